What follows belongs to an exercise in optimizing a design on an open flow for small area, a short achievable clock period and few clock cycles per item; a production flow would make more cautious choices.
The RTL was checked by simulation tests, not by an equivalence proof against the original design.
Order is by start time. A run may have started before the one above it ended, and the first run may already hold edits.
Not every run is shown, and edits may drop behaviour that the tests do not exercise.

## design/flow/config.mk

```make
export PLATFORM = sky130hd
export DESIGN_NAME = real_mul_arbiter
export DESIGN_NICKNAME = real_mul_arbiter
export VERILOG_FILES = /design/flow/design.v
export SDC_FILE = /design/flow/constraint.sdc
export NUM_CORES = 4
export LEC_CHECK = 0
export CAP_MARGIN = 20
export CORE_MARGIN = 2
export CORE_UTILIZATION = 40
export SLEW_MARGIN = 20
```

## design/flow/constraint.sdc

```tcl
create_clock -name core_clock -period 18.0 [get_ports {clk}]
set_input_delay 3.6000 -clock core_clock [delete_from_list [all_inputs] [get_ports {clk}]]
set_output_delay 3.6000 -clock core_clock [all_outputs]
set_load 0.01 [all_outputs]
```

## design/flow/design.v

```verilog
package real_mul_arbiter_pkg;
  localparam int OP_W  = 64;   
  localparam int CNT_W = 16;   
  localparam int MID_W = 56;   
endpackage
module real_mul_core (
  input  logic [63:0] op1,
  input  logic [63:0] op2,
  output logic [real_mul_arbiter_pkg::MID_W-1:0] prod_hi,   
  output logic [12:0] esum,      
  output logic        sgn,
  output logic        is_nan,
  output logic        is_inf,
  output logic        is_zero
);
  logic [10:0]  ea, eb;
  logic [52:0]  x, y;
  logic [105:0] r0, r1;
  logic [51:0]  lo_sum;
  logic [54:0]  hi_sum;
  logic [50:0]  zp, zg;
  logic         lo_zero;
  logic neg0, one0, two0;
  logic [53:0] pp0;
  logic [53:0] xn0;
  logic neg1, one1, two1;
  logic [53:0] pp1;
  logic [53:0] xn1;
  logic neg2, one2, two2;
  logic [53:0] pp2;
  logic [53:0] xn2;
  logic neg3, one3, two3;
  logic [53:0] pp3;
  logic [53:0] xn3;
  logic neg4, one4, two4;
  logic [53:0] pp4;
  logic [53:0] xn4;
  logic neg5, one5, two5;
  logic [53:0] pp5;
  logic [53:0] xn5;
  logic neg6, one6, two6;
  logic [53:0] pp6;
  logic [53:0] xn6;
  logic neg7, one7, two7;
  logic [53:0] pp7;
  logic [53:0] xn7;
  logic neg8, one8, two8;
  logic [53:0] pp8;
  logic [53:0] xn8;
  logic neg9, one9, two9;
  logic [53:0] pp9;
  logic [53:0] xn9;
  logic neg10, one10, two10;
  logic [53:0] pp10;
  logic [53:0] xn10;
  logic neg11, one11, two11;
  logic [53:0] pp11;
  logic [53:0] xn11;
  logic neg12, one12, two12;
  logic [53:0] pp12;
  logic [53:0] xn12;
  logic neg13, one13, two13;
  logic [53:0] pp13;
  logic [53:0] xn13;
  logic neg14, one14, two14;
  logic [53:0] pp14;
  logic [53:0] xn14;
  logic neg15, one15, two15;
  logic [53:0] pp15;
  logic [53:0] xn15;
  logic neg16, one16, two16;
  logic [53:0] pp16;
  logic [53:0] xn16;
  logic neg17, one17, two17;
  logic [53:0] pp17;
  logic [53:0] xn17;
  logic neg18, one18, two18;
  logic [53:0] pp18;
  logic [53:0] xn18;
  logic neg19, one19, two19;
  logic [53:0] pp19;
  logic [53:0] xn19;
  logic neg20, one20, two20;
  logic [53:0] pp20;
  logic [53:0] xn20;
  logic neg21, one21, two21;
  logic [53:0] pp21;
  logic [53:0] xn21;
  logic neg22, one22, two22;
  logic [53:0] pp22;
  logic [53:0] xn22;
  logic neg23, one23, two23;
  logic [53:0] pp23;
  logic [53:0] xn23;
  logic neg24, one24, two24;
  logic [53:0] pp24;
  logic [53:0] xn24;
  logic neg25, one25, two25;
  logic [53:0] pp25;
  logic [53:0] xn25;
  logic neg26, one26, two26;
  logic [53:0] pp26;
  logic [53:0] xn26;
  logic t1, t2;
  logic t3, t4;
  logic t5, t6;
  logic t7, t8;
  logic t9, t10;
  logic t11, t12;
  logic t13, t14;
  logic t15, t16;
  logic t17, t18;
  logic t19, t20;
  logic t21, t22;
  logic t23, t24;
  logic t25, t26;
  logic t27, t28;
  logic t29, t30;
  logic t31, t32;
  logic t33, t34;
  logic t35, t36;
  logic t37, t38;
  logic t39, t40;
  logic t41, t42;
  logic t43, t44;
  logic t45, t46;
  logic t47, t48;
  logic t49, t50;
  logic t51, t52;
  logic t53, t54;
  logic t55, t56;
  logic t57, t58;
  logic t59, t60;
  logic t61, t62;
  logic t63, t64;
  logic t65, t66;
  logic t67, t68;
  logic t69, t70;
  logic t71, t72;
  logic t73, t74;
  logic t75, t76;
  logic t77, t78;
  logic t79, t80;
  logic t81, t82;
  logic t83, t84;
  logic t85, t86;
  logic t87, t88;
  logic t89, t90;
  logic t91, t92;
  logic t93, t94;
  logic t95, t96;
  logic t97, t98;
  logic t99, t100;
  logic t101, t102;
  logic t103, t104;
  logic t105, t106;
  logic t107, t108;
  logic t109, t110;
  logic t111, t112;
  logic t113, t114;
  logic t115, t116;
  logic t117, t118;
  logic t119, t120;
  logic t121, t122;
  logic t123, t124;
  logic t125, t126;
  logic t127, t128;
  logic t129, t130;
  logic t131, t132;
  logic t133, t134;
  logic t135, t136;
  logic t137, t138;
  logic t139, t140;
  logic t141, t142;
  logic t143, t144;
  logic t145, t146;
  logic t147, t148;
  logic t149, t150;
  logic t151, t152;
  logic t153, t154;
  logic t155, t156;
  logic t157, t158;
  logic t159, t160;
  logic t161, t162;
  logic t163, t164;
  logic t165, t166;
  logic t167, t168;
  logic t169, t170;
  logic t171, t172;
  logic t173, t174;
  logic t175, t176;
  logic t177, t178;
  logic t179, t180;
  logic t181, t182;
  logic t183, t184;
  logic t185, t186;
  logic t187, t188;
  logic t189, t190;
  logic t191, t192;
  logic t193, t194;
  logic t195, t196;
  logic t197, t198;
  logic t199, t200;
  logic t201, t202;
  logic t203, t204;
  logic t205, t206;
  logic t207, t208;
  logic t209, t210;
  logic t211, t212;
  logic t213, t214;
  logic t215, t216;
  logic t217, t218;
  logic t219, t220;
  logic t221, t222;
  logic t223, t224;
  logic t225, t226;
  logic t227, t228;
  logic t229, t230;
  logic t231, t232;
  logic t233, t234;
  logic t235, t236;
  logic t237, t238;
  logic t239, t240;
  logic t241, t242;
  logic t243, t244;
  logic t245, t246;
  logic t247, t248;
  logic t249, t250;
  logic t251, t252;
  logic t253, t254;
  logic t255, t256;
  logic t257, t258;
  logic t259, t260;
  logic t261, t262;
  logic t263, t264;
  logic t265, t266;
  logic t267, t268;
  logic t269, t270;
  logic t271, t272;
  logic t273, t274;
  logic t275, t276;
  logic t277, t278;
  logic t279, t280;
  logic t281, t282;
  logic t283, t284;
  logic t285, t286;
  logic t287, t288;
  logic t289, t290;
  logic t291, t292;
  logic t293, t294;
  logic t295, t296;
  logic t297, t298;
  logic t299, t300;
  logic t301, t302;
  logic t303, t304;
  logic t305, t306;
  logic t307, t308;
  logic t309, t310;
  logic t311, t312;
  logic t313, t314;
  logic t315, t316;
  logic t317, t318;
  logic t319, t320;
  logic t321, t322;
  logic t323, t324;
  logic t325, t326;
  logic t327, t328;
  logic t329, t330;
  logic t331, t332;
  logic t333, t334;
  logic t335, t336;
  logic t337, t338;
  logic t339, t340;
  logic t341, t342;
  logic t343, t344;
  logic t345, t346;
  logic t347, t348;
  logic t349, t350;
  logic t351, t352;
  logic t353, t354;
  logic t355, t356;
  logic t357, t358;
  logic t359, t360;
  logic t361, t362;
  logic t363, t364;
  logic t365, t366;
  logic t367, t368;
  logic t369, t370;
  logic t371, t372;
  logic t373, t374;
  logic t375, t376;
  logic t377, t378;
  logic t379, t380;
  logic t381, t382;
  logic t383, t384;
  logic t385, t386;
  logic t387, t388;
  logic t389, t390;
  logic t391, t392;
  logic t393, t394;
  logic t395, t396;
  logic t397, t398;
  logic t399, t400;
  logic t401, t402;
  logic t403, t404;
  logic t405, t406;
  logic t407, t408;
  logic t409, t410;
  logic t411, t412;
  logic t413, t414;
  logic t415, t416;
  logic t417, t418;
  logic t419, t420;
  logic t421, t422;
  logic t423, t424;
  logic t425, t426;
  logic t427, t428;
  logic t429, t430;
  logic t431, t432;
  logic t433, t434;
  logic t435, t436;
  logic t437, t438;
  logic t439, t440;
  logic t441, t442;
  logic t443, t444;
  logic t445, t446;
  logic t447, t448;
  logic t449, t450;
  logic t451, t452;
  logic t453, t454;
  logic t455, t456;
  logic t457, t458;
  logic t459, t460;
  logic t461, t462;
  logic t463, t464;
  logic t465, t466;
  logic t467, t468;
  logic t469, t470;
  logic t471, t472;
  logic t473, t474;
  logic t475, t476;
  logic t477, t478;
  logic t479, t480;
  logic t481, t482;
  logic t483, t484;
  logic t485, t486;
  logic t487, t488;
  logic t489, t490;
  logic t491, t492;
  logic t493, t494;
  logic t495, t496;
  logic t497, t498;
  logic t499, t500;
  logic t501, t502;
  logic t503, t504;
  logic t505, t506;
  logic t507, t508;
  logic t509, t510;
  logic t511, t512;
  logic t513, t514;
  logic t515, t516;
  logic t517, t518;
  logic t519, t520;
  logic t521, t522;
  logic t523, t524;
  logic t525, t526;
  logic t527, t528;
  logic t529, t530;
  logic t531, t532;
  logic t533, t534;
  logic t535, t536;
  logic t537, t538;
  logic t539, t540;
  logic t541, t542;
  logic t543, t544;
  logic t545, t546;
  logic t547, t548;
  logic t549, t550;
  logic t551, t552;
  logic t553, t554;
  logic t555, t556;
  logic t557, t558;
  logic t559, t560;
  logic t561, t562;
  logic t563, t564;
  logic t565, t566;
  logic t567, t568;
  logic t569, t570;
  logic t571, t572;
  logic t573, t574;
  logic t575, t576;
  logic t577, t578;
  logic t579, t580;
  logic t581, t582;
  logic t583, t584;
  logic t585, t586;
  logic t587, t588;
  logic t589, t590;
  logic t591, t592;
  logic t593, t594;
  logic t595, t596;
  logic t597, t598;
  logic t599, t600;
  logic t601, t602;
  logic t603, t604;
  logic t605, t606;
  logic t607, t608;
  logic t609, t610;
  logic t611, t612;
  logic t613, t614;
  logic t615, t616;
  logic t617, t618;
  logic t619, t620;
  logic t621, t622;
  logic t623, t624;
  logic t625, t626;
  logic t627, t628;
  logic t629, t630;
  logic t631, t632;
  logic t633, t634;
  logic t635, t636;
  logic t637, t638;
  logic t639, t640;
  logic t641, t642;
  logic t643, t644;
  logic t645, t646;
  logic t647, t648;
  logic t649, t650;
  logic t651, t652;
  logic t653, t654;
  logic t655, t656;
  logic t657, t658;
  logic t659, t660;
  logic t661, t662;
  logic t663, t664;
  logic t665, t666;
  logic t667, t668;
  logic t669, t670;
  logic t671, t672;
  logic t673, t674;
  logic t675, t676;
  logic t677, t678;
  logic t679, t680;
  logic t681, t682;
  logic t683, t684;
  logic t685, t686;
  logic t687, t688;
  logic t689, t690;
  logic t691, t692;
  logic t693, t694;
  logic t695, t696;
  logic t697, t698;
  logic t699, t700;
  logic t701, t702;
  logic t703, t704;
  logic t705, t706;
  logic t707, t708;
  logic t709, t710;
  logic t711, t712;
  logic t713, t714;
  logic t715, t716;
  logic t717, t718;
  logic t719, t720;
  logic t721, t722;
  logic t723, t724;
  logic t725, t726;
  logic t727, t728;
  logic t729, t730;
  logic t731, t732;
  logic t733, t734;
  logic t735, t736;
  logic t737, t738;
  logic t739, t740;
  logic t741, t742;
  logic t743, t744;
  logic t745, t746;
  logic t747, t748;
  logic t749, t750;
  logic t751, t752;
  logic t753, t754;
  logic t755, t756;
  logic t757, t758;
  logic t759, t760;
  logic t761, t762;
  logic t763, t764;
  logic t765, t766;
  logic t767, t768;
  logic t769, t770;
  logic t771, t772;
  logic t773, t774;
  logic t775, t776;
  logic t777, t778;
  logic t779, t780;
  logic t781, t782;
  logic t783, t784;
  logic t785, t786;
  logic t787, t788;
  logic t789, t790;
  logic t791, t792;
  logic t793, t794;
  logic t795, t796;
  logic t797, t798;
  logic t799, t800;
  logic t801, t802;
  logic t803, t804;
  logic t805, t806;
  logic t807, t808;
  logic t809, t810;
  logic t811, t812;
  logic t813, t814;
  logic t815, t816;
  logic t817, t818;
  logic t819, t820;
  logic t821, t822;
  logic t823, t824;
  logic t825, t826;
  logic t827, t828;
  logic t829, t830;
  logic t831, t832;
  logic t833, t834;
  logic t835, t836;
  logic t837, t838;
  logic t839, t840;
  logic t841, t842;
  logic t843, t844;
  logic t845, t846;
  logic t847, t848;
  logic t849, t850;
  logic t851, t852;
  logic t853, t854;
  logic t855, t856;
  logic t857, t858;
  logic t859, t860;
  logic t861, t862;
  logic t863, t864;
  logic t865, t866;
  logic t867, t868;
  logic t869, t870;
  logic t871, t872;
  logic t873, t874;
  logic t875, t876;
  logic t877, t878;
  logic t879, t880;
  logic t881, t882;
  logic t883, t884;
  logic t885, t886;
  logic t887, t888;
  logic t889, t890;
  logic t891, t892;
  logic t893, t894;
  logic t895, t896;
  logic t897, t898;
  logic t899, t900;
  logic t901, t902;
  logic t903, t904;
  logic t905, t906;
  logic t907, t908;
  logic t909, t910;
  logic t911, t912;
  logic t913, t914;
  logic t915, t916;
  logic t917, t918;
  logic t919, t920;
  logic t921, t922;
  logic t923, t924;
  logic t925, t926;
  logic t927, t928;
  logic t929, t930;
  logic t931, t932;
  logic t933, t934;
  logic t935, t936;
  logic t937, t938;
  logic t939, t940;
  logic t941, t942;
  logic t943, t944;
  logic t945, t946;
  logic t947, t948;
  logic t949, t950;
  logic t951, t952;
  logic t953, t954;
  logic t955, t956;
  logic t957, t958;
  logic t959, t960;
  logic t961, t962;
  logic t963, t964;
  logic t965, t966;
  logic t967, t968;
  logic t969, t970;
  logic t971, t972;
  logic t973, t974;
  logic t975, t976;
  logic t977, t978;
  logic t979, t980;
  logic t981, t982;
  logic t983, t984;
  logic t985, t986;
  logic t987, t988;
  logic t989, t990;
  logic t991, t992;
  logic t993, t994;
  logic t995, t996;
  logic t997, t998;
  logic t999, t1000;
  logic t1001, t1002;
  logic t1003, t1004;
  logic t1005, t1006;
  logic t1007, t1008;
  logic t1009, t1010;
  logic t1011, t1012;
  logic t1013, t1014;
  logic t1015, t1016;
  logic t1017, t1018;
  logic t1019, t1020;
  logic t1021, t1022;
  logic t1023, t1024;
  logic t1025, t1026;
  logic t1027, t1028;
  logic t1029, t1030;
  logic t1031, t1032;
  logic t1033, t1034;
  logic t1035, t1036;
  logic t1037, t1038;
  logic t1039, t1040;
  logic t1041, t1042;
  logic t1043, t1044;
  logic t1045, t1046;
  logic t1047, t1048;
  logic t1049, t1050;
  logic t1051, t1052;
  logic t1053, t1054;
  logic t1055, t1056;
  logic t1057, t1058;
  logic t1059, t1060;
  logic t1061, t1062;
  logic t1063, t1064;
  logic t1065, t1066;
  logic t1067, t1068;
  logic t1069, t1070;
  logic t1071, t1072;
  logic t1073, t1074;
  logic t1075, t1076;
  logic t1077, t1078;
  logic t1079, t1080;
  logic t1081, t1082;
  logic t1083, t1084;
  logic t1085, t1086;
  logic t1087, t1088;
  logic t1089, t1090;
  logic t1091, t1092;
  logic t1093, t1094;
  logic t1095, t1096;
  logic t1097, t1098;
  logic t1099, t1100;
  logic t1101, t1102;
  logic t1103, t1104;
  logic t1105, t1106;
  logic t1107, t1108;
  logic t1109, t1110;
  logic t1111, t1112;
  logic t1113, t1114;
  logic t1115, t1116;
  logic t1117, t1118;
  logic t1119, t1120;
  logic t1121, t1122;
  logic t1123, t1124;
  logic t1125, t1126;
  logic t1127, t1128;
  logic t1129, t1130;
  logic t1131, t1132;
  logic t1133, t1134;
  logic t1135, t1136;
  logic t1137, t1138;
  logic t1139, t1140;
  logic t1141, t1142;
  logic t1143, t1144;
  logic t1145, t1146;
  logic t1147, t1148;
  logic t1149, t1150;
  logic t1151, t1152;
  logic t1153, t1154;
  logic t1155, t1156;
  logic t1157, t1158;
  logic t1159, t1160;
  logic t1161, t1162;
  logic t1163, t1164;
  logic t1165, t1166;
  logic t1167, t1168;
  logic t1169, t1170;
  logic t1171, t1172;
  logic t1173, t1174;
  logic t1175, t1176;
  logic t1177, t1178;
  logic t1179, t1180;
  logic t1181, t1182;
  logic t1183, t1184;
  logic t1185, t1186;
  logic t1187, t1188;
  logic t1189, t1190;
  logic t1191, t1192;
  logic t1193, t1194;
  logic t1195, t1196;
  logic t1197, t1198;
  logic t1199, t1200;
  logic t1201, t1202;
  logic t1203, t1204;
  logic t1205, t1206;
  logic t1207, t1208;
  logic t1209, t1210;
  logic t1211, t1212;
  logic t1213, t1214;
  logic t1215, t1216;
  logic t1217, t1218;
  logic t1219, t1220;
  logic t1221, t1222;
  logic t1223, t1224;
  logic t1225, t1226;
  logic t1227, t1228;
  logic t1229, t1230;
  logic t1231, t1232;
  logic t1233, t1234;
  logic t1235, t1236;
  logic t1237, t1238;
  logic t1239, t1240;
  logic t1241, t1242;
  logic t1243, t1244;
  logic t1245, t1246;
  logic t1247, t1248;
  logic t1249, t1250;
  logic t1251, t1252;
  logic t1253, t1254;
  logic t1255, t1256;
  logic t1257, t1258;
  logic t1259, t1260;
  logic t1261, t1262;
  logic t1263, t1264;
  logic t1265, t1266;
  logic t1267, t1268;
  logic t1269, t1270;
  logic t1271, t1272;
  logic t1273, t1274;
  logic t1275, t1276;
  logic t1277, t1278;
  logic t1279, t1280;
  logic t1281, t1282;
  logic t1283, t1284;
  logic t1285, t1286;
  logic t1287, t1288;
  logic t1289, t1290;
  logic t1291, t1292;
  logic t1293, t1294;
  logic t1295, t1296;
  logic t1297, t1298;
  logic t1299, t1300;
  logic t1301, t1302;
  logic t1303, t1304;
  logic t1305, t1306;
  logic t1307, t1308;
  logic t1309, t1310;
  logic t1311, t1312;
  logic t1313, t1314;
  logic t1315, t1316;
  logic t1317, t1318;
  logic t1319, t1320;
  logic t1321, t1322;
  logic t1323, t1324;
  logic t1325, t1326;
  logic t1327, t1328;
  logic t1329, t1330;
  logic t1331, t1332;
  logic t1333, t1334;
  logic t1335, t1336;
  logic t1337, t1338;
  logic t1339, t1340;
  logic t1341, t1342;
  logic t1343, t1344;
  logic t1345, t1346;
  logic t1347, t1348;
  logic t1349, t1350;
  logic t1351, t1352;
  logic t1353, t1354;
  logic t1355, t1356;
  logic t1357, t1358;
  logic t1359, t1360;
  logic t1361, t1362;
  logic t1363, t1364;
  logic t1365, t1366;
  logic t1367, t1368;
  logic t1369, t1370;
  logic t1371, t1372;
  logic t1373, t1374;
  logic t1375, t1376;
  logic t1377, t1378;
  logic t1379, t1380;
  logic t1381, t1382;
  logic t1383, t1384;
  logic t1385, t1386;
  logic t1387, t1388;
  logic t1389, t1390;
  logic t1391, t1392;
  logic t1393, t1394;
  logic t1395, t1396;
  logic t1397, t1398;
  logic t1399, t1400;
  logic t1401, t1402;
  logic t1403, t1404;
  logic t1405, t1406;
  logic t1407, t1408;
  logic t1409, t1410;
  logic t1411, t1412;
  logic t1413, t1414;
  logic t1415, t1416;
  logic t1417, t1418;
  logic t1419, t1420;
  logic t1421, t1422;
  logic t1423, t1424;
  logic t1425, t1426;
  logic t1427, t1428;
  logic t1429, t1430;
  logic t1431, t1432;
  logic t1433, t1434;
  logic t1435, t1436;
  logic t1437, t1438;
  logic t1439, t1440;
  logic t1441, t1442;
  logic t1443, t1444;
  logic t1445, t1446;
  logic t1447, t1448;
  logic t1449, t1450;
  logic t1451, t1452;
  logic t1453, t1454;
  logic t1455, t1456;
  logic t1457, t1458;
  logic t1459, t1460;
  logic t1461, t1462;
  logic t1463, t1464;
  logic t1465, t1466;
  logic t1467, t1468;
  logic t1469, t1470;
  logic t1471, t1472;
  logic t1473, t1474;
  logic t1475, t1476;
  logic t1477, t1478;
  logic t1479, t1480;
  logic t1481, t1482;
  logic t1483, t1484;
  logic t1485, t1486;
  logic t1487, t1488;
  logic t1489, t1490;
  logic t1491, t1492;
  logic t1493, t1494;
  logic t1495, t1496;
  logic t1497, t1498;
  logic t1499, t1500;
  logic t1501, t1502;
  logic t1503, t1504;
  logic t1505, t1506;
  logic t1507, t1508;
  logic t1509, t1510;
  logic t1511, t1512;
  logic t1513, t1514;
  logic t1515, t1516;
  logic t1517, t1518;
  logic t1519, t1520;
  logic t1521, t1522;
  logic t1523, t1524;
  logic t1525, t1526;
  logic t1527, t1528;
  logic t1529, t1530;
  logic t1531, t1532;
  logic t1533, t1534;
  logic t1535, t1536;
  logic t1537, t1538;
  logic t1539, t1540;
  logic t1541, t1542;
  logic t1543, t1544;
  logic t1545, t1546;
  logic t1547, t1548;
  logic t1549, t1550;
  logic t1551, t1552;
  logic t1553, t1554;
  logic t1555, t1556;
  logic t1557, t1558;
  logic t1559, t1560;
  logic t1561, t1562;
  logic t1563, t1564;
  logic t1565, t1566;
  logic t1567, t1568;
  logic t1569, t1570;
  logic t1571, t1572;
  logic t1573, t1574;
  logic t1575, t1576;
  logic t1577, t1578;
  logic t1579, t1580;
  logic t1581, t1582;
  logic t1583, t1584;
  logic t1585, t1586;
  logic t1587, t1588;
  logic t1589, t1590;
  logic t1591, t1592;
  logic t1593, t1594;
  logic t1595, t1596;
  logic t1597, t1598;
  logic t1599, t1600;
  logic t1601, t1602;
  logic t1603, t1604;
  logic t1605, t1606;
  logic t1607, t1608;
  logic t1609, t1610;
  logic t1611, t1612;
  logic t1613, t1614;
  logic t1615, t1616;
  logic t1617, t1618;
  logic t1619, t1620;
  logic t1621, t1622;
  logic t1623, t1624;
  logic t1625, t1626;
  logic t1627, t1628;
  logic t1629, t1630;
  logic t1631, t1632;
  logic t1633, t1634;
  logic t1635, t1636;
  logic t1637, t1638;
  logic t1639, t1640;
  logic t1641, t1642;
  logic t1643, t1644;
  logic t1645, t1646;
  logic t1647, t1648;
  logic t1649, t1650;
  logic t1651, t1652;
  logic t1653, t1654;
  logic t1655, t1656;
  logic t1657, t1658;
  logic t1659, t1660;
  logic t1661, t1662;
  logic t1663, t1664;
  logic t1665, t1666;
  logic t1667, t1668;
  logic t1669, t1670;
  logic t1671, t1672;
  logic t1673, t1674;
  logic t1675, t1676;
  logic t1677, t1678;
  logic t1679, t1680;
  logic t1681, t1682;
  logic t1683, t1684;
  logic t1685, t1686;
  logic t1687, t1688;
  logic t1689, t1690;
  logic t1691, t1692;
  logic t1693, t1694;
  logic t1695, t1696;
  logic t1697, t1698;
  logic t1699, t1700;
  logic t1701, t1702;
  logic t1703, t1704;
  logic t1705, t1706;
  logic t1707, t1708;
  logic t1709, t1710;
  logic t1711, t1712;
  logic t1713, t1714;
  logic t1715, t1716;
  logic t1717, t1718;
  logic t1719, t1720;
  logic t1721, t1722;
  logic t1723, t1724;
  logic t1725, t1726;
  logic t1727, t1728;
  logic t1729, t1730;
  logic t1731, t1732;
  logic t1733, t1734;
  logic t1735, t1736;
  logic t1737, t1738;
  logic t1739, t1740;
  logic t1741, t1742;
  logic t1743, t1744;
  logic t1745, t1746;
  logic t1747, t1748;
  logic t1749, t1750;
  logic t1751, t1752;
  logic t1753, t1754;
  logic t1755, t1756;
  logic t1757, t1758;
  logic t1759, t1760;
  logic t1761, t1762;
  logic t1763, t1764;
  logic t1765, t1766;
  logic t1767, t1768;
  logic t1769, t1770;
  logic t1771, t1772;
  logic t1773, t1774;
  logic t1775, t1776;
  logic t1777, t1778;
  logic t1779, t1780;
  logic t1781, t1782;
  logic t1783, t1784;
  logic t1785, t1786;
  logic t1787, t1788;
  logic t1789, t1790;
  logic t1791, t1792;
  logic t1793, t1794;
  logic t1795, t1796;
  logic t1797, t1798;
  logic t1799, t1800;
  logic t1801, t1802;
  logic t1803, t1804;
  logic t1805, t1806;
  logic t1807, t1808;
  logic t1809, t1810;
  logic t1811, t1812;
  logic t1813, t1814;
  logic t1815, t1816;
  logic t1817, t1818;
  logic t1819, t1820;
  logic t1821, t1822;
  logic t1823, t1824;
  logic t1825, t1826;
  logic t1827, t1828;
  logic t1829, t1830;
  logic t1831, t1832;
  logic t1833, t1834;
  logic t1835, t1836;
  logic t1837, t1838;
  logic t1839, t1840;
  logic t1841, t1842;
  logic t1843, t1844;
  logic t1845, t1846;
  logic t1847, t1848;
  logic t1849, t1850;
  logic t1851, t1852;
  logic t1853, t1854;
  logic t1855, t1856;
  logic t1857, t1858;
  logic t1859, t1860;
  logic t1861, t1862;
  logic t1863, t1864;
  logic t1865, t1866;
  logic t1867, t1868;
  logic t1869, t1870;
  logic t1871, t1872;
  logic t1873, t1874;
  logic t1875, t1876;
  logic t1877, t1878;
  logic t1879, t1880;
  logic t1881, t1882;
  logic t1883, t1884;
  logic t1885, t1886;
  logic t1887, t1888;
  logic t1889, t1890;
  logic t1891, t1892;
  logic t1893, t1894;
  logic t1895, t1896;
  logic t1897, t1898;
  logic t1899, t1900;
  logic t1901, t1902;
  logic t1903, t1904;
  logic t1905, t1906;
  logic t1907, t1908;
  logic t1909, t1910;
  logic t1911, t1912;
  logic t1913, t1914;
  logic t1915, t1916;
  logic t1917, t1918;
  logic t1919, t1920;
  logic t1921, t1922;
  logic t1923, t1924;
  logic t1925, t1926;
  logic t1927, t1928;
  logic t1929, t1930;
  logic t1931, t1932;
  logic t1933, t1934;
  logic t1935, t1936;
  logic t1937, t1938;
  logic t1939, t1940;
  logic t1941, t1942;
  logic t1943, t1944;
  logic t1945, t1946;
  logic t1947, t1948;
  logic t1949, t1950;
  logic t1951, t1952;
  logic t1953, t1954;
  logic t1955, t1956;
  logic t1957, t1958;
  logic t1959, t1960;
  logic t1961, t1962;
  logic t1963, t1964;
  logic t1965, t1966;
  logic t1967, t1968;
  logic t1969, t1970;
  logic t1971, t1972;
  logic t1973, t1974;
  logic t1975, t1976;
  logic t1977, t1978;
  logic t1979, t1980;
  logic t1981, t1982;
  logic t1983, t1984;
  logic t1985, t1986;
  logic t1987, t1988;
  logic t1989, t1990;
  logic t1991, t1992;
  logic t1993, t1994;
  logic t1995, t1996;
  logic t1997, t1998;
  logic t1999, t2000;
  logic t2001, t2002;
  logic t2003, t2004;
  logic t2005, t2006;
  logic t2007, t2008;
  logic t2009, t2010;
  logic t2011, t2012;
  logic t2013, t2014;
  logic t2015, t2016;
  logic t2017, t2018;
  logic t2019, t2020;
  logic t2021, t2022;
  logic t2023, t2024;
  logic t2025, t2026;
  logic t2027, t2028;
  logic t2029, t2030;
  logic t2031, t2032;
  logic t2033, t2034;
  logic t2035, t2036;
  logic t2037, t2038;
  logic t2039, t2040;
  logic t2041, t2042;
  logic t2043, t2044;
  logic t2045, t2046;
  logic t2047, t2048;
  logic t2049, t2050;
  logic t2051, t2052;
  logic t2053, t2054;
  logic t2055, t2056;
  logic t2057, t2058;
  logic t2059, t2060;
  logic t2061, t2062;
  logic t2063, t2064;
  logic t2065, t2066;
  logic t2067, t2068;
  logic t2069, t2070;
  logic t2071, t2072;
  logic t2073, t2074;
  logic t2075, t2076;
  logic t2077, t2078;
  logic t2079, t2080;
  logic t2081, t2082;
  logic t2083, t2084;
  logic t2085, t2086;
  logic t2087, t2088;
  logic t2089, t2090;
  logic t2091, t2092;
  logic t2093, t2094;
  logic t2095, t2096;
  logic t2097, t2098;
  logic t2099, t2100;
  logic t2101, t2102;
  logic t2103, t2104;
  logic t2105, t2106;
  logic t2107, t2108;
  logic t2109, t2110;
  logic t2111, t2112;
  logic t2113, t2114;
  logic t2115, t2116;
  logic t2117, t2118;
  logic t2119, t2120;
  logic t2121, t2122;
  logic t2123, t2124;
  logic t2125, t2126;
  logic t2127, t2128;
  logic t2129, t2130;
  logic t2131, t2132;
  logic t2133, t2134;
  logic t2135, t2136;
  logic t2137, t2138;
  logic t2139, t2140;
  logic t2141, t2142;
  logic t2143, t2144;
  logic t2145, t2146;
  logic t2147, t2148;
  logic t2149, t2150;
  logic t2151, t2152;
  logic t2153, t2154;
  logic t2155, t2156;
  logic t2157, t2158;
  logic t2159, t2160;
  logic t2161, t2162;
  logic t2163, t2164;
  logic t2165, t2166;
  logic t2167, t2168;
  logic t2169, t2170;
  logic t2171, t2172;
  logic t2173, t2174;
  logic t2175, t2176;
  logic t2177, t2178;
  logic t2179, t2180;
  logic t2181, t2182;
  logic t2183, t2184;
  logic t2185, t2186;
  logic t2187, t2188;
  logic t2189, t2190;
  logic t2191, t2192;
  logic t2193, t2194;
  logic t2195, t2196;
  logic t2197, t2198;
  logic t2199, t2200;
  logic t2201, t2202;
  logic t2203, t2204;
  logic t2205, t2206;
  logic t2207, t2208;
  logic t2209, t2210;
  logic t2211, t2212;
  logic t2213, t2214;
  logic t2215, t2216;
  logic t2217, t2218;
  logic t2219, t2220;
  logic t2221, t2222;
  logic t2223, t2224;
  logic t2225, t2226;
  logic t2227, t2228;
  logic t2229, t2230;
  logic t2231, t2232;
  logic t2233, t2234;
  logic t2235, t2236;
  logic t2237, t2238;
  logic t2239, t2240;
  logic t2241, t2242;
  logic t2243, t2244;
  logic t2245, t2246;
  logic t2247, t2248;
  logic t2249, t2250;
  logic t2251, t2252;
  logic t2253, t2254;
  logic t2255, t2256;
  logic t2257, t2258;
  logic t2259, t2260;
  logic t2261, t2262;
  logic t2263, t2264;
  logic t2265, t2266;
  logic t2267, t2268;
  logic t2269, t2270;
  logic t2271, t2272;
  logic t2273, t2274;
  logic t2275, t2276;
  logic t2277, t2278;
  logic t2279, t2280;
  logic t2281, t2282;
  logic t2283, t2284;
  logic t2285, t2286;
  logic t2287, t2288;
  logic t2289, t2290;
  logic t2291, t2292;
  logic t2293, t2294;
  logic t2295, t2296;
  logic t2297, t2298;
  logic t2299, t2300;
  logic t2301, t2302;
  logic t2303, t2304;
  logic t2305, t2306;
  logic t2307, t2308;
  logic t2309, t2310;
  logic t2311, t2312;
  logic t2313, t2314;
  logic t2315, t2316;
  logic t2317, t2318;
  logic t2319, t2320;
  logic t2321, t2322;
  logic t2323, t2324;
  logic t2325, t2326;
  logic t2327, t2328;
  logic t2329, t2330;
  logic t2331, t2332;
  logic t2333, t2334;
  logic t2335, t2336;
  logic t2337, t2338;
  logic t2339, t2340;
  logic t2341, t2342;
  logic t2343, t2344;
  logic t2345, t2346;
  logic t2347, t2348;
  logic t2349, t2350;
  logic t2351, t2352;
  logic t2353, t2354;
  logic t2355, t2356;
  logic t2357, t2358;
  logic t2359, t2360;
  logic t2361, t2362;
  logic t2363, t2364;
  logic t2365, t2366;
  logic t2367, t2368;
  logic t2369, t2370;
  logic t2371, t2372;
  logic t2373, t2374;
  logic t2375, t2376;
  logic t2377, t2378;
  logic t2379, t2380;
  logic t2381, t2382;
  logic t2383, t2384;
  logic t2385, t2386;
  logic t2387, t2388;
  logic t2389, t2390;
  logic t2391, t2392;
  logic t2393, t2394;
  logic t2395, t2396;
  logic t2397, t2398;
  logic t2399, t2400;
  logic t2401, t2402;
  logic t2403, t2404;
  logic t2405, t2406;
  logic t2407, t2408;
  logic t2409, t2410;
  logic t2411, t2412;
  logic t2413, t2414;
  logic t2415, t2416;
  logic t2417, t2418;
  logic t2419, t2420;
  logic t2421, t2422;
  logic t2423, t2424;
  logic t2425, t2426;
  logic t2427, t2428;
  logic t2429, t2430;
  logic t2431, t2432;
  logic t2433, t2434;
  logic t2435, t2436;
  logic t2437, t2438;
  logic t2439, t2440;
  logic t2441, t2442;
  logic t2443, t2444;
  logic t2445, t2446;
  logic t2447, t2448;
  logic t2449, t2450;
  logic t2451, t2452;
  logic t2453, t2454;
  logic t2455, t2456;
  logic t2457, t2458;
  logic t2459, t2460;
  logic t2461, t2462;
  logic t2463, t2464;
  logic t2465, t2466;
  logic t2467, t2468;
  logic t2469, t2470;
  logic t2471, t2472;
  logic t2473, t2474;
  logic t2475, t2476;
  logic t2477, t2478;
  logic t2479, t2480;
  logic t2481, t2482;
  logic t2483, t2484;
  logic t2485, t2486;
  logic t2487, t2488;
  logic t2489, t2490;
  logic t2491, t2492;
  logic t2493, t2494;
  logic t2495, t2496;
  logic t2497, t2498;
  logic t2499, t2500;
  logic t2501, t2502;
  logic t2503, t2504;
  logic t2505, t2506;
  logic t2507, t2508;
  logic t2509, t2510;
  logic t2511, t2512;
  logic t2513, t2514;
  logic t2515, t2516;
  logic t2517, t2518;
  logic t2519, t2520;
  logic t2521, t2522;
  logic t2523, t2524;
  logic t2525, t2526;
  logic t2527, t2528;
  logic t2529, t2530;
  logic t2531, t2532;
  logic t2533, t2534;
  logic t2535, t2536;
  logic t2537, t2538;
  logic t2539, t2540;
  logic t2541, t2542;
  logic t2543, t2544;
  logic t2545, t2546;
  logic t2547, t2548;
  logic t2549, t2550;
  logic t2551, t2552;
  logic t2553, t2554;
  logic t2555, t2556;
  logic t2557, t2558;
  logic t2559, t2560;
  logic t2561, t2562;
  logic t2563, t2564;
  logic t2565, t2566;
  logic t2567, t2568;
  logic t2569, t2570;
  logic t2571, t2572;
  logic t2573, t2574;
  logic t2575, t2576;
  logic t2577, t2578;
  logic t2579, t2580;
  logic t2581, t2582;
  logic t2583, t2584;
  logic t2585, t2586;
  logic t2587, t2588;
  logic t2589, t2590;
  logic t2591, t2592;
  logic t2593, t2594;
  logic t2595, t2596;
  logic t2597, t2598;
  logic t2599, t2600;
  logic t2601, t2602;
  logic t2603, t2604;
  logic t2605, t2606;
  logic t2607, t2608;
  logic t2609, t2610;
  logic t2611, t2612;
  logic t2613, t2614;
  logic t2615, t2616;
  logic t2617, t2618;
  logic t2619, t2620;
  logic t2621, t2622;
  logic t2623, t2624;
  logic t2625, t2626;
  logic t2627, t2628;
  logic t2629, t2630;
  logic t2631, t2632;
  logic t2633, t2634;
  logic t2635, t2636;
  logic t2637, t2638;
  logic t2639, t2640;
  logic t2641, t2642;
  logic t2643, t2644;
  logic t2645, t2646;
  logic t2647, t2648;
  logic t2649, t2650;
  logic t2651, t2652;
  logic t2653, t2654;
  logic t2655, t2656;
  logic t2657, t2658;
  logic t2659, t2660;
  logic t2661, t2662;
  logic t2663, t2664;
  logic t2665, t2666;
  logic t2667, t2668;
  logic t2669, t2670;
  logic t2671, t2672;
  logic t2673, t2674;
  logic t2675, t2676;
  logic t2677, t2678;
  logic t2679, t2680;
  logic t2681, t2682;
  logic t2683, t2684;
  logic t2685, t2686;
  logic t2687, t2688;
  logic t2689, t2690;
  logic t2691, t2692;
  logic t2693, t2694;
  logic t2695, t2696;
  logic t2697, t2698;
  logic t2699, t2700;
  logic t2701, t2702;
  logic t2703, t2704;
  logic t2705, t2706;
  logic t2707, t2708;
  logic t2709, t2710;
  logic t2711, t2712;
  logic t2713, t2714;
  logic t2715, t2716;
  logic t2717, t2718;
  logic t2719, t2720;
  logic t2721, t2722;
  logic t2723, t2724;
  logic t2725, t2726;
  logic t2727, t2728;
  logic t2729, t2730;
  logic t2731, t2732;
  logic t2733, t2734;
  logic t2735, t2736;
  logic t2737, t2738;
  logic t2739, t2740;
  logic t2741, t2742;
  logic t2743, t2744;
  logic t2745, t2746;
  logic t2747, t2748;
  logic t2749, t2750;
  logic t2751, t2752;
  logic t2753, t2754;
  logic t2755, t2756;
  logic t2757, t2758;
  logic t2759, t2760;
  logic t2761, t2762;
  logic t2763, t2764;
  logic t2765, t2766;
  logic t2767, t2768;
  logic t2769, t2770;
  logic t2771, t2772;
  logic t2773, t2774;
  logic t2775, t2776;
  logic t2777, t2778;
  logic t2779, t2780;
  logic t2781, t2782;
  logic t2783, t2784;
  logic t2785, t2786;
  logic t2787, t2788;
  logic t2789, t2790;
  logic t2791, t2792;
  logic t2793, t2794;
  logic t2795, t2796;
  logic t2797, t2798;
  logic t2799, t2800;
  assign ea = op1[62:52];
  assign eb = op2[62:52];
  assign x  = {1'b1, op1[51:0]};
  assign y  = {1'b1, op2[51:0]};
  assign sgn = op1[63] ^ op2[63];
  assign esum = {2'b00, ea} + {2'b00, eb} - 13'd1023;
  assign is_nan  = ((&ea) && op1[51:0] != '0) || ((&eb) && op2[51:0] != '0) ||
                   ((&ea) && eb == '0) || ((&eb) && ea == '0);
  assign is_inf  = (&ea) || (&eb);
  assign is_zero = (ea == '0) || (eb == '0);
  assign neg0 = y[1] & ~(y[0] & 1'b0);
  assign one0 = y[0] ^ 1'b0;
  assign two0 = (y[1] & ~y[0] & ~1'b0) | (~y[1] & y[0] & 1'b0);
  assign xn0 = {1'b0, x} ^ {54{neg0}};
  assign pp0[0] = (one0 & xn0[0]) | (two0 & neg0);
  assign pp0[1] = (one0 & xn0[1]) | (two0 & xn0[0]);
  assign pp0[2] = (one0 & xn0[2]) | (two0 & xn0[1]);
  assign pp0[3] = (one0 & xn0[3]) | (two0 & xn0[2]);
  assign pp0[4] = (one0 & xn0[4]) | (two0 & xn0[3]);
  assign pp0[5] = (one0 & xn0[5]) | (two0 & xn0[4]);
  assign pp0[6] = (one0 & xn0[6]) | (two0 & xn0[5]);
  assign pp0[7] = (one0 & xn0[7]) | (two0 & xn0[6]);
  assign pp0[8] = (one0 & xn0[8]) | (two0 & xn0[7]);
  assign pp0[9] = (one0 & xn0[9]) | (two0 & xn0[8]);
  assign pp0[10] = (one0 & xn0[10]) | (two0 & xn0[9]);
  assign pp0[11] = (one0 & xn0[11]) | (two0 & xn0[10]);
  assign pp0[12] = (one0 & xn0[12]) | (two0 & xn0[11]);
  assign pp0[13] = (one0 & xn0[13]) | (two0 & xn0[12]);
  assign pp0[14] = (one0 & xn0[14]) | (two0 & xn0[13]);
  assign pp0[15] = (one0 & xn0[15]) | (two0 & xn0[14]);
  assign pp0[16] = (one0 & xn0[16]) | (two0 & xn0[15]);
  assign pp0[17] = (one0 & xn0[17]) | (two0 & xn0[16]);
  assign pp0[18] = (one0 & xn0[18]) | (two0 & xn0[17]);
  assign pp0[19] = (one0 & xn0[19]) | (two0 & xn0[18]);
  assign pp0[20] = (one0 & xn0[20]) | (two0 & xn0[19]);
  assign pp0[21] = (one0 & xn0[21]) | (two0 & xn0[20]);
  assign pp0[22] = (one0 & xn0[22]) | (two0 & xn0[21]);
  assign pp0[23] = (one0 & xn0[23]) | (two0 & xn0[22]);
  assign pp0[24] = (one0 & xn0[24]) | (two0 & xn0[23]);
  assign pp0[25] = (one0 & xn0[25]) | (two0 & xn0[24]);
  assign pp0[26] = (one0 & xn0[26]) | (two0 & xn0[25]);
  assign pp0[27] = (one0 & xn0[27]) | (two0 & xn0[26]);
  assign pp0[28] = (one0 & xn0[28]) | (two0 & xn0[27]);
  assign pp0[29] = (one0 & xn0[29]) | (two0 & xn0[28]);
  assign pp0[30] = (one0 & xn0[30]) | (two0 & xn0[29]);
  assign pp0[31] = (one0 & xn0[31]) | (two0 & xn0[30]);
  assign pp0[32] = (one0 & xn0[32]) | (two0 & xn0[31]);
  assign pp0[33] = (one0 & xn0[33]) | (two0 & xn0[32]);
  assign pp0[34] = (one0 & xn0[34]) | (two0 & xn0[33]);
  assign pp0[35] = (one0 & xn0[35]) | (two0 & xn0[34]);
  assign pp0[36] = (one0 & xn0[36]) | (two0 & xn0[35]);
  assign pp0[37] = (one0 & xn0[37]) | (two0 & xn0[36]);
  assign pp0[38] = (one0 & xn0[38]) | (two0 & xn0[37]);
  assign pp0[39] = (one0 & xn0[39]) | (two0 & xn0[38]);
  assign pp0[40] = (one0 & xn0[40]) | (two0 & xn0[39]);
  assign pp0[41] = (one0 & xn0[41]) | (two0 & xn0[40]);
  assign pp0[42] = (one0 & xn0[42]) | (two0 & xn0[41]);
  assign pp0[43] = (one0 & xn0[43]) | (two0 & xn0[42]);
  assign pp0[44] = (one0 & xn0[44]) | (two0 & xn0[43]);
  assign pp0[45] = (one0 & xn0[45]) | (two0 & xn0[44]);
  assign pp0[46] = (one0 & xn0[46]) | (two0 & xn0[45]);
  assign pp0[47] = (one0 & xn0[47]) | (two0 & xn0[46]);
  assign pp0[48] = (one0 & xn0[48]) | (two0 & xn0[47]);
  assign pp0[49] = (one0 & xn0[49]) | (two0 & xn0[48]);
  assign pp0[50] = (one0 & xn0[50]) | (two0 & xn0[49]);
  assign pp0[51] = (one0 & xn0[51]) | (two0 & xn0[50]);
  assign pp0[52] = (one0 & xn0[52]) | (two0 & xn0[51]);
  assign pp0[53] = (one0 & xn0[53]) | (two0 & xn0[52]);
  assign neg1 = y[3] & ~(y[2] & y[1]);
  assign one1 = y[2] ^ y[1];
  assign two1 = (y[3] & ~y[2] & ~y[1]) | (~y[3] & y[2] & y[1]);
  assign xn1 = {1'b0, x} ^ {54{neg1}};
  assign pp1[0] = (one1 & xn1[0]) | (two1 & neg1);
  assign pp1[1] = (one1 & xn1[1]) | (two1 & xn1[0]);
  assign pp1[2] = (one1 & xn1[2]) | (two1 & xn1[1]);
  assign pp1[3] = (one1 & xn1[3]) | (two1 & xn1[2]);
  assign pp1[4] = (one1 & xn1[4]) | (two1 & xn1[3]);
  assign pp1[5] = (one1 & xn1[5]) | (two1 & xn1[4]);
  assign pp1[6] = (one1 & xn1[6]) | (two1 & xn1[5]);
  assign pp1[7] = (one1 & xn1[7]) | (two1 & xn1[6]);
  assign pp1[8] = (one1 & xn1[8]) | (two1 & xn1[7]);
  assign pp1[9] = (one1 & xn1[9]) | (two1 & xn1[8]);
  assign pp1[10] = (one1 & xn1[10]) | (two1 & xn1[9]);
  assign pp1[11] = (one1 & xn1[11]) | (two1 & xn1[10]);
  assign pp1[12] = (one1 & xn1[12]) | (two1 & xn1[11]);
  assign pp1[13] = (one1 & xn1[13]) | (two1 & xn1[12]);
  assign pp1[14] = (one1 & xn1[14]) | (two1 & xn1[13]);
  assign pp1[15] = (one1 & xn1[15]) | (two1 & xn1[14]);
  assign pp1[16] = (one1 & xn1[16]) | (two1 & xn1[15]);
  assign pp1[17] = (one1 & xn1[17]) | (two1 & xn1[16]);
  assign pp1[18] = (one1 & xn1[18]) | (two1 & xn1[17]);
  assign pp1[19] = (one1 & xn1[19]) | (two1 & xn1[18]);
  assign pp1[20] = (one1 & xn1[20]) | (two1 & xn1[19]);
  assign pp1[21] = (one1 & xn1[21]) | (two1 & xn1[20]);
  assign pp1[22] = (one1 & xn1[22]) | (two1 & xn1[21]);
  assign pp1[23] = (one1 & xn1[23]) | (two1 & xn1[22]);
  assign pp1[24] = (one1 & xn1[24]) | (two1 & xn1[23]);
  assign pp1[25] = (one1 & xn1[25]) | (two1 & xn1[24]);
  assign pp1[26] = (one1 & xn1[26]) | (two1 & xn1[25]);
  assign pp1[27] = (one1 & xn1[27]) | (two1 & xn1[26]);
  assign pp1[28] = (one1 & xn1[28]) | (two1 & xn1[27]);
  assign pp1[29] = (one1 & xn1[29]) | (two1 & xn1[28]);
  assign pp1[30] = (one1 & xn1[30]) | (two1 & xn1[29]);
  assign pp1[31] = (one1 & xn1[31]) | (two1 & xn1[30]);
  assign pp1[32] = (one1 & xn1[32]) | (two1 & xn1[31]);
  assign pp1[33] = (one1 & xn1[33]) | (two1 & xn1[32]);
  assign pp1[34] = (one1 & xn1[34]) | (two1 & xn1[33]);
  assign pp1[35] = (one1 & xn1[35]) | (two1 & xn1[34]);
  assign pp1[36] = (one1 & xn1[36]) | (two1 & xn1[35]);
  assign pp1[37] = (one1 & xn1[37]) | (two1 & xn1[36]);
  assign pp1[38] = (one1 & xn1[38]) | (two1 & xn1[37]);
  assign pp1[39] = (one1 & xn1[39]) | (two1 & xn1[38]);
  assign pp1[40] = (one1 & xn1[40]) | (two1 & xn1[39]);
  assign pp1[41] = (one1 & xn1[41]) | (two1 & xn1[40]);
  assign pp1[42] = (one1 & xn1[42]) | (two1 & xn1[41]);
  assign pp1[43] = (one1 & xn1[43]) | (two1 & xn1[42]);
  assign pp1[44] = (one1 & xn1[44]) | (two1 & xn1[43]);
  assign pp1[45] = (one1 & xn1[45]) | (two1 & xn1[44]);
  assign pp1[46] = (one1 & xn1[46]) | (two1 & xn1[45]);
  assign pp1[47] = (one1 & xn1[47]) | (two1 & xn1[46]);
  assign pp1[48] = (one1 & xn1[48]) | (two1 & xn1[47]);
  assign pp1[49] = (one1 & xn1[49]) | (two1 & xn1[48]);
  assign pp1[50] = (one1 & xn1[50]) | (two1 & xn1[49]);
  assign pp1[51] = (one1 & xn1[51]) | (two1 & xn1[50]);
  assign pp1[52] = (one1 & xn1[52]) | (two1 & xn1[51]);
  assign pp1[53] = (one1 & xn1[53]) | (two1 & xn1[52]);
  assign neg2 = y[5] & ~(y[4] & y[3]);
  assign one2 = y[4] ^ y[3];
  assign two2 = (y[5] & ~y[4] & ~y[3]) | (~y[5] & y[4] & y[3]);
  assign xn2 = {1'b0, x} ^ {54{neg2}};
  assign pp2[0] = (one2 & xn2[0]) | (two2 & neg2);
  assign pp2[1] = (one2 & xn2[1]) | (two2 & xn2[0]);
  assign pp2[2] = (one2 & xn2[2]) | (two2 & xn2[1]);
  assign pp2[3] = (one2 & xn2[3]) | (two2 & xn2[2]);
  assign pp2[4] = (one2 & xn2[4]) | (two2 & xn2[3]);
  assign pp2[5] = (one2 & xn2[5]) | (two2 & xn2[4]);
  assign pp2[6] = (one2 & xn2[6]) | (two2 & xn2[5]);
  assign pp2[7] = (one2 & xn2[7]) | (two2 & xn2[6]);
  assign pp2[8] = (one2 & xn2[8]) | (two2 & xn2[7]);
  assign pp2[9] = (one2 & xn2[9]) | (two2 & xn2[8]);
  assign pp2[10] = (one2 & xn2[10]) | (two2 & xn2[9]);
  assign pp2[11] = (one2 & xn2[11]) | (two2 & xn2[10]);
  assign pp2[12] = (one2 & xn2[12]) | (two2 & xn2[11]);
  assign pp2[13] = (one2 & xn2[13]) | (two2 & xn2[12]);
  assign pp2[14] = (one2 & xn2[14]) | (two2 & xn2[13]);
  assign pp2[15] = (one2 & xn2[15]) | (two2 & xn2[14]);
  assign pp2[16] = (one2 & xn2[16]) | (two2 & xn2[15]);
  assign pp2[17] = (one2 & xn2[17]) | (two2 & xn2[16]);
  assign pp2[18] = (one2 & xn2[18]) | (two2 & xn2[17]);
  assign pp2[19] = (one2 & xn2[19]) | (two2 & xn2[18]);
  assign pp2[20] = (one2 & xn2[20]) | (two2 & xn2[19]);
  assign pp2[21] = (one2 & xn2[21]) | (two2 & xn2[20]);
  assign pp2[22] = (one2 & xn2[22]) | (two2 & xn2[21]);
  assign pp2[23] = (one2 & xn2[23]) | (two2 & xn2[22]);
  assign pp2[24] = (one2 & xn2[24]) | (two2 & xn2[23]);
  assign pp2[25] = (one2 & xn2[25]) | (two2 & xn2[24]);
  assign pp2[26] = (one2 & xn2[26]) | (two2 & xn2[25]);
  assign pp2[27] = (one2 & xn2[27]) | (two2 & xn2[26]);
  assign pp2[28] = (one2 & xn2[28]) | (two2 & xn2[27]);
  assign pp2[29] = (one2 & xn2[29]) | (two2 & xn2[28]);
  assign pp2[30] = (one2 & xn2[30]) | (two2 & xn2[29]);
  assign pp2[31] = (one2 & xn2[31]) | (two2 & xn2[30]);
  assign pp2[32] = (one2 & xn2[32]) | (two2 & xn2[31]);
  assign pp2[33] = (one2 & xn2[33]) | (two2 & xn2[32]);
  assign pp2[34] = (one2 & xn2[34]) | (two2 & xn2[33]);
  assign pp2[35] = (one2 & xn2[35]) | (two2 & xn2[34]);
  assign pp2[36] = (one2 & xn2[36]) | (two2 & xn2[35]);
  assign pp2[37] = (one2 & xn2[37]) | (two2 & xn2[36]);
  assign pp2[38] = (one2 & xn2[38]) | (two2 & xn2[37]);
  assign pp2[39] = (one2 & xn2[39]) | (two2 & xn2[38]);
  assign pp2[40] = (one2 & xn2[40]) | (two2 & xn2[39]);
  assign pp2[41] = (one2 & xn2[41]) | (two2 & xn2[40]);
  assign pp2[42] = (one2 & xn2[42]) | (two2 & xn2[41]);
  assign pp2[43] = (one2 & xn2[43]) | (two2 & xn2[42]);
  assign pp2[44] = (one2 & xn2[44]) | (two2 & xn2[43]);
  assign pp2[45] = (one2 & xn2[45]) | (two2 & xn2[44]);
  assign pp2[46] = (one2 & xn2[46]) | (two2 & xn2[45]);
  assign pp2[47] = (one2 & xn2[47]) | (two2 & xn2[46]);
  assign pp2[48] = (one2 & xn2[48]) | (two2 & xn2[47]);
  assign pp2[49] = (one2 & xn2[49]) | (two2 & xn2[48]);
  assign pp2[50] = (one2 & xn2[50]) | (two2 & xn2[49]);
  assign pp2[51] = (one2 & xn2[51]) | (two2 & xn2[50]);
  assign pp2[52] = (one2 & xn2[52]) | (two2 & xn2[51]);
  assign pp2[53] = (one2 & xn2[53]) | (two2 & xn2[52]);
  assign neg3 = y[7] & ~(y[6] & y[5]);
  assign one3 = y[6] ^ y[5];
  assign two3 = (y[7] & ~y[6] & ~y[5]) | (~y[7] & y[6] & y[5]);
  assign xn3 = {1'b0, x} ^ {54{neg3}};
  assign pp3[0] = (one3 & xn3[0]) | (two3 & neg3);
  assign pp3[1] = (one3 & xn3[1]) | (two3 & xn3[0]);
  assign pp3[2] = (one3 & xn3[2]) | (two3 & xn3[1]);
  assign pp3[3] = (one3 & xn3[3]) | (two3 & xn3[2]);
  assign pp3[4] = (one3 & xn3[4]) | (two3 & xn3[3]);
  assign pp3[5] = (one3 & xn3[5]) | (two3 & xn3[4]);
  assign pp3[6] = (one3 & xn3[6]) | (two3 & xn3[5]);
  assign pp3[7] = (one3 & xn3[7]) | (two3 & xn3[6]);
  assign pp3[8] = (one3 & xn3[8]) | (two3 & xn3[7]);
  assign pp3[9] = (one3 & xn3[9]) | (two3 & xn3[8]);
  assign pp3[10] = (one3 & xn3[10]) | (two3 & xn3[9]);
  assign pp3[11] = (one3 & xn3[11]) | (two3 & xn3[10]);
  assign pp3[12] = (one3 & xn3[12]) | (two3 & xn3[11]);
  assign pp3[13] = (one3 & xn3[13]) | (two3 & xn3[12]);
  assign pp3[14] = (one3 & xn3[14]) | (two3 & xn3[13]);
  assign pp3[15] = (one3 & xn3[15]) | (two3 & xn3[14]);
  assign pp3[16] = (one3 & xn3[16]) | (two3 & xn3[15]);
  assign pp3[17] = (one3 & xn3[17]) | (two3 & xn3[16]);
  assign pp3[18] = (one3 & xn3[18]) | (two3 & xn3[17]);
  assign pp3[19] = (one3 & xn3[19]) | (two3 & xn3[18]);
  assign pp3[20] = (one3 & xn3[20]) | (two3 & xn3[19]);
  assign pp3[21] = (one3 & xn3[21]) | (two3 & xn3[20]);
  assign pp3[22] = (one3 & xn3[22]) | (two3 & xn3[21]);
  assign pp3[23] = (one3 & xn3[23]) | (two3 & xn3[22]);
  assign pp3[24] = (one3 & xn3[24]) | (two3 & xn3[23]);
  assign pp3[25] = (one3 & xn3[25]) | (two3 & xn3[24]);
  assign pp3[26] = (one3 & xn3[26]) | (two3 & xn3[25]);
  assign pp3[27] = (one3 & xn3[27]) | (two3 & xn3[26]);
  assign pp3[28] = (one3 & xn3[28]) | (two3 & xn3[27]);
  assign pp3[29] = (one3 & xn3[29]) | (two3 & xn3[28]);
  assign pp3[30] = (one3 & xn3[30]) | (two3 & xn3[29]);
  assign pp3[31] = (one3 & xn3[31]) | (two3 & xn3[30]);
  assign pp3[32] = (one3 & xn3[32]) | (two3 & xn3[31]);
  assign pp3[33] = (one3 & xn3[33]) | (two3 & xn3[32]);
  assign pp3[34] = (one3 & xn3[34]) | (two3 & xn3[33]);
  assign pp3[35] = (one3 & xn3[35]) | (two3 & xn3[34]);
  assign pp3[36] = (one3 & xn3[36]) | (two3 & xn3[35]);
  assign pp3[37] = (one3 & xn3[37]) | (two3 & xn3[36]);
  assign pp3[38] = (one3 & xn3[38]) | (two3 & xn3[37]);
  assign pp3[39] = (one3 & xn3[39]) | (two3 & xn3[38]);
  assign pp3[40] = (one3 & xn3[40]) | (two3 & xn3[39]);
  assign pp3[41] = (one3 & xn3[41]) | (two3 & xn3[40]);
  assign pp3[42] = (one3 & xn3[42]) | (two3 & xn3[41]);
  assign pp3[43] = (one3 & xn3[43]) | (two3 & xn3[42]);
  assign pp3[44] = (one3 & xn3[44]) | (two3 & xn3[43]);
  assign pp3[45] = (one3 & xn3[45]) | (two3 & xn3[44]);
  assign pp3[46] = (one3 & xn3[46]) | (two3 & xn3[45]);
  assign pp3[47] = (one3 & xn3[47]) | (two3 & xn3[46]);
  assign pp3[48] = (one3 & xn3[48]) | (two3 & xn3[47]);
  assign pp3[49] = (one3 & xn3[49]) | (two3 & xn3[48]);
  assign pp3[50] = (one3 & xn3[50]) | (two3 & xn3[49]);
  assign pp3[51] = (one3 & xn3[51]) | (two3 & xn3[50]);
  assign pp3[52] = (one3 & xn3[52]) | (two3 & xn3[51]);
  assign pp3[53] = (one3 & xn3[53]) | (two3 & xn3[52]);
  assign neg4 = y[9] & ~(y[8] & y[7]);
  assign one4 = y[8] ^ y[7];
  assign two4 = (y[9] & ~y[8] & ~y[7]) | (~y[9] & y[8] & y[7]);
  assign xn4 = {1'b0, x} ^ {54{neg4}};
  assign pp4[0] = (one4 & xn4[0]) | (two4 & neg4);
  assign pp4[1] = (one4 & xn4[1]) | (two4 & xn4[0]);
  assign pp4[2] = (one4 & xn4[2]) | (two4 & xn4[1]);
  assign pp4[3] = (one4 & xn4[3]) | (two4 & xn4[2]);
  assign pp4[4] = (one4 & xn4[4]) | (two4 & xn4[3]);
  assign pp4[5] = (one4 & xn4[5]) | (two4 & xn4[4]);
  assign pp4[6] = (one4 & xn4[6]) | (two4 & xn4[5]);
  assign pp4[7] = (one4 & xn4[7]) | (two4 & xn4[6]);
  assign pp4[8] = (one4 & xn4[8]) | (two4 & xn4[7]);
  assign pp4[9] = (one4 & xn4[9]) | (two4 & xn4[8]);
  assign pp4[10] = (one4 & xn4[10]) | (two4 & xn4[9]);
  assign pp4[11] = (one4 & xn4[11]) | (two4 & xn4[10]);
  assign pp4[12] = (one4 & xn4[12]) | (two4 & xn4[11]);
  assign pp4[13] = (one4 & xn4[13]) | (two4 & xn4[12]);
  assign pp4[14] = (one4 & xn4[14]) | (two4 & xn4[13]);
  assign pp4[15] = (one4 & xn4[15]) | (two4 & xn4[14]);
  assign pp4[16] = (one4 & xn4[16]) | (two4 & xn4[15]);
  assign pp4[17] = (one4 & xn4[17]) | (two4 & xn4[16]);
  assign pp4[18] = (one4 & xn4[18]) | (two4 & xn4[17]);
  assign pp4[19] = (one4 & xn4[19]) | (two4 & xn4[18]);
  assign pp4[20] = (one4 & xn4[20]) | (two4 & xn4[19]);
  assign pp4[21] = (one4 & xn4[21]) | (two4 & xn4[20]);
  assign pp4[22] = (one4 & xn4[22]) | (two4 & xn4[21]);
  assign pp4[23] = (one4 & xn4[23]) | (two4 & xn4[22]);
  assign pp4[24] = (one4 & xn4[24]) | (two4 & xn4[23]);
  assign pp4[25] = (one4 & xn4[25]) | (two4 & xn4[24]);
  assign pp4[26] = (one4 & xn4[26]) | (two4 & xn4[25]);
  assign pp4[27] = (one4 & xn4[27]) | (two4 & xn4[26]);
  assign pp4[28] = (one4 & xn4[28]) | (two4 & xn4[27]);
  assign pp4[29] = (one4 & xn4[29]) | (two4 & xn4[28]);
  assign pp4[30] = (one4 & xn4[30]) | (two4 & xn4[29]);
  assign pp4[31] = (one4 & xn4[31]) | (two4 & xn4[30]);
  assign pp4[32] = (one4 & xn4[32]) | (two4 & xn4[31]);
  assign pp4[33] = (one4 & xn4[33]) | (two4 & xn4[32]);
  assign pp4[34] = (one4 & xn4[34]) | (two4 & xn4[33]);
  assign pp4[35] = (one4 & xn4[35]) | (two4 & xn4[34]);
  assign pp4[36] = (one4 & xn4[36]) | (two4 & xn4[35]);
  assign pp4[37] = (one4 & xn4[37]) | (two4 & xn4[36]);
  assign pp4[38] = (one4 & xn4[38]) | (two4 & xn4[37]);
  assign pp4[39] = (one4 & xn4[39]) | (two4 & xn4[38]);
  assign pp4[40] = (one4 & xn4[40]) | (two4 & xn4[39]);
  assign pp4[41] = (one4 & xn4[41]) | (two4 & xn4[40]);
  assign pp4[42] = (one4 & xn4[42]) | (two4 & xn4[41]);
  assign pp4[43] = (one4 & xn4[43]) | (two4 & xn4[42]);
  assign pp4[44] = (one4 & xn4[44]) | (two4 & xn4[43]);
  assign pp4[45] = (one4 & xn4[45]) | (two4 & xn4[44]);
  assign pp4[46] = (one4 & xn4[46]) | (two4 & xn4[45]);
  assign pp4[47] = (one4 & xn4[47]) | (two4 & xn4[46]);
  assign pp4[48] = (one4 & xn4[48]) | (two4 & xn4[47]);
  assign pp4[49] = (one4 & xn4[49]) | (two4 & xn4[48]);
  assign pp4[50] = (one4 & xn4[50]) | (two4 & xn4[49]);
  assign pp4[51] = (one4 & xn4[51]) | (two4 & xn4[50]);
  assign pp4[52] = (one4 & xn4[52]) | (two4 & xn4[51]);
  assign pp4[53] = (one4 & xn4[53]) | (two4 & xn4[52]);
  assign neg5 = y[11] & ~(y[10] & y[9]);
  assign one5 = y[10] ^ y[9];
  assign two5 = (y[11] & ~y[10] & ~y[9]) | (~y[11] & y[10] & y[9]);
  assign xn5 = {1'b0, x} ^ {54{neg5}};
  assign pp5[0] = (one5 & xn5[0]) | (two5 & neg5);
  assign pp5[1] = (one5 & xn5[1]) | (two5 & xn5[0]);
  assign pp5[2] = (one5 & xn5[2]) | (two5 & xn5[1]);
  assign pp5[3] = (one5 & xn5[3]) | (two5 & xn5[2]);
  assign pp5[4] = (one5 & xn5[4]) | (two5 & xn5[3]);
  assign pp5[5] = (one5 & xn5[5]) | (two5 & xn5[4]);
  assign pp5[6] = (one5 & xn5[6]) | (two5 & xn5[5]);
  assign pp5[7] = (one5 & xn5[7]) | (two5 & xn5[6]);
  assign pp5[8] = (one5 & xn5[8]) | (two5 & xn5[7]);
  assign pp5[9] = (one5 & xn5[9]) | (two5 & xn5[8]);
  assign pp5[10] = (one5 & xn5[10]) | (two5 & xn5[9]);
  assign pp5[11] = (one5 & xn5[11]) | (two5 & xn5[10]);
  assign pp5[12] = (one5 & xn5[12]) | (two5 & xn5[11]);
  assign pp5[13] = (one5 & xn5[13]) | (two5 & xn5[12]);
  assign pp5[14] = (one5 & xn5[14]) | (two5 & xn5[13]);
  assign pp5[15] = (one5 & xn5[15]) | (two5 & xn5[14]);
  assign pp5[16] = (one5 & xn5[16]) | (two5 & xn5[15]);
  assign pp5[17] = (one5 & xn5[17]) | (two5 & xn5[16]);
  assign pp5[18] = (one5 & xn5[18]) | (two5 & xn5[17]);
  assign pp5[19] = (one5 & xn5[19]) | (two5 & xn5[18]);
  assign pp5[20] = (one5 & xn5[20]) | (two5 & xn5[19]);
  assign pp5[21] = (one5 & xn5[21]) | (two5 & xn5[20]);
  assign pp5[22] = (one5 & xn5[22]) | (two5 & xn5[21]);
  assign pp5[23] = (one5 & xn5[23]) | (two5 & xn5[22]);
  assign pp5[24] = (one5 & xn5[24]) | (two5 & xn5[23]);
  assign pp5[25] = (one5 & xn5[25]) | (two5 & xn5[24]);
  assign pp5[26] = (one5 & xn5[26]) | (two5 & xn5[25]);
  assign pp5[27] = (one5 & xn5[27]) | (two5 & xn5[26]);
  assign pp5[28] = (one5 & xn5[28]) | (two5 & xn5[27]);
  assign pp5[29] = (one5 & xn5[29]) | (two5 & xn5[28]);
  assign pp5[30] = (one5 & xn5[30]) | (two5 & xn5[29]);
  assign pp5[31] = (one5 & xn5[31]) | (two5 & xn5[30]);
  assign pp5[32] = (one5 & xn5[32]) | (two5 & xn5[31]);
  assign pp5[33] = (one5 & xn5[33]) | (two5 & xn5[32]);
  assign pp5[34] = (one5 & xn5[34]) | (two5 & xn5[33]);
  assign pp5[35] = (one5 & xn5[35]) | (two5 & xn5[34]);
  assign pp5[36] = (one5 & xn5[36]) | (two5 & xn5[35]);
  assign pp5[37] = (one5 & xn5[37]) | (two5 & xn5[36]);
  assign pp5[38] = (one5 & xn5[38]) | (two5 & xn5[37]);
  assign pp5[39] = (one5 & xn5[39]) | (two5 & xn5[38]);
  assign pp5[40] = (one5 & xn5[40]) | (two5 & xn5[39]);
  assign pp5[41] = (one5 & xn5[41]) | (two5 & xn5[40]);
  assign pp5[42] = (one5 & xn5[42]) | (two5 & xn5[41]);
  assign pp5[43] = (one5 & xn5[43]) | (two5 & xn5[42]);
  assign pp5[44] = (one5 & xn5[44]) | (two5 & xn5[43]);
  assign pp5[45] = (one5 & xn5[45]) | (two5 & xn5[44]);
  assign pp5[46] = (one5 & xn5[46]) | (two5 & xn5[45]);
  assign pp5[47] = (one5 & xn5[47]) | (two5 & xn5[46]);
  assign pp5[48] = (one5 & xn5[48]) | (two5 & xn5[47]);
  assign pp5[49] = (one5 & xn5[49]) | (two5 & xn5[48]);
  assign pp5[50] = (one5 & xn5[50]) | (two5 & xn5[49]);
  assign pp5[51] = (one5 & xn5[51]) | (two5 & xn5[50]);
  assign pp5[52] = (one5 & xn5[52]) | (two5 & xn5[51]);
  assign pp5[53] = (one5 & xn5[53]) | (two5 & xn5[52]);
  assign neg6 = y[13] & ~(y[12] & y[11]);
  assign one6 = y[12] ^ y[11];
  assign two6 = (y[13] & ~y[12] & ~y[11]) | (~y[13] & y[12] & y[11]);
  assign xn6 = {1'b0, x} ^ {54{neg6}};
  assign pp6[0] = (one6 & xn6[0]) | (two6 & neg6);
  assign pp6[1] = (one6 & xn6[1]) | (two6 & xn6[0]);
  assign pp6[2] = (one6 & xn6[2]) | (two6 & xn6[1]);
  assign pp6[3] = (one6 & xn6[3]) | (two6 & xn6[2]);
  assign pp6[4] = (one6 & xn6[4]) | (two6 & xn6[3]);
  assign pp6[5] = (one6 & xn6[5]) | (two6 & xn6[4]);
  assign pp6[6] = (one6 & xn6[6]) | (two6 & xn6[5]);
  assign pp6[7] = (one6 & xn6[7]) | (two6 & xn6[6]);
  assign pp6[8] = (one6 & xn6[8]) | (two6 & xn6[7]);
  assign pp6[9] = (one6 & xn6[9]) | (two6 & xn6[8]);
  assign pp6[10] = (one6 & xn6[10]) | (two6 & xn6[9]);
  assign pp6[11] = (one6 & xn6[11]) | (two6 & xn6[10]);
  assign pp6[12] = (one6 & xn6[12]) | (two6 & xn6[11]);
  assign pp6[13] = (one6 & xn6[13]) | (two6 & xn6[12]);
  assign pp6[14] = (one6 & xn6[14]) | (two6 & xn6[13]);
  assign pp6[15] = (one6 & xn6[15]) | (two6 & xn6[14]);
  assign pp6[16] = (one6 & xn6[16]) | (two6 & xn6[15]);
  assign pp6[17] = (one6 & xn6[17]) | (two6 & xn6[16]);
  assign pp6[18] = (one6 & xn6[18]) | (two6 & xn6[17]);
  assign pp6[19] = (one6 & xn6[19]) | (two6 & xn6[18]);
  assign pp6[20] = (one6 & xn6[20]) | (two6 & xn6[19]);
  assign pp6[21] = (one6 & xn6[21]) | (two6 & xn6[20]);
  assign pp6[22] = (one6 & xn6[22]) | (two6 & xn6[21]);
  assign pp6[23] = (one6 & xn6[23]) | (two6 & xn6[22]);
  assign pp6[24] = (one6 & xn6[24]) | (two6 & xn6[23]);
  assign pp6[25] = (one6 & xn6[25]) | (two6 & xn6[24]);
  assign pp6[26] = (one6 & xn6[26]) | (two6 & xn6[25]);
  assign pp6[27] = (one6 & xn6[27]) | (two6 & xn6[26]);
  assign pp6[28] = (one6 & xn6[28]) | (two6 & xn6[27]);
  assign pp6[29] = (one6 & xn6[29]) | (two6 & xn6[28]);
  assign pp6[30] = (one6 & xn6[30]) | (two6 & xn6[29]);
  assign pp6[31] = (one6 & xn6[31]) | (two6 & xn6[30]);
  assign pp6[32] = (one6 & xn6[32]) | (two6 & xn6[31]);
  assign pp6[33] = (one6 & xn6[33]) | (two6 & xn6[32]);
  assign pp6[34] = (one6 & xn6[34]) | (two6 & xn6[33]);
  assign pp6[35] = (one6 & xn6[35]) | (two6 & xn6[34]);
  assign pp6[36] = (one6 & xn6[36]) | (two6 & xn6[35]);
  assign pp6[37] = (one6 & xn6[37]) | (two6 & xn6[36]);
  assign pp6[38] = (one6 & xn6[38]) | (two6 & xn6[37]);
  assign pp6[39] = (one6 & xn6[39]) | (two6 & xn6[38]);
  assign pp6[40] = (one6 & xn6[40]) | (two6 & xn6[39]);
  assign pp6[41] = (one6 & xn6[41]) | (two6 & xn6[40]);
  assign pp6[42] = (one6 & xn6[42]) | (two6 & xn6[41]);
  assign pp6[43] = (one6 & xn6[43]) | (two6 & xn6[42]);
  assign pp6[44] = (one6 & xn6[44]) | (two6 & xn6[43]);
  assign pp6[45] = (one6 & xn6[45]) | (two6 & xn6[44]);
  assign pp6[46] = (one6 & xn6[46]) | (two6 & xn6[45]);
  assign pp6[47] = (one6 & xn6[47]) | (two6 & xn6[46]);
  assign pp6[48] = (one6 & xn6[48]) | (two6 & xn6[47]);
  assign pp6[49] = (one6 & xn6[49]) | (two6 & xn6[48]);
  assign pp6[50] = (one6 & xn6[50]) | (two6 & xn6[49]);
  assign pp6[51] = (one6 & xn6[51]) | (two6 & xn6[50]);
  assign pp6[52] = (one6 & xn6[52]) | (two6 & xn6[51]);
  assign pp6[53] = (one6 & xn6[53]) | (two6 & xn6[52]);
  assign neg7 = y[15] & ~(y[14] & y[13]);
  assign one7 = y[14] ^ y[13];
  assign two7 = (y[15] & ~y[14] & ~y[13]) | (~y[15] & y[14] & y[13]);
  assign xn7 = {1'b0, x} ^ {54{neg7}};
  assign pp7[0] = (one7 & xn7[0]) | (two7 & neg7);
  assign pp7[1] = (one7 & xn7[1]) | (two7 & xn7[0]);
  assign pp7[2] = (one7 & xn7[2]) | (two7 & xn7[1]);
  assign pp7[3] = (one7 & xn7[3]) | (two7 & xn7[2]);
  assign pp7[4] = (one7 & xn7[4]) | (two7 & xn7[3]);
  assign pp7[5] = (one7 & xn7[5]) | (two7 & xn7[4]);
  assign pp7[6] = (one7 & xn7[6]) | (two7 & xn7[5]);
  assign pp7[7] = (one7 & xn7[7]) | (two7 & xn7[6]);
  assign pp7[8] = (one7 & xn7[8]) | (two7 & xn7[7]);
  assign pp7[9] = (one7 & xn7[9]) | (two7 & xn7[8]);
  assign pp7[10] = (one7 & xn7[10]) | (two7 & xn7[9]);
  assign pp7[11] = (one7 & xn7[11]) | (two7 & xn7[10]);
  assign pp7[12] = (one7 & xn7[12]) | (two7 & xn7[11]);
  assign pp7[13] = (one7 & xn7[13]) | (two7 & xn7[12]);
  assign pp7[14] = (one7 & xn7[14]) | (two7 & xn7[13]);
  assign pp7[15] = (one7 & xn7[15]) | (two7 & xn7[14]);
  assign pp7[16] = (one7 & xn7[16]) | (two7 & xn7[15]);
  assign pp7[17] = (one7 & xn7[17]) | (two7 & xn7[16]);
  assign pp7[18] = (one7 & xn7[18]) | (two7 & xn7[17]);
  assign pp7[19] = (one7 & xn7[19]) | (two7 & xn7[18]);
  assign pp7[20] = (one7 & xn7[20]) | (two7 & xn7[19]);
  assign pp7[21] = (one7 & xn7[21]) | (two7 & xn7[20]);
  assign pp7[22] = (one7 & xn7[22]) | (two7 & xn7[21]);
  assign pp7[23] = (one7 & xn7[23]) | (two7 & xn7[22]);
  assign pp7[24] = (one7 & xn7[24]) | (two7 & xn7[23]);
  assign pp7[25] = (one7 & xn7[25]) | (two7 & xn7[24]);
  assign pp7[26] = (one7 & xn7[26]) | (two7 & xn7[25]);
  assign pp7[27] = (one7 & xn7[27]) | (two7 & xn7[26]);
  assign pp7[28] = (one7 & xn7[28]) | (two7 & xn7[27]);
  assign pp7[29] = (one7 & xn7[29]) | (two7 & xn7[28]);
  assign pp7[30] = (one7 & xn7[30]) | (two7 & xn7[29]);
  assign pp7[31] = (one7 & xn7[31]) | (two7 & xn7[30]);
  assign pp7[32] = (one7 & xn7[32]) | (two7 & xn7[31]);
  assign pp7[33] = (one7 & xn7[33]) | (two7 & xn7[32]);
  assign pp7[34] = (one7 & xn7[34]) | (two7 & xn7[33]);
  assign pp7[35] = (one7 & xn7[35]) | (two7 & xn7[34]);
  assign pp7[36] = (one7 & xn7[36]) | (two7 & xn7[35]);
  assign pp7[37] = (one7 & xn7[37]) | (two7 & xn7[36]);
  assign pp7[38] = (one7 & xn7[38]) | (two7 & xn7[37]);
  assign pp7[39] = (one7 & xn7[39]) | (two7 & xn7[38]);
  assign pp7[40] = (one7 & xn7[40]) | (two7 & xn7[39]);
  assign pp7[41] = (one7 & xn7[41]) | (two7 & xn7[40]);
  assign pp7[42] = (one7 & xn7[42]) | (two7 & xn7[41]);
  assign pp7[43] = (one7 & xn7[43]) | (two7 & xn7[42]);
  assign pp7[44] = (one7 & xn7[44]) | (two7 & xn7[43]);
  assign pp7[45] = (one7 & xn7[45]) | (two7 & xn7[44]);
  assign pp7[46] = (one7 & xn7[46]) | (two7 & xn7[45]);
  assign pp7[47] = (one7 & xn7[47]) | (two7 & xn7[46]);
  assign pp7[48] = (one7 & xn7[48]) | (two7 & xn7[47]);
  assign pp7[49] = (one7 & xn7[49]) | (two7 & xn7[48]);
  assign pp7[50] = (one7 & xn7[50]) | (two7 & xn7[49]);
  assign pp7[51] = (one7 & xn7[51]) | (two7 & xn7[50]);
  assign pp7[52] = (one7 & xn7[52]) | (two7 & xn7[51]);
  assign pp7[53] = (one7 & xn7[53]) | (two7 & xn7[52]);
  assign neg8 = y[17] & ~(y[16] & y[15]);
  assign one8 = y[16] ^ y[15];
  assign two8 = (y[17] & ~y[16] & ~y[15]) | (~y[17] & y[16] & y[15]);
  assign xn8 = {1'b0, x} ^ {54{neg8}};
  assign pp8[0] = (one8 & xn8[0]) | (two8 & neg8);
  assign pp8[1] = (one8 & xn8[1]) | (two8 & xn8[0]);
  assign pp8[2] = (one8 & xn8[2]) | (two8 & xn8[1]);
  assign pp8[3] = (one8 & xn8[3]) | (two8 & xn8[2]);
  assign pp8[4] = (one8 & xn8[4]) | (two8 & xn8[3]);
  assign pp8[5] = (one8 & xn8[5]) | (two8 & xn8[4]);
  assign pp8[6] = (one8 & xn8[6]) | (two8 & xn8[5]);
  assign pp8[7] = (one8 & xn8[7]) | (two8 & xn8[6]);
  assign pp8[8] = (one8 & xn8[8]) | (two8 & xn8[7]);
  assign pp8[9] = (one8 & xn8[9]) | (two8 & xn8[8]);
  assign pp8[10] = (one8 & xn8[10]) | (two8 & xn8[9]);
  assign pp8[11] = (one8 & xn8[11]) | (two8 & xn8[10]);
  assign pp8[12] = (one8 & xn8[12]) | (two8 & xn8[11]);
  assign pp8[13] = (one8 & xn8[13]) | (two8 & xn8[12]);
  assign pp8[14] = (one8 & xn8[14]) | (two8 & xn8[13]);
  assign pp8[15] = (one8 & xn8[15]) | (two8 & xn8[14]);
  assign pp8[16] = (one8 & xn8[16]) | (two8 & xn8[15]);
  assign pp8[17] = (one8 & xn8[17]) | (two8 & xn8[16]);
  assign pp8[18] = (one8 & xn8[18]) | (two8 & xn8[17]);
  assign pp8[19] = (one8 & xn8[19]) | (two8 & xn8[18]);
  assign pp8[20] = (one8 & xn8[20]) | (two8 & xn8[19]);
  assign pp8[21] = (one8 & xn8[21]) | (two8 & xn8[20]);
  assign pp8[22] = (one8 & xn8[22]) | (two8 & xn8[21]);
  assign pp8[23] = (one8 & xn8[23]) | (two8 & xn8[22]);
  assign pp8[24] = (one8 & xn8[24]) | (two8 & xn8[23]);
  assign pp8[25] = (one8 & xn8[25]) | (two8 & xn8[24]);
  assign pp8[26] = (one8 & xn8[26]) | (two8 & xn8[25]);
  assign pp8[27] = (one8 & xn8[27]) | (two8 & xn8[26]);
  assign pp8[28] = (one8 & xn8[28]) | (two8 & xn8[27]);
  assign pp8[29] = (one8 & xn8[29]) | (two8 & xn8[28]);
  assign pp8[30] = (one8 & xn8[30]) | (two8 & xn8[29]);
  assign pp8[31] = (one8 & xn8[31]) | (two8 & xn8[30]);
  assign pp8[32] = (one8 & xn8[32]) | (two8 & xn8[31]);
  assign pp8[33] = (one8 & xn8[33]) | (two8 & xn8[32]);
  assign pp8[34] = (one8 & xn8[34]) | (two8 & xn8[33]);
  assign pp8[35] = (one8 & xn8[35]) | (two8 & xn8[34]);
  assign pp8[36] = (one8 & xn8[36]) | (two8 & xn8[35]);
  assign pp8[37] = (one8 & xn8[37]) | (two8 & xn8[36]);
  assign pp8[38] = (one8 & xn8[38]) | (two8 & xn8[37]);
  assign pp8[39] = (one8 & xn8[39]) | (two8 & xn8[38]);
  assign pp8[40] = (one8 & xn8[40]) | (two8 & xn8[39]);
  assign pp8[41] = (one8 & xn8[41]) | (two8 & xn8[40]);
  assign pp8[42] = (one8 & xn8[42]) | (two8 & xn8[41]);
  assign pp8[43] = (one8 & xn8[43]) | (two8 & xn8[42]);
  assign pp8[44] = (one8 & xn8[44]) | (two8 & xn8[43]);
  assign pp8[45] = (one8 & xn8[45]) | (two8 & xn8[44]);
  assign pp8[46] = (one8 & xn8[46]) | (two8 & xn8[45]);
  assign pp8[47] = (one8 & xn8[47]) | (two8 & xn8[46]);
  assign pp8[48] = (one8 & xn8[48]) | (two8 & xn8[47]);
  assign pp8[49] = (one8 & xn8[49]) | (two8 & xn8[48]);
  assign pp8[50] = (one8 & xn8[50]) | (two8 & xn8[49]);
  assign pp8[51] = (one8 & xn8[51]) | (two8 & xn8[50]);
  assign pp8[52] = (one8 & xn8[52]) | (two8 & xn8[51]);
  assign pp8[53] = (one8 & xn8[53]) | (two8 & xn8[52]);
  assign neg9 = y[19] & ~(y[18] & y[17]);
  assign one9 = y[18] ^ y[17];
  assign two9 = (y[19] & ~y[18] & ~y[17]) | (~y[19] & y[18] & y[17]);
  assign xn9 = {1'b0, x} ^ {54{neg9}};
  assign pp9[0] = (one9 & xn9[0]) | (two9 & neg9);
  assign pp9[1] = (one9 & xn9[1]) | (two9 & xn9[0]);
  assign pp9[2] = (one9 & xn9[2]) | (two9 & xn9[1]);
  assign pp9[3] = (one9 & xn9[3]) | (two9 & xn9[2]);
  assign pp9[4] = (one9 & xn9[4]) | (two9 & xn9[3]);
  assign pp9[5] = (one9 & xn9[5]) | (two9 & xn9[4]);
  assign pp9[6] = (one9 & xn9[6]) | (two9 & xn9[5]);
  assign pp9[7] = (one9 & xn9[7]) | (two9 & xn9[6]);
  assign pp9[8] = (one9 & xn9[8]) | (two9 & xn9[7]);
  assign pp9[9] = (one9 & xn9[9]) | (two9 & xn9[8]);
  assign pp9[10] = (one9 & xn9[10]) | (two9 & xn9[9]);
  assign pp9[11] = (one9 & xn9[11]) | (two9 & xn9[10]);
  assign pp9[12] = (one9 & xn9[12]) | (two9 & xn9[11]);
  assign pp9[13] = (one9 & xn9[13]) | (two9 & xn9[12]);
  assign pp9[14] = (one9 & xn9[14]) | (two9 & xn9[13]);
  assign pp9[15] = (one9 & xn9[15]) | (two9 & xn9[14]);
  assign pp9[16] = (one9 & xn9[16]) | (two9 & xn9[15]);
  assign pp9[17] = (one9 & xn9[17]) | (two9 & xn9[16]);
  assign pp9[18] = (one9 & xn9[18]) | (two9 & xn9[17]);
  assign pp9[19] = (one9 & xn9[19]) | (two9 & xn9[18]);
  assign pp9[20] = (one9 & xn9[20]) | (two9 & xn9[19]);
  assign pp9[21] = (one9 & xn9[21]) | (two9 & xn9[20]);
  assign pp9[22] = (one9 & xn9[22]) | (two9 & xn9[21]);
  assign pp9[23] = (one9 & xn9[23]) | (two9 & xn9[22]);
  assign pp9[24] = (one9 & xn9[24]) | (two9 & xn9[23]);
  assign pp9[25] = (one9 & xn9[25]) | (two9 & xn9[24]);
  assign pp9[26] = (one9 & xn9[26]) | (two9 & xn9[25]);
  assign pp9[27] = (one9 & xn9[27]) | (two9 & xn9[26]);
  assign pp9[28] = (one9 & xn9[28]) | (two9 & xn9[27]);
  assign pp9[29] = (one9 & xn9[29]) | (two9 & xn9[28]);
  assign pp9[30] = (one9 & xn9[30]) | (two9 & xn9[29]);
  assign pp9[31] = (one9 & xn9[31]) | (two9 & xn9[30]);
  assign pp9[32] = (one9 & xn9[32]) | (two9 & xn9[31]);
  assign pp9[33] = (one9 & xn9[33]) | (two9 & xn9[32]);
  assign pp9[34] = (one9 & xn9[34]) | (two9 & xn9[33]);
  assign pp9[35] = (one9 & xn9[35]) | (two9 & xn9[34]);
  assign pp9[36] = (one9 & xn9[36]) | (two9 & xn9[35]);
  assign pp9[37] = (one9 & xn9[37]) | (two9 & xn9[36]);
  assign pp9[38] = (one9 & xn9[38]) | (two9 & xn9[37]);
  assign pp9[39] = (one9 & xn9[39]) | (two9 & xn9[38]);
  assign pp9[40] = (one9 & xn9[40]) | (two9 & xn9[39]);
  assign pp9[41] = (one9 & xn9[41]) | (two9 & xn9[40]);
  assign pp9[42] = (one9 & xn9[42]) | (two9 & xn9[41]);
  assign pp9[43] = (one9 & xn9[43]) | (two9 & xn9[42]);
  assign pp9[44] = (one9 & xn9[44]) | (two9 & xn9[43]);
  assign pp9[45] = (one9 & xn9[45]) | (two9 & xn9[44]);
  assign pp9[46] = (one9 & xn9[46]) | (two9 & xn9[45]);
  assign pp9[47] = (one9 & xn9[47]) | (two9 & xn9[46]);
  assign pp9[48] = (one9 & xn9[48]) | (two9 & xn9[47]);
  assign pp9[49] = (one9 & xn9[49]) | (two9 & xn9[48]);
  assign pp9[50] = (one9 & xn9[50]) | (two9 & xn9[49]);
  assign pp9[51] = (one9 & xn9[51]) | (two9 & xn9[50]);
  assign pp9[52] = (one9 & xn9[52]) | (two9 & xn9[51]);
  assign pp9[53] = (one9 & xn9[53]) | (two9 & xn9[52]);
  assign neg10 = y[21] & ~(y[20] & y[19]);
  assign one10 = y[20] ^ y[19];
  assign two10 = (y[21] & ~y[20] & ~y[19]) | (~y[21] & y[20] & y[19]);
  assign xn10 = {1'b0, x} ^ {54{neg10}};
  assign pp10[0] = (one10 & xn10[0]) | (two10 & neg10);
  assign pp10[1] = (one10 & xn10[1]) | (two10 & xn10[0]);
  assign pp10[2] = (one10 & xn10[2]) | (two10 & xn10[1]);
  assign pp10[3] = (one10 & xn10[3]) | (two10 & xn10[2]);
  assign pp10[4] = (one10 & xn10[4]) | (two10 & xn10[3]);
  assign pp10[5] = (one10 & xn10[5]) | (two10 & xn10[4]);
  assign pp10[6] = (one10 & xn10[6]) | (two10 & xn10[5]);
  assign pp10[7] = (one10 & xn10[7]) | (two10 & xn10[6]);
  assign pp10[8] = (one10 & xn10[8]) | (two10 & xn10[7]);
  assign pp10[9] = (one10 & xn10[9]) | (two10 & xn10[8]);
  assign pp10[10] = (one10 & xn10[10]) | (two10 & xn10[9]);
  assign pp10[11] = (one10 & xn10[11]) | (two10 & xn10[10]);
  assign pp10[12] = (one10 & xn10[12]) | (two10 & xn10[11]);
  assign pp10[13] = (one10 & xn10[13]) | (two10 & xn10[12]);
  assign pp10[14] = (one10 & xn10[14]) | (two10 & xn10[13]);
  assign pp10[15] = (one10 & xn10[15]) | (two10 & xn10[14]);
  assign pp10[16] = (one10 & xn10[16]) | (two10 & xn10[15]);
  assign pp10[17] = (one10 & xn10[17]) | (two10 & xn10[16]);
  assign pp10[18] = (one10 & xn10[18]) | (two10 & xn10[17]);
  assign pp10[19] = (one10 & xn10[19]) | (two10 & xn10[18]);
  assign pp10[20] = (one10 & xn10[20]) | (two10 & xn10[19]);
  assign pp10[21] = (one10 & xn10[21]) | (two10 & xn10[20]);
  assign pp10[22] = (one10 & xn10[22]) | (two10 & xn10[21]);
  assign pp10[23] = (one10 & xn10[23]) | (two10 & xn10[22]);
  assign pp10[24] = (one10 & xn10[24]) | (two10 & xn10[23]);
  assign pp10[25] = (one10 & xn10[25]) | (two10 & xn10[24]);
  assign pp10[26] = (one10 & xn10[26]) | (two10 & xn10[25]);
  assign pp10[27] = (one10 & xn10[27]) | (two10 & xn10[26]);
  assign pp10[28] = (one10 & xn10[28]) | (two10 & xn10[27]);
  assign pp10[29] = (one10 & xn10[29]) | (two10 & xn10[28]);
  assign pp10[30] = (one10 & xn10[30]) | (two10 & xn10[29]);
  assign pp10[31] = (one10 & xn10[31]) | (two10 & xn10[30]);
  assign pp10[32] = (one10 & xn10[32]) | (two10 & xn10[31]);
  assign pp10[33] = (one10 & xn10[33]) | (two10 & xn10[32]);
  assign pp10[34] = (one10 & xn10[34]) | (two10 & xn10[33]);
  assign pp10[35] = (one10 & xn10[35]) | (two10 & xn10[34]);
  assign pp10[36] = (one10 & xn10[36]) | (two10 & xn10[35]);
  assign pp10[37] = (one10 & xn10[37]) | (two10 & xn10[36]);
  assign pp10[38] = (one10 & xn10[38]) | (two10 & xn10[37]);
  assign pp10[39] = (one10 & xn10[39]) | (two10 & xn10[38]);
  assign pp10[40] = (one10 & xn10[40]) | (two10 & xn10[39]);
  assign pp10[41] = (one10 & xn10[41]) | (two10 & xn10[40]);
  assign pp10[42] = (one10 & xn10[42]) | (two10 & xn10[41]);
  assign pp10[43] = (one10 & xn10[43]) | (two10 & xn10[42]);
  assign pp10[44] = (one10 & xn10[44]) | (two10 & xn10[43]);
  assign pp10[45] = (one10 & xn10[45]) | (two10 & xn10[44]);
  assign pp10[46] = (one10 & xn10[46]) | (two10 & xn10[45]);
  assign pp10[47] = (one10 & xn10[47]) | (two10 & xn10[46]);
  assign pp10[48] = (one10 & xn10[48]) | (two10 & xn10[47]);
  assign pp10[49] = (one10 & xn10[49]) | (two10 & xn10[48]);
  assign pp10[50] = (one10 & xn10[50]) | (two10 & xn10[49]);
  assign pp10[51] = (one10 & xn10[51]) | (two10 & xn10[50]);
  assign pp10[52] = (one10 & xn10[52]) | (two10 & xn10[51]);
  assign pp10[53] = (one10 & xn10[53]) | (two10 & xn10[52]);
  assign neg11 = y[23] & ~(y[22] & y[21]);
  assign one11 = y[22] ^ y[21];
  assign two11 = (y[23] & ~y[22] & ~y[21]) | (~y[23] & y[22] & y[21]);
  assign xn11 = {1'b0, x} ^ {54{neg11}};
  assign pp11[0] = (one11 & xn11[0]) | (two11 & neg11);
  assign pp11[1] = (one11 & xn11[1]) | (two11 & xn11[0]);
  assign pp11[2] = (one11 & xn11[2]) | (two11 & xn11[1]);
  assign pp11[3] = (one11 & xn11[3]) | (two11 & xn11[2]);
  assign pp11[4] = (one11 & xn11[4]) | (two11 & xn11[3]);
  assign pp11[5] = (one11 & xn11[5]) | (two11 & xn11[4]);
  assign pp11[6] = (one11 & xn11[6]) | (two11 & xn11[5]);
  assign pp11[7] = (one11 & xn11[7]) | (two11 & xn11[6]);
  assign pp11[8] = (one11 & xn11[8]) | (two11 & xn11[7]);
  assign pp11[9] = (one11 & xn11[9]) | (two11 & xn11[8]);
  assign pp11[10] = (one11 & xn11[10]) | (two11 & xn11[9]);
  assign pp11[11] = (one11 & xn11[11]) | (two11 & xn11[10]);
  assign pp11[12] = (one11 & xn11[12]) | (two11 & xn11[11]);
  assign pp11[13] = (one11 & xn11[13]) | (two11 & xn11[12]);
  assign pp11[14] = (one11 & xn11[14]) | (two11 & xn11[13]);
  assign pp11[15] = (one11 & xn11[15]) | (two11 & xn11[14]);
  assign pp11[16] = (one11 & xn11[16]) | (two11 & xn11[15]);
  assign pp11[17] = (one11 & xn11[17]) | (two11 & xn11[16]);
  assign pp11[18] = (one11 & xn11[18]) | (two11 & xn11[17]);
  assign pp11[19] = (one11 & xn11[19]) | (two11 & xn11[18]);
  assign pp11[20] = (one11 & xn11[20]) | (two11 & xn11[19]);
  assign pp11[21] = (one11 & xn11[21]) | (two11 & xn11[20]);
  assign pp11[22] = (one11 & xn11[22]) | (two11 & xn11[21]);
  assign pp11[23] = (one11 & xn11[23]) | (two11 & xn11[22]);
  assign pp11[24] = (one11 & xn11[24]) | (two11 & xn11[23]);
  assign pp11[25] = (one11 & xn11[25]) | (two11 & xn11[24]);
  assign pp11[26] = (one11 & xn11[26]) | (two11 & xn11[25]);
  assign pp11[27] = (one11 & xn11[27]) | (two11 & xn11[26]);
  assign pp11[28] = (one11 & xn11[28]) | (two11 & xn11[27]);
  assign pp11[29] = (one11 & xn11[29]) | (two11 & xn11[28]);
  assign pp11[30] = (one11 & xn11[30]) | (two11 & xn11[29]);
  assign pp11[31] = (one11 & xn11[31]) | (two11 & xn11[30]);
  assign pp11[32] = (one11 & xn11[32]) | (two11 & xn11[31]);
  assign pp11[33] = (one11 & xn11[33]) | (two11 & xn11[32]);
  assign pp11[34] = (one11 & xn11[34]) | (two11 & xn11[33]);
  assign pp11[35] = (one11 & xn11[35]) | (two11 & xn11[34]);
  assign pp11[36] = (one11 & xn11[36]) | (two11 & xn11[35]);
  assign pp11[37] = (one11 & xn11[37]) | (two11 & xn11[36]);
  assign pp11[38] = (one11 & xn11[38]) | (two11 & xn11[37]);
  assign pp11[39] = (one11 & xn11[39]) | (two11 & xn11[38]);
  assign pp11[40] = (one11 & xn11[40]) | (two11 & xn11[39]);
  assign pp11[41] = (one11 & xn11[41]) | (two11 & xn11[40]);
  assign pp11[42] = (one11 & xn11[42]) | (two11 & xn11[41]);
  assign pp11[43] = (one11 & xn11[43]) | (two11 & xn11[42]);
  assign pp11[44] = (one11 & xn11[44]) | (two11 & xn11[43]);
  assign pp11[45] = (one11 & xn11[45]) | (two11 & xn11[44]);
  assign pp11[46] = (one11 & xn11[46]) | (two11 & xn11[45]);
  assign pp11[47] = (one11 & xn11[47]) | (two11 & xn11[46]);
  assign pp11[48] = (one11 & xn11[48]) | (two11 & xn11[47]);
  assign pp11[49] = (one11 & xn11[49]) | (two11 & xn11[48]);
  assign pp11[50] = (one11 & xn11[50]) | (two11 & xn11[49]);
  assign pp11[51] = (one11 & xn11[51]) | (two11 & xn11[50]);
  assign pp11[52] = (one11 & xn11[52]) | (two11 & xn11[51]);
  assign pp11[53] = (one11 & xn11[53]) | (two11 & xn11[52]);
  assign neg12 = y[25] & ~(y[24] & y[23]);
  assign one12 = y[24] ^ y[23];
  assign two12 = (y[25] & ~y[24] & ~y[23]) | (~y[25] & y[24] & y[23]);
  assign xn12 = {1'b0, x} ^ {54{neg12}};
  assign pp12[0] = (one12 & xn12[0]) | (two12 & neg12);
  assign pp12[1] = (one12 & xn12[1]) | (two12 & xn12[0]);
  assign pp12[2] = (one12 & xn12[2]) | (two12 & xn12[1]);
  assign pp12[3] = (one12 & xn12[3]) | (two12 & xn12[2]);
  assign pp12[4] = (one12 & xn12[4]) | (two12 & xn12[3]);
  assign pp12[5] = (one12 & xn12[5]) | (two12 & xn12[4]);
  assign pp12[6] = (one12 & xn12[6]) | (two12 & xn12[5]);
  assign pp12[7] = (one12 & xn12[7]) | (two12 & xn12[6]);
  assign pp12[8] = (one12 & xn12[8]) | (two12 & xn12[7]);
  assign pp12[9] = (one12 & xn12[9]) | (two12 & xn12[8]);
  assign pp12[10] = (one12 & xn12[10]) | (two12 & xn12[9]);
  assign pp12[11] = (one12 & xn12[11]) | (two12 & xn12[10]);
  assign pp12[12] = (one12 & xn12[12]) | (two12 & xn12[11]);
  assign pp12[13] = (one12 & xn12[13]) | (two12 & xn12[12]);
  assign pp12[14] = (one12 & xn12[14]) | (two12 & xn12[13]);
  assign pp12[15] = (one12 & xn12[15]) | (two12 & xn12[14]);
  assign pp12[16] = (one12 & xn12[16]) | (two12 & xn12[15]);
  assign pp12[17] = (one12 & xn12[17]) | (two12 & xn12[16]);
  assign pp12[18] = (one12 & xn12[18]) | (two12 & xn12[17]);
  assign pp12[19] = (one12 & xn12[19]) | (two12 & xn12[18]);
  assign pp12[20] = (one12 & xn12[20]) | (two12 & xn12[19]);
  assign pp12[21] = (one12 & xn12[21]) | (two12 & xn12[20]);
  assign pp12[22] = (one12 & xn12[22]) | (two12 & xn12[21]);
  assign pp12[23] = (one12 & xn12[23]) | (two12 & xn12[22]);
  assign pp12[24] = (one12 & xn12[24]) | (two12 & xn12[23]);
  assign pp12[25] = (one12 & xn12[25]) | (two12 & xn12[24]);
  assign pp12[26] = (one12 & xn12[26]) | (two12 & xn12[25]);
  assign pp12[27] = (one12 & xn12[27]) | (two12 & xn12[26]);
  assign pp12[28] = (one12 & xn12[28]) | (two12 & xn12[27]);
  assign pp12[29] = (one12 & xn12[29]) | (two12 & xn12[28]);
  assign pp12[30] = (one12 & xn12[30]) | (two12 & xn12[29]);
  assign pp12[31] = (one12 & xn12[31]) | (two12 & xn12[30]);
  assign pp12[32] = (one12 & xn12[32]) | (two12 & xn12[31]);
  assign pp12[33] = (one12 & xn12[33]) | (two12 & xn12[32]);
  assign pp12[34] = (one12 & xn12[34]) | (two12 & xn12[33]);
  assign pp12[35] = (one12 & xn12[35]) | (two12 & xn12[34]);
  assign pp12[36] = (one12 & xn12[36]) | (two12 & xn12[35]);
  assign pp12[37] = (one12 & xn12[37]) | (two12 & xn12[36]);
  assign pp12[38] = (one12 & xn12[38]) | (two12 & xn12[37]);
  assign pp12[39] = (one12 & xn12[39]) | (two12 & xn12[38]);
  assign pp12[40] = (one12 & xn12[40]) | (two12 & xn12[39]);
  assign pp12[41] = (one12 & xn12[41]) | (two12 & xn12[40]);
  assign pp12[42] = (one12 & xn12[42]) | (two12 & xn12[41]);
  assign pp12[43] = (one12 & xn12[43]) | (two12 & xn12[42]);
  assign pp12[44] = (one12 & xn12[44]) | (two12 & xn12[43]);
  assign pp12[45] = (one12 & xn12[45]) | (two12 & xn12[44]);
  assign pp12[46] = (one12 & xn12[46]) | (two12 & xn12[45]);
  assign pp12[47] = (one12 & xn12[47]) | (two12 & xn12[46]);
  assign pp12[48] = (one12 & xn12[48]) | (two12 & xn12[47]);
  assign pp12[49] = (one12 & xn12[49]) | (two12 & xn12[48]);
  assign pp12[50] = (one12 & xn12[50]) | (two12 & xn12[49]);
  assign pp12[51] = (one12 & xn12[51]) | (two12 & xn12[50]);
  assign pp12[52] = (one12 & xn12[52]) | (two12 & xn12[51]);
  assign pp12[53] = (one12 & xn12[53]) | (two12 & xn12[52]);
  assign neg13 = y[27] & ~(y[26] & y[25]);
  assign one13 = y[26] ^ y[25];
  assign two13 = (y[27] & ~y[26] & ~y[25]) | (~y[27] & y[26] & y[25]);
  assign xn13 = {1'b0, x} ^ {54{neg13}};
  assign pp13[0] = (one13 & xn13[0]) | (two13 & neg13);
  assign pp13[1] = (one13 & xn13[1]) | (two13 & xn13[0]);
  assign pp13[2] = (one13 & xn13[2]) | (two13 & xn13[1]);
  assign pp13[3] = (one13 & xn13[3]) | (two13 & xn13[2]);
  assign pp13[4] = (one13 & xn13[4]) | (two13 & xn13[3]);
  assign pp13[5] = (one13 & xn13[5]) | (two13 & xn13[4]);
  assign pp13[6] = (one13 & xn13[6]) | (two13 & xn13[5]);
  assign pp13[7] = (one13 & xn13[7]) | (two13 & xn13[6]);
  assign pp13[8] = (one13 & xn13[8]) | (two13 & xn13[7]);
  assign pp13[9] = (one13 & xn13[9]) | (two13 & xn13[8]);
  assign pp13[10] = (one13 & xn13[10]) | (two13 & xn13[9]);
  assign pp13[11] = (one13 & xn13[11]) | (two13 & xn13[10]);
  assign pp13[12] = (one13 & xn13[12]) | (two13 & xn13[11]);
  assign pp13[13] = (one13 & xn13[13]) | (two13 & xn13[12]);
  assign pp13[14] = (one13 & xn13[14]) | (two13 & xn13[13]);
  assign pp13[15] = (one13 & xn13[15]) | (two13 & xn13[14]);
  assign pp13[16] = (one13 & xn13[16]) | (two13 & xn13[15]);
  assign pp13[17] = (one13 & xn13[17]) | (two13 & xn13[16]);
  assign pp13[18] = (one13 & xn13[18]) | (two13 & xn13[17]);
  assign pp13[19] = (one13 & xn13[19]) | (two13 & xn13[18]);
  assign pp13[20] = (one13 & xn13[20]) | (two13 & xn13[19]);
  assign pp13[21] = (one13 & xn13[21]) | (two13 & xn13[20]);
  assign pp13[22] = (one13 & xn13[22]) | (two13 & xn13[21]);
  assign pp13[23] = (one13 & xn13[23]) | (two13 & xn13[22]);
  assign pp13[24] = (one13 & xn13[24]) | (two13 & xn13[23]);
  assign pp13[25] = (one13 & xn13[25]) | (two13 & xn13[24]);
  assign pp13[26] = (one13 & xn13[26]) | (two13 & xn13[25]);
  assign pp13[27] = (one13 & xn13[27]) | (two13 & xn13[26]);
  assign pp13[28] = (one13 & xn13[28]) | (two13 & xn13[27]);
  assign pp13[29] = (one13 & xn13[29]) | (two13 & xn13[28]);
  assign pp13[30] = (one13 & xn13[30]) | (two13 & xn13[29]);
  assign pp13[31] = (one13 & xn13[31]) | (two13 & xn13[30]);
  assign pp13[32] = (one13 & xn13[32]) | (two13 & xn13[31]);
  assign pp13[33] = (one13 & xn13[33]) | (two13 & xn13[32]);
  assign pp13[34] = (one13 & xn13[34]) | (two13 & xn13[33]);
  assign pp13[35] = (one13 & xn13[35]) | (two13 & xn13[34]);
  assign pp13[36] = (one13 & xn13[36]) | (two13 & xn13[35]);
  assign pp13[37] = (one13 & xn13[37]) | (two13 & xn13[36]);
  assign pp13[38] = (one13 & xn13[38]) | (two13 & xn13[37]);
  assign pp13[39] = (one13 & xn13[39]) | (two13 & xn13[38]);
  assign pp13[40] = (one13 & xn13[40]) | (two13 & xn13[39]);
  assign pp13[41] = (one13 & xn13[41]) | (two13 & xn13[40]);
  assign pp13[42] = (one13 & xn13[42]) | (two13 & xn13[41]);
  assign pp13[43] = (one13 & xn13[43]) | (two13 & xn13[42]);
  assign pp13[44] = (one13 & xn13[44]) | (two13 & xn13[43]);
  assign pp13[45] = (one13 & xn13[45]) | (two13 & xn13[44]);
  assign pp13[46] = (one13 & xn13[46]) | (two13 & xn13[45]);
  assign pp13[47] = (one13 & xn13[47]) | (two13 & xn13[46]);
  assign pp13[48] = (one13 & xn13[48]) | (two13 & xn13[47]);
  assign pp13[49] = (one13 & xn13[49]) | (two13 & xn13[48]);
  assign pp13[50] = (one13 & xn13[50]) | (two13 & xn13[49]);
  assign pp13[51] = (one13 & xn13[51]) | (two13 & xn13[50]);
  assign pp13[52] = (one13 & xn13[52]) | (two13 & xn13[51]);
  assign pp13[53] = (one13 & xn13[53]) | (two13 & xn13[52]);
  assign neg14 = y[29] & ~(y[28] & y[27]);
  assign one14 = y[28] ^ y[27];
  assign two14 = (y[29] & ~y[28] & ~y[27]) | (~y[29] & y[28] & y[27]);
  assign xn14 = {1'b0, x} ^ {54{neg14}};
  assign pp14[0] = (one14 & xn14[0]) | (two14 & neg14);
  assign pp14[1] = (one14 & xn14[1]) | (two14 & xn14[0]);
  assign pp14[2] = (one14 & xn14[2]) | (two14 & xn14[1]);
  assign pp14[3] = (one14 & xn14[3]) | (two14 & xn14[2]);
  assign pp14[4] = (one14 & xn14[4]) | (two14 & xn14[3]);
  assign pp14[5] = (one14 & xn14[5]) | (two14 & xn14[4]);
  assign pp14[6] = (one14 & xn14[6]) | (two14 & xn14[5]);
  assign pp14[7] = (one14 & xn14[7]) | (two14 & xn14[6]);
  assign pp14[8] = (one14 & xn14[8]) | (two14 & xn14[7]);
  assign pp14[9] = (one14 & xn14[9]) | (two14 & xn14[8]);
  assign pp14[10] = (one14 & xn14[10]) | (two14 & xn14[9]);
  assign pp14[11] = (one14 & xn14[11]) | (two14 & xn14[10]);
  assign pp14[12] = (one14 & xn14[12]) | (two14 & xn14[11]);
  assign pp14[13] = (one14 & xn14[13]) | (two14 & xn14[12]);
  assign pp14[14] = (one14 & xn14[14]) | (two14 & xn14[13]);
  assign pp14[15] = (one14 & xn14[15]) | (two14 & xn14[14]);
  assign pp14[16] = (one14 & xn14[16]) | (two14 & xn14[15]);
  assign pp14[17] = (one14 & xn14[17]) | (two14 & xn14[16]);
  assign pp14[18] = (one14 & xn14[18]) | (two14 & xn14[17]);
  assign pp14[19] = (one14 & xn14[19]) | (two14 & xn14[18]);
  assign pp14[20] = (one14 & xn14[20]) | (two14 & xn14[19]);
  assign pp14[21] = (one14 & xn14[21]) | (two14 & xn14[20]);
  assign pp14[22] = (one14 & xn14[22]) | (two14 & xn14[21]);
  assign pp14[23] = (one14 & xn14[23]) | (two14 & xn14[22]);
  assign pp14[24] = (one14 & xn14[24]) | (two14 & xn14[23]);
  assign pp14[25] = (one14 & xn14[25]) | (two14 & xn14[24]);
  assign pp14[26] = (one14 & xn14[26]) | (two14 & xn14[25]);
  assign pp14[27] = (one14 & xn14[27]) | (two14 & xn14[26]);
  assign pp14[28] = (one14 & xn14[28]) | (two14 & xn14[27]);
  assign pp14[29] = (one14 & xn14[29]) | (two14 & xn14[28]);
  assign pp14[30] = (one14 & xn14[30]) | (two14 & xn14[29]);
  assign pp14[31] = (one14 & xn14[31]) | (two14 & xn14[30]);
  assign pp14[32] = (one14 & xn14[32]) | (two14 & xn14[31]);
  assign pp14[33] = (one14 & xn14[33]) | (two14 & xn14[32]);
  assign pp14[34] = (one14 & xn14[34]) | (two14 & xn14[33]);
  assign pp14[35] = (one14 & xn14[35]) | (two14 & xn14[34]);
  assign pp14[36] = (one14 & xn14[36]) | (two14 & xn14[35]);
  assign pp14[37] = (one14 & xn14[37]) | (two14 & xn14[36]);
  assign pp14[38] = (one14 & xn14[38]) | (two14 & xn14[37]);
  assign pp14[39] = (one14 & xn14[39]) | (two14 & xn14[38]);
  assign pp14[40] = (one14 & xn14[40]) | (two14 & xn14[39]);
  assign pp14[41] = (one14 & xn14[41]) | (two14 & xn14[40]);
  assign pp14[42] = (one14 & xn14[42]) | (two14 & xn14[41]);
  assign pp14[43] = (one14 & xn14[43]) | (two14 & xn14[42]);
  assign pp14[44] = (one14 & xn14[44]) | (two14 & xn14[43]);
  assign pp14[45] = (one14 & xn14[45]) | (two14 & xn14[44]);
  assign pp14[46] = (one14 & xn14[46]) | (two14 & xn14[45]);
  assign pp14[47] = (one14 & xn14[47]) | (two14 & xn14[46]);
  assign pp14[48] = (one14 & xn14[48]) | (two14 & xn14[47]);
  assign pp14[49] = (one14 & xn14[49]) | (two14 & xn14[48]);
  assign pp14[50] = (one14 & xn14[50]) | (two14 & xn14[49]);
  assign pp14[51] = (one14 & xn14[51]) | (two14 & xn14[50]);
  assign pp14[52] = (one14 & xn14[52]) | (two14 & xn14[51]);
  assign pp14[53] = (one14 & xn14[53]) | (two14 & xn14[52]);
  assign neg15 = y[31] & ~(y[30] & y[29]);
  assign one15 = y[30] ^ y[29];
  assign two15 = (y[31] & ~y[30] & ~y[29]) | (~y[31] & y[30] & y[29]);
  assign xn15 = {1'b0, x} ^ {54{neg15}};
  assign pp15[0] = (one15 & xn15[0]) | (two15 & neg15);
  assign pp15[1] = (one15 & xn15[1]) | (two15 & xn15[0]);
  assign pp15[2] = (one15 & xn15[2]) | (two15 & xn15[1]);
  assign pp15[3] = (one15 & xn15[3]) | (two15 & xn15[2]);
  assign pp15[4] = (one15 & xn15[4]) | (two15 & xn15[3]);
  assign pp15[5] = (one15 & xn15[5]) | (two15 & xn15[4]);
  assign pp15[6] = (one15 & xn15[6]) | (two15 & xn15[5]);
  assign pp15[7] = (one15 & xn15[7]) | (two15 & xn15[6]);
  assign pp15[8] = (one15 & xn15[8]) | (two15 & xn15[7]);
  assign pp15[9] = (one15 & xn15[9]) | (two15 & xn15[8]);
  assign pp15[10] = (one15 & xn15[10]) | (two15 & xn15[9]);
  assign pp15[11] = (one15 & xn15[11]) | (two15 & xn15[10]);
  assign pp15[12] = (one15 & xn15[12]) | (two15 & xn15[11]);
  assign pp15[13] = (one15 & xn15[13]) | (two15 & xn15[12]);
  assign pp15[14] = (one15 & xn15[14]) | (two15 & xn15[13]);
  assign pp15[15] = (one15 & xn15[15]) | (two15 & xn15[14]);
  assign pp15[16] = (one15 & xn15[16]) | (two15 & xn15[15]);
  assign pp15[17] = (one15 & xn15[17]) | (two15 & xn15[16]);
  assign pp15[18] = (one15 & xn15[18]) | (two15 & xn15[17]);
  assign pp15[19] = (one15 & xn15[19]) | (two15 & xn15[18]);
  assign pp15[20] = (one15 & xn15[20]) | (two15 & xn15[19]);
  assign pp15[21] = (one15 & xn15[21]) | (two15 & xn15[20]);
  assign pp15[22] = (one15 & xn15[22]) | (two15 & xn15[21]);
  assign pp15[23] = (one15 & xn15[23]) | (two15 & xn15[22]);
  assign pp15[24] = (one15 & xn15[24]) | (two15 & xn15[23]);
  assign pp15[25] = (one15 & xn15[25]) | (two15 & xn15[24]);
  assign pp15[26] = (one15 & xn15[26]) | (two15 & xn15[25]);
  assign pp15[27] = (one15 & xn15[27]) | (two15 & xn15[26]);
  assign pp15[28] = (one15 & xn15[28]) | (two15 & xn15[27]);
  assign pp15[29] = (one15 & xn15[29]) | (two15 & xn15[28]);
  assign pp15[30] = (one15 & xn15[30]) | (two15 & xn15[29]);
  assign pp15[31] = (one15 & xn15[31]) | (two15 & xn15[30]);
  assign pp15[32] = (one15 & xn15[32]) | (two15 & xn15[31]);
  assign pp15[33] = (one15 & xn15[33]) | (two15 & xn15[32]);
  assign pp15[34] = (one15 & xn15[34]) | (two15 & xn15[33]);
  assign pp15[35] = (one15 & xn15[35]) | (two15 & xn15[34]);
  assign pp15[36] = (one15 & xn15[36]) | (two15 & xn15[35]);
  assign pp15[37] = (one15 & xn15[37]) | (two15 & xn15[36]);
  assign pp15[38] = (one15 & xn15[38]) | (two15 & xn15[37]);
  assign pp15[39] = (one15 & xn15[39]) | (two15 & xn15[38]);
  assign pp15[40] = (one15 & xn15[40]) | (two15 & xn15[39]);
  assign pp15[41] = (one15 & xn15[41]) | (two15 & xn15[40]);
  assign pp15[42] = (one15 & xn15[42]) | (two15 & xn15[41]);
  assign pp15[43] = (one15 & xn15[43]) | (two15 & xn15[42]);
  assign pp15[44] = (one15 & xn15[44]) | (two15 & xn15[43]);
  assign pp15[45] = (one15 & xn15[45]) | (two15 & xn15[44]);
  assign pp15[46] = (one15 & xn15[46]) | (two15 & xn15[45]);
  assign pp15[47] = (one15 & xn15[47]) | (two15 & xn15[46]);
  assign pp15[48] = (one15 & xn15[48]) | (two15 & xn15[47]);
  assign pp15[49] = (one15 & xn15[49]) | (two15 & xn15[48]);
  assign pp15[50] = (one15 & xn15[50]) | (two15 & xn15[49]);
  assign pp15[51] = (one15 & xn15[51]) | (two15 & xn15[50]);
  assign pp15[52] = (one15 & xn15[52]) | (two15 & xn15[51]);
  assign pp15[53] = (one15 & xn15[53]) | (two15 & xn15[52]);
  assign neg16 = y[33] & ~(y[32] & y[31]);
  assign one16 = y[32] ^ y[31];
  assign two16 = (y[33] & ~y[32] & ~y[31]) | (~y[33] & y[32] & y[31]);
  assign xn16 = {1'b0, x} ^ {54{neg16}};
  assign pp16[0] = (one16 & xn16[0]) | (two16 & neg16);
  assign pp16[1] = (one16 & xn16[1]) | (two16 & xn16[0]);
  assign pp16[2] = (one16 & xn16[2]) | (two16 & xn16[1]);
  assign pp16[3] = (one16 & xn16[3]) | (two16 & xn16[2]);
  assign pp16[4] = (one16 & xn16[4]) | (two16 & xn16[3]);
  assign pp16[5] = (one16 & xn16[5]) | (two16 & xn16[4]);
  assign pp16[6] = (one16 & xn16[6]) | (two16 & xn16[5]);
  assign pp16[7] = (one16 & xn16[7]) | (two16 & xn16[6]);
  assign pp16[8] = (one16 & xn16[8]) | (two16 & xn16[7]);
  assign pp16[9] = (one16 & xn16[9]) | (two16 & xn16[8]);
  assign pp16[10] = (one16 & xn16[10]) | (two16 & xn16[9]);
  assign pp16[11] = (one16 & xn16[11]) | (two16 & xn16[10]);
  assign pp16[12] = (one16 & xn16[12]) | (two16 & xn16[11]);
  assign pp16[13] = (one16 & xn16[13]) | (two16 & xn16[12]);
  assign pp16[14] = (one16 & xn16[14]) | (two16 & xn16[13]);
  assign pp16[15] = (one16 & xn16[15]) | (two16 & xn16[14]);
  assign pp16[16] = (one16 & xn16[16]) | (two16 & xn16[15]);
  assign pp16[17] = (one16 & xn16[17]) | (two16 & xn16[16]);
  assign pp16[18] = (one16 & xn16[18]) | (two16 & xn16[17]);
  assign pp16[19] = (one16 & xn16[19]) | (two16 & xn16[18]);
  assign pp16[20] = (one16 & xn16[20]) | (two16 & xn16[19]);
  assign pp16[21] = (one16 & xn16[21]) | (two16 & xn16[20]);
  assign pp16[22] = (one16 & xn16[22]) | (two16 & xn16[21]);
  assign pp16[23] = (one16 & xn16[23]) | (two16 & xn16[22]);
  assign pp16[24] = (one16 & xn16[24]) | (two16 & xn16[23]);
  assign pp16[25] = (one16 & xn16[25]) | (two16 & xn16[24]);
  assign pp16[26] = (one16 & xn16[26]) | (two16 & xn16[25]);
  assign pp16[27] = (one16 & xn16[27]) | (two16 & xn16[26]);
  assign pp16[28] = (one16 & xn16[28]) | (two16 & xn16[27]);
  assign pp16[29] = (one16 & xn16[29]) | (two16 & xn16[28]);
  assign pp16[30] = (one16 & xn16[30]) | (two16 & xn16[29]);
  assign pp16[31] = (one16 & xn16[31]) | (two16 & xn16[30]);
  assign pp16[32] = (one16 & xn16[32]) | (two16 & xn16[31]);
  assign pp16[33] = (one16 & xn16[33]) | (two16 & xn16[32]);
  assign pp16[34] = (one16 & xn16[34]) | (two16 & xn16[33]);
  assign pp16[35] = (one16 & xn16[35]) | (two16 & xn16[34]);
  assign pp16[36] = (one16 & xn16[36]) | (two16 & xn16[35]);
  assign pp16[37] = (one16 & xn16[37]) | (two16 & xn16[36]);
  assign pp16[38] = (one16 & xn16[38]) | (two16 & xn16[37]);
  assign pp16[39] = (one16 & xn16[39]) | (two16 & xn16[38]);
  assign pp16[40] = (one16 & xn16[40]) | (two16 & xn16[39]);
  assign pp16[41] = (one16 & xn16[41]) | (two16 & xn16[40]);
  assign pp16[42] = (one16 & xn16[42]) | (two16 & xn16[41]);
  assign pp16[43] = (one16 & xn16[43]) | (two16 & xn16[42]);
  assign pp16[44] = (one16 & xn16[44]) | (two16 & xn16[43]);
  assign pp16[45] = (one16 & xn16[45]) | (two16 & xn16[44]);
  assign pp16[46] = (one16 & xn16[46]) | (two16 & xn16[45]);
  assign pp16[47] = (one16 & xn16[47]) | (two16 & xn16[46]);
  assign pp16[48] = (one16 & xn16[48]) | (two16 & xn16[47]);
  assign pp16[49] = (one16 & xn16[49]) | (two16 & xn16[48]);
  assign pp16[50] = (one16 & xn16[50]) | (two16 & xn16[49]);
  assign pp16[51] = (one16 & xn16[51]) | (two16 & xn16[50]);
  assign pp16[52] = (one16 & xn16[52]) | (two16 & xn16[51]);
  assign pp16[53] = (one16 & xn16[53]) | (two16 & xn16[52]);
  assign neg17 = y[35] & ~(y[34] & y[33]);
  assign one17 = y[34] ^ y[33];
  assign two17 = (y[35] & ~y[34] & ~y[33]) | (~y[35] & y[34] & y[33]);
  assign xn17 = {1'b0, x} ^ {54{neg17}};
  assign pp17[0] = (one17 & xn17[0]) | (two17 & neg17);
  assign pp17[1] = (one17 & xn17[1]) | (two17 & xn17[0]);
  assign pp17[2] = (one17 & xn17[2]) | (two17 & xn17[1]);
  assign pp17[3] = (one17 & xn17[3]) | (two17 & xn17[2]);
  assign pp17[4] = (one17 & xn17[4]) | (two17 & xn17[3]);
  assign pp17[5] = (one17 & xn17[5]) | (two17 & xn17[4]);
  assign pp17[6] = (one17 & xn17[6]) | (two17 & xn17[5]);
  assign pp17[7] = (one17 & xn17[7]) | (two17 & xn17[6]);
  assign pp17[8] = (one17 & xn17[8]) | (two17 & xn17[7]);
  assign pp17[9] = (one17 & xn17[9]) | (two17 & xn17[8]);
  assign pp17[10] = (one17 & xn17[10]) | (two17 & xn17[9]);
  assign pp17[11] = (one17 & xn17[11]) | (two17 & xn17[10]);
  assign pp17[12] = (one17 & xn17[12]) | (two17 & xn17[11]);
  assign pp17[13] = (one17 & xn17[13]) | (two17 & xn17[12]);
  assign pp17[14] = (one17 & xn17[14]) | (two17 & xn17[13]);
  assign pp17[15] = (one17 & xn17[15]) | (two17 & xn17[14]);
  assign pp17[16] = (one17 & xn17[16]) | (two17 & xn17[15]);
  assign pp17[17] = (one17 & xn17[17]) | (two17 & xn17[16]);
  assign pp17[18] = (one17 & xn17[18]) | (two17 & xn17[17]);
  assign pp17[19] = (one17 & xn17[19]) | (two17 & xn17[18]);
  assign pp17[20] = (one17 & xn17[20]) | (two17 & xn17[19]);
  assign pp17[21] = (one17 & xn17[21]) | (two17 & xn17[20]);
  assign pp17[22] = (one17 & xn17[22]) | (two17 & xn17[21]);
  assign pp17[23] = (one17 & xn17[23]) | (two17 & xn17[22]);
  assign pp17[24] = (one17 & xn17[24]) | (two17 & xn17[23]);
  assign pp17[25] = (one17 & xn17[25]) | (two17 & xn17[24]);
  assign pp17[26] = (one17 & xn17[26]) | (two17 & xn17[25]);
  assign pp17[27] = (one17 & xn17[27]) | (two17 & xn17[26]);
  assign pp17[28] = (one17 & xn17[28]) | (two17 & xn17[27]);
  assign pp17[29] = (one17 & xn17[29]) | (two17 & xn17[28]);
  assign pp17[30] = (one17 & xn17[30]) | (two17 & xn17[29]);
  assign pp17[31] = (one17 & xn17[31]) | (two17 & xn17[30]);
  assign pp17[32] = (one17 & xn17[32]) | (two17 & xn17[31]);
  assign pp17[33] = (one17 & xn17[33]) | (two17 & xn17[32]);
  assign pp17[34] = (one17 & xn17[34]) | (two17 & xn17[33]);
  assign pp17[35] = (one17 & xn17[35]) | (two17 & xn17[34]);
  assign pp17[36] = (one17 & xn17[36]) | (two17 & xn17[35]);
  assign pp17[37] = (one17 & xn17[37]) | (two17 & xn17[36]);
  assign pp17[38] = (one17 & xn17[38]) | (two17 & xn17[37]);
  assign pp17[39] = (one17 & xn17[39]) | (two17 & xn17[38]);
  assign pp17[40] = (one17 & xn17[40]) | (two17 & xn17[39]);
  assign pp17[41] = (one17 & xn17[41]) | (two17 & xn17[40]);
  assign pp17[42] = (one17 & xn17[42]) | (two17 & xn17[41]);
  assign pp17[43] = (one17 & xn17[43]) | (two17 & xn17[42]);
  assign pp17[44] = (one17 & xn17[44]) | (two17 & xn17[43]);
  assign pp17[45] = (one17 & xn17[45]) | (two17 & xn17[44]);
  assign pp17[46] = (one17 & xn17[46]) | (two17 & xn17[45]);
  assign pp17[47] = (one17 & xn17[47]) | (two17 & xn17[46]);
  assign pp17[48] = (one17 & xn17[48]) | (two17 & xn17[47]);
  assign pp17[49] = (one17 & xn17[49]) | (two17 & xn17[48]);
  assign pp17[50] = (one17 & xn17[50]) | (two17 & xn17[49]);
  assign pp17[51] = (one17 & xn17[51]) | (two17 & xn17[50]);
  assign pp17[52] = (one17 & xn17[52]) | (two17 & xn17[51]);
  assign pp17[53] = (one17 & xn17[53]) | (two17 & xn17[52]);
  assign neg18 = y[37] & ~(y[36] & y[35]);
  assign one18 = y[36] ^ y[35];
  assign two18 = (y[37] & ~y[36] & ~y[35]) | (~y[37] & y[36] & y[35]);
  assign xn18 = {1'b0, x} ^ {54{neg18}};
  assign pp18[0] = (one18 & xn18[0]) | (two18 & neg18);
  assign pp18[1] = (one18 & xn18[1]) | (two18 & xn18[0]);
  assign pp18[2] = (one18 & xn18[2]) | (two18 & xn18[1]);
  assign pp18[3] = (one18 & xn18[3]) | (two18 & xn18[2]);
  assign pp18[4] = (one18 & xn18[4]) | (two18 & xn18[3]);
  assign pp18[5] = (one18 & xn18[5]) | (two18 & xn18[4]);
  assign pp18[6] = (one18 & xn18[6]) | (two18 & xn18[5]);
  assign pp18[7] = (one18 & xn18[7]) | (two18 & xn18[6]);
  assign pp18[8] = (one18 & xn18[8]) | (two18 & xn18[7]);
  assign pp18[9] = (one18 & xn18[9]) | (two18 & xn18[8]);
  assign pp18[10] = (one18 & xn18[10]) | (two18 & xn18[9]);
  assign pp18[11] = (one18 & xn18[11]) | (two18 & xn18[10]);
  assign pp18[12] = (one18 & xn18[12]) | (two18 & xn18[11]);
  assign pp18[13] = (one18 & xn18[13]) | (two18 & xn18[12]);
  assign pp18[14] = (one18 & xn18[14]) | (two18 & xn18[13]);
  assign pp18[15] = (one18 & xn18[15]) | (two18 & xn18[14]);
  assign pp18[16] = (one18 & xn18[16]) | (two18 & xn18[15]);
  assign pp18[17] = (one18 & xn18[17]) | (two18 & xn18[16]);
  assign pp18[18] = (one18 & xn18[18]) | (two18 & xn18[17]);
  assign pp18[19] = (one18 & xn18[19]) | (two18 & xn18[18]);
  assign pp18[20] = (one18 & xn18[20]) | (two18 & xn18[19]);
  assign pp18[21] = (one18 & xn18[21]) | (two18 & xn18[20]);
  assign pp18[22] = (one18 & xn18[22]) | (two18 & xn18[21]);
  assign pp18[23] = (one18 & xn18[23]) | (two18 & xn18[22]);
  assign pp18[24] = (one18 & xn18[24]) | (two18 & xn18[23]);
  assign pp18[25] = (one18 & xn18[25]) | (two18 & xn18[24]);
  assign pp18[26] = (one18 & xn18[26]) | (two18 & xn18[25]);
  assign pp18[27] = (one18 & xn18[27]) | (two18 & xn18[26]);
  assign pp18[28] = (one18 & xn18[28]) | (two18 & xn18[27]);
  assign pp18[29] = (one18 & xn18[29]) | (two18 & xn18[28]);
  assign pp18[30] = (one18 & xn18[30]) | (two18 & xn18[29]);
  assign pp18[31] = (one18 & xn18[31]) | (two18 & xn18[30]);
  assign pp18[32] = (one18 & xn18[32]) | (two18 & xn18[31]);
  assign pp18[33] = (one18 & xn18[33]) | (two18 & xn18[32]);
  assign pp18[34] = (one18 & xn18[34]) | (two18 & xn18[33]);
  assign pp18[35] = (one18 & xn18[35]) | (two18 & xn18[34]);
  assign pp18[36] = (one18 & xn18[36]) | (two18 & xn18[35]);
  assign pp18[37] = (one18 & xn18[37]) | (two18 & xn18[36]);
  assign pp18[38] = (one18 & xn18[38]) | (two18 & xn18[37]);
  assign pp18[39] = (one18 & xn18[39]) | (two18 & xn18[38]);
  assign pp18[40] = (one18 & xn18[40]) | (two18 & xn18[39]);
  assign pp18[41] = (one18 & xn18[41]) | (two18 & xn18[40]);
  assign pp18[42] = (one18 & xn18[42]) | (two18 & xn18[41]);
  assign pp18[43] = (one18 & xn18[43]) | (two18 & xn18[42]);
  assign pp18[44] = (one18 & xn18[44]) | (two18 & xn18[43]);
  assign pp18[45] = (one18 & xn18[45]) | (two18 & xn18[44]);
  assign pp18[46] = (one18 & xn18[46]) | (two18 & xn18[45]);
  assign pp18[47] = (one18 & xn18[47]) | (two18 & xn18[46]);
  assign pp18[48] = (one18 & xn18[48]) | (two18 & xn18[47]);
  assign pp18[49] = (one18 & xn18[49]) | (two18 & xn18[48]);
  assign pp18[50] = (one18 & xn18[50]) | (two18 & xn18[49]);
  assign pp18[51] = (one18 & xn18[51]) | (two18 & xn18[50]);
  assign pp18[52] = (one18 & xn18[52]) | (two18 & xn18[51]);
  assign pp18[53] = (one18 & xn18[53]) | (two18 & xn18[52]);
  assign neg19 = y[39] & ~(y[38] & y[37]);
  assign one19 = y[38] ^ y[37];
  assign two19 = (y[39] & ~y[38] & ~y[37]) | (~y[39] & y[38] & y[37]);
  assign xn19 = {1'b0, x} ^ {54{neg19}};
  assign pp19[0] = (one19 & xn19[0]) | (two19 & neg19);
  assign pp19[1] = (one19 & xn19[1]) | (two19 & xn19[0]);
  assign pp19[2] = (one19 & xn19[2]) | (two19 & xn19[1]);
  assign pp19[3] = (one19 & xn19[3]) | (two19 & xn19[2]);
  assign pp19[4] = (one19 & xn19[4]) | (two19 & xn19[3]);
  assign pp19[5] = (one19 & xn19[5]) | (two19 & xn19[4]);
  assign pp19[6] = (one19 & xn19[6]) | (two19 & xn19[5]);
  assign pp19[7] = (one19 & xn19[7]) | (two19 & xn19[6]);
  assign pp19[8] = (one19 & xn19[8]) | (two19 & xn19[7]);
  assign pp19[9] = (one19 & xn19[9]) | (two19 & xn19[8]);
  assign pp19[10] = (one19 & xn19[10]) | (two19 & xn19[9]);
  assign pp19[11] = (one19 & xn19[11]) | (two19 & xn19[10]);
  assign pp19[12] = (one19 & xn19[12]) | (two19 & xn19[11]);
  assign pp19[13] = (one19 & xn19[13]) | (two19 & xn19[12]);
  assign pp19[14] = (one19 & xn19[14]) | (two19 & xn19[13]);
  assign pp19[15] = (one19 & xn19[15]) | (two19 & xn19[14]);
  assign pp19[16] = (one19 & xn19[16]) | (two19 & xn19[15]);
  assign pp19[17] = (one19 & xn19[17]) | (two19 & xn19[16]);
  assign pp19[18] = (one19 & xn19[18]) | (two19 & xn19[17]);
  assign pp19[19] = (one19 & xn19[19]) | (two19 & xn19[18]);
  assign pp19[20] = (one19 & xn19[20]) | (two19 & xn19[19]);
  assign pp19[21] = (one19 & xn19[21]) | (two19 & xn19[20]);
  assign pp19[22] = (one19 & xn19[22]) | (two19 & xn19[21]);
  assign pp19[23] = (one19 & xn19[23]) | (two19 & xn19[22]);
  assign pp19[24] = (one19 & xn19[24]) | (two19 & xn19[23]);
  assign pp19[25] = (one19 & xn19[25]) | (two19 & xn19[24]);
  assign pp19[26] = (one19 & xn19[26]) | (two19 & xn19[25]);
  assign pp19[27] = (one19 & xn19[27]) | (two19 & xn19[26]);
  assign pp19[28] = (one19 & xn19[28]) | (two19 & xn19[27]);
  assign pp19[29] = (one19 & xn19[29]) | (two19 & xn19[28]);
  assign pp19[30] = (one19 & xn19[30]) | (two19 & xn19[29]);
  assign pp19[31] = (one19 & xn19[31]) | (two19 & xn19[30]);
  assign pp19[32] = (one19 & xn19[32]) | (two19 & xn19[31]);
  assign pp19[33] = (one19 & xn19[33]) | (two19 & xn19[32]);
  assign pp19[34] = (one19 & xn19[34]) | (two19 & xn19[33]);
  assign pp19[35] = (one19 & xn19[35]) | (two19 & xn19[34]);
  assign pp19[36] = (one19 & xn19[36]) | (two19 & xn19[35]);
  assign pp19[37] = (one19 & xn19[37]) | (two19 & xn19[36]);
  assign pp19[38] = (one19 & xn19[38]) | (two19 & xn19[37]);
  assign pp19[39] = (one19 & xn19[39]) | (two19 & xn19[38]);
  assign pp19[40] = (one19 & xn19[40]) | (two19 & xn19[39]);
  assign pp19[41] = (one19 & xn19[41]) | (two19 & xn19[40]);
  assign pp19[42] = (one19 & xn19[42]) | (two19 & xn19[41]);
  assign pp19[43] = (one19 & xn19[43]) | (two19 & xn19[42]);
  assign pp19[44] = (one19 & xn19[44]) | (two19 & xn19[43]);
  assign pp19[45] = (one19 & xn19[45]) | (two19 & xn19[44]);
  assign pp19[46] = (one19 & xn19[46]) | (two19 & xn19[45]);
  assign pp19[47] = (one19 & xn19[47]) | (two19 & xn19[46]);
  assign pp19[48] = (one19 & xn19[48]) | (two19 & xn19[47]);
  assign pp19[49] = (one19 & xn19[49]) | (two19 & xn19[48]);
  assign pp19[50] = (one19 & xn19[50]) | (two19 & xn19[49]);
  assign pp19[51] = (one19 & xn19[51]) | (two19 & xn19[50]);
  assign pp19[52] = (one19 & xn19[52]) | (two19 & xn19[51]);
  assign pp19[53] = (one19 & xn19[53]) | (two19 & xn19[52]);
  assign neg20 = y[41] & ~(y[40] & y[39]);
  assign one20 = y[40] ^ y[39];
  assign two20 = (y[41] & ~y[40] & ~y[39]) | (~y[41] & y[40] & y[39]);
  assign xn20 = {1'b0, x} ^ {54{neg20}};
  assign pp20[0] = (one20 & xn20[0]) | (two20 & neg20);
  assign pp20[1] = (one20 & xn20[1]) | (two20 & xn20[0]);
  assign pp20[2] = (one20 & xn20[2]) | (two20 & xn20[1]);
  assign pp20[3] = (one20 & xn20[3]) | (two20 & xn20[2]);
  assign pp20[4] = (one20 & xn20[4]) | (two20 & xn20[3]);
  assign pp20[5] = (one20 & xn20[5]) | (two20 & xn20[4]);
  assign pp20[6] = (one20 & xn20[6]) | (two20 & xn20[5]);
  assign pp20[7] = (one20 & xn20[7]) | (two20 & xn20[6]);
  assign pp20[8] = (one20 & xn20[8]) | (two20 & xn20[7]);
  assign pp20[9] = (one20 & xn20[9]) | (two20 & xn20[8]);
  assign pp20[10] = (one20 & xn20[10]) | (two20 & xn20[9]);
  assign pp20[11] = (one20 & xn20[11]) | (two20 & xn20[10]);
  assign pp20[12] = (one20 & xn20[12]) | (two20 & xn20[11]);
  assign pp20[13] = (one20 & xn20[13]) | (two20 & xn20[12]);
  assign pp20[14] = (one20 & xn20[14]) | (two20 & xn20[13]);
  assign pp20[15] = (one20 & xn20[15]) | (two20 & xn20[14]);
  assign pp20[16] = (one20 & xn20[16]) | (two20 & xn20[15]);
  assign pp20[17] = (one20 & xn20[17]) | (two20 & xn20[16]);
  assign pp20[18] = (one20 & xn20[18]) | (two20 & xn20[17]);
  assign pp20[19] = (one20 & xn20[19]) | (two20 & xn20[18]);
  assign pp20[20] = (one20 & xn20[20]) | (two20 & xn20[19]);
  assign pp20[21] = (one20 & xn20[21]) | (two20 & xn20[20]);
  assign pp20[22] = (one20 & xn20[22]) | (two20 & xn20[21]);
  assign pp20[23] = (one20 & xn20[23]) | (two20 & xn20[22]);
  assign pp20[24] = (one20 & xn20[24]) | (two20 & xn20[23]);
  assign pp20[25] = (one20 & xn20[25]) | (two20 & xn20[24]);
  assign pp20[26] = (one20 & xn20[26]) | (two20 & xn20[25]);
  assign pp20[27] = (one20 & xn20[27]) | (two20 & xn20[26]);
  assign pp20[28] = (one20 & xn20[28]) | (two20 & xn20[27]);
  assign pp20[29] = (one20 & xn20[29]) | (two20 & xn20[28]);
  assign pp20[30] = (one20 & xn20[30]) | (two20 & xn20[29]);
  assign pp20[31] = (one20 & xn20[31]) | (two20 & xn20[30]);
  assign pp20[32] = (one20 & xn20[32]) | (two20 & xn20[31]);
  assign pp20[33] = (one20 & xn20[33]) | (two20 & xn20[32]);
  assign pp20[34] = (one20 & xn20[34]) | (two20 & xn20[33]);
  assign pp20[35] = (one20 & xn20[35]) | (two20 & xn20[34]);
  assign pp20[36] = (one20 & xn20[36]) | (two20 & xn20[35]);
  assign pp20[37] = (one20 & xn20[37]) | (two20 & xn20[36]);
  assign pp20[38] = (one20 & xn20[38]) | (two20 & xn20[37]);
  assign pp20[39] = (one20 & xn20[39]) | (two20 & xn20[38]);
  assign pp20[40] = (one20 & xn20[40]) | (two20 & xn20[39]);
  assign pp20[41] = (one20 & xn20[41]) | (two20 & xn20[40]);
  assign pp20[42] = (one20 & xn20[42]) | (two20 & xn20[41]);
  assign pp20[43] = (one20 & xn20[43]) | (two20 & xn20[42]);
  assign pp20[44] = (one20 & xn20[44]) | (two20 & xn20[43]);
  assign pp20[45] = (one20 & xn20[45]) | (two20 & xn20[44]);
  assign pp20[46] = (one20 & xn20[46]) | (two20 & xn20[45]);
  assign pp20[47] = (one20 & xn20[47]) | (two20 & xn20[46]);
  assign pp20[48] = (one20 & xn20[48]) | (two20 & xn20[47]);
  assign pp20[49] = (one20 & xn20[49]) | (two20 & xn20[48]);
  assign pp20[50] = (one20 & xn20[50]) | (two20 & xn20[49]);
  assign pp20[51] = (one20 & xn20[51]) | (two20 & xn20[50]);
  assign pp20[52] = (one20 & xn20[52]) | (two20 & xn20[51]);
  assign pp20[53] = (one20 & xn20[53]) | (two20 & xn20[52]);
  assign neg21 = y[43] & ~(y[42] & y[41]);
  assign one21 = y[42] ^ y[41];
  assign two21 = (y[43] & ~y[42] & ~y[41]) | (~y[43] & y[42] & y[41]);
  assign xn21 = {1'b0, x} ^ {54{neg21}};
  assign pp21[0] = (one21 & xn21[0]) | (two21 & neg21);
  assign pp21[1] = (one21 & xn21[1]) | (two21 & xn21[0]);
  assign pp21[2] = (one21 & xn21[2]) | (two21 & xn21[1]);
  assign pp21[3] = (one21 & xn21[3]) | (two21 & xn21[2]);
  assign pp21[4] = (one21 & xn21[4]) | (two21 & xn21[3]);
  assign pp21[5] = (one21 & xn21[5]) | (two21 & xn21[4]);
  assign pp21[6] = (one21 & xn21[6]) | (two21 & xn21[5]);
  assign pp21[7] = (one21 & xn21[7]) | (two21 & xn21[6]);
  assign pp21[8] = (one21 & xn21[8]) | (two21 & xn21[7]);
  assign pp21[9] = (one21 & xn21[9]) | (two21 & xn21[8]);
  assign pp21[10] = (one21 & xn21[10]) | (two21 & xn21[9]);
  assign pp21[11] = (one21 & xn21[11]) | (two21 & xn21[10]);
  assign pp21[12] = (one21 & xn21[12]) | (two21 & xn21[11]);
  assign pp21[13] = (one21 & xn21[13]) | (two21 & xn21[12]);
  assign pp21[14] = (one21 & xn21[14]) | (two21 & xn21[13]);
  assign pp21[15] = (one21 & xn21[15]) | (two21 & xn21[14]);
  assign pp21[16] = (one21 & xn21[16]) | (two21 & xn21[15]);
  assign pp21[17] = (one21 & xn21[17]) | (two21 & xn21[16]);
  assign pp21[18] = (one21 & xn21[18]) | (two21 & xn21[17]);
  assign pp21[19] = (one21 & xn21[19]) | (two21 & xn21[18]);
  assign pp21[20] = (one21 & xn21[20]) | (two21 & xn21[19]);
  assign pp21[21] = (one21 & xn21[21]) | (two21 & xn21[20]);
  assign pp21[22] = (one21 & xn21[22]) | (two21 & xn21[21]);
  assign pp21[23] = (one21 & xn21[23]) | (two21 & xn21[22]);
  assign pp21[24] = (one21 & xn21[24]) | (two21 & xn21[23]);
  assign pp21[25] = (one21 & xn21[25]) | (two21 & xn21[24]);
  assign pp21[26] = (one21 & xn21[26]) | (two21 & xn21[25]);
  assign pp21[27] = (one21 & xn21[27]) | (two21 & xn21[26]);
  assign pp21[28] = (one21 & xn21[28]) | (two21 & xn21[27]);
  assign pp21[29] = (one21 & xn21[29]) | (two21 & xn21[28]);
  assign pp21[30] = (one21 & xn21[30]) | (two21 & xn21[29]);
  assign pp21[31] = (one21 & xn21[31]) | (two21 & xn21[30]);
  assign pp21[32] = (one21 & xn21[32]) | (two21 & xn21[31]);
  assign pp21[33] = (one21 & xn21[33]) | (two21 & xn21[32]);
  assign pp21[34] = (one21 & xn21[34]) | (two21 & xn21[33]);
  assign pp21[35] = (one21 & xn21[35]) | (two21 & xn21[34]);
  assign pp21[36] = (one21 & xn21[36]) | (two21 & xn21[35]);
  assign pp21[37] = (one21 & xn21[37]) | (two21 & xn21[36]);
  assign pp21[38] = (one21 & xn21[38]) | (two21 & xn21[37]);
  assign pp21[39] = (one21 & xn21[39]) | (two21 & xn21[38]);
  assign pp21[40] = (one21 & xn21[40]) | (two21 & xn21[39]);
  assign pp21[41] = (one21 & xn21[41]) | (two21 & xn21[40]);
  assign pp21[42] = (one21 & xn21[42]) | (two21 & xn21[41]);
  assign pp21[43] = (one21 & xn21[43]) | (two21 & xn21[42]);
  assign pp21[44] = (one21 & xn21[44]) | (two21 & xn21[43]);
  assign pp21[45] = (one21 & xn21[45]) | (two21 & xn21[44]);
  assign pp21[46] = (one21 & xn21[46]) | (two21 & xn21[45]);
  assign pp21[47] = (one21 & xn21[47]) | (two21 & xn21[46]);
  assign pp21[48] = (one21 & xn21[48]) | (two21 & xn21[47]);
  assign pp21[49] = (one21 & xn21[49]) | (two21 & xn21[48]);
  assign pp21[50] = (one21 & xn21[50]) | (two21 & xn21[49]);
  assign pp21[51] = (one21 & xn21[51]) | (two21 & xn21[50]);
  assign pp21[52] = (one21 & xn21[52]) | (two21 & xn21[51]);
  assign pp21[53] = (one21 & xn21[53]) | (two21 & xn21[52]);
  assign neg22 = y[45] & ~(y[44] & y[43]);
  assign one22 = y[44] ^ y[43];
  assign two22 = (y[45] & ~y[44] & ~y[43]) | (~y[45] & y[44] & y[43]);
  assign xn22 = {1'b0, x} ^ {54{neg22}};
  assign pp22[0] = (one22 & xn22[0]) | (two22 & neg22);
  assign pp22[1] = (one22 & xn22[1]) | (two22 & xn22[0]);
  assign pp22[2] = (one22 & xn22[2]) | (two22 & xn22[1]);
  assign pp22[3] = (one22 & xn22[3]) | (two22 & xn22[2]);
  assign pp22[4] = (one22 & xn22[4]) | (two22 & xn22[3]);
  assign pp22[5] = (one22 & xn22[5]) | (two22 & xn22[4]);
  assign pp22[6] = (one22 & xn22[6]) | (two22 & xn22[5]);
  assign pp22[7] = (one22 & xn22[7]) | (two22 & xn22[6]);
  assign pp22[8] = (one22 & xn22[8]) | (two22 & xn22[7]);
  assign pp22[9] = (one22 & xn22[9]) | (two22 & xn22[8]);
  assign pp22[10] = (one22 & xn22[10]) | (two22 & xn22[9]);
  assign pp22[11] = (one22 & xn22[11]) | (two22 & xn22[10]);
  assign pp22[12] = (one22 & xn22[12]) | (two22 & xn22[11]);
  assign pp22[13] = (one22 & xn22[13]) | (two22 & xn22[12]);
  assign pp22[14] = (one22 & xn22[14]) | (two22 & xn22[13]);
  assign pp22[15] = (one22 & xn22[15]) | (two22 & xn22[14]);
  assign pp22[16] = (one22 & xn22[16]) | (two22 & xn22[15]);
  assign pp22[17] = (one22 & xn22[17]) | (two22 & xn22[16]);
  assign pp22[18] = (one22 & xn22[18]) | (two22 & xn22[17]);
  assign pp22[19] = (one22 & xn22[19]) | (two22 & xn22[18]);
  assign pp22[20] = (one22 & xn22[20]) | (two22 & xn22[19]);
  assign pp22[21] = (one22 & xn22[21]) | (two22 & xn22[20]);
  assign pp22[22] = (one22 & xn22[22]) | (two22 & xn22[21]);
  assign pp22[23] = (one22 & xn22[23]) | (two22 & xn22[22]);
  assign pp22[24] = (one22 & xn22[24]) | (two22 & xn22[23]);
  assign pp22[25] = (one22 & xn22[25]) | (two22 & xn22[24]);
  assign pp22[26] = (one22 & xn22[26]) | (two22 & xn22[25]);
  assign pp22[27] = (one22 & xn22[27]) | (two22 & xn22[26]);
  assign pp22[28] = (one22 & xn22[28]) | (two22 & xn22[27]);
  assign pp22[29] = (one22 & xn22[29]) | (two22 & xn22[28]);
  assign pp22[30] = (one22 & xn22[30]) | (two22 & xn22[29]);
  assign pp22[31] = (one22 & xn22[31]) | (two22 & xn22[30]);
  assign pp22[32] = (one22 & xn22[32]) | (two22 & xn22[31]);
  assign pp22[33] = (one22 & xn22[33]) | (two22 & xn22[32]);
  assign pp22[34] = (one22 & xn22[34]) | (two22 & xn22[33]);
  assign pp22[35] = (one22 & xn22[35]) | (two22 & xn22[34]);
  assign pp22[36] = (one22 & xn22[36]) | (two22 & xn22[35]);
  assign pp22[37] = (one22 & xn22[37]) | (two22 & xn22[36]);
  assign pp22[38] = (one22 & xn22[38]) | (two22 & xn22[37]);
  assign pp22[39] = (one22 & xn22[39]) | (two22 & xn22[38]);
  assign pp22[40] = (one22 & xn22[40]) | (two22 & xn22[39]);
  assign pp22[41] = (one22 & xn22[41]) | (two22 & xn22[40]);
  assign pp22[42] = (one22 & xn22[42]) | (two22 & xn22[41]);
  assign pp22[43] = (one22 & xn22[43]) | (two22 & xn22[42]);
  assign pp22[44] = (one22 & xn22[44]) | (two22 & xn22[43]);
  assign pp22[45] = (one22 & xn22[45]) | (two22 & xn22[44]);
  assign pp22[46] = (one22 & xn22[46]) | (two22 & xn22[45]);
  assign pp22[47] = (one22 & xn22[47]) | (two22 & xn22[46]);
  assign pp22[48] = (one22 & xn22[48]) | (two22 & xn22[47]);
  assign pp22[49] = (one22 & xn22[49]) | (two22 & xn22[48]);
  assign pp22[50] = (one22 & xn22[50]) | (two22 & xn22[49]);
  assign pp22[51] = (one22 & xn22[51]) | (two22 & xn22[50]);
  assign pp22[52] = (one22 & xn22[52]) | (two22 & xn22[51]);
  assign pp22[53] = (one22 & xn22[53]) | (two22 & xn22[52]);
  assign neg23 = y[47] & ~(y[46] & y[45]);
  assign one23 = y[46] ^ y[45];
  assign two23 = (y[47] & ~y[46] & ~y[45]) | (~y[47] & y[46] & y[45]);
  assign xn23 = {1'b0, x} ^ {54{neg23}};
  assign pp23[0] = (one23 & xn23[0]) | (two23 & neg23);
  assign pp23[1] = (one23 & xn23[1]) | (two23 & xn23[0]);
  assign pp23[2] = (one23 & xn23[2]) | (two23 & xn23[1]);
  assign pp23[3] = (one23 & xn23[3]) | (two23 & xn23[2]);
  assign pp23[4] = (one23 & xn23[4]) | (two23 & xn23[3]);
  assign pp23[5] = (one23 & xn23[5]) | (two23 & xn23[4]);
  assign pp23[6] = (one23 & xn23[6]) | (two23 & xn23[5]);
  assign pp23[7] = (one23 & xn23[7]) | (two23 & xn23[6]);
  assign pp23[8] = (one23 & xn23[8]) | (two23 & xn23[7]);
  assign pp23[9] = (one23 & xn23[9]) | (two23 & xn23[8]);
  assign pp23[10] = (one23 & xn23[10]) | (two23 & xn23[9]);
  assign pp23[11] = (one23 & xn23[11]) | (two23 & xn23[10]);
  assign pp23[12] = (one23 & xn23[12]) | (two23 & xn23[11]);
  assign pp23[13] = (one23 & xn23[13]) | (two23 & xn23[12]);
  assign pp23[14] = (one23 & xn23[14]) | (two23 & xn23[13]);
  assign pp23[15] = (one23 & xn23[15]) | (two23 & xn23[14]);
  assign pp23[16] = (one23 & xn23[16]) | (two23 & xn23[15]);
  assign pp23[17] = (one23 & xn23[17]) | (two23 & xn23[16]);
  assign pp23[18] = (one23 & xn23[18]) | (two23 & xn23[17]);
  assign pp23[19] = (one23 & xn23[19]) | (two23 & xn23[18]);
  assign pp23[20] = (one23 & xn23[20]) | (two23 & xn23[19]);
  assign pp23[21] = (one23 & xn23[21]) | (two23 & xn23[20]);
  assign pp23[22] = (one23 & xn23[22]) | (two23 & xn23[21]);
  assign pp23[23] = (one23 & xn23[23]) | (two23 & xn23[22]);
  assign pp23[24] = (one23 & xn23[24]) | (two23 & xn23[23]);
  assign pp23[25] = (one23 & xn23[25]) | (two23 & xn23[24]);
  assign pp23[26] = (one23 & xn23[26]) | (two23 & xn23[25]);
  assign pp23[27] = (one23 & xn23[27]) | (two23 & xn23[26]);
  assign pp23[28] = (one23 & xn23[28]) | (two23 & xn23[27]);
  assign pp23[29] = (one23 & xn23[29]) | (two23 & xn23[28]);
  assign pp23[30] = (one23 & xn23[30]) | (two23 & xn23[29]);
  assign pp23[31] = (one23 & xn23[31]) | (two23 & xn23[30]);
  assign pp23[32] = (one23 & xn23[32]) | (two23 & xn23[31]);
  assign pp23[33] = (one23 & xn23[33]) | (two23 & xn23[32]);
  assign pp23[34] = (one23 & xn23[34]) | (two23 & xn23[33]);
  assign pp23[35] = (one23 & xn23[35]) | (two23 & xn23[34]);
  assign pp23[36] = (one23 & xn23[36]) | (two23 & xn23[35]);
  assign pp23[37] = (one23 & xn23[37]) | (two23 & xn23[36]);
  assign pp23[38] = (one23 & xn23[38]) | (two23 & xn23[37]);
  assign pp23[39] = (one23 & xn23[39]) | (two23 & xn23[38]);
  assign pp23[40] = (one23 & xn23[40]) | (two23 & xn23[39]);
  assign pp23[41] = (one23 & xn23[41]) | (two23 & xn23[40]);
  assign pp23[42] = (one23 & xn23[42]) | (two23 & xn23[41]);
  assign pp23[43] = (one23 & xn23[43]) | (two23 & xn23[42]);
  assign pp23[44] = (one23 & xn23[44]) | (two23 & xn23[43]);
  assign pp23[45] = (one23 & xn23[45]) | (two23 & xn23[44]);
  assign pp23[46] = (one23 & xn23[46]) | (two23 & xn23[45]);
  assign pp23[47] = (one23 & xn23[47]) | (two23 & xn23[46]);
  assign pp23[48] = (one23 & xn23[48]) | (two23 & xn23[47]);
  assign pp23[49] = (one23 & xn23[49]) | (two23 & xn23[48]);
  assign pp23[50] = (one23 & xn23[50]) | (two23 & xn23[49]);
  assign pp23[51] = (one23 & xn23[51]) | (two23 & xn23[50]);
  assign pp23[52] = (one23 & xn23[52]) | (two23 & xn23[51]);
  assign pp23[53] = (one23 & xn23[53]) | (two23 & xn23[52]);
  assign neg24 = y[49] & ~(y[48] & y[47]);
  assign one24 = y[48] ^ y[47];
  assign two24 = (y[49] & ~y[48] & ~y[47]) | (~y[49] & y[48] & y[47]);
  assign xn24 = {1'b0, x} ^ {54{neg24}};
  assign pp24[0] = (one24 & xn24[0]) | (two24 & neg24);
  assign pp24[1] = (one24 & xn24[1]) | (two24 & xn24[0]);
  assign pp24[2] = (one24 & xn24[2]) | (two24 & xn24[1]);
  assign pp24[3] = (one24 & xn24[3]) | (two24 & xn24[2]);
  assign pp24[4] = (one24 & xn24[4]) | (two24 & xn24[3]);
  assign pp24[5] = (one24 & xn24[5]) | (two24 & xn24[4]);
  assign pp24[6] = (one24 & xn24[6]) | (two24 & xn24[5]);
  assign pp24[7] = (one24 & xn24[7]) | (two24 & xn24[6]);
  assign pp24[8] = (one24 & xn24[8]) | (two24 & xn24[7]);
  assign pp24[9] = (one24 & xn24[9]) | (two24 & xn24[8]);
  assign pp24[10] = (one24 & xn24[10]) | (two24 & xn24[9]);
  assign pp24[11] = (one24 & xn24[11]) | (two24 & xn24[10]);
  assign pp24[12] = (one24 & xn24[12]) | (two24 & xn24[11]);
  assign pp24[13] = (one24 & xn24[13]) | (two24 & xn24[12]);
  assign pp24[14] = (one24 & xn24[14]) | (two24 & xn24[13]);
  assign pp24[15] = (one24 & xn24[15]) | (two24 & xn24[14]);
  assign pp24[16] = (one24 & xn24[16]) | (two24 & xn24[15]);
  assign pp24[17] = (one24 & xn24[17]) | (two24 & xn24[16]);
  assign pp24[18] = (one24 & xn24[18]) | (two24 & xn24[17]);
  assign pp24[19] = (one24 & xn24[19]) | (two24 & xn24[18]);
  assign pp24[20] = (one24 & xn24[20]) | (two24 & xn24[19]);
  assign pp24[21] = (one24 & xn24[21]) | (two24 & xn24[20]);
  assign pp24[22] = (one24 & xn24[22]) | (two24 & xn24[21]);
  assign pp24[23] = (one24 & xn24[23]) | (two24 & xn24[22]);
  assign pp24[24] = (one24 & xn24[24]) | (two24 & xn24[23]);
  assign pp24[25] = (one24 & xn24[25]) | (two24 & xn24[24]);
  assign pp24[26] = (one24 & xn24[26]) | (two24 & xn24[25]);
  assign pp24[27] = (one24 & xn24[27]) | (two24 & xn24[26]);
  assign pp24[28] = (one24 & xn24[28]) | (two24 & xn24[27]);
  assign pp24[29] = (one24 & xn24[29]) | (two24 & xn24[28]);
  assign pp24[30] = (one24 & xn24[30]) | (two24 & xn24[29]);
  assign pp24[31] = (one24 & xn24[31]) | (two24 & xn24[30]);
  assign pp24[32] = (one24 & xn24[32]) | (two24 & xn24[31]);
  assign pp24[33] = (one24 & xn24[33]) | (two24 & xn24[32]);
  assign pp24[34] = (one24 & xn24[34]) | (two24 & xn24[33]);
  assign pp24[35] = (one24 & xn24[35]) | (two24 & xn24[34]);
  assign pp24[36] = (one24 & xn24[36]) | (two24 & xn24[35]);
  assign pp24[37] = (one24 & xn24[37]) | (two24 & xn24[36]);
  assign pp24[38] = (one24 & xn24[38]) | (two24 & xn24[37]);
  assign pp24[39] = (one24 & xn24[39]) | (two24 & xn24[38]);
  assign pp24[40] = (one24 & xn24[40]) | (two24 & xn24[39]);
  assign pp24[41] = (one24 & xn24[41]) | (two24 & xn24[40]);
  assign pp24[42] = (one24 & xn24[42]) | (two24 & xn24[41]);
  assign pp24[43] = (one24 & xn24[43]) | (two24 & xn24[42]);
  assign pp24[44] = (one24 & xn24[44]) | (two24 & xn24[43]);
  assign pp24[45] = (one24 & xn24[45]) | (two24 & xn24[44]);
  assign pp24[46] = (one24 & xn24[46]) | (two24 & xn24[45]);
  assign pp24[47] = (one24 & xn24[47]) | (two24 & xn24[46]);
  assign pp24[48] = (one24 & xn24[48]) | (two24 & xn24[47]);
  assign pp24[49] = (one24 & xn24[49]) | (two24 & xn24[48]);
  assign pp24[50] = (one24 & xn24[50]) | (two24 & xn24[49]);
  assign pp24[51] = (one24 & xn24[51]) | (two24 & xn24[50]);
  assign pp24[52] = (one24 & xn24[52]) | (two24 & xn24[51]);
  assign pp24[53] = (one24 & xn24[53]) | (two24 & xn24[52]);
  assign neg25 = y[51] & ~(y[50] & y[49]);
  assign one25 = y[50] ^ y[49];
  assign two25 = (y[51] & ~y[50] & ~y[49]) | (~y[51] & y[50] & y[49]);
  assign xn25 = {1'b0, x} ^ {54{neg25}};
  assign pp25[0] = (one25 & xn25[0]) | (two25 & neg25);
  assign pp25[1] = (one25 & xn25[1]) | (two25 & xn25[0]);
  assign pp25[2] = (one25 & xn25[2]) | (two25 & xn25[1]);
  assign pp25[3] = (one25 & xn25[3]) | (two25 & xn25[2]);
  assign pp25[4] = (one25 & xn25[4]) | (two25 & xn25[3]);
  assign pp25[5] = (one25 & xn25[5]) | (two25 & xn25[4]);
  assign pp25[6] = (one25 & xn25[6]) | (two25 & xn25[5]);
  assign pp25[7] = (one25 & xn25[7]) | (two25 & xn25[6]);
  assign pp25[8] = (one25 & xn25[8]) | (two25 & xn25[7]);
  assign pp25[9] = (one25 & xn25[9]) | (two25 & xn25[8]);
  assign pp25[10] = (one25 & xn25[10]) | (two25 & xn25[9]);
  assign pp25[11] = (one25 & xn25[11]) | (two25 & xn25[10]);
  assign pp25[12] = (one25 & xn25[12]) | (two25 & xn25[11]);
  assign pp25[13] = (one25 & xn25[13]) | (two25 & xn25[12]);
  assign pp25[14] = (one25 & xn25[14]) | (two25 & xn25[13]);
  assign pp25[15] = (one25 & xn25[15]) | (two25 & xn25[14]);
  assign pp25[16] = (one25 & xn25[16]) | (two25 & xn25[15]);
  assign pp25[17] = (one25 & xn25[17]) | (two25 & xn25[16]);
  assign pp25[18] = (one25 & xn25[18]) | (two25 & xn25[17]);
  assign pp25[19] = (one25 & xn25[19]) | (two25 & xn25[18]);
  assign pp25[20] = (one25 & xn25[20]) | (two25 & xn25[19]);
  assign pp25[21] = (one25 & xn25[21]) | (two25 & xn25[20]);
  assign pp25[22] = (one25 & xn25[22]) | (two25 & xn25[21]);
  assign pp25[23] = (one25 & xn25[23]) | (two25 & xn25[22]);
  assign pp25[24] = (one25 & xn25[24]) | (two25 & xn25[23]);
  assign pp25[25] = (one25 & xn25[25]) | (two25 & xn25[24]);
  assign pp25[26] = (one25 & xn25[26]) | (two25 & xn25[25]);
  assign pp25[27] = (one25 & xn25[27]) | (two25 & xn25[26]);
  assign pp25[28] = (one25 & xn25[28]) | (two25 & xn25[27]);
  assign pp25[29] = (one25 & xn25[29]) | (two25 & xn25[28]);
  assign pp25[30] = (one25 & xn25[30]) | (two25 & xn25[29]);
  assign pp25[31] = (one25 & xn25[31]) | (two25 & xn25[30]);
  assign pp25[32] = (one25 & xn25[32]) | (two25 & xn25[31]);
  assign pp25[33] = (one25 & xn25[33]) | (two25 & xn25[32]);
  assign pp25[34] = (one25 & xn25[34]) | (two25 & xn25[33]);
  assign pp25[35] = (one25 & xn25[35]) | (two25 & xn25[34]);
  assign pp25[36] = (one25 & xn25[36]) | (two25 & xn25[35]);
  assign pp25[37] = (one25 & xn25[37]) | (two25 & xn25[36]);
  assign pp25[38] = (one25 & xn25[38]) | (two25 & xn25[37]);
  assign pp25[39] = (one25 & xn25[39]) | (two25 & xn25[38]);
  assign pp25[40] = (one25 & xn25[40]) | (two25 & xn25[39]);
  assign pp25[41] = (one25 & xn25[41]) | (two25 & xn25[40]);
  assign pp25[42] = (one25 & xn25[42]) | (two25 & xn25[41]);
  assign pp25[43] = (one25 & xn25[43]) | (two25 & xn25[42]);
  assign pp25[44] = (one25 & xn25[44]) | (two25 & xn25[43]);
  assign pp25[45] = (one25 & xn25[45]) | (two25 & xn25[44]);
  assign pp25[46] = (one25 & xn25[46]) | (two25 & xn25[45]);
  assign pp25[47] = (one25 & xn25[47]) | (two25 & xn25[46]);
  assign pp25[48] = (one25 & xn25[48]) | (two25 & xn25[47]);
  assign pp25[49] = (one25 & xn25[49]) | (two25 & xn25[48]);
  assign pp25[50] = (one25 & xn25[50]) | (two25 & xn25[49]);
  assign pp25[51] = (one25 & xn25[51]) | (two25 & xn25[50]);
  assign pp25[52] = (one25 & xn25[52]) | (two25 & xn25[51]);
  assign pp25[53] = (one25 & xn25[53]) | (two25 & xn25[52]);
  assign neg26 = 1'b0 & ~(y[52] & y[51]);
  assign one26 = y[52] ^ y[51];
  assign two26 = (1'b0 & ~y[52] & ~y[51]) | (~1'b0 & y[52] & y[51]);
  assign xn26 = {1'b0, x} ^ {54{neg26}};
  assign pp26[0] = (one26 & xn26[0]) | (two26 & neg26);
  assign pp26[1] = (one26 & xn26[1]) | (two26 & xn26[0]);
  assign pp26[2] = (one26 & xn26[2]) | (two26 & xn26[1]);
  assign pp26[3] = (one26 & xn26[3]) | (two26 & xn26[2]);
  assign pp26[4] = (one26 & xn26[4]) | (two26 & xn26[3]);
  assign pp26[5] = (one26 & xn26[5]) | (two26 & xn26[4]);
  assign pp26[6] = (one26 & xn26[6]) | (two26 & xn26[5]);
  assign pp26[7] = (one26 & xn26[7]) | (two26 & xn26[6]);
  assign pp26[8] = (one26 & xn26[8]) | (two26 & xn26[7]);
  assign pp26[9] = (one26 & xn26[9]) | (two26 & xn26[8]);
  assign pp26[10] = (one26 & xn26[10]) | (two26 & xn26[9]);
  assign pp26[11] = (one26 & xn26[11]) | (two26 & xn26[10]);
  assign pp26[12] = (one26 & xn26[12]) | (two26 & xn26[11]);
  assign pp26[13] = (one26 & xn26[13]) | (two26 & xn26[12]);
  assign pp26[14] = (one26 & xn26[14]) | (two26 & xn26[13]);
  assign pp26[15] = (one26 & xn26[15]) | (two26 & xn26[14]);
  assign pp26[16] = (one26 & xn26[16]) | (two26 & xn26[15]);
  assign pp26[17] = (one26 & xn26[17]) | (two26 & xn26[16]);
  assign pp26[18] = (one26 & xn26[18]) | (two26 & xn26[17]);
  assign pp26[19] = (one26 & xn26[19]) | (two26 & xn26[18]);
  assign pp26[20] = (one26 & xn26[20]) | (two26 & xn26[19]);
  assign pp26[21] = (one26 & xn26[21]) | (two26 & xn26[20]);
  assign pp26[22] = (one26 & xn26[22]) | (two26 & xn26[21]);
  assign pp26[23] = (one26 & xn26[23]) | (two26 & xn26[22]);
  assign pp26[24] = (one26 & xn26[24]) | (two26 & xn26[23]);
  assign pp26[25] = (one26 & xn26[25]) | (two26 & xn26[24]);
  assign pp26[26] = (one26 & xn26[26]) | (two26 & xn26[25]);
  assign pp26[27] = (one26 & xn26[27]) | (two26 & xn26[26]);
  assign pp26[28] = (one26 & xn26[28]) | (two26 & xn26[27]);
  assign pp26[29] = (one26 & xn26[29]) | (two26 & xn26[28]);
  assign pp26[30] = (one26 & xn26[30]) | (two26 & xn26[29]);
  assign pp26[31] = (one26 & xn26[31]) | (two26 & xn26[30]);
  assign pp26[32] = (one26 & xn26[32]) | (two26 & xn26[31]);
  assign pp26[33] = (one26 & xn26[33]) | (two26 & xn26[32]);
  assign pp26[34] = (one26 & xn26[34]) | (two26 & xn26[33]);
  assign pp26[35] = (one26 & xn26[35]) | (two26 & xn26[34]);
  assign pp26[36] = (one26 & xn26[36]) | (two26 & xn26[35]);
  assign pp26[37] = (one26 & xn26[37]) | (two26 & xn26[36]);
  assign pp26[38] = (one26 & xn26[38]) | (two26 & xn26[37]);
  assign pp26[39] = (one26 & xn26[39]) | (two26 & xn26[38]);
  assign pp26[40] = (one26 & xn26[40]) | (two26 & xn26[39]);
  assign pp26[41] = (one26 & xn26[41]) | (two26 & xn26[40]);
  assign pp26[42] = (one26 & xn26[42]) | (two26 & xn26[41]);
  assign pp26[43] = (one26 & xn26[43]) | (two26 & xn26[42]);
  assign pp26[44] = (one26 & xn26[44]) | (two26 & xn26[43]);
  assign pp26[45] = (one26 & xn26[45]) | (two26 & xn26[44]);
  assign pp26[46] = (one26 & xn26[46]) | (two26 & xn26[45]);
  assign pp26[47] = (one26 & xn26[47]) | (two26 & xn26[46]);
  assign pp26[48] = (one26 & xn26[48]) | (two26 & xn26[47]);
  assign pp26[49] = (one26 & xn26[49]) | (two26 & xn26[48]);
  assign pp26[50] = (one26 & xn26[50]) | (two26 & xn26[49]);
  assign pp26[51] = (one26 & xn26[51]) | (two26 & xn26[50]);
  assign pp26[52] = (one26 & xn26[52]) | (two26 & xn26[51]);
  assign pp26[53] = (one26 & xn26[53]) | (two26 & xn26[52]);
  assign t1 = neg18 ^ pp0[36];
  assign t2 = neg18 & pp0[36];
  assign t3 = pp0[37] ^ pp10[17];
  assign t4 = pp0[37] & pp10[17];
  assign t5 = neg19 ^ pp0[38] ^ pp10[18];
  assign t6 = (neg19 & pp0[38]) | (pp10[18] & (neg19 ^ pp0[38]));
  assign t7 = pp11[16] ^ pp12[14];
  assign t8 = pp11[16] & pp12[14];
  assign t9 = pp0[39] ^ pp10[19] ^ pp11[17];
  assign t10 = (pp0[39] & pp10[19]) | (pp11[17] & (pp0[39] ^ pp10[19]));
  assign t11 = pp12[15] ^ pp13[13];
  assign t12 = pp12[15] & pp13[13];
  assign t13 = neg20 ^ pp0[40] ^ pp10[20];
  assign t14 = (neg20 & pp0[40]) | (pp10[20] & (neg20 ^ pp0[40]));
  assign t15 = pp11[18] ^ pp12[16] ^ pp13[14];
  assign t16 = (pp11[18] & pp12[16]) | (pp13[14] & (pp11[18] ^ pp12[16]));
  assign t17 = pp14[12] ^ pp15[10];
  assign t18 = pp14[12] & pp15[10];
  assign t19 = pp0[41] ^ pp10[21] ^ pp11[19];
  assign t20 = (pp0[41] & pp10[21]) | (pp11[19] & (pp0[41] ^ pp10[21]));
  assign t21 = pp12[17] ^ pp13[15] ^ pp14[13];
  assign t22 = (pp12[17] & pp13[15]) | (pp14[13] & (pp12[17] ^ pp13[15]));
  assign t23 = pp15[11] ^ pp16[9];
  assign t24 = pp15[11] & pp16[9];
  assign t25 = neg21 ^ pp0[42] ^ pp10[22];
  assign t26 = (neg21 & pp0[42]) | (pp10[22] & (neg21 ^ pp0[42]));
  assign t27 = pp11[20] ^ pp12[18] ^ pp13[16];
  assign t28 = (pp11[20] & pp12[18]) | (pp13[16] & (pp11[20] ^ pp12[18]));
  assign t29 = pp14[14] ^ pp15[12] ^ pp16[10];
  assign t30 = (pp14[14] & pp15[12]) | (pp16[10] & (pp14[14] ^ pp15[12]));
  assign t31 = pp17[8] ^ pp18[6];
  assign t32 = pp17[8] & pp18[6];
  assign t33 = pp0[43] ^ pp10[23] ^ pp11[21];
  assign t34 = (pp0[43] & pp10[23]) | (pp11[21] & (pp0[43] ^ pp10[23]));
  assign t35 = pp12[19] ^ pp13[17] ^ pp14[15];
  assign t36 = (pp12[19] & pp13[17]) | (pp14[15] & (pp12[19] ^ pp13[17]));
  assign t37 = pp15[13] ^ pp16[11] ^ pp17[9];
  assign t38 = (pp15[13] & pp16[11]) | (pp17[9] & (pp15[13] ^ pp16[11]));
  assign t39 = pp18[7] ^ pp19[5];
  assign t40 = pp18[7] & pp19[5];
  assign t41 = neg22 ^ pp0[44] ^ pp10[24];
  assign t42 = (neg22 & pp0[44]) | (pp10[24] & (neg22 ^ pp0[44]));
  assign t43 = pp11[22] ^ pp12[20] ^ pp13[18];
  assign t44 = (pp11[22] & pp12[20]) | (pp13[18] & (pp11[22] ^ pp12[20]));
  assign t45 = pp14[16] ^ pp15[14] ^ pp16[12];
  assign t46 = (pp14[16] & pp15[14]) | (pp16[12] & (pp14[16] ^ pp15[14]));
  assign t47 = pp17[10] ^ pp18[8] ^ pp19[6];
  assign t48 = (pp17[10] & pp18[8]) | (pp19[6] & (pp17[10] ^ pp18[8]));
  assign t49 = pp1[42] ^ pp20[4];
  assign t50 = pp1[42] & pp20[4];
  assign t51 = pp0[45] ^ pp10[25] ^ pp11[23];
  assign t52 = (pp0[45] & pp10[25]) | (pp11[23] & (pp0[45] ^ pp10[25]));
  assign t53 = pp12[21] ^ pp13[19] ^ pp14[17];
  assign t54 = (pp12[21] & pp13[19]) | (pp14[17] & (pp12[21] ^ pp13[19]));
  assign t55 = pp15[15] ^ pp16[13] ^ pp17[11];
  assign t56 = (pp15[15] & pp16[13]) | (pp17[11] & (pp15[15] ^ pp16[13]));
  assign t57 = pp18[9] ^ pp19[7] ^ pp1[43];
  assign t58 = (pp18[9] & pp19[7]) | (pp1[43] & (pp18[9] ^ pp19[7]));
  assign t59 = pp20[5] ^ pp21[3];
  assign t60 = pp20[5] & pp21[3];
  assign t61 = neg23 ^ pp0[46] ^ pp10[26];
  assign t62 = (neg23 & pp0[46]) | (pp10[26] & (neg23 ^ pp0[46]));
  assign t63 = pp11[24] ^ pp12[22] ^ pp13[20];
  assign t64 = (pp11[24] & pp12[22]) | (pp13[20] & (pp11[24] ^ pp12[22]));
  assign t65 = pp14[18] ^ pp15[16] ^ pp16[14];
  assign t66 = (pp14[18] & pp15[16]) | (pp16[14] & (pp14[18] ^ pp15[16]));
  assign t67 = pp17[12] ^ pp18[10] ^ pp19[8];
  assign t68 = (pp17[12] & pp18[10]) | (pp19[8] & (pp17[12] ^ pp18[10]));
  assign t69 = pp1[44] ^ pp20[6] ^ pp21[4];
  assign t70 = (pp1[44] & pp20[6]) | (pp21[4] & (pp1[44] ^ pp20[6]));
  assign t71 = pp22[2] ^ pp23[0];
  assign t72 = pp22[2] & pp23[0];
  assign t73 = pp0[47] ^ pp10[27] ^ pp11[25];
  assign t74 = (pp0[47] & pp10[27]) | (pp11[25] & (pp0[47] ^ pp10[27]));
  assign t75 = pp12[23] ^ pp13[21] ^ pp14[19];
  assign t76 = (pp12[23] & pp13[21]) | (pp14[19] & (pp12[23] ^ pp13[21]));
  assign t77 = pp15[17] ^ pp16[15] ^ pp17[13];
  assign t78 = (pp15[17] & pp16[15]) | (pp17[13] & (pp15[17] ^ pp16[15]));
  assign t79 = pp18[11] ^ pp19[9] ^ pp1[45];
  assign t80 = (pp18[11] & pp19[9]) | (pp1[45] & (pp18[11] ^ pp19[9]));
  assign t81 = pp20[7] ^ pp21[5] ^ pp22[3];
  assign t82 = (pp20[7] & pp21[5]) | (pp22[3] & (pp20[7] ^ pp21[5]));
  assign t83 = pp23[1] ^ pp2[43];
  assign t84 = pp23[1] & pp2[43];
  assign t85 = neg24 ^ pp0[48] ^ pp10[28];
  assign t86 = (neg24 & pp0[48]) | (pp10[28] & (neg24 ^ pp0[48]));
  assign t87 = pp11[26] ^ pp12[24] ^ pp13[22];
  assign t88 = (pp11[26] & pp12[24]) | (pp13[22] & (pp11[26] ^ pp12[24]));
  assign t89 = pp14[20] ^ pp15[18] ^ pp16[16];
  assign t90 = (pp14[20] & pp15[18]) | (pp16[16] & (pp14[20] ^ pp15[18]));
  assign t91 = pp17[14] ^ pp18[12] ^ pp19[10];
  assign t92 = (pp17[14] & pp18[12]) | (pp19[10] & (pp17[14] ^ pp18[12]));
  assign t93 = pp1[46] ^ pp20[8] ^ pp21[6];
  assign t94 = (pp1[46] & pp20[8]) | (pp21[6] & (pp1[46] ^ pp20[8]));
  assign t95 = pp22[4] ^ pp23[2] ^ pp24[0];
  assign t96 = (pp22[4] & pp23[2]) | (pp24[0] & (pp22[4] ^ pp23[2]));
  assign t97 = pp2[44] ^ pp3[42];
  assign t98 = pp2[44] & pp3[42];
  assign t99 = pp0[49] ^ pp10[29] ^ pp11[27];
  assign t100 = (pp0[49] & pp10[29]) | (pp11[27] & (pp0[49] ^ pp10[29]));
  assign t101 = pp12[25] ^ pp13[23] ^ pp14[21];
  assign t102 = (pp12[25] & pp13[23]) | (pp14[21] & (pp12[25] ^ pp13[23]));
  assign t103 = pp15[19] ^ pp16[17] ^ pp17[15];
  assign t104 = (pp15[19] & pp16[17]) | (pp17[15] & (pp15[19] ^ pp16[17]));
  assign t105 = pp18[13] ^ pp19[11] ^ pp1[47];
  assign t106 = (pp18[13] & pp19[11]) | (pp1[47] & (pp18[13] ^ pp19[11]));
  assign t107 = pp20[9] ^ pp21[7] ^ pp22[5];
  assign t108 = (pp20[9] & pp21[7]) | (pp22[5] & (pp20[9] ^ pp21[7]));
  assign t109 = pp23[3] ^ pp24[1] ^ pp2[45];
  assign t110 = (pp23[3] & pp24[1]) | (pp2[45] & (pp23[3] ^ pp24[1]));
  assign t111 = pp3[43] ^ pp4[41];
  assign t112 = pp3[43] & pp4[41];
  assign t113 = neg25 ^ pp0[50] ^ pp10[30];
  assign t114 = (neg25 & pp0[50]) | (pp10[30] & (neg25 ^ pp0[50]));
  assign t115 = pp11[28] ^ pp12[26] ^ pp13[24];
  assign t116 = (pp11[28] & pp12[26]) | (pp13[24] & (pp11[28] ^ pp12[26]));
  assign t117 = pp14[22] ^ pp15[20] ^ pp16[18];
  assign t118 = (pp14[22] & pp15[20]) | (pp16[18] & (pp14[22] ^ pp15[20]));
  assign t119 = pp17[16] ^ pp18[14] ^ pp19[12];
  assign t120 = (pp17[16] & pp18[14]) | (pp19[12] & (pp17[16] ^ pp18[14]));
  assign t121 = pp1[48] ^ pp20[10] ^ pp21[8];
  assign t122 = (pp1[48] & pp20[10]) | (pp21[8] & (pp1[48] ^ pp20[10]));
  assign t123 = pp22[6] ^ pp23[4] ^ pp24[2];
  assign t124 = (pp22[6] & pp23[4]) | (pp24[2] & (pp22[6] ^ pp23[4]));
  assign t125 = pp25[0] ^ pp2[46] ^ pp3[44];
  assign t126 = (pp25[0] & pp2[46]) | (pp3[44] & (pp25[0] ^ pp2[46]));
  assign t127 = pp4[42] ^ pp5[40];
  assign t128 = pp4[42] & pp5[40];
  assign t129 = pp0[51] ^ pp10[31] ^ pp11[29];
  assign t130 = (pp0[51] & pp10[31]) | (pp11[29] & (pp0[51] ^ pp10[31]));
  assign t131 = pp12[27] ^ pp13[25] ^ pp14[23];
  assign t132 = (pp12[27] & pp13[25]) | (pp14[23] & (pp12[27] ^ pp13[25]));
  assign t133 = pp15[21] ^ pp16[19] ^ pp17[17];
  assign t134 = (pp15[21] & pp16[19]) | (pp17[17] & (pp15[21] ^ pp16[19]));
  assign t135 = pp18[15] ^ pp19[13] ^ pp1[49];
  assign t136 = (pp18[15] & pp19[13]) | (pp1[49] & (pp18[15] ^ pp19[13]));
  assign t137 = pp20[11] ^ pp21[9] ^ pp22[7];
  assign t138 = (pp20[11] & pp21[9]) | (pp22[7] & (pp20[11] ^ pp21[9]));
  assign t139 = pp23[5] ^ pp24[3] ^ pp25[1];
  assign t140 = (pp23[5] & pp24[3]) | (pp25[1] & (pp23[5] ^ pp24[3]));
  assign t141 = pp2[47] ^ pp3[45] ^ pp4[43];
  assign t142 = (pp2[47] & pp3[45]) | (pp4[43] & (pp2[47] ^ pp3[45]));
  assign t143 = pp5[41] ^ pp6[39];
  assign t144 = pp5[41] & pp6[39];
  assign t145 = pp0[52] ^ pp10[32] ^ pp11[30];
  assign t146 = (pp0[52] & pp10[32]) | (pp11[30] & (pp0[52] ^ pp10[32]));
  assign t147 = pp12[28] ^ pp13[26] ^ pp14[24];
  assign t148 = (pp12[28] & pp13[26]) | (pp14[24] & (pp12[28] ^ pp13[26]));
  assign t149 = pp15[22] ^ pp16[20] ^ pp17[18];
  assign t150 = (pp15[22] & pp16[20]) | (pp17[18] & (pp15[22] ^ pp16[20]));
  assign t151 = pp18[16] ^ pp19[14] ^ pp1[50];
  assign t152 = (pp18[16] & pp19[14]) | (pp1[50] & (pp18[16] ^ pp19[14]));
  assign t153 = pp20[12] ^ pp21[10] ^ pp22[8];
  assign t154 = (pp20[12] & pp21[10]) | (pp22[8] & (pp20[12] ^ pp21[10]));
  assign t155 = pp23[6] ^ pp24[4] ^ pp25[2];
  assign t156 = (pp23[6] & pp24[4]) | (pp25[2] & (pp23[6] ^ pp24[4]));
  assign t157 = pp26[0] ^ pp2[48] ^ pp3[46];
  assign t158 = (pp26[0] & pp2[48]) | (pp3[46] & (pp26[0] ^ pp2[48]));
  assign t159 = pp4[44] ^ pp5[42] ^ pp6[40];
  assign t160 = (pp4[44] & pp5[42]) | (pp6[40] & (pp4[44] ^ pp5[42]));
  assign t161 = pp0[53] ^ pp10[33] ^ pp11[31];
  assign t162 = (pp0[53] & pp10[33]) | (pp11[31] & (pp0[53] ^ pp10[33]));
  assign t163 = pp12[29] ^ pp13[27] ^ pp14[25];
  assign t164 = (pp12[29] & pp13[27]) | (pp14[25] & (pp12[29] ^ pp13[27]));
  assign t165 = pp15[23] ^ pp16[21] ^ pp17[19];
  assign t166 = (pp15[23] & pp16[21]) | (pp17[19] & (pp15[23] ^ pp16[21]));
  assign t167 = pp18[17] ^ pp19[15] ^ pp1[51];
  assign t168 = (pp18[17] & pp19[15]) | (pp1[51] & (pp18[17] ^ pp19[15]));
  assign t169 = pp20[13] ^ pp21[11] ^ pp22[9];
  assign t170 = (pp20[13] & pp21[11]) | (pp22[9] & (pp20[13] ^ pp21[11]));
  assign t171 = pp23[7] ^ pp24[5] ^ pp25[3];
  assign t172 = (pp23[7] & pp24[5]) | (pp25[3] & (pp23[7] ^ pp24[5]));
  assign t173 = pp26[1] ^ pp2[49] ^ pp3[47];
  assign t174 = (pp26[1] & pp2[49]) | (pp3[47] & (pp26[1] ^ pp2[49]));
  assign t175 = pp4[45] ^ pp5[43] ^ pp6[41];
  assign t176 = (pp4[45] & pp5[43]) | (pp6[41] & (pp4[45] ^ pp5[43]));
  assign t177 = neg0 ^ pp10[34] ^ pp11[32];
  assign t178 = (neg0 & pp10[34]) | (pp11[32] & (neg0 ^ pp10[34]));
  assign t179 = pp12[30] ^ pp13[28] ^ pp14[26];
  assign t180 = (pp12[30] & pp13[28]) | (pp14[26] & (pp12[30] ^ pp13[28]));
  assign t181 = pp15[24] ^ pp16[22] ^ pp17[20];
  assign t182 = (pp15[24] & pp16[22]) | (pp17[20] & (pp15[24] ^ pp16[22]));
  assign t183 = pp18[18] ^ pp19[16] ^ pp1[52];
  assign t184 = (pp18[18] & pp19[16]) | (pp1[52] & (pp18[18] ^ pp19[16]));
  assign t185 = pp20[14] ^ pp21[12] ^ pp22[10];
  assign t186 = (pp20[14] & pp21[12]) | (pp22[10] & (pp20[14] ^ pp21[12]));
  assign t187 = pp23[8] ^ pp24[6] ^ pp25[4];
  assign t188 = (pp23[8] & pp24[6]) | (pp25[4] & (pp23[8] ^ pp24[6]));
  assign t189 = pp26[2] ^ pp2[50] ^ pp3[48];
  assign t190 = (pp26[2] & pp2[50]) | (pp3[48] & (pp26[2] ^ pp2[50]));
  assign t191 = pp4[46] ^ pp5[44] ^ pp6[42];
  assign t192 = (pp4[46] & pp5[44]) | (pp6[42] & (pp4[46] ^ pp5[44]));
  assign t193 = neg0 ^ pp10[35] ^ pp11[33];
  assign t194 = (neg0 & pp10[35]) | (pp11[33] & (neg0 ^ pp10[35]));
  assign t195 = pp12[31] ^ pp13[29] ^ pp14[27];
  assign t196 = (pp12[31] & pp13[29]) | (pp14[27] & (pp12[31] ^ pp13[29]));
  assign t197 = pp15[25] ^ pp16[23] ^ pp17[21];
  assign t198 = (pp15[25] & pp16[23]) | (pp17[21] & (pp15[25] ^ pp16[23]));
  assign t199 = pp18[19] ^ pp19[17] ^ pp1[53];
  assign t200 = (pp18[19] & pp19[17]) | (pp1[53] & (pp18[19] ^ pp19[17]));
  assign t201 = pp20[15] ^ pp21[13] ^ pp22[11];
  assign t202 = (pp20[15] & pp21[13]) | (pp22[11] & (pp20[15] ^ pp21[13]));
  assign t203 = pp23[9] ^ pp24[7] ^ pp25[5];
  assign t204 = (pp23[9] & pp24[7]) | (pp25[5] & (pp23[9] ^ pp24[7]));
  assign t205 = pp26[3] ^ pp2[51] ^ pp3[49];
  assign t206 = (pp26[3] & pp2[51]) | (pp3[49] & (pp26[3] ^ pp2[51]));
  assign t207 = pp4[47] ^ pp5[45] ^ pp6[43];
  assign t208 = (pp4[47] & pp5[45]) | (pp6[43] & (pp4[47] ^ pp5[45]));
  assign t209 = ~neg0 ^ ~neg1 ^ pp10[36];
  assign t210 = (~neg0 & ~neg1) | (pp10[36] & (~neg0 ^ ~neg1));
  assign t211 = pp11[34] ^ pp12[32] ^ pp13[30];
  assign t212 = (pp11[34] & pp12[32]) | (pp13[30] & (pp11[34] ^ pp12[32]));
  assign t213 = pp14[28] ^ pp15[26] ^ pp16[24];
  assign t214 = (pp14[28] & pp15[26]) | (pp16[24] & (pp14[28] ^ pp15[26]));
  assign t215 = pp17[22] ^ pp18[20] ^ pp19[18];
  assign t216 = (pp17[22] & pp18[20]) | (pp19[18] & (pp17[22] ^ pp18[20]));
  assign t217 = pp20[16] ^ pp21[14] ^ pp22[12];
  assign t218 = (pp20[16] & pp21[14]) | (pp22[12] & (pp20[16] ^ pp21[14]));
  assign t219 = pp23[10] ^ pp24[8] ^ pp25[6];
  assign t220 = (pp23[10] & pp24[8]) | (pp25[6] & (pp23[10] ^ pp24[8]));
  assign t221 = pp26[4] ^ pp2[52] ^ pp3[50];
  assign t222 = (pp26[4] & pp2[52]) | (pp3[50] & (pp26[4] ^ pp2[52]));
  assign t223 = pp4[48] ^ pp5[46] ^ pp6[44];
  assign t224 = (pp4[48] & pp5[46]) | (pp6[44] & (pp4[48] ^ pp5[46]));
  assign t225 = 1'b1 ^ pp10[37] ^ pp11[35];
  assign t226 = (1'b1 & pp10[37]) | (pp11[35] & (1'b1 ^ pp10[37]));
  assign t227 = pp12[33] ^ pp13[31] ^ pp14[29];
  assign t228 = (pp12[33] & pp13[31]) | (pp14[29] & (pp12[33] ^ pp13[31]));
  assign t229 = pp15[27] ^ pp16[25] ^ pp17[23];
  assign t230 = (pp15[27] & pp16[25]) | (pp17[23] & (pp15[27] ^ pp16[25]));
  assign t231 = pp18[21] ^ pp19[19] ^ pp20[17];
  assign t232 = (pp18[21] & pp19[19]) | (pp20[17] & (pp18[21] ^ pp19[19]));
  assign t233 = pp21[15] ^ pp22[13] ^ pp23[11];
  assign t234 = (pp21[15] & pp22[13]) | (pp23[11] & (pp21[15] ^ pp22[13]));
  assign t235 = pp24[9] ^ pp25[7] ^ pp26[5];
  assign t236 = (pp24[9] & pp25[7]) | (pp26[5] & (pp24[9] ^ pp25[7]));
  assign t237 = pp2[53] ^ pp3[51] ^ pp4[49];
  assign t238 = (pp2[53] & pp3[51]) | (pp4[49] & (pp2[53] ^ pp3[51]));
  assign t239 = pp5[47] ^ pp6[45];
  assign t240 = pp5[47] & pp6[45];
  assign t241 = ~neg2 ^ pp10[38] ^ pp11[36];
  assign t242 = (~neg2 & pp10[38]) | (pp11[36] & (~neg2 ^ pp10[38]));
  assign t243 = pp12[34] ^ pp13[32] ^ pp14[30];
  assign t244 = (pp12[34] & pp13[32]) | (pp14[30] & (pp12[34] ^ pp13[32]));
  assign t245 = pp15[28] ^ pp16[26] ^ pp17[24];
  assign t246 = (pp15[28] & pp16[26]) | (pp17[24] & (pp15[28] ^ pp16[26]));
  assign t247 = pp18[22] ^ pp19[20] ^ pp20[18];
  assign t248 = (pp18[22] & pp19[20]) | (pp20[18] & (pp18[22] ^ pp19[20]));
  assign t249 = pp21[16] ^ pp22[14] ^ pp23[12];
  assign t250 = (pp21[16] & pp22[14]) | (pp23[12] & (pp21[16] ^ pp22[14]));
  assign t251 = pp24[10] ^ pp25[8] ^ pp26[6];
  assign t252 = (pp24[10] & pp25[8]) | (pp26[6] & (pp24[10] ^ pp25[8]));
  assign t253 = pp3[52] ^ pp4[50] ^ pp5[48];
  assign t254 = (pp3[52] & pp4[50]) | (pp5[48] & (pp3[52] ^ pp4[50]));
  assign t255 = 1'b1 ^ pp10[39] ^ pp11[37];
  assign t256 = (1'b1 & pp10[39]) | (pp11[37] & (1'b1 ^ pp10[39]));
  assign t257 = pp12[35] ^ pp13[33] ^ pp14[31];
  assign t258 = (pp12[35] & pp13[33]) | (pp14[31] & (pp12[35] ^ pp13[33]));
  assign t259 = pp15[29] ^ pp16[27] ^ pp17[25];
  assign t260 = (pp15[29] & pp16[27]) | (pp17[25] & (pp15[29] ^ pp16[27]));
  assign t261 = pp18[23] ^ pp19[21] ^ pp20[19];
  assign t262 = (pp18[23] & pp19[21]) | (pp20[19] & (pp18[23] ^ pp19[21]));
  assign t263 = pp21[17] ^ pp22[15] ^ pp23[13];
  assign t264 = (pp21[17] & pp22[15]) | (pp23[13] & (pp21[17] ^ pp22[15]));
  assign t265 = pp24[11] ^ pp25[9] ^ pp26[7];
  assign t266 = (pp24[11] & pp25[9]) | (pp26[7] & (pp24[11] ^ pp25[9]));
  assign t267 = pp3[53] ^ pp4[51];
  assign t268 = pp3[53] & pp4[51];
  assign t269 = ~neg3 ^ pp10[40] ^ pp11[38];
  assign t270 = (~neg3 & pp10[40]) | (pp11[38] & (~neg3 ^ pp10[40]));
  assign t271 = pp12[36] ^ pp13[34] ^ pp14[32];
  assign t272 = (pp12[36] & pp13[34]) | (pp14[32] & (pp12[36] ^ pp13[34]));
  assign t273 = pp15[30] ^ pp16[28] ^ pp17[26];
  assign t274 = (pp15[30] & pp16[28]) | (pp17[26] & (pp15[30] ^ pp16[28]));
  assign t275 = pp18[24] ^ pp19[22] ^ pp20[20];
  assign t276 = (pp18[24] & pp19[22]) | (pp20[20] & (pp18[24] ^ pp19[22]));
  assign t277 = pp21[18] ^ pp22[16] ^ pp23[14];
  assign t278 = (pp21[18] & pp22[16]) | (pp23[14] & (pp21[18] ^ pp22[16]));
  assign t279 = pp24[12] ^ pp25[10] ^ pp26[8];
  assign t280 = (pp24[12] & pp25[10]) | (pp26[8] & (pp24[12] ^ pp25[10]));
  assign t281 = 1'b1 ^ pp10[41] ^ pp11[39];
  assign t282 = (1'b1 & pp10[41]) | (pp11[39] & (1'b1 ^ pp10[41]));
  assign t283 = pp12[37] ^ pp13[35] ^ pp14[33];
  assign t284 = (pp12[37] & pp13[35]) | (pp14[33] & (pp12[37] ^ pp13[35]));
  assign t285 = pp15[31] ^ pp16[29] ^ pp17[27];
  assign t286 = (pp15[31] & pp16[29]) | (pp17[27] & (pp15[31] ^ pp16[29]));
  assign t287 = pp18[25] ^ pp19[23] ^ pp20[21];
  assign t288 = (pp18[25] & pp19[23]) | (pp20[21] & (pp18[25] ^ pp19[23]));
  assign t289 = pp21[19] ^ pp22[17] ^ pp23[15];
  assign t290 = (pp21[19] & pp22[17]) | (pp23[15] & (pp21[19] ^ pp22[17]));
  assign t291 = pp24[13] ^ pp25[11];
  assign t292 = pp24[13] & pp25[11];
  assign t293 = ~neg4 ^ pp10[42] ^ pp11[40];
  assign t294 = (~neg4 & pp10[42]) | (pp11[40] & (~neg4 ^ pp10[42]));
  assign t295 = pp12[38] ^ pp13[36] ^ pp14[34];
  assign t296 = (pp12[38] & pp13[36]) | (pp14[34] & (pp12[38] ^ pp13[36]));
  assign t297 = pp15[32] ^ pp16[30] ^ pp17[28];
  assign t298 = (pp15[32] & pp16[30]) | (pp17[28] & (pp15[32] ^ pp16[30]));
  assign t299 = pp18[26] ^ pp19[24] ^ pp20[22];
  assign t300 = (pp18[26] & pp19[24]) | (pp20[22] & (pp18[26] ^ pp19[24]));
  assign t301 = pp21[20] ^ pp22[18] ^ pp23[16];
  assign t302 = (pp21[20] & pp22[18]) | (pp23[16] & (pp21[20] ^ pp22[18]));
  assign t303 = 1'b1 ^ pp10[43] ^ pp11[41];
  assign t304 = (1'b1 & pp10[43]) | (pp11[41] & (1'b1 ^ pp10[43]));
  assign t305 = pp12[39] ^ pp13[37] ^ pp14[35];
  assign t306 = (pp12[39] & pp13[37]) | (pp14[35] & (pp12[39] ^ pp13[37]));
  assign t307 = pp15[33] ^ pp16[31] ^ pp17[29];
  assign t308 = (pp15[33] & pp16[31]) | (pp17[29] & (pp15[33] ^ pp16[31]));
  assign t309 = pp18[27] ^ pp19[25] ^ pp20[23];
  assign t310 = (pp18[27] & pp19[25]) | (pp20[23] & (pp18[27] ^ pp19[25]));
  assign t311 = pp21[21] ^ pp22[19];
  assign t312 = pp21[21] & pp22[19];
  assign t313 = ~neg5 ^ pp10[44] ^ pp11[42];
  assign t314 = (~neg5 & pp10[44]) | (pp11[42] & (~neg5 ^ pp10[44]));
  assign t315 = pp12[40] ^ pp13[38] ^ pp14[36];
  assign t316 = (pp12[40] & pp13[38]) | (pp14[36] & (pp12[40] ^ pp13[38]));
  assign t317 = pp15[34] ^ pp16[32] ^ pp17[30];
  assign t318 = (pp15[34] & pp16[32]) | (pp17[30] & (pp15[34] ^ pp16[32]));
  assign t319 = pp18[28] ^ pp19[26] ^ pp20[24];
  assign t320 = (pp18[28] & pp19[26]) | (pp20[24] & (pp18[28] ^ pp19[26]));
  assign t321 = 1'b1 ^ pp10[45] ^ pp11[43];
  assign t322 = (1'b1 & pp10[45]) | (pp11[43] & (1'b1 ^ pp10[45]));
  assign t323 = pp12[41] ^ pp13[39] ^ pp14[37];
  assign t324 = (pp12[41] & pp13[39]) | (pp14[37] & (pp12[41] ^ pp13[39]));
  assign t325 = pp15[35] ^ pp16[33] ^ pp17[31];
  assign t326 = (pp15[35] & pp16[33]) | (pp17[31] & (pp15[35] ^ pp16[33]));
  assign t327 = pp18[29] ^ pp19[27];
  assign t328 = pp18[29] & pp19[27];
  assign t329 = ~neg6 ^ pp10[46] ^ pp11[44];
  assign t330 = (~neg6 & pp10[46]) | (pp11[44] & (~neg6 ^ pp10[46]));
  assign t331 = pp12[42] ^ pp13[40] ^ pp14[38];
  assign t332 = (pp12[42] & pp13[40]) | (pp14[38] & (pp12[42] ^ pp13[40]));
  assign t333 = pp15[36] ^ pp16[34] ^ pp17[32];
  assign t334 = (pp15[36] & pp16[34]) | (pp17[32] & (pp15[36] ^ pp16[34]));
  assign t335 = 1'b1 ^ pp10[47] ^ pp11[45];
  assign t336 = (1'b1 & pp10[47]) | (pp11[45] & (1'b1 ^ pp10[47]));
  assign t337 = pp12[43] ^ pp13[41] ^ pp14[39];
  assign t338 = (pp12[43] & pp13[41]) | (pp14[39] & (pp12[43] ^ pp13[41]));
  assign t339 = pp15[37] ^ pp16[35];
  assign t340 = pp15[37] & pp16[35];
  assign t341 = ~neg7 ^ pp10[48] ^ pp11[46];
  assign t342 = (~neg7 & pp10[48]) | (pp11[46] & (~neg7 ^ pp10[48]));
  assign t343 = pp12[44] ^ pp13[42] ^ pp14[40];
  assign t344 = (pp12[44] & pp13[42]) | (pp14[40] & (pp12[44] ^ pp13[42]));
  assign t345 = 1'b1 ^ pp10[49] ^ pp11[47];
  assign t346 = (1'b1 & pp10[49]) | (pp11[47] & (1'b1 ^ pp10[49]));
  assign t347 = pp12[45] ^ pp13[43];
  assign t348 = pp12[45] & pp13[43];
  assign t349 = ~neg8 ^ pp10[50] ^ pp11[48];
  assign t350 = (~neg8 & pp10[50]) | (pp11[48] & (~neg8 ^ pp10[50]));
  assign t351 = 1'b1 ^ pp10[51];
  assign t352 = 1'b1 & pp10[51];
  assign t353 = neg12 ^ pp0[24];
  assign t354 = neg12 & pp0[24];
  assign t355 = pp0[25] ^ pp10[5];
  assign t356 = pp0[25] & pp10[5];
  assign t357 = neg13 ^ pp0[26] ^ pp10[6];
  assign t358 = (neg13 & pp0[26]) | (pp10[6] & (neg13 ^ pp0[26]));
  assign t359 = pp11[4] ^ pp12[2];
  assign t360 = pp11[4] & pp12[2];
  assign t361 = pp0[27] ^ pp10[7] ^ pp11[5];
  assign t362 = (pp0[27] & pp10[7]) | (pp11[5] & (pp0[27] ^ pp10[7]));
  assign t363 = pp12[3] ^ pp13[1];
  assign t364 = pp12[3] & pp13[1];
  assign t365 = neg14 ^ pp0[28] ^ pp10[8];
  assign t366 = (neg14 & pp0[28]) | (pp10[8] & (neg14 ^ pp0[28]));
  assign t367 = pp11[6] ^ pp12[4] ^ pp13[2];
  assign t368 = (pp11[6] & pp12[4]) | (pp13[2] & (pp11[6] ^ pp12[4]));
  assign t369 = pp14[0] ^ pp1[26];
  assign t370 = pp14[0] & pp1[26];
  assign t371 = pp0[29] ^ pp10[9] ^ pp11[7];
  assign t372 = (pp0[29] & pp10[9]) | (pp11[7] & (pp0[29] ^ pp10[9]));
  assign t373 = pp12[5] ^ pp13[3] ^ pp14[1];
  assign t374 = (pp12[5] & pp13[3]) | (pp14[1] & (pp12[5] ^ pp13[3]));
  assign t375 = pp1[27] ^ pp2[25];
  assign t376 = pp1[27] & pp2[25];
  assign t377 = neg15 ^ pp0[30] ^ pp10[10];
  assign t378 = (neg15 & pp0[30]) | (pp10[10] & (neg15 ^ pp0[30]));
  assign t379 = pp11[8] ^ pp12[6] ^ pp13[4];
  assign t380 = (pp11[8] & pp12[6]) | (pp13[4] & (pp11[8] ^ pp12[6]));
  assign t381 = pp14[2] ^ pp15[0] ^ pp1[28];
  assign t382 = (pp14[2] & pp15[0]) | (pp1[28] & (pp14[2] ^ pp15[0]));
  assign t383 = pp2[26] ^ pp3[24];
  assign t384 = pp2[26] & pp3[24];
  assign t385 = pp0[31] ^ pp10[11] ^ pp11[9];
  assign t386 = (pp0[31] & pp10[11]) | (pp11[9] & (pp0[31] ^ pp10[11]));
  assign t387 = pp12[7] ^ pp13[5] ^ pp14[3];
  assign t388 = (pp12[7] & pp13[5]) | (pp14[3] & (pp12[7] ^ pp13[5]));
  assign t389 = pp15[1] ^ pp1[29] ^ pp2[27];
  assign t390 = (pp15[1] & pp1[29]) | (pp2[27] & (pp15[1] ^ pp1[29]));
  assign t391 = pp3[25] ^ pp4[23];
  assign t392 = pp3[25] & pp4[23];
  assign t393 = neg16 ^ pp0[32] ^ pp10[12];
  assign t394 = (neg16 & pp0[32]) | (pp10[12] & (neg16 ^ pp0[32]));
  assign t395 = pp11[10] ^ pp12[8] ^ pp13[6];
  assign t396 = (pp11[10] & pp12[8]) | (pp13[6] & (pp11[10] ^ pp12[8]));
  assign t397 = pp14[4] ^ pp15[2] ^ pp16[0];
  assign t398 = (pp14[4] & pp15[2]) | (pp16[0] & (pp14[4] ^ pp15[2]));
  assign t399 = pp1[30] ^ pp2[28] ^ pp3[26];
  assign t400 = (pp1[30] & pp2[28]) | (pp3[26] & (pp1[30] ^ pp2[28]));
  assign t401 = pp4[24] ^ pp5[22];
  assign t402 = pp4[24] & pp5[22];
  assign t403 = pp0[33] ^ pp10[13] ^ pp11[11];
  assign t404 = (pp0[33] & pp10[13]) | (pp11[11] & (pp0[33] ^ pp10[13]));
  assign t405 = pp12[9] ^ pp13[7] ^ pp14[5];
  assign t406 = (pp12[9] & pp13[7]) | (pp14[5] & (pp12[9] ^ pp13[7]));
  assign t407 = pp15[3] ^ pp16[1] ^ pp1[31];
  assign t408 = (pp15[3] & pp16[1]) | (pp1[31] & (pp15[3] ^ pp16[1]));
  assign t409 = pp2[29] ^ pp3[27] ^ pp4[25];
  assign t410 = (pp2[29] & pp3[27]) | (pp4[25] & (pp2[29] ^ pp3[27]));
  assign t411 = pp5[23] ^ pp6[21];
  assign t412 = pp5[23] & pp6[21];
  assign t413 = neg17 ^ pp0[34] ^ pp10[14];
  assign t414 = (neg17 & pp0[34]) | (pp10[14] & (neg17 ^ pp0[34]));
  assign t415 = pp11[12] ^ pp12[10] ^ pp13[8];
  assign t416 = (pp11[12] & pp12[10]) | (pp13[8] & (pp11[12] ^ pp12[10]));
  assign t417 = pp14[6] ^ pp15[4] ^ pp16[2];
  assign t418 = (pp14[6] & pp15[4]) | (pp16[2] & (pp14[6] ^ pp15[4]));
  assign t419 = pp17[0] ^ pp1[32] ^ pp2[30];
  assign t420 = (pp17[0] & pp1[32]) | (pp2[30] & (pp17[0] ^ pp1[32]));
  assign t421 = pp3[28] ^ pp4[26] ^ pp5[24];
  assign t422 = (pp3[28] & pp4[26]) | (pp5[24] & (pp3[28] ^ pp4[26]));
  assign t423 = pp6[22] ^ pp7[20];
  assign t424 = pp6[22] & pp7[20];
  assign t425 = pp0[35] ^ pp10[15] ^ pp11[13];
  assign t426 = (pp0[35] & pp10[15]) | (pp11[13] & (pp0[35] ^ pp10[15]));
  assign t427 = pp12[11] ^ pp13[9] ^ pp14[7];
  assign t428 = (pp12[11] & pp13[9]) | (pp14[7] & (pp12[11] ^ pp13[9]));
  assign t429 = pp15[5] ^ pp16[3] ^ pp17[1];
  assign t430 = (pp15[5] & pp16[3]) | (pp17[1] & (pp15[5] ^ pp16[3]));
  assign t431 = pp1[33] ^ pp2[31] ^ pp3[29];
  assign t432 = (pp1[33] & pp2[31]) | (pp3[29] & (pp1[33] ^ pp2[31]));
  assign t433 = pp4[27] ^ pp5[25] ^ pp6[23];
  assign t434 = (pp4[27] & pp5[25]) | (pp6[23] & (pp4[27] ^ pp5[25]));
  assign t435 = pp7[21] ^ pp8[19];
  assign t436 = pp7[21] & pp8[19];
  assign t437 = pp10[16] ^ pp11[14] ^ pp12[12];
  assign t438 = (pp10[16] & pp11[14]) | (pp12[12] & (pp10[16] ^ pp11[14]));
  assign t439 = pp13[10] ^ pp14[8] ^ pp15[6];
  assign t440 = (pp13[10] & pp14[8]) | (pp15[6] & (pp13[10] ^ pp14[8]));
  assign t441 = pp16[4] ^ pp17[2] ^ pp18[0];
  assign t442 = (pp16[4] & pp17[2]) | (pp18[0] & (pp16[4] ^ pp17[2]));
  assign t443 = pp1[34] ^ pp2[32] ^ pp3[30];
  assign t444 = (pp1[34] & pp2[32]) | (pp3[30] & (pp1[34] ^ pp2[32]));
  assign t445 = pp4[28] ^ pp5[26] ^ pp6[24];
  assign t446 = (pp4[28] & pp5[26]) | (pp6[24] & (pp4[28] ^ pp5[26]));
  assign t447 = pp7[22] ^ pp8[20] ^ pp9[18];
  assign t448 = (pp7[22] & pp8[20]) | (pp9[18] & (pp7[22] ^ pp8[20]));
  assign t449 = pp11[15] ^ pp12[13] ^ pp13[11];
  assign t450 = (pp11[15] & pp12[13]) | (pp13[11] & (pp11[15] ^ pp12[13]));
  assign t451 = pp14[9] ^ pp15[7] ^ pp16[5];
  assign t452 = (pp14[9] & pp15[7]) | (pp16[5] & (pp14[9] ^ pp15[7]));
  assign t453 = pp17[3] ^ pp18[1] ^ pp1[35];
  assign t454 = (pp17[3] & pp18[1]) | (pp1[35] & (pp17[3] ^ pp18[1]));
  assign t455 = pp2[33] ^ pp3[31] ^ pp4[29];
  assign t456 = (pp2[33] & pp3[31]) | (pp4[29] & (pp2[33] ^ pp3[31]));
  assign t457 = pp5[27] ^ pp6[25] ^ pp7[23];
  assign t458 = (pp5[27] & pp6[25]) | (pp7[23] & (pp5[27] ^ pp6[25]));
  assign t459 = pp8[21] ^ pp9[19] ^ t2;
  assign t460 = (pp8[21] & pp9[19]) | (t2 & (pp8[21] ^ pp9[19]));
  assign t461 = pp13[12] ^ pp14[10] ^ pp15[8];
  assign t462 = (pp13[12] & pp14[10]) | (pp15[8] & (pp13[12] ^ pp14[10]));
  assign t463 = pp16[6] ^ pp17[4] ^ pp18[2];
  assign t464 = (pp16[6] & pp17[4]) | (pp18[2] & (pp16[6] ^ pp17[4]));
  assign t465 = pp19[0] ^ pp1[36] ^ pp2[34];
  assign t466 = (pp19[0] & pp1[36]) | (pp2[34] & (pp19[0] ^ pp1[36]));
  assign t467 = pp3[32] ^ pp4[30] ^ pp5[28];
  assign t468 = (pp3[32] & pp4[30]) | (pp5[28] & (pp3[32] ^ pp4[30]));
  assign t469 = pp6[26] ^ pp7[24] ^ pp8[22];
  assign t470 = (pp6[26] & pp7[24]) | (pp8[22] & (pp6[26] ^ pp7[24]));
  assign t471 = pp9[20] ^ t4 ^ t7;
  assign t472 = (pp9[20] & t4) | (t7 & (pp9[20] ^ t4));
  assign t473 = pp14[11] ^ pp15[9] ^ pp16[7];
  assign t474 = (pp14[11] & pp15[9]) | (pp16[7] & (pp14[11] ^ pp15[9]));
  assign t475 = pp17[5] ^ pp18[3] ^ pp19[1];
  assign t476 = (pp17[5] & pp18[3]) | (pp19[1] & (pp17[5] ^ pp18[3]));
  assign t477 = pp1[37] ^ pp2[35] ^ pp3[33];
  assign t478 = (pp1[37] & pp2[35]) | (pp3[33] & (pp1[37] ^ pp2[35]));
  assign t479 = pp4[31] ^ pp5[29] ^ pp6[27];
  assign t480 = (pp4[31] & pp5[29]) | (pp6[27] & (pp4[31] ^ pp5[29]));
  assign t481 = pp7[25] ^ pp8[23] ^ pp9[21];
  assign t482 = (pp7[25] & pp8[23]) | (pp9[21] & (pp7[25] ^ pp8[23]));
  assign t483 = t8 ^ t11 ^ t6;
  assign t484 = (t8 & t11) | (t6 & (t8 ^ t11));
  assign t485 = pp16[8] ^ pp17[6] ^ pp18[4];
  assign t486 = (pp16[8] & pp17[6]) | (pp18[4] & (pp16[8] ^ pp17[6]));
  assign t487 = pp19[2] ^ pp1[38] ^ pp20[0];
  assign t488 = (pp19[2] & pp1[38]) | (pp20[0] & (pp19[2] ^ pp1[38]));
  assign t489 = pp2[36] ^ pp3[34] ^ pp4[32];
  assign t490 = (pp2[36] & pp3[34]) | (pp4[32] & (pp2[36] ^ pp3[34]));
  assign t491 = pp5[30] ^ pp6[28] ^ pp7[26];
  assign t492 = (pp5[30] & pp6[28]) | (pp7[26] & (pp5[30] ^ pp6[28]));
  assign t493 = pp8[24] ^ pp9[22] ^ t12;
  assign t494 = (pp8[24] & pp9[22]) | (t12 & (pp8[24] ^ pp9[22]));
  assign t495 = t17 ^ t10 ^ t13;
  assign t496 = (t17 & t10) | (t13 & (t17 ^ t10));
  assign t497 = pp17[7] ^ pp18[5] ^ pp19[3];
  assign t498 = (pp17[7] & pp18[5]) | (pp19[3] & (pp17[7] ^ pp18[5]));
  assign t499 = pp1[39] ^ pp20[1] ^ pp2[37];
  assign t500 = (pp1[39] & pp20[1]) | (pp2[37] & (pp1[39] ^ pp20[1]));
  assign t501 = pp3[35] ^ pp4[33] ^ pp5[31];
  assign t502 = (pp3[35] & pp4[33]) | (pp5[31] & (pp3[35] ^ pp4[33]));
  assign t503 = pp6[29] ^ pp7[27] ^ pp8[25];
  assign t504 = (pp6[29] & pp7[27]) | (pp8[25] & (pp6[29] ^ pp7[27]));
  assign t505 = pp9[23] ^ t18 ^ t23;
  assign t506 = (pp9[23] & t18) | (t23 & (pp9[23] ^ t18));
  assign t507 = t14 ^ t16 ^ t19;
  assign t508 = (t14 & t16) | (t19 & (t14 ^ t16));
  assign t509 = pp19[4] ^ pp1[40] ^ pp20[2];
  assign t510 = (pp19[4] & pp1[40]) | (pp20[2] & (pp19[4] ^ pp1[40]));
  assign t511 = pp21[0] ^ pp2[38] ^ pp3[36];
  assign t512 = (pp21[0] & pp2[38]) | (pp3[36] & (pp21[0] ^ pp2[38]));
  assign t513 = pp4[34] ^ pp5[32] ^ pp6[30];
  assign t514 = (pp4[34] & pp5[32]) | (pp6[30] & (pp4[34] ^ pp5[32]));
  assign t515 = pp7[28] ^ pp8[26] ^ pp9[24];
  assign t516 = (pp7[28] & pp8[26]) | (pp9[24] & (pp7[28] ^ pp8[26]));
  assign t517 = t24 ^ t31 ^ t20;
  assign t518 = (t24 & t31) | (t20 & (t24 ^ t31));
  assign t519 = t22 ^ t25 ^ t27;
  assign t520 = (t22 & t25) | (t27 & (t22 ^ t25));
  assign t521 = pp1[41] ^ pp20[3] ^ pp21[1];
  assign t522 = (pp1[41] & pp20[3]) | (pp21[1] & (pp1[41] ^ pp20[3]));
  assign t523 = pp2[39] ^ pp3[37] ^ pp4[35];
  assign t524 = (pp2[39] & pp3[37]) | (pp4[35] & (pp2[39] ^ pp3[37]));
  assign t525 = pp5[33] ^ pp6[31] ^ pp7[29];
  assign t526 = (pp5[33] & pp6[31]) | (pp7[29] & (pp5[33] ^ pp6[31]));
  assign t527 = pp8[27] ^ pp9[25] ^ t32;
  assign t528 = (pp8[27] & pp9[25]) | (t32 & (pp8[27] ^ pp9[25]));
  assign t529 = t39 ^ t26 ^ t28;
  assign t530 = (t39 & t26) | (t28 & (t39 ^ t26));
  assign t531 = t30 ^ t33 ^ t35;
  assign t532 = (t30 & t33) | (t35 & (t30 ^ t33));
  assign t533 = pp21[2] ^ pp22[0] ^ pp2[40];
  assign t534 = (pp21[2] & pp22[0]) | (pp2[40] & (pp21[2] ^ pp22[0]));
  assign t535 = pp3[38] ^ pp4[36] ^ pp5[34];
  assign t536 = (pp3[38] & pp4[36]) | (pp5[34] & (pp3[38] ^ pp4[36]));
  assign t537 = pp6[32] ^ pp7[30] ^ pp8[28];
  assign t538 = (pp6[32] & pp7[30]) | (pp8[28] & (pp6[32] ^ pp7[30]));
  assign t539 = pp9[26] ^ t40 ^ t49;
  assign t540 = (pp9[26] & t40) | (t49 & (pp9[26] ^ t40));
  assign t541 = t34 ^ t36 ^ t38;
  assign t542 = (t34 & t36) | (t38 & (t34 ^ t36));
  assign t543 = t41 ^ t43 ^ t45;
  assign t544 = (t41 & t43) | (t45 & (t41 ^ t43));
  assign t545 = pp22[1] ^ pp2[41] ^ pp3[39];
  assign t546 = (pp22[1] & pp2[41]) | (pp3[39] & (pp22[1] ^ pp2[41]));
  assign t547 = pp4[37] ^ pp5[35] ^ pp6[33];
  assign t548 = (pp4[37] & pp5[35]) | (pp6[33] & (pp4[37] ^ pp5[35]));
  assign t549 = pp7[31] ^ pp8[29] ^ pp9[27];
  assign t550 = (pp7[31] & pp8[29]) | (pp9[27] & (pp7[31] ^ pp8[29]));
  assign t551 = t50 ^ t59 ^ t42;
  assign t552 = (t50 & t59) | (t42 & (t50 ^ t59));
  assign t553 = t44 ^ t46 ^ t48;
  assign t554 = (t44 & t46) | (t48 & (t44 ^ t46));
  assign t555 = t51 ^ t53 ^ t55;
  assign t556 = (t51 & t53) | (t55 & (t51 ^ t53));
  assign t557 = pp2[42] ^ pp3[40] ^ pp4[38];
  assign t558 = (pp2[42] & pp3[40]) | (pp4[38] & (pp2[42] ^ pp3[40]));
  assign t559 = pp5[36] ^ pp6[34] ^ pp7[32];
  assign t560 = (pp5[36] & pp6[34]) | (pp7[32] & (pp5[36] ^ pp6[34]));
  assign t561 = pp8[30] ^ pp9[28] ^ t60;
  assign t562 = (pp8[30] & pp9[28]) | (t60 & (pp8[30] ^ pp9[28]));
  assign t563 = t71 ^ t52 ^ t54;
  assign t564 = (t71 & t52) | (t54 & (t71 ^ t52));
  assign t565 = t56 ^ t58 ^ t61;
  assign t566 = (t56 & t58) | (t61 & (t56 ^ t58));
  assign t567 = t63 ^ t65 ^ t67;
  assign t568 = (t63 & t65) | (t67 & (t63 ^ t65));
  assign t569 = pp3[41] ^ pp4[39] ^ pp5[37];
  assign t570 = (pp3[41] & pp4[39]) | (pp5[37] & (pp3[41] ^ pp4[39]));
  assign t571 = pp6[35] ^ pp7[33] ^ pp8[31];
  assign t572 = (pp6[35] & pp7[33]) | (pp8[31] & (pp6[35] ^ pp7[33]));
  assign t573 = pp9[29] ^ t72 ^ t83;
  assign t574 = (pp9[29] & t72) | (t83 & (pp9[29] ^ t72));
  assign t575 = t62 ^ t64 ^ t66;
  assign t576 = (t62 & t64) | (t66 & (t62 ^ t64));
  assign t577 = t68 ^ t70 ^ t73;
  assign t578 = (t68 & t70) | (t73 & (t68 ^ t70));
  assign t579 = t75 ^ t77 ^ t79;
  assign t580 = (t75 & t77) | (t79 & (t75 ^ t77));
  assign t581 = pp4[40] ^ pp5[38] ^ pp6[36];
  assign t582 = (pp4[40] & pp5[38]) | (pp6[36] & (pp4[40] ^ pp5[38]));
  assign t583 = pp7[34] ^ pp8[32] ^ pp9[30];
  assign t584 = (pp7[34] & pp8[32]) | (pp9[30] & (pp7[34] ^ pp8[32]));
  assign t585 = t84 ^ t97 ^ t74;
  assign t586 = (t84 & t97) | (t74 & (t84 ^ t97));
  assign t587 = t76 ^ t78 ^ t80;
  assign t588 = (t76 & t78) | (t80 & (t76 ^ t78));
  assign t589 = t82 ^ t85 ^ t87;
  assign t590 = (t82 & t85) | (t87 & (t82 ^ t85));
  assign t591 = t89 ^ t91 ^ t93;
  assign t592 = (t89 & t91) | (t93 & (t89 ^ t91));
  assign t593 = pp5[39] ^ pp6[37] ^ pp7[35];
  assign t594 = (pp5[39] & pp6[37]) | (pp7[35] & (pp5[39] ^ pp6[37]));
  assign t595 = pp8[33] ^ pp9[31] ^ t98;
  assign t596 = (pp8[33] & pp9[31]) | (t98 & (pp8[33] ^ pp9[31]));
  assign t597 = t111 ^ t86 ^ t88;
  assign t598 = (t111 & t86) | (t88 & (t111 ^ t86));
  assign t599 = t90 ^ t92 ^ t94;
  assign t600 = (t90 & t92) | (t94 & (t90 ^ t92));
  assign t601 = t96 ^ t101 ^ t103;
  assign t602 = (t96 & t101) | (t103 & (t96 ^ t101));
  assign t603 = t105 ^ t107 ^ t109;
  assign t604 = (t105 & t107) | (t109 & (t105 ^ t107));
  assign t605 = pp6[38] ^ pp7[36] ^ pp8[34];
  assign t606 = (pp6[38] & pp7[36]) | (pp8[34] & (pp6[38] ^ pp7[36]));
  assign t607 = pp9[32] ^ t112 ^ t127;
  assign t608 = (pp9[32] & t112) | (t127 & (pp9[32] ^ t112));
  assign t609 = t100 ^ t102 ^ t104;
  assign t610 = (t100 & t102) | (t104 & (t100 ^ t102));
  assign t611 = t106 ^ t108 ^ t110;
  assign t612 = (t106 & t108) | (t110 & (t106 ^ t108));
  assign t613 = t113 ^ t115 ^ t117;
  assign t614 = (t113 & t115) | (t117 & (t113 ^ t115));
  assign t615 = t119 ^ t121 ^ t123;
  assign t616 = (t119 & t121) | (t123 & (t119 ^ t121));
  assign t617 = pp7[37] ^ pp8[35] ^ pp9[33];
  assign t618 = (pp7[37] & pp8[35]) | (pp9[33] & (pp7[37] ^ pp8[35]));
  assign t619 = t128 ^ t143 ^ t114;
  assign t620 = (t128 & t143) | (t114 & (t128 ^ t143));
  assign t621 = t116 ^ t118 ^ t120;
  assign t622 = (t116 & t118) | (t120 & (t116 ^ t118));
  assign t623 = t122 ^ t124 ^ t126;
  assign t624 = (t122 & t124) | (t126 & (t122 ^ t124));
  assign t625 = t129 ^ t131 ^ t133;
  assign t626 = (t129 & t131) | (t133 & (t129 ^ t131));
  assign t627 = t135 ^ t137 ^ t139;
  assign t628 = (t135 & t137) | (t139 & (t135 ^ t137));
  assign t629 = pp7[38] ^ pp8[36] ^ pp9[34];
  assign t630 = (pp7[38] & pp8[36]) | (pp9[34] & (pp7[38] ^ pp8[36]));
  assign t631 = t144 ^ t130 ^ t132;
  assign t632 = (t144 & t130) | (t132 & (t144 ^ t130));
  assign t633 = t134 ^ t136 ^ t138;
  assign t634 = (t134 & t136) | (t138 & (t134 ^ t136));
  assign t635 = t140 ^ t142 ^ t145;
  assign t636 = (t140 & t142) | (t145 & (t140 ^ t142));
  assign t637 = t147 ^ t149 ^ t151;
  assign t638 = (t147 & t149) | (t151 & (t147 ^ t149));
  assign t639 = t153 ^ t155 ^ t157;
  assign t640 = (t153 & t155) | (t157 & (t153 ^ t155));
  assign t641 = pp7[39] ^ pp8[37] ^ pp9[35];
  assign t642 = (pp7[39] & pp8[37]) | (pp9[35] & (pp7[39] ^ pp8[37]));
  assign t643 = t146 ^ t148 ^ t150;
  assign t644 = (t146 & t148) | (t150 & (t146 ^ t148));
  assign t645 = t152 ^ t154 ^ t156;
  assign t646 = (t152 & t154) | (t156 & (t152 ^ t154));
  assign t647 = t158 ^ t160 ^ t161;
  assign t648 = (t158 & t160) | (t161 & (t158 ^ t160));
  assign t649 = t163 ^ t165 ^ t167;
  assign t650 = (t163 & t165) | (t167 & (t163 ^ t165));
  assign t651 = t169 ^ t171 ^ t173;
  assign t652 = (t169 & t171) | (t173 & (t169 ^ t171));
  assign t653 = pp7[40] ^ pp8[38] ^ pp9[36];
  assign t654 = (pp7[40] & pp8[38]) | (pp9[36] & (pp7[40] ^ pp8[38]));
  assign t655 = t162 ^ t164 ^ t166;
  assign t656 = (t162 & t164) | (t166 & (t162 ^ t164));
  assign t657 = t168 ^ t170 ^ t172;
  assign t658 = (t168 & t170) | (t172 & (t168 ^ t170));
  assign t659 = t174 ^ t176 ^ t177;
  assign t660 = (t174 & t176) | (t177 & (t174 ^ t176));
  assign t661 = t179 ^ t181 ^ t183;
  assign t662 = (t179 & t181) | (t183 & (t179 ^ t181));
  assign t663 = t185 ^ t187 ^ t189;
  assign t664 = (t185 & t187) | (t189 & (t185 ^ t187));
  assign t665 = pp7[41] ^ pp8[39] ^ pp9[37];
  assign t666 = (pp7[41] & pp8[39]) | (pp9[37] & (pp7[41] ^ pp8[39]));
  assign t667 = t178 ^ t180 ^ t182;
  assign t668 = (t178 & t180) | (t182 & (t178 ^ t180));
  assign t669 = t184 ^ t186 ^ t188;
  assign t670 = (t184 & t186) | (t188 & (t184 ^ t186));
  assign t671 = t190 ^ t192 ^ t193;
  assign t672 = (t190 & t192) | (t193 & (t190 ^ t192));
  assign t673 = t195 ^ t197 ^ t199;
  assign t674 = (t195 & t197) | (t199 & (t195 ^ t197));
  assign t675 = t201 ^ t203 ^ t205;
  assign t676 = (t201 & t203) | (t205 & (t201 ^ t203));
  assign t677 = pp7[42] ^ pp8[40] ^ pp9[38];
  assign t678 = (pp7[42] & pp8[40]) | (pp9[38] & (pp7[42] ^ pp8[40]));
  assign t679 = t194 ^ t196 ^ t198;
  assign t680 = (t194 & t196) | (t198 & (t194 ^ t196));
  assign t681 = t200 ^ t202 ^ t204;
  assign t682 = (t200 & t202) | (t204 & (t200 ^ t202));
  assign t683 = t206 ^ t208 ^ t209;
  assign t684 = (t206 & t208) | (t209 & (t206 ^ t208));
  assign t685 = t211 ^ t213 ^ t215;
  assign t686 = (t211 & t213) | (t215 & (t211 ^ t213));
  assign t687 = t217 ^ t219 ^ t221;
  assign t688 = (t217 & t219) | (t221 & (t217 ^ t219));
  assign t689 = pp7[43] ^ pp8[41] ^ pp9[39];
  assign t690 = (pp7[43] & pp8[41]) | (pp9[39] & (pp7[43] ^ pp8[41]));
  assign t691 = t239 ^ t210 ^ t212;
  assign t692 = (t239 & t210) | (t212 & (t239 ^ t210));
  assign t693 = t214 ^ t216 ^ t218;
  assign t694 = (t214 & t216) | (t218 & (t214 ^ t216));
  assign t695 = t220 ^ t222 ^ t224;
  assign t696 = (t220 & t222) | (t224 & (t220 ^ t222));
  assign t697 = t225 ^ t227 ^ t229;
  assign t698 = (t225 & t227) | (t229 & (t225 ^ t227));
  assign t699 = t231 ^ t233 ^ t235;
  assign t700 = (t231 & t233) | (t235 & (t231 ^ t233));
  assign t701 = pp6[46] ^ pp7[44] ^ pp8[42];
  assign t702 = (pp6[46] & pp7[44]) | (pp8[42] & (pp6[46] ^ pp7[44]));
  assign t703 = pp9[40] ^ t240 ^ t226;
  assign t704 = (pp9[40] & t240) | (t226 & (pp9[40] ^ t240));
  assign t705 = t228 ^ t230 ^ t232;
  assign t706 = (t228 & t230) | (t232 & (t228 ^ t230));
  assign t707 = t234 ^ t236 ^ t238;
  assign t708 = (t234 & t236) | (t238 & (t234 ^ t236));
  assign t709 = t241 ^ t243 ^ t245;
  assign t710 = (t241 & t243) | (t245 & (t241 ^ t243));
  assign t711 = t247 ^ t249 ^ t251;
  assign t712 = (t247 & t249) | (t251 & (t247 ^ t249));
  assign t713 = pp5[49] ^ pp6[47] ^ pp7[45];
  assign t714 = (pp5[49] & pp6[47]) | (pp7[45] & (pp5[49] ^ pp6[47]));
  assign t715 = pp8[43] ^ pp9[41] ^ t267;
  assign t716 = (pp8[43] & pp9[41]) | (t267 & (pp8[43] ^ pp9[41]));
  assign t717 = t242 ^ t244 ^ t246;
  assign t718 = (t242 & t244) | (t246 & (t242 ^ t244));
  assign t719 = t248 ^ t250 ^ t252;
  assign t720 = (t248 & t250) | (t252 & (t248 ^ t250));
  assign t721 = t254 ^ t255 ^ t257;
  assign t722 = (t254 & t255) | (t257 & (t254 ^ t255));
  assign t723 = t259 ^ t261 ^ t263;
  assign t724 = (t259 & t261) | (t263 & (t259 ^ t261));
  assign t725 = pp4[52] ^ pp5[50] ^ pp6[48];
  assign t726 = (pp4[52] & pp5[50]) | (pp6[48] & (pp4[52] ^ pp5[50]));
  assign t727 = pp7[46] ^ pp8[44] ^ pp9[42];
  assign t728 = (pp7[46] & pp8[44]) | (pp9[42] & (pp7[46] ^ pp8[44]));
  assign t729 = t268 ^ t256 ^ t258;
  assign t730 = (t268 & t256) | (t258 & (t268 ^ t256));
  assign t731 = t260 ^ t262 ^ t264;
  assign t732 = (t260 & t262) | (t264 & (t260 ^ t262));
  assign t733 = t266 ^ t269 ^ t271;
  assign t734 = (t266 & t269) | (t271 & (t266 ^ t269));
  assign t735 = t273 ^ t275 ^ t277;
  assign t736 = (t273 & t275) | (t277 & (t273 ^ t275));
  assign t737 = pp26[9] ^ pp4[53] ^ pp5[51];
  assign t738 = (pp26[9] & pp4[53]) | (pp5[51] & (pp26[9] ^ pp4[53]));
  assign t739 = pp6[49] ^ pp7[47] ^ pp8[45];
  assign t740 = (pp6[49] & pp7[47]) | (pp8[45] & (pp6[49] ^ pp7[47]));
  assign t741 = pp9[43] ^ t291 ^ t270;
  assign t742 = (pp9[43] & t291) | (t270 & (pp9[43] ^ t291));
  assign t743 = t272 ^ t274 ^ t276;
  assign t744 = (t272 & t274) | (t276 & (t272 ^ t274));
  assign t745 = t278 ^ t280 ^ t281;
  assign t746 = (t278 & t280) | (t281 & (t278 ^ t280));
  assign t747 = t283 ^ t285 ^ t287;
  assign t748 = (t283 & t285) | (t287 & (t283 ^ t285));
  assign t749 = pp24[14] ^ pp25[12] ^ pp26[10];
  assign t750 = (pp24[14] & pp25[12]) | (pp26[10] & (pp24[14] ^ pp25[12]));
  assign t751 = pp5[52] ^ pp6[50] ^ pp7[48];
  assign t752 = (pp5[52] & pp6[50]) | (pp7[48] & (pp5[52] ^ pp6[50]));
  assign t753 = pp8[46] ^ pp9[44] ^ t292;
  assign t754 = (pp8[46] & pp9[44]) | (t292 & (pp8[46] ^ pp9[44]));
  assign t755 = t282 ^ t284 ^ t286;
  assign t756 = (t282 & t284) | (t286 & (t282 ^ t284));
  assign t757 = t288 ^ t290 ^ t293;
  assign t758 = (t288 & t290) | (t293 & (t288 ^ t290));
  assign t759 = t295 ^ t297 ^ t299;
  assign t760 = (t295 & t297) | (t299 & (t295 ^ t297));
  assign t761 = pp23[17] ^ pp24[15] ^ pp25[13];
  assign t762 = (pp23[17] & pp24[15]) | (pp25[13] & (pp23[17] ^ pp24[15]));
  assign t763 = pp26[11] ^ pp5[53] ^ pp6[51];
  assign t764 = (pp26[11] & pp5[53]) | (pp6[51] & (pp26[11] ^ pp5[53]));
  assign t765 = pp7[49] ^ pp8[47] ^ pp9[45];
  assign t766 = (pp7[49] & pp8[47]) | (pp9[45] & (pp7[49] ^ pp8[47]));
  assign t767 = t311 ^ t294 ^ t296;
  assign t768 = (t311 & t294) | (t296 & (t311 ^ t294));
  assign t769 = t298 ^ t300 ^ t302;
  assign t770 = (t298 & t300) | (t302 & (t298 ^ t300));
  assign t771 = t303 ^ t305 ^ t307;
  assign t772 = (t303 & t305) | (t307 & (t303 ^ t305));
  assign t773 = pp21[22] ^ pp22[20] ^ pp23[18];
  assign t774 = (pp21[22] & pp22[20]) | (pp23[18] & (pp21[22] ^ pp22[20]));
  assign t775 = pp24[16] ^ pp25[14] ^ pp26[12];
  assign t776 = (pp24[16] & pp25[14]) | (pp26[12] & (pp24[16] ^ pp25[14]));
  assign t777 = pp6[52] ^ pp7[50] ^ pp8[48];
  assign t778 = (pp6[52] & pp7[50]) | (pp8[48] & (pp6[52] ^ pp7[50]));
  assign t779 = pp9[46] ^ t312 ^ t304;
  assign t780 = (pp9[46] & t312) | (t304 & (pp9[46] ^ t312));
  assign t781 = t306 ^ t308 ^ t310;
  assign t782 = (t306 & t308) | (t310 & (t306 ^ t308));
  assign t783 = t313 ^ t315 ^ t317;
  assign t784 = (t313 & t315) | (t317 & (t313 ^ t315));
  assign t785 = pp20[25] ^ pp21[23] ^ pp22[21];
  assign t786 = (pp20[25] & pp21[23]) | (pp22[21] & (pp20[25] ^ pp21[23]));
  assign t787 = pp23[19] ^ pp24[17] ^ pp25[15];
  assign t788 = (pp23[19] & pp24[17]) | (pp25[15] & (pp23[19] ^ pp24[17]));
  assign t789 = pp26[13] ^ pp6[53] ^ pp7[51];
  assign t790 = (pp26[13] & pp6[53]) | (pp7[51] & (pp26[13] ^ pp6[53]));
  assign t791 = pp8[49] ^ pp9[47] ^ t327;
  assign t792 = (pp8[49] & pp9[47]) | (t327 & (pp8[49] ^ pp9[47]));
  assign t793 = t314 ^ t316 ^ t318;
  assign t794 = (t314 & t316) | (t318 & (t314 ^ t316));
  assign t795 = t320 ^ t321 ^ t323;
  assign t796 = (t320 & t321) | (t323 & (t320 ^ t321));
  assign t797 = pp18[30] ^ pp19[28] ^ pp20[26];
  assign t798 = (pp18[30] & pp19[28]) | (pp20[26] & (pp18[30] ^ pp19[28]));
  assign t799 = pp21[24] ^ pp22[22] ^ pp23[20];
  assign t800 = (pp21[24] & pp22[22]) | (pp23[20] & (pp21[24] ^ pp22[22]));
  assign t801 = pp24[18] ^ pp25[16] ^ pp26[14];
  assign t802 = (pp24[18] & pp25[16]) | (pp26[14] & (pp24[18] ^ pp25[16]));
  assign t803 = pp7[52] ^ pp8[50] ^ pp9[48];
  assign t804 = (pp7[52] & pp8[50]) | (pp9[48] & (pp7[52] ^ pp8[50]));
  assign t805 = t328 ^ t322 ^ t324;
  assign t806 = (t328 & t322) | (t324 & (t328 ^ t322));
  assign t807 = t326 ^ t329 ^ t331;
  assign t808 = (t326 & t329) | (t331 & (t326 ^ t329));
  assign t809 = pp17[33] ^ pp18[31] ^ pp19[29];
  assign t810 = (pp17[33] & pp18[31]) | (pp19[29] & (pp17[33] ^ pp18[31]));
  assign t811 = pp20[27] ^ pp21[25] ^ pp22[23];
  assign t812 = (pp20[27] & pp21[25]) | (pp22[23] & (pp20[27] ^ pp21[25]));
  assign t813 = pp23[21] ^ pp24[19] ^ pp25[17];
  assign t814 = (pp23[21] & pp24[19]) | (pp25[17] & (pp23[21] ^ pp24[19]));
  assign t815 = pp26[15] ^ pp7[53] ^ pp8[51];
  assign t816 = (pp26[15] & pp7[53]) | (pp8[51] & (pp26[15] ^ pp7[53]));
  assign t817 = pp9[49] ^ t339 ^ t330;
  assign t818 = (pp9[49] & t339) | (t330 & (pp9[49] ^ t339));
  assign t819 = t332 ^ t334 ^ t335;
  assign t820 = (t332 & t334) | (t335 & (t332 ^ t334));
  assign t821 = pp15[38] ^ pp16[36] ^ pp17[34];
  assign t822 = (pp15[38] & pp16[36]) | (pp17[34] & (pp15[38] ^ pp16[36]));
  assign t823 = pp18[32] ^ pp19[30] ^ pp20[28];
  assign t824 = (pp18[32] & pp19[30]) | (pp20[28] & (pp18[32] ^ pp19[30]));
  assign t825 = pp21[26] ^ pp22[24] ^ pp23[22];
  assign t826 = (pp21[26] & pp22[24]) | (pp23[22] & (pp21[26] ^ pp22[24]));
  assign t827 = pp24[20] ^ pp25[18] ^ pp26[16];
  assign t828 = (pp24[20] & pp25[18]) | (pp26[16] & (pp24[20] ^ pp25[18]));
  assign t829 = pp8[52] ^ pp9[50] ^ t340;
  assign t830 = (pp8[52] & pp9[50]) | (t340 & (pp8[52] ^ pp9[50]));
  assign t831 = t336 ^ t338 ^ t341;
  assign t832 = (t336 & t338) | (t341 & (t336 ^ t338));
  assign t833 = pp14[41] ^ pp15[39] ^ pp16[37];
  assign t834 = (pp14[41] & pp15[39]) | (pp16[37] & (pp14[41] ^ pp15[39]));
  assign t835 = pp17[35] ^ pp18[33] ^ pp19[31];
  assign t836 = (pp17[35] & pp18[33]) | (pp19[31] & (pp17[35] ^ pp18[33]));
  assign t837 = pp20[29] ^ pp21[27] ^ pp22[25];
  assign t838 = (pp20[29] & pp21[27]) | (pp22[25] & (pp20[29] ^ pp21[27]));
  assign t839 = pp23[23] ^ pp24[21] ^ pp25[19];
  assign t840 = (pp23[23] & pp24[21]) | (pp25[19] & (pp23[23] ^ pp24[21]));
  assign t841 = pp26[17] ^ pp8[53] ^ pp9[51];
  assign t842 = (pp26[17] & pp8[53]) | (pp9[51] & (pp26[17] ^ pp8[53]));
  assign t843 = t347 ^ t342 ^ t344;
  assign t844 = (t347 & t342) | (t344 & (t347 ^ t342));
  assign t845 = pp12[46] ^ pp13[44] ^ pp14[42];
  assign t846 = (pp12[46] & pp13[44]) | (pp14[42] & (pp12[46] ^ pp13[44]));
  assign t847 = pp15[40] ^ pp16[38] ^ pp17[36];
  assign t848 = (pp15[40] & pp16[38]) | (pp17[36] & (pp15[40] ^ pp16[38]));
  assign t849 = pp18[34] ^ pp19[32] ^ pp20[30];
  assign t850 = (pp18[34] & pp19[32]) | (pp20[30] & (pp18[34] ^ pp19[32]));
  assign t851 = pp21[28] ^ pp22[26] ^ pp23[24];
  assign t852 = (pp21[28] & pp22[26]) | (pp23[24] & (pp21[28] ^ pp22[26]));
  assign t853 = pp24[22] ^ pp25[20] ^ pp26[18];
  assign t854 = (pp24[22] & pp25[20]) | (pp26[18] & (pp24[22] ^ pp25[20]));
  assign t855 = pp9[52] ^ t348 ^ t346;
  assign t856 = (pp9[52] & t348) | (t346 & (pp9[52] ^ t348));
  assign t857 = pp11[49] ^ pp12[47] ^ pp13[45];
  assign t858 = (pp11[49] & pp12[47]) | (pp13[45] & (pp11[49] ^ pp12[47]));
  assign t859 = pp14[43] ^ pp15[41] ^ pp16[39];
  assign t860 = (pp14[43] & pp15[41]) | (pp16[39] & (pp14[43] ^ pp15[41]));
  assign t861 = pp17[37] ^ pp18[35] ^ pp19[33];
  assign t862 = (pp17[37] & pp18[35]) | (pp19[33] & (pp17[37] ^ pp18[35]));
  assign t863 = pp20[31] ^ pp21[29] ^ pp22[27];
  assign t864 = (pp20[31] & pp21[29]) | (pp22[27] & (pp20[31] ^ pp21[29]));
  assign t865 = pp23[25] ^ pp24[23] ^ pp25[21];
  assign t866 = (pp23[25] & pp24[23]) | (pp25[21] & (pp23[25] ^ pp24[23]));
  assign t867 = pp26[19] ^ pp9[53] ^ t351;
  assign t868 = (pp26[19] & pp9[53]) | (t351 & (pp26[19] ^ pp9[53]));
  assign t869 = ~neg9 ^ pp10[52] ^ pp11[50];
  assign t870 = (~neg9 & pp10[52]) | (pp11[50] & (~neg9 ^ pp10[52]));
  assign t871 = pp12[48] ^ pp13[46] ^ pp14[44];
  assign t872 = (pp12[48] & pp13[46]) | (pp14[44] & (pp12[48] ^ pp13[46]));
  assign t873 = pp15[42] ^ pp16[40] ^ pp17[38];
  assign t874 = (pp15[42] & pp16[40]) | (pp17[38] & (pp15[42] ^ pp16[40]));
  assign t875 = pp18[36] ^ pp19[34] ^ pp20[32];
  assign t876 = (pp18[36] & pp19[34]) | (pp20[32] & (pp18[36] ^ pp19[34]));
  assign t877 = pp21[30] ^ pp22[28] ^ pp23[26];
  assign t878 = (pp21[30] & pp22[28]) | (pp23[26] & (pp21[30] ^ pp22[28]));
  assign t879 = pp24[24] ^ pp25[22] ^ pp26[20];
  assign t880 = (pp24[24] & pp25[22]) | (pp26[20] & (pp24[24] ^ pp25[22]));
  assign t881 = 1'b1 ^ pp10[53] ^ pp11[51];
  assign t882 = (1'b1 & pp10[53]) | (pp11[51] & (1'b1 ^ pp10[53]));
  assign t883 = pp12[49] ^ pp13[47] ^ pp14[45];
  assign t884 = (pp12[49] & pp13[47]) | (pp14[45] & (pp12[49] ^ pp13[47]));
  assign t885 = pp15[43] ^ pp16[41] ^ pp17[39];
  assign t886 = (pp15[43] & pp16[41]) | (pp17[39] & (pp15[43] ^ pp16[41]));
  assign t887 = pp18[37] ^ pp19[35] ^ pp20[33];
  assign t888 = (pp18[37] & pp19[35]) | (pp20[33] & (pp18[37] ^ pp19[35]));
  assign t889 = pp21[31] ^ pp22[29] ^ pp23[27];
  assign t890 = (pp21[31] & pp22[29]) | (pp23[27] & (pp21[31] ^ pp22[29]));
  assign t891 = pp24[25] ^ pp25[23];
  assign t892 = pp24[25] & pp25[23];
  assign t893 = ~neg10 ^ pp11[52] ^ pp12[50];
  assign t894 = (~neg10 & pp11[52]) | (pp12[50] & (~neg10 ^ pp11[52]));
  assign t895 = pp13[48] ^ pp14[46] ^ pp15[44];
  assign t896 = (pp13[48] & pp14[46]) | (pp15[44] & (pp13[48] ^ pp14[46]));
  assign t897 = pp16[42] ^ pp17[40] ^ pp18[38];
  assign t898 = (pp16[42] & pp17[40]) | (pp18[38] & (pp16[42] ^ pp17[40]));
  assign t899 = pp19[36] ^ pp20[34] ^ pp21[32];
  assign t900 = (pp19[36] & pp20[34]) | (pp21[32] & (pp19[36] ^ pp20[34]));
  assign t901 = pp22[30] ^ pp23[28] ^ pp24[26];
  assign t902 = (pp22[30] & pp23[28]) | (pp24[26] & (pp22[30] ^ pp23[28]));
  assign t903 = 1'b1 ^ pp11[53] ^ pp12[51];
  assign t904 = (1'b1 & pp11[53]) | (pp12[51] & (1'b1 ^ pp11[53]));
  assign t905 = pp13[49] ^ pp14[47] ^ pp15[45];
  assign t906 = (pp13[49] & pp14[47]) | (pp15[45] & (pp13[49] ^ pp14[47]));
  assign t907 = pp16[43] ^ pp17[41] ^ pp18[39];
  assign t908 = (pp16[43] & pp17[41]) | (pp18[39] & (pp16[43] ^ pp17[41]));
  assign t909 = pp19[37] ^ pp20[35] ^ pp21[33];
  assign t910 = (pp19[37] & pp20[35]) | (pp21[33] & (pp19[37] ^ pp20[35]));
  assign t911 = pp22[31] ^ pp23[29];
  assign t912 = pp22[31] & pp23[29];
  assign t913 = ~neg11 ^ pp12[52] ^ pp13[50];
  assign t914 = (~neg11 & pp12[52]) | (pp13[50] & (~neg11 ^ pp12[52]));
  assign t915 = pp14[48] ^ pp15[46] ^ pp16[44];
  assign t916 = (pp14[48] & pp15[46]) | (pp16[44] & (pp14[48] ^ pp15[46]));
  assign t917 = pp17[42] ^ pp18[40] ^ pp19[38];
  assign t918 = (pp17[42] & pp18[40]) | (pp19[38] & (pp17[42] ^ pp18[40]));
  assign t919 = pp20[36] ^ pp21[34] ^ pp22[32];
  assign t920 = (pp20[36] & pp21[34]) | (pp22[32] & (pp20[36] ^ pp21[34]));
  assign t921 = 1'b1 ^ pp12[53] ^ pp13[51];
  assign t922 = (1'b1 & pp12[53]) | (pp13[51] & (1'b1 ^ pp12[53]));
  assign t923 = pp14[49] ^ pp15[47] ^ pp16[45];
  assign t924 = (pp14[49] & pp15[47]) | (pp16[45] & (pp14[49] ^ pp15[47]));
  assign t925 = pp17[43] ^ pp18[41] ^ pp19[39];
  assign t926 = (pp17[43] & pp18[41]) | (pp19[39] & (pp17[43] ^ pp18[41]));
  assign t927 = pp20[37] ^ pp21[35];
  assign t928 = pp20[37] & pp21[35];
  assign t929 = ~neg12 ^ pp13[52] ^ pp14[50];
  assign t930 = (~neg12 & pp13[52]) | (pp14[50] & (~neg12 ^ pp13[52]));
  assign t931 = pp15[48] ^ pp16[46] ^ pp17[44];
  assign t932 = (pp15[48] & pp16[46]) | (pp17[44] & (pp15[48] ^ pp16[46]));
  assign t933 = pp18[42] ^ pp19[40] ^ pp20[38];
  assign t934 = (pp18[42] & pp19[40]) | (pp20[38] & (pp18[42] ^ pp19[40]));
  assign t935 = 1'b1 ^ pp13[53] ^ pp14[51];
  assign t936 = (1'b1 & pp13[53]) | (pp14[51] & (1'b1 ^ pp13[53]));
  assign t937 = pp15[49] ^ pp16[47] ^ pp17[45];
  assign t938 = (pp15[49] & pp16[47]) | (pp17[45] & (pp15[49] ^ pp16[47]));
  assign t939 = pp18[43] ^ pp19[41];
  assign t940 = pp18[43] & pp19[41];
  assign t941 = ~neg13 ^ pp14[52] ^ pp15[50];
  assign t942 = (~neg13 & pp14[52]) | (pp15[50] & (~neg13 ^ pp14[52]));
  assign t943 = pp16[48] ^ pp17[46] ^ pp18[44];
  assign t944 = (pp16[48] & pp17[46]) | (pp18[44] & (pp16[48] ^ pp17[46]));
  assign t945 = 1'b1 ^ pp14[53] ^ pp15[51];
  assign t946 = (1'b1 & pp14[53]) | (pp15[51] & (1'b1 ^ pp14[53]));
  assign t947 = pp16[49] ^ pp17[47];
  assign t948 = pp16[49] & pp17[47];
  assign t949 = ~neg14 ^ pp15[52] ^ pp16[50];
  assign t950 = (~neg14 & pp15[52]) | (pp16[50] & (~neg14 ^ pp15[52]));
  assign t951 = 1'b1 ^ pp15[53];
  assign t952 = 1'b1 & pp15[53];
  assign t953 = neg8 ^ pp0[16];
  assign t954 = neg8 & pp0[16];
  assign t955 = pp0[17] ^ pp1[15];
  assign t956 = pp0[17] & pp1[15];
  assign t957 = neg9 ^ pp0[18] ^ pp1[16];
  assign t958 = (neg9 & pp0[18]) | (pp1[16] & (neg9 ^ pp0[18]));
  assign t959 = pp2[14] ^ pp3[12];
  assign t960 = pp2[14] & pp3[12];
  assign t961 = pp0[19] ^ pp1[17] ^ pp2[15];
  assign t962 = (pp0[19] & pp1[17]) | (pp2[15] & (pp0[19] ^ pp1[17]));
  assign t963 = pp3[13] ^ pp4[11];
  assign t964 = pp3[13] & pp4[11];
  assign t965 = neg10 ^ pp0[20] ^ pp10[0];
  assign t966 = (neg10 & pp0[20]) | (pp10[0] & (neg10 ^ pp0[20]));
  assign t967 = pp1[18] ^ pp2[16] ^ pp3[14];
  assign t968 = (pp1[18] & pp2[16]) | (pp3[14] & (pp1[18] ^ pp2[16]));
  assign t969 = pp4[12] ^ pp5[10];
  assign t970 = pp4[12] & pp5[10];
  assign t971 = pp0[21] ^ pp10[1] ^ pp1[19];
  assign t972 = (pp0[21] & pp10[1]) | (pp1[19] & (pp0[21] ^ pp10[1]));
  assign t973 = pp2[17] ^ pp3[15] ^ pp4[13];
  assign t974 = (pp2[17] & pp3[15]) | (pp4[13] & (pp2[17] ^ pp3[15]));
  assign t975 = pp5[11] ^ pp6[9];
  assign t976 = pp5[11] & pp6[9];
  assign t977 = neg11 ^ pp0[22] ^ pp10[2];
  assign t978 = (neg11 & pp0[22]) | (pp10[2] & (neg11 ^ pp0[22]));
  assign t979 = pp11[0] ^ pp1[20] ^ pp2[18];
  assign t980 = (pp11[0] & pp1[20]) | (pp2[18] & (pp11[0] ^ pp1[20]));
  assign t981 = pp3[16] ^ pp4[14] ^ pp5[12];
  assign t982 = (pp3[16] & pp4[14]) | (pp5[12] & (pp3[16] ^ pp4[14]));
  assign t983 = pp6[10] ^ pp7[8];
  assign t984 = pp6[10] & pp7[8];
  assign t985 = pp0[23] ^ pp10[3] ^ pp11[1];
  assign t986 = (pp0[23] & pp10[3]) | (pp11[1] & (pp0[23] ^ pp10[3]));
  assign t987 = pp1[21] ^ pp2[19] ^ pp3[17];
  assign t988 = (pp1[21] & pp2[19]) | (pp3[17] & (pp1[21] ^ pp2[19]));
  assign t989 = pp4[15] ^ pp5[13] ^ pp6[11];
  assign t990 = (pp4[15] & pp5[13]) | (pp6[11] & (pp4[15] ^ pp5[13]));
  assign t991 = pp7[9] ^ pp8[7];
  assign t992 = pp7[9] & pp8[7];
  assign t993 = pp10[4] ^ pp11[2] ^ pp12[0];
  assign t994 = (pp10[4] & pp11[2]) | (pp12[0] & (pp10[4] ^ pp11[2]));
  assign t995 = pp1[22] ^ pp2[20] ^ pp3[18];
  assign t996 = (pp1[22] & pp2[20]) | (pp3[18] & (pp1[22] ^ pp2[20]));
  assign t997 = pp4[16] ^ pp5[14] ^ pp6[12];
  assign t998 = (pp4[16] & pp5[14]) | (pp6[12] & (pp4[16] ^ pp5[14]));
  assign t999 = pp7[10] ^ pp8[8] ^ pp9[6];
  assign t1000 = (pp7[10] & pp8[8]) | (pp9[6] & (pp7[10] ^ pp8[8]));
  assign t1001 = pp11[3] ^ pp12[1] ^ pp1[23];
  assign t1002 = (pp11[3] & pp12[1]) | (pp1[23] & (pp11[3] ^ pp12[1]));
  assign t1003 = pp2[21] ^ pp3[19] ^ pp4[17];
  assign t1004 = (pp2[21] & pp3[19]) | (pp4[17] & (pp2[21] ^ pp3[19]));
  assign t1005 = pp5[15] ^ pp6[13] ^ pp7[11];
  assign t1006 = (pp5[15] & pp6[13]) | (pp7[11] & (pp5[15] ^ pp6[13]));
  assign t1007 = pp8[9] ^ pp9[7] ^ t354;
  assign t1008 = (pp8[9] & pp9[7]) | (t354 & (pp8[9] ^ pp9[7]));
  assign t1009 = pp13[0] ^ pp1[24] ^ pp2[22];
  assign t1010 = (pp13[0] & pp1[24]) | (pp2[22] & (pp13[0] ^ pp1[24]));
  assign t1011 = pp3[20] ^ pp4[18] ^ pp5[16];
  assign t1012 = (pp3[20] & pp4[18]) | (pp5[16] & (pp3[20] ^ pp4[18]));
  assign t1013 = pp6[14] ^ pp7[12] ^ pp8[10];
  assign t1014 = (pp6[14] & pp7[12]) | (pp8[10] & (pp6[14] ^ pp7[12]));
  assign t1015 = pp9[8] ^ t356 ^ t359;
  assign t1016 = (pp9[8] & t356) | (t359 & (pp9[8] ^ t356));
  assign t1017 = pp1[25] ^ pp2[23] ^ pp3[21];
  assign t1018 = (pp1[25] & pp2[23]) | (pp3[21] & (pp1[25] ^ pp2[23]));
  assign t1019 = pp4[19] ^ pp5[17] ^ pp6[15];
  assign t1020 = (pp4[19] & pp5[17]) | (pp6[15] & (pp4[19] ^ pp5[17]));
  assign t1021 = pp7[13] ^ pp8[11] ^ pp9[9];
  assign t1022 = (pp7[13] & pp8[11]) | (pp9[9] & (pp7[13] ^ pp8[11]));
  assign t1023 = t360 ^ t363 ^ t358;
  assign t1024 = (t360 & t363) | (t358 & (t360 ^ t363));
  assign t1025 = pp2[24] ^ pp3[22] ^ pp4[20];
  assign t1026 = (pp2[24] & pp3[22]) | (pp4[20] & (pp2[24] ^ pp3[22]));
  assign t1027 = pp5[18] ^ pp6[16] ^ pp7[14];
  assign t1028 = (pp5[18] & pp6[16]) | (pp7[14] & (pp5[18] ^ pp6[16]));
  assign t1029 = pp8[12] ^ pp9[10] ^ t364;
  assign t1030 = (pp8[12] & pp9[10]) | (t364 & (pp8[12] ^ pp9[10]));
  assign t1031 = t369 ^ t362 ^ t365;
  assign t1032 = (t369 & t362) | (t365 & (t369 ^ t362));
  assign t1033 = pp3[23] ^ pp4[21] ^ pp5[19];
  assign t1034 = (pp3[23] & pp4[21]) | (pp5[19] & (pp3[23] ^ pp4[21]));
  assign t1035 = pp6[17] ^ pp7[15] ^ pp8[13];
  assign t1036 = (pp6[17] & pp7[15]) | (pp8[13] & (pp6[17] ^ pp7[15]));
  assign t1037 = pp9[11] ^ t370 ^ t375;
  assign t1038 = (pp9[11] & t370) | (t375 & (pp9[11] ^ t370));
  assign t1039 = t366 ^ t368 ^ t371;
  assign t1040 = (t366 & t368) | (t371 & (t366 ^ t368));
  assign t1041 = pp4[22] ^ pp5[20] ^ pp6[18];
  assign t1042 = (pp4[22] & pp5[20]) | (pp6[18] & (pp4[22] ^ pp5[20]));
  assign t1043 = pp7[16] ^ pp8[14] ^ pp9[12];
  assign t1044 = (pp7[16] & pp8[14]) | (pp9[12] & (pp7[16] ^ pp8[14]));
  assign t1045 = t376 ^ t383 ^ t372;
  assign t1046 = (t376 & t383) | (t372 & (t376 ^ t383));
  assign t1047 = t374 ^ t377 ^ t379;
  assign t1048 = (t374 & t377) | (t379 & (t374 ^ t377));
  assign t1049 = pp5[21] ^ pp6[19] ^ pp7[17];
  assign t1050 = (pp5[21] & pp6[19]) | (pp7[17] & (pp5[21] ^ pp6[19]));
  assign t1051 = pp8[15] ^ pp9[13] ^ t384;
  assign t1052 = (pp8[15] & pp9[13]) | (t384 & (pp8[15] ^ pp9[13]));
  assign t1053 = t391 ^ t378 ^ t380;
  assign t1054 = (t391 & t378) | (t380 & (t391 ^ t378));
  assign t1055 = t382 ^ t385 ^ t387;
  assign t1056 = (t382 & t385) | (t387 & (t382 ^ t385));
  assign t1057 = pp6[20] ^ pp7[18] ^ pp8[16];
  assign t1058 = (pp6[20] & pp7[18]) | (pp8[16] & (pp6[20] ^ pp7[18]));
  assign t1059 = pp9[14] ^ t392 ^ t401;
  assign t1060 = (pp9[14] & t392) | (t401 & (pp9[14] ^ t392));
  assign t1061 = t386 ^ t388 ^ t390;
  assign t1062 = (t386 & t388) | (t390 & (t386 ^ t388));
  assign t1063 = t393 ^ t395 ^ t397;
  assign t1064 = (t393 & t395) | (t397 & (t393 ^ t395));
  assign t1065 = pp7[19] ^ pp8[17] ^ pp9[15];
  assign t1066 = (pp7[19] & pp8[17]) | (pp9[15] & (pp7[19] ^ pp8[17]));
  assign t1067 = t402 ^ t411 ^ t394;
  assign t1068 = (t402 & t411) | (t394 & (t402 ^ t411));
  assign t1069 = t396 ^ t398 ^ t400;
  assign t1070 = (t396 & t398) | (t400 & (t396 ^ t398));
  assign t1071 = t403 ^ t405 ^ t407;
  assign t1072 = (t403 & t405) | (t407 & (t403 ^ t405));
  assign t1073 = pp8[18] ^ pp9[16] ^ t412;
  assign t1074 = (pp8[18] & pp9[16]) | (t412 & (pp8[18] ^ pp9[16]));
  assign t1075 = t423 ^ t404 ^ t406;
  assign t1076 = (t423 & t404) | (t406 & (t423 ^ t404));
  assign t1077 = t408 ^ t410 ^ t413;
  assign t1078 = (t408 & t410) | (t413 & (t408 ^ t410));
  assign t1079 = t415 ^ t417 ^ t419;
  assign t1080 = (t415 & t417) | (t419 & (t415 ^ t417));
  assign t1081 = pp9[17] ^ t424 ^ t435;
  assign t1082 = (pp9[17] & t424) | (t435 & (pp9[17] ^ t424));
  assign t1083 = t414 ^ t416 ^ t418;
  assign t1084 = (t414 & t416) | (t418 & (t414 ^ t416));
  assign t1085 = t420 ^ t422 ^ t425;
  assign t1086 = (t420 & t422) | (t425 & (t420 ^ t422));
  assign t1087 = t427 ^ t429 ^ t431;
  assign t1088 = (t427 & t429) | (t431 & (t427 ^ t429));
  assign t1089 = t436 ^ t1 ^ t426;
  assign t1090 = (t436 & t1) | (t426 & (t436 ^ t1));
  assign t1091 = t428 ^ t430 ^ t432;
  assign t1092 = (t428 & t430) | (t432 & (t428 ^ t430));
  assign t1093 = t434 ^ t437 ^ t439;
  assign t1094 = (t434 & t437) | (t439 & (t434 ^ t437));
  assign t1095 = t441 ^ t443 ^ t445;
  assign t1096 = (t441 & t443) | (t445 & (t441 ^ t443));
  assign t1097 = t3 ^ t438 ^ t440;
  assign t1098 = (t3 & t438) | (t440 & (t3 ^ t438));
  assign t1099 = t442 ^ t444 ^ t446;
  assign t1100 = (t442 & t444) | (t446 & (t442 ^ t444));
  assign t1101 = t448 ^ t449 ^ t451;
  assign t1102 = (t448 & t449) | (t451 & (t448 ^ t449));
  assign t1103 = t453 ^ t455 ^ t457;
  assign t1104 = (t453 & t455) | (t457 & (t453 ^ t455));
  assign t1105 = t450 ^ t452 ^ t454;
  assign t1106 = (t450 & t452) | (t454 & (t450 ^ t452));
  assign t1107 = t456 ^ t458 ^ t461;
  assign t1108 = (t456 & t458) | (t461 & (t456 ^ t458));
  assign t1109 = t463 ^ t465 ^ t467;
  assign t1110 = (t463 & t465) | (t467 & (t463 ^ t465));
  assign t1111 = t469 ^ t5 ^ t460;
  assign t1112 = (t469 & t5) | (t460 & (t469 ^ t5));
  assign t1113 = t462 ^ t464 ^ t466;
  assign t1114 = (t462 & t464) | (t466 & (t462 ^ t464));
  assign t1115 = t468 ^ t470 ^ t473;
  assign t1116 = (t468 & t470) | (t473 & (t468 ^ t470));
  assign t1117 = t475 ^ t477 ^ t479;
  assign t1118 = (t475 & t477) | (t479 & (t475 ^ t477));
  assign t1119 = t481 ^ t9 ^ t472;
  assign t1120 = (t481 & t9) | (t472 & (t481 ^ t9));
  assign t1121 = t474 ^ t476 ^ t478;
  assign t1122 = (t474 & t476) | (t478 & (t474 ^ t476));
  assign t1123 = t480 ^ t482 ^ t15;
  assign t1124 = (t480 & t482) | (t15 & (t480 ^ t482));
  assign t1125 = t485 ^ t487 ^ t489;
  assign t1126 = (t485 & t487) | (t489 & (t485 ^ t487));
  assign t1127 = t491 ^ t493 ^ t484;
  assign t1128 = (t491 & t493) | (t484 & (t491 ^ t493));
  assign t1129 = t486 ^ t488 ^ t490;
  assign t1130 = (t486 & t488) | (t490 & (t486 ^ t488));
  assign t1131 = t492 ^ t21 ^ t497;
  assign t1132 = (t492 & t21) | (t497 & (t492 ^ t21));
  assign t1133 = t499 ^ t501 ^ t503;
  assign t1134 = (t499 & t501) | (t503 & (t499 ^ t501));
  assign t1135 = t494 ^ t505 ^ t496;
  assign t1136 = (t494 & t505) | (t496 & (t494 ^ t505));
  assign t1137 = t498 ^ t500 ^ t502;
  assign t1138 = (t498 & t500) | (t502 & (t498 ^ t500));
  assign t1139 = t504 ^ t29 ^ t509;
  assign t1140 = (t504 & t29) | (t509 & (t504 ^ t29));
  assign t1141 = t511 ^ t513 ^ t515;
  assign t1142 = (t511 & t513) | (t515 & (t511 ^ t513));
  assign t1143 = t506 ^ t508 ^ t517;
  assign t1144 = (t506 & t508) | (t517 & (t506 ^ t508));
  assign t1145 = t510 ^ t512 ^ t514;
  assign t1146 = (t510 & t512) | (t514 & (t510 ^ t512));
  assign t1147 = t516 ^ t37 ^ t521;
  assign t1148 = (t516 & t37) | (t521 & (t516 ^ t37));
  assign t1149 = t523 ^ t525 ^ t527;
  assign t1150 = (t523 & t525) | (t527 & (t523 ^ t525));
  assign t1151 = t518 ^ t520 ^ t529;
  assign t1152 = (t518 & t520) | (t529 & (t518 ^ t520));
  assign t1153 = t522 ^ t524 ^ t526;
  assign t1154 = (t522 & t524) | (t526 & (t522 ^ t524));
  assign t1155 = t47 ^ t533 ^ t535;
  assign t1156 = (t47 & t533) | (t535 & (t47 ^ t533));
  assign t1157 = t537 ^ t528 ^ t530;
  assign t1158 = (t537 & t528) | (t530 & (t537 ^ t528));
  assign t1159 = t539 ^ t532 ^ t541;
  assign t1160 = (t539 & t532) | (t541 & (t539 ^ t532));
  assign t1161 = t534 ^ t536 ^ t538;
  assign t1162 = (t534 & t536) | (t538 & (t534 ^ t536));
  assign t1163 = t545 ^ t547 ^ t549;
  assign t1164 = (t545 & t547) | (t549 & (t545 ^ t547));
  assign t1165 = t57 ^ t540 ^ t542;
  assign t1166 = (t57 & t540) | (t542 & (t57 ^ t540));
  assign t1167 = t544 ^ t551 ^ t553;
  assign t1168 = (t544 & t551) | (t553 & (t544 ^ t551));
  assign t1169 = t546 ^ t548 ^ t550;
  assign t1170 = (t546 & t548) | (t550 & (t546 ^ t548));
  assign t1171 = t557 ^ t559 ^ t69;
  assign t1172 = (t557 & t559) | (t69 & (t557 ^ t559));
  assign t1173 = t561 ^ t552 ^ t554;
  assign t1174 = (t561 & t552) | (t554 & (t561 ^ t552));
  assign t1175 = t556 ^ t563 ^ t565;
  assign t1176 = (t556 & t563) | (t565 & (t556 ^ t563));
  assign t1177 = t558 ^ t560 ^ t569;
  assign t1178 = (t558 & t560) | (t569 & (t558 ^ t560));
  assign t1179 = t571 ^ t81 ^ t562;
  assign t1180 = (t571 & t81) | (t562 & (t571 ^ t81));
  assign t1181 = t564 ^ t573 ^ t566;
  assign t1182 = (t564 & t573) | (t566 & (t564 ^ t573));
  assign t1183 = t568 ^ t575 ^ t577;
  assign t1184 = (t568 & t575) | (t577 & (t568 ^ t575));
  assign t1185 = t570 ^ t572 ^ t581;
  assign t1186 = (t570 & t572) | (t581 & (t570 ^ t572));
  assign t1187 = t583 ^ t95 ^ t574;
  assign t1188 = (t583 & t95) | (t574 & (t583 ^ t95));
  assign t1189 = t576 ^ t578 ^ t580;
  assign t1190 = (t576 & t578) | (t580 & (t576 ^ t578));
  assign t1191 = t585 ^ t587 ^ t589;
  assign t1192 = (t585 & t587) | (t589 & (t585 ^ t587));
  assign t1193 = t582 ^ t584 ^ t593;
  assign t1194 = (t582 & t584) | (t593 & (t582 ^ t584));
  assign t1195 = t99 ^ t595 ^ t586;
  assign t1196 = (t99 & t595) | (t586 & (t99 ^ t595));
  assign t1197 = t588 ^ t590 ^ t592;
  assign t1198 = (t588 & t590) | (t592 & (t588 ^ t590));
  assign t1199 = t597 ^ t599 ^ t601;
  assign t1200 = (t597 & t599) | (t601 & (t597 ^ t599));
  assign t1201 = t594 ^ t125 ^ t605;
  assign t1202 = (t594 & t125) | (t605 & (t594 ^ t125));
  assign t1203 = t596 ^ t598 ^ t600;
  assign t1204 = (t596 & t598) | (t600 & (t596 ^ t598));
  assign t1205 = t607 ^ t602 ^ t604;
  assign t1206 = (t607 & t602) | (t604 & (t607 ^ t602));
  assign t1207 = t609 ^ t611 ^ t613;
  assign t1208 = (t609 & t611) | (t613 & (t609 ^ t611));
  assign t1209 = t606 ^ t141 ^ t617;
  assign t1210 = (t606 & t141) | (t617 & (t606 ^ t141));
  assign t1211 = t608 ^ t610 ^ t612;
  assign t1212 = (t608 & t610) | (t612 & (t608 ^ t610));
  assign t1213 = t614 ^ t616 ^ t619;
  assign t1214 = (t614 & t616) | (t619 & (t614 ^ t616));
  assign t1215 = t621 ^ t623 ^ t625;
  assign t1216 = (t621 & t623) | (t625 & (t621 ^ t623));
  assign t1217 = t618 ^ t159 ^ t629;
  assign t1218 = (t618 & t159) | (t629 & (t618 ^ t159));
  assign t1219 = t620 ^ t622 ^ t624;
  assign t1220 = (t620 & t622) | (t624 & (t620 ^ t622));
  assign t1221 = t626 ^ t628 ^ t631;
  assign t1222 = (t626 & t628) | (t631 & (t626 ^ t628));
  assign t1223 = t633 ^ t635 ^ t637;
  assign t1224 = (t633 & t635) | (t637 & (t633 ^ t635));
  assign t1225 = t630 ^ t175 ^ t641;
  assign t1226 = (t630 & t175) | (t641 & (t630 ^ t175));
  assign t1227 = t632 ^ t634 ^ t636;
  assign t1228 = (t632 & t634) | (t636 & (t632 ^ t634));
  assign t1229 = t638 ^ t640 ^ t643;
  assign t1230 = (t638 & t640) | (t643 & (t638 ^ t640));
  assign t1231 = t645 ^ t647 ^ t649;
  assign t1232 = (t645 & t647) | (t649 & (t645 ^ t647));
  assign t1233 = t642 ^ t191 ^ t653;
  assign t1234 = (t642 & t191) | (t653 & (t642 ^ t191));
  assign t1235 = t644 ^ t646 ^ t648;
  assign t1236 = (t644 & t646) | (t648 & (t644 ^ t646));
  assign t1237 = t650 ^ t652 ^ t655;
  assign t1238 = (t650 & t652) | (t655 & (t650 ^ t652));
  assign t1239 = t657 ^ t659 ^ t661;
  assign t1240 = (t657 & t659) | (t661 & (t657 ^ t659));
  assign t1241 = t654 ^ t207 ^ t665;
  assign t1242 = (t654 & t207) | (t665 & (t654 ^ t207));
  assign t1243 = t656 ^ t658 ^ t660;
  assign t1244 = (t656 & t658) | (t660 & (t656 ^ t658));
  assign t1245 = t662 ^ t664 ^ t667;
  assign t1246 = (t662 & t664) | (t667 & (t662 ^ t664));
  assign t1247 = t669 ^ t671 ^ t673;
  assign t1248 = (t669 & t671) | (t673 & (t669 ^ t671));
  assign t1249 = t666 ^ t223 ^ t677;
  assign t1250 = (t666 & t223) | (t677 & (t666 ^ t223));
  assign t1251 = t668 ^ t670 ^ t672;
  assign t1252 = (t668 & t670) | (t672 & (t668 ^ t670));
  assign t1253 = t674 ^ t676 ^ t679;
  assign t1254 = (t674 & t676) | (t679 & (t674 ^ t676));
  assign t1255 = t681 ^ t683 ^ t685;
  assign t1256 = (t681 & t683) | (t685 & (t681 ^ t683));
  assign t1257 = t678 ^ t237 ^ t689;
  assign t1258 = (t678 & t237) | (t689 & (t678 ^ t237));
  assign t1259 = t680 ^ t682 ^ t684;
  assign t1260 = (t680 & t682) | (t684 & (t680 ^ t682));
  assign t1261 = t686 ^ t688 ^ t691;
  assign t1262 = (t686 & t688) | (t691 & (t686 ^ t688));
  assign t1263 = t693 ^ t695 ^ t697;
  assign t1264 = (t693 & t695) | (t697 & (t693 ^ t695));
  assign t1265 = t690 ^ t253 ^ t701;
  assign t1266 = (t690 & t253) | (t701 & (t690 ^ t253));
  assign t1267 = t692 ^ t694 ^ t696;
  assign t1268 = (t692 & t694) | (t696 & (t692 ^ t694));
  assign t1269 = t698 ^ t700 ^ t703;
  assign t1270 = (t698 & t700) | (t703 & (t698 ^ t700));
  assign t1271 = t705 ^ t707 ^ t709;
  assign t1272 = (t705 & t707) | (t709 & (t705 ^ t707));
  assign t1273 = t702 ^ t265 ^ t713;
  assign t1274 = (t702 & t265) | (t713 & (t702 ^ t265));
  assign t1275 = t704 ^ t706 ^ t708;
  assign t1276 = (t704 & t706) | (t708 & (t704 ^ t706));
  assign t1277 = t715 ^ t710 ^ t712;
  assign t1278 = (t715 & t710) | (t712 & (t715 ^ t710));
  assign t1279 = t717 ^ t719 ^ t721;
  assign t1280 = (t717 & t719) | (t721 & (t717 ^ t719));
  assign t1281 = t714 ^ t279 ^ t725;
  assign t1282 = (t714 & t279) | (t725 & (t714 ^ t279));
  assign t1283 = t727 ^ t716 ^ t718;
  assign t1284 = (t727 & t716) | (t718 & (t727 ^ t716));
  assign t1285 = t720 ^ t722 ^ t724;
  assign t1286 = (t720 & t722) | (t724 & (t720 ^ t722));
  assign t1287 = t729 ^ t731 ^ t733;
  assign t1288 = (t729 & t731) | (t733 & (t729 ^ t731));
  assign t1289 = t726 ^ t728 ^ t289;
  assign t1290 = (t726 & t728) | (t289 & (t726 ^ t728));
  assign t1291 = t737 ^ t739 ^ t730;
  assign t1292 = (t737 & t739) | (t730 & (t737 ^ t739));
  assign t1293 = t732 ^ t734 ^ t736;
  assign t1294 = (t732 & t734) | (t736 & (t732 ^ t734));
  assign t1295 = t741 ^ t743 ^ t745;
  assign t1296 = (t741 & t743) | (t745 & (t741 ^ t743));
  assign t1297 = t738 ^ t740 ^ t301;
  assign t1298 = (t738 & t740) | (t301 & (t738 ^ t740));
  assign t1299 = t749 ^ t751 ^ t753;
  assign t1300 = (t749 & t751) | (t753 & (t749 ^ t751));
  assign t1301 = t742 ^ t744 ^ t746;
  assign t1302 = (t742 & t744) | (t746 & (t742 ^ t744));
  assign t1303 = t748 ^ t755 ^ t757;
  assign t1304 = (t748 & t755) | (t757 & (t748 ^ t755));
  assign t1305 = t750 ^ t752 ^ t309;
  assign t1306 = (t750 & t752) | (t309 & (t750 ^ t752));
  assign t1307 = t761 ^ t763 ^ t765;
  assign t1308 = (t761 & t763) | (t765 & (t761 ^ t763));
  assign t1309 = t754 ^ t756 ^ t758;
  assign t1310 = (t754 & t756) | (t758 & (t754 ^ t756));
  assign t1311 = t760 ^ t767 ^ t769;
  assign t1312 = (t760 & t767) | (t769 & (t760 ^ t767));
  assign t1313 = t762 ^ t764 ^ t766;
  assign t1314 = (t762 & t764) | (t766 & (t762 ^ t764));
  assign t1315 = t319 ^ t773 ^ t775;
  assign t1316 = (t319 & t773) | (t775 & (t319 ^ t773));
  assign t1317 = t777 ^ t768 ^ t770;
  assign t1318 = (t777 & t768) | (t770 & (t777 ^ t768));
  assign t1319 = t772 ^ t779 ^ t781;
  assign t1320 = (t772 & t779) | (t781 & (t772 ^ t779));
  assign t1321 = t774 ^ t776 ^ t778;
  assign t1322 = (t774 & t776) | (t778 & (t774 ^ t776));
  assign t1323 = t325 ^ t785 ^ t787;
  assign t1324 = (t325 & t785) | (t787 & (t325 ^ t785));
  assign t1325 = t789 ^ t780 ^ t782;
  assign t1326 = (t789 & t780) | (t782 & (t789 ^ t780));
  assign t1327 = t791 ^ t784 ^ t793;
  assign t1328 = (t791 & t784) | (t793 & (t791 ^ t784));
  assign t1329 = t786 ^ t788 ^ t790;
  assign t1330 = (t786 & t788) | (t790 & (t786 ^ t788));
  assign t1331 = t333 ^ t797 ^ t799;
  assign t1332 = (t333 & t797) | (t799 & (t333 ^ t797));
  assign t1333 = t801 ^ t803 ^ t792;
  assign t1334 = (t801 & t803) | (t792 & (t801 ^ t803));
  assign t1335 = t794 ^ t796 ^ t805;
  assign t1336 = (t794 & t796) | (t805 & (t794 ^ t796));
  assign t1337 = t798 ^ t800 ^ t802;
  assign t1338 = (t798 & t800) | (t802 & (t798 ^ t800));
  assign t1339 = t804 ^ t337 ^ t809;
  assign t1340 = (t804 & t337) | (t809 & (t804 ^ t337));
  assign t1341 = t811 ^ t813 ^ t815;
  assign t1342 = (t811 & t813) | (t815 & (t811 ^ t813));
  assign t1343 = t806 ^ t808 ^ t817;
  assign t1344 = (t806 & t808) | (t817 & (t806 ^ t808));
  assign t1345 = t810 ^ t812 ^ t814;
  assign t1346 = (t810 & t812) | (t814 & (t810 ^ t812));
  assign t1347 = t816 ^ t343 ^ t821;
  assign t1348 = (t816 & t343) | (t821 & (t816 ^ t343));
  assign t1349 = t823 ^ t825 ^ t827;
  assign t1350 = (t823 & t825) | (t827 & (t823 ^ t825));
  assign t1351 = t829 ^ t818 ^ t820;
  assign t1352 = (t829 & t818) | (t820 & (t829 ^ t818));
  assign t1353 = t822 ^ t824 ^ t826;
  assign t1354 = (t822 & t824) | (t826 & (t822 ^ t824));
  assign t1355 = t828 ^ t345 ^ t833;
  assign t1356 = (t828 & t345) | (t833 & (t828 ^ t345));
  assign t1357 = t835 ^ t837 ^ t839;
  assign t1358 = (t835 & t837) | (t839 & (t835 ^ t837));
  assign t1359 = t841 ^ t830 ^ t832;
  assign t1360 = (t841 & t830) | (t832 & (t841 ^ t830));
  assign t1361 = t834 ^ t836 ^ t838;
  assign t1362 = (t834 & t836) | (t838 & (t834 ^ t836));
  assign t1363 = t840 ^ t842 ^ t349;
  assign t1364 = (t840 & t842) | (t349 & (t840 ^ t842));
  assign t1365 = t845 ^ t847 ^ t849;
  assign t1366 = (t845 & t847) | (t849 & (t845 ^ t847));
  assign t1367 = t851 ^ t853 ^ t844;
  assign t1368 = (t851 & t853) | (t844 & (t851 ^ t853));
  assign t1369 = t350 ^ t846 ^ t848;
  assign t1370 = (t350 & t846) | (t848 & (t350 ^ t846));
  assign t1371 = t850 ^ t852 ^ t854;
  assign t1372 = (t850 & t852) | (t854 & (t850 ^ t852));
  assign t1373 = t857 ^ t859 ^ t861;
  assign t1374 = (t857 & t859) | (t861 & (t857 ^ t859));
  assign t1375 = t863 ^ t865 ^ t856;
  assign t1376 = (t863 & t865) | (t856 & (t863 ^ t865));
  assign t1377 = t352 ^ t858 ^ t860;
  assign t1378 = (t352 & t858) | (t860 & (t352 ^ t858));
  assign t1379 = t862 ^ t864 ^ t866;
  assign t1380 = (t862 & t864) | (t866 & (t862 ^ t864));
  assign t1381 = t869 ^ t871 ^ t873;
  assign t1382 = (t869 & t871) | (t873 & (t869 ^ t871));
  assign t1383 = t875 ^ t877 ^ t879;
  assign t1384 = (t875 & t877) | (t879 & (t875 ^ t877));
  assign t1385 = pp26[21] ^ t891 ^ t870;
  assign t1386 = (pp26[21] & t891) | (t870 & (pp26[21] ^ t891));
  assign t1387 = t872 ^ t874 ^ t876;
  assign t1388 = (t872 & t874) | (t876 & (t872 ^ t874));
  assign t1389 = t878 ^ t880 ^ t881;
  assign t1390 = (t878 & t880) | (t881 & (t878 ^ t880));
  assign t1391 = t883 ^ t885 ^ t887;
  assign t1392 = (t883 & t885) | (t887 & (t883 ^ t885));
  assign t1393 = pp25[24] ^ pp26[22] ^ t892;
  assign t1394 = (pp25[24] & pp26[22]) | (t892 & (pp25[24] ^ pp26[22]));
  assign t1395 = t882 ^ t884 ^ t886;
  assign t1396 = (t882 & t884) | (t886 & (t882 ^ t884));
  assign t1397 = t888 ^ t890 ^ t893;
  assign t1398 = (t888 & t890) | (t893 & (t888 ^ t890));
  assign t1399 = t895 ^ t897 ^ t899;
  assign t1400 = (t895 & t897) | (t899 & (t895 ^ t897));
  assign t1401 = pp24[27] ^ pp25[25] ^ pp26[23];
  assign t1402 = (pp24[27] & pp25[25]) | (pp26[23] & (pp24[27] ^ pp25[25]));
  assign t1403 = t911 ^ t894 ^ t896;
  assign t1404 = (t911 & t894) | (t896 & (t911 ^ t894));
  assign t1405 = t898 ^ t900 ^ t902;
  assign t1406 = (t898 & t900) | (t902 & (t898 ^ t900));
  assign t1407 = t903 ^ t905 ^ t907;
  assign t1408 = (t903 & t905) | (t907 & (t903 ^ t905));
  assign t1409 = pp23[30] ^ pp24[28] ^ pp25[26];
  assign t1410 = (pp23[30] & pp24[28]) | (pp25[26] & (pp23[30] ^ pp24[28]));
  assign t1411 = pp26[24] ^ t912 ^ t904;
  assign t1412 = (pp26[24] & t912) | (t904 & (pp26[24] ^ t912));
  assign t1413 = t906 ^ t908 ^ t910;
  assign t1414 = (t906 & t908) | (t910 & (t906 ^ t908));
  assign t1415 = t913 ^ t915 ^ t917;
  assign t1416 = (t913 & t915) | (t917 & (t913 ^ t915));
  assign t1417 = pp22[33] ^ pp23[31] ^ pp24[29];
  assign t1418 = (pp22[33] & pp23[31]) | (pp24[29] & (pp22[33] ^ pp23[31]));
  assign t1419 = pp25[27] ^ pp26[25] ^ t927;
  assign t1420 = (pp25[27] & pp26[25]) | (t927 & (pp25[27] ^ pp26[25]));
  assign t1421 = t914 ^ t916 ^ t918;
  assign t1422 = (t914 & t916) | (t918 & (t914 ^ t916));
  assign t1423 = t920 ^ t921 ^ t923;
  assign t1424 = (t920 & t921) | (t923 & (t920 ^ t921));
  assign t1425 = pp21[36] ^ pp22[34] ^ pp23[32];
  assign t1426 = (pp21[36] & pp22[34]) | (pp23[32] & (pp21[36] ^ pp22[34]));
  assign t1427 = pp24[30] ^ pp25[28] ^ pp26[26];
  assign t1428 = (pp24[30] & pp25[28]) | (pp26[26] & (pp24[30] ^ pp25[28]));
  assign t1429 = t928 ^ t922 ^ t924;
  assign t1430 = (t928 & t922) | (t924 & (t928 ^ t922));
  assign t1431 = t926 ^ t929 ^ t931;
  assign t1432 = (t926 & t929) | (t931 & (t926 ^ t929));
  assign t1433 = pp20[39] ^ pp21[37] ^ pp22[35];
  assign t1434 = (pp20[39] & pp21[37]) | (pp22[35] & (pp20[39] ^ pp21[37]));
  assign t1435 = pp23[33] ^ pp24[31] ^ pp25[29];
  assign t1436 = (pp23[33] & pp24[31]) | (pp25[29] & (pp23[33] ^ pp24[31]));
  assign t1437 = pp26[27] ^ t939 ^ t930;
  assign t1438 = (pp26[27] & t939) | (t930 & (pp26[27] ^ t939));
  assign t1439 = t932 ^ t934 ^ t935;
  assign t1440 = (t932 & t934) | (t935 & (t932 ^ t934));
  assign t1441 = pp19[42] ^ pp20[40] ^ pp21[38];
  assign t1442 = (pp19[42] & pp20[40]) | (pp21[38] & (pp19[42] ^ pp20[40]));
  assign t1443 = pp22[36] ^ pp23[34] ^ pp24[32];
  assign t1444 = (pp22[36] & pp23[34]) | (pp24[32] & (pp22[36] ^ pp23[34]));
  assign t1445 = pp25[30] ^ pp26[28] ^ t940;
  assign t1446 = (pp25[30] & pp26[28]) | (t940 & (pp25[30] ^ pp26[28]));
  assign t1447 = t936 ^ t938 ^ t941;
  assign t1448 = (t936 & t938) | (t941 & (t936 ^ t938));
  assign t1449 = pp18[45] ^ pp19[43] ^ pp20[41];
  assign t1450 = (pp18[45] & pp19[43]) | (pp20[41] & (pp18[45] ^ pp19[43]));
  assign t1451 = pp21[39] ^ pp22[37] ^ pp23[35];
  assign t1452 = (pp21[39] & pp22[37]) | (pp23[35] & (pp21[39] ^ pp22[37]));
  assign t1453 = pp24[33] ^ pp25[31] ^ pp26[29];
  assign t1454 = (pp24[33] & pp25[31]) | (pp26[29] & (pp24[33] ^ pp25[31]));
  assign t1455 = t947 ^ t942 ^ t944;
  assign t1456 = (t947 & t942) | (t944 & (t947 ^ t942));
  assign t1457 = pp17[48] ^ pp18[46] ^ pp19[44];
  assign t1458 = (pp17[48] & pp18[46]) | (pp19[44] & (pp17[48] ^ pp18[46]));
  assign t1459 = pp20[42] ^ pp21[40] ^ pp22[38];
  assign t1460 = (pp20[42] & pp21[40]) | (pp22[38] & (pp20[42] ^ pp21[40]));
  assign t1461 = pp23[36] ^ pp24[34] ^ pp25[32];
  assign t1462 = (pp23[36] & pp24[34]) | (pp25[32] & (pp23[36] ^ pp24[34]));
  assign t1463 = pp26[30] ^ t948 ^ t946;
  assign t1464 = (pp26[30] & t948) | (t946 & (pp26[30] ^ t948));
  assign t1465 = pp16[51] ^ pp17[49] ^ pp18[47];
  assign t1466 = (pp16[51] & pp17[49]) | (pp18[47] & (pp16[51] ^ pp17[49]));
  assign t1467 = pp19[45] ^ pp20[43] ^ pp21[41];
  assign t1468 = (pp19[45] & pp20[43]) | (pp21[41] & (pp19[45] ^ pp20[43]));
  assign t1469 = pp22[39] ^ pp23[37] ^ pp24[35];
  assign t1470 = (pp22[39] & pp23[37]) | (pp24[35] & (pp22[39] ^ pp23[37]));
  assign t1471 = pp25[33] ^ pp26[31] ^ t951;
  assign t1472 = (pp25[33] & pp26[31]) | (t951 & (pp25[33] ^ pp26[31]));
  assign t1473 = ~neg15 ^ pp16[52] ^ pp17[50];
  assign t1474 = (~neg15 & pp16[52]) | (pp17[50] & (~neg15 ^ pp16[52]));
  assign t1475 = pp18[48] ^ pp19[46] ^ pp20[44];
  assign t1476 = (pp18[48] & pp19[46]) | (pp20[44] & (pp18[48] ^ pp19[46]));
  assign t1477 = pp21[42] ^ pp22[40] ^ pp23[38];
  assign t1478 = (pp21[42] & pp22[40]) | (pp23[38] & (pp21[42] ^ pp22[40]));
  assign t1479 = pp24[36] ^ pp25[34] ^ pp26[32];
  assign t1480 = (pp24[36] & pp25[34]) | (pp26[32] & (pp24[36] ^ pp25[34]));
  assign t1481 = 1'b1 ^ pp16[53] ^ pp17[51];
  assign t1482 = (1'b1 & pp16[53]) | (pp17[51] & (1'b1 ^ pp16[53]));
  assign t1483 = pp18[49] ^ pp19[47] ^ pp20[45];
  assign t1484 = (pp18[49] & pp19[47]) | (pp20[45] & (pp18[49] ^ pp19[47]));
  assign t1485 = pp21[43] ^ pp22[41] ^ pp23[39];
  assign t1486 = (pp21[43] & pp22[41]) | (pp23[39] & (pp21[43] ^ pp22[41]));
  assign t1487 = pp24[37] ^ pp25[35];
  assign t1488 = pp24[37] & pp25[35];
  assign t1489 = ~neg16 ^ pp17[52] ^ pp18[50];
  assign t1490 = (~neg16 & pp17[52]) | (pp18[50] & (~neg16 ^ pp17[52]));
  assign t1491 = pp19[48] ^ pp20[46] ^ pp21[44];
  assign t1492 = (pp19[48] & pp20[46]) | (pp21[44] & (pp19[48] ^ pp20[46]));
  assign t1493 = pp22[42] ^ pp23[40] ^ pp24[38];
  assign t1494 = (pp22[42] & pp23[40]) | (pp24[38] & (pp22[42] ^ pp23[40]));
  assign t1495 = 1'b1 ^ pp17[53] ^ pp18[51];
  assign t1496 = (1'b1 & pp17[53]) | (pp18[51] & (1'b1 ^ pp17[53]));
  assign t1497 = pp19[49] ^ pp20[47] ^ pp21[45];
  assign t1498 = (pp19[49] & pp20[47]) | (pp21[45] & (pp19[49] ^ pp20[47]));
  assign t1499 = pp22[43] ^ pp23[41];
  assign t1500 = pp22[43] & pp23[41];
  assign t1501 = ~neg17 ^ pp18[52] ^ pp19[50];
  assign t1502 = (~neg17 & pp18[52]) | (pp19[50] & (~neg17 ^ pp18[52]));
  assign t1503 = pp20[48] ^ pp21[46] ^ pp22[44];
  assign t1504 = (pp20[48] & pp21[46]) | (pp22[44] & (pp20[48] ^ pp21[46]));
  assign t1505 = 1'b1 ^ pp18[53] ^ pp19[51];
  assign t1506 = (1'b1 & pp18[53]) | (pp19[51] & (1'b1 ^ pp18[53]));
  assign t1507 = pp20[49] ^ pp21[47];
  assign t1508 = pp20[49] & pp21[47];
  assign t1509 = ~neg18 ^ pp19[52] ^ pp20[50];
  assign t1510 = (~neg18 & pp19[52]) | (pp20[50] & (~neg18 ^ pp19[52]));
  assign t1511 = 1'b1 ^ pp19[53];
  assign t1512 = 1'b1 & pp19[53];
  assign t1513 = neg5 ^ pp0[10];
  assign t1514 = neg5 & pp0[10];
  assign t1515 = pp0[11] ^ pp1[9];
  assign t1516 = pp0[11] & pp1[9];
  assign t1517 = neg6 ^ pp0[12] ^ pp1[10];
  assign t1518 = (neg6 & pp0[12]) | (pp1[10] & (neg6 ^ pp0[12]));
  assign t1519 = pp2[8] ^ pp3[6];
  assign t1520 = pp2[8] & pp3[6];
  assign t1521 = pp0[13] ^ pp1[11] ^ pp2[9];
  assign t1522 = (pp0[13] & pp1[11]) | (pp2[9] & (pp0[13] ^ pp1[11]));
  assign t1523 = pp3[7] ^ pp4[5];
  assign t1524 = pp3[7] & pp4[5];
  assign t1525 = neg7 ^ pp0[14] ^ pp1[12];
  assign t1526 = (neg7 & pp0[14]) | (pp1[12] & (neg7 ^ pp0[14]));
  assign t1527 = pp2[10] ^ pp3[8] ^ pp4[6];
  assign t1528 = (pp2[10] & pp3[8]) | (pp4[6] & (pp2[10] ^ pp3[8]));
  assign t1529 = pp5[4] ^ pp6[2];
  assign t1530 = pp5[4] & pp6[2];
  assign t1531 = pp0[15] ^ pp1[13] ^ pp2[11];
  assign t1532 = (pp0[15] & pp1[13]) | (pp2[11] & (pp0[15] ^ pp1[13]));
  assign t1533 = pp3[9] ^ pp4[7] ^ pp5[5];
  assign t1534 = (pp3[9] & pp4[7]) | (pp5[5] & (pp3[9] ^ pp4[7]));
  assign t1535 = pp6[3] ^ pp7[1];
  assign t1536 = pp6[3] & pp7[1];
  assign t1537 = pp1[14] ^ pp2[12] ^ pp3[10];
  assign t1538 = (pp1[14] & pp2[12]) | (pp3[10] & (pp1[14] ^ pp2[12]));
  assign t1539 = pp4[8] ^ pp5[6] ^ pp6[4];
  assign t1540 = (pp4[8] & pp5[6]) | (pp6[4] & (pp4[8] ^ pp5[6]));
  assign t1541 = pp7[2] ^ pp8[0] ^ t953;
  assign t1542 = (pp7[2] & pp8[0]) | (t953 & (pp7[2] ^ pp8[0]));
  assign t1543 = pp2[13] ^ pp3[11] ^ pp4[9];
  assign t1544 = (pp2[13] & pp3[11]) | (pp4[9] & (pp2[13] ^ pp3[11]));
  assign t1545 = pp5[7] ^ pp6[5] ^ pp7[3];
  assign t1546 = (pp5[7] & pp6[5]) | (pp7[3] & (pp5[7] ^ pp6[5]));
  assign t1547 = pp8[1] ^ t954 ^ t955;
  assign t1548 = (pp8[1] & t954) | (t955 & (pp8[1] ^ t954));
  assign t1549 = pp4[10] ^ pp5[8] ^ pp6[6];
  assign t1550 = (pp4[10] & pp5[8]) | (pp6[6] & (pp4[10] ^ pp5[8]));
  assign t1551 = pp7[4] ^ pp8[2] ^ pp9[0];
  assign t1552 = (pp7[4] & pp8[2]) | (pp9[0] & (pp7[4] ^ pp8[2]));
  assign t1553 = t956 ^ t959 ^ t957;
  assign t1554 = (t956 & t959) | (t957 & (t956 ^ t959));
  assign t1555 = pp5[9] ^ pp6[7] ^ pp7[5];
  assign t1556 = (pp5[9] & pp6[7]) | (pp7[5] & (pp5[9] ^ pp6[7]));
  assign t1557 = pp8[3] ^ pp9[1] ^ t960;
  assign t1558 = (pp8[3] & pp9[1]) | (t960 & (pp8[3] ^ pp9[1]));
  assign t1559 = t963 ^ t958 ^ t961;
  assign t1560 = (t963 & t958) | (t961 & (t963 ^ t958));
  assign t1561 = pp6[8] ^ pp7[6] ^ pp8[4];
  assign t1562 = (pp6[8] & pp7[6]) | (pp8[4] & (pp6[8] ^ pp7[6]));
  assign t1563 = pp9[2] ^ t964 ^ t969;
  assign t1564 = (pp9[2] & t964) | (t969 & (pp9[2] ^ t964));
  assign t1565 = t962 ^ t965 ^ t967;
  assign t1566 = (t962 & t965) | (t967 & (t962 ^ t965));
  assign t1567 = pp7[7] ^ pp8[5] ^ pp9[3];
  assign t1568 = (pp7[7] & pp8[5]) | (pp9[3] & (pp7[7] ^ pp8[5]));
  assign t1569 = t970 ^ t975 ^ t966;
  assign t1570 = (t970 & t975) | (t966 & (t970 ^ t975));
  assign t1571 = t968 ^ t971 ^ t973;
  assign t1572 = (t968 & t971) | (t973 & (t968 ^ t971));
  assign t1573 = pp8[6] ^ pp9[4] ^ t976;
  assign t1574 = (pp8[6] & pp9[4]) | (t976 & (pp8[6] ^ pp9[4]));
  assign t1575 = t983 ^ t972 ^ t974;
  assign t1576 = (t983 & t972) | (t974 & (t983 ^ t972));
  assign t1577 = t977 ^ t979 ^ t981;
  assign t1578 = (t977 & t979) | (t981 & (t977 ^ t979));
  assign t1579 = pp9[5] ^ t984 ^ t991;
  assign t1580 = (pp9[5] & t984) | (t991 & (pp9[5] ^ t984));
  assign t1581 = t978 ^ t980 ^ t982;
  assign t1582 = (t978 & t980) | (t982 & (t978 ^ t980));
  assign t1583 = t985 ^ t987 ^ t989;
  assign t1584 = (t985 & t987) | (t989 & (t985 ^ t987));
  assign t1585 = t992 ^ t353 ^ t986;
  assign t1586 = (t992 & t353) | (t986 & (t992 ^ t353));
  assign t1587 = t988 ^ t990 ^ t993;
  assign t1588 = (t988 & t990) | (t993 & (t988 ^ t990));
  assign t1589 = t995 ^ t997 ^ t999;
  assign t1590 = (t995 & t997) | (t999 & (t995 ^ t997));
  assign t1591 = t355 ^ t1000 ^ t994;
  assign t1592 = (t355 & t1000) | (t994 & (t355 ^ t1000));
  assign t1593 = t996 ^ t998 ^ t1001;
  assign t1594 = (t996 & t998) | (t1001 & (t996 ^ t998));
  assign t1595 = t1003 ^ t1005 ^ t1007;
  assign t1596 = (t1003 & t1005) | (t1007 & (t1003 ^ t1005));
  assign t1597 = t1002 ^ t1004 ^ t1006;
  assign t1598 = (t1002 & t1004) | (t1006 & (t1002 ^ t1004));
  assign t1599 = t1009 ^ t1011 ^ t1013;
  assign t1600 = (t1009 & t1011) | (t1013 & (t1009 ^ t1011));
  assign t1601 = t357 ^ t1008 ^ t1015;
  assign t1602 = (t357 & t1008) | (t1015 & (t357 ^ t1008));
  assign t1603 = t1010 ^ t1012 ^ t1014;
  assign t1604 = (t1010 & t1012) | (t1014 & (t1010 ^ t1012));
  assign t1605 = t1017 ^ t1019 ^ t1021;
  assign t1606 = (t1017 & t1019) | (t1021 & (t1017 ^ t1019));
  assign t1607 = t361 ^ t1016 ^ t1023;
  assign t1608 = (t361 & t1016) | (t1023 & (t361 ^ t1016));
  assign t1609 = t1018 ^ t1020 ^ t1022;
  assign t1610 = (t1018 & t1020) | (t1022 & (t1018 ^ t1020));
  assign t1611 = t1025 ^ t1027 ^ t367;
  assign t1612 = (t1025 & t1027) | (t367 & (t1025 ^ t1027));
  assign t1613 = t1029 ^ t1024 ^ t1031;
  assign t1614 = (t1029 & t1024) | (t1031 & (t1029 ^ t1024));
  assign t1615 = t1026 ^ t1028 ^ t1033;
  assign t1616 = (t1026 & t1028) | (t1033 & (t1026 ^ t1028));
  assign t1617 = t1035 ^ t373 ^ t1030;
  assign t1618 = (t1035 & t373) | (t1030 & (t1035 ^ t373));
  assign t1619 = t1037 ^ t1032 ^ t1039;
  assign t1620 = (t1037 & t1032) | (t1039 & (t1037 ^ t1032));
  assign t1621 = t1034 ^ t1036 ^ t1041;
  assign t1622 = (t1034 & t1036) | (t1041 & (t1034 ^ t1036));
  assign t1623 = t1043 ^ t381 ^ t1038;
  assign t1624 = (t1043 & t381) | (t1038 & (t1043 ^ t381));
  assign t1625 = t1040 ^ t1045 ^ t1047;
  assign t1626 = (t1040 & t1045) | (t1047 & (t1040 ^ t1045));
  assign t1627 = t1042 ^ t1044 ^ t1049;
  assign t1628 = (t1042 & t1044) | (t1049 & (t1042 ^ t1044));
  assign t1629 = t389 ^ t1051 ^ t1046;
  assign t1630 = (t389 & t1051) | (t1046 & (t389 ^ t1051));
  assign t1631 = t1048 ^ t1053 ^ t1055;
  assign t1632 = (t1048 & t1053) | (t1055 & (t1048 ^ t1053));
  assign t1633 = t1050 ^ t1057 ^ t399;
  assign t1634 = (t1050 & t1057) | (t399 & (t1050 ^ t1057));
  assign t1635 = t1052 ^ t1054 ^ t1059;
  assign t1636 = (t1052 & t1054) | (t1059 & (t1052 ^ t1054));
  assign t1637 = t1056 ^ t1061 ^ t1063;
  assign t1638 = (t1056 & t1061) | (t1063 & (t1056 ^ t1061));
  assign t1639 = t1058 ^ t1065 ^ t409;
  assign t1640 = (t1058 & t1065) | (t409 & (t1058 ^ t1065));
  assign t1641 = t1060 ^ t1062 ^ t1064;
  assign t1642 = (t1060 & t1062) | (t1064 & (t1060 ^ t1062));
  assign t1643 = t1067 ^ t1069 ^ t1071;
  assign t1644 = (t1067 & t1069) | (t1071 & (t1067 ^ t1069));
  assign t1645 = t1066 ^ t421 ^ t1073;
  assign t1646 = (t1066 & t421) | (t1073 & (t1066 ^ t421));
  assign t1647 = t1068 ^ t1070 ^ t1072;
  assign t1648 = (t1068 & t1070) | (t1072 & (t1068 ^ t1070));
  assign t1649 = t1075 ^ t1077 ^ t1079;
  assign t1650 = (t1075 & t1077) | (t1079 & (t1075 ^ t1077));
  assign t1651 = t433 ^ t1074 ^ t1076;
  assign t1652 = (t433 & t1074) | (t1076 & (t433 ^ t1074));
  assign t1653 = t1081 ^ t1078 ^ t1080;
  assign t1654 = (t1081 & t1078) | (t1080 & (t1081 ^ t1078));
  assign t1655 = t1083 ^ t1085 ^ t1087;
  assign t1656 = (t1083 & t1085) | (t1087 & (t1083 ^ t1085));
  assign t1657 = t447 ^ t1082 ^ t1084;
  assign t1658 = (t447 & t1082) | (t1084 & (t447 ^ t1082));
  assign t1659 = t1086 ^ t1088 ^ t1089;
  assign t1660 = (t1086 & t1088) | (t1089 & (t1086 ^ t1088));
  assign t1661 = t1091 ^ t1093 ^ t1095;
  assign t1662 = (t1091 & t1093) | (t1095 & (t1091 ^ t1093));
  assign t1663 = t459 ^ t1090 ^ t1092;
  assign t1664 = (t459 & t1090) | (t1092 & (t459 ^ t1090));
  assign t1665 = t1094 ^ t1096 ^ t1097;
  assign t1666 = (t1094 & t1096) | (t1097 & (t1094 ^ t1096));
  assign t1667 = t1099 ^ t1101 ^ t1103;
  assign t1668 = (t1099 & t1101) | (t1103 & (t1099 ^ t1101));
  assign t1669 = t1098 ^ t1100 ^ t471;
  assign t1670 = (t1098 & t1100) | (t471 & (t1098 ^ t1100));
  assign t1671 = t1102 ^ t1104 ^ t1105;
  assign t1672 = (t1102 & t1104) | (t1105 & (t1102 ^ t1104));
  assign t1673 = t1107 ^ t1109 ^ t1111;
  assign t1674 = (t1107 & t1109) | (t1111 & (t1107 ^ t1109));
  assign t1675 = t1106 ^ t1108 ^ t1110;
  assign t1676 = (t1106 & t1108) | (t1110 & (t1106 ^ t1108));
  assign t1677 = t1113 ^ t483 ^ t1115;
  assign t1678 = (t1113 & t483) | (t1115 & (t1113 ^ t483));
  assign t1679 = t1117 ^ t1112 ^ t1119;
  assign t1680 = (t1117 & t1112) | (t1119 & (t1117 ^ t1112));
  assign t1681 = t1114 ^ t1116 ^ t1118;
  assign t1682 = (t1114 & t1116) | (t1118 & (t1114 ^ t1116));
  assign t1683 = t1121 ^ t1123 ^ t1125;
  assign t1684 = (t1121 & t1123) | (t1125 & (t1121 ^ t1123));
  assign t1685 = t495 ^ t1120 ^ t1127;
  assign t1686 = (t495 & t1120) | (t1127 & (t495 ^ t1120));
  assign t1687 = t1122 ^ t1124 ^ t1126;
  assign t1688 = (t1122 & t1124) | (t1126 & (t1122 ^ t1124));
  assign t1689 = t1129 ^ t1131 ^ t1133;
  assign t1690 = (t1129 & t1131) | (t1133 & (t1129 ^ t1131));
  assign t1691 = t507 ^ t1128 ^ t1135;
  assign t1692 = (t507 & t1128) | (t1135 & (t507 ^ t1128));
  assign t1693 = t1130 ^ t1132 ^ t1134;
  assign t1694 = (t1130 & t1132) | (t1134 & (t1130 ^ t1132));
  assign t1695 = t1137 ^ t1139 ^ t1141;
  assign t1696 = (t1137 & t1139) | (t1141 & (t1137 ^ t1139));
  assign t1697 = t519 ^ t1136 ^ t1143;
  assign t1698 = (t519 & t1136) | (t1143 & (t519 ^ t1136));
  assign t1699 = t1138 ^ t1140 ^ t1142;
  assign t1700 = (t1138 & t1140) | (t1142 & (t1138 ^ t1140));
  assign t1701 = t1145 ^ t1147 ^ t531;
  assign t1702 = (t1145 & t1147) | (t531 & (t1145 ^ t1147));
  assign t1703 = t1149 ^ t1144 ^ t1151;
  assign t1704 = (t1149 & t1144) | (t1151 & (t1149 ^ t1144));
  assign t1705 = t1146 ^ t1148 ^ t1153;
  assign t1706 = (t1146 & t1148) | (t1153 & (t1146 ^ t1148));
  assign t1707 = t1155 ^ t543 ^ t1150;
  assign t1708 = (t1155 & t543) | (t1150 & (t1155 ^ t543));
  assign t1709 = t1152 ^ t1157 ^ t1159;
  assign t1710 = (t1152 & t1157) | (t1159 & (t1152 ^ t1157));
  assign t1711 = t1154 ^ t1156 ^ t1161;
  assign t1712 = (t1154 & t1156) | (t1161 & (t1154 ^ t1156));
  assign t1713 = t1163 ^ t555 ^ t1158;
  assign t1714 = (t1163 & t555) | (t1158 & (t1163 ^ t555));
  assign t1715 = t1160 ^ t1165 ^ t1167;
  assign t1716 = (t1160 & t1165) | (t1167 & (t1160 ^ t1165));
  assign t1717 = t1162 ^ t1164 ^ t1169;
  assign t1718 = (t1162 & t1164) | (t1169 & (t1162 ^ t1164));
  assign t1719 = t1171 ^ t567 ^ t1166;
  assign t1720 = (t1171 & t567) | (t1166 & (t1171 ^ t567));
  assign t1721 = t1168 ^ t1173 ^ t1175;
  assign t1722 = (t1168 & t1173) | (t1175 & (t1168 ^ t1173));
  assign t1723 = t1170 ^ t1172 ^ t1177;
  assign t1724 = (t1170 & t1172) | (t1177 & (t1170 ^ t1172));
  assign t1725 = t579 ^ t1179 ^ t1174;
  assign t1726 = (t579 & t1179) | (t1174 & (t579 ^ t1179));
  assign t1727 = t1176 ^ t1181 ^ t1183;
  assign t1728 = (t1176 & t1181) | (t1183 & (t1176 ^ t1181));
  assign t1729 = t1178 ^ t1185 ^ t591;
  assign t1730 = (t1178 & t1185) | (t591 & (t1178 ^ t1185));
  assign t1731 = t1180 ^ t1187 ^ t1182;
  assign t1732 = (t1180 & t1187) | (t1182 & (t1180 ^ t1187));
  assign t1733 = t1184 ^ t1189 ^ t1191;
  assign t1734 = (t1184 & t1189) | (t1191 & (t1184 ^ t1189));
  assign t1735 = t1186 ^ t1193 ^ t603;
  assign t1736 = (t1186 & t1193) | (t603 & (t1186 ^ t1193));
  assign t1737 = t1188 ^ t1190 ^ t1195;
  assign t1738 = (t1188 & t1190) | (t1195 & (t1188 ^ t1190));
  assign t1739 = t1192 ^ t1197 ^ t1199;
  assign t1740 = (t1192 & t1197) | (t1199 & (t1192 ^ t1197));
  assign t1741 = t1194 ^ t1201 ^ t615;
  assign t1742 = (t1194 & t1201) | (t615 & (t1194 ^ t1201));
  assign t1743 = t1196 ^ t1198 ^ t1203;
  assign t1744 = (t1196 & t1198) | (t1203 & (t1196 ^ t1198));
  assign t1745 = t1200 ^ t1205 ^ t1207;
  assign t1746 = (t1200 & t1205) | (t1207 & (t1200 ^ t1205));
  assign t1747 = t1202 ^ t1209 ^ t627;
  assign t1748 = (t1202 & t1209) | (t627 & (t1202 ^ t1209));
  assign t1749 = t1204 ^ t1206 ^ t1211;
  assign t1750 = (t1204 & t1206) | (t1211 & (t1204 ^ t1206));
  assign t1751 = t1208 ^ t1213 ^ t1215;
  assign t1752 = (t1208 & t1213) | (t1215 & (t1208 ^ t1213));
  assign t1753 = t1210 ^ t1217 ^ t639;
  assign t1754 = (t1210 & t1217) | (t639 & (t1210 ^ t1217));
  assign t1755 = t1212 ^ t1214 ^ t1219;
  assign t1756 = (t1212 & t1214) | (t1219 & (t1212 ^ t1214));
  assign t1757 = t1216 ^ t1221 ^ t1223;
  assign t1758 = (t1216 & t1221) | (t1223 & (t1216 ^ t1221));
  assign t1759 = t1218 ^ t1225 ^ t651;
  assign t1760 = (t1218 & t1225) | (t651 & (t1218 ^ t1225));
  assign t1761 = t1220 ^ t1222 ^ t1224;
  assign t1762 = (t1220 & t1222) | (t1224 & (t1220 ^ t1222));
  assign t1763 = t1227 ^ t1229 ^ t1231;
  assign t1764 = (t1227 & t1229) | (t1231 & (t1227 ^ t1229));
  assign t1765 = t1226 ^ t1233 ^ t663;
  assign t1766 = (t1226 & t1233) | (t663 & (t1226 ^ t1233));
  assign t1767 = t1228 ^ t1230 ^ t1232;
  assign t1768 = (t1228 & t1230) | (t1232 & (t1228 ^ t1230));
  assign t1769 = t1235 ^ t1237 ^ t1239;
  assign t1770 = (t1235 & t1237) | (t1239 & (t1235 ^ t1237));
  assign t1771 = t1234 ^ t1241 ^ t675;
  assign t1772 = (t1234 & t1241) | (t675 & (t1234 ^ t1241));
  assign t1773 = t1236 ^ t1238 ^ t1240;
  assign t1774 = (t1236 & t1238) | (t1240 & (t1236 ^ t1238));
  assign t1775 = t1243 ^ t1245 ^ t1247;
  assign t1776 = (t1243 & t1245) | (t1247 & (t1243 ^ t1245));
  assign t1777 = t1242 ^ t1249 ^ t687;
  assign t1778 = (t1242 & t1249) | (t687 & (t1242 ^ t1249));
  assign t1779 = t1244 ^ t1246 ^ t1248;
  assign t1780 = (t1244 & t1246) | (t1248 & (t1244 ^ t1246));
  assign t1781 = t1251 ^ t1253 ^ t1255;
  assign t1782 = (t1251 & t1253) | (t1255 & (t1251 ^ t1253));
  assign t1783 = t1250 ^ t1257 ^ t699;
  assign t1784 = (t1250 & t1257) | (t699 & (t1250 ^ t1257));
  assign t1785 = t1252 ^ t1254 ^ t1256;
  assign t1786 = (t1252 & t1254) | (t1256 & (t1252 ^ t1254));
  assign t1787 = t1259 ^ t1261 ^ t1263;
  assign t1788 = (t1259 & t1261) | (t1263 & (t1259 ^ t1261));
  assign t1789 = t1258 ^ t1265 ^ t711;
  assign t1790 = (t1258 & t1265) | (t711 & (t1258 ^ t1265));
  assign t1791 = t1260 ^ t1262 ^ t1267;
  assign t1792 = (t1260 & t1262) | (t1267 & (t1260 ^ t1262));
  assign t1793 = t1264 ^ t1269 ^ t1271;
  assign t1794 = (t1264 & t1269) | (t1271 & (t1264 ^ t1269));
  assign t1795 = t1266 ^ t1273 ^ t723;
  assign t1796 = (t1266 & t1273) | (t723 & (t1266 ^ t1273));
  assign t1797 = t1268 ^ t1270 ^ t1275;
  assign t1798 = (t1268 & t1270) | (t1275 & (t1268 ^ t1270));
  assign t1799 = t1272 ^ t1277 ^ t1279;
  assign t1800 = (t1272 & t1277) | (t1279 & (t1272 ^ t1277));
  assign t1801 = t1274 ^ t1281 ^ t735;
  assign t1802 = (t1274 & t1281) | (t735 & (t1274 ^ t1281));
  assign t1803 = t1276 ^ t1278 ^ t1283;
  assign t1804 = (t1276 & t1278) | (t1283 & (t1276 ^ t1278));
  assign t1805 = t1280 ^ t1285 ^ t1287;
  assign t1806 = (t1280 & t1285) | (t1287 & (t1280 ^ t1285));
  assign t1807 = t1282 ^ t1289 ^ t747;
  assign t1808 = (t1282 & t1289) | (t747 & (t1282 ^ t1289));
  assign t1809 = t1284 ^ t1286 ^ t1291;
  assign t1810 = (t1284 & t1286) | (t1291 & (t1284 ^ t1286));
  assign t1811 = t1288 ^ t1293 ^ t1295;
  assign t1812 = (t1288 & t1293) | (t1295 & (t1288 ^ t1293));
  assign t1813 = t1290 ^ t1297 ^ t759;
  assign t1814 = (t1290 & t1297) | (t759 & (t1290 ^ t1297));
  assign t1815 = t1292 ^ t1299 ^ t1294;
  assign t1816 = (t1292 & t1299) | (t1294 & (t1292 ^ t1299));
  assign t1817 = t1296 ^ t1301 ^ t1303;
  assign t1818 = (t1296 & t1301) | (t1303 & (t1296 ^ t1301));
  assign t1819 = t1298 ^ t1305 ^ t1307;
  assign t1820 = (t1298 & t1305) | (t1307 & (t1298 ^ t1305));
  assign t1821 = t771 ^ t1300 ^ t1302;
  assign t1822 = (t771 & t1300) | (t1302 & (t771 ^ t1300));
  assign t1823 = t1304 ^ t1309 ^ t1311;
  assign t1824 = (t1304 & t1309) | (t1311 & (t1304 ^ t1309));
  assign t1825 = t1306 ^ t1308 ^ t1313;
  assign t1826 = (t1306 & t1308) | (t1313 & (t1306 ^ t1308));
  assign t1827 = t1315 ^ t783 ^ t1310;
  assign t1828 = (t1315 & t783) | (t1310 & (t1315 ^ t783));
  assign t1829 = t1312 ^ t1317 ^ t1319;
  assign t1830 = (t1312 & t1317) | (t1319 & (t1312 ^ t1317));
  assign t1831 = t1314 ^ t1316 ^ t1321;
  assign t1832 = (t1314 & t1316) | (t1321 & (t1314 ^ t1316));
  assign t1833 = t1323 ^ t795 ^ t1318;
  assign t1834 = (t1323 & t795) | (t1318 & (t1323 ^ t795));
  assign t1835 = t1320 ^ t1325 ^ t1327;
  assign t1836 = (t1320 & t1325) | (t1327 & (t1320 ^ t1325));
  assign t1837 = t1322 ^ t1324 ^ t1329;
  assign t1838 = (t1322 & t1324) | (t1329 & (t1322 ^ t1324));
  assign t1839 = t1331 ^ t807 ^ t1326;
  assign t1840 = (t1331 & t807) | (t1326 & (t1331 ^ t807));
  assign t1841 = t1333 ^ t1328 ^ t1335;
  assign t1842 = (t1333 & t1328) | (t1335 & (t1333 ^ t1328));
  assign t1843 = t1330 ^ t1332 ^ t1337;
  assign t1844 = (t1330 & t1332) | (t1337 & (t1330 ^ t1332));
  assign t1845 = t1339 ^ t1341 ^ t819;
  assign t1846 = (t1339 & t1341) | (t819 & (t1339 ^ t1341));
  assign t1847 = t1334 ^ t1336 ^ t1343;
  assign t1848 = (t1334 & t1336) | (t1343 & (t1334 ^ t1336));
  assign t1849 = t1338 ^ t1340 ^ t1342;
  assign t1850 = (t1338 & t1340) | (t1342 & (t1338 ^ t1340));
  assign t1851 = t1345 ^ t1347 ^ t1349;
  assign t1852 = (t1345 & t1347) | (t1349 & (t1345 ^ t1347));
  assign t1853 = t831 ^ t1344 ^ t1351;
  assign t1854 = (t831 & t1344) | (t1351 & (t831 ^ t1344));
  assign t1855 = t1346 ^ t1348 ^ t1350;
  assign t1856 = (t1346 & t1348) | (t1350 & (t1346 ^ t1348));
  assign t1857 = t1353 ^ t843 ^ t1355;
  assign t1858 = (t1353 & t843) | (t1355 & (t1353 ^ t843));
  assign t1859 = t1357 ^ t1352 ^ t1359;
  assign t1860 = (t1357 & t1352) | (t1359 & (t1357 ^ t1352));
  assign t1861 = t1354 ^ t1356 ^ t1358;
  assign t1862 = (t1354 & t1356) | (t1358 & (t1354 ^ t1356));
  assign t1863 = t1361 ^ t855 ^ t1363;
  assign t1864 = (t1361 & t855) | (t1363 & (t1361 ^ t855));
  assign t1865 = t1365 ^ t1360 ^ t1367;
  assign t1866 = (t1365 & t1360) | (t1367 & (t1365 ^ t1360));
  assign t1867 = t1362 ^ t867 ^ t1364;
  assign t1868 = (t1362 & t867) | (t1364 & (t1362 ^ t867));
  assign t1869 = t1366 ^ t1369 ^ t1371;
  assign t1870 = (t1366 & t1369) | (t1371 & (t1366 ^ t1369));
  assign t1871 = t1373 ^ t1368 ^ t1375;
  assign t1872 = (t1373 & t1368) | (t1375 & (t1373 ^ t1368));
  assign t1873 = t868 ^ t1370 ^ t1372;
  assign t1874 = (t868 & t1370) | (t1372 & (t868 ^ t1370));
  assign t1875 = t1374 ^ t1377 ^ t1379;
  assign t1876 = (t1374 & t1377) | (t1379 & (t1374 ^ t1377));
  assign t1877 = t1381 ^ t1383 ^ t1376;
  assign t1878 = (t1381 & t1383) | (t1376 & (t1381 ^ t1383));
  assign t1879 = t889 ^ t1378 ^ t1380;
  assign t1880 = (t889 & t1378) | (t1380 & (t889 ^ t1378));
  assign t1881 = t1382 ^ t1384 ^ t1385;
  assign t1882 = (t1382 & t1384) | (t1385 & (t1382 ^ t1384));
  assign t1883 = t1387 ^ t1389 ^ t1391;
  assign t1884 = (t1387 & t1389) | (t1391 & (t1387 ^ t1389));
  assign t1885 = t901 ^ t1393 ^ t1386;
  assign t1886 = (t901 & t1393) | (t1386 & (t901 ^ t1393));
  assign t1887 = t1388 ^ t1390 ^ t1392;
  assign t1888 = (t1388 & t1390) | (t1392 & (t1388 ^ t1390));
  assign t1889 = t1395 ^ t1397 ^ t1399;
  assign t1890 = (t1395 & t1397) | (t1399 & (t1395 ^ t1397));
  assign t1891 = t1401 ^ t909 ^ t1394;
  assign t1892 = (t1401 & t909) | (t1394 & (t1401 ^ t909));
  assign t1893 = t1396 ^ t1398 ^ t1400;
  assign t1894 = (t1396 & t1398) | (t1400 & (t1396 ^ t1398));
  assign t1895 = t1403 ^ t1405 ^ t1407;
  assign t1896 = (t1403 & t1405) | (t1407 & (t1403 ^ t1405));
  assign t1897 = t1402 ^ t1409 ^ t919;
  assign t1898 = (t1402 & t1409) | (t919 & (t1402 ^ t1409));
  assign t1899 = t1404 ^ t1406 ^ t1408;
  assign t1900 = (t1404 & t1406) | (t1408 & (t1404 ^ t1406));
  assign t1901 = t1411 ^ t1413 ^ t1415;
  assign t1902 = (t1411 & t1413) | (t1415 & (t1411 ^ t1413));
  assign t1903 = t1410 ^ t1417 ^ t925;
  assign t1904 = (t1410 & t1417) | (t925 & (t1410 ^ t1417));
  assign t1905 = t1412 ^ t1414 ^ t1419;
  assign t1906 = (t1412 & t1414) | (t1419 & (t1412 ^ t1414));
  assign t1907 = t1416 ^ t1421 ^ t1423;
  assign t1908 = (t1416 & t1421) | (t1423 & (t1416 ^ t1421));
  assign t1909 = t1418 ^ t1425 ^ t1427;
  assign t1910 = (t1418 & t1425) | (t1427 & (t1418 ^ t1425));
  assign t1911 = t933 ^ t1420 ^ t1422;
  assign t1912 = (t933 & t1420) | (t1422 & (t933 ^ t1420));
  assign t1913 = t1424 ^ t1429 ^ t1431;
  assign t1914 = (t1424 & t1429) | (t1431 & (t1424 ^ t1429));
  assign t1915 = t1426 ^ t1428 ^ t1433;
  assign t1916 = (t1426 & t1428) | (t1433 & (t1426 ^ t1428));
  assign t1917 = t1435 ^ t937 ^ t1430;
  assign t1918 = (t1435 & t937) | (t1430 & (t1435 ^ t937));
  assign t1919 = t1432 ^ t1437 ^ t1439;
  assign t1920 = (t1432 & t1437) | (t1439 & (t1432 ^ t1437));
  assign t1921 = t1434 ^ t1436 ^ t1441;
  assign t1922 = (t1434 & t1436) | (t1441 & (t1434 ^ t1436));
  assign t1923 = t1443 ^ t943 ^ t1445;
  assign t1924 = (t1443 & t943) | (t1445 & (t1443 ^ t943));
  assign t1925 = t1438 ^ t1440 ^ t1447;
  assign t1926 = (t1438 & t1440) | (t1447 & (t1438 ^ t1440));
  assign t1927 = t1442 ^ t1444 ^ t1449;
  assign t1928 = (t1442 & t1444) | (t1449 & (t1442 ^ t1444));
  assign t1929 = t1451 ^ t1453 ^ t945;
  assign t1930 = (t1451 & t1453) | (t945 & (t1451 ^ t1453));
  assign t1931 = t1446 ^ t1448 ^ t1455;
  assign t1932 = (t1446 & t1448) | (t1455 & (t1446 ^ t1448));
  assign t1933 = t1450 ^ t1452 ^ t1454;
  assign t1934 = (t1450 & t1452) | (t1454 & (t1450 ^ t1452));
  assign t1935 = t1457 ^ t1459 ^ t1461;
  assign t1936 = (t1457 & t1459) | (t1461 & (t1457 ^ t1459));
  assign t1937 = t949 ^ t1456 ^ t1463;
  assign t1938 = (t949 & t1456) | (t1463 & (t949 ^ t1456));
  assign t1939 = t1458 ^ t1460 ^ t1462;
  assign t1940 = (t1458 & t1460) | (t1462 & (t1458 ^ t1460));
  assign t1941 = t950 ^ t1465 ^ t1467;
  assign t1942 = (t950 & t1465) | (t1467 & (t950 ^ t1465));
  assign t1943 = t1469 ^ t1464 ^ t1471;
  assign t1944 = (t1469 & t1464) | (t1471 & (t1469 ^ t1464));
  assign t1945 = t952 ^ t1466 ^ t1468;
  assign t1946 = (t952 & t1466) | (t1468 & (t952 ^ t1466));
  assign t1947 = t1470 ^ t1473 ^ t1475;
  assign t1948 = (t1470 & t1473) | (t1475 & (t1470 ^ t1473));
  assign t1949 = t1477 ^ t1479 ^ t1472;
  assign t1950 = (t1477 & t1479) | (t1472 & (t1477 ^ t1479));
  assign t1951 = pp26[33] ^ t1487 ^ t1474;
  assign t1952 = (pp26[33] & t1487) | (t1474 & (pp26[33] ^ t1487));
  assign t1953 = t1476 ^ t1478 ^ t1480;
  assign t1954 = (t1476 & t1478) | (t1480 & (t1476 ^ t1478));
  assign t1955 = t1481 ^ t1483 ^ t1485;
  assign t1956 = (t1481 & t1483) | (t1485 & (t1481 ^ t1483));
  assign t1957 = pp25[36] ^ pp26[34] ^ t1488;
  assign t1958 = (pp25[36] & pp26[34]) | (t1488 & (pp25[36] ^ pp26[34]));
  assign t1959 = t1482 ^ t1484 ^ t1486;
  assign t1960 = (t1482 & t1484) | (t1486 & (t1482 ^ t1484));
  assign t1961 = t1489 ^ t1491 ^ t1493;
  assign t1962 = (t1489 & t1491) | (t1493 & (t1489 ^ t1491));
  assign t1963 = pp24[39] ^ pp25[37] ^ pp26[35];
  assign t1964 = (pp24[39] & pp25[37]) | (pp26[35] & (pp24[39] ^ pp25[37]));
  assign t1965 = t1499 ^ t1490 ^ t1492;
  assign t1966 = (t1499 & t1490) | (t1492 & (t1499 ^ t1490));
  assign t1967 = t1494 ^ t1495 ^ t1497;
  assign t1968 = (t1494 & t1495) | (t1497 & (t1494 ^ t1495));
  assign t1969 = pp23[42] ^ pp24[40] ^ pp25[38];
  assign t1970 = (pp23[42] & pp24[40]) | (pp25[38] & (pp23[42] ^ pp24[40]));
  assign t1971 = pp26[36] ^ t1500 ^ t1496;
  assign t1972 = (pp26[36] & t1500) | (t1496 & (pp26[36] ^ t1500));
  assign t1973 = t1498 ^ t1501 ^ t1503;
  assign t1974 = (t1498 & t1501) | (t1503 & (t1498 ^ t1501));
  assign t1975 = pp22[45] ^ pp23[43] ^ pp24[41];
  assign t1976 = (pp22[45] & pp23[43]) | (pp24[41] & (pp22[45] ^ pp23[43]));
  assign t1977 = pp25[39] ^ pp26[37] ^ t1507;
  assign t1978 = (pp25[39] & pp26[37]) | (t1507 & (pp25[39] ^ pp26[37]));
  assign t1979 = t1502 ^ t1504 ^ t1505;
  assign t1980 = (t1502 & t1504) | (t1505 & (t1502 ^ t1504));
  assign t1981 = pp21[48] ^ pp22[46] ^ pp23[44];
  assign t1982 = (pp21[48] & pp22[46]) | (pp23[44] & (pp21[48] ^ pp22[46]));
  assign t1983 = pp24[42] ^ pp25[40] ^ pp26[38];
  assign t1984 = (pp24[42] & pp25[40]) | (pp26[38] & (pp24[42] ^ pp25[40]));
  assign t1985 = t1508 ^ t1506 ^ t1509;
  assign t1986 = (t1508 & t1506) | (t1509 & (t1508 ^ t1506));
  assign t1987 = pp20[51] ^ pp21[49] ^ pp22[47];
  assign t1988 = (pp20[51] & pp21[49]) | (pp22[47] & (pp20[51] ^ pp21[49]));
  assign t1989 = pp23[45] ^ pp24[43] ^ pp25[41];
  assign t1990 = (pp23[45] & pp24[43]) | (pp25[41] & (pp23[45] ^ pp24[43]));
  assign t1991 = pp26[39] ^ t1511 ^ t1510;
  assign t1992 = (pp26[39] & t1511) | (t1510 & (pp26[39] ^ t1511));
  assign t1993 = ~neg19 ^ pp20[52] ^ pp21[50];
  assign t1994 = (~neg19 & pp20[52]) | (pp21[50] & (~neg19 ^ pp20[52]));
  assign t1995 = pp22[48] ^ pp23[46] ^ pp24[44];
  assign t1996 = (pp22[48] & pp23[46]) | (pp24[44] & (pp22[48] ^ pp23[46]));
  assign t1997 = pp25[42] ^ pp26[40] ^ t1512;
  assign t1998 = (pp25[42] & pp26[40]) | (t1512 & (pp25[42] ^ pp26[40]));
  assign t1999 = 1'b1 ^ pp20[53] ^ pp21[51];
  assign t2000 = (1'b1 & pp20[53]) | (pp21[51] & (1'b1 ^ pp20[53]));
  assign t2001 = pp22[49] ^ pp23[47] ^ pp24[45];
  assign t2002 = (pp22[49] & pp23[47]) | (pp24[45] & (pp22[49] ^ pp23[47]));
  assign t2003 = pp25[43] ^ pp26[41];
  assign t2004 = pp25[43] & pp26[41];
  assign t2005 = ~neg20 ^ pp21[52] ^ pp22[50];
  assign t2006 = (~neg20 & pp21[52]) | (pp22[50] & (~neg20 ^ pp21[52]));
  assign t2007 = pp23[48] ^ pp24[46] ^ pp25[44];
  assign t2008 = (pp23[48] & pp24[46]) | (pp25[44] & (pp23[48] ^ pp24[46]));
  assign t2009 = 1'b1 ^ pp21[53] ^ pp22[51];
  assign t2010 = (1'b1 & pp21[53]) | (pp22[51] & (1'b1 ^ pp21[53]));
  assign t2011 = pp23[49] ^ pp24[47];
  assign t2012 = pp23[49] & pp24[47];
  assign t2013 = ~neg21 ^ pp22[52] ^ pp23[50];
  assign t2014 = (~neg21 & pp22[52]) | (pp23[50] & (~neg21 ^ pp22[52]));
  assign t2015 = 1'b1 ^ pp22[53];
  assign t2016 = 1'b1 & pp22[53];
  assign t2017 = neg3 ^ pp0[6];
  assign t2018 = neg3 & pp0[6];
  assign t2019 = pp0[7] ^ pp1[5];
  assign t2020 = pp0[7] & pp1[5];
  assign t2021 = neg4 ^ pp0[8] ^ pp1[6];
  assign t2022 = (neg4 & pp0[8]) | (pp1[6] & (neg4 ^ pp0[8]));
  assign t2023 = pp2[4] ^ pp3[2];
  assign t2024 = pp2[4] & pp3[2];
  assign t2025 = pp0[9] ^ pp1[7] ^ pp2[5];
  assign t2026 = (pp0[9] & pp1[7]) | (pp2[5] & (pp0[9] ^ pp1[7]));
  assign t2027 = pp3[3] ^ pp4[1];
  assign t2028 = pp3[3] & pp4[1];
  assign t2029 = pp1[8] ^ pp2[6] ^ pp3[4];
  assign t2030 = (pp1[8] & pp2[6]) | (pp3[4] & (pp1[8] ^ pp2[6]));
  assign t2031 = pp4[2] ^ pp5[0] ^ t1513;
  assign t2032 = (pp4[2] & pp5[0]) | (t1513 & (pp4[2] ^ pp5[0]));
  assign t2033 = pp2[7] ^ pp3[5] ^ pp4[3];
  assign t2034 = (pp2[7] & pp3[5]) | (pp4[3] & (pp2[7] ^ pp3[5]));
  assign t2035 = pp5[1] ^ t1514 ^ t1515;
  assign t2036 = (pp5[1] & t1514) | (t1515 & (pp5[1] ^ t1514));
  assign t2037 = pp4[4] ^ pp5[2] ^ pp6[0];
  assign t2038 = (pp4[4] & pp5[2]) | (pp6[0] & (pp4[4] ^ pp5[2]));
  assign t2039 = t1516 ^ t1519 ^ t1517;
  assign t2040 = (t1516 & t1519) | (t1517 & (t1516 ^ t1519));
  assign t2041 = pp5[3] ^ pp6[1] ^ t1520;
  assign t2042 = (pp5[3] & pp6[1]) | (t1520 & (pp5[3] ^ pp6[1]));
  assign t2043 = t1523 ^ t1518 ^ t1521;
  assign t2044 = (t1523 & t1518) | (t1521 & (t1523 ^ t1518));
  assign t2045 = pp7[0] ^ t1524 ^ t1529;
  assign t2046 = (pp7[0] & t1524) | (t1529 & (pp7[0] ^ t1524));
  assign t2047 = t1522 ^ t1525 ^ t1527;
  assign t2048 = (t1522 & t1525) | (t1527 & (t1522 ^ t1525));
  assign t2049 = t1530 ^ t1535 ^ t1526;
  assign t2050 = (t1530 & t1535) | (t1526 & (t1530 ^ t1535));
  assign t2051 = t1528 ^ t1531 ^ t1533;
  assign t2052 = (t1528 & t1531) | (t1533 & (t1528 ^ t1531));
  assign t2053 = t1536 ^ t1532 ^ t1534;
  assign t2054 = (t1536 & t1532) | (t1534 & (t1536 ^ t1532));
  assign t2055 = t1537 ^ t1539 ^ t1541;
  assign t2056 = (t1537 & t1539) | (t1541 & (t1537 ^ t1539));
  assign t2057 = t1538 ^ t1540 ^ t1543;
  assign t2058 = (t1538 & t1540) | (t1543 & (t1538 ^ t1540));
  assign t2059 = t1545 ^ t1542 ^ t1547;
  assign t2060 = (t1545 & t1542) | (t1547 & (t1545 ^ t1542));
  assign t2061 = t1544 ^ t1546 ^ t1549;
  assign t2062 = (t1544 & t1546) | (t1549 & (t1544 ^ t1546));
  assign t2063 = t1551 ^ t1548 ^ t1553;
  assign t2064 = (t1551 & t1548) | (t1553 & (t1551 ^ t1548));
  assign t2065 = t1550 ^ t1552 ^ t1555;
  assign t2066 = (t1550 & t1552) | (t1555 & (t1550 ^ t1552));
  assign t2067 = t1557 ^ t1554 ^ t1559;
  assign t2068 = (t1557 & t1554) | (t1559 & (t1557 ^ t1554));
  assign t2069 = t1556 ^ t1561 ^ t1558;
  assign t2070 = (t1556 & t1561) | (t1558 & (t1556 ^ t1561));
  assign t2071 = t1563 ^ t1560 ^ t1565;
  assign t2072 = (t1563 & t1560) | (t1565 & (t1563 ^ t1560));
  assign t2073 = t1562 ^ t1567 ^ t1564;
  assign t2074 = (t1562 & t1567) | (t1564 & (t1562 ^ t1567));
  assign t2075 = t1566 ^ t1569 ^ t1571;
  assign t2076 = (t1566 & t1569) | (t1571 & (t1566 ^ t1569));
  assign t2077 = t1568 ^ t1573 ^ t1570;
  assign t2078 = (t1568 & t1573) | (t1570 & (t1568 ^ t1573));
  assign t2079 = t1572 ^ t1575 ^ t1577;
  assign t2080 = (t1572 & t1575) | (t1577 & (t1572 ^ t1575));
  assign t2081 = t1574 ^ t1576 ^ t1579;
  assign t2082 = (t1574 & t1576) | (t1579 & (t1574 ^ t1576));
  assign t2083 = t1578 ^ t1581 ^ t1583;
  assign t2084 = (t1578 & t1581) | (t1583 & (t1578 ^ t1581));
  assign t2085 = t1580 ^ t1582 ^ t1584;
  assign t2086 = (t1580 & t1582) | (t1584 & (t1580 ^ t1582));
  assign t2087 = t1585 ^ t1587 ^ t1589;
  assign t2088 = (t1585 & t1587) | (t1589 & (t1585 ^ t1587));
  assign t2089 = t1586 ^ t1588 ^ t1590;
  assign t2090 = (t1586 & t1588) | (t1590 & (t1586 ^ t1588));
  assign t2091 = t1591 ^ t1593 ^ t1595;
  assign t2092 = (t1591 & t1593) | (t1595 & (t1591 ^ t1593));
  assign t2093 = t1592 ^ t1594 ^ t1597;
  assign t2094 = (t1592 & t1594) | (t1597 & (t1592 ^ t1594));
  assign t2095 = t1599 ^ t1596 ^ t1601;
  assign t2096 = (t1599 & t1596) | (t1601 & (t1599 ^ t1596));
  assign t2097 = t1598 ^ t1600 ^ t1603;
  assign t2098 = (t1598 & t1600) | (t1603 & (t1598 ^ t1600));
  assign t2099 = t1605 ^ t1602 ^ t1607;
  assign t2100 = (t1605 & t1602) | (t1607 & (t1605 ^ t1602));
  assign t2101 = t1604 ^ t1606 ^ t1609;
  assign t2102 = (t1604 & t1606) | (t1609 & (t1604 ^ t1606));
  assign t2103 = t1611 ^ t1608 ^ t1613;
  assign t2104 = (t1611 & t1608) | (t1613 & (t1611 ^ t1608));
  assign t2105 = t1610 ^ t1612 ^ t1615;
  assign t2106 = (t1610 & t1612) | (t1615 & (t1610 ^ t1612));
  assign t2107 = t1617 ^ t1614 ^ t1619;
  assign t2108 = (t1617 & t1614) | (t1619 & (t1617 ^ t1614));
  assign t2109 = t1616 ^ t1621 ^ t1618;
  assign t2110 = (t1616 & t1621) | (t1618 & (t1616 ^ t1621));
  assign t2111 = t1623 ^ t1620 ^ t1625;
  assign t2112 = (t1623 & t1620) | (t1625 & (t1623 ^ t1620));
  assign t2113 = t1622 ^ t1627 ^ t1624;
  assign t2114 = (t1622 & t1627) | (t1624 & (t1622 ^ t1627));
  assign t2115 = t1629 ^ t1626 ^ t1631;
  assign t2116 = (t1629 & t1626) | (t1631 & (t1629 ^ t1626));
  assign t2117 = t1628 ^ t1633 ^ t1630;
  assign t2118 = (t1628 & t1633) | (t1630 & (t1628 ^ t1633));
  assign t2119 = t1635 ^ t1632 ^ t1637;
  assign t2120 = (t1635 & t1632) | (t1637 & (t1635 ^ t1632));
  assign t2121 = t1634 ^ t1639 ^ t1636;
  assign t2122 = (t1634 & t1639) | (t1636 & (t1634 ^ t1639));
  assign t2123 = t1638 ^ t1641 ^ t1643;
  assign t2124 = (t1638 & t1641) | (t1643 & (t1638 ^ t1641));
  assign t2125 = t1640 ^ t1645 ^ t1642;
  assign t2126 = (t1640 & t1645) | (t1642 & (t1640 ^ t1645));
  assign t2127 = t1644 ^ t1647 ^ t1649;
  assign t2128 = (t1644 & t1647) | (t1649 & (t1644 ^ t1647));
  assign t2129 = t1646 ^ t1648 ^ t1651;
  assign t2130 = (t1646 & t1648) | (t1651 & (t1646 ^ t1648));
  assign t2131 = t1650 ^ t1653 ^ t1655;
  assign t2132 = (t1650 & t1653) | (t1655 & (t1650 ^ t1653));
  assign t2133 = t1652 ^ t1654 ^ t1657;
  assign t2134 = (t1652 & t1654) | (t1657 & (t1652 ^ t1654));
  assign t2135 = t1656 ^ t1659 ^ t1661;
  assign t2136 = (t1656 & t1659) | (t1661 & (t1656 ^ t1659));
  assign t2137 = t1658 ^ t1660 ^ t1663;
  assign t2138 = (t1658 & t1660) | (t1663 & (t1658 ^ t1660));
  assign t2139 = t1662 ^ t1665 ^ t1667;
  assign t2140 = (t1662 & t1665) | (t1667 & (t1662 ^ t1665));
  assign t2141 = t1664 ^ t1666 ^ t1669;
  assign t2142 = (t1664 & t1666) | (t1669 & (t1664 ^ t1666));
  assign t2143 = t1668 ^ t1671 ^ t1673;
  assign t2144 = (t1668 & t1671) | (t1673 & (t1668 ^ t1671));
  assign t2145 = t1670 ^ t1672 ^ t1675;
  assign t2146 = (t1670 & t1672) | (t1675 & (t1670 ^ t1672));
  assign t2147 = t1677 ^ t1674 ^ t1679;
  assign t2148 = (t1677 & t1674) | (t1679 & (t1677 ^ t1674));
  assign t2149 = t1676 ^ t1678 ^ t1681;
  assign t2150 = (t1676 & t1678) | (t1681 & (t1676 ^ t1678));
  assign t2151 = t1683 ^ t1680 ^ t1685;
  assign t2152 = (t1683 & t1680) | (t1685 & (t1683 ^ t1680));
  assign t2153 = t1682 ^ t1684 ^ t1687;
  assign t2154 = (t1682 & t1684) | (t1687 & (t1682 ^ t1684));
  assign t2155 = t1689 ^ t1686 ^ t1691;
  assign t2156 = (t1689 & t1686) | (t1691 & (t1689 ^ t1686));
  assign t2157 = t1688 ^ t1690 ^ t1693;
  assign t2158 = (t1688 & t1690) | (t1693 & (t1688 ^ t1690));
  assign t2159 = t1695 ^ t1692 ^ t1697;
  assign t2160 = (t1695 & t1692) | (t1697 & (t1695 ^ t1692));
  assign t2161 = t1694 ^ t1696 ^ t1699;
  assign t2162 = (t1694 & t1696) | (t1699 & (t1694 ^ t1696));
  assign t2163 = t1701 ^ t1698 ^ t1703;
  assign t2164 = (t1701 & t1698) | (t1703 & (t1701 ^ t1698));
  assign t2165 = t1700 ^ t1702 ^ t1705;
  assign t2166 = (t1700 & t1702) | (t1705 & (t1700 ^ t1702));
  assign t2167 = t1707 ^ t1704 ^ t1709;
  assign t2168 = (t1707 & t1704) | (t1709 & (t1707 ^ t1704));
  assign t2169 = t1706 ^ t1711 ^ t1708;
  assign t2170 = (t1706 & t1711) | (t1708 & (t1706 ^ t1711));
  assign t2171 = t1713 ^ t1710 ^ t1715;
  assign t2172 = (t1713 & t1710) | (t1715 & (t1713 ^ t1710));
  assign t2173 = t1712 ^ t1717 ^ t1714;
  assign t2174 = (t1712 & t1717) | (t1714 & (t1712 ^ t1717));
  assign t2175 = t1719 ^ t1716 ^ t1721;
  assign t2176 = (t1719 & t1716) | (t1721 & (t1719 ^ t1716));
  assign t2177 = t1718 ^ t1723 ^ t1720;
  assign t2178 = (t1718 & t1723) | (t1720 & (t1718 ^ t1723));
  assign t2179 = t1725 ^ t1722 ^ t1727;
  assign t2180 = (t1725 & t1722) | (t1727 & (t1725 ^ t1722));
  assign t2181 = t1724 ^ t1729 ^ t1726;
  assign t2182 = (t1724 & t1729) | (t1726 & (t1724 ^ t1729));
  assign t2183 = t1731 ^ t1728 ^ t1733;
  assign t2184 = (t1731 & t1728) | (t1733 & (t1731 ^ t1728));
  assign t2185 = t1730 ^ t1735 ^ t1732;
  assign t2186 = (t1730 & t1735) | (t1732 & (t1730 ^ t1735));
  assign t2187 = t1737 ^ t1734 ^ t1739;
  assign t2188 = (t1737 & t1734) | (t1739 & (t1737 ^ t1734));
  assign t2189 = t1736 ^ t1741 ^ t1738;
  assign t2190 = (t1736 & t1741) | (t1738 & (t1736 ^ t1741));
  assign t2191 = t1743 ^ t1740 ^ t1745;
  assign t2192 = (t1743 & t1740) | (t1745 & (t1743 ^ t1740));
  assign t2193 = t1742 ^ t1747 ^ t1744;
  assign t2194 = (t1742 & t1747) | (t1744 & (t1742 ^ t1747));
  assign t2195 = t1749 ^ t1746 ^ t1751;
  assign t2196 = (t1749 & t1746) | (t1751 & (t1749 ^ t1746));
  assign t2197 = t1748 ^ t1753 ^ t1750;
  assign t2198 = (t1748 & t1753) | (t1750 & (t1748 ^ t1753));
  assign t2199 = t1755 ^ t1752 ^ t1757;
  assign t2200 = (t1755 & t1752) | (t1757 & (t1755 ^ t1752));
  assign t2201 = t1754 ^ t1759 ^ t1756;
  assign t2202 = (t1754 & t1759) | (t1756 & (t1754 ^ t1759));
  assign t2203 = t1758 ^ t1761 ^ t1763;
  assign t2204 = (t1758 & t1761) | (t1763 & (t1758 ^ t1761));
  assign t2205 = t1760 ^ t1765 ^ t1762;
  assign t2206 = (t1760 & t1765) | (t1762 & (t1760 ^ t1765));
  assign t2207 = t1764 ^ t1767 ^ t1769;
  assign t2208 = (t1764 & t1767) | (t1769 & (t1764 ^ t1767));
  assign t2209 = t1766 ^ t1771 ^ t1768;
  assign t2210 = (t1766 & t1771) | (t1768 & (t1766 ^ t1771));
  assign t2211 = t1770 ^ t1773 ^ t1775;
  assign t2212 = (t1770 & t1773) | (t1775 & (t1770 ^ t1773));
  assign t2213 = t1772 ^ t1777 ^ t1774;
  assign t2214 = (t1772 & t1777) | (t1774 & (t1772 ^ t1777));
  assign t2215 = t1776 ^ t1779 ^ t1781;
  assign t2216 = (t1776 & t1779) | (t1781 & (t1776 ^ t1779));
  assign t2217 = t1778 ^ t1783 ^ t1780;
  assign t2218 = (t1778 & t1783) | (t1780 & (t1778 ^ t1783));
  assign t2219 = t1782 ^ t1785 ^ t1787;
  assign t2220 = (t1782 & t1785) | (t1787 & (t1782 ^ t1785));
  assign t2221 = t1784 ^ t1789 ^ t1786;
  assign t2222 = (t1784 & t1789) | (t1786 & (t1784 ^ t1789));
  assign t2223 = t1791 ^ t1788 ^ t1793;
  assign t2224 = (t1791 & t1788) | (t1793 & (t1791 ^ t1788));
  assign t2225 = t1790 ^ t1795 ^ t1792;
  assign t2226 = (t1790 & t1795) | (t1792 & (t1790 ^ t1795));
  assign t2227 = t1797 ^ t1794 ^ t1799;
  assign t2228 = (t1797 & t1794) | (t1799 & (t1797 ^ t1794));
  assign t2229 = t1796 ^ t1801 ^ t1798;
  assign t2230 = (t1796 & t1801) | (t1798 & (t1796 ^ t1801));
  assign t2231 = t1803 ^ t1800 ^ t1805;
  assign t2232 = (t1803 & t1800) | (t1805 & (t1803 ^ t1800));
  assign t2233 = t1802 ^ t1807 ^ t1804;
  assign t2234 = (t1802 & t1807) | (t1804 & (t1802 ^ t1807));
  assign t2235 = t1809 ^ t1806 ^ t1811;
  assign t2236 = (t1809 & t1806) | (t1811 & (t1809 ^ t1806));
  assign t2237 = t1808 ^ t1813 ^ t1810;
  assign t2238 = (t1808 & t1813) | (t1810 & (t1808 ^ t1813));
  assign t2239 = t1815 ^ t1812 ^ t1817;
  assign t2240 = (t1815 & t1812) | (t1817 & (t1815 ^ t1812));
  assign t2241 = t1814 ^ t1819 ^ t1816;
  assign t2242 = (t1814 & t1819) | (t1816 & (t1814 ^ t1819));
  assign t2243 = t1821 ^ t1818 ^ t1823;
  assign t2244 = (t1821 & t1818) | (t1823 & (t1821 ^ t1818));
  assign t2245 = t1820 ^ t1825 ^ t1822;
  assign t2246 = (t1820 & t1825) | (t1822 & (t1820 ^ t1825));
  assign t2247 = t1824 ^ t1827 ^ t1829;
  assign t2248 = (t1824 & t1827) | (t1829 & (t1824 ^ t1827));
  assign t2249 = t1826 ^ t1831 ^ t1828;
  assign t2250 = (t1826 & t1831) | (t1828 & (t1826 ^ t1831));
  assign t2251 = t1833 ^ t1830 ^ t1835;
  assign t2252 = (t1833 & t1830) | (t1835 & (t1833 ^ t1830));
  assign t2253 = t1832 ^ t1837 ^ t1834;
  assign t2254 = (t1832 & t1837) | (t1834 & (t1832 ^ t1837));
  assign t2255 = t1839 ^ t1836 ^ t1841;
  assign t2256 = (t1839 & t1836) | (t1841 & (t1839 ^ t1836));
  assign t2257 = t1838 ^ t1843 ^ t1845;
  assign t2258 = (t1838 & t1843) | (t1845 & (t1838 ^ t1843));
  assign t2259 = t1840 ^ t1842 ^ t1847;
  assign t2260 = (t1840 & t1842) | (t1847 & (t1840 ^ t1842));
  assign t2261 = t1844 ^ t1846 ^ t1849;
  assign t2262 = (t1844 & t1846) | (t1849 & (t1844 ^ t1846));
  assign t2263 = t1851 ^ t1848 ^ t1853;
  assign t2264 = (t1851 & t1848) | (t1853 & (t1851 ^ t1848));
  assign t2265 = t1850 ^ t1852 ^ t1855;
  assign t2266 = (t1850 & t1852) | (t1855 & (t1850 ^ t1852));
  assign t2267 = t1857 ^ t1854 ^ t1859;
  assign t2268 = (t1857 & t1854) | (t1859 & (t1857 ^ t1854));
  assign t2269 = t1856 ^ t1858 ^ t1861;
  assign t2270 = (t1856 & t1858) | (t1861 & (t1856 ^ t1858));
  assign t2271 = t1863 ^ t1860 ^ t1865;
  assign t2272 = (t1863 & t1860) | (t1865 & (t1863 ^ t1860));
  assign t2273 = t1862 ^ t1864 ^ t1867;
  assign t2274 = (t1862 & t1864) | (t1867 & (t1862 ^ t1864));
  assign t2275 = t1869 ^ t1866 ^ t1871;
  assign t2276 = (t1869 & t1866) | (t1871 & (t1869 ^ t1866));
  assign t2277 = t1868 ^ t1870 ^ t1873;
  assign t2278 = (t1868 & t1870) | (t1873 & (t1868 ^ t1870));
  assign t2279 = t1875 ^ t1872 ^ t1877;
  assign t2280 = (t1875 & t1872) | (t1877 & (t1875 ^ t1872));
  assign t2281 = t1874 ^ t1876 ^ t1879;
  assign t2282 = (t1874 & t1876) | (t1879 & (t1874 ^ t1876));
  assign t2283 = t1881 ^ t1883 ^ t1878;
  assign t2284 = (t1881 & t1883) | (t1878 & (t1881 ^ t1883));
  assign t2285 = t1880 ^ t1882 ^ t1885;
  assign t2286 = (t1880 & t1882) | (t1885 & (t1880 ^ t1882));
  assign t2287 = t1884 ^ t1887 ^ t1889;
  assign t2288 = (t1884 & t1887) | (t1889 & (t1884 ^ t1887));
  assign t2289 = t1891 ^ t1886 ^ t1888;
  assign t2290 = (t1891 & t1886) | (t1888 & (t1891 ^ t1886));
  assign t2291 = t1890 ^ t1893 ^ t1895;
  assign t2292 = (t1890 & t1893) | (t1895 & (t1890 ^ t1893));
  assign t2293 = t1897 ^ t1892 ^ t1894;
  assign t2294 = (t1897 & t1892) | (t1894 & (t1897 ^ t1892));
  assign t2295 = t1896 ^ t1899 ^ t1901;
  assign t2296 = (t1896 & t1899) | (t1901 & (t1896 ^ t1899));
  assign t2297 = t1898 ^ t1903 ^ t1900;
  assign t2298 = (t1898 & t1903) | (t1900 & (t1898 ^ t1903));
  assign t2299 = t1905 ^ t1902 ^ t1907;
  assign t2300 = (t1905 & t1902) | (t1907 & (t1905 ^ t1902));
  assign t2301 = t1904 ^ t1909 ^ t1906;
  assign t2302 = (t1904 & t1909) | (t1906 & (t1904 ^ t1909));
  assign t2303 = t1911 ^ t1908 ^ t1913;
  assign t2304 = (t1911 & t1908) | (t1913 & (t1911 ^ t1908));
  assign t2305 = t1910 ^ t1915 ^ t1912;
  assign t2306 = (t1910 & t1915) | (t1912 & (t1910 ^ t1915));
  assign t2307 = t1917 ^ t1914 ^ t1919;
  assign t2308 = (t1917 & t1914) | (t1919 & (t1917 ^ t1914));
  assign t2309 = t1916 ^ t1921 ^ t1918;
  assign t2310 = (t1916 & t1921) | (t1918 & (t1916 ^ t1921));
  assign t2311 = t1923 ^ t1920 ^ t1925;
  assign t2312 = (t1923 & t1920) | (t1925 & (t1923 ^ t1920));
  assign t2313 = t1922 ^ t1927 ^ t1929;
  assign t2314 = (t1922 & t1927) | (t1929 & (t1922 ^ t1927));
  assign t2315 = t1924 ^ t1926 ^ t1931;
  assign t2316 = (t1924 & t1926) | (t1931 & (t1924 ^ t1926));
  assign t2317 = t1928 ^ t1930 ^ t1933;
  assign t2318 = (t1928 & t1930) | (t1933 & (t1928 ^ t1930));
  assign t2319 = t1935 ^ t1932 ^ t1937;
  assign t2320 = (t1935 & t1932) | (t1937 & (t1935 ^ t1932));
  assign t2321 = t1934 ^ t1936 ^ t1939;
  assign t2322 = (t1934 & t1936) | (t1939 & (t1934 ^ t1936));
  assign t2323 = t1941 ^ t1938 ^ t1943;
  assign t2324 = (t1941 & t1938) | (t1943 & (t1941 ^ t1938));
  assign t2325 = t1940 ^ t1942 ^ t1945;
  assign t2326 = (t1940 & t1942) | (t1945 & (t1940 ^ t1942));
  assign t2327 = t1947 ^ t1944 ^ t1949;
  assign t2328 = (t1947 & t1944) | (t1949 & (t1947 ^ t1944));
  assign t2329 = t1946 ^ t1948 ^ t1951;
  assign t2330 = (t1946 & t1948) | (t1951 & (t1946 ^ t1948));
  assign t2331 = t1953 ^ t1955 ^ t1950;
  assign t2332 = (t1953 & t1955) | (t1950 & (t1953 ^ t1955));
  assign t2333 = t1957 ^ t1952 ^ t1954;
  assign t2334 = (t1957 & t1952) | (t1954 & (t1957 ^ t1952));
  assign t2335 = t1956 ^ t1959 ^ t1961;
  assign t2336 = (t1956 & t1959) | (t1961 & (t1956 ^ t1959));
  assign t2337 = t1963 ^ t1958 ^ t1960;
  assign t2338 = (t1963 & t1958) | (t1960 & (t1963 ^ t1958));
  assign t2339 = t1962 ^ t1965 ^ t1967;
  assign t2340 = (t1962 & t1965) | (t1967 & (t1962 ^ t1965));
  assign t2341 = t1964 ^ t1969 ^ t1966;
  assign t2342 = (t1964 & t1969) | (t1966 & (t1964 ^ t1969));
  assign t2343 = t1968 ^ t1971 ^ t1973;
  assign t2344 = (t1968 & t1971) | (t1973 & (t1968 ^ t1971));
  assign t2345 = t1970 ^ t1975 ^ t1972;
  assign t2346 = (t1970 & t1975) | (t1972 & (t1970 ^ t1975));
  assign t2347 = t1977 ^ t1974 ^ t1979;
  assign t2348 = (t1977 & t1974) | (t1979 & (t1977 ^ t1974));
  assign t2349 = t1976 ^ t1981 ^ t1983;
  assign t2350 = (t1976 & t1981) | (t1983 & (t1976 ^ t1981));
  assign t2351 = t1978 ^ t1980 ^ t1985;
  assign t2352 = (t1978 & t1980) | (t1985 & (t1978 ^ t1980));
  assign t2353 = t1982 ^ t1984 ^ t1987;
  assign t2354 = (t1982 & t1984) | (t1987 & (t1982 ^ t1984));
  assign t2355 = t1989 ^ t1986 ^ t1991;
  assign t2356 = (t1989 & t1986) | (t1991 & (t1989 ^ t1986));
  assign t2357 = t1988 ^ t1990 ^ t1993;
  assign t2358 = (t1988 & t1990) | (t1993 & (t1988 ^ t1990));
  assign t2359 = t1995 ^ t1997 ^ t1992;
  assign t2360 = (t1995 & t1997) | (t1992 & (t1995 ^ t1997));
  assign t2361 = t2003 ^ t1994 ^ t1996;
  assign t2362 = (t2003 & t1994) | (t1996 & (t2003 ^ t1994));
  assign t2363 = t1999 ^ t2001 ^ t1998;
  assign t2364 = (t1999 & t2001) | (t1998 & (t1999 ^ t2001));
  assign t2365 = pp26[42] ^ t2004 ^ t2000;
  assign t2366 = (pp26[42] & t2004) | (t2000 & (pp26[42] ^ t2004));
  assign t2367 = t2002 ^ t2005 ^ t2007;
  assign t2368 = (t2002 & t2005) | (t2007 & (t2002 ^ t2005));
  assign t2369 = pp25[45] ^ pp26[43] ^ t2011;
  assign t2370 = (pp25[45] & pp26[43]) | (t2011 & (pp25[45] ^ pp26[43]));
  assign t2371 = t2006 ^ t2008 ^ t2009;
  assign t2372 = (t2006 & t2008) | (t2009 & (t2006 ^ t2008));
  assign t2373 = pp24[48] ^ pp25[46] ^ pp26[44];
  assign t2374 = (pp24[48] & pp25[46]) | (pp26[44] & (pp24[48] ^ pp25[46]));
  assign t2375 = t2012 ^ t2010 ^ t2013;
  assign t2376 = (t2012 & t2010) | (t2013 & (t2012 ^ t2010));
  assign t2377 = pp23[51] ^ pp24[49] ^ pp25[47];
  assign t2378 = (pp23[51] & pp24[49]) | (pp25[47] & (pp23[51] ^ pp24[49]));
  assign t2379 = pp26[45] ^ t2015 ^ t2014;
  assign t2380 = (pp26[45] & t2015) | (t2014 & (pp26[45] ^ t2015));
  assign t2381 = ~neg22 ^ pp23[52] ^ pp24[50];
  assign t2382 = (~neg22 & pp23[52]) | (pp24[50] & (~neg22 ^ pp23[52]));
  assign t2383 = pp25[48] ^ pp26[46] ^ t2016;
  assign t2384 = (pp25[48] & pp26[46]) | (t2016 & (pp25[48] ^ pp26[46]));
  assign t2385 = 1'b1 ^ pp23[53] ^ pp24[51];
  assign t2386 = (1'b1 & pp23[53]) | (pp24[51] & (1'b1 ^ pp23[53]));
  assign t2387 = pp25[49] ^ pp26[47];
  assign t2388 = pp25[49] & pp26[47];
  assign t2389 = ~neg23 ^ pp24[52] ^ pp25[50];
  assign t2390 = (~neg23 & pp24[52]) | (pp25[50] & (~neg23 ^ pp24[52]));
  assign t2391 = 1'b1 ^ pp24[53];
  assign t2392 = 1'b1 & pp24[53];
  assign t2393 = neg2 ^ pp0[4];
  assign t2394 = neg2 & pp0[4];
  assign t2395 = pp0[5] ^ pp1[3];
  assign t2396 = pp0[5] & pp1[3];
  assign t2397 = pp1[4] ^ pp2[2] ^ pp3[0];
  assign t2398 = (pp1[4] & pp2[2]) | (pp3[0] & (pp1[4] ^ pp2[2]));
  assign t2399 = pp2[3] ^ pp3[1] ^ t2018;
  assign t2400 = (pp2[3] & pp3[1]) | (t2018 & (pp2[3] ^ pp3[1]));
  assign t2401 = pp4[0] ^ t2020 ^ t2023;
  assign t2402 = (pp4[0] & t2020) | (t2023 & (pp4[0] ^ t2020));
  assign t2403 = t2024 ^ t2027 ^ t2022;
  assign t2404 = (t2024 & t2027) | (t2022 & (t2024 ^ t2027));
  assign t2405 = t2028 ^ t2026 ^ t2029;
  assign t2406 = (t2028 & t2026) | (t2029 & (t2028 ^ t2026));
  assign t2407 = t2030 ^ t2033 ^ t2032;
  assign t2408 = (t2030 & t2033) | (t2032 & (t2030 ^ t2033));
  assign t2409 = t2034 ^ t2037 ^ t2036;
  assign t2410 = (t2034 & t2037) | (t2036 & (t2034 ^ t2037));
  assign t2411 = t2038 ^ t2041 ^ t2040;
  assign t2412 = (t2038 & t2041) | (t2040 & (t2038 ^ t2041));
  assign t2413 = t2042 ^ t2045 ^ t2044;
  assign t2414 = (t2042 & t2045) | (t2044 & (t2042 ^ t2045));
  assign t2415 = t2046 ^ t2048 ^ t2049;
  assign t2416 = (t2046 & t2048) | (t2049 & (t2046 ^ t2048));
  assign t2417 = t2050 ^ t2052 ^ t2053;
  assign t2418 = (t2050 & t2052) | (t2053 & (t2050 ^ t2052));
  assign t2419 = t2054 ^ t2057 ^ t2056;
  assign t2420 = (t2054 & t2057) | (t2056 & (t2054 ^ t2057));
  assign t2421 = t2058 ^ t2061 ^ t2060;
  assign t2422 = (t2058 & t2061) | (t2060 & (t2058 ^ t2061));
  assign t2423 = t2062 ^ t2065 ^ t2064;
  assign t2424 = (t2062 & t2065) | (t2064 & (t2062 ^ t2065));
  assign t2425 = t2066 ^ t2069 ^ t2068;
  assign t2426 = (t2066 & t2069) | (t2068 & (t2066 ^ t2069));
  assign t2427 = t2070 ^ t2073 ^ t2072;
  assign t2428 = (t2070 & t2073) | (t2072 & (t2070 ^ t2073));
  assign t2429 = t2074 ^ t2077 ^ t2076;
  assign t2430 = (t2074 & t2077) | (t2076 & (t2074 ^ t2077));
  assign t2431 = t2078 ^ t2081 ^ t2080;
  assign t2432 = (t2078 & t2081) | (t2080 & (t2078 ^ t2081));
  assign t2433 = t2082 ^ t2084 ^ t2085;
  assign t2434 = (t2082 & t2084) | (t2085 & (t2082 ^ t2084));
  assign t2435 = t2086 ^ t2088 ^ t2089;
  assign t2436 = (t2086 & t2088) | (t2089 & (t2086 ^ t2088));
  assign t2437 = t2090 ^ t2093 ^ t2092;
  assign t2438 = (t2090 & t2093) | (t2092 & (t2090 ^ t2093));
  assign t2439 = t2094 ^ t2097 ^ t2096;
  assign t2440 = (t2094 & t2097) | (t2096 & (t2094 ^ t2097));
  assign t2441 = t2098 ^ t2101 ^ t2100;
  assign t2442 = (t2098 & t2101) | (t2100 & (t2098 ^ t2101));
  assign t2443 = t2102 ^ t2105 ^ t2104;
  assign t2444 = (t2102 & t2105) | (t2104 & (t2102 ^ t2105));
  assign t2445 = t2106 ^ t2109 ^ t2108;
  assign t2446 = (t2106 & t2109) | (t2108 & (t2106 ^ t2109));
  assign t2447 = t2110 ^ t2113 ^ t2112;
  assign t2448 = (t2110 & t2113) | (t2112 & (t2110 ^ t2113));
  assign t2449 = t2114 ^ t2117 ^ t2116;
  assign t2450 = (t2114 & t2117) | (t2116 & (t2114 ^ t2117));
  assign t2451 = t2118 ^ t2121 ^ t2120;
  assign t2452 = (t2118 & t2121) | (t2120 & (t2118 ^ t2121));
  assign t2453 = t2122 ^ t2125 ^ t2124;
  assign t2454 = (t2122 & t2125) | (t2124 & (t2122 ^ t2125));
  assign t2455 = t2126 ^ t2129 ^ t2128;
  assign t2456 = (t2126 & t2129) | (t2128 & (t2126 ^ t2129));
  assign t2457 = t2130 ^ t2133 ^ t2132;
  assign t2458 = (t2130 & t2133) | (t2132 & (t2130 ^ t2133));
  assign t2459 = t2134 ^ t2137 ^ t2136;
  assign t2460 = (t2134 & t2137) | (t2136 & (t2134 ^ t2137));
  assign t2461 = t2138 ^ t2141 ^ t2140;
  assign t2462 = (t2138 & t2141) | (t2140 & (t2138 ^ t2141));
  assign t2463 = t2142 ^ t2145 ^ t2144;
  assign t2464 = (t2142 & t2145) | (t2144 & (t2142 ^ t2145));
  assign t2465 = t2146 ^ t2149 ^ t2148;
  assign t2466 = (t2146 & t2149) | (t2148 & (t2146 ^ t2149));
  assign t2467 = t2150 ^ t2153 ^ t2152;
  assign t2468 = (t2150 & t2153) | (t2152 & (t2150 ^ t2153));
  assign t2469 = t2154 ^ t2157 ^ t2156;
  assign t2470 = (t2154 & t2157) | (t2156 & (t2154 ^ t2157));
  assign t2471 = t2158 ^ t2161 ^ t2160;
  assign t2472 = (t2158 & t2161) | (t2160 & (t2158 ^ t2161));
  assign t2473 = t2162 ^ t2165 ^ t2164;
  assign t2474 = (t2162 & t2165) | (t2164 & (t2162 ^ t2165));
  assign t2475 = t2166 ^ t2169 ^ t2168;
  assign t2476 = (t2166 & t2169) | (t2168 & (t2166 ^ t2169));
  assign t2477 = t2170 ^ t2173 ^ t2172;
  assign t2478 = (t2170 & t2173) | (t2172 & (t2170 ^ t2173));
  assign t2479 = t2174 ^ t2177 ^ t2176;
  assign t2480 = (t2174 & t2177) | (t2176 & (t2174 ^ t2177));
  assign t2481 = t2178 ^ t2181 ^ t2180;
  assign t2482 = (t2178 & t2181) | (t2180 & (t2178 ^ t2181));
  assign t2483 = t2182 ^ t2185 ^ t2184;
  assign t2484 = (t2182 & t2185) | (t2184 & (t2182 ^ t2185));
  assign t2485 = t2186 ^ t2189 ^ t2188;
  assign t2486 = (t2186 & t2189) | (t2188 & (t2186 ^ t2189));
  assign t2487 = t2190 ^ t2193 ^ t2192;
  assign t2488 = (t2190 & t2193) | (t2192 & (t2190 ^ t2193));
  assign t2489 = t2194 ^ t2197 ^ t2196;
  assign t2490 = (t2194 & t2197) | (t2196 & (t2194 ^ t2197));
  assign t2491 = t2198 ^ t2201 ^ t2200;
  assign t2492 = (t2198 & t2201) | (t2200 & (t2198 ^ t2201));
  assign t2493 = t2202 ^ t2205 ^ t2204;
  assign t2494 = (t2202 & t2205) | (t2204 & (t2202 ^ t2205));
  assign t2495 = t2206 ^ t2209 ^ t2208;
  assign t2496 = (t2206 & t2209) | (t2208 & (t2206 ^ t2209));
  assign t2497 = t2210 ^ t2213 ^ t2212;
  assign t2498 = (t2210 & t2213) | (t2212 & (t2210 ^ t2213));
  assign t2499 = t2214 ^ t2217 ^ t2216;
  assign t2500 = (t2214 & t2217) | (t2216 & (t2214 ^ t2217));
  assign t2501 = t2218 ^ t2221 ^ t2220;
  assign t2502 = (t2218 & t2221) | (t2220 & (t2218 ^ t2221));
  assign t2503 = t2222 ^ t2225 ^ t2224;
  assign t2504 = (t2222 & t2225) | (t2224 & (t2222 ^ t2225));
  assign t2505 = t2226 ^ t2229 ^ t2228;
  assign t2506 = (t2226 & t2229) | (t2228 & (t2226 ^ t2229));
  assign t2507 = t2230 ^ t2233 ^ t2232;
  assign t2508 = (t2230 & t2233) | (t2232 & (t2230 ^ t2233));
  assign t2509 = t2234 ^ t2237 ^ t2236;
  assign t2510 = (t2234 & t2237) | (t2236 & (t2234 ^ t2237));
  assign t2511 = t2238 ^ t2241 ^ t2240;
  assign t2512 = (t2238 & t2241) | (t2240 & (t2238 ^ t2241));
  assign t2513 = t2242 ^ t2245 ^ t2244;
  assign t2514 = (t2242 & t2245) | (t2244 & (t2242 ^ t2245));
  assign t2515 = t2246 ^ t2249 ^ t2248;
  assign t2516 = (t2246 & t2249) | (t2248 & (t2246 ^ t2249));
  assign t2517 = t2250 ^ t2253 ^ t2252;
  assign t2518 = (t2250 & t2253) | (t2252 & (t2250 ^ t2253));
  assign t2519 = t2254 ^ t2257 ^ t2256;
  assign t2520 = (t2254 & t2257) | (t2256 & (t2254 ^ t2257));
  assign t2521 = t2258 ^ t2261 ^ t2260;
  assign t2522 = (t2258 & t2261) | (t2260 & (t2258 ^ t2261));
  assign t2523 = t2262 ^ t2265 ^ t2264;
  assign t2524 = (t2262 & t2265) | (t2264 & (t2262 ^ t2265));
  assign t2525 = t2266 ^ t2269 ^ t2268;
  assign t2526 = (t2266 & t2269) | (t2268 & (t2266 ^ t2269));
  assign t2527 = t2270 ^ t2273 ^ t2272;
  assign t2528 = (t2270 & t2273) | (t2272 & (t2270 ^ t2273));
  assign t2529 = t2274 ^ t2277 ^ t2276;
  assign t2530 = (t2274 & t2277) | (t2276 & (t2274 ^ t2277));
  assign t2531 = t2278 ^ t2281 ^ t2280;
  assign t2532 = (t2278 & t2281) | (t2280 & (t2278 ^ t2281));
  assign t2533 = t2282 ^ t2285 ^ t2284;
  assign t2534 = (t2282 & t2285) | (t2284 & (t2282 ^ t2285));
  assign t2535 = t2286 ^ t2289 ^ t2288;
  assign t2536 = (t2286 & t2289) | (t2288 & (t2286 ^ t2289));
  assign t2537 = t2290 ^ t2293 ^ t2292;
  assign t2538 = (t2290 & t2293) | (t2292 & (t2290 ^ t2293));
  assign t2539 = t2294 ^ t2297 ^ t2296;
  assign t2540 = (t2294 & t2297) | (t2296 & (t2294 ^ t2297));
  assign t2541 = t2298 ^ t2301 ^ t2300;
  assign t2542 = (t2298 & t2301) | (t2300 & (t2298 ^ t2301));
  assign t2543 = t2302 ^ t2305 ^ t2304;
  assign t2544 = (t2302 & t2305) | (t2304 & (t2302 ^ t2305));
  assign t2545 = t2306 ^ t2309 ^ t2308;
  assign t2546 = (t2306 & t2309) | (t2308 & (t2306 ^ t2309));
  assign t2547 = t2313 ^ t2310 ^ t2312;
  assign t2548 = (t2313 & t2310) | (t2312 & (t2313 ^ t2310));
  assign t2549 = t2314 ^ t2317 ^ t2316;
  assign t2550 = (t2314 & t2317) | (t2316 & (t2314 ^ t2317));
  assign t2551 = t2318 ^ t2321 ^ t2320;
  assign t2552 = (t2318 & t2321) | (t2320 & (t2318 ^ t2321));
  assign t2553 = t2322 ^ t2325 ^ t2324;
  assign t2554 = (t2322 & t2325) | (t2324 & (t2322 ^ t2325));
  assign t2555 = t2326 ^ t2329 ^ t2328;
  assign t2556 = (t2326 & t2329) | (t2328 & (t2326 ^ t2329));
  assign t2557 = t2330 ^ t2333 ^ t2332;
  assign t2558 = (t2330 & t2333) | (t2332 & (t2330 ^ t2333));
  assign t2559 = t2334 ^ t2337 ^ t2336;
  assign t2560 = (t2334 & t2337) | (t2336 & (t2334 ^ t2337));
  assign t2561 = t2338 ^ t2341 ^ t2340;
  assign t2562 = (t2338 & t2341) | (t2340 & (t2338 ^ t2341));
  assign t2563 = t2342 ^ t2345 ^ t2344;
  assign t2564 = (t2342 & t2345) | (t2344 & (t2342 ^ t2345));
  assign t2565 = t2349 ^ t2346 ^ t2348;
  assign t2566 = (t2349 & t2346) | (t2348 & (t2349 ^ t2346));
  assign t2567 = t2350 ^ t2353 ^ t2352;
  assign t2568 = (t2350 & t2353) | (t2352 & (t2350 ^ t2353));
  assign t2569 = t2354 ^ t2357 ^ t2356;
  assign t2570 = (t2354 & t2357) | (t2356 & (t2354 ^ t2357));
  assign t2571 = t2358 ^ t2361 ^ t2363;
  assign t2572 = (t2358 & t2361) | (t2363 & (t2358 ^ t2361));
  assign t2573 = t2362 ^ t2365 ^ t2367;
  assign t2574 = (t2362 & t2365) | (t2367 & (t2362 ^ t2365));
  assign t2575 = t2366 ^ t2369 ^ t2368;
  assign t2576 = (t2366 & t2369) | (t2368 & (t2366 ^ t2369));
  assign t2577 = t2373 ^ t2370 ^ t2372;
  assign t2578 = (t2373 & t2370) | (t2372 & (t2373 ^ t2370));
  assign t2579 = t2374 ^ t2377 ^ t2376;
  assign t2580 = (t2374 & t2377) | (t2376 & (t2374 ^ t2377));
  assign t2581 = t2378 ^ t2381 ^ t2383;
  assign t2582 = (t2378 & t2381) | (t2383 & (t2378 ^ t2381));
  assign t2583 = t2387 ^ t2382 ^ t2385;
  assign t2584 = (t2387 & t2382) | (t2385 & (t2387 ^ t2382));
  assign t2585 = pp26[48] ^ t2388 ^ t2386;
  assign t2586 = (pp26[48] & t2388) | (t2386 & (pp26[48] ^ t2388));
  assign t2587 = pp25[51] ^ pp26[49] ^ t2391;
  assign t2588 = (pp25[51] & pp26[49]) | (t2391 & (pp25[51] ^ pp26[49]));
  assign t2589 = ~neg24 ^ pp25[52] ^ pp26[50];
  assign t2590 = (~neg24 & pp25[52]) | (pp26[50] & (~neg24 ^ pp25[52]));
  assign t2591 = 1'b1 ^ pp25[53];
  assign t2592 = 1'b1 & pp25[53];
  assign t2593 = neg1 ^ pp0[2];
  assign t2594 = neg1 & pp0[2];
  assign t2595 = pp0[3] ^ pp1[1];
  assign t2596 = pp0[3] & pp1[1];
  assign t2597 = pp1[2] ^ pp2[0] ^ t2393;
  assign t2598 = (pp1[2] & pp2[0]) | (t2393 & (pp1[2] ^ pp2[0]));
  assign t2599 = pp2[1] ^ t2394 ^ t2395;
  assign t2600 = (pp2[1] & t2394) | (t2395 & (pp2[1] ^ t2394));
  assign t2601 = t2396 ^ t2017 ^ t2397;
  assign t2602 = (t2396 & t2017) | (t2397 & (t2396 ^ t2017));
  assign t2603 = t2019 ^ t2398 ^ t2399;
  assign t2604 = (t2019 & t2398) | (t2399 & (t2019 ^ t2398));
  assign t2605 = t2021 ^ t2400 ^ t2401;
  assign t2606 = (t2021 & t2400) | (t2401 & (t2021 ^ t2400));
  assign t2607 = t2025 ^ t2402 ^ t2403;
  assign t2608 = (t2025 & t2402) | (t2403 & (t2025 ^ t2402));
  assign t2609 = t2404 ^ t2031 ^ t2405;
  assign t2610 = (t2404 & t2031) | (t2405 & (t2404 ^ t2031));
  assign t2611 = t2035 ^ t2406 ^ t2407;
  assign t2612 = (t2035 & t2406) | (t2407 & (t2035 ^ t2406));
  assign t2613 = t2039 ^ t2408 ^ t2409;
  assign t2614 = (t2039 & t2408) | (t2409 & (t2039 ^ t2408));
  assign t2615 = t2043 ^ t2410 ^ t2411;
  assign t2616 = (t2043 & t2410) | (t2411 & (t2043 ^ t2410));
  assign t2617 = t2047 ^ t2412 ^ t2413;
  assign t2618 = (t2047 & t2412) | (t2413 & (t2047 ^ t2412));
  assign t2619 = t2051 ^ t2414 ^ t2415;
  assign t2620 = (t2051 & t2414) | (t2415 & (t2051 ^ t2414));
  assign t2621 = t2055 ^ t2416 ^ t2417;
  assign t2622 = (t2055 & t2416) | (t2417 & (t2055 ^ t2416));
  assign t2623 = t2059 ^ t2418 ^ t2419;
  assign t2624 = (t2059 & t2418) | (t2419 & (t2059 ^ t2418));
  assign t2625 = t2063 ^ t2420 ^ t2421;
  assign t2626 = (t2063 & t2420) | (t2421 & (t2063 ^ t2420));
  assign t2627 = t2067 ^ t2422 ^ t2423;
  assign t2628 = (t2067 & t2422) | (t2423 & (t2067 ^ t2422));
  assign t2629 = t2071 ^ t2424 ^ t2425;
  assign t2630 = (t2071 & t2424) | (t2425 & (t2071 ^ t2424));
  assign t2631 = t2075 ^ t2426 ^ t2427;
  assign t2632 = (t2075 & t2426) | (t2427 & (t2075 ^ t2426));
  assign t2633 = t2079 ^ t2428 ^ t2429;
  assign t2634 = (t2079 & t2428) | (t2429 & (t2079 ^ t2428));
  assign t2635 = t2083 ^ t2430 ^ t2431;
  assign t2636 = (t2083 & t2430) | (t2431 & (t2083 ^ t2430));
  assign t2637 = t2087 ^ t2432 ^ t2433;
  assign t2638 = (t2087 & t2432) | (t2433 & (t2087 ^ t2432));
  assign t2639 = t2091 ^ t2434 ^ t2435;
  assign t2640 = (t2091 & t2434) | (t2435 & (t2091 ^ t2434));
  assign t2641 = t2095 ^ t2436 ^ t2437;
  assign t2642 = (t2095 & t2436) | (t2437 & (t2095 ^ t2436));
  assign t2643 = t2099 ^ t2438 ^ t2439;
  assign t2644 = (t2099 & t2438) | (t2439 & (t2099 ^ t2438));
  assign t2645 = t2103 ^ t2440 ^ t2441;
  assign t2646 = (t2103 & t2440) | (t2441 & (t2103 ^ t2440));
  assign t2647 = t2107 ^ t2442 ^ t2443;
  assign t2648 = (t2107 & t2442) | (t2443 & (t2107 ^ t2442));
  assign t2649 = t2111 ^ t2444 ^ t2445;
  assign t2650 = (t2111 & t2444) | (t2445 & (t2111 ^ t2444));
  assign t2651 = t2115 ^ t2446 ^ t2447;
  assign t2652 = (t2115 & t2446) | (t2447 & (t2115 ^ t2446));
  assign t2653 = t2119 ^ t2448 ^ t2449;
  assign t2654 = (t2119 & t2448) | (t2449 & (t2119 ^ t2448));
  assign t2655 = t2123 ^ t2450 ^ t2451;
  assign t2656 = (t2123 & t2450) | (t2451 & (t2123 ^ t2450));
  assign t2657 = t2127 ^ t2452 ^ t2453;
  assign t2658 = (t2127 & t2452) | (t2453 & (t2127 ^ t2452));
  assign t2659 = t2131 ^ t2454 ^ t2455;
  assign t2660 = (t2131 & t2454) | (t2455 & (t2131 ^ t2454));
  assign t2661 = t2135 ^ t2456 ^ t2457;
  assign t2662 = (t2135 & t2456) | (t2457 & (t2135 ^ t2456));
  assign t2663 = t2139 ^ t2458 ^ t2459;
  assign t2664 = (t2139 & t2458) | (t2459 & (t2139 ^ t2458));
  assign t2665 = t2143 ^ t2460 ^ t2461;
  assign t2666 = (t2143 & t2460) | (t2461 & (t2143 ^ t2460));
  assign t2667 = t2147 ^ t2462 ^ t2463;
  assign t2668 = (t2147 & t2462) | (t2463 & (t2147 ^ t2462));
  assign t2669 = t2151 ^ t2464 ^ t2465;
  assign t2670 = (t2151 & t2464) | (t2465 & (t2151 ^ t2464));
  assign t2671 = t2155 ^ t2466 ^ t2467;
  assign t2672 = (t2155 & t2466) | (t2467 & (t2155 ^ t2466));
  assign t2673 = t2159 ^ t2468 ^ t2469;
  assign t2674 = (t2159 & t2468) | (t2469 & (t2159 ^ t2468));
  assign t2675 = t2163 ^ t2470 ^ t2471;
  assign t2676 = (t2163 & t2470) | (t2471 & (t2163 ^ t2470));
  assign t2677 = t2167 ^ t2472 ^ t2473;
  assign t2678 = (t2167 & t2472) | (t2473 & (t2167 ^ t2472));
  assign t2679 = t2171 ^ t2474 ^ t2475;
  assign t2680 = (t2171 & t2474) | (t2475 & (t2171 ^ t2474));
  assign t2681 = t2175 ^ t2476 ^ t2477;
  assign t2682 = (t2175 & t2476) | (t2477 & (t2175 ^ t2476));
  assign t2683 = t2179 ^ t2478 ^ t2479;
  assign t2684 = (t2179 & t2478) | (t2479 & (t2179 ^ t2478));
  assign t2685 = t2183 ^ t2480 ^ t2481;
  assign t2686 = (t2183 & t2480) | (t2481 & (t2183 ^ t2480));
  assign t2687 = t2187 ^ t2482 ^ t2483;
  assign t2688 = (t2187 & t2482) | (t2483 & (t2187 ^ t2482));
  assign t2689 = t2191 ^ t2484 ^ t2485;
  assign t2690 = (t2191 & t2484) | (t2485 & (t2191 ^ t2484));
  assign t2691 = t2195 ^ t2486 ^ t2487;
  assign t2692 = (t2195 & t2486) | (t2487 & (t2195 ^ t2486));
  assign t2693 = t2199 ^ t2488 ^ t2489;
  assign t2694 = (t2199 & t2488) | (t2489 & (t2199 ^ t2488));
  assign t2695 = t2203 ^ t2490 ^ t2491;
  assign t2696 = (t2203 & t2490) | (t2491 & (t2203 ^ t2490));
  assign t2697 = t2207 ^ t2492 ^ t2493;
  assign t2698 = (t2207 & t2492) | (t2493 & (t2207 ^ t2492));
  assign t2699 = t2211 ^ t2494 ^ t2495;
  assign t2700 = (t2211 & t2494) | (t2495 & (t2211 ^ t2494));
  assign t2701 = t2215 ^ t2496 ^ t2497;
  assign t2702 = (t2215 & t2496) | (t2497 & (t2215 ^ t2496));
  assign t2703 = t2219 ^ t2498 ^ t2499;
  assign t2704 = (t2219 & t2498) | (t2499 & (t2219 ^ t2498));
  assign t2705 = t2223 ^ t2500 ^ t2501;
  assign t2706 = (t2223 & t2500) | (t2501 & (t2223 ^ t2500));
  assign t2707 = t2227 ^ t2502 ^ t2503;
  assign t2708 = (t2227 & t2502) | (t2503 & (t2227 ^ t2502));
  assign t2709 = t2231 ^ t2504 ^ t2505;
  assign t2710 = (t2231 & t2504) | (t2505 & (t2231 ^ t2504));
  assign t2711 = t2235 ^ t2506 ^ t2507;
  assign t2712 = (t2235 & t2506) | (t2507 & (t2235 ^ t2506));
  assign t2713 = t2239 ^ t2508 ^ t2509;
  assign t2714 = (t2239 & t2508) | (t2509 & (t2239 ^ t2508));
  assign t2715 = t2243 ^ t2510 ^ t2511;
  assign t2716 = (t2243 & t2510) | (t2511 & (t2243 ^ t2510));
  assign t2717 = t2247 ^ t2512 ^ t2513;
  assign t2718 = (t2247 & t2512) | (t2513 & (t2247 ^ t2512));
  assign t2719 = t2251 ^ t2514 ^ t2515;
  assign t2720 = (t2251 & t2514) | (t2515 & (t2251 ^ t2514));
  assign t2721 = t2255 ^ t2516 ^ t2517;
  assign t2722 = (t2255 & t2516) | (t2517 & (t2255 ^ t2516));
  assign t2723 = t2259 ^ t2518 ^ t2519;
  assign t2724 = (t2259 & t2518) | (t2519 & (t2259 ^ t2518));
  assign t2725 = t2263 ^ t2520 ^ t2521;
  assign t2726 = (t2263 & t2520) | (t2521 & (t2263 ^ t2520));
  assign t2727 = t2267 ^ t2522 ^ t2523;
  assign t2728 = (t2267 & t2522) | (t2523 & (t2267 ^ t2522));
  assign t2729 = t2271 ^ t2524 ^ t2525;
  assign t2730 = (t2271 & t2524) | (t2525 & (t2271 ^ t2524));
  assign t2731 = t2275 ^ t2526 ^ t2527;
  assign t2732 = (t2275 & t2526) | (t2527 & (t2275 ^ t2526));
  assign t2733 = t2279 ^ t2528 ^ t2529;
  assign t2734 = (t2279 & t2528) | (t2529 & (t2279 ^ t2528));
  assign t2735 = t2283 ^ t2530 ^ t2531;
  assign t2736 = (t2283 & t2530) | (t2531 & (t2283 ^ t2530));
  assign t2737 = t2287 ^ t2532 ^ t2533;
  assign t2738 = (t2287 & t2532) | (t2533 & (t2287 ^ t2532));
  assign t2739 = t2291 ^ t2534 ^ t2535;
  assign t2740 = (t2291 & t2534) | (t2535 & (t2291 ^ t2534));
  assign t2741 = t2295 ^ t2536 ^ t2537;
  assign t2742 = (t2295 & t2536) | (t2537 & (t2295 ^ t2536));
  assign t2743 = t2299 ^ t2538 ^ t2539;
  assign t2744 = (t2299 & t2538) | (t2539 & (t2299 ^ t2538));
  assign t2745 = t2303 ^ t2540 ^ t2541;
  assign t2746 = (t2303 & t2540) | (t2541 & (t2303 ^ t2540));
  assign t2747 = t2307 ^ t2542 ^ t2543;
  assign t2748 = (t2307 & t2542) | (t2543 & (t2307 ^ t2542));
  assign t2749 = t2311 ^ t2544 ^ t2545;
  assign t2750 = (t2311 & t2544) | (t2545 & (t2311 ^ t2544));
  assign t2751 = t2315 ^ t2546 ^ t2547;
  assign t2752 = (t2315 & t2546) | (t2547 & (t2315 ^ t2546));
  assign t2753 = t2319 ^ t2548 ^ t2549;
  assign t2754 = (t2319 & t2548) | (t2549 & (t2319 ^ t2548));
  assign t2755 = t2323 ^ t2550 ^ t2551;
  assign t2756 = (t2323 & t2550) | (t2551 & (t2323 ^ t2550));
  assign t2757 = t2327 ^ t2552 ^ t2553;
  assign t2758 = (t2327 & t2552) | (t2553 & (t2327 ^ t2552));
  assign t2759 = t2331 ^ t2554 ^ t2555;
  assign t2760 = (t2331 & t2554) | (t2555 & (t2331 ^ t2554));
  assign t2761 = t2335 ^ t2556 ^ t2557;
  assign t2762 = (t2335 & t2556) | (t2557 & (t2335 ^ t2556));
  assign t2763 = t2339 ^ t2558 ^ t2559;
  assign t2764 = (t2339 & t2558) | (t2559 & (t2339 ^ t2558));
  assign t2765 = t2343 ^ t2560 ^ t2561;
  assign t2766 = (t2343 & t2560) | (t2561 & (t2343 ^ t2560));
  assign t2767 = t2347 ^ t2562 ^ t2563;
  assign t2768 = (t2347 & t2562) | (t2563 & (t2347 ^ t2562));
  assign t2769 = t2351 ^ t2564 ^ t2565;
  assign t2770 = (t2351 & t2564) | (t2565 & (t2351 ^ t2564));
  assign t2771 = t2355 ^ t2566 ^ t2567;
  assign t2772 = (t2355 & t2566) | (t2567 & (t2355 ^ t2566));
  assign t2773 = t2359 ^ t2568 ^ t2569;
  assign t2774 = (t2359 & t2568) | (t2569 & (t2359 ^ t2568));
  assign t2775 = t2360 ^ t2571 ^ t2570;
  assign t2776 = (t2360 & t2571) | (t2570 & (t2360 ^ t2571));
  assign t2777 = t2364 ^ t2573 ^ t2572;
  assign t2778 = (t2364 & t2573) | (t2572 & (t2364 ^ t2573));
  assign t2779 = t2371 ^ t2574 ^ t2575;
  assign t2780 = (t2371 & t2574) | (t2575 & (t2371 ^ t2574));
  assign t2781 = t2375 ^ t2576 ^ t2577;
  assign t2782 = (t2375 & t2576) | (t2577 & (t2375 ^ t2576));
  assign t2783 = t2379 ^ t2578 ^ t2579;
  assign t2784 = (t2379 & t2578) | (t2579 & (t2379 ^ t2578));
  assign t2785 = t2380 ^ t2581 ^ t2580;
  assign t2786 = (t2380 & t2581) | (t2580 & (t2380 ^ t2581));
  assign t2787 = t2384 ^ t2583 ^ t2582;
  assign t2788 = (t2384 & t2583) | (t2582 & (t2384 ^ t2583));
  assign t2789 = t2389 ^ t2584 ^ t2585;
  assign t2790 = (t2389 & t2584) | (t2585 & (t2389 ^ t2584));
  assign t2791 = t2390 ^ t2586 ^ t2587;
  assign t2792 = (t2390 & t2586) | (t2587 & (t2390 ^ t2586));
  assign t2793 = t2392 ^ t2589 ^ t2588;
  assign t2794 = (t2392 & t2589) | (t2588 & (t2392 ^ t2589));
  assign t2795 = pp26[51] ^ t2591 ^ t2590;
  assign t2796 = (pp26[51] & t2591) | (t2590 & (pp26[51] ^ t2591));
  assign t2797 = ~neg25 ^ pp26[52] ^ t2592;
  assign t2798 = (~neg25 & pp26[52]) | (t2592 & (~neg25 ^ pp26[52]));
  assign t2799 = 1'b1 ^ pp26[53];
  assign t2800 = 1'b1 & pp26[53];
  assign r0 = {t2799, t2797, t2795, t2792, t2790, t2789, t2787, t2784, t2782, t2780, t2779, t2777, t2774, t2772, t2770, t2768, t2766, t2764, t2762, t2760, t2758, t2756, t2754, t2752, t2750, t2748, t2746, t2744, t2742, t2740, t2738, t2736, t2734, t2732, t2731, t2728, t2726, t2724, t2722, t2720, t2718, t2716, t2714, t2712, t2710, t2708, t2706, t2704, t2702, t2700, t2698, t2696, t2694, t2692, t2690, t2688, t2686, t2684, t2682, t2680, t2678, t2676, t2674, t2672, t2670, t2668, t2666, t2664, t2662, t2660, t2658, t2656, t2654, t2652, t2650, t2648, t2646, t2644, t2642, t2640, t2638, t2636, t2634, t2632, t2630, t2628, t2626, t2624, t2622, t2620, t2618, t2616, t2614, t2612, t2610, t2608, t2606, t2604, t2602, t2600, t2598, t2596, t2594, pp1[0], pp0[1], neg0};
  assign r1 = {t2798, t2796, t2794, t2793, t2791, t2788, t2786, t2785, t2783, t2781, t2778, t2776, t2775, t2773, t2771, t2769, t2767, t2765, t2763, t2761, t2759, t2757, t2755, t2753, t2751, t2749, t2747, t2745, t2743, t2741, t2739, t2737, t2735, t2733, t2730, t2729, t2727, t2725, t2723, t2721, t2719, t2717, t2715, t2713, t2711, t2709, t2707, t2705, t2703, t2701, t2699, t2697, t2695, t2693, t2691, t2689, t2687, t2685, t2683, t2681, t2679, t2677, t2675, t2673, t2671, t2669, t2667, t2665, t2663, t2661, t2659, t2657, t2655, t2653, t2651, t2649, t2647, t2645, t2643, t2641, t2639, t2637, t2635, t2633, t2631, t2629, t2627, t2625, t2623, t2621, t2619, t2617, t2615, t2613, t2611, t2609, t2607, t2605, t2603, t2601, t2599, t2597, t2595, t2593, 1'b0, pp0[0]};
  assign lo_sum = {1'b0, r0[50:0]} + {1'b0, r1[50:0]};
  assign zp = r0[50:0] ^ r1[50:0];
  assign zg = {r0[49:0] | r1[49:0], 1'b0};
  assign lo_zero = (zp == zg);
  assign hi_sum = r0[105:51] + r1[105:51] + {54'd0, lo_sum[51]};
  assign prod_hi = {hi_sum, ~lo_zero};
endmodule
module real_mul_round (
  input  logic [real_mul_arbiter_pkg::MID_W-1:0] prod_hi,
  input  logic [12:0] esum,
  input  logic        sgn,
  input  logic        is_nan,
  input  logic        is_inf,
  input  logic        is_zero,
  output logic [63:0] result
);
  logic        hi;
  logic [51:0] frac;
  logic        g, st, rnd;
  logic [52:0] mr;
  logic [12:0] e;
  always_comb begin
    hi   = prod_hi[55];
    frac = hi ? prod_hi[54:3] : prod_hi[53:2];
    g    = hi ? prod_hi[2] : prod_hi[1];
    st   = hi ? (prod_hi[1] | prod_hi[0]) : prod_hi[0];
    rnd  = g & (st | frac[0]);
    mr   = {1'b0, frac} + {52'd0, rnd};
    e    = esum + {12'd0, hi} + {12'd0, mr[52]};
    if (is_nan)
      result = 64'h7FF8000000000000;
    else if (is_inf)
      result = {sgn, 11'h7FF, 52'd0};
    else if (is_zero)
      result = {sgn, 63'd0};
    else if (!e[12] && e[11:0] >= 12'd2047)
      result = {sgn, 11'h7FF, 52'd0};
    else if (e[12] || e == '0)
      result = {sgn, 63'd0};
    else
      result = {sgn, e[10:0], mr[51:0]};
  end
endmodule
module real_mul_arbiter #(
  parameter  int N_REQ     = 4,
  parameter  int IS_DOUBLE = 1,
  localparam int ID_W      = $clog2(N_REQ)
) (
  input  logic                  clk,
  input  logic                  rst,
  input  logic [N_REQ-1:0]      req_valid,
  output logic [N_REQ-1:0]      req_ready,
  input  logic [real_mul_arbiter_pkg::OP_W*N_REQ-1:0] req_op1,
  input  logic [real_mul_arbiter_pkg::OP_W*N_REQ-1:0] req_op2,
  output logic                  rsp_valid,
  input  logic                  rsp_ready,
  output logic [ID_W-1:0]       rsp_id,
  output logic [real_mul_arbiter_pkg::OP_W-1:0] rsp_result,
  output logic                  busy,
  output logic [real_mul_arbiter_pkg::CNT_W-1:0] ops_done
);
  localparam int W = real_mul_arbiter_pkg::OP_W;
  logic [ID_W-1:0] rr_ptr;
  logic [ID_W-1:0] gnt_idx;
  logic [ID_W-1:0] idx;
  logic            gnt_any;
  logic            acc, adv_a, adv_b, take;
  logic            a_v;
  logic [ID_W-1:0] a_id;
  logic [W-1:0]    a_op1, a_op2;
  logic            b_v;
  logic [ID_W-1:0] b_id;
  logic [real_mul_arbiter_pkg::MID_W-1:0] b_prod, c_prod;
  logic [12:0]     b_esum, c_esum;
  logic            b_sgn, b_nan, b_inf, b_zero;
  logic            c_sgn, c_nan, c_inf, c_zero;
  always_comb begin
    gnt_any = 1'b0;
    gnt_idx = '0;
    idx     = '0;
    for (int k = N_REQ - 1; k >= 0; k--) begin
      idx = ID_W'((int'(rr_ptr) + k) % N_REQ);
      if (req_valid[idx]) begin
        gnt_any = 1'b1;
        gnt_idx = idx;
      end
    end
  end
  assign take  = b_v & rsp_ready;
  assign adv_b = ~b_v | rsp_ready;
  assign adv_a = ~a_v | adv_b;
  assign acc   = rst & gnt_any & adv_a;
  always_comb begin
    req_ready = '0;
    if (acc) req_ready[gnt_idx] = 1'b1;
  end
  assign busy      = a_v | b_v;
  assign rsp_valid = b_v;
  assign rsp_id    = b_id;
  always_ff @(posedge clk or negedge rst) begin
    if (!rst) begin
      rr_ptr   <= '0;
      a_v      <= 1'b0;
      b_v      <= 1'b0;
      ops_done <= '0;
    end else begin
      if (acc)   rr_ptr <= (gnt_idx == ID_W'(N_REQ - 1)) ? '0 : gnt_idx + 1'b1;
      if (adv_a) a_v <= acc;
      if (adv_b) b_v <= a_v;
      if (take)  ops_done <= ops_done + 1'b1;
    end
  end
  always_ff @(posedge clk) begin
    if (acc) begin
      a_op1 <= req_op1[gnt_idx*W +: W];
      a_op2 <= req_op2[gnt_idx*W +: W];
      a_id  <= gnt_idx;
    end
    if (adv_b) begin
      b_id   <= a_id;
      b_prod <= c_prod;
      b_esum <= c_esum;
      b_sgn  <= c_sgn;
      b_nan  <= c_nan;
      b_inf  <= c_inf;
      b_zero <= c_zero;
    end
  end
  real_mul_core u_core (
    .op1    (a_op1),
    .op2    (a_op2),
    .prod_hi(c_prod),
    .esum   (c_esum),
    .sgn    (c_sgn),
    .is_nan (c_nan),
    .is_inf (c_inf),
    .is_zero(c_zero)
  );
  real_mul_round u_round (
    .prod_hi(b_prod),
    .esum   (b_esum),
    .sgn    (b_sgn),
    .is_nan (b_nan),
    .is_inf (b_inf),
    .is_zero(b_zero),
    .result (rsp_result)
  );
endmodule
```

## design/flow/run.sh

```bash
#!/bin/bash
# synth_recipe.tcl (not shown) runs the flow's synth.tcl, then flattens the netlist and writes it again
# the make line also repeats each setting of config.mk as NAME=value (left out here)
make -C /OpenROAD-flow-scripts/flow DESIGN_CONFIG=/design/flow/config.mk WORK_HOME=/design/flow/orfs CLKGATE_MAP_FILE= SYNTH_SCRIPT=/design/flow/synth_recipe.tcl finish
```

==> results of run 1 <==
cell families (layout without fill, tap and decap cells):
family / Yosys count / count (layout) / share of synthesized area [%]
muxes: 96 / 96 / 1.28
AOI/OAI and AO/OA: 1935 / 1935 / 16.5
adders and majority gates: 1596 / 1596 / 38.6
DFF: 225 / 225 / 8.62
other: 0 / 18 / 0
buffers and inverters: 1641 / 1779 / 8.04
xor gates and xnor gates: 1497 / 1497 / 17.0
and+or+nand+nor: 1730 / 1730 / 10.0
sequential cells by signal (all words and copies together), names as in the netlist:
| register | flops |
|---|---|
| a_op1 | 64 |
| a_op2 | 64 |
| b_prod | 56 |
| ops_done | 16 |
| b_esum | 13 |
| a_id | 2 |
| b_id | 2 |
| rr_ptr | 2 |
| a_v | 1 |
| b_inf | 1 |
| b_nan | 1 |
| b_sgn | 1 |
| b_v | 1 |
| b_zero | 1 |
per-stage QoR:
stage | instance area [sq um] | setup slack (ns) | utilization (%) | hold slack, ns
detailed placement | 85800 | 5.21 | 44.6 | 0.408
floorplan | 77200 | 3.54 | - | 0.400
CTS | 86700 | 4.54 | 45.1 | 0.422
global placement | 85800 | 5.33 | 44.6 | 0.406
global route | 86700 | 3.75 | 45.1 | 0.424
finish | 86700 | 4.43 | 45.1 | 0.422
worst min path at each step:
stage,from,to,cells after the start
finish,a_id[0],b_id[0],0
floorplan,a_id[0],b_id[0],0
global route,a_id[0],b_id[0],0
CTS,a_id[0],b_id[0],0
global placement,a_id[0],b_id[0],0
detailed placement,a_id[0],b_id[0],0
per-layer routing:
layer	wire length (um)	global-route usage [%]	vias to the layer above
met3	54200	13.6	1390
met2	158000	55.6	5801
li1	-	-	29400
met5	235	0.269	-
met4	30000	23.9	28
met1	137000	46.8	35600
cell usage after synthesis, types with 7 or more instances:
library cell  number  share of area, %
and3_1           139               1.1
a21boi_0           8             0.078
a211oi_2          18              0.29
nor3_1            34              0.22
edfxtp_1         205               8.0
o21bai_1          12              0.12
a211o_1           10              0.11
buf_1            213               1.0
nand2b_1          67              0.54
nand4_1           52              0.42
nand2_1          821               4.0
o21a_1            35              0.34
xor2_1           326               3.7
inv_1            864               4.2
a22oi_1          661               6.4
fa_1            1311                34
and2_1            13              0.11
xnor2_1         1171                13
o21ai_0          221               1.4
ha_1             285               4.6
o22ai_1          312               2.5
a31oi_1          159               1.3
nor2b_1           55              0.45
mux2_2            20              0.29
nor3b_1            7             0.068
inv_2             11             0.053
dfrtp_1           20              0.65
a211oi_1          24              0.23
a21oi_1          330               2.1
o21ai_1           25              0.16
clkinv_1          12             0.058
clkbuf_1         527               2.6
nand3_1           94              0.61
buf_2              8             0.052
o22a_1            25              0.28
mux2i_1           76              0.98
a22o_1             7             0.079
a21o_1            43              0.42
nor4_1            31              0.25
nor2_1           380               1.8
cell type report:
class	count	area, sq um
inverters	887	3340
fillers	19000	105000
repair buffers	845	7910
multi-input cells	6854	64700
flip-flops and latches	225	6660
well taps	2526	3160
diodes	18	45.0
clock inverters	13	153
clock buffers	34	732
critical path, delay by kind of cell, from the launching register on:
family | cells | cell delay (ns)
multiplexers | 1 | 0.29
adder cells (fa/ha/maj) | 4 | 0.87
AO/OA/AOI/OAI | 1 | 0.34
flip-flops | 1 | 0.32
AND/OR/NAND/NOR | 16 | 5.42
buffers and inverters | 3 | 1.84
XOR/XNOR | 1 | 0.19
==> summary.txt, run 1 <==
Die Height: 443 um
DRT antenna net count: 0
WS Path Type: register to output port
Reg-to-Reg End: b_prod[55]
Post-route DRC: 0
First-pass GRT wire length: 535000 um
Top FF cell, synth: edfxtp_1
End of the critical path: rsp_result[4]
Synth warn: 2
Most frequent cells in the layout: 1311 x fa_1, 1171 x xnor2_1, 860 x inv_1
Initial core utilization: 40.2%
DR iter-0 viols: 10600
Worst Setup End Kind: output port
Max Cap Viol: 0
Tmin final: 13.57 ns
Slew HR: 14.3%
CTS tree: built
Slew @ Worst Pin: 1.28 ns
Largest net degree at the start of global routing: 135
Setup violators final: 0
Layout area overhead: 12.3%
Slowest stage delay, CP: 1.05 ns
CTS Hold Bufs: 0
First drt pass iteration count: 9
Most common cell after layout, fill and taps aside: fa_1
Mapped cell area: 77200 sq um
Mean post-synth cell area: 8.86 sq um
Critical path required time: 14.40 ns
Seq/Total Area, Yosys: 8.62%
Yosys cell types: 78
Buffers added on ports: 606
Core Region: 192000 sq um
FF+latch count, synth: 225
CTS buffer count: 26
WL final: 380000 um
Critical Path AT: 9.97 ns
Total number of vias: 72200
EDFF count, synth: 205
Insertion delay to the later sink of the worst-skew pair: 0.62 ns
Row cnt: 161
I/O Pins: 607
Reg2reg start: a_op2[23]
DR vias/cell: 6.33
Worst Hold Class: register to register
Initial antenna violation count: 36
Root Driver: clkbuf_16
Post-cts sizing count: 0
Final period utilization: 75.4%
Vias in the first global route: 73700
Slowest cell on crit path: or4_2
CP Launch Type: register
Post-CTS setup buffer count: 0
Async SR Flop Fraction: 8.89%
Synth Net Count: 10800
RSZ-0062 raised after global routing: no
Clk_skew: 0.0171 ns
Routed len/inst: 33.3 um
Cells on worst reg2reg path: 42
CTS sink count: 225
Crit path max fanout: 60
Cell count after synthesis: 8720
HPWL after detailed placement: 288000 um
Die area: 197000 sq um
GRT Resource Usage Total: 37.8%
Worst setup startpoint: b_prod[55]
Placed Cells: 11300
Final Non-Filler Cells: 11400
Ratio of cells with drive above 1 in the final layout: 4.67%
Final Hold Fails: 0
Clk pin slew, worst setup/hold paths: 0.06 ns
Reg2reg setup slack: 5.77 ns
Nets: 11000
Status: complete, no violations
H-tree depth: 1
Gpl congestion: 1.04
Most used cell, CP: nand3_1
Fmax: 0.0737 GHz
Clk buf depth: 3
Die width: 443 um
GRT Residual Overflow: 0
Final slew viol count: 0
Fin Setup TNS: 0 ns
Testbench counts, summed over its fixed seeds: cycles 3,216, items 3,200.
Power of run 1 is left out: the tool's default activity adds up to more than one toggle a clock period on the data nets, which glitch-free logic cannot reach.
## Run 2: large edit since run 1, in outline
design/flow/design.v: 6029 -> 8921 lines; modules unchanged: 0
  real_mul_core: edited, 5883 -> 7642 lines, shown in part
  real_mul_round: edited, 36 -> 1147 lines, not shown
  real_mul_arbiter: edited, 105 -> 127 lines, not shown
  code outside the modules changed too, not shown
==> module real_mul_core, changes in run 2, first 70 of 4744 lines <==
@@ -1,1501 +1,3068 @@
 module real_mul_core (
   input  logic [63:0] op1,
   input  logic [63:0] op2,
-  output logic [real_mul_arbiter_pkg::MID_W-1:0] prod_hi,   
+  output logic [54:0] row0,      
+  output logic [54:0] row1,      
+  output logic        lo_cout,   
+  output logic        lo_zero,   
   output logic [12:0] esum,      
   output logic        sgn,
   output logic        is_nan,
   output logic        is_inf,
   output logic        is_zero
 );
-  logic [10:0]  ea, eb;
-  logic [52:0]  x, y;
-  logic [105:0] r0, r1;
-  logic [51:0]  lo_sum;
-  logic [54:0]  hi_sum;
-  logic [50:0]  zp, zg;
-  logic         lo_zero;
+  logic [10:0] ea, eb;
+  logic [52:0] x, y;
   logic neg0, one0, two0;
-  logic [53:0] pp0;
-  logic [53:0] xn0;
+  logic [53:0] pp0, xn0;
   logic neg1, one1, two1;
-  logic [53:0] pp1;
-  logic [53:0] xn1;
+  logic [53:0] pp1, xn1;
   logic neg2, one2, two2;
-  logic [53:0] pp2;
-  logic [53:0] xn2;
+  logic [53:0] pp2, xn2;
   logic neg3, one3, two3;
-  logic [53:0] pp3;
-  logic [53:0] xn3;
+  logic [53:0] pp3, xn3;
   logic neg4, one4, two4;
-  logic [53:0] pp4;
-  logic [53:0] xn4;
+  logic [53:0] pp4, xn4;
   logic neg5, one5, two5;
-  logic [53:0] pp5;
-  logic [53:0] xn5;
+  logic [53:0] pp5, xn5;
   logic neg6, one6, two6;
-  logic [53:0] pp6;
-  logic [53:0] xn6;
+  logic [53:0] pp6, xn6;
   logic neg7, one7, two7;
-  logic [53:0] pp7;
-  logic [53:0] xn7;
+  logic [53:0] pp7, xn7;
   logic neg8, one8, two8;
-  logic [53:0] pp8;
-  logic [53:0] xn8;
+  logic [53:0] pp8, xn8;
   logic neg9, one9, two9;
-  logic [53:0] pp9;
-  logic [53:0] xn9;
+  logic [53:0] pp9, xn9;
   logic neg10, one10, two10;
-  logic [53:0] pp10;
-  logic [53:0] xn10;
+  logic [53:0] pp10, xn10;
   logic neg11, one11, two11;
-  logic [53:0] pp11;
==> summary.txt, run 2 <==
Most frequent cell after synthesis: fa_1
FF+latch count, synth: 348
Synth top area cells: fa_1 34%, edfxtp_1 12%, xnor2_1 10%
Mapped cell area: 79700 sq um
Top FF cell, synth: edfxtp_1
WL final: 396000 um
Post-synthesis compound-gate area fraction: 15.8%
Synth Net Count: 10500
Reg-to-Reg End: c_res[8]
Critical Path AT: 6.32 ns
Final slew viol count: 0
Post-synthesis xor/xnor area fraction: 15.9%
Final period utilization: 55.1%
Routed len/inst: 35.3 um
Core Region: 198000 sq um
First drt pass iteration count: 12
Clk_skew: 0.0515 ns
Buffers added on ports: 606
Post-synthesis adder-cell area fraction: 38.4%
Row cnt: 163
CTS Hold Bufs: 0
Initial antenna violation count: 55
RSZ-0062 raised after global routing: no
Slew HR: 15.2%
Clk pin slew, worst setup/hold paths: 0.05 ns
Post-CTS setup buffer count: 0
Fmax: 0.101 GHz
Seq/Total Area, Yosys: 13.0%
Reg2reg start: b_row1[41]
Async SR Flop Fraction: 6.03%
GRT Residual Overflow: 0
DR vias/cell: 6.41
I/O Pins: 607
Synth warn: 2
End of the critical path: req_ready[3]
Crit path max fanout: 113
Final Hold Fails: 0
Mean post-synth cell area: 9.54 sq um
Worst setup startpoint: req_valid[3]
Biggest regs: a_op1: 64 flops, a_op2: 64 flops, c_res: 64 flops
Simple logic cell fraction of the synthesized area: 8.54%
Multiplexer share of the synthesized area: 1.39%
DR iter-0 viols: 10500
Cells on worst reg2reg path: 31
Die Height: 450 um
Status: complete, no violations
Critical path required time: 14.40 ns
Nets: 10700
Layout area overhead: 13.0%
Total number of vias: 71900
H-tree depth: 2
Root Driver: clkbuf_16
Die area: 203000 sq um
Insertion delay to the later sink of the worst-skew pair: 0.68 ns
Yosys cell types: 84
Fin Setup TNS: 0 ns
Ratio of cells with drive above 1 in the final layout: 4.90%
Reg2reg setup slack: 8.32 ns
Worst Setup End Kind: output port
DRT antenna net count: 0
CP Launch Type: input port
Cell taking the most area after synthesis: fa_1
Most frequent cells in the layout: 1337 x fa_1, 937 x a22oi_1, 929 x xnor2_1
Gpl congestion: 1.06
HPWL after detailed placement: 294000 um
Share of the synthesized area in the top cell type: 33.6%
EDFF count, synth: 327
Worst Hold Class: register to register
WS Path Type: input port to output port
Post-route DRC: 0
First-pass GRT wire length: 551000 um
Clk buf depth: 3
GRT Resource Usage Total: 38.1%
Tmin final: 9.92 ns
Die width: 450 um
Max Cap Viol: 0
Post-cts sizing count: 0
Setup violators final: 0
Cell count after synthesis: 8356
CTS sink count: 348
CTS tree: built
Initial core utilization: 40.3%
Largest net degree at the start of global routing: 182
Post-synth top cells: 1337 x fa_1, 937 x a22oi_1, 929 x xnor2_1
Slew @ Worst Pin: 1.26 ns
Largest family of logic cells by synthesized area: adder cells
Most common cell after layout, fill and taps aside: fa_1
Vias in the first global route: 73000
CTS buffer count: 47
[run 2: worst min-delay path by stage]
stage	from	to	slack [ns]	cells past startpoint
finish	a_id[0]	b_id[0]	0.42	0
global route	a_id[0]	b_id[0]	0.42	0
CTS	a_id[0]	b_id[0]	0.42	0
detailed placement	a_id[0]	b_id[0]	0.41	0
global placement	b_id[1]	c_id[1]	0.40	0
floorplan	a_id[0]	b_id[0]	0.40	0
[run 2: cells by family after synthesis]
group,after synthesis
xor+xnor,1447
mux,108
simple gates,1481
buf+inv,1481
flops,348
compound gates,1849
fa+ha+maj,1642
[run 2: metal layers]
layer	global-route usage, %	share of wire (%)
met5	0.710	0.068
met4	22.4	7.1
met3	16.4	15
met2	53.7	40
met1	48.3	37
[run 2: area by class of cell]
type | count | area, sq um
timing repair buffer | 833 | 7790
tap | 2640 | 3300
fill | 18900 | 108000
multi-input combinational | 6527 | 64200
clock buffer | 65 | 1330
sequential | 348 | 10300
clock inverter | 21 | 184
inverter | 741 | 2800
antenna | 32 | 80.1
[run 2: metrics by stage]
step	setup WS (ns)	instances	hold WS (ns)	utilization [%]	cell area, sq um
3_3_place_gp	8.05	11100	0.404	44.8	88500
2_1_floorplan	1.66	8356	0.400	-	79700
4_1_cts	8.04	11200	0.418	45.5	90000
5_1_grt	7.69	11200	0.420	45.6	90000
6_report	8.08	11200	0.416	45.6	90100
3_5_place_dp	8.03	11100	0.405	44.8	88500
[run 2: worst max-delay path, stage by stage]
cell and delay (ns):
clkdlybuf4s50_1 0.58, nand2_1 0.09, a311o_2 0.60, inv_8 0.52, ha_1 0.24, and2_1 0.13, clkdlybuf4s50_1 0.55
Testbench counts for the RTL of run 2, summed over its fixed seeds: cycles 3,224, items 3,200.
Power of run 2 is left out for the same reason.
==> inputs of run 3 (changes only) <==
--- a/design/flow/design.v
+++ b/design/flow/design.v
@@ -14,6 +14,8 @@
   output logic        sgn,
   output logic        is_nan,
   output logic        is_inf,
+  output logic [2:0]  e_ovf,     
+  output logic [2:0]  e_unf,     
   output logic        is_zero
 );
   logic [10:0] ea, eb;
@@ -3078,6 +3080,12 @@
                    ((&ea) && eb == '0) || ((&eb) && ea == '0);
   assign is_inf  = (&ea) || (&eb);
   assign is_zero = (ea == '0) || (eb == '0);
+  assign e_ovf[0] = !esum[12] && esum[11:0] >= 12'd2047;
+  assign e_ovf[1] = !esum[12] && esum[11:0] >= 12'd2046;
+  assign e_ovf[2] = !esum[12] && esum[11:0] >= 12'd2045;
+  assign e_unf[0] = esum[12] || esum == '0;
+  assign e_unf[1] = esum[12];
+  assign e_unf[2] = esum[12] && esum != '1;
   assign neg0 = y[1] & ~(y[0] & 1'b0);
   assign one0 = y[0] ^ 1'b0;
   assign two0 = (y[1] & ~y[0] & ~1'b0) | (~y[1] & y[0] & 1'b0);
@@ -7655,6 +7663,8 @@
   input  logic        is_nan,
   input  logic        is_inf,
   input  logic        is_zero,
+  input  logic [2:0]  e_ovf,
+  input  logic [2:0]  e_unf,
   output logic [63:0] result
 );
   logic [54:0] s;        
@@ -7662,7 +7672,8 @@
   logic [51:0] frac;
   logic        gbit, st, rnd;
   logic [52:0] mr;
-  logic [12:0] e;
+  logic [10:0] e, e1, e2;
+  logic        ovf, unf;
   logic g1;
   logic p2;
   logic g3;
@@ -8776,20 +8787,24 @@
   assign gbit = hi ? s[1] : s[0];
   assign st   = (hi & s[0]) | ~lo_zero;
   assign rnd  = gbit & (st | frac[0]);
-  assign e    = esum + {11'd0, {1'b0, hi} + {1'b0, mr[52]}};
+  assign e1   = esum[10:0] + 11'd1;
+  assign e2   = esum[10:0] + 11'd2;
+  always_comb begin
+    case ({hi, mr[52]})
+      2'b00:   begin e = esum[10:0]; ovf = e_ovf[0]; unf = e_unf[0]; end
+      2'b11:   begin e = e2;         ovf = e_ovf[2]; unf = e_unf[2]; end
+      default: begin e = e1;         ovf = e_ovf[1]; unf = e_unf[1]; end
+    endcase
+  end
   always_comb begin
     if (is_nan)
       result = 64'h7FF8000000000000;
-    else if (is_inf)
-      result = {sgn, 11'h7FF, 52'd0};
-    else if (is_zero)
-      result = {sgn, 63'd0};
-    else if (!e[12] && e[11:0] >= 12'd2047)
+    else if (is_inf || ovf)
       result = {sgn, 11'h7FF, 52'd0};
-    else if (e[12] || e == '0)
+    else if (is_zero || unf)
       result = {sgn, 63'd0};
     else
-      result = {sgn, e[10:0], mr[51:0]};
+      result = {sgn, e, mr[51:0]};
   end
 endmodule
 module real_mul_arbiter #(
@@ -8812,58 +8827,70 @@
 );
   localparam int W  = real_mul_arbiter_pkg::OP_W;
   localparam int RW = real_mul_arbiter_pkg::ROW_W;
-  logic [ID_W-1:0] rr_ptr;
-  logic [ID_W-1:0] gnt_idx;
-  logic [ID_W-1:0] idx;
-  logic            gnt_any;
-  logic            acc, adv_a, adv_b, adv_c, take;
+  logic [N_REQ-1:0][N_REQ-1:0] prec;
+  logic [N_REQ-1:0][N_REQ-1:0] prec_nxt;
+  logic [N_REQ-1:0] gnt;
+  logic [ID_W-1:0]  gnt_idx;
+  logic             can, acc, adv_a, adv_b, adv_c, take;
   logic            a_v;
   logic [ID_W-1:0] a_id;
-  logic [W-1:0]    a_op1, a_op2;
+  logic [W-1:0]    a_op1, a_op2, sel_op1, sel_op2;
   logic            b_v;
   logic [ID_W-1:0] b_id;
   logic [RW-1:0]   b_row0, b_row1, m_row0, m_row1;
   logic            b_cout, b_zero_lo, m_cout, m_zero_lo;
   logic [12:0]     b_esum, m_esum;
   logic            b_sgn, b_nan, b_inf, b_zero;
+  logic [2:0]      b_ovf, b_unf, m_ovf, m_unf;
   logic            m_sgn, m_nan, m_inf, m_zero;
   logic            c_v;
   logic [ID_W-1:0] c_id;
   logic [W-1:0]    c_res, m_res;
   always_comb begin
-    gnt_any = 1'b0;
-    gnt_idx = '0;
-    idx     = '0;
-    for (int k = N_REQ - 1; k >= 0; k--) begin
-      idx = ID_W'((int'(rr_ptr) + k) % N_REQ);
-      if (req_valid[idx]) begin
-        gnt_any = 1'b1;
-        gnt_idx = idx;
+    for (int j = 0; j < N_REQ; j++)
+      gnt[j] = req_valid[j] & ~|(req_valid & prec[j]);
+  end
+  always_comb begin
+    for (int j = 0; j < N_REQ; j++)
+      for (int k = 0; k < N_REQ; k++) begin
+        prec_nxt[j][k] = 1'b0;
+        for (int g = 0; g < N_REQ; g++)
+          if (gnt[g] && k != j && ((k - g - 1 + 2 * N_REQ) % N_REQ) < ((j - g - 1 + 2 * N_REQ) % N_REQ))
+            prec_nxt[j][k] = 1'b1;
       end
+  end
+  always_comb begin
+    gnt_idx = '0;
+    sel_op1 = '0;
+    sel_op2 = '0;
+    for (int j = 0; j < N_REQ; j++) begin
+      if (gnt[j]) gnt_idx = gnt_idx | ID_W'(j);
+      sel_op1 = sel_op1 | (req_op1[j*W +: W] & {W{gnt[j]}});
+      sel_op2 = sel_op2 | (req_op2[j*W +: W] & {W{gnt[j]}});
     end
   end
+  assign can   = ~(a_v & b_v & c_v) | rsp_ready;
+  assign acc   = rst & can & |req_valid;
   assign take  = c_v & rsp_ready;
   assign adv_c = ~c_v | rsp_ready;
   assign adv_b = ~b_v | adv_c;
   assign adv_a = ~a_v | adv_b;
-  assign acc   = rst & gnt_any & adv_a;
-  always_comb begin
-    req_ready = '0;
-    if (acc) req_ready[gnt_idx] = 1'b1;
-  end
+  assign req_ready  = gnt & {N_REQ{rst & can}};
   assign busy       = a_v | b_v | c_v;
   assign rsp_valid  = c_v;
   assign rsp_id     = c_id;
   assign rsp_result = c_res;
   always_ff @(posedge clk or negedge rst) begin
     if (!rst) begin
-      rr_ptr   <= '0;
+      for (int j = 0; j < N_REQ; j++)
+        for (int k = 0; k < N_REQ; k++)
+          prec[j][k] <= (k < j);
       a_v      <= 1'b0;
       b_v      <= 1'b0;
       c_v      <= 1'b0;
       ops_done <= '0;
     end else begin
-      if (acc)   rr_ptr <= (gnt_idx == ID_W'(N_REQ - 1)) ? '0 : gnt_idx + 1'b1;
+      if (acc) prec <= prec_nxt;
       if (adv_a) a_v <= acc;
       if (adv_b) b_v <= a_v;
       if (adv_c) c_v <= b_v;
@@ -8872,8 +8899,8 @@
   end
   always_ff @(posedge clk) begin
     if (acc) begin
-      a_op1 <= req_op1[gnt_idx*W +: W];
-      a_op2 <= req_op2[gnt_idx*W +: W];
+      a_op1 <= sel_op1;
+      a_op2 <= sel_op2;
       a_id  <= gnt_idx;
     end
     if (adv_b) begin
@@ -8887,6 +8914,8 @@
       b_nan     <= m_nan;
       b_inf     <= m_inf;
       b_zero    <= m_zero;
+      b_ovf     <= m_ovf;
+      b_unf     <= m_unf;
     end
     if (adv_c) begin
       c_id  <= b_id;
@@ -8904,6 +8933,8 @@
     .sgn    (m_sgn),
     .is_nan (m_nan),
     .is_inf (m_inf),
+    .e_ovf  (m_ovf),
+    .e_unf  (m_unf),
     .is_zero(m_zero)
   );
   real_mul_round u_round (
@@ -8916,6 +8947,8 @@
     .is_nan (b_nan),
     .is_inf (b_inf),
     .is_zero(b_zero),
+    .e_ovf  (b_ovf),
+    .e_unf  (b_unf),
     .result (m_res)
   );
 endmodule
==> design/flow/flow/run.sh (new file) <==
#!/bin/bash
# Standard synthesis and layout; repair_timing aims for extra setup slack so that the
# critical paths are sized and buffered for a period well below the clock period.
set -euo pipefail
bash standard.sh SETUP_SLACK_MARGIN=10 finish > standard.log 2>&1
==> design/flow/standard.sh (new file) <==
#!/bin/bash
# synth_recipe.tcl (not shown) runs the flow's synth.tcl, then flattens the netlist and writes it again
# the make line also repeats each setting of config.mk as NAME=value (left out here)
make -C /OpenROAD-flow-scripts/flow DESIGN_CONFIG=/design/flow/config.mk WORK_HOME=/design/flow/orfs CLKGATE_MAP_FILE= SYNTH_SCRIPT=/design/flow/synth_recipe.tcl "${@:-finish}"
removed: design/flow/run.sh
==> summary.txt, run 3 <==
Synth top area cells: fa_1 34%, edfxtp_1 13%, a22oi_1 11%
Worst Setup End Kind: output port
Layout area overhead: 15.4%
Synth Net Count: 10100
Most frequent cells in the layout: 1334 x fa_1, 1198 x a22oi_1, 740 x xnor2_1
Row cnt: 162
Filler cells: 18300
Fmax: 0.124 GHz
Die area: 200000 sq um
Gpl congestion: 1.02
Share of the synthesized area in the top cell type: 34.0%
GRT Residual Overflow: 0
Max Cap Viol: 0
WL final: 376000 um
Status: complete, no violations
Yosys cell types: 66
Biggest regs: a_op1: 64 flops, a_op2: 64 flops, c_res: 64 flops
CP Launch Type: input port
Async SR Flop Fraction: 8.56%
Wl on met1: 130000 um
Mapped cell area: 78700 sq um
DR iter-0 viols: 8850
Die width: 448 um
Seq/Total Area, Yosys: 13.6%
Nets: 10400
DR vias/cell: 6.46
Critical Path AT: 4.44 ns
Placed Cells: 10700
Fin Setup TNS: 0 ns
Top FF cell, synth: edfxtp_1
WS Path Type: input port to output port
Routed len/inst: 34.4 um
Final period utilization: 44.7%
Vias in the first global route: 73600
Clk buf depth: 3
Die Height: 448 um
Critical path required time: 14.40 ns
GRT Resource Usage Total: 36.8%
Synth warn: 2
Core Region: 195000 sq um
Root Driver: clkbuf_16
Placed Area: 87800 sq um
Largest net degree at the start of global routing: 85
Cell taking the most area after synthesis: fa_1
Clk_skew: 0.0620 ns
Met3 wire length: 51700 um
Worst Hold Class: register to register
Mean post-synth cell area: 9.87 sq um
Final Non-Filler Cells: 10900
CTS tree: built
Post-route DRC: 0
Most common cell after layout, fill and taps aside: fa_1
HPWL after detailed placement: 278000 um
CTS sink count: 362
Crit path max fanout: 4
Post-synth top cells: 1336 x fa_1, 1200 x a22oi_1, 740 x xnor2_1
CTS buffer count: 45
EDFF count, synth: 331
Top Layer Used: met5
Buffers added on ports: 606
Slew @ Worst Pin: 1.22 ns
I/O Pins: 607
First drt pass iteration count: 9
Final slew viol count: 0
Ratio of cells with drive above 1 in the final layout: 7.02%
Cell count after synthesis: 7973
Initial antenna violation count: 36
Slew HR: 17.6%
Insertion delay to the later sink of the worst-skew pair: 0.69 ns
Total number of vias: 70700
RSZ-0062 raised after global routing: yes
Final Hold Fails: 0
First-pass GRT wire length: 526000 um
Tmin final: 8.04 ns
DRT antenna net count: 0
FF+latch count, synth: 362
Setup violators final: 0
Post-Layout Inst Area: 90900 sq um
Clk pin slew, worst setup/hold paths: 0.06 ns
CTS Hold Bufs: 0
H-tree depth: 2
Met2 wire len: 161000 um
Most frequent cell after synthesis: fa_1
Hold WS: 0.421 ns
Initial core utilization: 40.3%
-- run 3: cell types whose count changed in the layout (fill, tap and decap cells not counted), moves of 31 or more --
cell     before   now
nand2_1     693   310
a22oi_1     937  1198
xnor2_1     929   740
xor2_1      517   688
and3_1      144     3
a31oi_1     166    37
buf_4       225   301
a21oi_1     241   272
-- run 3: layout make-up --
class | instances | area (sq um) | area share [%]
clock buffer | 53 | 1200 | 1.32
clock inverter | 31 | 410 | 0.452
timing repair buffer | 950 | 9030 | 9.93
antenna | 25 | 62.6 | 0.0689
inverter | 726 | 2750 | 3.02
sequential | 362 | 10700 | 11.8
multi-input combinational | 6171 | 63400 | 69.8
tap | 2624 | 3280 | 3.61
-- run 3: worst paths after layout --
check | endpoint | slack [ns] | from | cells after the start
worst min register to register | b_id[1] | 0.42 | a_id[1] | 0
worst max register to register | b_cout | 10.00 | a_op1[2] | 20
worst max-delay path | req_ready[1] | 9.96 | req_valid[0] | 6
worst min-delay path | b_id[1] | 0.42 | a_id[1] | 0
min in group asynchronous | prec[6] | 3.10 | rst | 3
max in group asynchronous | ops_done[4] | 14.67 | rst | 4
-- run 3: cells by family (layout without fill, tap and decap cells) --
| family | Yosys count | after routing | synth area share, % |
|---|---|---|---|
| muxes | 100 | 100 | 1.30 |
| AOI/OAI and AO/OA | 1999 | 1999 | 17.5 |
| other | 0 | 25 | 0 |
| buffers and inverters | 1446 | 1760 | 6.90 |
| DFF | 362 | 362 | 13.6 |
| and+or+nand+nor | 989 | 995 | 5.89 |
| adders and majority gates | 1648 | 1648 | 38.9 |
| xor gates and xnor gates | 1429 | 1429 | 15.9 |
-- run 3: worst max-delay path: stages --
cell and delay (ns):
buf_12 0.10, buf_4 0.14, nand2_2 0.06, nand4_1 0.21, nor2_4 0.20, buf_6 0.12
-- run 3: metal layers --
layer	vias to the layer above	global-route usage, %
li1	27900	-
met1	35300	43.1
met2	5679	56.0
met3	1809	14.0
met4	20	25.0
met5	-	0.342
-- run 3: per-stage QoR --
stage	setup slack, ns	utilization (%)
4_1_cts	10.00	46.1
2_1_floorplan	9.88	-
5_1_grt	9.96	46.5
3_3_place_gp	7.99	45.0
6_report	9.96	46.5
3_5_place_dp	7.94	45.0
-- run 3: what timing repair did --
item	4_1_cts	5_1_grt
pin swaps	15	25
setup buffers	43	49
endpoints found under the setup margin	69	69
cloned	5	4
resized for setup	114	67
Testbench counts for the RTL of run 3, summed over its fixed seeds: cycles 3,224, items 3,200.
Power of run 3 is left out for the same reason.
==> inputs of run 4 (changes only) <==
--- a/design/flow/design.v
+++ b/design/flow/design.v
@@ -7668,10 +7668,8 @@
   output logic [63:0] result
 );
   logic [54:0] s;        
-  logic        hi;
-  logic [51:0] frac;
-  logic        gbit, st, rnd;
-  logic [52:0] mr;
+  logic        hi, rnd0, rnd1;
+  logic [52:0] mr, mr0, mr1;    
   logic [10:0] e, e1, e2;
   logic        ovf, unf;
   logic g1;
@@ -7784,396 +7782,395 @@
   logic p108;
   logic g109;
   logic p110;
-  logic bk111;
-  logic bk112;
-  logic bk113;
-  logic bk114;
-  logic bk115;
-  logic bk116;
-  logic bk117;
-  logic bk118;
-  logic bk119;
-  logic bk120;
-  logic bk121;
-  logic bk122;
-  logic bk123;
-  logic bk124;
-  logic bk125;
-  logic bk126;
-  logic bk127;
-  logic bk128;
-  logic bk129;
-  logic bk130;
-  logic bk131;
-  logic bk132;
-  logic bk133;
-  logic bk134;
-  logic bk135;
-  logic bk136;
-  logic bk137;
-  logic bk138;
-  logic bk139;
-  logic bk140;
-  logic bk141;
-  logic bk142;
-  logic bk143;
-  logic bk144;
-  logic bk145;
-  logic bk146;
-  logic bk147;
-  logic bk148;
-  logic bk149;
-  logic bk150;
-  logic bk151;
-  logic bk152;
-  logic bk153;
-  logic bk154;
-  logic bk155;
-  logic bk156;
-  logic bk157;
-  logic bk158;
-  logic bk159;
-  logic bk160;
-  logic bk161;
-  logic bk162;
-  logic bk163;
-  logic bk164;
-  logic bk165;
-  logic bk166;
-  logic bk167;
-  logic bk168;
-  logic bk169;
-  logic bk170;
-  logic bk171;
-  logic bk172;
-  logic bk173;
-  logic bk174;
-  logic bk175;
-  logic bk176;
-  logic bk177;
-  logic bk178;
-  logic bk179;
-  logic bk180;
-  logic bk181;
-  logic bk182;
-  logic bk183;
-  logic bk184;
-  logic bk185;
-  logic bk186;
-  logic bk187;
-  logic bk188;
-  logic bk189;
-  logic bk190;
-  logic bk191;
-  logic bk192;
-  logic bk193;
-  logic bk194;
-  logic bk195;
-  logic bk196;
-  logic bk197;
-  logic bk198;
-  logic bk199;
-  logic bk200;
-  logic bk201;
-  logic bk202;
-  logic bk203;
-  logic bk204;
-  logic bk205;
-  logic bk206;
-  logic bk207;
-  logic bk208;
-  logic bk209;
-  logic bk210;
-  logic bk211;
-  logic bk212;
-  logic bk213;
-  logic bk214;
-  logic bk215;
-  logic bk216;
-  logic bk217;
-  logic bk218;
-  logic bk219;
-  logic bk220;
-  logic bk221;
-  logic bk222;
-  logic bk223;
-  logic bk224;
-  logic bk225;
-  logic bk226;
-  logic bk227;
-  logic bk228;
-  logic bk229;
-  logic bk230;
-  logic bk231;
-  logic bk232;
-  logic bk233;
-  logic bk234;
-  logic bk235;
-  logic bk236;
-  logic bk237;
-  logic bk238;
-  logic bk239;
-  logic bk240;
-  logic bk241;
-  logic bk242;
-  logic bk243;
-  logic bk244;
-  logic bk245;
-  logic bk246;
-  logic bk247;
-  logic bk248;
-  logic bk249;
-  logic bk250;
-  logic bk251;
-  logic bk252;
-  logic bk253;
-  logic bk254;
-  logic bk255;
-  logic bk256;
-  logic bk257;
-  logic bk258;
-  logic bk259;
-  logic bk260;
-  logic bk261;
-  logic bk262;
-  logic bk263;
-  logic bk264;
-  logic bk265;
-  logic bk266;
-  logic bk267;
-  logic bk268;
-  logic bk269;
-  logic bk270;
-  logic bk271;
-  logic bk272;
-  logic bk273;
-  logic bk274;
-  logic bk275;
-  logic bk276;
-  logic bk277;
-  logic bk278;
-  logic bk279;
-  logic bk280;
-  logic bk281;
-  logic bk282;
-  logic bk283;
-  logic bk284;
-  logic bk285;
-  logic bk286;
-  logic bk287;
-  logic bk288;
-  logic bk289;
-  logic bk290;
-  logic bk291;
-  logic bk292;
-  logic bk293;
-  logic bk294;
-  logic bk295;
-  logic bk296;
-  logic bk297;
-  logic bk298;
-  logic bk299;
-  logic bk300;
-  logic bk301;
-  logic bk302;
-  logic bk303;
-  logic bk304;
-  logic bk305;
-  logic bk306;
-  logic bk307;
-  logic bk308;
-  logic bk309;
-  logic bk310;
-  logic bk311;
-  logic bk312;
-  logic bk313;
-  logic bk314;
-  logic bk315;
-  logic bk316;
-  logic bk317;
-  logic bk318;
-  logic bk319;
-  logic bk320;
-  logic bk321;
-  logic bk322;
-  logic bk323;
-  logic bk324;
-  logic bk325;
-  logic bk326;
-  logic bk327;
-  logic bk328;
-  logic bk329;
-  logic bk330;
-  logic bk331;
-  logic bk332;
-  logic bk333;
-  logic bk334;
-  logic bk335;
-  logic bk336;
-  logic bk337;
-  logic bk338;
-  logic bk339;
-  logic bk340;
-  logic bk341;
-  logic bk342;
-  logic bk343;
-  logic bk344;
-  logic bk345;
-  logic bk346;
-  logic bk347;
-  logic bk348;
-  logic bk349;
-  logic bk350;
-  logic bk351;
-  logic bk352;
-  logic bk353;
-  logic bk354;
-  logic bk355;
-  logic bk356;
-  logic bk357;
-  logic bk358;
-  logic bk359;
-  logic bk360;
-  logic bk361;
-  logic bk362;
-  logic bk363;
-  logic bk364;
-  logic bk365;
-  logic bk366;
-  logic bk367;
-  logic bk368;
-  logic bk369;
-  logic bk370;
-  logic bk371;
-  logic bk372;
-  logic bk373;
-  logic bk374;
-  logic bk375;
-  logic bk376;
-  logic bk377;
-  logic bk378;
-  logic bk379;
-  logic bk380;
-  logic bk381;
-  logic bk382;
-  logic bk383;
-  logic bk384;
-  logic bk385;
-  logic bk386;
-  logic bk387;
-  logic bk388;
-  logic bk389;
-  logic bk390;
-  logic bk391;
-  logic bk392;
-  logic bk393;
-  logic bk394;
-  logic bk395;
-  logic bk396;
-  logic bk397;
-  logic bk398;
-  logic bk399;
-  logic bk400;
-  logic bk401;
-  logic bk402;
-  logic bk403;
-  logic bk404;
-  logic bk405;
-  logic bk406;
-  logic bk407;
-  logic bk408;
-  logic bk409;
-  logic bk410;
-  logic bk411;
-  logic bk412;
-  logic bk413;
-  logic bk414;
-  logic bk415;
-  logic bk416;
-  logic bk417;
-  logic bk418;
-  logic bk419;
-  logic bk420;
-  logic bk421;
-  logic bk422;
-  logic bk423;
-  logic bk424;
-  logic bk425;
-  logic bk426;
-  logic bk427;
-  logic bk428;
-  logic bk429;
-  logic bk430;
-  logic bk431;
-  logic bk432;
-  logic bk433;
-  logic bk434;
-  logic bk435;
-  logic bk436;
-  logic bk437;
-  logic bk438;
-  logic bk439;
-  logic bk440;
-  logic bk441;
-  logic bk442;
-  logic bk443;
-  logic bk444;
-  logic bk445;
-  logic bk446;
-  logic bk447;
-  logic bk448;
-  logic bk449;
-  logic bk450;
-  logic bk451;
-  logic bk452;
-  logic bk453;
-  logic bk454;
-  logic bk455;
-  logic bk456;
-  logic bk457;
-  logic bk458;
-  logic bk459;
-  logic bk460;
-  logic bk461;
-  logic bk462;
-  logic bk463;
-  logic bk464;
-  logic bk465;
-  logic bk466;
-  logic bk467;
-  logic bk468;
-  logic bk469;
-  logic bk470;
-  logic bk471;
-  logic bk472;
-  logic bk473;
-  logic bk474;
-  logic bk475;
-  logic bk476;
-  logic bk477;
-  logic bk478;
-  logic bk479;
-  logic bk480;
-  logic bk481;
-  logic bk482;
-  logic bk483;
-  logic bk484;
-  logic bk485;
-  logic bk486;
-  logic bk487;
-  logic bk488;
-  logic bk489;
-  logic bk490;
-  logic bk491;
-  logic bk492;
-  logic bk493;
-  logic bk494;
-  logic bk495;
-  logic bk496;
-  logic bk497;
-  logic bk498;
-  logic bk499;
-  logic bk500;
+  logic pg111;
+  logic pg112;
+  logic pg113;
+  logic pp114;
+  logic pg115;
+  logic pp116;
+  logic pg117;
+  logic pp118;
+  logic pg119;
+  logic pp120;
+  logic pg121;
+  logic pp122;
+  logic pg123;
+  logic pp124;
+  logic pg125;
+  logic pp126;
+  logic pg127;
+  logic pp128;
+  logic pg129;
+  logic pp130;
+  logic pg131;
+  logic pp132;
+  logic pg133;
+  logic pp134;
+  logic pg135;
+  logic pp136;
+  logic pg137;
+  logic pp138;
+  logic pg139;
+  logic pp140;
+  logic pg141;
+  logic pp142;
+  logic pg143;
+  logic pp144;
+  logic pg145;
+  logic pp146;
+  logic pg147;
+  logic pp148;
+  logic pg149;
+  logic pp150;
+  logic pg151;
+  logic pp152;
+  logic pg153;
+  logic pp154;
+  logic pg155;
+  logic pp156;
+  logic pg157;
+  logic pp158;
+  logic pg159;
+  logic pp160;
+  logic pg161;
+  logic pp162;
+  logic pg163;
+  logic pp164;
+  logic pg165;
+  logic pg166;
+  logic pg167;
+  logic pp168;
+  logic pg169;
+  logic pp170;
+  logic pg171;
+  logic pp172;
+  logic pg173;
+  logic pp174;
+  logic pg175;
+  logic pp176;
+  logic pg177;
+  logic pp178;
+  logic pg179;
+  logic pp180;
+  logic pg181;
+  logic pp182;
+  logic pg183;
+  logic pp184;
+  logic pg185;
+  logic pp186;
+  logic pg187;
+  logic pp188;
+  logic pg189;
+  logic pp190;
+  logic pg191;
+  logic pp192;
+  logic pg193;
+  logic pp194;
+  logic pg195;
+  logic pp196;
+  logic pg197;
+  logic pp198;
+  logic pg199;
+  logic pp200;
+  logic pg201;
+  logic pp202;
+  logic pg203;
+  logic pp204;
+  logic pg205;
+  logic pp206;
+  logic pg207;
+  logic pp208;
+  logic pg209;
+  logic pp210;
+  logic pg211;
+  logic pp212;
+  logic pg213;
+  logic pp214;
+  logic pg215;
+  logic pp216;
+  logic pg217;
+  logic pg218;
+  logic pg219;
+  logic pg220;
+  logic pg221;
+  logic pp222;
+  logic pg223;
+  logic pp224;
+  logic pg225;
+  logic pp226;
+  logic pg227;
+  logic pp228;
+  logic pg229;
+  logic pp230;
+  logic pg231;
+  logic pp232;
+  logic pg233;
+  logic pp234;
+  logic pg235;
+  logic pp236;
+  logic pg237;
+  logic pp238;
+  logic pg239;
+  logic pp240;
+  logic pg241;
+  logic pp242;
+  logic pg243;
+  logic pp244;
+  logic pg245;
+  logic pp246;
+  logic pg247;
+  logic pp248;
+  logic pg249;
+  logic pp250;
+  logic pg251;
+  logic pp252;
+  logic pg253;
+  logic pp254;
+  logic pg255;
+  logic pp256;
+  logic pg257;
+  logic pp258;
+  logic pg259;
+  logic pp260;
+  logic pg261;
+  logic pp262;
+  logic pg263;
+  logic pp264;
+  logic pg265;
+  logic pp266;
+  logic pg267;
+  logic pg268;
+  logic pg269;
+  logic pg270;
+  logic pg271;
+  logic pg272;
+  logic pg273;
+  logic pg274;
+  logic pg275;
+  logic pp276;
+  logic pg277;
+  logic pp278;
+  logic pg279;
+  logic pp280;
+  logic pg281;
+  logic pp282;
+  logic pg283;
+  logic pp284;
+  logic pg285;
+  logic pp286;
+  logic pg287;
+  logic pp288;
+  logic pg289;
+  logic pp290;
+  logic pg291;
+  logic pp292;
+  logic pg293;
+  logic pp294;
+  logic pg295;
+  logic pp296;
+  logic pg297;
+  logic pp298;
+  logic pg299;
+  logic pp300;
+  logic pg301;
+  logic pp302;
+  logic pg303;
+  logic pp304;
+  logic pg305;
+  logic pp306;
+  logic pg307;
+  logic pg308;
+  logic pg309;
+  logic pg310;
+  logic pg311;
+  logic pg312;
+  logic pg313;
+  logic pg314;
+  logic pg315;
+  logic pg316;
+  logic pg317;
+  logic pg318;
+  logic pg319;
+  logic pg320;
+  logic pg321;
+  logic pg322;
+  logic pg323;
+  logic pp324;
+  logic pg325;
+  logic pp326;
+  logic pg327;
+  logic pp328;
+  logic pg329;
+  logic pp330;
+  logic pg331;
+  logic pp332;
+  logic pg333;
+  logic pp334;
+  logic pg335;
+  logic pp336;
+  logic pg337;
+  logic pg338;
+  logic pg339;
+  logic pg340;
+  logic pg341;
+  logic pg342;
+  logic pg343;
+  logic pg344;
+  logic pg345;
+  logic pg346;
+  logic pg347;
+  logic pg348;
+  logic pg349;
+  logic pg350;
+  logic pg351;
+  logic pg352;
+  logic pg353;
+  logic pg354;
+  logic pg355;
+  logic pg356;
+  logic pg357;
+  logic pg358;
+  logic pg359;
+  logic pa360;
+  logic pa361;
+  logic pa362;
+  logic pa363;
+  logic pa364;
+  logic pa365;
+  logic pa366;
+  logic pa367;
+  logic pa368;
+  logic pa369;
+  logic pa370;
+  logic pa371;
+  logic pa372;
+  logic pa373;
+  logic pa374;
+  logic pa375;
+  logic pa376;
+  logic pa377;
+  logic pa378;
+  logic pa379;
+  logic pa380;
+  logic pa381;
+  logic pa382;
+  logic pa383;
+  logic pa384;
+  logic pa385;
+  logic pa386;
+  logic pa387;
+  logic pa388;
+  logic pa389;
+  logic pa390;
+  logic pa391;
+  logic pa392;
+  logic pa393;
+  logic pa394;
+  logic pa395;
+  logic pa396;
+  logic pa397;
+  logic pa398;
+  logic pa399;
+  logic pa400;
+  logic pa401;
+  logic pa402;
+  logic pa403;
+  logic pa404;
+  logic pa405;
+  logic pa406;
+  logic pa407;
+  logic pa408;
+  logic pa409;
+  logic pa410;
+  logic pa411;
+  logic pa412;
+  logic pa413;
+  logic pa414;
+  logic pa415;
+  logic pa416;
+  logic pa417;
+  logic pa418;
+  logic pa419;
+  logic pa420;
+  logic pa421;
+  logic pa422;
+  logic pa423;
+  logic pa424;
+  logic pa425;
+  logic pa426;
+  logic pa427;
+  logic pa428;
+  logic pa429;
+  logic pa430;
+  logic pa431;
+  logic pa432;
+  logic pa433;
+  logic pa434;
+  logic pa435;
+  logic pa436;
+  logic pa437;
+  logic pa438;
+  logic pa439;
+  logic pa440;
+  logic pa441;
+  logic pa442;
+  logic pa443;
+  logic pa444;
+  logic pa445;
+  logic pa446;
+  logic pa447;
+  logic pa448;
+  logic pa449;
+  logic pa450;
+  logic pa451;
+  logic pa452;
+  logic pa453;
+  logic pa454;
+  logic pa455;
+  logic pa456;
+  logic pa457;
+  logic pa458;
+  logic pa459;
+  logic pa460;
+  logic pa461;
+  logic pa462;
+  logic pa463;
+  logic pa464;
+  logic pa465;
+  logic pa466;
+  logic pa467;
+  logic pa468;
+  logic pa469;
+  logic pa470;
+  logic pa471;
+  logic pa472;
+  logic pa473;
+  logic pa474;
+  logic pa475;
+  logic pa476;
+  logic pa477;
+  logic pa478;
+  logic pa479;
+  logic pa480;
+  logic pa481;
+  logic pa482;
+  logic pa483;
+  logic pa484;
+  logic pa485;
+  logic pa486;
+  logic pa487;
+  logic pa488;
+  logic pa489;
+  logic pa490;
+  logic pa491;
+  logic pa492;
+  logic pa493;
+  logic pa494;
+  logic pa495;
+  logic pa496;
+  logic pa497;
+  logic pa498;
+  logic pa499;
   assign g1 = row0[0] & row1[0];
   assign p2 = row0[0] ^ row1[0];
   assign g3 = row0[1] & row1[1];
@@ -8284,511 +8281,562 @@
   assign p108 = row0[53] ^ row1[53];
   assign g109 = row0[54] & row1[54];
   assign p110 = row0[54] ^ row1[54];
-  assign bk111 = g1 | (p2 & lo_cout);
-  assign bk112 = g3 | (p4 & bk111);
-  assign bk113 = p4 & p2;
-  assign bk114 = g7 | (p8 & g5);
-  assign bk115 = p8 & p6;
-  assign bk116 = g11 | (p12 & g9);
-  assign bk117 = p12 & p10;
-  assign bk118 = g15 | (p16 & g13);
-  assign bk119 = p16 & p14;
-  assign bk120 = g19 | (p20 & g17);
-  assign bk121 = p20 & p18;
-  assign bk122 = g23 | (p24 & g21);
-  assign bk123 = p24 & p22;
-  assign bk124 = g27 | (p28 & g25);
-  assign bk125 = p28 & p26;
-  assign bk126 = g31 | (p32 & g29);
-  assign bk127 = p32 & p30;
-  assign bk128 = g35 | (p36 & g33);
-  assign bk129 = p36 & p34;
-  assign bk130 = g39 | (p40 & g37);
-  assign bk131 = p40 & p38;
-  assign bk132 = g43 | (p44 & g41);
-  assign bk133 = p44 & p42;
-  assign bk134 = g47 | (p48 & g45);
-  assign bk135 = p48 & p46;
-  assign bk136 = g51 | (p52 & g49);
-  assign bk137 = p52 & p50;
-  assign bk138 = g55 | (p56 & g53);
-  assign bk139 = p56 & p54;
-  assign bk140 = g59 | (p60 & g57);
-  assign bk141 = p60 & p58;
-  assign bk142 = g63 | (p64 & g61);
-  assign bk143 = p64 & p62;
-  assign bk144 = g67 | (p68 & g65);
-  assign bk145 = p68 & p66;
-  assign bk146 = g71 | (p72 & g69);
-  assign bk147 = p72 & p70;
-  assign bk148 = g75 | (p76 & g73);
-  assign bk149 = p76 & p74;
-  assign bk150 = g79 | (p80 & g77);
-  assign bk151 = p80 & p78;
-  assign bk152 = g83 | (p84 & g81);
-  assign bk153 = p84 & p82;
-  assign bk154 = g87 | (p88 & g85);
-  assign bk155 = p88 & p86;
-  assign bk156 = g91 | (p92 & g89);
-  assign bk157 = p92 & p90;
-  assign bk158 = g95 | (p96 & g93);
-  assign bk159 = p96 & p94;
-  assign bk160 = g99 | (p100 & g97);
-  assign bk161 = p100 & p98;
-  assign bk162 = g103 | (p104 & g101);
-  assign bk163 = p104 & p102;
-  assign bk164 = g107 | (p108 & g105);
-  assign bk165 = p108 & p106;
-  assign bk166 = bk114 | (bk115 & bk112);
-  assign bk167 = bk115 & bk113;
-  assign bk168 = bk118 | (bk119 & bk116);
-  assign bk169 = bk119 & bk117;
-  assign bk170 = bk122 | (bk123 & bk120);
-  assign bk171 = bk123 & bk121;
-  assign bk172 = bk126 | (bk127 & bk124);
-  assign bk173 = bk127 & bk125;
-  assign bk174 = bk130 | (bk131 & bk128);
-  assign bk175 = bk131 & bk129;
-  assign bk176 = bk134 | (bk135 & bk132);
-  assign bk177 = bk135 & bk133;
-  assign bk178 = bk138 | (bk139 & bk136);
-  assign bk179 = bk139 & bk137;
-  assign bk180 = bk142 | (bk143 & bk140);
-  assign bk181 = bk143 & bk141;
-  assign bk182 = bk146 | (bk147 & bk144);
-  assign bk183 = bk147 & bk145;
-  assign bk184 = bk150 | (bk151 & bk148);
-  assign bk185 = bk151 & bk149;
-  assign bk186 = bk154 | (bk155 & bk152);
-  assign bk187 = bk155 & bk153;
-  assign bk188 = bk158 | (bk159 & bk156);
-  assign bk189 = bk159 & bk157;
-  assign bk190 = bk162 | (bk163 & bk160);
-  assign bk191 = bk163 & bk161;
-  assign bk192 = bk168 | (bk169 & bk166);
-  assign bk193 = bk169 & bk167;
-  assign bk194 = bk172 | (bk173 & bk170);
-  assign bk195 = bk173 & bk171;
-  assign bk196 = bk176 | (bk177 & bk174);
-  assign bk197 = bk177 & bk175;
-  assign bk198 = bk180 | (bk181 & bk178);
-  assign bk199 = bk181 & bk179;
-  assign bk200 = bk184 | (bk185 & bk182);
-  assign bk201 = bk185 & bk183;
-  assign bk202 = bk188 | (bk189 & bk186);
-  assign bk203 = bk189 & bk187;
-  assign bk204 = bk194 | (bk195 & bk192);
-  assign bk205 = bk195 & bk193;
-  assign bk206 = bk198 | (bk199 & bk196);
-  assign bk207 = bk199 & bk197;
-  assign bk208 = bk202 | (bk203 & bk200);
-  assign bk209 = bk203 & bk201;
-  assign bk210 = bk206 | (bk207 & bk204);
-  assign bk211 = bk207 & bk205;
-  assign bk212 = bk208 | (bk209 & bk210);
-  assign bk213 = bk209 & bk211;
-  assign bk214 = bk196 | (bk197 & bk204);
-  assign bk215 = bk197 & bk205;
-  assign bk216 = bk200 | (bk201 & bk210);
-  assign bk217 = bk201 & bk211;
-  assign bk218 = bk170 | (bk171 & bk192);
-  assign bk219 = bk171 & bk193;
-  assign bk220 = bk174 | (bk175 & bk204);
-  assign bk221 = bk175 & bk205;
-  assign bk222 = bk178 | (bk179 & bk214);
-  assign bk223 = bk179 & bk215;
-  assign bk224 = bk182 | (bk183 & bk210);
-  assign bk225 = bk183 & bk211;
-  assign bk226 = bk186 | (bk187 & bk216);
-  assign bk227 = bk187 & bk217;
-  assign bk228 = bk190 | (bk191 & bk212);
-  assign bk229 = bk191 & bk213;
-  assign bk230 = bk116 | (bk117 & bk166);
-  assign bk231 = bk117 & bk167;
-  assign bk232 = bk120 | (bk121 & bk192);
-  assign bk233 = bk121 & bk193;
-  assign bk234 = bk124 | (bk125 & bk218);
-  assign bk235 = bk125 & bk219;
-  assign bk236 = bk128 | (bk129 & bk204);
-  assign bk237 = bk129 & bk205;
-  assign bk238 = bk132 | (bk133 & bk220);
-  assign bk239 = bk133 & bk221;
-  assign bk240 = bk136 | (bk137 & bk214);
-  assign bk241 = bk137 & bk215;
-  assign bk242 = bk140 | (bk141 & bk222);
-  assign bk243 = bk141 & bk223;
-  assign bk244 = bk144 | (bk145 & bk210);
-  assign bk245 = bk145 & bk211;
-  assign bk246 = bk148 | (bk149 & bk224);
-  assign bk247 = bk149 & bk225;
-  assign bk248 = bk152 | (bk153 & bk216);
-  assign bk249 = bk153 & bk217;
-  assign bk250 = bk156 | (bk157 & bk226);
-  assign bk251 = bk157 & bk227;
-  assign bk252 = bk160 | (bk161 & bk212);
-  assign bk253 = bk161 & bk213;
-  assign bk254 = bk164 | (bk165 & bk228);
-  assign bk255 = bk165 & bk229;
-  assign bk256 = g5 | (p6 & bk112);
-  assign bk257 = p6 & bk113;
-  assign bk258 = g9 | (p10 & bk166);
-  assign bk259 = p10 & bk167;
-  assign bk260 = g13 | (p14 & bk230);
-  assign bk261 = p14 & bk231;
-  assign bk262 = g17 | (p18 & bk192);
-  assign bk263 = p18 & bk193;
-  assign bk264 = g21 | (p22 & bk232);
-  assign bk265 = p22 & bk233;
-  assign bk266 = g25 | (p26 & bk218);
-  assign bk267 = p26 & bk219;
-  assign bk268 = g29 | (p30 & bk234);
-  assign bk269 = p30 & bk235;
-  assign bk270 = g33 | (p34 & bk204);
-  assign bk271 = p34 & bk205;
-  assign bk272 = g37 | (p38 & bk236);
-  assign bk273 = p38 & bk237;
-  assign bk274 = g41 | (p42 & bk220);
-  assign bk275 = p42 & bk221;
-  assign bk276 = g45 | (p46 & bk238);
-  assign bk277 = p46 & bk239;
-  assign bk278 = g49 | (p50 & bk214);
-  assign bk279 = p50 & bk215;
-  assign bk280 = g53 | (p54 & bk240);
-  assign bk281 = p54 & bk241;
-  assign bk282 = g57 | (p58 & bk222);
-  assign bk283 = p58 & bk223;
-  assign bk284 = g61 | (p62 & bk242);
-  assign bk285 = p62 & bk243;
-  assign bk286 = g65 | (p66 & bk210);
-  assign bk287 = p66 & bk211;
-  assign bk288 = g69 | (p70 & bk244);
-  assign bk289 = p70 & bk245;
-  assign bk290 = g73 | (p74 & bk224);
-  assign bk291 = p74 & bk225;
-  assign bk292 = g77 | (p78 & bk246);
-  assign bk293 = p78 & bk247;
-  assign bk294 = g81 | (p82 & bk216);
-  assign bk295 = p82 & bk217;
-  assign bk296 = g85 | (p86 & bk248);
-  assign bk297 = p86 & bk249;
-  assign bk298 = g89 | (p90 & bk226);
-  assign bk299 = p90 & bk227;
-  assign bk300 = g93 | (p94 & bk250);
-  assign bk301 = p94 & bk251;
-  assign bk302 = g97 | (p98 & bk212);
-  assign bk303 = p98 & bk213;
-  assign bk304 = g101 | (p102 & bk252);
-  assign bk305 = p102 & bk253;
-  assign bk306 = g105 | (p106 & bk228);
-  assign bk307 = p106 & bk229;
-  assign bk308 = g109 | (p110 & bk254);
-  assign bk309 = p110 & bk255;
+  assign pg111 = g1 | (p2 & lo_cout);
+  assign pg112 = g3 | (p4 & pg111);
+  assign pg113 = g7 | (p8 & g5);
+  assign pp114 = p8 & p6;
+  assign pg115 = g11 | (p12 & g9);
+  assign pp116 = p12 & p10;
+  assign pg117 = g15 | (p16 & g13);
+  assign pp118 = p16 & p14;
+  assign pg119 = g19 | (p20 & g17);
+  assign pp120 = p20 & p18;
+  assign pg121 = g23 | (p24 & g21);
+  assign pp122 = p24 & p22;
+  assign pg123 = g27 | (p28 & g25);
+  assign pp124 = p28 & p26;
+  assign pg125 = g31 | (p32 & g29);
+  assign pp126 = p32 & p30;
+  assign pg127 = g35 | (p36 & g33);
+  assign pp128 = p36 & p34;
+  assign pg129 = g39 | (p40 & g37);
+  assign pp130 = p40 & p38;
+  assign pg131 = g43 | (p44 & g41);
+  assign pp132 = p44 & p42;
+  assign pg133 = g47 | (p48 & g45);
+  assign pp134 = p48 & p46;
+  assign pg135 = g51 | (p52 & g49);
+  assign pp136 = p52 & p50;
+  assign pg137 = g55 | (p56 & g53);
+  assign pp138 = p56 & p54;
+  assign pg139 = g59 | (p60 & g57);
+  assign pp140 = p60 & p58;
+  assign pg141 = g63 | (p64 & g61);
+  assign pp142 = p64 & p62;
+  assign pg143 = g67 | (p68 & g65);
+  assign pp144 = p68 & p66;
+  assign pg145 = g71 | (p72 & g69);
+  assign pp146 = p72 & p70;
+  assign pg147 = g75 | (p76 & g73);
+  assign pp148 = p76 & p74;
+  assign pg149 = g79 | (p80 & g77);
+  assign pp150 = p80 & p78;
+  assign pg151 = g83 | (p84 & g81);
+  assign pp152 = p84 & p82;
+  assign pg153 = g87 | (p88 & g85);
+  assign pp154 = p88 & p86;
+  assign pg155 = g91 | (p92 & g89);
+  assign pp156 = p92 & p90;
+  assign pg157 = g95 | (p96 & g93);
+  assign pp158 = p96 & p94;
+  assign pg159 = g99 | (p100 & g97);
+  assign pp160 = p100 & p98;
+  assign pg161 = g103 | (p104 & g101);
+  assign pp162 = p104 & p102;
+  assign pg163 = g107 | (p108 & g105);
+  assign pp164 = p108 & p106;
+  assign pg165 = g5 | (p6 & pg112);
+  assign pg166 = pg113 | (pp114 & pg112);
+  assign pg167 = g13 | (p14 & pg115);
+  assign pp168 = p14 & pp116;
+  assign pg169 = pg117 | (pp118 & pg115);
+  assign pp170 = pp118 & pp116;
+  assign pg171 = g21 | (p22 & pg119);
+  assign pp172 = p22 & pp120;
+  assign pg173 = pg121 | (pp122 & pg119);
+  assign pp174 = pp122 & pp120;
+  assign pg175 = g29 | (p30 & pg123);
+  assign pp176 = p30 & pp124;
+  assign pg177 = pg125 | (pp126 & pg123);
+  assign pp178 = pp126 & pp124;
+  assign pg179 = g37 | (p38 & pg127);
+  assign pp180 = p38 & pp128;
+  assign pg181 = pg129 | (pp130 & pg127);
+  assign pp182 = pp130 & pp128;
+  assign pg183 = g45 | (p46 & pg131);
+  assign pp184 = p46 & pp132;
+  assign pg185 = pg133 | (pp134 & pg131);
+  assign pp186 = pp134 & pp132;
+  assign pg187 = g53 | (p54 & pg135);
+  assign pp188 = p54 & pp136;
+  assign pg189 = pg137 | (pp138 & pg135);
+  assign pp190 = pp138 & pp136;
+  assign pg191 = g61 | (p62 & pg139);
+  assign pp192 = p62 & pp140;
+  assign pg193 = pg141 | (pp142 & pg139);
+  assign pp194 = pp142 & pp140;
+  assign pg195 = g69 | (p70 & pg143);
+  assign pp196 = p70 & pp144;
+  assign pg197 = pg145 | (pp146 & pg143);
+  assign pp198 = pp146 & pp144;
+  assign pg199 = g77 | (p78 & pg147);
+  assign pp200 = p78 & pp148;
+  assign pg201 = pg149 | (pp150 & pg147);
+  assign pp202 = pp150 & pp148;
+  assign pg203 = g85 | (p86 & pg151);
+  assign pp204 = p86 & pp152;
+  assign pg205 = pg153 | (pp154 & pg151);
+  assign pp206 = pp154 & pp152;
+  assign pg207 = g93 | (p94 & pg155);
+  assign pp208 = p94 & pp156;
+  assign pg209 = pg157 | (pp158 & pg155);
+  assign pp210 = pp158 & pp156;
+  assign pg211 = g101 | (p102 & pg159);
+  assign pp212 = p102 & pp160;
+  assign pg213 = pg161 | (pp162 & pg159);
+  assign pp214 = pp162 & pp160;
+  assign pg215 = g109 | (p110 & pg163);
+  assign pp216 = p110 & pp164;
+  assign pg217 = g9 | (p10 & pg166);
+  assign pg218 = pg115 | (pp116 & pg166);
+  assign pg219 = pg167 | (pp168 & pg166);
+  assign pg220 = pg169 | (pp170 & pg166);
+  assign pg221 = g25 | (p26 & pg173);
+  assign pp222 = p26 & pp174;
+  assign pg223 = pg123 | (pp124 & pg173);
+  assign pp224 = pp124 & pp174;
+  assign pg225 = pg175 | (pp176 & pg173);
+  assign pp226 = pp176 & pp174;
+  assign pg227 = pg177 | (pp178 & pg173);
+  assign pp228 = pp178 & pp174;
+  assign pg229 = g41 | (p42 & pg181);
+  assign pp230 = p42 & pp182;
+  assign pg231 = pg131 | (pp132 & pg181);
+  assign pp232 = pp132 & pp182;
+  assign pg233 = pg183 | (pp184 & pg181);
+  assign pp234 = pp184 & pp182;
+  assign pg235 = pg185 | (pp186 & pg181);
+  assign pp236 = pp186 & pp182;
+  assign pg237 = g57 | (p58 & pg189);
+  assign pp238 = p58 & pp190;
+  assign pg239 = pg139 | (pp140 & pg189);
+  assign pp240 = pp140 & pp190;
+  assign pg241 = pg191 | (pp192 & pg189);
+  assign pp242 = pp192 & pp190;
+  assign pg243 = pg193 | (pp194 & pg189);
+  assign pp244 = pp194 & pp190;
+  assign pg245 = g73 | (p74 & pg197);
+  assign pp246 = p74 & pp198;
+  assign pg247 = pg147 | (pp148 & pg197);
+  assign pp248 = pp148 & pp198;
+  assign pg249 = pg199 | (pp200 & pg197);
+  assign pp250 = pp200 & pp198;
+  assign pg251 = pg201 | (pp202 & pg197);
+  assign pp252 = pp202 & pp198;
+  assign pg253 = g89 | (p90 & pg205);
+  assign pp254 = p90 & pp206;
+  assign pg255 = pg155 | (pp156 & pg205);
+  assign pp256 = pp156 & pp206;
+  assign pg257 = pg207 | (pp208 & pg205);
+  assign pp258 = pp208 & pp206;
+  assign pg259 = pg209 | (pp210 & pg205);
+  assign pp260 = pp210 & pp206;
+  assign pg261 = g105 | (p106 & pg213);
+  assign pp262 = p106 & pp214;
+  assign pg263 = pg163 | (pp164 & pg213);
+  assign pp264 = pp164 & pp214;
+  assign pg265 = pg215 | (pp216 & pg213);
+  assign pp266 = pp216 & pp214;
+  assign pg267 = g17 | (p18 & pg220);
+  assign pg268 = pg119 | (pp120 & pg220);
+  assign pg269 = pg171 | (pp172 & pg220);
+  assign pg270 = pg173 | (pp174 & pg220);
+  assign pg271 = pg221 | (pp222 & pg220);
+  assign pg272 = pg223 | (pp224 & pg220);
+  assign pg273 = pg225 | (pp226 & pg220);
+  assign pg274 = pg227 | (pp228 & pg220);
+  assign pg275 = g49 | (p50 & pg235);
+  assign pp276 = p50 & pp236;
+  assign pg277 = pg135 | (pp136 & pg235);
+  assign pp278 = pp136 & pp236;
+  assign pg279 = pg187 | (pp188 & pg235);
+  assign pp280 = pp188 & pp236;
+  assign pg281 = pg189 | (pp190 & pg235);
+  assign pp282 = pp190 & pp236;
+  assign pg283 = pg237 | (pp238 & pg235);
+  assign pp284 = pp238 & pp236;
+  assign pg285 = pg239 | (pp240 & pg235);
+  assign pp286 = pp240 & pp236;
+  assign pg287 = pg241 | (pp242 & pg235);
+  assign pp288 = pp242 & pp236;
+  assign pg289 = pg243 | (pp244 & pg235);
+  assign pp290 = pp244 & pp236;
+  assign pg291 = g81 | (p82 & pg251);
+  assign pp292 = p82 & pp252;
+  assign pg293 = pg151 | (pp152 & pg251);
+  assign pp294 = pp152 & pp252;
+  assign pg295 = pg203 | (pp204 & pg251);
+  assign pp296 = pp204 & pp252;
+  assign pg297 = pg205 | (pp206 & pg251);
+  assign pp298 = pp206 & pp252;
+  assign pg299 = pg253 | (pp254 & pg251);
+  assign pp300 = pp254 & pp252;
+  assign pg301 = pg255 | (pp256 & pg251);
+  assign pp302 = pp256 & pp252;
+  assign pg303 = pg257 | (pp258 & pg251);
+  assign pp304 = pp258 & pp252;
+  assign pg305 = pg259 | (pp260 & pg251);
+  assign pp306 = pp260 & pp252;
+  assign pg307 = g33 | (p34 & pg274);
+  assign pg308 = pg127 | (pp128 & pg274);
+  assign pg309 = pg179 | (pp180 & pg274);
+  assign pg310 = pg181 | (pp182 & pg274);
+  assign pg311 = pg229 | (pp230 & pg274);
+  assign pg312 = pg231 | (pp232 & pg274);
+  assign pg313 = pg233 | (pp234 & pg274);
+  assign pg314 = pg235 | (pp236 & pg274);
+  assign pg315 = pg275 | (pp276 & pg274);
+  assign pg316 = pg277 | (pp278 & pg274);
+  assign pg317 = pg279 | (pp280 & pg274);
+  assign pg318 = pg281 | (pp282 & pg274);
+  assign pg319 = pg283 | (pp284 & pg274);
+  assign pg320 = pg285 | (pp286 & pg274);
+  assign pg321 = pg287 | (pp288 & pg274);
+  assign pg322 = pg289 | (pp290 & pg274);
+  assign pg323 = g97 | (p98 & pg305);
+  assign pp324 = p98 & pp306;
+  assign pg325 = pg159 | (pp160 & pg305);
+  assign pp326 = pp160 & pp306;
+  assign pg327 = pg211 | (pp212 & pg305);
+  assign pp328 = pp212 & pp306;
+  assign pg329 = pg213 | (pp214 & pg305);
+  assign pp330 = pp214 & pp306;
+  assign pg331 = pg261 | (pp262 & pg305);
+  assign pp332 = pp262 & pp306;
+  assign pg333 = pg263 | (pp264 & pg305);
+  assign pp334 = pp264 & pp306;
+  assign pg335 = pg265 | (pp266 & pg305);
+  assign pp336 = pp266 & pp306;
+  assign pg337 = g65 | (p66 & pg322);
+  assign pg338 = pg143 | (pp144 & pg322);
+  assign pg339 = pg195 | (pp196 & pg322);
+  assign pg340 = pg197 | (pp198 & pg322);
+  assign pg341 = pg245 | (pp246 & pg322);
+  assign pg342 = pg247 | (pp248 & pg322);
+  assign pg343 = pg249 | (pp250 & pg322);
+  assign pg344 = pg251 | (pp252 & pg322);
+  assign pg345 = pg291 | (pp292 & pg322);
+  assign pg346 = pg293 | (pp294 & pg322);
+  assign pg347 = pg295 | (pp296 & pg322);
+  assign pg348 = pg297 | (pp298 & pg322);
+  assign pg349 = pg299 | (pp300 & pg322);
+  assign pg350 = pg301 | (pp302 & pg322);
+  assign pg351 = pg303 | (pp304 & pg322);
+  assign pg352 = pg305 | (pp306 & pg322);
+  assign pg353 = pg323 | (pp324 & pg322);
+  assign pg354 = pg325 | (pp326 & pg322);
+  assign pg355 = pg327 | (pp328 & pg322);
+  assign pg356 = pg329 | (pp330 & pg322);
+  assign pg357 = pg331 | (pp332 & pg322);
+  assign pg358 = pg333 | (pp334 & pg322);
+  assign pg359 = pg335 | (pp336 & pg322);
   assign s[0] = p2 ^ lo_cout;
-  assign s[1] = p4 ^ bk111;
-  assign s[2] = p6 ^ bk112;
-  assign s[3] = p8 ^ bk256;
-  assign s[4] = p10 ^ bk166;
-  assign s[5] = p12 ^ bk258;
-  assign s[6] = p14 ^ bk230;
-  assign s[7] = p16 ^ bk260;
-  assign s[8] = p18 ^ bk192;
-  assign s[9] = p20 ^ bk262;
-  assign s[10] = p22 ^ bk232;
-  assign s[11] = p24 ^ bk264;
-  assign s[12] = p26 ^ bk218;
-  assign s[13] = p28 ^ bk266;
-  assign s[14] = p30 ^ bk234;
-  assign s[15] = p32 ^ bk268;
-  assign s[16] = p34 ^ bk204;
-  assign s[17] = p36 ^ bk270;
-  assign s[18] = p38 ^ bk236;
-  assign s[19] = p40 ^ bk272;
-  assign s[20] = p42 ^ bk220;
-  assign s[21] = p44 ^ bk274;
-  assign s[22] = p46 ^ bk238;
-  assign s[23] = p48 ^ bk276;
-  assign s[24] = p50 ^ bk214;
-  assign s[25] = p52 ^ bk278;
-  assign s[26] = p54 ^ bk240;
-  assign s[27] = p56 ^ bk280;
-  assign s[28] = p58 ^ bk222;
-  assign s[29] = p60 ^ bk282;
-  assign s[30] = p62 ^ bk242;
-  assign s[31] = p64 ^ bk284;
-  assign s[32] = p66 ^ bk210;
-  assign s[33] = p68 ^ bk286;
-  assign s[34] = p70 ^ bk244;
-  assign s[35] = p72 ^ bk288;
-  assign s[36] = p74 ^ bk224;
-  assign s[37] = p76 ^ bk290;
-  assign s[38] = p78 ^ bk246;
-  assign s[39] = p80 ^ bk292;
-  assign s[40] = p82 ^ bk216;
-  assign s[41] = p84 ^ bk294;
-  assign s[42] = p86 ^ bk248;
-  assign s[43] = p88 ^ bk296;
-  assign s[44] = p90 ^ bk226;
-  assign s[45] = p92 ^ bk298;
-  assign s[46] = p94 ^ bk250;
-  assign s[47] = p96 ^ bk300;
-  assign s[48] = p98 ^ bk212;
-  assign s[49] = p100 ^ bk302;
-  assign s[50] = p102 ^ bk252;
-  assign s[51] = p104 ^ bk304;
-  assign s[52] = p106 ^ bk228;
-  assign s[53] = p108 ^ bk306;
-  assign s[54] = p110 ^ bk254;
-  assign bk310 = 1'b0 | (frac[0] & rnd);
-  assign bk311 = 1'b0 | (frac[1] & bk310);
-  assign bk312 = frac[1] & frac[0];
-  assign bk313 = 1'b0 | (frac[3] & 1'b0);
-  assign bk314 = frac[3] & frac[2];
-  assign bk315 = 1'b0 | (frac[5] & 1'b0);
-  assign bk316 = frac[5] & frac[4];
-  assign bk317 = 1'b0 | (frac[7] & 1'b0);
-  assign bk318 = frac[7] & frac[6];
-  assign bk319 = 1'b0 | (frac[9] & 1'b0);
-  assign bk320 = frac[9] & frac[8];
-  assign bk321 = 1'b0 | (frac[11] & 1'b0);
-  assign bk322 = frac[11] & frac[10];
-  assign bk323 = 1'b0 | (frac[13] & 1'b0);
-  assign bk324 = frac[13] & frac[12];
-  assign bk325 = 1'b0 | (frac[15] & 1'b0);
-  assign bk326 = frac[15] & frac[14];
-  assign bk327 = 1'b0 | (frac[17] & 1'b0);
-  assign bk328 = frac[17] & frac[16];
-  assign bk329 = 1'b0 | (frac[19] & 1'b0);
-  assign bk330 = frac[19] & frac[18];
-  assign bk331 = 1'b0 | (frac[21] & 1'b0);
-  assign bk332 = frac[21] & frac[20];
-  assign bk333 = 1'b0 | (frac[23] & 1'b0);
-  assign bk334 = frac[23] & frac[22];
-  assign bk335 = 1'b0 | (frac[25] & 1'b0);
-  assign bk336 = frac[25] & frac[24];
-  assign bk337 = 1'b0 | (frac[27] & 1'b0);
-  assign bk338 = frac[27] & frac[26];
-  assign bk339 = 1'b0 | (frac[29] & 1'b0);
-  assign bk340 = frac[29] & frac[28];
-  assign bk341 = 1'b0 | (frac[31] & 1'b0);
-  assign bk342 = frac[31] & frac[30];
-  assign bk343 = 1'b0 | (frac[33] & 1'b0);
-  assign bk344 = frac[33] & frac[32];
-  assign bk345 = 1'b0 | (frac[35] & 1'b0);
-  assign bk346 = frac[35] & frac[34];
-  assign bk347 = 1'b0 | (frac[37] & 1'b0);
-  assign bk348 = frac[37] & frac[36];
-  assign bk349 = 1'b0 | (frac[39] & 1'b0);
-  assign bk350 = frac[39] & frac[38];
-  assign bk351 = 1'b0 | (frac[41] & 1'b0);
-  assign bk352 = frac[41] & frac[40];
-  assign bk353 = 1'b0 | (frac[43] & 1'b0);
-  assign bk354 = frac[43] & frac[42];
-  assign bk355 = 1'b0 | (frac[45] & 1'b0);
-  assign bk356 = frac[45] & frac[44];
-  assign bk357 = 1'b0 | (frac[47] & 1'b0);
-  assign bk358 = frac[47] & frac[46];
-  assign bk359 = 1'b0 | (frac[49] & 1'b0);
-  assign bk360 = frac[49] & frac[48];
-  assign bk361 = 1'b0 | (frac[51] & 1'b0);
-  assign bk362 = frac[51] & frac[50];
-  assign bk363 = bk313 | (bk314 & bk311);
-  assign bk364 = bk314 & bk312;
-  assign bk365 = bk317 | (bk318 & bk315);
-  assign bk366 = bk318 & bk316;
-  assign bk367 = bk321 | (bk322 & bk319);
-  assign bk368 = bk322 & bk320;
-  assign bk369 = bk325 | (bk326 & bk323);
-  assign bk370 = bk326 & bk324;
-  assign bk371 = bk329 | (bk330 & bk327);
-  assign bk372 = bk330 & bk328;
-  assign bk373 = bk333 | (bk334 & bk331);
-  assign bk374 = bk334 & bk332;
-  assign bk375 = bk337 | (bk338 & bk335);
-  assign bk376 = bk338 & bk336;
-  assign bk377 = bk341 | (bk342 & bk339);
-  assign bk378 = bk342 & bk340;
-  assign bk379 = bk345 | (bk346 & bk343);
-  assign bk380 = bk346 & bk344;
-  assign bk381 = bk349 | (bk350 & bk347);
-  assign bk382 = bk350 & bk348;
-  assign bk383 = bk353 | (bk354 & bk351);
-  assign bk384 = bk354 & bk352;
-  assign bk385 = bk357 | (bk358 & bk355);
-  assign bk386 = bk358 & bk356;
-  assign bk387 = bk361 | (bk362 & bk359);
-  assign bk388 = bk362 & bk360;
-  assign bk389 = bk365 | (bk366 & bk363);
-  assign bk390 = bk366 & bk364;
-  assign bk391 = bk369 | (bk370 & bk367);
-  assign bk392 = bk370 & bk368;
-  assign bk393 = bk373 | (bk374 & bk371);
-  assign bk394 = bk374 & bk372;
-  assign bk395 = bk377 | (bk378 & bk375);
-  assign bk396 = bk378 & bk376;
-  assign bk397 = bk381 | (bk382 & bk379);
-  assign bk398 = bk382 & bk380;
-  assign bk399 = bk385 | (bk386 & bk383);
-  assign bk400 = bk386 & bk384;
-  assign bk401 = bk391 | (bk392 & bk389);
-  assign bk402 = bk392 & bk390;
-  assign bk403 = bk395 | (bk396 & bk393);
-  assign bk404 = bk396 & bk394;
-  assign bk405 = bk399 | (bk400 & bk397);
-  assign bk406 = bk400 & bk398;
-  assign bk407 = bk403 | (bk404 & bk401);
-  assign bk408 = bk404 & bk402;
-  assign bk409 = bk405 | (bk406 & bk407);
-  assign bk410 = bk406 & bk408;
-  assign bk411 = bk393 | (bk394 & bk401);
-  assign bk412 = bk394 & bk402;
-  assign bk413 = bk397 | (bk398 & bk407);
-  assign bk414 = bk398 & bk408;
-  assign bk415 = bk367 | (bk368 & bk389);
-  assign bk416 = bk368 & bk390;
-  assign bk417 = bk371 | (bk372 & bk401);
-  assign bk418 = bk372 & bk402;
-  assign bk419 = bk375 | (bk376 & bk411);
-  assign bk420 = bk376 & bk412;
-  assign bk421 = bk379 | (bk380 & bk407);
-  assign bk422 = bk380 & bk408;
-  assign bk423 = bk383 | (bk384 & bk413);
-  assign bk424 = bk384 & bk414;
-  assign bk425 = bk387 | (bk388 & bk409);
-  assign bk426 = bk388 & bk410;
-  assign bk427 = bk315 | (bk316 & bk363);
-  assign bk428 = bk316 & bk364;
-  assign bk429 = bk319 | (bk320 & bk389);
-  assign bk430 = bk320 & bk390;
-  assign bk431 = bk323 | (bk324 & bk415);
-  assign bk432 = bk324 & bk416;
-  assign bk433 = bk327 | (bk328 & bk401);
-  assign bk434 = bk328 & bk402;
-  assign bk435 = bk331 | (bk332 & bk417);
-  assign bk436 = bk332 & bk418;
-  assign bk437 = bk335 | (bk336 & bk411);
-  assign bk438 = bk336 & bk412;
-  assign bk439 = bk339 | (bk340 & bk419);
-  assign bk440 = bk340 & bk420;
-  assign bk441 = bk343 | (bk344 & bk407);
-  assign bk442 = bk344 & bk408;
-  assign bk443 = bk347 | (bk348 & bk421);
-  assign bk444 = bk348 & bk422;
-  assign bk445 = bk351 | (bk352 & bk413);
-  assign bk446 = bk352 & bk414;
-  assign bk447 = bk355 | (bk356 & bk423);
-  assign bk448 = bk356 & bk424;
-  assign bk449 = bk359 | (bk360 & bk409);
-  assign bk450 = bk360 & bk410;
-  assign bk451 = 1'b0 | (frac[2] & bk311);
-  assign bk452 = frac[2] & bk312;
-  assign bk453 = 1'b0 | (frac[4] & bk363);
-  assign bk454 = frac[4] & bk364;
-  assign bk455 = 1'b0 | (frac[6] & bk427);
-  assign bk456 = frac[6] & bk428;
-  assign bk457 = 1'b0 | (frac[8] & bk389);
-  assign bk458 = frac[8] & bk390;
-  assign bk459 = 1'b0 | (frac[10] & bk429);
-  assign bk460 = frac[10] & bk430;
-  assign bk461 = 1'b0 | (frac[12] & bk415);
-  assign bk462 = frac[12] & bk416;
-  assign bk463 = 1'b0 | (frac[14] & bk431);
-  assign bk464 = frac[14] & bk432;
-  assign bk465 = 1'b0 | (frac[16] & bk401);
-  assign bk466 = frac[16] & bk402;
-  assign bk467 = 1'b0 | (frac[18] & bk433);
-  assign bk468 = frac[18] & bk434;
-  assign bk469 = 1'b0 | (frac[20] & bk417);
-  assign bk470 = frac[20] & bk418;
-  assign bk471 = 1'b0 | (frac[22] & bk435);
-  assign bk472 = frac[22] & bk436;
-  assign bk473 = 1'b0 | (frac[24] & bk411);
-  assign bk474 = frac[24] & bk412;
-  assign bk475 = 1'b0 | (frac[26] & bk437);
-  assign bk476 = frac[26] & bk438;
-  assign bk477 = 1'b0 | (frac[28] & bk419);
-  assign bk478 = frac[28] & bk420;
-  assign bk479 = 1'b0 | (frac[30] & bk439);
-  assign bk480 = frac[30] & bk440;
-  assign bk481 = 1'b0 | (frac[32] & bk407);
-  assign bk482 = frac[32] & bk408;
-  assign bk483 = 1'b0 | (frac[34] & bk441);
-  assign bk484 = frac[34] & bk442;
-  assign bk485 = 1'b0 | (frac[36] & bk421);
-  assign bk486 = frac[36] & bk422;
-  assign bk487 = 1'b0 | (frac[38] & bk443);
-  assign bk488 = frac[38] & bk444;
-  assign bk489 = 1'b0 | (frac[40] & bk413);
-  assign bk490 = frac[40] & bk414;
-  assign bk491 = 1'b0 | (frac[42] & bk445);
-  assign bk492 = frac[42] & bk446;
-  assign bk493 = 1'b0 | (frac[44] & bk423);
-  assign bk494 = frac[44] & bk424;
-  assign bk495 = 1'b0 | (frac[46] & bk447);
-  assign bk496 = frac[46] & bk448;
-  assign bk497 = 1'b0 | (frac[48] & bk409);
-  assign bk498 = frac[48] & bk410;
-  assign bk499 = 1'b0 | (frac[50] & bk449);
-  assign bk500 = frac[50] & bk450;
-  assign mr[0] = frac[0] ^ rnd;
-  assign mr[1] = frac[1] ^ bk310;
-  assign mr[2] = frac[2] ^ bk311;
-  assign mr[3] = frac[3] ^ bk451;
-  assign mr[4] = frac[4] ^ bk363;
-  assign mr[5] = frac[5] ^ bk453;
-  assign mr[6] = frac[6] ^ bk427;
-  assign mr[7] = frac[7] ^ bk455;
-  assign mr[8] = frac[8] ^ bk389;
-  assign mr[9] = frac[9] ^ bk457;
-  assign mr[10] = frac[10] ^ bk429;
-  assign mr[11] = frac[11] ^ bk459;
-  assign mr[12] = frac[12] ^ bk415;
-  assign mr[13] = frac[13] ^ bk461;
-  assign mr[14] = frac[14] ^ bk431;
-  assign mr[15] = frac[15] ^ bk463;
-  assign mr[16] = frac[16] ^ bk401;
-  assign mr[17] = frac[17] ^ bk465;
-  assign mr[18] = frac[18] ^ bk433;
-  assign mr[19] = frac[19] ^ bk467;
-  assign mr[20] = frac[20] ^ bk417;
-  assign mr[21] = frac[21] ^ bk469;
-  assign mr[22] = frac[22] ^ bk435;
-  assign mr[23] = frac[23] ^ bk471;
-  assign mr[24] = frac[24] ^ bk411;
-  assign mr[25] = frac[25] ^ bk473;
-  assign mr[26] = frac[26] ^ bk437;
-  assign mr[27] = frac[27] ^ bk475;
-  assign mr[28] = frac[28] ^ bk419;
-  assign mr[29] = frac[29] ^ bk477;
-  assign mr[30] = frac[30] ^ bk439;
-  assign mr[31] = frac[31] ^ bk479;
-  assign mr[32] = frac[32] ^ bk407;
-  assign mr[33] = frac[33] ^ bk481;
-  assign mr[34] = frac[34] ^ bk441;
-  assign mr[35] = frac[35] ^ bk483;
-  assign mr[36] = frac[36] ^ bk421;
-  assign mr[37] = frac[37] ^ bk485;
-  assign mr[38] = frac[38] ^ bk443;
-  assign mr[39] = frac[39] ^ bk487;
-  assign mr[40] = frac[40] ^ bk413;
-  assign mr[41] = frac[41] ^ bk489;
-  assign mr[42] = frac[42] ^ bk445;
-  assign mr[43] = frac[43] ^ bk491;
-  assign mr[44] = frac[44] ^ bk423;
-  assign mr[45] = frac[45] ^ bk493;
-  assign mr[46] = frac[46] ^ bk447;
-  assign mr[47] = frac[47] ^ bk495;
-  assign mr[48] = frac[48] ^ bk409;
-  assign mr[49] = frac[49] ^ bk497;
-  assign mr[50] = frac[50] ^ bk449;
-  assign mr[51] = frac[51] ^ bk499;
-  assign mr[52] = bk425;
-  assign hi   = s[54];
-  assign frac = hi ? s[53:2] : s[52:1];
-  assign gbit = hi ? s[1] : s[0];
-  assign st   = (hi & s[0]) | ~lo_zero;
-  assign rnd  = gbit & (st | frac[0]);
-  assign e1   = esum[10:0] + 11'd1;
-  assign e2   = esum[10:0] + 11'd2;
+  assign s[1] = p4 ^ pg111;
+  assign s[2] = p6 ^ pg112;
+  assign s[3] = p8 ^ pg165;
+  assign s[4] = p10 ^ pg166;
+  assign s[5] = p12 ^ pg217;
+  assign s[6] = p14 ^ pg218;
+  assign s[7] = p16 ^ pg219;
+  assign s[8] = p18 ^ pg220;
+  assign s[9] = p20 ^ pg267;
+  assign s[10] = p22 ^ pg268;
+  assign s[11] = p24 ^ pg269;
+  assign s[12] = p26 ^ pg270;
+  assign s[13] = p28 ^ pg271;
+  assign s[14] = p30 ^ pg272;
+  assign s[15] = p32 ^ pg273;
+  assign s[16] = p34 ^ pg274;
+  assign s[17] = p36 ^ pg307;
+  assign s[18] = p38 ^ pg308;
+  assign s[19] = p40 ^ pg309;
+  assign s[20] = p42 ^ pg310;
+  assign s[21] = p44 ^ pg311;
+  assign s[22] = p46 ^ pg312;
+  assign s[23] = p48 ^ pg313;
+  assign s[24] = p50 ^ pg314;
+  assign s[25] = p52 ^ pg315;
+  assign s[26] = p54 ^ pg316;
+  assign s[27] = p56 ^ pg317;
+  assign s[28] = p58 ^ pg318;
+  assign s[29] = p60 ^ pg319;
+  assign s[30] = p62 ^ pg320;
+  assign s[31] = p64 ^ pg321;
+  assign s[32] = p66 ^ pg322;
+  assign s[33] = p68 ^ pg337;
+  assign s[34] = p70 ^ pg338;
+  assign s[35] = p72 ^ pg339;
+  assign s[36] = p74 ^ pg340;
+  assign s[37] = p76 ^ pg341;
+  assign s[38] = p78 ^ pg342;
+  assign s[39] = p80 ^ pg343;
+  assign s[40] = p82 ^ pg344;
+  assign s[41] = p84 ^ pg345;
+  assign s[42] = p86 ^ pg346;
+  assign s[43] = p88 ^ pg347;
+  assign s[44] = p90 ^ pg348;
+  assign s[45] = p92 ^ pg349;
+  assign s[46] = p94 ^ pg350;
+  assign s[47] = p96 ^ pg351;
+  assign s[48] = p98 ^ pg352;
+  assign s[49] = p100 ^ pg353;
+  assign s[50] = p102 ^ pg354;
+  assign s[51] = p104 ^ pg355;
+  assign s[52] = p106 ^ pg356;
+  assign s[53] = p108 ^ pg357;
+  assign s[54] = p110 ^ pg358;
+  assign pa360 = s[3] & s[2];
+  assign pa361 = s[5] & s[4];
+  assign pa362 = s[7] & s[6];
+  assign pa363 = s[9] & s[8];
+  assign pa364 = s[11] & s[10];
+  assign pa365 = s[13] & s[12];
+  assign pa366 = s[15] & s[14];
+  assign pa367 = s[17] & s[16];
+  assign pa368 = s[19] & s[18];
+  assign pa369 = s[21] & s[20];
+  assign pa370 = s[23] & s[22];
+  assign pa371 = s[25] & s[24];
+  assign pa372 = s[27] & s[26];
+  assign pa373 = s[29] & s[28];
+  assign pa374 = s[31] & s[30];
+  assign pa375 = s[33] & s[32];
+  assign pa376 = s[35] & s[34];
+  assign pa377 = s[37] & s[36];
+  assign pa378 = s[39] & s[38];
+  assign pa379 = s[41] & s[40];
+  assign pa380 = s[43] & s[42];
+  assign pa381 = s[45] & s[44];
+  assign pa382 = s[47] & s[46];
+  assign pa383 = s[49] & s[48];
+  assign pa384 = s[51] & s[50];
+  assign pa385 = s[53] & s[52];
+  assign pa386 = s[4] & pa360;
+  assign pa387 = pa361 & pa360;
+  assign pa388 = s[8] & pa362;
+  assign pa389 = pa363 & pa362;
+  assign pa390 = s[12] & pa364;
+  assign pa391 = pa365 & pa364;
+  assign pa392 = s[16] & pa366;
+  assign pa393 = pa367 & pa366;
+  assign pa394 = s[20] & pa368;
+  assign pa395 = pa369 & pa368;
+  assign pa396 = s[24] & pa370;
+  assign pa397 = pa371 & pa370;
+  assign pa398 = s[28] & pa372;
+  assign pa399 = pa373 & pa372;
+  assign pa400 = s[32] & pa374;
+  assign pa401 = pa375 & pa374;
+  assign pa402 = s[36] & pa376;
+  assign pa403 = pa377 & pa376;
+  assign pa404 = s[40] & pa378;
+  assign pa405 = pa379 & pa378;
+  assign pa406 = s[44] & pa380;
+  assign pa407 = pa381 & pa380;
+  assign pa408 = s[48] & pa382;
+  assign pa409 = pa383 & pa382;
+  assign pa410 = s[52] & pa384;
+  assign pa411 = pa385 & pa384;
+  assign pa412 = s[6] & pa387;
+  assign pa413 = pa362 & pa387;
+  assign pa414 = pa388 & pa387;
+  assign pa415 = pa389 & pa387;
+  assign pa416 = s[14] & pa391;
+  assign pa417 = pa366 & pa391;
+  assign pa418 = pa392 & pa391;
+  assign pa419 = pa393 & pa391;
+  assign pa420 = s[22] & pa395;
+  assign pa421 = pa370 & pa395;
+  assign pa422 = pa396 & pa395;
+  assign pa423 = pa397 & pa395;
+  assign pa424 = s[30] & pa399;
+  assign pa425 = pa374 & pa399;
+  assign pa426 = pa400 & pa399;
+  assign pa427 = pa401 & pa399;
+  assign pa428 = s[38] & pa403;
+  assign pa429 = pa378 & pa403;
+  assign pa430 = pa404 & pa403;
+  assign pa431 = pa405 & pa403;
+  assign pa432 = s[46] & pa407;
+  assign pa433 = pa382 & pa407;
+  assign pa434 = pa408 & pa407;
+  assign pa435 = pa409 & pa407;
+  assign pa436 = s[10] & pa415;
+  assign pa437 = pa364 & pa415;
+  assign pa438 = pa390 & pa415;
+  assign pa439 = pa391 & pa415;
+  assign pa440 = pa416 & pa415;
+  assign pa441 = pa417 & pa415;
+  assign pa442 = pa418 & pa415;
+  assign pa443 = pa419 & pa415;
+  assign pa444 = s[26] & pa423;
+  assign pa445 = pa372 & pa423;
+  assign pa446 = pa398 & pa423;
+  assign pa447 = pa399 & pa423;
+  assign pa448 = pa424 & pa423;
+  assign pa449 = pa425 & pa423;
+  assign pa450 = pa426 & pa423;
+  assign pa451 = pa427 & pa423;
+  assign pa452 = s[42] & pa431;
+  assign pa453 = pa380 & pa431;
+  assign pa454 = pa406 & pa431;
+  assign pa455 = pa407 & pa431;
+  assign pa456 = pa432 & pa431;
+  assign pa457 = pa433 & pa431;
+  assign pa458 = pa434 & pa431;
+  assign pa459 = pa435 & pa431;
+  assign pa460 = s[18] & pa443;
+  assign pa461 = pa368 & pa443;
+  assign pa462 = pa394 & pa443;
+  assign pa463 = pa395 & pa443;
+  assign pa464 = pa420 & pa443;
+  assign pa465 = pa421 & pa443;
+  assign pa466 = pa422 & pa443;
+  assign pa467 = pa423 & pa443;
+  assign pa468 = pa444 & pa443;
+  assign pa469 = pa445 & pa443;
+  assign pa470 = pa446 & pa443;
+  assign pa471 = pa447 & pa443;
+  assign pa472 = pa448 & pa443;
+  assign pa473 = pa449 & pa443;
+  assign pa474 = pa450 & pa443;
+  assign pa475 = pa451 & pa443;
+  assign pa476 = s[50] & pa459;
+  assign pa477 = pa384 & pa459;
+  assign pa478 = pa410 & pa459;
+  assign pa479 = pa411 & pa459;
+  assign pa480 = s[34] & pa475;
+  assign pa481 = pa376 & pa475;
+  assign pa482 = pa402 & pa475;
+  assign pa483 = pa403 & pa475;
+  assign pa484 = pa428 & pa475;
+  assign pa485 = pa429 & pa475;
+  assign pa486 = pa430 & pa475;
+  assign pa487 = pa431 & pa475;
+  assign pa488 = pa452 & pa475;
+  assign pa489 = pa453 & pa475;
+  assign pa490 = pa454 & pa475;
+  assign pa491 = pa455 & pa475;
+  assign pa492 = pa456 & pa475;
+  assign pa493 = pa457 & pa475;
+  assign pa494 = pa458 & pa475;
+  assign pa495 = pa459 & pa475;
+  assign pa496 = pa476 & pa475;
+  assign pa497 = pa477 & pa475;
+  assign pa498 = pa478 & pa475;
+  assign pa499 = pa479 & pa475;
+  assign rnd1 = s[1] & (s[0] | ~lo_zero | s[2]);
+  assign mr1[0] = s[2] ^ rnd1;
+  assign mr1[1] = s[3] ^ (rnd1 & s[2]);
+  assign mr1[2] = s[4] ^ (rnd1 & pa360);
+  assign mr1[3] = s[5] ^ (rnd1 & pa386);
+  assign mr1[4] = s[6] ^ (rnd1 & pa387);
+  assign mr1[5] = s[7] ^ (rnd1 & pa412);
+  assign mr1[6] = s[8] ^ (rnd1 & pa413);
+  assign mr1[7] = s[9] ^ (rnd1 & pa414);
+  assign mr1[8] = s[10] ^ (rnd1 & pa415);
+  assign mr1[9] = s[11] ^ (rnd1 & pa436);
+  assign mr1[10] = s[12] ^ (rnd1 & pa437);
+  assign mr1[11] = s[13] ^ (rnd1 & pa438);
+  assign mr1[12] = s[14] ^ (rnd1 & pa439);
+  assign mr1[13] = s[15] ^ (rnd1 & pa440);
+  assign mr1[14] = s[16] ^ (rnd1 & pa441);
+  assign mr1[15] = s[17] ^ (rnd1 & pa442);
+  assign mr1[16] = s[18] ^ (rnd1 & pa443);
+  assign mr1[17] = s[19] ^ (rnd1 & pa460);
+  assign mr1[18] = s[20] ^ (rnd1 & pa461);
+  assign mr1[19] = s[21] ^ (rnd1 & pa462);
+  assign mr1[20] = s[22] ^ (rnd1 & pa463);
+  assign mr1[21] = s[23] ^ (rnd1 & pa464);
+  assign mr1[22] = s[24] ^ (rnd1 & pa465);
+  assign mr1[23] = s[25] ^ (rnd1 & pa466);
+  assign mr1[24] = s[26] ^ (rnd1 & pa467);
+  assign mr1[25] = s[27] ^ (rnd1 & pa468);
+  assign mr1[26] = s[28] ^ (rnd1 & pa469);
+  assign mr1[27] = s[29] ^ (rnd1 & pa470);
+  assign mr1[28] = s[30] ^ (rnd1 & pa471);
+  assign mr1[29] = s[31] ^ (rnd1 & pa472);
+  assign mr1[30] = s[32] ^ (rnd1 & pa473);
+  assign mr1[31] = s[33] ^ (rnd1 & pa474);
+  assign mr1[32] = s[34] ^ (rnd1 & pa475);
+  assign mr1[33] = s[35] ^ (rnd1 & pa480);
+  assign mr1[34] = s[36] ^ (rnd1 & pa481);
+  assign mr1[35] = s[37] ^ (rnd1 & pa482);
+  assign mr1[36] = s[38] ^ (rnd1 & pa483);
+  assign mr1[37] = s[39] ^ (rnd1 & pa484);
+  assign mr1[38] = s[40] ^ (rnd1 & pa485);
+  assign mr1[39] = s[41] ^ (rnd1 & pa486);
+  assign mr1[40] = s[42] ^ (rnd1 & pa487);
+  assign mr1[41] = s[43] ^ (rnd1 & pa488);
+  assign mr1[42] = s[44] ^ (rnd1 & pa489);
+  assign mr1[43] = s[45] ^ (rnd1 & pa490);
+  assign mr1[44] = s[46] ^ (rnd1 & pa491);
+  assign mr1[45] = s[47] ^ (rnd1 & pa492);
+  assign mr1[46] = s[48] ^ (rnd1 & pa493);
+  assign mr1[47] = s[49] ^ (rnd1 & pa494);
+  assign mr1[48] = s[50] ^ (rnd1 & pa495);
+  assign mr1[49] = s[51] ^ (rnd1 & pa496);
+  assign mr1[50] = s[52] ^ (rnd1 & pa497);
+  assign mr1[51] = s[53] ^ (rnd1 & pa498);
+  assign mr1[52] = rnd1 & pa499;
+  assign rnd0 = s[0] & (~lo_zero | s[1]);
+  assign mr0[0] = s[1] ^ rnd0;
+  assign mr0[1] = s[2] ^ (rnd0 & s[1]);
+  assign mr0[2] = s[3] ^ (rnd0 & s[1] & s[2]);
+  assign mr0[3] = s[4] ^ (rnd0 & s[1] & pa360);
+  assign mr0[4] = s[5] ^ (rnd0 & s[1] & pa386);
+  assign mr0[5] = s[6] ^ (rnd0 & s[1] & pa387);
+  assign mr0[6] = s[7] ^ (rnd0 & s[1] & pa412);
+  assign mr0[7] = s[8] ^ (rnd0 & s[1] & pa413);
+  assign mr0[8] = s[9] ^ (rnd0 & s[1] & pa414);
+  assign mr0[9] = s[10] ^ (rnd0 & s[1] & pa415);
+  assign mr0[10] = s[11] ^ (rnd0 & s[1] & pa436);
+  assign mr0[11] = s[12] ^ (rnd0 & s[1] & pa437);
+  assign mr0[12] = s[13] ^ (rnd0 & s[1] & pa438);
+  assign mr0[13] = s[14] ^ (rnd0 & s[1] & pa439);
+  assign mr0[14] = s[15] ^ (rnd0 & s[1] & pa440);
+  assign mr0[15] = s[16] ^ (rnd0 & s[1] & pa441);
+  assign mr0[16] = s[17] ^ (rnd0 & s[1] & pa442);
+  assign mr0[17] = s[18] ^ (rnd0 & s[1] & pa443);
+  assign mr0[18] = s[19] ^ (rnd0 & s[1] & pa460);
+  assign mr0[19] = s[20] ^ (rnd0 & s[1] & pa461);
+  assign mr0[20] = s[21] ^ (rnd0 & s[1] & pa462);
+  assign mr0[21] = s[22] ^ (rnd0 & s[1] & pa463);
+  assign mr0[22] = s[23] ^ (rnd0 & s[1] & pa464);
+  assign mr0[23] = s[24] ^ (rnd0 & s[1] & pa465);
+  assign mr0[24] = s[25] ^ (rnd0 & s[1] & pa466);
+  assign mr0[25] = s[26] ^ (rnd0 & s[1] & pa467);
+  assign mr0[26] = s[27] ^ (rnd0 & s[1] & pa468);
+  assign mr0[27] = s[28] ^ (rnd0 & s[1] & pa469);
+  assign mr0[28] = s[29] ^ (rnd0 & s[1] & pa470);
+  assign mr0[29] = s[30] ^ (rnd0 & s[1] & pa471);
+  assign mr0[30] = s[31] ^ (rnd0 & s[1] & pa472);
+  assign mr0[31] = s[32] ^ (rnd0 & s[1] & pa473);
+  assign mr0[32] = s[33] ^ (rnd0 & s[1] & pa474);
+  assign mr0[33] = s[34] ^ (rnd0 & s[1] & pa475);
+  assign mr0[34] = s[35] ^ (rnd0 & s[1] & pa480);
+  assign mr0[35] = s[36] ^ (rnd0 & s[1] & pa481);
+  assign mr0[36] = s[37] ^ (rnd0 & s[1] & pa482);
+  assign mr0[37] = s[38] ^ (rnd0 & s[1] & pa483);
+  assign mr0[38] = s[39] ^ (rnd0 & s[1] & pa484);
+  assign mr0[39] = s[40] ^ (rnd0 & s[1] & pa485);
+  assign mr0[40] = s[41] ^ (rnd0 & s[1] & pa486);
+  assign mr0[41] = s[42] ^ (rnd0 & s[1] & pa487);
+  assign mr0[42] = s[43] ^ (rnd0 & s[1] & pa488);
+  assign mr0[43] = s[44] ^ (rnd0 & s[1] & pa489);
+  assign mr0[44] = s[45] ^ (rnd0 & s[1] & pa490);
+  assign mr0[45] = s[46] ^ (rnd0 & s[1] & pa491);
+  assign mr0[46] = s[47] ^ (rnd0 & s[1] & pa492);
+  assign mr0[47] = s[48] ^ (rnd0 & s[1] & pa493);
+  assign mr0[48] = s[49] ^ (rnd0 & s[1] & pa494);
+  assign mr0[49] = s[50] ^ (rnd0 & s[1] & pa495);
+  assign mr0[50] = s[51] ^ (rnd0 & s[1] & pa496);
+  assign mr0[51] = s[52] ^ (rnd0 & s[1] & pa497);
+  assign mr0[52] = rnd0 & s[1] & pa498;
+  assign hi = s[54];
+  assign mr = hi ? mr1 : mr0;
+  assign e1 = esum[10:0] + 11'd1;
+  assign e2 = esum[10:0] + 11'd2;
   always_comb begin
     case ({hi, mr[52]})
       2'b00:   begin e = esum[10:0]; ovf = e_ovf[0]; unf = e_unf[0]; end
==> design/flow/flow/run.sh (replaced) <==
#!/bin/bash
# Standard synthesis and layout, with two changes to how the layout is made:
# - repair_timing aims for 10 ns of extra setup slack, so the critical paths are sized and
#   buffered for a period well below the clock period;
# - the buffers that the flow puts on every input and output port are the smallest buffer cell.
set -euo pipefail
bash standard.sh SETUP_SLACK_MARGIN=10 "BUFFER_PORTS_ARGS=-buffer_cell sky130_fd_sc_hd__buf_1" finish > standard.log 2>&1
==> summary.txt, run 4 <==
Status: complete, no violations
Die width: 452 um
Routed len/inst: 34.5 um
Cells on worst reg2reg path: 25
FF+latch count, synth: 362
H-tree depth: 2
Reg-to-Reg End: b_cout
GR Util met3: 13.1%
Final period utilization: 44.5%
Synth warn: 2
Die Height: 452 um
Yosys cell types: 97
Final Util: 43.9%
Reg2reg setup slack: 10.13 ns
Initial core utilization: 40.2%
WHS Path Cells: 0
Post-synth top cells: 1315 x fa_1, 1209 x a22oi_1, 780 x xnor2_1
Reg2reg start: a_op2[32]
CTS tree: built
Top FF cell, synth: edfxtp_1
Met2 GRT Util: 54.9%
Cell count after synthesis: 8260
Most frequent cells in the layout: 1315 x fa_1, 1206 x a22oi_1, 779 x xnor2_1
HPWL after detailed placement: 283000 um
Met1 usage: 45.3%
Most frequent cell after synthesis: fa_1
Seq/Total Area, Yosys: 13.4%
Slew HR: 14.5%
Cell taking the most area after synthesis: fa_1
First drt pass iteration count: 7
First-pass GRT wire length: 541000 um
Mean post-synth cell area: 9.71 sq um
Row cnt: 164
Worst Hold Class: register to register
Async SR Flop Fraction: 8.56%
Gpl congestion: 1.02
Setup violators final: 0
Ratio of cells with drive above 1 in the final layout: 6.24%
DR iter-0 viols: 9095
Hold EP: c_id[0]
GRT Residual Overflow: 0
Crit path max fanout: 4
Slew @ Worst Pin: 1.28 ns
Final slew viol count: 0
Fmax: 0.125 GHz
Synth Net Count: 10400
Mapped cell area: 80200 sq um
RSZ-0062 raised after global routing: yes
Max Cap Viol: 0
Initial antenna violation count: 18
Fin Setup TNS: 0 ns
CP Launch Type: input port
Share of the synthesized area in the top cell type: 32.8%
WL final: 384000 um
Clk pin slew, worst setup/hold paths: 0.06 ns
Vias in the first global route: 74600
Critical path required time: 14.40 ns
Hold_sp: b_id[0]
Post-route DRC: 0
Buffers added on ports: 606
Busiest grt layer: met2
GRT Resource Usage Total: 36.9%
Largest net degree at the start of global routing: 81
CTS sink count: 362
Root Driver: clkbuf_16
Die area: 204000 sq um
Worst Setup End Kind: output port
Critical Path AT: 4.41 ns
Final Hold Fails: 0
Tmin final: 8.01 ns
DR vias/cell: 6.47
Biggest regs: a_op1: 64 flops, a_op2: 64 flops, c_res: 64 flops
Most common cell after layout, fill and taps aside: fa_1
Clk buf depth: 3
CTS buffer count: 46
EDFF count, synth: 331
Core Region: 199000 sq um
Synth top area cells: fa_1 33%, edfxtp_1 12%, a22oi_1 11%
Layout area overhead: 9.17%
DRT antenna net count: 0
Clk_skew: 0.0595 ns
Insertion delay to the later sink of the worst-skew pair: 0.70 ns
WS Path Type: input port to output port
Nets: 10500
Worst setup startpoint: rsp_ready
I/O Pins: 607
Total number of vias: 71900
-- run 4: critical path: stages --
cell and delay, ns:
buf_6 0.10, nand4b_1 0.24, and2_4 0.22, and2_4 0.14, buf_6 0.11
-- run 4: worst max-delay path by stage --
| stage | cells past startpoint | end |
|---|---|---|
| final | 5 | req_ready[2] |
| after global routing | 5 | req_ready[2] |
| after CTS | 22 | b_cout |
| after detailed placement | 23 | b_cout |
| after global placement | 23 | b_cout |
| after floorplan | 1 | b_cout |
-- run 4: per-stage QoR --
step / worst slack, ns / hold slack, ns / std cells / area, sq um
floorplan: 9.88 / 0.400 / 8260 / 80200
finish: 9.99 / 0.430 / 11100 / 87600
global placement: 9.45 / 0.410 / 11000 / 85100
CTS: 9.95 / 0.429 / 11100 / 87000
global route: 9.95 / 0.442 / 11100 / 87600
detailed placement: 9.44 / 0.414 / 11000 / 85100
-- run 4: logic make-up after synthesis --
| family | share of synthesized area (%) |
|---|---|
| adder cells (fa/ha/maj) | 37.3 |
| AND/OR/NAND/NOR | 6.90 |
| multiplexers | 1.23 |
| flip-flops | 13.4 |
| XOR/XNOR | 16.0 |
| buffers and inverters | 6.76 |
| AO/OA/AOI/OAI | 18.4 |
-- run 4: layout make-up --
type / count / area [sq um]
well taps: 2656 / 3320
clock buffers: 52 / 1180
inverters: 691 / 2650
repair buffers: 854 / 4540
diodes: 11 / 27.5
multi-input cells: 6466 / 64800
fillers: 19400 / 112000
clock inverters: 31 / 309
flip-flops and latches: 362 / 10700
-- run 4: metal layers --
layer	wire length (um)	vias to the layer above
li1	-	28800
met1	141000	36300
met2	163000	5271
met3	49100	1566
met4	31200	14
met5	286	-
-- run 4: what timing repair did --
action / CTS / global route
gates cloned: 4 / 2
pin swaps: 7 / 4
setup buffers: 15 / 18
hold buffers: 0 / 0
gates resized for setup: 60 / 100
endpoints found under the setup margin: 58 / 58
Testbench counts for the RTL of run 4, summed over its fixed seeds: cycles 3,224, items 3,200.
Power of run 4 is left out for the same reason.
==> inputs of run 5 (changes only) <==
--- a/design/flow/design.v
+++ b/design/flow/design.v
@@ -8912,10 +8912,13 @@
     sel_op1 = '0;
     sel_op2 = '0;
     for (int j = 0; j < N_REQ; j++) begin
-      if (gnt[j]) gnt_idx = gnt_idx | ID_W'(j);
-      sel_op1 = sel_op1 | (req_op1[j*W +: W] & {W{gnt[j]}});
-      sel_op2 = sel_op2 | (req_op2[j*W +: W] & {W{gnt[j]}});
+      if (req_ready[j]) gnt_idx = gnt_idx | ID_W'(j);
+      sel_op1 = sel_op1 | (req_op1[j*W +: W] & {W{req_ready[j]}});
+      sel_op2 = sel_op2 | (req_op2[j*W +: W] & {W{req_ready[j]}});
     end
+    gnt_idx = gnt_idx | (a_id & {ID_W{~acc}});
+    sel_op1 = sel_op1 | (a_op1 & {W{~acc}});
+    sel_op2 = sel_op2 | (a_op2 & {W{~acc}});
   end
   assign can   = ~(a_v & b_v & c_v) | rsp_ready;
   assign acc   = rst & can & |req_valid;
@@ -8946,11 +8949,9 @@
     end
   end
   always_ff @(posedge clk) begin
-    if (acc) begin
-      a_op1 <= sel_op1;
-      a_op2 <= sel_op2;
-      a_id  <= gnt_idx;
-    end
+    a_op1 <= sel_op1;
+    a_op2 <= sel_op2;
+    a_id  <= gnt_idx;
     if (adv_b) begin
       b_id      <= a_id;
       b_row0    <= m_row0;
==> design/flow/flow/run.sh (replaced) <==
#!/bin/bash
# Standard synthesis and layout, with two changes to how the layout is made:
# - repair_timing aims for 10.5 ns of extra setup slack, so the critical paths are sized and
#   buffered for a period well below the clock period;
# - the buffers that the flow puts on every input and output port are the smallest buffer cell.
set -euo pipefail
bash standard.sh SETUP_SLACK_MARGIN=10.5 "BUFFER_PORTS_ARGS=-buffer_cell sky130_fd_sc_hd__buf_1" finish > standard.log 2>&1
==> summary.txt, run 5 <==
Tmin final: 8.09 ns
Ratio of cells with drive above 1 in the final layout: 8.00%
Core Region: 198000 sq um
Cell count after synthesis: 8351
Total number of vias: 74600
Final worst slack: 9.91 ns
Hold_sp: b_id[0]
CTS sink count: 362
First-pass GRT wire length: 561000 um
Final Non-Filler Cells: 11200
Largest net degree at the start of global routing: 78
Fmax: 0.124 GHz
Slew HR: 15.7%
CP Launch Type: input port
Critical path required time: 14.40 ns
DRT antenna net count: 0
Fin Setup TNS: 0 ns
Reg2reg start: a_op2[31]
RSZ-0062 raised after global routing: yes
EDFF count, synth: 201
Synth warn: 2
Slew @ Worst Pin: 1.27 ns
Critical Path AT: 4.49 ns
Reg2reg setup slack: 10.20 ns
Worst Hold Class: register to register
Synth Net Count: 10500
Post-route DRC: 0
Placed Area: 84200 sq um
DR iter-0 viols: 10500
H-tree depth: 2
Row cnt: 163
Die Height: 450 um
Yosys cell types: 105
Layout area overhead: 10.8%
Mean post-synth cell area: 9.54 sq um
Final Hold Fails: 0
Cell taking the most area after synthesis: fa_1
Most frequent cells in the layout: 1313 x fa_1, 1080 x a22oi_1, 743 x xor2_1
Async SR Flop Fraction: 8.56%
Vias in the first global route: 76700
Placed Cells: 11000
Most common cell after layout, fill and taps aside: fa_1
Initial core utilization: 40.3%
Die area: 203000 sq um
Share of the synthesized area in the top cell type: 33.1%
Post-synth top cells: 1315 x fa_1, 1087 x a22oi_1, 750 x xor2_1
Insertion delay to the later sink of the worst-skew pair: 0.68 ns
Worst setup startpoint: req_valid[0]
Gpl congestion: 1.02
CTS Hold Bufs: 0
WL final: 401000 um
Initial antenna violation count: 59
GRT Resource Usage Total: 38.4%
Mapped cell area: 79600 sq um
Buffers added on ports: 606
Clk pin slew, worst setup/hold paths: 0.06 ns
Nets: 10600
WS Path Type: input port to output port
Post-Layout Inst Area: 88300 sq um
Root Driver: clkbuf_16
FF+latch count, synth: 362
Routed len/inst: 35.8 um
Top FF cell, synth: edfxtp_1
HPWL after detailed placement: 290000 um
Biggest regs: a_op1: 64 flops, a_op2: 64 flops, c_res: 64 flops
CTS buffer count: 47
Die width: 450 um
First drt pass iteration count: 10
Synth top area cells: fa_1 33%, a22oi_1 10%, xor2_1 8.2%
Final slew viol count: 0
Clk buf depth: 3
DR vias/cell: 6.66
Clk_skew: 0.0836 ns
Status: complete, no violations
GRT Residual Overflow: 0
I/O Pins: 607
Worst Setup End Kind: output port
Crit path max fanout: 7
Most frequent cell after synthesis: fa_1
Setup violators final: 0
Max Cap Viol: 0
Filler cells: 19200
CTS tree: built
Setup WS pre-CTS: 8.77 ns
Final period utilization: 44.9%
Seq/Total Area, Yosys: 11.8%
==> run 5: cell count changes after synthesis, moves of 10 or more <==
cell      before   now
a222oi_1       0   128
a22oi_1     1209  1087
nand2b_1      79    69
buf_1        243   195
dfxtp_1        0   130
xnor2_1      780   729
o21ai_0      176   193
edfxtp_1     331   201
xor2_1       688   750
clkbuf_1     490   607
or2_2          5    16
nand2_1      379   396
nand3_1       92    82
==> run 5: stage by stage <==
stage               util (%)  hold WS [ns]
finish                  44.7         0.416
global route            44.6         0.434
CTS                     44.4         0.415
detailed placement      42.6         0.407
global placement        42.6         0.410
floorplan                  -         0.400
==> run 5: area by class of cell <==
cell class	count	area [sq um]	area share [%]
antenna	32	80.1	0.0907
sequential	362	9590	10.9
inverter	685	2620	2.97
clock buffer	66	1320	1.49
tap	2640	3300	3.74
multi-input combinational	6503	65700	74.4
timing repair inverter	1	8.76	0.00992
clock inverter	22	338	0.383
timing repair buffer	882	5350	6.06
==> run 5: path summary, 6_finish.rpt <==
check | end | cells after the start
hold reg to reg | c_id[0] | 0
setup / recovery | req_ready[1] | 4
max in group asynchronous | prec[12] | 1
setup reg to reg | b_cout | 24
hold / removal | c_id[0] | 0
min in group asynchronous | ops_done[8] | 1
==> run 5: timing repair <==
action,in CTS,in global routing
setup buffers,54,18
pin swaps,15,10
cloned,22,5
endpoints found under the setup margin,69,58
resized for setup,221,60
==> run 5: cells by family after synthesis <==
kind of cell    share of synthesized area (%)
simple gates                             6.94
flops                                    11.8
xor+xnor                                 16.3
fa+ha+maj                                37.6
buf+inv                                  7.10
compound gates                           19.1
mux                                      1.20
==> run 5: worst max-delay path, cell delays in order <==
cell and delay (ns):
buf_2 0.18, a22oi_2 0.19, and4_4 0.35, buf_6 0.16
==> run 5: metal layers <==
metal | track usage, % | share of wire [%] | vias to the layer above
met1 | 46.3 | 35 | 37400
met4 | 26.4 | 8.9 | 42
met5 | 0.0710 | 0.086 | -
met2 | 56.1 | 41 | 6027
li1 | - | - | 29200
met3 | 15.2 | 14 | 1935
Testbench counts for the RTL of run 5, summed over its fixed seeds: cycles 3,224, items 3,200.
Power of run 5 is left out for the same reason.
==> run 6: too many edits to list; what changed since run 5 <==
design/flow/design.v: 9003 -> 9112 lines; modules unchanged: 0
  real_mul_enc: new, 17 lines
  real_mul_core: edited, 7650 -> 8535 lines, shown in part
  real_mul_round: edited, 1202 -> 426 lines, not shown
  real_mul_arbiter: edited, 146 -> 129 lines, not shown
==> module real_mul_enc as of run 6 <==
module real_mul_enc (
  input  logic [63:0] op2,
  output logic [26:0] bone,    
  output logic [26:0] btwo,    
  output logic [26:0] bneg,    
  output logic        m2nz     
);
  logic [55:0] y;
  assign y = {2'b00, 1'b1, op2[51:0], 1'b0};
  always_comb
    for (int i = 0; i < 27; i++) begin
      bneg[i] = y[2*i+2] & ~(y[2*i+1] & y[2*i]);
      bone[i] = y[2*i+1] ^ y[2*i];
      btwo[i] = (y[2*i+2] & ~y[2*i+1] & ~y[2*i]) | (~y[2*i+2] & y[2*i+1] & y[2*i]);
    end
  assign m2nz = op2[51:0] != '0;
endmodule
==> module real_mul_core, changes in run 6, first 65 of 4660 lines <==
@@ -1,9 +1,7 @@
 module real_mul_core (
   input  logic [63:0] op1,
   input  logic [63:0] op2,
-  output logic [54:0] row0,      
-  output logic [54:0] row1,      
-  output logic        lo_cout,   
+  output logic [54:0] s,         
   output logic        lo_zero,   
   output logic [12:0] esum,      
   output logic        sgn,
@@ -14,60 +12,38 @@
   output logic        is_zero
 );
   logic [10:0] ea, eb;
-  logic [52:0] x, y;
-  logic neg0, one0, two0;
+  logic [52:0] x;
+  logic [11:0] op2_se;
+  logic        m2nz;
+  logic [26:0] bone, btwo, bneg;    
+  logic [54:0] row0, row1;
+  logic        lo_cout;
   logic [53:0] pp0, xn0;
-  logic neg1, one1, two1;
   logic [53:0] pp1, xn1;
-  logic neg2, one2, two2;
   logic [53:0] pp2, xn2;
-  logic neg3, one3, two3;
   logic [53:0] pp3, xn3;
-  logic neg4, one4, two4;
   logic [53:0] pp4, xn4;
-  logic neg5, one5, two5;
   logic [53:0] pp5, xn5;
-  logic neg6, one6, two6;
   logic [53:0] pp6, xn6;
-  logic neg7, one7, two7;
   logic [53:0] pp7, xn7;
-  logic neg8, one8, two8;
   logic [53:0] pp8, xn8;
-  logic neg9, one9, two9;
   logic [53:0] pp9, xn9;
-  logic neg10, one10, two10;
   logic [53:0] pp10, xn10;
-  logic neg11, one11, two11;
   logic [53:0] pp11, xn11;
-  logic neg12, one12, two12;
   logic [53:0] pp12, xn12;
-  logic neg13, one13, two13;
   logic [53:0] pp13, xn13;
-  logic neg14, one14, two14;
   logic [53:0] pp14, xn14;
-  logic neg15, one15, two15;
   logic [53:0] pp15, xn15;
-  logic neg16, one16, two16;
   logic [53:0] pp16, xn16;
-  logic neg17, one17, two17;
   logic [53:0] pp17, xn17;
-  logic neg18, one18, two18;
   logic [53:0] pp18, xn18;
-  logic neg19, one19, two19;
   logic [53:0] pp19, xn19;
-  logic neg20, one20, two20;
   logic [53:0] pp20, xn20;
-  logic neg21, one21, two21;
==> design/flow/flow/run.sh (replaced) <==
#!/bin/bash
# Standard synthesis and layout, with two changes to how the layout is made:
# - repair_timing aims for 10 ns of extra setup slack, so the critical paths are sized and
#   buffered for a period well below the clock period;
# - the buffers that the flow puts on every input and output port are the smallest buffer cell.
set -euo pipefail
bash standard.sh SETUP_SLACK_MARGIN=10 "BUFFER_PORTS_ARGS=-buffer_cell sky130_fd_sc_hd__buf_1" finish > standard.log 2>&1
==> summary.txt, run 6 <==
Status: complete, no violations
Cell count after synthesis: 7918
Reg2reg start: a_op2[21]
Vias in the first global route: 74800
Most frequent cell after synthesis: fa_1
Tmin final: 8.05 ns
Slew HR: 8.48%
GRT Residual Overflow: 0
Crit path max fanout: 15
Core Region: 185000 sq um
Layout area overhead: 13.6%
HPWL after detailed placement: 292000 um
Largest net degree at the start of global routing: 92
Insertion delay to the later sink of the worst-skew pair: 0.66 ns
Post-synth top cells: 1309 x fa_1, 1081 x a22oi_1, 975 x xnor2_1
Reg2reg setup slack: 9.95 ns
Row cnt: 158
Final slew viol count: 0
Slowest stage delay, CP: 0.60 ns
Share of the synthesized area in the top cell type: 35.3%
Hold EP: b_id[1]
CP Launch Type: register
EDFF count, synth: 79
Cell family with most CP delay: adder cells
First-pass GRT wire length: 571000 um
WP buf/inv: 4
Ratio of cells with drive above 1 in the final layout: 10.4%
Die area: 189000 sq um
Setup violators final: 0
Async SR Flop Fraction: 12.6%
Reg-to-Reg End: b_s[20]
Initial core utilization: 40.1%
WL final: 411000 um
Top FF cell, synth: dfxtp_1
Buffers added on ports: 606
WS Path Type: register to register
Seq/Total Area, Yosys: 7.73%
Die Height: 435 um
Post-route DRC: 0
Clk_skew: 0.0323 ns
Slowest cell on crit path: fa_1
FF+latch count, synth: 239
DRT antenna net count: 0
Cells on worst reg2reg path: 25
Max Cap Viol: 0
Worst setup startpoint: a_op2[21]
Hold_sp: a_id[1]
Initial antenna violation count: 58
CTS Hold Bufs: 0
Final period utilization: 44.7%
Die width: 435 um
Cell taking the most area after synthesis: fa_1
Biggest regs: a_op1: 64 flops, a_op2: 64 flops, b_s: 55 flops
Final Hold Fails: 0
RSZ-0062 raised after global routing: yes
Nets: 10300
Worst Hold Class: register to register
CTS tree: built
Routed len/inst: 38.3 um
I/O Pins: 607
Clk pin slew, worst setup/hold paths: 0.07 ns
CTS sink count: 239
Critical Path AT: 8.46 ns
Slew @ Worst Pin: 1.36 ns
WHS Path Cells: 0
Clk buf depth: 3
Root Driver: clkbuf_16
Most common cell after layout, fill and taps aside: fa_1
Total number of vias: 73600
Fmax: 0.124 GHz
Synth top area cells: fa_1 35%, xnor2_1 12%, a22oi_1 11%
First drt pass iteration count: 14
Most used cell, CP: fa_1
Yosys cell types: 85
Synth warn: 3
Fin Setup TNS: 0 ns
Mean post-synth cell area: 9.37 sq um
Mapped cell area: 74200 sq um
Critical path required time: 18.41 ns
Worst Setup End Kind: register
DR iter-0 viols: 12100
GRT Resource Usage Total: 42.9%
H-tree depth: 1
DR vias/cell: 6.87
CTS buffer count: 31
Final Util: 45.6%
Gpl congestion: 1.06
Most frequent cells in the layout: 1308 x fa_1, 1071 x a22oi_1, 970 x xnor2_1
Synth Net Count: 10000
==> run 6: cell count changes in the layout (fill, tap and decap cells not counted), sizes merged, moves of 19 or more <==
cell	delta
inv	-165
xnor2	+245
nand2	+45
nand2b	-31
buf	+98
xor2	-280
diode	+19
edfxtp	-122
nor2	-30
a211oi	+20
==> run 6: worst max path at each step <==
stage,depth (start not counted),to,slack (ns)
final,25,b_s[20],9.95
after global routing,23,b_s[39],9.96
after floorplan,6,req_ready[3],9.91
after detailed placement,26,b_s[46],7.87
after CTS,24,b_s[46],9.95
after global placement,26,b_s[46],7.92
==> run 6: kinds of logic (layout without fill, tap and decap cells) <==
logic type	count (synthesis)	after routing	synth area share, %
AO/OA/AOI/OAI	2121	2123	20.2
adder cells (fa/ha/maj)	1598	1598	40.2
XOR/XNOR	1445	1445	17.1
buffers and inverters	1306	1566	6.66
AND/OR/NAND/NOR	1128	1140	7.04
flip-flops	239	239	7.73
multiplexers	81	81	1.13
other	0	51	0
==> run 6: layout make-up <==
cell class	instances	area [sq um]
clock buffer	48	952
tap	2480	3100
inverter	521	2070
timing repair buffer	986	6700
fill	17800	101000
timing repair inverter	1	8.76
clock inverter	10	91.3
multi-input combinational	6387	65300
antenna	51	128
sequential	239	5950
==> run 6: metal layers <==
metal | routed length (um) | up-vias | track usage, %
met1 | 141000 | 36600 | 50.5
met2 | 165000 | 6778 | 59.6
li1 | - | 28100 | -
met5 | 283 | - | 0
met3 | 62700 | 2125 | 19.7
met4 | 42500 | 32 | 34.6
==> run 6: metrics by stage <==
step | cell area (sq um) | hold slack (ns) | std cells | worst slack, ns
finish | 84300 | 0.435 | 10700 | 9.95
global route | 84200 | 0.451 | 10700 | 9.96
CTS | 82700 | 0.433 | 10600 | 9.95
detailed placement | 78700 | 0.418 | 10400 | 7.87
global placement | 78700 | 0.414 | 10400 | 7.92
floorplan | 74200 | 0.410 | 7918 | 9.91
==> run 6: timing repair <==
action / CTS / global route
setup buffers: 102 / 62
gates resized for setup: 378 / 190
pin swaps: 30 / 24
cloned: 24 / 7
setup endpoints to repair: 123 / 113
Testbench counts for the RTL of run 6, summed over its fixed seeds: cycles 3,216, items 3,200.
Power of run 6 is left out for the same reason.
==> inputs of run 7 (changes only) <==
==> design/flow/flow/run.sh (replaced) <==
#!/bin/bash
# Standard synthesis and layout, with these changes to how the layout is made:
# - repair_timing aims for 10 ns of extra setup slack, so the critical paths are sized and
#   buffered for a period well below the clock period;
# - the buffers that the flow puts on every input and output port are the smallest buffer cell;
# - a denser core (55% utilisation) for shorter wires, and clkbuf_8 for the clock tree.
set -euo pipefail
bash standard.sh SETUP_SLACK_MARGIN=10 "BUFFER_PORTS_ARGS=-buffer_cell sky130_fd_sc_hd__buf_1" \
  CORE_UTILIZATION=55 CTS_BUF_LIST=sky130_fd_sc_hd__clkbuf_8 finish > standard.log 2>&1
==> summary.txt, run 7 <==
Die width: 371 um
Crit path max fanout: 25
Cell taking the most area after synthesis: fa_1
Cells on worst reg2reg path: 25
Gpl congestion: 1.09
Mean post-synth cell area: 9.37 sq um
Most frequent cell after synthesis: fa_1
Critical Path AT: 8.52 ns
CTS sink count: 239
Met2 GRT Util: 72.9%
Mapped cell area: 74200 sq um
Initial core utilization: 55.5%
Fmax: 0.123 GHz
Status: complete, no violations
Placed Cells: 9752
Vias in the first global route: 72000
Share of the synthesized area in the top cell type: 35.3%
First-pass GRT wire length: 532000 um
Routed len/inst: 38.6 um
GRT Residual Overflow: 0
Critical path required time: 18.41 ns
DRT antenna net count: 0
Reg2reg setup slack: 9.90 ns
Total number of vias: 73500
Cell count after synthesis: 7918
Insertion delay to the later sink of the worst-skew pair: 0.71 ns
Worst Hold Class: register to register
Initial antenna violation count: 30
Async SR Flop Fraction: 12.6%
Core Region: 134000 sq um
WS Path Type: register to register
DR iter-0 viols: 13100
Synth Net Count: 10000
Slew @ Worst Pin: 1.35 ns
Clk buf depth: 3
I/O Pins: 607
Clk_skew: 0.0524 ns
Layout area overhead: 13.5%
Most common cell after layout, fill and taps aside: fa_1
Most frequent cells in the layout: 1281 x fa_1, 1055 x a22oi_1, 939 x xnor2_1
Post-synth top cells: 1309 x fa_1, 1081 x a22oi_1, 975 x xnor2_1
Setup violators final: 0
Yosys cell types: 85
Biggest regs: a_op1: 64 flops, a_op2: 64 flops, b_s: 55 flops
Fin Setup TNS: 0 ns
Max Cap Viol: 0
HPWL after detailed placement: 281000 um
CTS tree: built
CTS buffer count: 44
CP Launch Type: register
Busiest grt layer: met2
First drt pass iteration count: 10
Largest net degree at the start of global routing: 98
Reg2reg start: a_op2[37]
Clk pin slew, worst setup/hold paths: 0.07 ns
Root Driver: clkbuf_8
WHS Path Cells: 0
Worst Setup End Kind: register
Ratio of cells with drive above 1 in the final layout: 12.0%
Top FF cell, synth: dfxtp_1
Synth warn: 3
Filler cells: 11500
Die area: 138000 sq um
GR Util met3: 32.1%
Slew HR: 9.31%
GRT Resource Usage Total: 54.9%
RSZ-0062 raised after global routing: yes
Die Height: 371 um
DR vias/cell: 7.32
Buffers added on ports: 606
Post-route DRC: 0
Final period utilization: 45.0%
Tmin final: 8.10 ns
FF+latch count, synth: 239
Final slew viol count: 0
Final Util: 63.0%
Reg-to-Reg End: b_s[30]
H-tree depth: 2
Final Non-Filler Cells: 10000
EDFF count, synth: 79
Hold EP: b_id[0]
Nets: 10300
Met1 usage: 67.5%
Final Hold Fails: 0
Hold_sp: a_id[0]
Synth top area cells: fa_1 35%, xnor2_1 12%, a22oi_1 11%
Seq/Total Area, Yosys: 7.73%
WL final: 388000 um
Row cnt: 134
Hold WS: 0.446 ns
## run 7: cell counts after synthesis
Identical to the previous run, type by type.
## run 7: logic make-up after synthesis
family	Yosys count	synth area share (%)
compound gates	2121	20.2
fa+ha+maj	1598	40.2
xor+xnor	1445	17.1
buf+inv	1306	6.66
simple gates	1128	7.04
flops	239	7.73
mux	81	1.13
## run 7: cell type report
type / count / area (sq um) / share of cell area (%)
timing repair buffer: 1024 / 7160 / 8.51
multi-input combinational: 6391 / 65800 / 78.2
antenna: 21 / 52.6 / 0.0624
clock buffer: 47 / 647 / 0.769
sequential: 239 / 5930 / 7.04
tap: 1768 / 2210 / 2.63
clock inverter: 35 / 312 / 0.370
inverter: 521 / 2050 / 2.43
## run 7: worst max path at each step
stage / from / end / slack [ns] / cells past startpoint
finish: a_op2[37] / b_s[30] / 9.90 / 25
global route: a_op2[5] / b_s[30] / 9.84 / 25
CTS: rsp_ready / req_ready[0] / 9.99 / 5
detailed placement: a_op2[2] / b_s[46] / 7.42 / 27
global placement: a_op2[2] / b_s[46] / 7.50 / 27
floorplan: rsp_ready / req_ready[3] / 9.91 / 6
## run 7: worst max-delay path, cell delays in order (launching register included)
cell	delay, ns
dfxtp_4	0.47
ha_4	0.16
nand2b_4	0.14
buf_12	0.22
buf_16	0.28
xnor2_1	0.12
a22oi_1	0.38
fa_1	0.52
fa_1	0.45
fa_1	0.52
fa_1	0.45
fa_1	0.47
fa_1	0.55
inv_1	0.05
ha_2	0.44
nand2_1	0.15
nor4_4	0.39
buf_4	0.20
nand2_4	0.11
a32oi_2	0.43
o21ai_4	0.19
buf_4	0.19
a2111oi_4	0.30
o31a_1	0.25
mux2i_1	0.20
nand2_1	0.07
## run 7: what timing repair did
item | 4_1_cts | 5_1_grt
hold buffers | 0 | 0
setup buffers | 68 | 83
gates cloned | 27 | 12
pin swaps | 26 | 52
endpoints found under the setup margin | 111 | 108
gates resized for setup | 331 | 358
## run 7: per-layer routing
metal	up-vias	share of wire (%)
li1	28200	-
met1	36200	34
met2	7188	38
met3	1911	19
met4	46	8.7
met5	-	0.18
## run 7: metrics by stage
stage / worst slack [ns] / cell area (sq um)
after floorplan: 9.91 / 74200
after global placement: 7.50 / 78100
after detailed placement: 7.42 / 78100
after CTS: 9.99 / 81400
after global routing: 9.84 / 84100
final: 9.90 / 84200
Power of run 7 is left out for the same reason.
==> inputs of run 8 (changes only) <==
==> design/flow/flow/run.sh (replaced) <==
#!/bin/bash
# Standard synthesis and layout, with two changes to how the layout is made:
# - repair_timing aims for 10.3 ns of extra setup slack, so the critical paths are sized and
#   buffered for a period well below the clock period;
# - the buffers that the flow puts on every input and output port are the smallest buffer cell.
set -euo pipefail
bash standard.sh SETUP_SLACK_MARGIN=10.3 "BUFFER_PORTS_ARGS=-buffer_cell sky130_fd_sc_hd__buf_1" finish > standard.log 2>&1
==> summary.txt, run 8 <==
Status: complete, no violations
Insertion delay to the later sink of the worst-skew pair: 0.66 ns
Largest net degree at the start of global routing: 90
Post-synth top cells: 1309 x fa_1, 1081 x a22oi_1, 975 x xnor2_1
Placed Cells: 10400
First-pass GRT wire length: 579000 um
Cells on worst reg2reg path: 25
WS Path Type: input port to output port
Slew @ Worst Pin: 1.30 ns
Clk pin slew, worst setup/hold paths: 0.05 ns
Final worst slack: 10.03 ns
Mean post-synth cell area: 9.37 sq um
Seq/Total Area, Yosys: 7.73%
Die area: 189000 sq um
EDFF count, synth: 79
DR iter-0 viols: 13300
Crit path max fanout: 7
Slew HR: 13.3%
Share of the synthesized area in the top cell type: 35.3%
Final Hold Fails: 0
Core Region: 185000 sq um
Synth Net Count: 10000
Critical path required time: 14.40 ns
Mapped cell area: 74200 sq um
Ratio of cells with drive above 1 in the final layout: 17.9%
Die Height: 435 um
Post-route DRC: 0
Gpl congestion: 1.07
Fmax: 0.126 GHz
CP cell instances: buf_4 -> a22oi_2 -> and4_4 -> buf_6
Cell taking the most area after synthesis: fa_1
Nets: 10500
Max Cap Viol: 0
Final slew viol count: 0
Yosys cell types: 85
Critical Path AT: 4.37 ns
CTS Hold Bufs: 0
Layout area overhead: 22.7%
Initial antenna violation count: 54
Final period utilization: 44.3%
Tmin final: 7.97 ns
Synth top area cells: fa_1 35%, xnor2_1 12%, a22oi_1 11%
Filler cells: 17000
Final Non-Filler Cells: 10900
Biggest regs: a_op1: 64 flops, a_op2: 64 flops, b_s: 55 flops
Most common cell after layout, fill and taps aside: fa_1
CP Launch Type: input port
Buffers added on ports: 606
Worst Hold Class: register to register
Slowest cell on crit path: and4_4
Row cnt: 158
Slowest stage delay, CP: 0.26 ns
GRT Resource Usage Total: 43.6%
Most frequent cell after synthesis: fa_1
Top FF cell, synth: dfxtp_1
Die width: 435 um
I/O Pins: 607
Clk_skew: 0.0457 ns
FF+latch count, synth: 239
H-tree depth: 2
HPWL after detailed placement: 291000 um
Async SR Flop Fraction: 12.6%
Setup WS pre-CTS: 7.91 ns
CTS sink count: 239
Cell count after synthesis: 7918
CTS buffer count: 36
Worst Setup End Kind: output port
GRT Residual Overflow: 0
RSZ-0062 raised after global routing: yes
First drt pass iteration count: 22
Routed len/inst: 39.8 um
DR vias/cell: 7.02
WHS Path Cells: 0
Synth warn: 3
Fin Setup TNS: 0 ns
Total number of vias: 76700
Most frequent cells in the layout: 1237 x fa_1, 1012 x a22oi_1, 885 x xnor2_1
Vias in the first global route: 75000
Setup violators final: 0
Clk buf depth: 3
Initial core utilization: 40.1%
DRT antenna net count: 0
Root Driver: clkbuf_16
CTS tree: built
WL final: 435000 um
[run 8: cell families after synthesis]
| kind of cell | share of synthesized area, % |
|---|---|
| flops | 7.73 |
| buf+inv | 6.66 |
| simple gates | 7.04 |
| compound gates | 20.2 |
| mux | 1.13 |
| fa+ha+maj | 40.2 |
| xor+xnor | 17.1 |
[run 8: worst max-delay path: cells and delay by family]
kind                   cells  cell delay [ns]
buffers and inverters      2             0.28
AND/OR/NAND/NOR            1             0.26
AO/OA/AOI/OAI              1             0.22
[run 8: path summary, 6_finish.rpt]
| check | startpoint | to | slack (ns) |
|---|---|---|---|
| setup / recovery | req_valid[3] | req_ready[0] | 10.03 |
| hold / removal | a_id[0] | b_id[0] | 0.44 |
| setup reg to reg | a_op2[21] | b_s[30] | 10.07 |
| hold reg to reg | a_id[0] | b_id[0] | 0.44 |
| max in group asynchronous | rst | prec[4] | 14.98 |
| min in group asynchronous | rst | b_v | 2.81 |
[run 8: repair_timing]
| action | CTS | global route |
|---|---|---|
| resized for setup | 680 | 681 |
| endpoints found under the setup margin | 123 | 122 |
| gates cloned | 39 | 37 |
| setup buffers | 168 | 157 |
| pin swaps | 63 | 156 |
[run 8: layout make-up]
class,count,area (sq um),area share (%)
multi-input combinational,6390,67900,74.6
timing repair buffer,1191,10400,11.4
sequential,239,5990,6.58
tap,2480,3100,3.41
inverter,521,2180,2.40
clock buffer,43,1020,1.12
clock inverter,22,337,0.370
antenna,41,103,0.113
timing repair inverter,1,16.3,0.0179
[run 8: layer usage]
metal,part of all wire (%),track usage [%],up-vias,wire length [um]
li1,-,-,28500,-
met3,18,23.1,2538,77300
met1,33,51.0,38000,143000
met2,38,59.4,7666,167000
met5,0.29,0.820,-,1250
met4,11,33.4,53,46800
[run 8: per-stage QoR]
step	util [%]	hold slack [ns]	area (sq um)
after floorplan	-	0.410	74300
after global placement	42.6	0.421	78700
after detailed placement	42.6	0.428	78700
after CTS	46.2	0.441	85400
after global routing	49.2	0.457	91000
final	49.2	0.443	91000
Power of run 8 is left out for the same reason.
==> inputs of run 9 (changes only) <==
==> design/flow/flow/run.sh (replaced) <==
#!/bin/bash
# Standard synthesis and layout, with these changes to how the layout is made:
# - repair_timing aims for 10 ns of extra setup slack, so the critical paths are sized and
#   buffered for a period well below the clock period;
# - the buffers that the flow puts on every input and output port are the smallest buffer cell;
# - clkbuf_8 for the clock tree.
set -euo pipefail
bash standard.sh SETUP_SLACK_MARGIN=10 "BUFFER_PORTS_ARGS=-buffer_cell sky130_fd_sc_hd__buf_1" \
  CTS_BUF_LIST=sky130_fd_sc_hd__clkbuf_8 finish > standard.log 2>&1
==> summary.txt, run 9 <==
Seq/Total Area, Yosys: 7.73%
Async SR Flop Fraction: 12.6%
Top Layer Used: met5
Post-Layout Inst Area: 84300 sq um
Nets: 10300
WP buf/inv: 4
Most common cell after layout, fill and taps aside: fa_1
DR iter-0 viols: 11600
FF+latch count, synth: 239
First-pass GRT wire length: 571000 um
Final worst slack: 9.89 ns
Clk pin slew, worst setup/hold paths: 0.06 ns
Initial core utilization: 40.1%
RSZ-0062 raised after global routing: yes
Clk buf depth: 3
Final slew viol count: 0
Worst Hold Class: register to register
Post-route DRC: 0
CTS buffer count: 47
Mean post-synth cell area: 9.37 sq um
Most used cell, CP: fa_1
CTS tree: built
Slowest cell on crit path: ha_4
Slowest stage delay, CP: 0.58 ns
CTS sink count: 239
Die width: 435 um
Total number of vias: 73600
Crit path max fanout: 17
Slew HR: 10.9%
CP Launch Type: register
Row cnt: 158
Mapped cell area: 74200 sq um
Reg2reg setup slack: 9.89 ns
H-tree depth: 2
CP cell instances: ha_4 -> inv_1 -> o22ai_1 -> ha_1 -> fa_1 -> inv_1 -> fa_1 -> fa_1 -> fa_1 -> fa_1 -> fa_1 -> inv_1 -> ha_1 -> a21o_1 -> a21oi_4 -> o211a_4 -> a32oi_4 -> o21ai_4 -> buf_6 -> nand2_4 -> a311o_1 -> a221oi_2 -> xnor2_1
Die Height: 435 um
Met3 wire length: 64900 um
Critical path required time: 18.47 ns
Setup WS pre-CTS: 7.87 ns
Final Hold Fails: 0
Tmin final: 8.11 ns
Layout area overhead: 13.7%
WS Path Type: register to register
EDFF count, synth: 79
First drt pass iteration count: 10
Initial antenna violation count: 50
Placed Area: 78700 sq um
Share of the synthesized area in the top cell type: 35.3%
Final period utilization: 45.1%
Largest net degree at the start of global routing: 92
Wl on met1: 141000 um
Cell family with most CP delay: adder cells
Top FF cell, synth: dfxtp_1
CTS Hold Bufs: 0
GRT Residual Overflow: 0
Gpl congestion: 1.06
Fin Setup TNS: 0 ns
Most frequent cells in the layout: 1307 x fa_1, 1071 x a22oi_1, 968 x xnor2_1
Vias in the first global route: 75000
Die area: 189000 sq um
Synth Net Count: 10000
Post-synth top cells: 1309 x fa_1, 1081 x a22oi_1, 975 x xnor2_1
Max Cap Viol: 0
Routed len/inst: 38.4 um
Core Region: 185000 sq um
Most frequent cell after synthesis: fa_1
Insertion delay to the later sink of the worst-skew pair: 0.76 ns
DR vias/cell: 6.85
Filler cells: 17800
Clk_skew: 0.0560 ns
Ratio of cells with drive above 1 in the final layout: 10.8%
Status: complete, no violations
DRT antenna net count: 0
Root Driver: clkbuf_8
HPWL after detailed placement: 292000 um
Cell count after synthesis: 7918
Synth warn: 3
GRT Resource Usage Total: 43.0%
Synth top area cells: fa_1 35%, xnor2_1 12%, a22oi_1 11%
Yosys cell types: 85
Cell taking the most area after synthesis: fa_1
Fmax: 0.123 GHz
Slew @ Worst Pin: 1.33 ns
Buffers added on ports: 606
Biggest regs: a_op1: 64 flops, a_op2: 64 flops, b_s: 55 flops
Worst Setup End Kind: register
I/O Pins: 607
Setup violators final: 0
Critical Path AT: 8.59 ns
WL final: 413000 um
Met2 wire len: 165000 um
## run 9: stage by stage
step,hold slack (ns),instances,utilization (%)
2_1_floorplan,0.410,7918,-
3_3_place_gp,0.414,10400,42.6
3_5_place_dp,0.418,10400,42.6
4_1_cts,0.433,10600,44.7
5_1_grt,0.452,10700,45.6
6_report,0.435,10800,45.6
## run 9: path summary, 6_finish.rpt
kind	to	startpoint	depth (start not counted)
worst max-delay path	b_s[20]	a_op2[46]	23
worst min-delay path	b_id[1]	a_id[1]	0
worst max register to register	b_s[20]	a_op2[46]	23
worst min register to register	b_id[1]	a_id[1]	0
max in group asynchronous	prec[9]	rst	2
min in group asynchronous	ops_done[2]	rst	2
## run 9: final cells by class
type | count | area [sq um] | share of cell area, %
Antenna cell | 41 | 103 | 0.122
Clock buffer | 54 | 743 | 0.881
Clock inverter | 31 | 229 | 0.271
Inverter | 521 | 2070 | 2.45
Multi-Input combinational cell | 6387 | 65400 | 77.5
Sequential cell | 239 | 5940 | 7.05
Tap cell | 2480 | 3100 | 3.68
Timing Repair Buffer | 996 | 6790 | 8.05
Timing Repair inverter | 1 | 11.3 | 0.0134
## run 9: timing repair
item                                    CTS  global route
resized for setup                       381           211
pin swaps                                34            30
endpoints found under the setup margin  123           118
setup buffers                           110            62
cloned                                   24             9
## run 9: cell families (layout without fill, tap and decap cells)
family	Yosys count	in the layout	synth area share, %
AO/OA/AOI/OAI	2121	2123	20.2
multiplexers	81	81	1.13
flip-flops	239	239	7.73
buffers and inverters	1306	1603	6.66
XOR/XNOR	1445	1445	17.1
AND/OR/NAND/NOR	1128	1140	7.04
adder cells (fa/ha/maj)	1598	1598	40.2
other	0	41	0
## run 9: layer usage
metal	vias to the layer above	global-route usage (%)
met2	6799	59.9
met1	36600	50.4
li1	28100	-
met4	24	34.2
met5	-	0.231
met3	2067	20.4
Power of run 9 is left out for the same reason.

-- separate check: timing with driven ports --
In the flow no input, the clock included, has a driving cell. The finished layouts below were timed again as built, in two steps.
Step 1 assumes that a clkbuf_16 drives the clock port and a buf_2 every other input.
Step 2 adds t to the input delays and takes it off the output delays; t is the mean of the earliest and latest rising clock arrival at the registers after step 1. Input paths then give back, and output paths get back, about the clock's delay inside the block.
Three values: ideal, step 1, step 2; two values: the first two.
run | shift t [ns] | setup slack, ns | worst setup path at the end | cell pins on the clock port's net
run 1 | 0.699 | 4.428 / 4.341 / 5.040 | register to output | 1
run 2 | 0.726 | 8.081 / 8.058 / 8.058 | input to output | 1
run 3 | 0.728 | 9.957 / 9.910 / 9.910 | input to output | 1
run 4 | 0.755 | 9.987 / 9.942 / 9.942 | input to output | 1
run 5 | 0.706 | 9.911 / 9.795 / 9.795 | input to output | 1
run 6 | 0.730 | 9.951 / 9.898 / 9.934 | input to output | 1
run 7 | 0.749 | 9.899 / 9.899 / 9.899 | register to register | 1
run 8 | 0.716 | 10.033 / 9.976 / 9.995 | input to output | 1
run 9 | 0.809 | 9.889 / 9.860 / 9.889 | register to register | 1
After both steps every run listed still meets setup and hold. The setup slack of run 5, which loses most, moves by -0.116 ns with the drivers and by -0.116 ns with both steps.
